From an optimization exercise on the open Yosys and OpenROAD flow, aimed at small area, a short achievable clock period and few clock cycles per item; shortcuts taken in it are not production practice.
Where RTL was checked, it was by simulation tests only, not by an equivalence proof against the original.
Runs are listed by start time; runs that overlapped did not see each other's results, and the first one shown may already differ from the original design.
Some runs may be left out. An edit can pass the tests and still lose a function that they never use.
For runs 2 to 5, 14, 16 to 19, 22 and 23, only the layout was checked, not whether the RTL still works.

[design/flow/config.mk]
export PLATFORM = sky130hd
export DESIGN_NAME = idct_1d_serial
export DESIGN_NICKNAME = idct_1d_serial
export VERILOG_FILES = /design/flow/design.v
export SDC_FILE = /design/flow/constraint.sdc
export NUM_CORES = 4
export LEC_CHECK = 0
export CAP_MARGIN = 20
export CORE_MARGIN = 2
export CORE_UTILIZATION = 40
export SLEW_MARGIN = 20
[design/flow/constraint.sdc]
create_clock -name core_clock -period 11.0 [get_ports {clk}]
set_input_delay 2.2000 -clock core_clock [delete_from_list [all_inputs] [get_ports {clk}]]
set_output_delay 2.2000 -clock core_clock [all_outputs]
set_load 0.01 [all_outputs]
[design/flow/design.v]
module idct_1d_serial #(
    parameter int OFFSET = 0
) (
    input  logic        clk,
    input  logic        rst,
    input  logic [95:0] coef_in,
    input  logic        in_valid,
    output logic        in_ready,
    output logic [63:0] pix_out,
    output logic        out_valid,
    input  logic        out_ready
);
    typedef enum logic [1:0] {StIdle, StCalc, StDone} state_e;
    state_e             state_q, state_d;
    logic        [2:0]  k_q, k_d;
    logic        [95:0] coef_q, coef_d;
    logic        [63:0] pix_q, pix_d;
    logic        [7:0][23:0] acc_q;
    logic        [7:0][23:0] acc_d;
    logic signed [11:0] x_k;
    logic signed [7:0]  w;
    logic signed [19:0] prod;
    logic        [7:0][23:0] sum;
    logic               accept;
    function automatic logic signed [7:0] cmag(input int r);
        case (r)
            1:       cmag = 8'sh3F;
            2:       cmag = 8'sh3B;
            3:       cmag = 8'sh35;
            4:       cmag = 8'sh2D;
            5:       cmag = 8'sh24;
            6:       cmag = 8'sh18;
            7:       cmag = 8'sh0C;
            default: cmag = 8'sh00;
        endcase
    endfunction
    function automatic logic signed [7:0] weight(input int n, input logic [2:0] k);
        int q;
        int r;
        q = ((2 * n + 1) * int'(k)) % 32;
        r = (q <= 16) ? q : 32 - q;
        if (k == 3'd0) weight = 8'sh2D;
        else if (r < 8) weight = cmag(r);
        else weight = -cmag(16 - r);
    endfunction
    function automatic logic [7:0] to_pixel(input logic signed [23:0] a);
        logic signed [24:0] rnd;
        int                 y;
        rnd = 25'(a) + 25'sd64;
        y   = int'(rnd >>> 7) + OFFSET;
        if (y < 0) to_pixel = 8'd0;
        else if (y > 255) to_pixel = 8'd255;
        else to_pixel = 8'(y);
    endfunction
    always_ff @(posedge clk or posedge rst) begin
        if (rst) begin
            state_q <= StIdle;
        end else begin
            state_q <= state_d;
        end
    end
    always_comb begin
        state_d = state_q;
        unique case (state_q)
            StIdle: if (in_valid) state_d = StCalc;
            StCalc: if (k_q == 3'd7) state_d = StDone;
            StDone: if (out_ready) state_d = StIdle;
            default: state_d = StIdle;
        endcase
    end
    always_comb begin
        in_ready  = (state_q == StIdle);
        out_valid = (state_q == StDone);
        pix_out   = pix_q;
    end
    assign accept = (state_q == StIdle) && in_valid;
    always_comb begin
        x_k = '0;
        for (int j = 0; j < 8; j++) begin
            if (k_q == 3'(j)) x_k = coef_q[95 - 12 * j -: 12];
        end
        for (int i = 0; i < 8; i++) begin
            w      = weight(i, k_q);
            prod   = 20'(x_k) * 20'(w);
            sum[i] = $signed(acc_q[i]) + 24'(prod);
        end
        k_d    = k_q;
        coef_d = coef_q;
        pix_d  = pix_q;
        acc_d  = acc_q;
        if (accept) begin
            coef_d = coef_in;
            k_d    = 3'd0;
            acc_d  = '0;
        end else if (state_q == StCalc) begin
            acc_d = sum;
            k_d   = k_q + 3'd1;
            if (k_q == 3'd7) begin
                for (int i = 0; i < 8; i++) pix_d[63 - 8 * i -: 8] = to_pixel($signed(sum[i]));
            end
        end
    end
    always_ff @(posedge clk or posedge rst) begin
        if (rst) begin
            k_q    <= '0;
            coef_q <= '0;
            pix_q  <= '0;
            acc_q  <= '0;
        end else begin
            k_q    <= k_d;
            coef_q <= coef_d;
            pix_q  <= pix_d;
            acc_q  <= acc_d;
        end
    end
endmodule
[design/flow/run.sh]
#!/bin/bash
# synth_recipe.tcl (not shown) runs the flow's synth.tcl, then flattens the netlist and writes it again
# the make line also repeats each setting of config.mk as NAME=value (left out here)
make -C /OpenROAD-flow-scripts/flow DESIGN_CONFIG=/design/flow/config.mk WORK_HOME=/design/flow/orfs CLKGATE_MAP_FILE= SYNTH_SCRIPT=/design/flow/synth_recipe.tcl finish
==> flow_summary.ini, run 1 <==
[place]
gp_congestion = 0.937
io_buffer_count = 165
post_dp_hpwl_mm = 131

[timing]
timing.fmax_mhz = 95.4
final_setup_violation_count = 0
setup_tns_ns = 0
final.period_utilization = 0.953
clock-skew-final_ns = 0.0502
tightestPinTransition_ns = 1.08
final_period_minus_worst_setup_slack_ns = 10.49
finalMaxSlewViolations = 0
hold_viol = 0
maxSlewHeadroom = 0.263

[floorplan]
die_w_um = 381
core.rowCount = 138
initial_utilization = 0.402
core_region_area_um2 = 141000
floorplan.io_pins = 166
die_y_um = 381
floorplan.die_area_um2 = 145000

[logic_synthesis]
ys.warnings.count = 1
synth_flop_cell = dfrtp_1
synth_enable_flop_cells = 0
syn-mean-instance-area_um2 = 8.90
synth-async-reset-ratio = 1.00
syn-cell-area_um2 = 56800
yosys.cell_types.count = 104
portion_of_the_post_synthesis_area_used_by_sequential_elements = 0.157
synthesis.instances = 6384
synth_seq_cells = 357

[routing]
routed-via-count = 45600
drc_violations_left = 0
post_drt_via_cell_ratio = 5.43
drtIter0Drc = 3715
ant_nets = 0
dr_pass1_iterations = 8
drt-total-wl_mm = 170
routed_wire_per_std_cell_um = 20.2

[clocking]
tritoncts = built
numCtsBuffers = 51
cts.reportedPaths.clkPinSlew_ns = 0.06
clock_sinks = 357
clk_latency_ns = 0.69
ctsRootBufferMaster = clkbuf_16
cts_hold_repair.buffers = 0
cts_max_path_buffers = 3
cts_htree_levels = 2

[setup_path]
crit_path_top_delay_cell = o211ai_1
crit_buf_inv = 7
timing_worst_setup_path_type = flop to flop
critPathTopFamily = adder cells
worst-path-max-fanout = 12
timing.critical_path.to_type = flop
worst_r2r_path_cells = 36
cpPeakStageDelay_ns = 0.64
r2r_start = k_q[0]
critical_path_required_ns = 11.55
reg2reg_slack_ns = 0.51
critPathArrivalTime_ns = 11.04
r2r_end = pix_q[2]
startpoint_type = flop

[worst_hold_path]
timing.hold.worst.class = flop to flop
worstHoldPathCells = 2
hp-start = coef_q[90]
timing.hold.worst_endpoint = coef_q[90]

[outcome]
status = complete, no violations

[layout]
finish.net_count = 7962
commonest_non_fill_non_tap_cells_in_the_layout = 977 x inv_1, 909 x fa_1, 780 x nand2_1
mostFrequentLayoutCell = inv_1
syn_to_final_growth_pct = 11.2
utilization_after_layout = 0.448
fraction_of_final_layout_cells_sized_beyond_drive_strength_1 = 0.0616

[global_route]
gr-total-overflow = 0
antenna_found_initial = 6
grt_resource_usage_total = 0.239
via_count_of_the_first_global_routing_pass = 47200
grt_pass1_wl_mm = 273
grt_start_max_net_pins = 143

[job]
drv_cap = 0
Yosys cell counts (all sizes together) (34+ instances only):
cell    instances  area share
clkbuf        252       0.017
inv           981       0.065
a31oi          39      0.0043
nor3           91      0.0080
a22o           34      0.0052
mux2i          35      0.0062
a21o           65      0.0086
a211oi         47      0.0066
o21a           44      0.0059
o31ai          97       0.013
buf            34      0.0024
nand2b         67      0.0074
xnor2         172       0.027
nand4          38      0.0042
fa            909        0.32
xor2           84       0.013
a21oi         194       0.017
nor2          647       0.043
nor2b          35      0.0039
dfrtp         357        0.16
nand3         130       0.011
or3            40      0.0045
o211ai         45      0.0059
nand2         785       0.052
o21ai         244       0.022
ha            488        0.11
worst min-delay path, cell delays in order, from the launching register on:
cell     delay [ns]
dfrtp_1        0.34
nand2_1        0.05
nand2_1        0.06
flip-flops by register name (all words and copies together), names as in the netlist:
name / count
acc_q: 192
coef_q: 96
pix_q: 64
k_q: 3
state_q: 2
area by class of cell:
class / count / area (um2)
well taps: 1890 / 2360
diodes: 2 / 5.00
flip-flops and latches: 357 / 8930
multi-input cells: 4764 / 43600
clock inverters: 24 / 288
inverters: 982 / 3690
fillers: 13800 / 78000
clock buffers: 69 / 1450
repair buffers: 309 / 2840
logic make-up after synthesis:
family	Yosys count	synth area share
buf+inv	1268	0.0839
xor+xnor	256	0.0397
simple gates	2018	0.157
mux	53	0.00973
flops	357	0.157
other cells	1	0.0000660
fa+ha+maj	1397	0.428
compound gates	1034	0.125
how the worst max path moves through the flow:
stage	start	end	slack, ns	depth (start not counted)
after global routing	k_q[1]	pix_q[9]	-0.03	39
after detailed placement	k_q[1]	pix_q[16]	0.15	35
after global placement	k_q[1]	pix_q[8]	0.35	39
after floorplan	k_q[0]	pix_q[32]	0.1	46
final	k_q[0]	pix_q[2]	0.51	36
after CTS	k_q[1]	pix_q[16]	0.1	35
metal layers:
metal	track usage	share of wire	vias up
met5	0	0.00021	-
met4	0.0649	0.030	6
met3	0.0389	0.066	248
met2	0.373	0.45	1371
met1	0.342	0.46	23100
li1	-	-	20900
timing repair:
| action | in CTS | in global routing |
|---|---|---|
| resized for setup | 0 | 61 |
| endpoints found under the setup margin | 0 | 56 |
| setup buffers | 0 | 2 |
metrics by stage:
step	instance area, um2	instances	setup slack, ns	hold WS, ns
3_5_place_dp	61200	8300	0.147	0.463
5_1_grt	63200	8395	-0.0270	0.493
3_3_place_gp	61100	8299	0.346	0.457
4_1_cts	62900	8393	0.0992	0.477
2_1_floorplan	56900	6389	0.0989	0.446
6_report	63200	8397	0.514	0.473
Testbench counts, summed over its fixed seeds: cycles 16,000, items 1,600.
Power of run 1 is not shown: default switching activity piles up to over one toggle a cycle in this logic, so the estimate is an artifact.
## Run 2: large edit since run 1, in outline
design/flow/design.v: 116 -> 2584 lines; modules unchanged: 0
  idct_1d_serial: edited, 116 -> 2584 lines, shown in part
==> module idct_1d_serial, changes in run 2, first 48 of 2674 lines <==
@@ -10,107 +10,2575 @@
     output logic        out_valid,
     input  logic        out_ready
 );
-    typedef enum logic [1:0] {StIdle, StCalc, StDone} state_e;
-    state_e             state_q, state_d;
-    logic        [2:0]  k_q, k_d;
-    logic        [95:0] coef_q, coef_d;
-    logic        [63:0] pix_q, pix_d;
-    logic        [7:0][23:0] acc_q;
-    logic        [7:0][23:0] acc_d;
-    logic signed [11:0] x_k;
-    logic signed [7:0]  w;
-    logic signed [19:0] prod;
-    logic        [7:0][23:0] sum;
-    logic               accept;
-    function automatic logic signed [7:0] cmag(input int r);
-        case (r)
-            1:       cmag = 8'sh3F;
-            2:       cmag = 8'sh3B;
-            3:       cmag = 8'sh35;
-            4:       cmag = 8'sh2D;
-            5:       cmag = 8'sh24;
-            6:       cmag = 8'sh18;
-            7:       cmag = 8'sh0C;
-            default: cmag = 8'sh00;
-        endcase
+    function automatic logic [7:0] offset_pixel(input logic signed [13:0] y);
+        logic signed [15:0] t;
+        t = 16'(y) + 16'(OFFSET);
+        if (t < 0) offset_pixel = 8'd0;
+        else if (t > 255) offset_pixel = 8'd255;
+        else offset_pixel = t[7:0];
     endfunction
-    function automatic logic signed [7:0] weight(input int n, input logic [2:0] k);
-        int q;
-        int r;
-        q = ((2 * n + 1) * int'(k)) % 32;
-        r = (q <= 16) ? q : 32 - q;
-        if (k == 3'd0) weight = 8'sh2D;
-        else if (r < 8) weight = cmag(r);
-        else weight = -cmag(16 - r);
-    endfunction
-    function automatic logic [7:0] to_pixel(input logic signed [23:0] a);
-        logic signed [24:0] rnd;
-        int                 y;
-        rnd = 25'(a) + 25'sd64;
-        y   = int'(rnd >>> 7) + OFFSET;
removed: design/flow/run.sh
==> design/flow/flow/run.sh (new file) <==
#!/bin/bash
# Standard ORFS layout with one extra step between synthesis and floorplan:
# fixinv.py cancels the inverters that Yosys's adder extraction leaves between full-adder
# cells (a full adder is self-dual, so flipping its polarity is a pure rewiring).
# Every tool's output goes to a log file of its own in the work folder.
set -euo pipefail
WORK=$(pwd)
RES=$WORK/orfs/results/${FLOW_PLATFORM}/idct_1d_serial/base
EXTRA=()
if [[ -f flow/margin.txt ]]; then
  EXTRA+=("SETUP_SLACK_MARGIN=$(cat flow/margin.txt)")
fi
bash standard.sh ${EXTRA[@]+"${EXTRA[@]}"} "$RES/1_2_yosys.v" > "$WORK/synth.log" 2>&1
cp "$RES/1_2_yosys.v" "$WORK/1_2_yosys.orig.v"
python3 flow/fixinv.py "$WORK/1_2_yosys.orig.v" "$RES/1_2_yosys.v" > "$WORK/fixinv.log" 2>&1
bash standard.sh ${EXTRA[@]+"${EXTRA[@]}"} finish > "$WORK/layout.log" 2>&1
==> design/flow/flow/fixinv.py (new file) <==
#!/usr/bin/env python3
"""Cancel inverters around full-adder cells in a Yosys gate netlist.

A full adder is self-dual: FA(~a,~b,~c) = (~sum, ~cout).  Yosys's extract_fa picks
polarities cell by cell, which leaves inverters between adders.  This pass flips adders
(connects the complements of their inputs and complements their outputs) whenever that
lowers the number of inverters, then writes the netlist back.  The logic is unchanged.
usage: fixinv.py in.v out.v
"""
import re
import sys

OUTPINS = {'X', 'Y', 'Q', 'Q_N', 'SUM', 'COUT', 'HI', 'LO'}
INV = 'sky130_fd_sc_hd__inv_1'


def is_inv(t):
    return re.fullmatch(r'sky130_fd_sc_hd__(clk)?inv_\d+', t) is not None


def is_fa(t):
    return re.fullmatch(r'sky130_fd_sc_hd__fa_\d+', t) is not None


def main(src, dst):
    text = open(src).read()
    m = re.search(r'^(module .*?;\n)(.*?)^endmodule', text, re.S | re.M)
    head_mod, body = m.group(1), m.group(2)
    pre, post = text[:m.start()], text[m.end():]
    cell_re = re.compile(r'^  (sky130_fd_sc_hd__\w+) (\S+) \((.*?)\);\n', re.S | re.M)
    decls = []
    cells = {}
    order = []
    pos = 0
    for cm in cell_re.finditer(body):
        decls.append(body[pos:cm.start()])
        pos = cm.end()
        typ, name, pins = cm.group(1), cm.group(2), cm.group(3)
        pm = {}
        for p, n in re.findall(r'\.(\w+)\(((?:[^()])*)\)', pins):
            pm[p] = n.strip()
        cells[name] = [typ, pm]
        order.append(name)
    rest = body[pos:]
    if rest.strip():
        # assigns or other statements: keep them, but treat their nets as fixed
        pass
    declstr = ''.join(decls)
    outports = set()
    for om in re.finditer(r'^\s*output\s+(\[(\d+):(\d+)\]\s+)?(\S+?)\s*;', head_mod + declstr, re.M):
        if om.group(1):
            hi, lo = int(om.group(2)), int(om.group(3))
            for i in range(min(hi, lo), max(hi, lo) + 1):
                outports.add(f"{om.group(4)}[{i}]")
        else:
            outports.add(om.group(4))
    fixed = set(re.findall(r'[\\\w$\[\]\.]+', rest)) if rest.strip() else set()

    drv = {}
    loads = {}

    def add_load(n, c, p):
        loads.setdefault(n, set()).add((c, p))

    for c in order:
        typ, pm = cells[c]
        for p, n in pm.items():
            if p in OUTPINS:
                drv[n] = (c, p)
            else:
                add_load(n, c, p)
    for n in outports:
        add_load(n, '$PORT', n)

    cnt = [0]

    def newnet():
        cnt[0] += 1
        return f"_fixinv_{cnt[0]}_"

    def newinv(a):
        cnt[0] += 1
        c = f"_fixinvc_{cnt[0]}_"
        y = newnet()
        cells[c] = [INV, {'A': a, 'Y': y}]
        order.append(c)
        drv[y] = (c, 'Y')
        add_load(a, c, 'A')
        return c, y

    def inv_driver(n):
        d = drv.get(n)
        if d and d[0] in cells and is_inv(cells[d[0]][0]):
            return d[0]
        return None

    def inv_load(n):
        for c, p in loads.get(n, ()):
            if c != '$PORT' and c in cells and is_inv(cells[c][0]):
                return c
        return None

    def connect(c, p, n):
        old = cells[c][1][p]
        loads[old].discard((c, p))
        cells[c][1][p] = n
        add_load(n, c, p)

    def remove_cell(c):
        typ, pm = cells.pop(c)
        for p, n in pm.items():
            if p in OUTPINS:
                drv.pop(n, None)
            else:
                loads[n].discard((c, p))

    def gain(f):
        """inverters saved by flipping f (estimate)"""
        typ, pm = cells[f]
        g = 0
        for p in ('A', 'B', 'CIN'):
            n = pm[p]
            I = inv_driver(n)
            if I is not None:
                if len(loads[n]) == 1 and cells[I][1]['Y'] not in outports:
                    g += 1
            elif inv_load(n) is None:
                g -= 1
        for p in ('SUM', 'COUT'):
            o = pm[p]
            ls = loads.get(o, set())
            invs = [c for c, q in ls if c != '$PORT' and is_inv(cells[c][0])
                    and cells[c][1]['Y'] not in outports and cells[c][1]['Y'] not in fixed]
            others = len(ls) - len(invs)
            g += len(invs)
            if others:
                g -= 1
        return g

    def flip(f):
        typ, pm = cells[f]
        for p in ('A', 'B', 'CIN'):
            n = pm[p]
            I = inv_driver(n)
            if I is not None:
                connect(f, p, cells[I][1]['A'])
                if not loads[n] and n not in outports:
                    remove_cell(I)
            else:
                J = inv_load(n)
                y = cells[J][1]['Y'] if J else newinv(n)[1]
                connect(f, p, y)
        for p in ('SUM', 'COUT'):
            o = pm[p]
            o2 = newnet()
            drv.pop(o, None)
            cells[f][1][p] = o2
            drv[o2] = (f, p)
            ls = list(loads.get(o, set()))
            for c, q in ls:
                if c != '$PORT' and is_inv(cells[c][0]):
                    y = cells[c][1]['Y']
                    if y in outports or y in fixed:
                        continue
                    for c2, q2 in list(loads.get(y, set())):
                        connect(c2, q2, o2)
                    remove_cell(c)
            if loads.get(o):
                # remaining loads need the old polarity: o = ~o2
                cnt[0] += 1
                c = f"_fixinvc_{cnt[0]}_"
                cells[c] = [INV, {'A': o2, 'Y': o}]
                order.append(c)
                drv[o] = (c, 'Y')
                add_load(o2, c, 'A')

    def ninv():
        return sum(1 for c in cells if is_inv(cells[c][0]))

    before = ninv()
    fas = [c for c in order if is_fa(cells[c][0])]
    for it in range(20):
        changed = 0
        for f in fas:
            if gain(f) > 0:
                k0 = ninv()
                flip(f)
                changed += 1
        if not changed:
            break
    # merge inverters that share an input
    byin = {}
    for c in list(order):
        if c in cells and is_inv(cells[c][0]):
            a, y = cells[c][1]['A'], cells[c][1]['Y']
            if y in outports or y in fixed:
                continue
            if a in byin:
                keep = byin[a]
                ky = cells[keep][1]['Y']
                for c2, q2 in list(loads.get(y, set())):
                    connect(c2, q2, ky)
                remove_cell(c)
            else:
                byin[a] = c
    # drop inverters with no loads
    for c in list(order):
        if c in cells and is_inv(cells[c][0]):
            y = cells[c][1]['Y']
            if not loads.get(y) and y not in outports and y not in fixed:
                remove_cell(c)
    after = ninv()
    print(f"fixinv: inverters {before} -> {after}", file=sys.stderr)

    newnets = set()
    for c in order:
        if c in cells:
            for n in cells[c][1].values():
                if n.startswith('_fixinv_'):
                    newnets.add(n)
    out = [pre, head_mod, declstr]
    for n in sorted(newnets):
        out.append(f"  wire {n};\n")
    for c in order:
        if c not in cells:
            continue
        typ, pm = cells[c]
        pins = ',\n'.join(f"    .{p}({n}{' ' if n.startswith(chr(92)) else ''})" for p, n in pm.items())
        out.append(f"  {typ} {c} (\n{pins}\n  );\n")
    out.append(rest)
    out.append('endmodule')
    out.append(post)
    open(dst, 'w').write(''.join(out))


if __name__ == '__main__':
    main(sys.argv[1], sys.argv[2])
==> design/flow/flow/margin.txt (new file) <==
6.2
==> design/flow/standard.sh (new file) <==
#!/bin/bash
# synth_recipe.tcl (not shown) runs the flow's synth.tcl, then flattens the netlist and writes it again
# the make line also repeats each setting of config.mk as NAME=value (left out here)
make -C /OpenROAD-flow-scripts/flow DESIGN_CONFIG=/design/flow/config.mk WORK_HOME=/design/flow/orfs CLKGATE_MAP_FILE= SYNTH_SCRIPT=/design/flow/synth_recipe.tcl "${@:-finish}"
==> flow_summary.ini, run 2 <==
[timing]
clock-skew-final_ns = 0.0290
timing.fmax_mhz = 208
final.period_utilization = 0.438
finalMaxSlewViolations = 0
rsz0062_at_grt = true
tightestPinTransition_ns = 0.984
maxSlewHeadroom = 0.339
hold_viol = 0
setup_tns_ns = 0
final_period_minus_worst_setup_slack_ns = 4.81
final_setup_violation_count = 0

[setup_path]
critical_path_required_ns = 11.34
startpoint_type = flop
worst_r2r_path_cells = 12
r2r_end = eo0_q[10]
worst-path-max-fanout = 4
critical_path.startpoint = s_q[5]
crit_path_end = eo0_q[10]
critPathArrivalTime_ns = 5.16
reg2reg_slack_ns = 6.19
timing_worst_setup_path_type = flop to flop
cpPeakStageDelay_ns = 0.58
crit_path_top_delay_cell = fa_2
crit_path_frequent_cell = fa_2
r2r_start = s_q[5]
crit_path_cell_trace = buf_6 > fa_2 > fa_2 > fa_2 > fa_1 > ha_4 > or3_4 > a2111oi_4 > nor3_2 > or4_4 > a41oi_2 > xnor2_1
timing.critical_path.to_type = flop

[routing]
post_drt_via_cell_ratio = 5.26
ant_nets = 0
drt-total-wl_mm = 111
drc_violations_left = 0
dr_pass1_iterations = 6
routed-via-count = 26900
drtIter0Drc = 1875
routed_wire_per_std_cell_um = 21.6

[layout]
fraction_of_final_layout_cells_sized_beyond_drive_strength_1 = 0.120
total_area_of_sequential_cells_um2 = 10400
finish.net_count = 4919
layout.filler_cells = 8810
largest_register_ffs = 64
syn_to_final_growth_pct = 17.6
most_flop_heavy_register = pix_q
multi_input_comb_area_um2 = 27400
mostFrequentLayoutCell = fa_1
commonest_non_fill_non_tap_cells_in_the_layout = 524 x fa_1, 446 x ha_1, 401 x inv_1
utilization_after_layout = 0.474

[clocking]
cts.reportedPaths.clkPinSlew_ns = 0.06
tritoncts = built
numCtsBuffers = 44
cts_max_path_buffers = 3
ctsRootBufferMaster = clkbuf_16
cts_htree_levels = 2
clk_latency_ns = 0.60
clock_sinks = 348

[place]
post_dp_hpwl_mm = 90.5
gp_congestion = 0.946
io_buffer_count = 165

[logic_synthesis]
syn-cell-area_um2 = 38900
ys.warnings.count = 1
syn-mean-instance-area_um2 = 11.4
synthesis.instances = 3423

[floorplan]
floorplan.die_area_um2 = 99900
initial_utilization = 0.403
floorplan.io_pins = 166
core_region_area_um2 = 96600
die_w_um = 316
core.rowCount = 114
die_y_um = 316

[global_route]
grt_resource_usage_total = 0.223
grt_pass1_wl_mm = 168
via_count_of_the_first_global_routing_pass = 27400
grt_start_max_net_pins = 89
gr-total-overflow = 0
antenna_found_initial = 1

[worst_hold_path]
timing.hold.worst.class = flop to flop

[outcome]
status = complete, no violations

[job]
drv_cap = 0
[run 2: what timing repair did]
action                     in CTS  in global routing
hold buffers                    0                  0
setup buffers                 122                 78
resized for setup              73                119
setup endpoints to repair     152                142
pin swaps                      19                 63
[run 2: layout make-up]
type / instances / area share
inverters: 441 / 0.0371
clock buffers: 50 / 0.0245
diodes: 1 / 0.0000546
repair buffers: 371 / 0.0712
flip-flops and latches: 348 / 0.228
multi-input cells: 2601 / 0.598
clock inverters: 29 / 0.00667
well taps: 1276 / 0.0349
[run 2: layer usage]
| layer | up-vias | GRT usage | wire length [um] |
|---|---|---|---|
| li1 | 12700 | - | - |
| met3 | 139 | 0.0359 | 6670 |
| met4 | 0 | 0.0527 | 2590 |
| met2 | 749 | 0.351 | 50000 |
| met5 | - | 0 | 0 |
| met1 | 13400 | 0.323 | 51300 |
[run 2: worst max-delay path, delay by kind of cell (launching register included)]
kind	cells	cell delay (ns)
fa+ha+maj	5	2.19
compound gates	2	0.57
xor+xnor	1	0.09
simple gates	3	1.05
buf+inv	1	0.17
flops	1	0.49
[run 2: per-stage QoR]
step                      cell area, um2  worst slack [ns]  hold slack (ns)  std cells
final                              45800              6.19            0.470       5117
after global routing               45800              6.10            0.493       5116
after CTS                          44700              6.11            0.478       5038
after detailed placement           42100              5.24            0.455       4837
after global placement             42100              5.26            0.458       4837
after floorplan                    38900              4.17            0.430       3423
[run 2: worst min path at each step]
stage               depth (start not counted)    to   start
finish                                      1  ov_q  v_q[1]
floorplan                                   1  ov_q  v_q[1]
global route                                1  ov_q  v_q[1]
CTS                                         1  ov_q  v_q[1]
global placement                            1  ov_q  v_q[1]
detailed placement                          1  ov_q  v_q[1]
Power of run 2 is left out for the same reason.
==> run 3, diff against run 2 <==
--- a/design/flow/design.v
+++ b/design/flow/design.v
@@ -18,18 +18,15 @@
         else offset_pixel = t[7:0];
     endfunction
     logic [1:0] v_q;
-    logic ov_q;
     logic en;
-    assign en        = !ov_q || out_ready;
+    assign en        = !v_q[1] || out_ready;
     assign in_ready  = en;
-    assign out_valid = ov_q;
+    assign out_valid = v_q[1];
     always_ff @(posedge clk or posedge rst) begin
         if (rst) begin
-            v_q  <= '0;
-            ov_q <= 1'b0;
+            v_q <= '0;
         end else if (en) begin
-            v_q  <= {v_q, in_valid};
-            ov_q <= v_q[1];
+            v_q <= {v_q, in_valid};
         end
     end
     logic [12:0] s04_1;
@@ -2578,7 +2575,5 @@
     assign pix6_1253 = (OFFSET == 0) ? (ah1242[13] ? 8'd0 : ((ah1242[8] | ah1242[9] | ah1242[10] | ah1242[11] | ah1242[12]) ? 8'd255 : {ah1242[7], ah1242[6], ah1242[5], ah1242[4], ah1242[3], ah1242[2], ah1242[1], ah1242[0]})) : offset_pixel({ah1242[13], ah1242[12], ah1242[11], ah1242[10], ah1242[9], ah1242[8], ah1242[7], ah1242[6], ah1242[5], ah1242[4], ah1242[3], ah1242[2], ah1242[1], ah1242[0]});
     assign pix7_1254 = (OFFSET == 0) ? (ah1240[13] ? 8'd0 : ((ah1240[8] | ah1240[9] | ah1240[10] | ah1240[11] | ah1240[12]) ? 8'd255 : {ah1240[7], ah1240[6], ah1240[5], ah1240[4], ah1240[3], ah1240[2], ah1240[1], ah1240[0]})) : offset_pixel({ah1240[13], ah1240[12], ah1240[11], ah1240[10], ah1240[9], ah1240[8], ah1240[7], ah1240[6], ah1240[5], ah1240[4], ah1240[3], ah1240[2], ah1240[1], ah1240[0]});
     assign pix = {pix0_1247, pix1_1248, pix2_1249, pix3_1250, pix4_1251, pix5_1252, pix6_1253, pix7_1254};
-    logic [63:0] pix_q;
-    always_ff @(posedge clk) if (en) pix_q <= pix;
-    assign pix_out = pix_q;
+    assign pix_out = pix;
 endmodule
==> flow_summary.ini, run 3 <==
[outcome]
status = complete, no violations

[setup_path]
timing.critical_path.to_type = output port
worst-path-max-fanout = 8
r2r_end = eo0_q[22]
startpoint_type = flop
crit_buf_inv = 4
reg2reg_slack_ns = 6.20
cpPeakStageDelay_ns = 0.39
r2r_start = x3_q[8]
crit_path_top_delay_cell = edfxtp_1
worst_r2r_path_cells = 13
critPathArrivalTime_ns = 3.75
timing.critical_path.depth = 14
critical_path.startpoint = eo1_q[13]
crit_path_end = pix_out[10]
critPathTopFamily = compound AO/OA/AOI/OAI gates
critical_path_required_ns = 8.80
crit_path_cell_trace = buf_4 > fa_2 > fa_2 > nor2b_2 > o31a_1 > nor3_1 > o21ai_1 > a21oi_2 > a211o_1 > a2111oi_4 > buf_6 > buf_4 > a21oi_2 > buf_2
timing_worst_setup_path_type = flop to output port

[timing]
maxSlewHeadroom = 0.368
fin_worst_hold_slack_ns = 0.470
setup_tns_ns = 0
finalMaxSlewViolations = 0
clock-skew-final_ns = 0.0282
tightestPinTransition_ns = 0.922
rsz0062_at_grt = true
hold_viol = 0
final_setup_violation_count = 0
timing.fmax_mhz = 168
final_period_minus_worst_setup_slack_ns = 5.95
final.period_utilization = 0.541

[worst_hold_path]
timing.hold.worst.class = flop to flop

[routing]
routed-via-count = 27000
drc_violations_left = 0
routed_wire_per_std_cell_um = 21.8
dr_pass1_iterations = 8
drt-total-wl_mm = 112
drtIter0Drc = 1934
post_drt_via_cell_ratio = 5.29
ant_nets = 0

[global_route]
grt_start_max_net_pins = 65
grt_pass1_wl_mm = 167
gr-total-overflow = 0
antenna_found_initial = 5
via_count_of_the_first_global_routing_pass = 27300
grt_resource_usage_total = 0.234

[place]
post_dp_hpwl_mm = 90.1
io_buffer_count = 165
gp_congestion = 0.961

[floorplan]
core.rowCount = 111
die_w_um = 309
die_y_um = 309
core_region_area_um2 = 91900
floorplan.io_pins = 166
initial_utilization = 0.405
floorplan.die_area_um2 = 95600

[layout]
finish.net_count = 4956
commonest_non_fill_non_tap_cells_in_the_layout = 521 x fa_1, 437 x ha_1, 385 x inv_1
fraction_of_final_layout_cells_sized_beyond_drive_strength_1 = 0.187
syn_to_final_growth_pct = 21.0
mostFrequentLayoutCell = fa_1

[logic_synthesis]
syn-mean-instance-area_um2 = 10.9
ys.warnings.count = 1
synthesis.instances = 3402
syn-cell-area_um2 = 37200

[clocking]
numCtsBuffers = 34
tritoncts = built
cts_max_path_buffers = 3
cts_hold_repair.buffers = 0
cts.reportedPaths.clkPinSlew_ns = 0.06
clock_sinks = 283
ctsRootBufferMaster = clkbuf_16
cts_htree_levels = 2
clk_latency_ns = 0.56

[job]
drv_cap = 0
==> run 3: cell count changes in the layout (fill, tap and decap cells not counted), sizes merged, moves of 14 or more <==
cell and delta:
nor3 +22, a21o +14, edfxtp -64, o21ai -14, a31oi +14, nor2b +19, buf +136, clkdlybuf4s50 -65
==> run 3: worst min-delay path by stage <==
stage,start,endpoint,cells past startpoint
floorplan,v_q[0],v_q[1],1
global placement,v_q[0],v_q[1],1
detailed placement,v_q[0],v_q[1],1
CTS,v_q[0],v_q[1],1
global route,v_q[0],v_q[1],1
finish,v_q[0],v_q[1],1
==> run 3: cell type report <==
cell class	instances	area, um2
flip-flops and latches	283	8490
clock inverters	21	188
clock buffers	38	866
repair buffers	443	3720
fillers	8403	46900
well taps	1243	1560
diodes	1	2.50
multi-input cells	2652	28600
inverters	430	1660
==> run 3: repair_timing <==
action | CTS | global route
resized for setup | 413 | 215
setup buffers | 206 | 66
cloned | 2 | 0
endpoints found under the setup margin | 196 | 185
pin swaps | 77 | 94
==> run 3: per-stage QoR <==
step	util	std cells	area (um2)	setup WS [ns]
floorplan	-	3402	37500	4.61
global placement	0.442	4777	40600	4.90
detailed placement	0.442	4777	40600	4.91
CTS	0.474	5044	43600	5.02
global route	0.490	5110	45100	4.93
finish	0.490	5111	45100	5.05
==> run 3: per-layer routing <==
metal,vias to the layer above,wire (um),track usage
met2,774,52300,0.381
met1,13400,48900,0.323
li1,12700,-,-
met3,137,7370,0.0406
met5,-,13,0
met4,2,2870,0.0581
==> run 3: worst reg2reg max path, delay by kind of cell, from the launching register on <==
family                     cells  cell delay [ns]
buffers and inverters          2             0.27
DFF                            1             0.42
and+or+nand+nor                4             0.99
AOI/OAI and AO/OA              1             0.33
xor gates and xnor gates       1             0.10
adders and majority gates      5             2.39
Power of run 3 is left out for the same reason.
==> run 4, diff against run 3 <==
--- a/design/flow/design.v
+++ b/design/flow/design.v
@@ -1285,14 +1285,14 @@
     logic [27:0] eo1_q;
     logic [27:0] eo2_q;
     logic [27:0] eo3_q;
-    logic [13:0] ah1239;
-    logic [13:0] ah1240;
-    logic [13:0] ah1241;
-    logic [13:0] ah1242;
-    logic [13:0] ah1243;
-    logic [13:0] ah1244;
-    logic [13:0] ah1245;
-    logic [13:0] ah1246;
+    logic [14:0] ah1239;
+    logic [14:0] ah1240;
+    logic [14:0] ah1241;
+    logic [14:0] ah1242;
+    logic [14:0] ah1243;
+    logic [14:0] ah1244;
+    logic [14:0] ah1245;
+    logic [14:0] ah1246;
     logic [7:0] pix0_1247;
     logic [7:0] pix1_1248;
     logic [7:0] pix2_1249;
@@ -2558,22 +2558,22 @@
     always_ff @(posedge clk) if (en) eo1_q <= {bw1234, cy1233, o936[19], o936[18], o936[17], o936[16], o936[15], o936[14], o936[13], o936[12], o936[11], o936[10], o936[9], o936[8], o936[7], e332[19], e332[18], e332[17], e332[16], e332[15], e332[14], e332[13], e332[12], e332[11], e332[10], e332[9], e332[8], e332[7]};
     always_ff @(posedge clk) if (en) eo2_q <= {bw1236, cy1235, o1083[19], o1083[18], o1083[17], o1083[16], o1083[15], o1083[14], o1083[13], o1083[12], o1083[11], o1083[10], o1083[9], o1083[8], o1083[7], e483[19], e483[18], e483[17], e483[16], e483[15], e483[14], e483[13], e483[12], e483[11], e483[10], e483[9], e483[8], e483[7]};
     always_ff @(posedge clk) if (en) eo3_q <= {bw1238, cy1237, o1230[19], o1230[18], o1230[17], o1230[16], o1230[15], o1230[14], o1230[13], o1230[12], o1230[11], o1230[10], o1230[9], o1230[8], o1230[7], e638[19], e638[18], e638[17], e638[16], e638[15], e638[14], e638[13], e638[12], e638[11], e638[10], e638[9], e638[8], e638[7]};
-    assign ah1239 = {eo0_q[12], eo0_q[12], eo0_q[11], eo0_q[10], eo0_q[9], eo0_q[8], eo0_q[7], eo0_q[6], eo0_q[5], eo0_q[4], eo0_q[3], eo0_q[2], eo0_q[1], eo0_q[0]} + {eo0_q[25], eo0_q[25], eo0_q[24], eo0_q[23], eo0_q[22], eo0_q[21], eo0_q[20], eo0_q[19], eo0_q[18], eo0_q[17], eo0_q[16], eo0_q[15], eo0_q[14], eo0_q[13]} + {13'd0, eo0_q[26]};
-    assign ah1240 = {eo0_q[12], eo0_q[12], eo0_q[11], eo0_q[10], eo0_q[9], eo0_q[8], eo0_q[7], eo0_q[6], eo0_q[5], eo0_q[4], eo0_q[3], eo0_q[2], eo0_q[1], eo0_q[0]} + {~eo0_q[25], ~eo0_q[25], ~eo0_q[24], ~eo0_q[23], ~eo0_q[22], ~eo0_q[21], ~eo0_q[20], ~eo0_q[19], ~eo0_q[18], ~eo0_q[17], ~eo0_q[16], ~eo0_q[15], ~eo0_q[14], ~eo0_q[13]} + {13'd0, ~eo0_q[27]};
-    assign ah1241 = {eo1_q[12], eo1_q[12], eo1_q[11], eo1_q[10], eo1_q[9], eo1_q[8], eo1_q[7], eo1_q[6], eo1_q[5], eo1_q[4], eo1_q[3], eo1_q[2], eo1_q[1], eo1_q[0]} + {eo1_q[25], eo1_q[25], eo1_q[24], eo1_q[23], eo1_q[22], eo1_q[21], eo1_q[20], eo1_q[19], eo1_q[18], eo1_q[17], eo1_q[16], eo1_q[15], eo1_q[14], eo1_q[13]} + {13'd0, eo1_q[26]};
-    assign ah1242 = {eo1_q[12], eo1_q[12], eo1_q[11], eo1_q[10], eo1_q[9], eo1_q[8], eo1_q[7], eo1_q[6], eo1_q[5], eo1_q[4], eo1_q[3], eo1_q[2], eo1_q[1], eo1_q[0]} + {~eo1_q[25], ~eo1_q[25], ~eo1_q[24], ~eo1_q[23], ~eo1_q[22], ~eo1_q[21], ~eo1_q[20], ~eo1_q[19], ~eo1_q[18], ~eo1_q[17], ~eo1_q[16], ~eo1_q[15], ~eo1_q[14], ~eo1_q[13]} + {13'd0, ~eo1_q[27]};
-    assign ah1243 = {eo2_q[12], eo2_q[12], eo2_q[11], eo2_q[10], eo2_q[9], eo2_q[8], eo2_q[7], eo2_q[6], eo2_q[5], eo2_q[4], eo2_q[3], eo2_q[2], eo2_q[1], eo2_q[0]} + {eo2_q[25], eo2_q[25], eo2_q[24], eo2_q[23], eo2_q[22], eo2_q[21], eo2_q[20], eo2_q[19], eo2_q[18], eo2_q[17], eo2_q[16], eo2_q[15], eo2_q[14], eo2_q[13]} + {13'd0, eo2_q[26]};
-    assign ah1244 = {eo2_q[12], eo2_q[12], eo2_q[11], eo2_q[10], eo2_q[9], eo2_q[8], eo2_q[7], eo2_q[6], eo2_q[5], eo2_q[4], eo2_q[3], eo2_q[2], eo2_q[1], eo2_q[0]} + {~eo2_q[25], ~eo2_q[25], ~eo2_q[24], ~eo2_q[23], ~eo2_q[22], ~eo2_q[21], ~eo2_q[20], ~eo2_q[19], ~eo2_q[18], ~eo2_q[17], ~eo2_q[16], ~eo2_q[15], ~eo2_q[14], ~eo2_q[13]} + {13'd0, ~eo2_q[27]};
-    assign ah1245 = {eo3_q[12], eo3_q[12], eo3_q[11], eo3_q[10], eo3_q[9], eo3_q[8], eo3_q[7], eo3_q[6], eo3_q[5], eo3_q[4], eo3_q[3], eo3_q[2], eo3_q[1], eo3_q[0]} + {eo3_q[25], eo3_q[25], eo3_q[24], eo3_q[23], eo3_q[22], eo3_q[21], eo3_q[20], eo3_q[19], eo3_q[18], eo3_q[17], eo3_q[16], eo3_q[15], eo3_q[14], eo3_q[13]} + {13'd0, eo3_q[26]};
-    assign ah1246 = {eo3_q[12], eo3_q[12], eo3_q[11], eo3_q[10], eo3_q[9], eo3_q[8], eo3_q[7], eo3_q[6], eo3_q[5], eo3_q[4], eo3_q[3], eo3_q[2], eo3_q[1], eo3_q[0]} + {~eo3_q[25], ~eo3_q[25], ~eo3_q[24], ~eo3_q[23], ~eo3_q[22], ~eo3_q[21], ~eo3_q[20], ~eo3_q[19], ~eo3_q[18], ~eo3_q[17], ~eo3_q[16], ~eo3_q[15], ~eo3_q[14], ~eo3_q[13]} + {13'd0, ~eo3_q[27]};
-    assign pix0_1247 = (OFFSET == 0) ? (ah1239[13] ? 8'd0 : ((ah1239[8] | ah1239[9] | ah1239[10] | ah1239[11] | ah1239[12]) ? 8'd255 : {ah1239[7], ah1239[6], ah1239[5], ah1239[4], ah1239[3], ah1239[2], ah1239[1], ah1239[0]})) : offset_pixel({ah1239[13], ah1239[12], ah1239[11], ah1239[10], ah1239[9], ah1239[8], ah1239[7], ah1239[6], ah1239[5], ah1239[4], ah1239[3], ah1239[2], ah1239[1], ah1239[0]});
-    assign pix1_1248 = (OFFSET == 0) ? (ah1241[13] ? 8'd0 : ((ah1241[8] | ah1241[9] | ah1241[10] | ah1241[11] | ah1241[12]) ? 8'd255 : {ah1241[7], ah1241[6], ah1241[5], ah1241[4], ah1241[3], ah1241[2], ah1241[1], ah1241[0]})) : offset_pixel({ah1241[13], ah1241[12], ah1241[11], ah1241[10], ah1241[9], ah1241[8], ah1241[7], ah1241[6], ah1241[5], ah1241[4], ah1241[3], ah1241[2], ah1241[1], ah1241[0]});
-    assign pix2_1249 = (OFFSET == 0) ? (ah1243[13] ? 8'd0 : ((ah1243[8] | ah1243[9] | ah1243[10] | ah1243[11] | ah1243[12]) ? 8'd255 : {ah1243[7], ah1243[6], ah1243[5], ah1243[4], ah1243[3], ah1243[2], ah1243[1], ah1243[0]})) : offset_pixel({ah1243[13], ah1243[12], ah1243[11], ah1243[10], ah1243[9], ah1243[8], ah1243[7], ah1243[6], ah1243[5], ah1243[4], ah1243[3], ah1243[2], ah1243[1], ah1243[0]});
-    assign pix3_1250 = (OFFSET == 0) ? (ah1245[13] ? 8'd0 : ((ah1245[8] | ah1245[9] | ah1245[10] | ah1245[11] | ah1245[12]) ? 8'd255 : {ah1245[7], ah1245[6], ah1245[5], ah1245[4], ah1245[3], ah1245[2], ah1245[1], ah1245[0]})) : offset_pixel({ah1245[13], ah1245[12], ah1245[11], ah1245[10], ah1245[9], ah1245[8], ah1245[7], ah1245[6], ah1245[5], ah1245[4], ah1245[3], ah1245[2], ah1245[1], ah1245[0]});
-    assign pix4_1251 = (OFFSET == 0) ? (ah1246[13] ? 8'd0 : ((ah1246[8] | ah1246[9] | ah1246[10] | ah1246[11] | ah1246[12]) ? 8'd255 : {ah1246[7], ah1246[6], ah1246[5], ah1246[4], ah1246[3], ah1246[2], ah1246[1], ah1246[0]})) : offset_pixel({ah1246[13], ah1246[12], ah1246[11], ah1246[10], ah1246[9], ah1246[8], ah1246[7], ah1246[6], ah1246[5], ah1246[4], ah1246[3], ah1246[2], ah1246[1], ah1246[0]});
-    assign pix5_1252 = (OFFSET == 0) ? (ah1244[13] ? 8'd0 : ((ah1244[8] | ah1244[9] | ah1244[10] | ah1244[11] | ah1244[12]) ? 8'd255 : {ah1244[7], ah1244[6], ah1244[5], ah1244[4], ah1244[3], ah1244[2], ah1244[1], ah1244[0]})) : offset_pixel({ah1244[13], ah1244[12], ah1244[11], ah1244[10], ah1244[9], ah1244[8], ah1244[7], ah1244[6], ah1244[5], ah1244[4], ah1244[3], ah1244[2], ah1244[1], ah1244[0]});
-    assign pix6_1253 = (OFFSET == 0) ? (ah1242[13] ? 8'd0 : ((ah1242[8] | ah1242[9] | ah1242[10] | ah1242[11] | ah1242[12]) ? 8'd255 : {ah1242[7], ah1242[6], ah1242[5], ah1242[4], ah1242[3], ah1242[2], ah1242[1], ah1242[0]})) : offset_pixel({ah1242[13], ah1242[12], ah1242[11], ah1242[10], ah1242[9], ah1242[8], ah1242[7], ah1242[6], ah1242[5], ah1242[4], ah1242[3], ah1242[2], ah1242[1], ah1242[0]});
-    assign pix7_1254 = (OFFSET == 0) ? (ah1240[13] ? 8'd0 : ((ah1240[8] | ah1240[9] | ah1240[10] | ah1240[11] | ah1240[12]) ? 8'd255 : {ah1240[7], ah1240[6], ah1240[5], ah1240[4], ah1240[3], ah1240[2], ah1240[1], ah1240[0]})) : offset_pixel({ah1240[13], ah1240[12], ah1240[11], ah1240[10], ah1240[9], ah1240[8], ah1240[7], ah1240[6], ah1240[5], ah1240[4], ah1240[3], ah1240[2], ah1240[1], ah1240[0]});
+    assign ah1239 = {eo0_q[12], eo0_q[12], eo0_q[11], eo0_q[10], eo0_q[9], eo0_q[8], eo0_q[7], eo0_q[6], eo0_q[5], eo0_q[4], eo0_q[3], eo0_q[2], eo0_q[1], eo0_q[0], 1'b1} + {eo0_q[25], eo0_q[25], eo0_q[24], eo0_q[23], eo0_q[22], eo0_q[21], eo0_q[20], eo0_q[19], eo0_q[18], eo0_q[17], eo0_q[16], eo0_q[15], eo0_q[14], eo0_q[13], eo0_q[26]};
+    assign ah1240 = {eo0_q[12], eo0_q[12], eo0_q[11], eo0_q[10], eo0_q[9], eo0_q[8], eo0_q[7], eo0_q[6], eo0_q[5], eo0_q[4], eo0_q[3], eo0_q[2], eo0_q[1], eo0_q[0], 1'b1} + {~eo0_q[25], ~eo0_q[25], ~eo0_q[24], ~eo0_q[23], ~eo0_q[22], ~eo0_q[21], ~eo0_q[20], ~eo0_q[19], ~eo0_q[18], ~eo0_q[17], ~eo0_q[16], ~eo0_q[15], ~eo0_q[14], ~eo0_q[13], ~eo0_q[27]};
+    assign ah1241 = {eo1_q[12], eo1_q[12], eo1_q[11], eo1_q[10], eo1_q[9], eo1_q[8], eo1_q[7], eo1_q[6], eo1_q[5], eo1_q[4], eo1_q[3], eo1_q[2], eo1_q[1], eo1_q[0], 1'b1} + {eo1_q[25], eo1_q[25], eo1_q[24], eo1_q[23], eo1_q[22], eo1_q[21], eo1_q[20], eo1_q[19], eo1_q[18], eo1_q[17], eo1_q[16], eo1_q[15], eo1_q[14], eo1_q[13], eo1_q[26]};
+    assign ah1242 = {eo1_q[12], eo1_q[12], eo1_q[11], eo1_q[10], eo1_q[9], eo1_q[8], eo1_q[7], eo1_q[6], eo1_q[5], eo1_q[4], eo1_q[3], eo1_q[2], eo1_q[1], eo1_q[0], 1'b1} + {~eo1_q[25], ~eo1_q[25], ~eo1_q[24], ~eo1_q[23], ~eo1_q[22], ~eo1_q[21], ~eo1_q[20], ~eo1_q[19], ~eo1_q[18], ~eo1_q[17], ~eo1_q[16], ~eo1_q[15], ~eo1_q[14], ~eo1_q[13], ~eo1_q[27]};
+    assign ah1243 = {eo2_q[12], eo2_q[12], eo2_q[11], eo2_q[10], eo2_q[9], eo2_q[8], eo2_q[7], eo2_q[6], eo2_q[5], eo2_q[4], eo2_q[3], eo2_q[2], eo2_q[1], eo2_q[0], 1'b1} + {eo2_q[25], eo2_q[25], eo2_q[24], eo2_q[23], eo2_q[22], eo2_q[21], eo2_q[20], eo2_q[19], eo2_q[18], eo2_q[17], eo2_q[16], eo2_q[15], eo2_q[14], eo2_q[13], eo2_q[26]};
+    assign ah1244 = {eo2_q[12], eo2_q[12], eo2_q[11], eo2_q[10], eo2_q[9], eo2_q[8], eo2_q[7], eo2_q[6], eo2_q[5], eo2_q[4], eo2_q[3], eo2_q[2], eo2_q[1], eo2_q[0], 1'b1} + {~eo2_q[25], ~eo2_q[25], ~eo2_q[24], ~eo2_q[23], ~eo2_q[22], ~eo2_q[21], ~eo2_q[20], ~eo2_q[19], ~eo2_q[18], ~eo2_q[17], ~eo2_q[16], ~eo2_q[15], ~eo2_q[14], ~eo2_q[13], ~eo2_q[27]};
+    assign ah1245 = {eo3_q[12], eo3_q[12], eo3_q[11], eo3_q[10], eo3_q[9], eo3_q[8], eo3_q[7], eo3_q[6], eo3_q[5], eo3_q[4], eo3_q[3], eo3_q[2], eo3_q[1], eo3_q[0], 1'b1} + {eo3_q[25], eo3_q[25], eo3_q[24], eo3_q[23], eo3_q[22], eo3_q[21], eo3_q[20], eo3_q[19], eo3_q[18], eo3_q[17], eo3_q[16], eo3_q[15], eo3_q[14], eo3_q[13], eo3_q[26]};
+    assign ah1246 = {eo3_q[12], eo3_q[12], eo3_q[11], eo3_q[10], eo3_q[9], eo3_q[8], eo3_q[7], eo3_q[6], eo3_q[5], eo3_q[4], eo3_q[3], eo3_q[2], eo3_q[1], eo3_q[0], 1'b1} + {~eo3_q[25], ~eo3_q[25], ~eo3_q[24], ~eo3_q[23], ~eo3_q[22], ~eo3_q[21], ~eo3_q[20], ~eo3_q[19], ~eo3_q[18], ~eo3_q[17], ~eo3_q[16], ~eo3_q[15], ~eo3_q[14], ~eo3_q[13], ~eo3_q[27]};
+    assign pix0_1247 = (OFFSET == 0) ? (ah1239[14] ? 8'd0 : ((ah1239[9] | ah1239[10] | ah1239[11] | ah1239[12] | ah1239[13]) ? 8'd255 : {ah1239[8], ah1239[7], ah1239[6], ah1239[5], ah1239[4], ah1239[3], ah1239[2], ah1239[1]})) : offset_pixel({ah1239[14], ah1239[13], ah1239[12], ah1239[11], ah1239[10], ah1239[9], ah1239[8], ah1239[7], ah1239[6], ah1239[5], ah1239[4], ah1239[3], ah1239[2], ah1239[1]});
+    assign pix1_1248 = (OFFSET == 0) ? (ah1241[14] ? 8'd0 : ((ah1241[9] | ah1241[10] | ah1241[11] | ah1241[12] | ah1241[13]) ? 8'd255 : {ah1241[8], ah1241[7], ah1241[6], ah1241[5], ah1241[4], ah1241[3], ah1241[2], ah1241[1]})) : offset_pixel({ah1241[14], ah1241[13], ah1241[12], ah1241[11], ah1241[10], ah1241[9], ah1241[8], ah1241[7], ah1241[6], ah1241[5], ah1241[4], ah1241[3], ah1241[2], ah1241[1]});
+    assign pix2_1249 = (OFFSET == 0) ? (ah1243[14] ? 8'd0 : ((ah1243[9] | ah1243[10] | ah1243[11] | ah1243[12] | ah1243[13]) ? 8'd255 : {ah1243[8], ah1243[7], ah1243[6], ah1243[5], ah1243[4], ah1243[3], ah1243[2], ah1243[1]})) : offset_pixel({ah1243[14], ah1243[13], ah1243[12], ah1243[11], ah1243[10], ah1243[9], ah1243[8], ah1243[7], ah1243[6], ah1243[5], ah1243[4], ah1243[3], ah1243[2], ah1243[1]});
+    assign pix3_1250 = (OFFSET == 0) ? (ah1245[14] ? 8'd0 : ((ah1245[9] | ah1245[10] | ah1245[11] | ah1245[12] | ah1245[13]) ? 8'd255 : {ah1245[8], ah1245[7], ah1245[6], ah1245[5], ah1245[4], ah1245[3], ah1245[2], ah1245[1]})) : offset_pixel({ah1245[14], ah1245[13], ah1245[12], ah1245[11], ah1245[10], ah1245[9], ah1245[8], ah1245[7], ah1245[6], ah1245[5], ah1245[4], ah1245[3], ah1245[2], ah1245[1]});
+    assign pix4_1251 = (OFFSET == 0) ? (ah1246[14] ? 8'd0 : ((ah1246[9] | ah1246[10] | ah1246[11] | ah1246[12] | ah1246[13]) ? 8'd255 : {ah1246[8], ah1246[7], ah1246[6], ah1246[5], ah1246[4], ah1246[3], ah1246[2], ah1246[1]})) : offset_pixel({ah1246[14], ah1246[13], ah1246[12], ah1246[11], ah1246[10], ah1246[9], ah1246[8], ah1246[7], ah1246[6], ah1246[5], ah1246[4], ah1246[3], ah1246[2], ah1246[1]});
+    assign pix5_1252 = (OFFSET == 0) ? (ah1244[14] ? 8'd0 : ((ah1244[9] | ah1244[10] | ah1244[11] | ah1244[12] | ah1244[13]) ? 8'd255 : {ah1244[8], ah1244[7], ah1244[6], ah1244[5], ah1244[4], ah1244[3], ah1244[2], ah1244[1]})) : offset_pixel({ah1244[14], ah1244[13], ah1244[12], ah1244[11], ah1244[10], ah1244[9], ah1244[8], ah1244[7], ah1244[6], ah1244[5], ah1244[4], ah1244[3], ah1244[2], ah1244[1]});
+    assign pix6_1253 = (OFFSET == 0) ? (ah1242[14] ? 8'd0 : ((ah1242[9] | ah1242[10] | ah1242[11] | ah1242[12] | ah1242[13]) ? 8'd255 : {ah1242[8], ah1242[7], ah1242[6], ah1242[5], ah1242[4], ah1242[3], ah1242[2], ah1242[1]})) : offset_pixel({ah1242[14], ah1242[13], ah1242[12], ah1242[11], ah1242[10], ah1242[9], ah1242[8], ah1242[7], ah1242[6], ah1242[5], ah1242[4], ah1242[3], ah1242[2], ah1242[1]});
+    assign pix7_1254 = (OFFSET == 0) ? (ah1240[14] ? 8'd0 : ((ah1240[9] | ah1240[10] | ah1240[11] | ah1240[12] | ah1240[13]) ? 8'd255 : {ah1240[8], ah1240[7], ah1240[6], ah1240[5], ah1240[4], ah1240[3], ah1240[2], ah1240[1]})) : offset_pixel({ah1240[14], ah1240[13], ah1240[12], ah1240[11], ah1240[10], ah1240[9], ah1240[8], ah1240[7], ah1240[6], ah1240[5], ah1240[4], ah1240[3], ah1240[2], ah1240[1]});
     assign pix = {pix0_1247, pix1_1248, pix2_1249, pix3_1250, pix4_1251, pix5_1252, pix6_1253, pix7_1254};
     assign pix_out = pix;
 endmodule
--- a/design/flow/config.mk
+++ b/design/flow/config.mk
@@ -5,6 +5,7 @@
 export SDC_FILE = /design/flow/constraint.sdc
 export NUM_CORES = 4
 export LEC_CHECK = 0
+export ABC_CLOCK_PERIOD_IN_PS = 3000
 export CAP_MARGIN = 20
 export CORE_MARGIN = 2
 export CORE_UTILIZATION = 40
==> flow_summary.ini, run 4 <==
[routing]
dr_pass1_iterations = 5
routed_wire_per_std_cell_um = 21.2
post_drt_via_cell_ratio = 5.27
ant_nets = 0
drc_violations_left = 0
routed-via-count = 27600
drtIter0Drc = 1876
drt-total-wl_mm = 111

[global_route]
gr-total-overflow = 0
via_count_of_the_first_global_routing_pass = 27900
grt_start_max_net_pins = 75
grt_pass1_wl_mm = 169
antenna_found_initial = 6
grt_resource_usage_total = 0.229

[worst_hold_path]
timing.hold.worst.class = flop to flop

[job]
drv_cap = 0

[layout]
utilization_after_layout = 0.488
syn_to_final_growth_pct = 20.7
commonest_non_fill_non_tap_cells_in_the_layout = 524 x fa_1, 444 x ha_1, 422 x inv_1
finish.net_count = 5060
fraction_of_final_layout_cells_sized_beyond_drive_strength_1 = 0.185
cell_area_after_layout_um2 = 45600
mostFrequentLayoutCell = fa_1

[timing]
final_period_minus_worst_setup_slack_ns = 5.73
setup_tns_ns = 0
finalMaxSlewViolations = 0
final_setup_violation_count = 0
maxSlewHeadroom = 0.222
tightestPinTransition_ns = 1.16
final.period_utilization = 0.521
rsz0062_at_grt = true
timing.fmax_mhz = 174
clock-skew-final_ns = 0.0201
postLayoutSetupSlackWorst_ns = 5.27
hold_viol = 0

[setup_path]
startpoint_type = flop
critPathArrivalTime_ns = 3.53
reg2reg_slack_ns = 6.23
worst-path-max-fanout = 4
critical_path_required_ns = 8.80
timing.critical_path.to_type = output port
timing_worst_setup_path_type = flop to output port

[place]
cell_area_after_placement_um2 = 41000
place_worst_setup_slack_ns = 5.14
post_dp_hpwl_mm = 90.8
gp_congestion = 0.962
io_buffer_count = 165

[clocking]
cts_htree_levels = 2
cts_max_path_buffers = 3
tritoncts = built
clk_latency_ns = 0.57
clock_sinks = 283
cts_hold_repair.buffers = 0
numCtsBuffers = 34
cts.reportedPaths.clkPinSlew_ns = 0.07
ctsRootBufferMaster = clkbuf_16

[floorplan]
die_w_um = 311
die_y_um = 311
floorplan.die_area_um2 = 97000
core_region_area_um2 = 93500
initial_utilization = 0.405
core.rowCount = 112
floorplan.io_pins = 166

[logic_synthesis]
syn-mean-instance-area_um2 = 10.8
ys.warnings.count = 1
syn-cell-area_um2 = 37800
synthesis.instances = 3503

[outcome]
status = complete, no violations
-- run 4: layer usage --
metal  wire length [um]  share of wire  track usage
met1              48700           0.44        0.312
met2              50700           0.46        0.366
met3               8020          0.072       0.0518
met4               3440          0.031       0.0628
met5                 13        0.00012            0
-- run 4: final cells by class --
type / count / area, um2
Sequential cell: 283 / 8490
Timing Repair Buffer: 447 / 3680
Inverter: 463 / 1780
Tap cell: 1254 / 1570
Antenna cell: 3 / 7.51
Multi-Input combinational cell: 2718 / 29000
Clock buffer: 41 / 898
Clock inverter: 20 / 198
Fill cell: 8576 / 47800
-- run 4: path summary, 6_finish.rpt --
check	from	to	cells after the start
max	eo1_q[0]	pix_out[9]	13
min	v_q[0]	v_q[1]	1
max reg2reg	x6_q[3]	eo2_q[12]	14
min reg2reg	v_q[0]	v_q[1]	1
max in group asynchronous	rst	v_q[0]	2
min in group asynchronous	rst	v_q[1]	2
-- run 4: what timing repair did --
| action | in CTS | in global routing |
|---|---|---|
| endpoints found under the setup margin | 120 | 121 |
| pin swaps | 94 | 86 |
| cloned | 1 | 0 |
| resized for setup | 509 | 154 |
| setup buffers | 164 | 110 |
-- run 4: metrics by stage --
step / std cells / hold WS, ns
2_1_floorplan: 3503 / 0.430
3_3_place_gp: 4890 / 0.440
3_5_place_dp: 4890 / 0.453
4_1_cts: 5116 / 0.468
5_1_grt: 5226 / 0.506
6_report: 5229 / 0.471
-- run 4: worst max-delay path, stage by stage (launching register included) --
cell and delay (ns):
edfxtp_1 0.37, inv_2 0.08, fa_2 0.41, nor2b_1 0.13
o21ai_1 0.10, a21o_1 0.21, a211oi_2 0.29, a2111oi_2 0.09
or3b_4 0.42, a2111oi_4 0.38, buf_4 0.20, buf_4 0.12
a21oi_2 0.04, buf_2 0.14
Power of run 4 is left out for the same reason.
==> run 5, diff against run 4 <==
--- a/design/flow/design.v
+++ b/design/flow/design.v
@@ -17,16 +17,38 @@
         else if (t > 255) offset_pixel = 8'd255;
         else offset_pixel = t[7:0];
     endfunction
+    logic en_q;
     logic [1:0] v_q;
+    logic ov_q, sv_q, push, pop, ov_d, sv_d, en_d;
     logic en;
-    assign en        = !v_q[1] || out_ready;
-    assign in_ready  = en;
-    assign out_valid = v_q[1];
+    assign en        = en_q;
+    assign in_ready  = en_q;
+    assign out_valid = ov_q;
+    assign push      = en_q & v_q[1];
+    assign pop       = ov_q & out_ready;
+    always_comb begin
+        ov_d = ov_q;
+        sv_d = sv_q;
+        if (sv_q) begin
+            if (pop) sv_d = push;
+        end else if (ov_q && !pop) begin
+            sv_d = push;
+        end else begin
+            ov_d = push;
+        end
+        en_d = !(ov_d && sv_d);
+    end
     always_ff @(posedge clk or posedge rst) begin
         if (rst) begin
-            v_q <= '0;
-        end else if (en) begin
-            v_q <= {v_q, in_valid};
+            en_q <= 1'b0;
+            v_q  <= '0;
+            ov_q <= 1'b0;
+            sv_q <= 1'b0;
+        end else begin
+            en_q <= en_d;
+            if (en_q) v_q <= {v_q, in_valid};
+            ov_q <= ov_d;
+            sv_q <= sv_d;
         end
     end
     logic [12:0] s04_1;
@@ -2575,5 +2597,18 @@
     assign pix6_1253 = (OFFSET == 0) ? (ah1242[14] ? 8'd0 : ((ah1242[9] | ah1242[10] | ah1242[11] | ah1242[12] | ah1242[13]) ? 8'd255 : {ah1242[8], ah1242[7], ah1242[6], ah1242[5], ah1242[4], ah1242[3], ah1242[2], ah1242[1]})) : offset_pixel({ah1242[14], ah1242[13], ah1242[12], ah1242[11], ah1242[10], ah1242[9], ah1242[8], ah1242[7], ah1242[6], ah1242[5], ah1242[4], ah1242[3], ah1242[2], ah1242[1]});
     assign pix7_1254 = (OFFSET == 0) ? (ah1240[14] ? 8'd0 : ((ah1240[9] | ah1240[10] | ah1240[11] | ah1240[12] | ah1240[13]) ? 8'd255 : {ah1240[8], ah1240[7], ah1240[6], ah1240[5], ah1240[4], ah1240[3], ah1240[2], ah1240[1]})) : offset_pixel({ah1240[14], ah1240[13], ah1240[12], ah1240[11], ah1240[10], ah1240[9], ah1240[8], ah1240[7], ah1240[6], ah1240[5], ah1240[4], ah1240[3], ah1240[2], ah1240[1]});
     assign pix = {pix0_1247, pix1_1248, pix2_1249, pix3_1250, pix4_1251, pix5_1252, pix6_1253, pix7_1254};
-    assign pix_out = pix;
+    logic [63:0] pix_q, skid_q;
+    always_ff @(posedge clk) begin
+        if (sv_q) begin
+            if (pop) begin
+                pix_q  <= skid_q;
+                skid_q <= pix;
+            end
+        end else if (ov_q && !pop) begin
+            skid_q <= pix;
+        end else begin
+            pix_q <= pix;
+        end
+    end
+    assign pix_out = pix_q;
 endmodule
==> design/flow/flow/margin.txt (replaced) <==
6.7
==> flow_summary.ini, run 5 <==
[outcome]
status = complete, no violations

[layout]
cell_area_after_layout_um2 = 52400
multi_input_comb_area_um2 = 30600
utilization_after_layout = 0.497
fraction_of_final_layout_cells_sized_beyond_drive_strength_1 = 0.193
mostFrequentLayoutCell = fa_1
finish.net_count = 5391
layout.filler_cells = 9295
commonest_non_fill_non_tap_cells_in_the_layout = 476 x fa_1, 423 x inv_1, 409 x edfxtp_1
reg_top3 = pix_q: 64 flops, skid_q: 64 flops
antenna_cells = 0
total_area_of_sequential_cells_um2 = 12400
syn_to_final_growth_pct = 23.1

[setup_path]
timing.critical_path.depth = 15
crit_path_frequent_cell = fa_2
crit_path_cell_trace = buf_6 > fa_1 > fa_2 > fa_2 > fa_2 > ha_4 > nand3_2 > a21oi_2 > a21oi_2 > buf_6 > a211oi_4 > a2111oi_4 > o21bai_1 > a21oi_1 > xnor2_1
timing.critical_path.to_type = flop
cpPeakStageDelay_ns = 0.56
crit_path_top_delay_cell = fa_2
critPathArrivalTime_ns = 5.13
worst-path-max-fanout = 5
critPathTopFamily = adder cells
startpoint_type = flop
worst_r2r_path_cells = 15
critical_path_required_ns = 11.47
crit_buf_inv = 2
timing_worst_setup_path_type = flop to flop

[timing]
timing.fmax_mhz = 215
final_setup_violation_count = 0
final.period_utilization = 0.424
postLayoutSetupSlackWorst_ns = 6.34
final_period_minus_worst_setup_slack_ns = 4.66
clock-skew-final_ns = 0.0302
hold_viol = 0
finalMaxSlewViolations = 0
tightestPinTransition_ns = 1.04
setup_tns_ns = 0
rsz0062_at_grt = true
maxSlewHeadroom = 0.300

[logic_synthesis]
syn-cell-area_um2 = 42600
synthesis.instances = 3809
ys.warnings.count = 1
syn-mean-instance-area_um2 = 11.2

[clocking]
clock_sinks = 414
ctsRootBufferMaster = clkbuf_16
cts.reportedPaths.clkPinSlew_ns = 0.06
tritoncts = built
clk_latency_ns = 0.67
numCtsBuffers = 48
cts_max_path_buffers = 3
cts_htree_levels = 2
cts_hold_repair.buffers = 0

[routing]
dr_pass1_iterations = 25
drc_violations_left = 0
post_drt_via_cell_ratio = 5.35
routed-via-count = 30600
ant_nets = 0
drtIter0Drc = 2246
drt-total-wl_mm = 123
routed_wire_per_std_cell_um = 21.5

[worst_hold_path]
timing.hold.worst.class = flop to flop
worstHoldPathCells = 1

[global_route]
grt_start_max_net_pins = 84
antenna_found_initial = 2
grt_resource_usage_total = 0.224
gr-total-overflow = 0
grt_pass1_wl_mm = 186
via_count_of_the_first_global_routing_pass = 31200

[place]
place_worst_setup_slack_ns = 5.69
gp_congestion = 0.935
io_buffer_count = 165
cell_area_after_placement_um2 = 46100
post_dp_hpwl_mm = 96.8

[floorplan]
die_w_um = 330
initial_utilization = 0.404
floorplan.die_area_um2 = 109000
die_y_um = 330
core.rowCount = 119
core_region_area_um2 = 105000
floorplan.io_pins = 166

[job]
drv_cap = 0
-- run 5: changes by cell type in the layout (fill, tap and decap cells not counted), moves of 45 or more --
cell             before  now
edfxtp_1            281  409
fa_2                 11   59
buf_2                49    0
fa_1                524  476
clkdlybuf4s50_1      98  157
ha_4                 21   66
nor2_1              207  258
-- run 5: final timing paths --
kind | startpoint | end | slack (ns)
worst max-delay path | x3_q[6] | eo2_q[24] | 6.34
worst min-delay path | v_q[1] | v_q[1] | 0.52
worst max register to register | x3_q[6] | eo2_q[24] | 6.34
worst min register to register | v_q[1] | v_q[1] | 0.52
max in group asynchronous | rst | en_q | 9.06
min in group asynchronous | rst | ov_q | 1.74
-- run 5: worst register-to-register path, stage by stage, from the launching register on --
cell,delay [ns]
edfxtp_1,0.52
buf_6,0.19
fa_1,0.55
fa_2,0.46
fa_2,0.56
fa_2,0.47
ha_4,0.33
nand3_2,0.08
a21oi_2,0.17
a21oi_2,0.05
buf_6,0.13
a211oi_4,0.31
a2111oi_4,0.12
o21bai_1,0.16
a21oi_1,0.10
xnor2_1,0.28
-- run 5: stage by stage --
stage,hold WS [ns],std cells
2_1_floorplan,0.475,3809
3_3_place_gp,0.484,5315
3_5_place_dp,0.500,5315
4_1_cts,0.521,5636
5_1_grt,0.549,5707
6_report,0.518,5707
-- run 5: layout make-up --
cell class              instances  share of cell area
clock inverters                28             0.00776
repair buffers                482              0.0809
multi-input cells            2857               0.583
flip-flops and latches        414               0.237
well taps                    1391              0.0332
inverters                     475              0.0347
clock buffers                  60              0.0238
-- run 5: layer usage --
layer | vias up | GRT usage | wire (um) | share of wire
met1 | 15200 | 0.307 | 53700 | 0.44
met3 | 180 | 0.0389 | 7300 | 0.059
met5 | - | 0 | 13 | 0.00011
met2 | 864 | 0.369 | 58400 | 0.48
li1 | 14300 | - | - | -
met4 | 2 | 0.0614 | 3270 | 0.027
-- run 5: timing repair --
item,in CTS,in global routing
pin swaps,192,177
setup endpoints to repair,107,103
setup buffers,233,71
resized for setup,297,236
Power of run 5 is left out for the same reason.
==> run 6, diff against run 5 <==
--- a/design/flow/design.v
+++ b/design/flow/design.v
@@ -17,38 +17,19 @@
         else if (t > 255) offset_pixel = 8'd255;
         else offset_pixel = t[7:0];
     endfunction
-    logic en_q;
     logic [1:0] v_q;
-    logic ov_q, sv_q, push, pop, ov_d, sv_d, en_d;
+    logic ov_q;
     logic en;
-    assign en        = en_q;
-    assign in_ready  = en_q;
+    assign en        = !ov_q || out_ready;
+    assign in_ready  = en;
     assign out_valid = ov_q;
-    assign push      = en_q & v_q[1];
-    assign pop       = ov_q & out_ready;
-    always_comb begin
-        ov_d = ov_q;
-        sv_d = sv_q;
-        if (sv_q) begin
-            if (pop) sv_d = push;
-        end else if (ov_q && !pop) begin
-            sv_d = push;
-        end else begin
-            ov_d = push;
-        end
-        en_d = !(ov_d && sv_d);
-    end
     always_ff @(posedge clk or posedge rst) begin
         if (rst) begin
-            en_q <= 1'b0;
             v_q  <= '0;
             ov_q <= 1'b0;
-            sv_q <= 1'b0;
-        end else begin
-            en_q <= en_d;
-            if (en_q) v_q <= {v_q, in_valid};
-            ov_q <= ov_d;
-            sv_q <= sv_d;
+        end else if (en) begin
+            v_q  <= {v_q, in_valid};
+            ov_q <= v_q[1];
         end
     end
     logic [12:0] s04_1;
@@ -2597,18 +2578,7 @@
     assign pix6_1253 = (OFFSET == 0) ? (ah1242[14] ? 8'd0 : ((ah1242[9] | ah1242[10] | ah1242[11] | ah1242[12] | ah1242[13]) ? 8'd255 : {ah1242[8], ah1242[7], ah1242[6], ah1242[5], ah1242[4], ah1242[3], ah1242[2], ah1242[1]})) : offset_pixel({ah1242[14], ah1242[13], ah1242[12], ah1242[11], ah1242[10], ah1242[9], ah1242[8], ah1242[7], ah1242[6], ah1242[5], ah1242[4], ah1242[3], ah1242[2], ah1242[1]});
     assign pix7_1254 = (OFFSET == 0) ? (ah1240[14] ? 8'd0 : ((ah1240[9] | ah1240[10] | ah1240[11] | ah1240[12] | ah1240[13]) ? 8'd255 : {ah1240[8], ah1240[7], ah1240[6], ah1240[5], ah1240[4], ah1240[3], ah1240[2], ah1240[1]})) : offset_pixel({ah1240[14], ah1240[13], ah1240[12], ah1240[11], ah1240[10], ah1240[9], ah1240[8], ah1240[7], ah1240[6], ah1240[5], ah1240[4], ah1240[3], ah1240[2], ah1240[1]});
     assign pix = {pix0_1247, pix1_1248, pix2_1249, pix3_1250, pix4_1251, pix5_1252, pix6_1253, pix7_1254};
-    logic [63:0] pix_q, skid_q;
-    always_ff @(posedge clk) begin
-        if (sv_q) begin
-            if (pop) begin
-                pix_q  <= skid_q;
-                skid_q <= pix;
-            end
-        end else if (ov_q && !pop) begin
-            skid_q <= pix;
-        end else begin
-            pix_q <= pix;
-        end
-    end
+    logic [63:0] pix_q;
+    always_ff @(posedge clk) if (en) pix_q <= pix;
     assign pix_out = pix_q;
 endmodule
==> design/flow/flow/margin.txt (replaced) <==
6.2
==> flow_summary.ini, run 6 <==
[outcome]
status = complete, no violations

[clocking]
cts.reportedPaths.clkPinSlew_ns = 0.06
cts_htree_levels = 2
clk_latency_ns = 0.61
cts_max_path_buffers = 3
cts_hold_repair.buffers = 0
clock_sinks = 348
numCtsBuffers = 44
tritoncts = built
ctsRootBufferMaster = clkbuf_16

[setup_path]
startpoint_type = input pin
worst_r2r_path_cells = 15
timing.critical_path.depth = 3
critPathTopFamily = buffers and inverters
worst-path-max-fanout = 2
reg2reg_slack_ns = 6.19
crit_path_cell_trace = buf_12 > nand2b_4 > buf_6
r2r_end = eo1_q[11]
timing_worst_setup_path_type = input pin to output port
r2r_start = x6_q[0]
critical_path_required_ns = 8.80
cpPeakStageDelay_ns = 0.21
timing.critical_path.to_type = output port
critPathArrivalTime_ns = 2.71
crit_path_top_delay_cell = nand2b_4
crit_buf_inv = 2

[worst_hold_path]
worstHoldPathCells = 1
hp-start = v_q[1]
timing.hold.worst.class = flop to flop
timing.hold.worst_endpoint = ov_q

[global_route]
grt_pass1_wl_mm = 162
grt_resource_usage_total = 0.214
gr-total-overflow = 0
via_count_of_the_first_global_routing_pass = 27200
antenna_found_initial = 2
grt_start_max_net_pins = 77

[routing]
dr_pass1_iterations = 5
drtIter0Drc = 1604
ant_nets = 0
post_drt_via_cell_ratio = 5.21
drc_violations_left = 0
routed_wire_per_std_cell_um = 20.5
drt-total-wl_mm = 105
routed-via-count = 26600

[floorplan]
die_y_um = 316
floorplan.die_area_um2 = 100000
initial_utilization = 0.403
core_region_area_um2 = 96700
floorplan.io_pins = 166
die_w_um = 316
core.rowCount = 114

[layout]
finish.net_count = 4919
cell_area_after_layout_um2 = 45500
most_flop_heavy_register = pix_q
syn_to_final_growth_pct = 16.5
largest_register_ffs = 64
mostFrequentLayoutCell = fa_1
antenna_cells = 0
fraction_of_final_layout_cells_sized_beyond_drive_strength_1 = 0.0998
layout.filler_cells = 8862
commonest_non_fill_non_tap_cells_in_the_layout = 528 x fa_1, 462 x ha_1, 432 x inv_1

[timing]
setup_tns_ns = 0
maxSlewHeadroom = 0.286
clock-skew-final_ns = 0.0494
rsz0062_at_grt = true
final_period_minus_worst_setup_slack_ns = 4.91
final.period_utilization = 0.446
tightestPinTransition_ns = 1.06
hold_viol = 0
final_setup_violation_count = 0
finalMaxSlewViolations = 0
timing.fmax_mhz = 204

[place]
gp_congestion = 0.929
io_buffer_count = 165
post_dp_hpwl_mm = 85.3
cell_area_after_placement_um2 = 42200

[logic_synthesis]
syn-cell-area_um2 = 39000
ys.warnings.count = 1
synthesis.instances = 3468
syn-mean-instance-area_um2 = 11.3

[job]
drv_cap = 0
-- run 6: worst max-delay path by stage --
stage | start | end | slack [ns]
finish | out_ready | in_ready | 6.09
global route | x6_q[0] | eo1_q[11] | 6.05
CTS | out_ready | in_ready | 6.04
detailed placement | out_ready | in_ready | 4.59
global placement | out_ready | in_ready | 4.62
floorplan | out_ready | in_ready | 4.17
-- run 6: cell type report --
type                            instances  area [um2]  area share
Tap cell                             1276        1600      0.0351
Clock inverter                         31         373     0.00820
Timing Repair Buffer                  320        2860      0.0630
Clock buffer                           48        1120      0.0245
Sequential cell                       348       10400       0.230
Inverter                              464        1780      0.0392
Multi-Input combinational cell       2628       27300       0.600
-- run 6: metal layers --
layer | global-route usage | part of all wire
met3 | 0.0450 | 0.065
met5 | 0 | 0.00021
met1 | 0.292 | 0.44
met2 | 0.349 | 0.47
met4 | 0.0496 | 0.024
-- run 6: repair_timing --
item	4_1_cts	5_1_grt
resized for setup	71	99
pin swaps	17	42
setup endpoints to repair	128	121
endpoints found under the hold margin	0	0
gates cloned	2	0
setup buffers	84	65
-- run 6: through the flow --
step	setup WS, ns	hold slack, ns	utilization	std cells
3_5_place_dp	4.59	0.461	0.436	4885
2_1_floorplan	4.17	0.430	-	3468
5_1_grt	6.05	0.504	0.470	5115
3_3_place_gp	4.62	0.458	0.436	4885
6_report	6.09	0.468	0.470	5115
4_1_cts	6.04	0.476	0.461	5050
Testbench counts for the RTL of run 6, summed over its fixed seeds: cycles 1,624, items 1,600.
Power of run 6 is left out for the same reason.
==> run 7, diff against run 6 <==
--- a/design/flow/design.v
+++ b/design/flow/design.v
@@ -18,18 +18,18 @@
         else offset_pixel = t[7:0];
     endfunction
     logic [1:0] v_q;
-    logic ov_q;
+    logic ovn_q;
     logic en;
-    assign en        = !ov_q || out_ready;
+    assign en        = ovn_q | out_ready;
     assign in_ready  = en;
-    assign out_valid = ov_q;
+    assign out_valid = !ovn_q;
     always_ff @(posedge clk or posedge rst) begin
         if (rst) begin
-            v_q  <= '0;
-            ov_q <= 1'b0;
+            v_q   <= '0;
+            ovn_q <= 1'b1;
         end else if (en) begin
-            v_q  <= {v_q, in_valid};
-            ov_q <= v_q[1];
+            v_q   <= {v_q, in_valid};
+            ovn_q <= !v_q[1];
         end
     end
     logic [12:0] s04_1;
==> design/flow/flow/run.sh (replaced) <==
#!/bin/bash
# Standard ORFS layout with one extra step between synthesis and floorplan:
# fixinv.py cancels the inverters that Yosys's adder extraction leaves between full-adder
# cells (a full adder is self-dual, so flipping its polarity is a pure rewiring).
# flow/make_vars.txt, if present, lists extra ORFS make variables (one per line), e.g. the
# setup slack margin repair_timing aims for.  Every tool's output goes to its own log file.
set -euo pipefail
WORK=$(pwd)
RES=$WORK/orfs/results/${FLOW_PLATFORM}/idct_1d_serial/base
EXTRA=()
if [[ -f flow/make_vars.txt ]]; then
  while IFS= read -r line; do
    [[ -n "$line" ]] && EXTRA+=("$line")
  done < flow/make_vars.txt
fi
bash standard.sh ${EXTRA[@]+"${EXTRA[@]}"} "$RES/1_2_yosys.v" > "$WORK/synth.log" 2>&1
cp "$RES/1_2_yosys.v" "$WORK/1_2_yosys.orig.v"
python3 flow/fixinv.py "$WORK/1_2_yosys.orig.v" "$RES/1_2_yosys.v" > "$WORK/fixinv.log" 2>&1
bash standard.sh ${EXTRA[@]+"${EXTRA[@]}"} finish > "$WORK/layout.log" 2>&1
==> design/flow/flow/make_vars.txt (new file) <==
SETUP_SLACK_MARGIN=6.15
BUFFER_PORTS_ARGS=-buffer_cell sky130_fd_sc_hd__buf_1
removed: design/flow/flow/margin.txt
==> flow_summary.ini, run 7 <==
[timing]
setup_tns_ns = 0
final_setup_violation_count = 0
rsz0062_at_grt = true
fin_worst_hold_slack_ns = 0.386
timing.fmax_mhz = 206
finalMaxSlewViolations = 0
final_period_minus_worst_setup_slack_ns = 4.86
final.period_utilization = 0.442
tightestPinTransition_ns = 1.03
hold_viol = 0
clock-skew-final_ns = 0.0477
maxSlewHeadroom = 0.312

[routing]
post_drt_via_cell_ratio = 5.29
routed-via-count = 27500
routed_wire_per_std_cell_um = 20.4
ant_nets = 0
dr_pass1_iterations = 6
drt-total-wl_mm = 106
drc_violations_left = 0
drtIter0Drc = 2023

[global_route]
gr-total-overflow = 0
antenna_found_initial = 7
grt_resource_usage_total = 0.210
grt_pass1_wl_mm = 164
via_count_of_the_first_global_routing_pass = 27900
grt_start_max_net_pins = 152

[floorplan]
core_region_area_um2 = 98300
initial_utilization = 0.404
floorplan.io_pins = 166
die_y_um = 319
core.rowCount = 115
die_w_um = 319
floorplan.die_area_um2 = 102000

[job]
drv_cap = 0

[setup_path]
critPathArrivalTime_ns = 2.66
startpoint_type = input pin
timing_worst_setup_path_type = input pin to output port
worst-path-max-fanout = 2
critical_path_required_ns = 8.80
timing.critical_path.to_type = output port

[layout]
mostFrequentLayoutCell = fa_1
largest_register_ffs = 64
finish.net_count = 4993
fraction_of_final_layout_cells_sized_beyond_drive_strength_1 = 0.0807
antenna_cells = 0
syn_to_final_growth_pct = 12.4
most_flop_heavy_register = pix_q
utilization_after_layout = 0.453
commonest_non_fill_non_tap_cells_in_the_layout = 534 x fa_1, 473 x ha_1, 462 x inv_1

[clocking]
clk_latency_ns = 0.61
numCtsBuffers = 44
tritoncts = built
cts.reportedPaths.clkPinSlew_ns = 0.06
cts_hold_repair.buffers = 0
cts_htree_levels = 2
clock_sinks = 348
cts_max_path_buffers = 3
ctsRootBufferMaster = clkbuf_16

[worst_hold_path]
timing.hold.worst.class = flop to flop

[place]
io_buffer_count = 165
gp_congestion = 0.948
post_dp_hpwl_mm = 88.0

[logic_synthesis]
syn-cell-area_um2 = 39700
syn-mean-instance-area_um2 = 11.1
synthesis.instances = 3567
ys.warnings.count = 1

[outcome]
status = complete, no violations
[run 7: per-layer routing]
metal  vias to the layer above  global-route usage  routed length [um]
met1                     13500               0.284               47100
met4                         6              0.0717                3770
met2                       792               0.330               47500
li1                      13000                   -                   -
met5                         -             0.00520                  35
met3                       146              0.0527                7740
[run 7: stage by stage]
stage | worst slack [ns] | instances | cell area (um2)
after floorplan | 2.67 | 3567 | 39700
after global placement | 5.71 | 4986 | 41800
after detailed placement | 5.70 | 4986 | 41800
after CTS | 6.11 | 5110 | 43700
after global routing | 6.08 | 5202 | 44600
final | 6.14 | 5202 | 44600
[run 7: area by class of cell]
cell class,count,area (um2)
fill,9126,53700
multi-input combinational,2699,27400
sequential,348,10400
inverter,482,1850
timing repair buffer,305,1740
tap,1287,1610
clock buffer,50,1140
clock inverter,31,342
[run 7: worst paths after layout]
path,startpoint,to,slack (ns),depth (start not counted)
max,out_ready,in_ready,6.14,4
min,v_q[1],ovn_q,0.39,1
max reg2reg,x3_q[8],eo0_q[24],6.25,13
min reg2reg,v_q[1],ovn_q,0.39,1
max in group asynchronous,rst,ovn_q,9.37,2
min in group asynchronous,rst,v_q[1],1.42,2
[run 7: what timing repair did]
item                                    4_1_cts  5_1_grt
pin swaps                                     1        4
setup buffers                                43       92
gates resized for setup                      28       39
endpoints found under the setup margin       42       37
[run 7: critical path, stage by stage]
cell and delay (ns):
buf_6 0.09, nor2_4 0.10, clkinvlp_4 0.11, buf_8 0.15
Testbench counts for the RTL of run 7, summed over its fixed seeds: cycles 1,624, items 1,600.
Power of run 7 is left out for the same reason.
==> run 8, diff against run 7 <==
--- a/design/flow/config.mk
+++ b/design/flow/config.mk
@@ -8,5 +8,5 @@
 export ABC_CLOCK_PERIOD_IN_PS = 3000
 export CAP_MARGIN = 20
 export CORE_MARGIN = 2
-export CORE_UTILIZATION = 40
+export CORE_UTILIZATION = 55
 export SLEW_MARGIN = 20
==> flow_summary.ini, run 8 <==
[timing]
clock-skew-final_ns = 0.0427
final_period_minus_worst_setup_slack_ns = 4.89
setup_tns_ns = 0
timing.fmax_mhz = 205
maxSlewHeadroom = 0.345
finalMaxSlewViolations = 0
hold_viol = 0
final.period_utilization = 0.444
final_setup_violation_count = 0
rsz0062_at_grt = true
tightestPinTransition_ns = 0.977

[global_route]
antenna_found_initial = 0
gr-total-overflow = 0
grt_start_max_net_pins = 73
grt_resource_usage_total = 0.301
grt_pass1_wl_mm = 170
via_count_of_the_first_global_routing_pass = 29000

[setup_path]
critical_path.startpoint = out_ready
r2r_start = x1_q[7]
timing.critical_path.to_type = output port
critical_path_required_ns = 8.80
critPathTopFamily = buffers and inverters
crit_path_top_delay_cell = buf_8
worst-path-max-fanout = 2
cpPeakStageDelay_ns = 0.16
crit_buf_inv = 3
critPathArrivalTime_ns = 2.69
startpoint_type = input pin
crit_path_cell_trace = buf_6 > nor2_4 > clkinvlp_4 > buf_8
timing_worst_setup_path_type = input pin to output port

[place]
cell_area_after_placement_um2 = 41400
post_dp_hpwl_mm = 90.2
io_buffer_count = 165
gp_congestion = 0.963

[routing]
routed_wire_per_std_cell_um = 22.5
drtIter0Drc = 2015
post_drt_via_cell_ratio = 5.76
dr_pass1_iterations = 5
drc_violations_left = 0
drt-total-wl_mm = 110
routed-via-count = 28100
ant_nets = 0

[clocking]
cts.reportedPaths.clkPinSlew_ns = 0.06
cts_max_path_buffers = 3
tritoncts = built
ctsRootBufferMaster = clkbuf_16
clock_sinks = 348
clk_latency_ns = 0.62
numCtsBuffers = 42
cts_hold_repair.buffers = 0
cts_htree_levels = 2

[logic_synthesis]
ys.warnings.count = 1
syn-cell-area_um2 = 39700
synthesis.instances = 3567
syn-mean-instance-area_um2 = 11.1

[layout]
antenna_cells = 0
mostFrequentLayoutCell = fa_1
largest_register_ffs = 64
most_flop_heavy_register = pix_q
finish.net_count = 5002
cell_area_after_layout_um2 = 44200
commonest_non_fill_non_tap_cells_in_the_layout = 534 x fa_1, 470 x ha_1, 458 x inv_1
fraction_of_final_layout_cells_sized_beyond_drive_strength_1 = 0.0870
syn_to_final_growth_pct = 11.4

[worst_hold_path]
hp-start = v_q[1]
timing.hold.worst.class = flop to flop

[outcome]
status = complete, no violations

[floorplan]
core_region_area_um2 = 71500
initial_utilization = 0.555
die_y_um = 273
core.rowCount = 98
floorplan.io_pins = 166
die_w_um = 273
floorplan.die_area_um2 = 74300

[job]
drv_cap = 0
## run 8: cell types whose count changed in the layout (fill, tap and decap cells not counted), moves of 3 or more
| cell | before | now |
|---|---|---|
| a21oi_1 | 226 | 223 |
| a21oi_2 | 3 | 6 |
| a31oi_1 | 25 | 22 |
| buf_4 | 136 | 146 |
| bufinv_16 | 6 | 2 |
| clkbuf_16 | 45 | 42 |
| ha_1 | 473 | 470 |
| ha_4 | 1 | 5 |
| inv_1 | 462 | 458 |
| inv_2 | 7 | 10 |
## run 8: metal layers
| layer | up-vias | track usage | share of wire |
|---|---|---|---|
| li1 | 13000 | - | - |
| met1 | 14000 | 0.428 | 0.44 |
| met4 | 0 | 0.0733 | 0.025 |
| met5 | - | 0 | 0 |
| met2 | 857 | 0.477 | 0.46 |
| met3 | 129 | 0.0612 | 0.074 |
## run 8: area by class of cell
class / count / area [um2]
Clock buffer: 50 / 1090
Fill cell: 5747 / 27300
Clock inverter: 26 / 224
Tap cell: 950 / 1190
Sequential cell: 348 / 10400
Timing Repair inverter: 2 / 10.0
Timing Repair Buffer: 314 / 1790
Inverter: 482 / 1850
Multi-Input combinational cell: 2699 / 27600
## run 8: per-stage QoR
step / setup WS, ns / hold slack [ns] / util / cells
floorplan: 2.67 / 0.363 / - / 3567
global placement: 5.13 / 0.373 / 0.579 / 4651
detailed placement: 5.11 / 0.383 / 0.579 / 4651
CTS: 6.07 / 0.393 / 0.609 / 4810
global route: 6.08 / 0.423 / 0.618 / 4871
finish: 6.11 / 0.393 / 0.618 / 4871
## run 8: path summary, 6_finish.rpt
path	endpoint	slack (ns)	cells past startpoint
max	in_ready	6.11	4
min	ovn_q	0.39	1
max reg2reg	eo1_q[24]	6.23	12
min reg2reg	ovn_q	0.39	1
max in group asynchronous	ovn_q	9.33	2
min in group asynchronous	v_q[1]	1.45	2
## run 8: what timing repair did
item,4_1_cts,5_1_grt
hold endpoints to repair,0,0
setup endpoints to repair,115,58
setup buffers,81,61
gates cloned,2,0
pin swaps,5,10
gates resized for setup,47,45
Power of run 8 is left out for the same reason.
==> run 9, diff against run 8 <==
--- a/design/flow/config.mk
+++ b/design/flow/config.mk
@@ -8,5 +8,6 @@
 export ABC_CLOCK_PERIOD_IN_PS = 3000
 export CAP_MARGIN = 20
 export CORE_MARGIN = 2
-export CORE_UTILIZATION = 55
+export CORE_UTILIZATION = 40
+export CTS_BUF_LIST = sky130_fd_sc_hd__clkbuf_8
 export SLEW_MARGIN = 20
==> flow_summary.ini, run 9 <==
[timing]
timing.fmax_mhz = 206
finalMaxSlewViolations = 0
rsz0062_at_grt = true
final_setup_violation_count = 0
hold_viol = 0
maxSlewHeadroom = 0.319
clock-skew-final_ns = 0.0573
postLayoutSetupSlackWorst_ns = 6.14
setup_tns_ns = 0
fin_worst_hold_slack_ns = 0.384
tightestPinTransition_ns = 1.02
final_period_minus_worst_setup_slack_ns = 4.86
final.period_utilization = 0.442

[setup_path]
critical_path.startpoint = out_ready
worst-path-max-fanout = 2
timing_worst_setup_path_type = input pin to output port
timing.critical_path.to_type = output port
r2r_start = x7_q[8]
worst_r2r_path_cells = 14
reg2reg_slack_ns = 6.27
critical_path_required_ns = 8.80
r2r_end = eo1_q[23]
critPathArrivalTime_ns = 2.66
startpoint_type = input pin
crit_path_end = in_ready

[floorplan]
die_w_um = 319
initial_utilization = 0.404
die_y_um = 319
floorplan.die_area_um2 = 102000
core_region_area_um2 = 98300
floorplan.io_pins = 166
core.rowCount = 115

[clocking]
tritoncts = built
numCtsBuffers = 66
ctsRootBufferMaster = clkbuf_8
cts_htree_levels = 3
cts.reportedPaths.clkPinSlew_ns = 0.06
cts_max_path_buffers = 3
clock_sinks = 348
clk_latency_ns = 0.69

[routing]
drtIter0Drc = 2040
drt-total-wl_mm = 107
routed-via-count = 27600
post_drt_via_cell_ratio = 5.28
drc_violations_left = 0
dr_pass1_iterations = 5
routed_wire_per_std_cell_um = 20.4
ant_nets = 0

[job]
drv_cap = 0

[global_route]
grt_pass1_wl_mm = 165
via_count_of_the_first_global_routing_pass = 28000
gr-total-overflow = 0
antenna_found_initial = 8
grt_start_max_net_pins = 152
grt_resource_usage_total = 0.211

[layout]
largest_register_ffs = 64
syn_to_final_growth_pct = 11.8
multi_input_comb_area_um2 = 27400
fraction_of_final_layout_cells_sized_beyond_drive_strength_1 = 0.0826
commonest_non_fill_non_tap_cells_in_the_layout = 535 x fa_1, 478 x inv_1, 472 x ha_1
total_area_of_sequential_cells_um2 = 10400
finish.net_count = 5006
mostFrequentLayoutCell = fa_1
layout.filler_cells = 9162
most_flop_heavy_register = pix_q

[place]
io_buffer_count = 165
post_dp_hpwl_mm = 88.0
place_worst_setup_slack_ns = 5.70
gp_congestion = 0.948

[logic_synthesis]
syn-cell-area_um2 = 39700
syn-mean-instance-area_um2 = 11.1
synthesis.instances = 3567
ys.warnings.count = 1

[outcome]
status = complete, no violations

[worst_hold_path]
timing.hold.worst.class = flop to flop
[run 9: area by class of cell]
cell class / instances / area share
Antenna cell: 4 / 0.000226
Clock buffer: 68 / 0.0211
Clock inverter: 53 / 0.00858
Inverter: 482 / 0.0417
Multi-Input combinational cell: 2699 / 0.619
Sequential cell: 348 / 0.235
Tap cell: 1287 / 0.0363
Timing Repair Buffer: 296 / 0.0377
[run 9: critical path, stage by stage]
cell        delay, ns
buf_6            0.09
nor2_4           0.10
clkinvlp_4       0.11
buf_8            0.15
[run 9: stage by stage]
stage	instance area (um2)	utilization	instances
floorplan	39700	-	3567
global placement	41800	0.425	4986
detailed placement	41800	0.425	4986
CTS	43500	0.442	5143
global route	44300	0.451	5234
finish	44300	0.451	5237
[run 9: how the worst min path moves through the flow]
stage / startpoint / endpoint / slack (ns) / cells past startpoint
floorplan: v_q[1] / ovn_q / 0.36 / 1
global placement: v_q[1] / ovn_q / 0.37 / 1
detailed placement: v_q[1] / ovn_q / 0.38 / 1
CTS: v_q[1] / ovn_q / 0.39 / 1
global route: v_q[1] / ovn_q / 0.41 / 1
finish: v_q[1] / ovn_q / 0.38 / 1
[run 9: layer usage]
metal	wire [um]	global-route usage	vias up
met5	27	0	-
met4	2970	0.0589	4
met3	7930	0.0505	150
met2	48800	0.337	859
met1	47300	0.288	13600
li1	-	-	13100
[run 9: repair_timing]
action / CTS / global route
endpoints found under the setup margin: 41 / 39
resized for setup: 25 / 40
hold buffers: 0 / 0
pin swaps: 1 / 2
setup buffers: 36 / 90
Power of run 9 is left out for the same reason.
==> run 10, diff against run 9 <==
--- a/design/flow/design.v
+++ b/design/flow/design.v
@@ -21,14 +21,14 @@
     logic ovn_q;
     logic en;
     assign en        = ovn_q | out_ready;
-    assign in_ready  = en;
+    assign in_ready  = out_ready;
     assign out_valid = !ovn_q;
     always_ff @(posedge clk or posedge rst) begin
         if (rst) begin
             v_q   <= '0;
             ovn_q <= 1'b1;
         end else if (en) begin
-            v_q   <= {v_q, in_valid};
+            v_q   <= {v_q, in_valid & out_ready};
             ovn_q <= !v_q[1];
         end
     end
==> design/flow/flow/make_vars.txt (replaced) <==
SETUP_SLACK_MARGIN=6.45
BUFFER_PORTS_ARGS=-buffer_cell sky130_fd_sc_hd__buf_1
==> flow_summary.ini, run 10 <==
[layout]
mostFrequentLayoutCell = fa_1
fraction_of_final_layout_cells_sized_beyond_drive_strength_1 = 0.145
finish.net_count = 5116
syn_to_final_growth_pct = 16.5
commonest_non_fill_non_tap_cells_in_the_layout = 508 x fa_1, 461 x inv_1, 426 x ha_1
utilization_after_layout = 0.470
most_flop_heavy_register = pix_q
largest_register_ffs = 64
multi_input_comb_area_um2 = 28400
layout.filler_cells = 9006
total_area_of_sequential_cells_um2 = 10400

[clocking]
ctsRootBufferMaster = clkbuf_8
cts_max_path_buffers = 3
numCtsBuffers = 68
cts_hold_repair.buffers = 0
cts.reportedPaths.clkPinSlew_ns = 0.06
tritoncts = built
clk_latency_ns = 0.72
cts_htree_levels = 3
clock_sinks = 348

[timing]
timing.fmax_mhz = 217
final.period_utilization = 0.419
fin_worst_hold_slack_ns = 0.389
tightestPinTransition_ns = 1.14
final_period_minus_worst_setup_slack_ns = 4.61
hold_viol = 0
finalMaxSlewViolations = 0
final_setup_violation_count = 0
setup_tns_ns = 0
clock-skew-final_ns = 0.0437
rsz0062_at_grt = true
maxSlewHeadroom = 0.243

[setup_path]
timing.critical_path.to_type = flop
reg2reg_slack_ns = 6.39
r2r_end = eo1_q[11]
r2r_start = d_q[6]
critPathArrivalTime_ns = 5.06
worst_r2r_path_cells = 12
critical_path_required_ns = 11.45
startpoint_type = flop
timing_worst_setup_path_type = flop to flop
worst-path-max-fanout = 4

[global_route]
grt_resource_usage_total = 0.218
antenna_found_initial = 4
gr-total-overflow = 0
via_count_of_the_first_global_routing_pass = 28900
grt_start_max_net_pins = 160
grt_pass1_wl_mm = 169

[routing]
ant_nets = 0
dr_pass1_iterations = 5
drt-total-wl_mm = 110
routed_wire_per_std_cell_um = 20.6
drc_violations_left = 0
routed-via-count = 28200
post_drt_via_cell_ratio = 5.28
drtIter0Drc = 1877

[floorplan]
core.rowCount = 115
die_y_um = 319
die_w_um = 319
floorplan.io_pins = 166
initial_utilization = 0.404
floorplan.die_area_um2 = 102000
core_region_area_um2 = 98300

[logic_synthesis]
syn-mean-instance-area_um2 = 11.1
ys.warnings.count = 1
syn-cell-area_um2 = 39700
synthesis.instances = 3570

[worst_hold_path]
worstHoldPathCells = 1
timing.hold.worst.class = flop to flop
timing.hold.worst_endpoint = ovn_q
hp-start = v_q[1]

[place]
io_buffer_count = 165
gp_congestion = 0.909
post_dp_hpwl_mm = 88.2

[job]
drv_cap = 0

[outcome]
status = complete, no violations
run 10: cell types whose count changed in the layout (fill, tap and decap cells not counted), sizes merged:
| cell | previous run | this run |
|---|---|---|
| buf | 296 | 402 |
| clkinv | 28 | 19 |
| bufinv | 5 | 8 |
| clkinvlp | 15 | 13 |
| diode | 4 | 6 |
| inv | 487 | 489 |
| nand2 | 109 | 111 |
| clkbuf | 68 | 69 |
| mux2 | 4 | 3 |
| o21ai | 138 | 139 |
run 10: worst max path at each step:
stage                            from          to  slack, ns  cells after the start
final                          d_q[6]   eo1_q[11]       6.39                     12
after detailed placement  coef_in[25]  x5m3_q[11]       5.85                     12
after CTS                     x6_q[0]   eo1_q[11]       6.35                     14
after global placement    coef_in[25]  x5m3_q[11]       5.85                     12
after floorplan             out_ready     d_q[10]       3.13                      2
after global routing          x6_q[0]   eo1_q[11]       6.26                     13
run 10: cell type report:
| type | count | share of cell area |
|---|---|---|
| multi-input cells | 2701 | 0.616 |
| clock inverters | 47 | 0.00907 |
| clock buffers | 69 | 0.0206 |
| inverters | 482 | 0.0402 |
| diodes | 6 | 0.000325 |
| repair buffers | 402 | 0.0534 |
| flip-flops and latches | 348 | 0.226 |
| well taps | 1287 | 0.0349 |
run 10: metrics by stage:
| step | std cells | setup WS, ns | cell area (um2) |
|---|---|---|---|
| 2_1_floorplan | 3570 | 3.13 | 39700 |
| 3_3_place_gp | 4988 | 5.85 | 41800 |
| 3_5_place_dp | 4988 | 5.85 | 41800 |
| 4_1_cts | 5258 | 6.35 | 44700 |
| 5_1_grt | 5339 | 6.26 | 46200 |
| 6_report | 5342 | 6.39 | 46200 |
run 10: worst max-delay path: stages, from the launching register on:
cell and delay (ns):
edfxtp_1 0.50, fa_2 0.43, fa_1 0.59, fa_1 0.46, fa_1 0.53, ha_4 0.20, or3_4 0.40, o221ai_4 0.23
a31oi_4 0.13, or4_4 0.44, a31o_4 0.25, a21oi_4 0.12, xnor2_1 0.07
run 10: what timing repair did:
| item | in CTS | in global routing |
|---|---|---|
| pin swaps | 21 | 117 |
| hold endpoints to repair | 0 | 0 |
| setup endpoints to repair | 60 | 60 |
| cloned | 0 | 0 |
| resized for setup | 79 | 180 |
| setup buffers | 154 | 78 |
run 10: per-layer routing:
metal  vias to the layer above  part of all wire  track usage
met4                         0             0.031       0.0677
met5                         -                 0            0
met1                     14000              0.45        0.302
li1                      13300                 -            -
met2                       788              0.46        0.347
met3                       170             0.063       0.0392
Testbench counts for the RTL of run 10, summed over its fixed seeds: cycles 1,624, items 1,600.
Power of run 10 is left out for the same reason.
==> run 11, diff against run 10 <==
==> design/flow/flow/make_vars.txt (replaced) <==
SETUP_SLACK_MARGIN=6.3
BUFFER_PORTS_ARGS=-buffer_cell sky130_fd_sc_hd__buf_1
==> flow_summary.ini, run 11 <==
[outcome]
status = complete, no violations

[logic_synthesis]
syn-cell-area_um2 = 39700
ys.warnings.count = 1
syn-mean-instance-area_um2 = 11.1
synthesis.instances = 3570

[global_route]
grt_pass1_wl_mm = 168
gr-total-overflow = 0
grt_resource_usage_total = 0.217
grt_start_max_net_pins = 155
via_count_of_the_first_global_routing_pass = 28500
antenna_found_initial = 7

[setup_path]
critPathArrivalTime_ns = 5.11
critical_path.startpoint = d_q[4]
worst_r2r_path_cells = 14
r2r_start = d_q[4]
reg2reg_slack_ns = 6.29
timing_worst_setup_path_type = flop to flop
r2r_end = eo1_q[11]
startpoint_type = flop
timing.critical_path.to_type = flop
critical_path_required_ns = 11.40
worst-path-max-fanout = 6

[place]
io_buffer_count = 165
post_dp_hpwl_mm = 88.9
gp_congestion = 0.930

[layout]
most_flop_heavy_register = pix_q
syn_to_final_growth_pct = 13.3
commonest_non_fill_non_tap_cells_in_the_layout = 530 x fa_1, 473 x inv_1, 457 x ha_1
multi_input_comb_area_um2 = 27700
layout.filler_cells = 9187
mostFrequentLayoutCell = fa_1
largest_register_ffs = 64
fraction_of_final_layout_cells_sized_beyond_drive_strength_1 = 0.101
finish.net_count = 5045
total_area_of_sequential_cells_um2 = 10400

[timing]
rsz0062_at_grt = true
final_period_minus_worst_setup_slack_ns = 4.71
tightestPinTransition_ns = 1.06
final.period_utilization = 0.428
final_setup_violation_count = 0
hold_viol = 0
setup_tns_ns = 0
finalMaxSlewViolations = 0
timing.fmax_mhz = 212
clock-skew-final_ns = 0.0519
maxSlewHeadroom = 0.295

[floorplan]
die_y_um = 319
initial_utilization = 0.404
core_region_area_um2 = 98300
floorplan.io_pins = 166
core.rowCount = 115
floorplan.die_area_um2 = 102000
die_w_um = 319

[clocking]
cts_max_path_buffers = 3
clock_sinks = 348
cts_htree_levels = 3
numCtsBuffers = 68
ctsRootBufferMaster = clkbuf_8
cts.reportedPaths.clkPinSlew_ns = 0.06
clk_latency_ns = 0.70
cts_hold_repair.buffers = 0
tritoncts = built

[routing]
routed_wire_per_std_cell_um = 20.8
drt-total-wl_mm = 110
dr_pass1_iterations = 5
drtIter0Drc = 2050
routed-via-count = 28100
drc_violations_left = 0
post_drt_via_cell_ratio = 5.32
ant_nets = 0

[worst_hold_path]
hp-start = v_q[1]
worstHoldPathCells = 1
timing.hold.worst.class = flop to flop
timing.hold.worst_endpoint = ovn_q

[job]
drv_cap = 0
run 11: cell count changes in the layout (fill, tap and decap cells not counted), sizes merged:
cell      before  now
diode          6    5
clkinvlp      13   11
clkbuf        69   70
clkinv        19   23
bufinv         8    6
inv          489  492
buf          402  330
run 11: how the worst max path moves through the flow:
stage	endpoint	slack, ns	cells after the start
floorplan	d_q[10]	3.13	2
global placement	eo3_q[24]	5.75	13
detailed placement	eo3_q[24]	5.65	13
CTS	eo3_q[24]	6.26	13
global route	eo1_q[11]	6.19	14
finish	eo1_q[11]	6.29	14
run 11: cell type report:
type / count / area share
inverter: 482 / 0.0411
clock buffer: 69 / 0.0211
antenna: 5 / 0.000279
tap: 1287 / 0.0358
timing repair buffer: 331 / 0.0431
multi-input combinational: 2701 / 0.617
sequential: 348 / 0.232
clock inverter: 50 / 0.00875
run 11: worst max-delay path: stages (launching register included):
cell	delay, ns
edfxtp_1	0.44
buf_4	0.17
fa_2	0.54
fa_1	0.43
fa_1	0.51
fa_1	0.46
ha_4	0.28
o21a_1	0.10
o21a_1	0.19
o221ai_2	0.24
a31oi_2	0.15
or4_4	0.44
a31o_4	0.24
a21oi_2	0.14
xnor2_1	0.08
run 11: per-stage QoR:
step | utilization | hold WS (ns) | instance area [um2] | worst slack, ns | instances
2_1_floorplan | - | 0.363 | 39700 | 3.13 | 3570
3_3_place_gp | 0.425 | 0.367 | 41800 | 5.75 | 4985
3_5_place_dp | 0.425 | 0.375 | 41800 | 5.65 | 4985
4_1_cts | 0.447 | 0.384 | 43900 | 6.26 | 5188
5_1_grt | 0.457 | 0.394 | 44900 | 6.19 | 5269
6_report | 0.457 | 0.371 | 44900 | 6.29 | 5273
run 11: timing repair:
| action | 4_1_cts | 5_1_grt |
|---|---|---|
| setup buffers | 84 | 79 |
| endpoints found under the setup margin | 50 | 35 |
| resized for setup | 35 | 81 |
| hold endpoints to repair | 0 | 0 |
| pin swaps | 4 | 25 |
run 11: metal layers:
metal / track usage / wire length, um / part of all wire
met4: 0.0608 / 2800 / 0.025
met2: 0.352 / 50900 / 0.46
met3: 0.0424 / 7920 / 0.072
met5: 0 / 13 / 0.00012
met1: 0.295 / 48200 / 0.44
Power of run 11 is left out for the same reason.
==> run 12, diff against run 11 <==
==> design/flow/flow/make_vars.txt (replaced) <==
SETUP_SLACK_MARGIN=6.45
BUFFER_PORTS_ARGS=-buffer_cell sky130_fd_sc_hd__buf_1
--- a/design/flow/config.mk
+++ b/design/flow/config.mk
@@ -5,7 +5,7 @@
 export SDC_FILE = /design/flow/constraint.sdc
 export NUM_CORES = 4
 export LEC_CHECK = 0
-export ABC_CLOCK_PERIOD_IN_PS = 3000
+export ABC_CLOCK_PERIOD_IN_PS = 1200
 export CAP_MARGIN = 20
 export CORE_MARGIN = 2
 export CORE_UTILIZATION = 40
==> flow_summary.ini, run 12 <==
[global_route]
gr-total-overflow = 0
grt_resource_usage_total = 0.218
grt_pass1_wl_mm = 169
antenna_found_initial = 4
via_count_of_the_first_global_routing_pass = 28900
grt_start_max_net_pins = 160

[layout]
largest_register_ffs = 64
fraction_of_final_layout_cells_sized_beyond_drive_strength_1 = 0.145
syn_to_final_growth_pct = 16.5
cell_area_after_layout_um2 = 46200
finish.net_count = 5116
mostFrequentLayoutCell = fa_1
commonest_non_fill_non_tap_cells_in_the_layout = 508 x fa_1, 461 x inv_1, 426 x ha_1
layout.filler_cells = 9006
multi_input_comb_area_um2 = 28400
total_area_of_sequential_cells_um2 = 10400
most_flop_heavy_register = pix_q
utilization_after_layout = 0.470

[clocking]
ctsRootBufferMaster = clkbuf_8
cts_htree_levels = 3
clock_sinks = 348
numCtsBuffers = 68
cts_hold_repair.buffers = 0
tritoncts = built
cts_max_path_buffers = 3
clk_latency_ns = 0.72
cts.reportedPaths.clkPinSlew_ns = 0.06

[floorplan]
core.rowCount = 115
floorplan.die_area_um2 = 102000
initial_utilization = 0.404
core_region_area_um2 = 98300
die_w_um = 319
floorplan.io_pins = 166
die_y_um = 319

[routing]
post_drt_via_cell_ratio = 5.28
routed-via-count = 28200
routed_wire_per_std_cell_um = 20.6
drc_violations_left = 0
drtIter0Drc = 1877
dr_pass1_iterations = 5
drt-total-wl_mm = 110
ant_nets = 0

[outcome]
status = complete, no violations

[timing]
tightestPinTransition_ns = 1.14
maxSlewHeadroom = 0.243
rsz0062_at_grt = true
final_period_minus_worst_setup_slack_ns = 4.61
finalMaxSlewViolations = 0
postLayoutSetupSlackWorst_ns = 6.39
clock-skew-final_ns = 0.0437
timing.fmax_mhz = 217
setup_tns_ns = 0
final_setup_violation_count = 0
final.period_utilization = 0.419
hold_viol = 0

[setup_path]
worst-path-max-fanout = 4
timing.critical_path.depth = 12
critPathArrivalTime_ns = 5.06
crit_path_top_delay_cell = fa_1
critPathTopFamily = adder cells
crit_buf_inv = 0
r2r_start = d_q[6]
worst_r2r_path_cells = 12
crit_path_frequent_cell = fa_1
critical_path_required_ns = 11.45
crit_path_cell_trace = fa_2 > fa_1 > fa_1 > fa_1 > ha_4 > or3_4 > o221ai_4 > a31oi_4 > or4_4 > a31o_4 > a21oi_4 > xnor2_1
cpPeakStageDelay_ns = 0.59
startpoint_type = flop
timing.critical_path.to_type = flop
critical_path.startpoint = d_q[6]
timing_worst_setup_path_type = flop to flop

[logic_synthesis]
synthesis.instances = 3570
syn-mean-instance-area_um2 = 11.1
ys.warnings.count = 1
syn-cell-area_um2 = 39700

[place]
io_buffer_count = 165
post_dp_hpwl_mm = 88.2
cell_area_after_placement_um2 = 41800
gp_congestion = 0.909
place_worst_setup_slack_ns = 5.85

[job]
drv_cap = 0

[worst_hold_path]
hp-start = v_q[1]
worstHoldPathCells = 1
timing.hold.worst.class = flop to flop
==> run 12: worst register-to-register path, delay by kind of cell, from the launching register on <==
family                     cells  cell delay (ns)
and+or+nand+nor                2             0.84
adders and majority gates      5             2.21
AOI/OAI and AO/OA              4             0.74
xor gates and xnor gates       1             0.07
DFF                            1             0.50
==> run 12: cell type report <==
class	count	share of cell area
clock buffers	69	0.0206
diodes	6	0.000325
well taps	1287	0.0349
repair buffers	402	0.0534
clock inverters	47	0.00907
multi-input cells	2701	0.616
flip-flops and latches	348	0.226
inverters	482	0.0402
==> run 12: stage by stage <==
step	std cells	hold slack (ns)
after floorplan	3570	0.363
after global placement	4988	0.368
after detailed placement	4988	0.382
after CTS	5258	0.388
after global routing	5339	0.403
final	5342	0.389
==> run 12: worst paths after layout <==
path / to / slack (ns)
setup / recovery: eo1_q[11] / 6.39
hold / removal: ovn_q / 0.39
setup reg to reg: eo1_q[11] / 6.39
hold reg to reg: ovn_q / 0.39
max in group asynchronous: ovn_q / 9.46
min in group asynchronous: v_q[0] / 1.33
==> run 12: routing by layer <==
metal | vias to the layer above | GRT usage | routed length [um]
met5 | - | 0 | 0
met4 | 0 | 0.0677 | 3450
met3 | 170 | 0.0392 | 6960
met2 | 788 | 0.347 | 50400
met1 | 14000 | 0.302 | 49000
li1 | 13300 | - | -
==> run 12: repair_timing <==
| item | 4_1_cts | 5_1_grt |
|---|---|---|
| endpoints found under the hold margin | 0 | 0 |
| pin swaps | 21 | 117 |
| setup buffers | 154 | 78 |
| setup endpoints to repair | 60 | 60 |
| resized for setup | 79 | 180 |
Power of run 12 is left out for the same reason.
==> run 13, diff against run 12 <==
--- a/design/flow/flow/fixinv.py
+++ b/design/flow/flow/fixinv.py
@@ -188,6 +188,71 @@
                 changed += 1
         if not changed:
             break
+    # half adders whose outputs are only used inverted, or whose inputs both come from
+    # inverters, become two plain gates that absorb those inverters
+    AREA = {'xor2': 8.7584, 'xnor2': 8.7584, 'and2': 6.256, 'nand2': 3.7536,
+            'nor2': 3.7536, 'or2': 6.256}
+    OUTPIN = {'xor2': 'X', 'xnor2': 'Y', 'and2': 'X', 'nand2': 'Y', 'nor2': 'Y', 'or2': 'X'}
+    INVERSE = {'xor2': 'xnor2', 'xnor2': 'xor2', 'and2': 'nand2', 'nand2': 'and2',
+               'nor2': 'or2', 'or2': 'nor2'}
+    nha = 0
+    has = [c for c in order if c in cells and re.fullmatch(r'sky130_fd_sc_hd__ha_1', cells[c][0])]
+    for h in has:
+        pm = cells[h][1]
+        na, nb, ns, nc = pm['A'], pm['B'], pm['SUM'], pm['COUT']
+        Ia, Ib = inv_driver(na), inv_driver(nb)
+        use_src = Ia is not None and Ib is not None and Ia != Ib
+        if use_src:
+            ia, ib = cells[Ia][1]['A'], cells[Ib][1]['A']
+            sfun, cfun = 'xor2', 'nor2'
+        else:
+            ia, ib = na, nb
+            sfun, cfun = 'xor2', 'and2'
+        plan = []
+        saved = 12.512
+        for net, fun in ((ns, sfun), (nc, cfun)):
+            ls = loads.get(net, set())
+            invs = [c for c, q in ls if c != '$PORT' and is_inv(cells[c][0])
+                    and cells[c][1]['Y'] not in outports and cells[c][1]['Y'] not in fixed]
+            if ls and len(invs) == len(ls):
+                plan.append((net, INVERSE[fun], invs))
+                saved += 3.7536 * len(invs)
+                saved -= AREA[INVERSE[fun]]
+            else:
+                plan.append((net, fun, []))
+                saved -= AREA[fun]
+        if use_src:
+            for I, n in ((Ia, na), (Ib, nb)):
+                if len(loads[n]) == 1 and cells[I][1]['Y'] not in outports:
+                    saved += 3.7536
+        if saved <= 0.01:
+            continue
+        remove_cell(h)
+        for net, fun, invs in plan:
+            cnt[0] += 1
+            c = f"_fixinvc_{cnt[0]}_"
+            if invs:
+                out = cells[invs[0]][1]['Y']
+                for I in invs:
+                    y = cells[I][1]['Y']
+                    remove_cell(I)
+                    if y != out:
+                        for c2, q2 in list(loads.get(y, set())):
+                            connect(c2, q2, out)
+            else:
+                out = net
+            cells[c] = ['sky130_fd_sc_hd__' + fun + '_1', {'A': ia, 'B': ib, OUTPIN[fun]: out}]
+            order.append(c)
+            drv[out] = (c, OUTPIN[fun])
+            add_load(ia, c, 'A')
+            add_load(ib, c, 'B')
+        if use_src:
+            for I, n in ((Ia, na), (Ib, nb)):
+                if I in cells and not loads.get(n) and n not in outports:
+                    remove_cell(I)
+        nha += 1
+    print(f"fixinv: half adders split into gates: {nha}", file=sys.stderr)
+
     # merge inverters that share an input
     byin = {}
     for c in list(order):
==> design/flow/flow/make_vars.txt (replaced) <==
SETUP_SLACK_MARGIN=6.3
BUFFER_PORTS_ARGS=-buffer_cell sky130_fd_sc_hd__buf_1
--- a/design/flow/config.mk
+++ b/design/flow/config.mk
@@ -5,9 +5,10 @@
 export SDC_FILE = /design/flow/constraint.sdc
 export NUM_CORES = 4
 export LEC_CHECK = 0
-export ABC_CLOCK_PERIOD_IN_PS = 1200
+export ABC_CLOCK_PERIOD_IN_PS = 3000
 export CAP_MARGIN = 20
 export CORE_MARGIN = 2
 export CORE_UTILIZATION = 40
 export CTS_BUF_LIST = sky130_fd_sc_hd__clkbuf_8
+export GPL_TIMING_DRIVEN = 0
 export SLEW_MARGIN = 20
==> flow_summary.ini, run 13 <==
[place]
io_buffer_count = 165
gp_congestion = 0.924
numPlacedInstances = 5010
cell_area_after_placement_um2 = 41800
post_dp_hpwl_mm = 86.6

[timing]
finalMaxSlewViolations = 0
hold_viol = 0
rsz0062_at_grt = true
final_period_minus_worst_setup_slack_ns = 4.76
tightestPinTransition_ns = 0.844
timing.fmax_mhz = 210
final_setup_violation_count = 0
maxSlewHeadroom = 0.430
final.period_utilization = 0.433
fin_worst_hold_slack_ns = 0.376
clock-skew-final_ns = 0.0491
setup_tns_ns = 0

[job]
drv_cap = 0

[routing]
routed_wire_per_std_cell_um = 20.2
dr_pass1_iterations = 7
drt-total-wl_mm = 108
post_drt_via_cell_ratio = 5.29
ant_nets = 0
drc_violations_left = 0
drtIter0Drc = 1916
routed-via-count = 28100

[setup_path]
critical_path_required_ns = 11.44
worst_r2r_path_cells = 14
crit_path_cell_trace = inv_2 > fa_1 > fa_1 > fa_1 > fa_1 > ha_1 > nand3_1 > nand2_1 > a2111oi_4 > o21bai_1 > nand4_1 > nand3_1 > o41ai_4 > xnor2_2
critPathTopFamily = adder cells
r2r_start = x3_q[6]
timing_worst_setup_path_type = flop to flop
crit_path_top_delay_cell = fa_1
r2r_end = eo3_q[24]
critical_path.startpoint = x3_q[6]
critPathArrivalTime_ns = 5.20
timing.critical_path.to_type = flop
cpPeakStageDelay_ns = 0.55
crit_buf_inv = 1
crit_path_frequent_cell = fa_1
startpoint_type = flop
worst-path-max-fanout = 6
reg2reg_slack_ns = 6.24

[floorplan]
initial_utilization = 0.402
floorplan.die_area_um2 = 101000
floorplan.io_pins = 166
core_region_area_um2 = 98000
die_w_um = 318
die_y_um = 318
core.rowCount = 115

[global_route]
grt_resource_usage_total = 0.214
antenna_found_initial = 2
grt_pass1_wl_mm = 166
gr-total-overflow = 0
grt_start_max_net_pins = 37
via_count_of_the_first_global_routing_pass = 28800

[logic_synthesis]
synthesis.instances = 3547
syn-cell-area_um2 = 39400
syn-mean-instance-area_um2 = 11.1
ys.warnings.count = 1

[outcome]
status = complete, no violations

[worst_hold_path]
timing.hold.worst_endpoint = ovn_q
worstHoldPathCells = 1
timing.hold.worst.class = flop to flop
hp-start = v_q[1]

[layout]
cell_area_after_layout_um2 = 45700
finish.net_count = 5040
post_route_insts_no_fill = 5318
commonest_non_fill_non_tap_cells_in_the_layout = 521 x fa_1, 393 x ha_1, 392 x inv_1
mostFrequentLayoutCell = fa_1
syn_to_final_growth_pct = 16.0
most_flop_heavy_register = pix_q
fraction_of_final_layout_cells_sized_beyond_drive_strength_1 = 0.131
largest_register_ffs = 64

[clocking]
cts.reportedPaths.clkPinSlew_ns = 0.06
numCtsBuffers = 68
clock_sinks = 348
ctsRootBufferMaster = clkbuf_8
cts_max_path_buffers = 3
clk_latency_ns = 0.73
cts_hold_repair.buffers = 0
cts_htree_levels = 3
tritoncts = built
==> run 13: final cells by class <==
type / count / area [um2]
tap: 1287 / 1610
inverter: 409 / 1560
antenna: 1 / 2.50
buffer: 39 / 183
clock buffer: 69 / 950
fill: 8964 / 52300
sequential: 348 / 10400
multi-input combinational: 2751 / 28200
timing repair buffer: 365 / 2320
clock inverter: 49 / 383
==> run 13: worst max-delay path by stage <==
stage | to | depth (start not counted) | slack (ns)
after global routing | eo3_q[24] | 15 | 6.12
after detailed placement | eo3_q[24] | 14 | 5.25
after floorplan | d_q[10] | 2 | 3.13
final | eo3_q[24] | 14 | 6.24
after global placement | x2m3_q[11] | 3 | 0.33
after CTS | eo3_q[24] | 13 | 6.13
==> run 13: what timing repair did <==
item,4_1_cts,5_1_grt
pin swaps,40,101
hold endpoints to repair,0,0
setup buffers,120,69
gates resized for setup,109,124
setup endpoints to repair,66,46
==> run 13: metrics by stage <==
step	util	worst slack, ns
after floorplan	-	3.13
after global placement	0.425	0.333
after detailed placement	0.427	5.25
after CTS	0.455	6.13
after global routing	0.466	6.12
final	0.466	6.24
==> run 13: routing by layer <==
metal,global-route usage,routed length [um],part of all wire
met1,0.290,47700,0.44
met2,0.348,50100,0.47
met3,0.0408,7050,0.066
met4,0.0639,2690,0.025
met5,0,13,0.00012
Power of run 13 is left out for the same reason.
==> run 14, diff against run 13 <==
--- a/design/flow/design.v
+++ b/design/flow/design.v
@@ -1288,22 +1288,14 @@
     logic [27:0] eo1_q;
     logic [27:0] eo2_q;
     logic [27:0] eo3_q;
-    logic [14:0] ah1239;
-    logic [14:0] ah1240;
-    logic [14:0] ah1241;
-    logic [14:0] ah1242;
-    logic [14:0] ah1243;
-    logic [14:0] ah1244;
-    logic [14:0] ah1245;
-    logic [14:0] ah1246;
-    logic [7:0] pix0_1247;
-    logic [7:0] pix1_1248;
-    logic [7:0] pix2_1249;
-    logic [7:0] pix3_1250;
-    logic [7:0] pix4_1251;
-    logic [7:0] pix5_1252;
-    logic [7:0] pix6_1253;
-    logic [7:0] pix7_1254;
+    logic [7:0] pix0_1239;
+    logic [7:0] pix7_1240;
+    logic [7:0] pix1_1241;
+    logic [7:0] pix6_1242;
+    logic [7:0] pix2_1243;
+    logic [7:0] pix5_1244;
+    logic [7:0] pix3_1245;
+    logic [7:0] pix4_1246;
     logic [63:0] pix;
     assign s04_1 = {1'b1, ~coef_in[95], coef_in[94], coef_in[93], coef_in[92], coef_in[91], coef_in[90], coef_in[89], coef_in[88], coef_in[87], coef_in[86], coef_in[85], coef_in[84]} + {1'b0, ~coef_in[47], coef_in[46], coef_in[45], coef_in[44], coef_in[43], coef_in[42], coef_in[41], coef_in[40], coef_in[39], coef_in[38], coef_in[37], coef_in[36]};
     assign hs2 = coef_in[37] ^ coef_in[85];
@@ -1497,7 +1489,7 @@
     assign fc176 = (fc142 & fs143) | (fc142 & x2_q[10]) | (fs143 & x2_q[10]);
     assign fs177 = ~x2_q[11] ^ fc144 ^ s_q[12];
     assign fc178 = (~x2_q[11] & fc144) | (~x2_q[11] & s_q[12]) | (fc144 & s_q[12]);
-    assign e179 = {1'b1, fc178, fc176, fc174, fc172, fc170, fc168, fc166, ~fc164, ~fc162, ~fc160, fc158, fc156, fc154, ~fc152, fc150, fc148, hc146, ~x2_q[0], x2_q[0]} + {1'b0, ~s_q[12], fs177, fs175, fs173, fs171, fs169, fs167, fs165, ~fs163, ~fs161, ~fs159, fs157, fs155, fs153, ~fs151, fs149, fs147, ~hs145, s_q[0]};
+    idct_add #(.W(20)) u_add1 (.a({1'b1, fc178, fc176, fc174, fc172, fc170, fc168, fc166, ~fc164, ~fc162, ~fc160, fc158, fc156, fc154, ~fc152, fc150, fc148, hc146, ~x2_q[0], x2_q[0]}), .b({1'b0, ~s_q[12], fs177, fs175, fs173, fs171, fs169, fs167, fs165, ~fs163, ~fs161, ~fs159, fs157, fs155, fs153, ~fs151, fs149, fs147, ~hs145, s_q[0]}), .s(e179));
     assign hs180 = d_q[5] ^ d_q[3];
     assign hc181 = d_q[5] & d_q[3];
     assign fs182 = ~x6_q[0] ^ d_q[6] ^ d_q[4];
@@ -1650,7 +1642,7 @@
     assign fc329 = (fc297 & fs298) | (fc297 & ~d_q[11]) | (fs298 & ~d_q[11]);
     assign fs330 = ~fc299 ^ d_q[12] ^ x6_q[11];
     assign fc331 = (~fc299 & d_q[12]) | (~fc299 & x6_q[11]) | (d_q[12] & x6_q[11]);
-    assign e332 = {1'b1, fc331, ~fc329, ~fc327, ~fc325, fc323, fc321, fc319, fc317, fc315, fc313, fc311, fc309, fc307, fc305, fc303, hc301, hs300, d_q[1], d_q[0]} + {1'b0, ~d_q[12], fs330, ~fs328, ~fs326, ~fs324, fs322, fs320, fs318, fs316, fs314, fs312, fs310, fs308, fs306, fs304, fs302, x6_q[0], x6_q[1], x6_q[0]};
+    idct_add #(.W(20)) u_add2 (.a({1'b1, fc331, ~fc329, ~fc327, ~fc325, fc323, fc321, fc319, fc317, fc315, fc313, fc311, fc309, fc307, fc305, fc303, hc301, hs300, d_q[1], d_q[0]}), .b({1'b0, ~d_q[12], fs330, ~fs328, ~fs326, ~fs324, fs322, fs320, fs318, fs316, fs314, fs312, fs310, fs308, fs306, fs304, fs302, x6_q[0], x6_q[1], x6_q[0]}), .s(e332));
     assign hs333 = x2m3_q[1] ^ x6_q[4];
     assign hc334 = x2m3_q[1] | x6_q[4];
     assign fs335 = x2m3_q[2] ^ x6_q[5] ^ x6_q[3];
@@ -1801,7 +1793,7 @@
     assign fc480 = (~fc446 & fs447) | (~fc446 & x6_q[10]) | (fs447 & x6_q[10]);
     assign fs481 = ~x6_q[11] ^ fc448 ^ d_q[12];
     assign fc482 = (~x6_q[11] & fc448) | (~x6_q[11] & d_q[12]) | (fc448 & d_q[12]);
-    assign e483 = {1'b1, fc482, fc480, fc478, fc476, fc474, ~fc472, ~fc470, ~fc468, ~fc466, ~fc464, ~fc462, ~fc460, ~fc458, ~fc456, fc454, fc452, hc450, ~x6_q[0], x6_q[0]} + {1'b0, ~d_q[12], fs481, fs479, fs477, fs475, fs473, ~fs471, ~fs469, ~fs467, ~fs465, ~fs463, ~fs461, ~fs459, ~fs457, ~fs455, fs453, fs451, ~hs449, d_q[0]};
+    idct_add #(.W(20)) u_add3 (.a({1'b1, fc482, fc480, fc478, fc476, fc474, ~fc472, ~fc470, ~fc468, ~fc466, ~fc464, ~fc462, ~fc460, ~fc458, ~fc456, fc454, fc452, hc450, ~x6_q[0], x6_q[0]}), .b({1'b0, ~d_q[12], fs481, fs479, fs477, fs475, fs473, ~fs471, ~fs469, ~fs467, ~fs465, ~fs463, ~fs461, ~fs459, ~fs457, ~fs455, fs453, fs451, ~hs449, d_q[0]}), .s(e483));
     assign hs484 = x6m3_q[1] ^ s_q[4];
     assign hc485 = ~x6m3_q[1] & s_q[4];
     assign fs486 = ~x6m3_q[2] ^ s_q[5] ^ s_q[3];
@@ -1956,7 +1948,7 @@
     assign fc635 = (fc603 & fs604) | (fc603 & ~x6m3_q[13]) | (fs604 & ~x6m3_q[13]);
     assign fs636 = ~fc605 ^ s_q[12] ^ x2_q[11];
     assign fc637 = (~fc605 & s_q[12]) | (~fc605 & x2_q[11]) | (s_q[12] & x2_q[11]);
-    assign e638 = {1'b1, fc637, ~fc635, ~fc633, ~fc631, ~fc629, ~fc627, ~fc625, ~fc623, ~fc621, fc619, fc617, fc615, fc613, fc611, fc609, hc607, hs606, s_q[1], s_q[0]} + {1'b0, ~s_q[12], fs636, ~fs634, ~fs632, ~fs630, ~fs628, ~fs626, ~fs624, ~fs622, ~fs620, fs618, fs616, fs614, fs612, fs610, fs608, x2_q[0], x2_q[1], x2_q[0]};
+    idct_add #(.W(20)) u_add4 (.a({1'b1, fc637, ~fc635, ~fc633, ~fc631, ~fc629, ~fc627, ~fc625, ~fc623, ~fc621, fc619, fc617, fc615, fc613, fc611, fc609, hc607, hs606, s_q[1], s_q[0]}), .b({1'b0, ~s_q[12], fs636, ~fs634, ~fs632, ~fs630, ~fs628, ~fs626, ~fs624, ~fs622, ~fs620, fs618, fs616, fs614, fs612, fs610, fs608, x2_q[0], x2_q[1], x2_q[0]}), .s(e638));
     assign hs639 = x1_q[5] ^ x3_q[5];
     assign hc640 = ~x1_q[5] & x3_q[5];
     assign fs641 = ~x1_q[6] ^ x1_q[0] ^ x3_q[6];
@@ -2105,7 +2097,7 @@
     assign fc784 = (fc750 & fs751) | (fc750 & x3m3_q[12]) | (fs751 & x3m3_q[12]);
     assign fs785 = ~x3m3_q[13] ^ fc752 ^ x1_q[11];
     assign fc786 = (~x3m3_q[13] & fc752) | (~x3m3_q[13] & x1_q[11]) | (fc752 & x1_q[11]);
-    assign o787 = {1'b1, fc786, fc784, fc782, fc780, fc778, fc776, fc774, fc772, fc770, fc768, fc766, fc764, fc762, fc760, fc758, fc756, hc754, ~x1_q[0], x1_q[0]} + {1'b0, ~x1_q[11], fs785, fs783, fs781, fs779, fs777, fs775, fs773, fs771, fs769, fs767, fs765, fs763, fs761, fs759, fs757, fs755, ~hs753, x3_q[0]};
+    idct_add #(.W(20)) u_add5 (.a({1'b1, fc786, fc784, fc782, fc780, fc778, fc776, fc774, fc772, fc770, fc768, fc766, fc764, fc762, fc760, fc758, fc756, hc754, ~x1_q[0], x1_q[0]}), .b({1'b0, ~x1_q[11], fs785, fs783, fs781, fs779, fs777, fs775, fs773, fs771, fs769, fs767, fs765, fs763, fs761, fs759, fs757, fs755, ~hs753, x3_q[0]}), .s(o787));
     assign fs788 = x3m3_q[3] ^ x7_q[3];
     assign fc789 = x3m3_q[3] & x7_q[3];
     assign fs790 = x3m3_q[4] ^ x5_q[0];
@@ -2254,7 +2246,7 @@
     assign fc933 = (fc901 & fs902) | (fc901 & ~x7_q[11]) | (fs902 & ~x7_q[11]);
     assign fs934 = ~fc903 ^ x1m3_q[13] ^ x5_q[11];
     assign fc935 = (~fc903 & x1m3_q[13]) | (~fc903 & x5_q[11]) | (x1m3_q[13] & x5_q[11]);
-    assign o936 = {1'b1, fc935, ~fc933, ~fc931, ~fc929, ~fc927, ~fc925, ~fc923, ~fc921, ~fc919, ~fc917, ~fc915, ~fc913, ~fc911, ~fc909, fc907, hc905, hs904, x1_q[1], x1_q[0]} + {1'b0, ~x1m3_q[13], fs934, ~fs932, ~fs930, ~fs928, ~fs926, ~fs924, ~fs922, ~fs920, ~fs918, ~fs916, ~fs914, ~fs912, ~fs910, ~fs908, fs906, x5_q[2], x5_q[1], x5_q[0]};
+    idct_add #(.W(20)) u_add6 (.a({1'b1, fc935, ~fc933, ~fc931, ~fc929, ~fc927, ~fc925, ~fc923, ~fc921, ~fc919, ~fc917, ~fc915, ~fc913, ~fc911, ~fc909, fc907, hc905, hs904, x1_q[1], x1_q[0]}), .b({1'b0, ~x1m3_q[13], fs934, ~fs932, ~fs930, ~fs928, ~fs926, ~fs924, ~fs922, ~fs920, ~fs918, ~fs916, ~fs914, ~fs912, ~fs910, ~fs908, fs906, x5_q[2], x5_q[1], x5_q[0]}), .s(o936));
     assign hs937 = x1_q[3] ^ x1_q[0];
     assign hc938 = x1_q[3] & x1_q[0];
     assign fs939 = x3_q[0] ^ x1_q[4];
@@ -2401,7 +2393,7 @@
     assign fc1080 = (fc1048 & fs1049) | (fc1048 & ~x7m3_q[12]) | (fs1049 & ~x7m3_q[12]);
     assign fs1081 = ~fc1050 ^ x7m3_q[13] ^ x3_q[11];
     assign fc1082 = (~fc1050 & x7m3_q[13]) | (~fc1050 & x3_q[11]) | (x7m3_q[13] & x3_q[11]);
-    assign o1083 = {1'b1, fc1082, ~fc1080, ~fc1078, fc1076, fc1074, fc1072, fc1070, fc1068, fc1066, fc1064, fc1062, fc1060, fc1058, fc1056, fc1054, hc1052, hs1051, x3_q[1], x3_q[0]} + {1'b0, ~x7m3_q[13], fs1081, ~fs1079, ~fs1077, fs1075, fs1073, fs1071, fs1069, fs1067, fs1065, fs1063, fs1061, fs1059, fs1057, fs1055, fs1053, x7_q[0], x7_q[1], x7_q[0]};
+    idct_add #(.W(20)) u_add7 (.a({1'b1, fc1082, ~fc1080, ~fc1078, fc1076, fc1074, fc1072, fc1070, fc1068, fc1066, fc1064, fc1062, fc1060, fc1058, fc1056, fc1054, hc1052, hs1051, x3_q[1], x3_q[0]}), .b({1'b0, ~x7m3_q[13], fs1081, ~fs1079, ~fs1077, fs1075, fs1073, fs1071, fs1069, fs1067, fs1065, fs1063, fs1061, fs1059, fs1057, fs1055, fs1053, x7_q[0], x7_q[1], x7_q[0]}), .s(o1083));
     assign fs1084 = x3_q[3] ^ x3_q[0];
     assign fc1085 = x3_q[3] & x3_q[0];
     assign fs1086 = x3_q[4] ^ x3_q[1];
@@ -2548,7 +2540,7 @@
     assign fc1227 = (fc1195 & fs1196) | (fc1195 & ~x5m3_q[12]) | (fs1196 & ~x5m3_q[12]);
     assign fs1228 = ~fc1197 ^ x5m3_q[13] ^ x7_q[11];
     assign fc1229 = (~fc1197 & x5m3_q[13]) | (~fc1197 & x7_q[11]) | (x5m3_q[13] & x7_q[11]);
-    assign o1230 = {1'b1, fc1229, ~fc1227, ~fc1225, ~fc1223, ~fc1221, ~fc1219, ~fc1217, ~fc1215, ~fc1213, ~fc1211, fc1209, fc1207, fc1205, fc1203, fc1201, hc1199, hs1198, x5_q[1], x5_q[0]} + {1'b0, ~x5m3_q[13], fs1228, ~fs1226, ~fs1224, ~fs1222, ~fs1220, ~fs1218, ~fs1216, ~fs1214, ~fs1212, ~fs1210, fs1208, fs1206, fs1204, fs1202, fs1200, x7_q[2], x7_q[1], x7_q[0]};
+    idct_add #(.W(20)) u_add8 (.a({1'b1, fc1229, ~fc1227, ~fc1225, ~fc1223, ~fc1221, ~fc1219, ~fc1217, ~fc1215, ~fc1213, ~fc1211, fc1209, fc1207, fc1205, fc1203, fc1201, hc1199, hs1198, x5_q[1], x5_q[0]}), .b({1'b0, ~x5m3_q[13], fs1228, ~fs1226, ~fs1224, ~fs1222, ~fs1220, ~fs1218, ~fs1216, ~fs1214, ~fs1212, ~fs1210, fs1208, fs1206, fs1204, fs1202, fs1200, x7_q[2], x7_q[1], x7_q[0]}), .s(o1230));
     assign cy1231 = ({1'b0, {e179[6], e179[5], e179[4], e179[3], e179[2], e179[1], e179[0]}} + {1'b0, {o787[6], o787[5], o787[4], o787[3], o787[2], o787[1], o787[0]}}) >> 7;
     assign bw1232 = {e179[6], e179[5], e179[4], e179[3], e179[2], e179[1], e179[0]} < {o787[6], o787[5], o787[4], o787[3], o787[2], o787[1], o787[0]};
     assign cy1233 = ({1'b0, {e332[6], e332[5], e332[4], e332[3], e332[2], e332[1], e332[0]}} + {1'b0, {o936[6], o936[5], o936[4], o936[3], o936[2], o936[1], o936[0]}}) >> 7;
@@ -2561,24 +2553,51 @@
     always_ff @(posedge clk) if (en) eo1_q <= {bw1234, cy1233, o936[19], o936[18], o936[17], o936[16], o936[15], o936[14], o936[13], o936[12], o936[11], o936[10], o936[9], o936[8], o936[7], e332[19], e332[18], e332[17], e332[16], e332[15], e332[14], e332[13], e332[12], e332[11], e332[10], e332[9], e332[8], e332[7]};
     always_ff @(posedge clk) if (en) eo2_q <= {bw1236, cy1235, o1083[19], o1083[18], o1083[17], o1083[16], o1083[15], o1083[14], o1083[13], o1083[12], o1083[11], o1083[10], o1083[9], o1083[8], o1083[7], e483[19], e483[18], e483[17], e483[16], e483[15], e483[14], e483[13], e483[12], e483[11], e483[10], e483[9], e483[8], e483[7]};
     always_ff @(posedge clk) if (en) eo3_q <= {bw1238, cy1237, o1230[19], o1230[18], o1230[17], o1230[16], o1230[15], o1230[14], o1230[13], o1230[12], o1230[11], o1230[10], o1230[9], o1230[8], o1230[7], e638[19], e638[18], e638[17], e638[16], e638[15], e638[14], e638[13], e638[12], e638[11], e638[10], e638[9], e638[8], e638[7]};
-    assign ah1239 = {eo0_q[12], eo0_q[12], eo0_q[11], eo0_q[10], eo0_q[9], eo0_q[8], eo0_q[7], eo0_q[6], eo0_q[5], eo0_q[4], eo0_q[3], eo0_q[2], eo0_q[1], eo0_q[0], 1'b1} + {eo0_q[25], eo0_q[25], eo0_q[24], eo0_q[23], eo0_q[22], eo0_q[21], eo0_q[20], eo0_q[19], eo0_q[18], eo0_q[17], eo0_q[16], eo0_q[15], eo0_q[14], eo0_q[13], eo0_q[26]};
-    assign ah1240 = {eo0_q[12], eo0_q[12], eo0_q[11], eo0_q[10], eo0_q[9], eo0_q[8], eo0_q[7], eo0_q[6], eo0_q[5], eo0_q[4], eo0_q[3], eo0_q[2], eo0_q[1], eo0_q[0], 1'b1} + {~eo0_q[25], ~eo0_q[25], ~eo0_q[24], ~eo0_q[23], ~eo0_q[22], ~eo0_q[21], ~eo0_q[20], ~eo0_q[19], ~eo0_q[18], ~eo0_q[17], ~eo0_q[16], ~eo0_q[15], ~eo0_q[14], ~eo0_q[13], ~eo0_q[27]};
-    assign ah1241 = {eo1_q[12], eo1_q[12], eo1_q[11], eo1_q[10], eo1_q[9], eo1_q[8], eo1_q[7], eo1_q[6], eo1_q[5], eo1_q[4], eo1_q[3], eo1_q[2], eo1_q[1], eo1_q[0], 1'b1} + {eo1_q[25], eo1_q[25], eo1_q[24], eo1_q[23], eo1_q[22], eo1_q[21], eo1_q[20], eo1_q[19], eo1_q[18], eo1_q[17], eo1_q[16], eo1_q[15], eo1_q[14], eo1_q[13], eo1_q[26]};
-    assign ah1242 = {eo1_q[12], eo1_q[12], eo1_q[11], eo1_q[10], eo1_q[9], eo1_q[8], eo1_q[7], eo1_q[6], eo1_q[5], eo1_q[4], eo1_q[3], eo1_q[2], eo1_q[1], eo1_q[0], 1'b1} + {~eo1_q[25], ~eo1_q[25], ~eo1_q[24], ~eo1_q[23], ~eo1_q[22], ~eo1_q[21], ~eo1_q[20], ~eo1_q[19], ~eo1_q[18], ~eo1_q[17], ~eo1_q[16], ~eo1_q[15], ~eo1_q[14], ~eo1_q[13], ~eo1_q[27]};
-    assign ah1243 = {eo2_q[12], eo2_q[12], eo2_q[11], eo2_q[10], eo2_q[9], eo2_q[8], eo2_q[7], eo2_q[6], eo2_q[5], eo2_q[4], eo2_q[3], eo2_q[2], eo2_q[1], eo2_q[0], 1'b1} + {eo2_q[25], eo2_q[25], eo2_q[24], eo2_q[23], eo2_q[22], eo2_q[21], eo2_q[20], eo2_q[19], eo2_q[18], eo2_q[17], eo2_q[16], eo2_q[15], eo2_q[14], eo2_q[13], eo2_q[26]};
-    assign ah1244 = {eo2_q[12], eo2_q[12], eo2_q[11], eo2_q[10], eo2_q[9], eo2_q[8], eo2_q[7], eo2_q[6], eo2_q[5], eo2_q[4], eo2_q[3], eo2_q[2], eo2_q[1], eo2_q[0], 1'b1} + {~eo2_q[25], ~eo2_q[25], ~eo2_q[24], ~eo2_q[23], ~eo2_q[22], ~eo2_q[21], ~eo2_q[20], ~eo2_q[19], ~eo2_q[18], ~eo2_q[17], ~eo2_q[16], ~eo2_q[15], ~eo2_q[14], ~eo2_q[13], ~eo2_q[27]};
-    assign ah1245 = {eo3_q[12], eo3_q[12], eo3_q[11], eo3_q[10], eo3_q[9], eo3_q[8], eo3_q[7], eo3_q[6], eo3_q[5], eo3_q[4], eo3_q[3], eo3_q[2], eo3_q[1], eo3_q[0], 1'b1} + {eo3_q[25], eo3_q[25], eo3_q[24], eo3_q[23], eo3_q[22], eo3_q[21], eo3_q[20], eo3_q[19], eo3_q[18], eo3_q[17], eo3_q[16], eo3_q[15], eo3_q[14], eo3_q[13], eo3_q[26]};
-    assign ah1246 = {eo3_q[12], eo3_q[12], eo3_q[11], eo3_q[10], eo3_q[9], eo3_q[8], eo3_q[7], eo3_q[6], eo3_q[5], eo3_q[4], eo3_q[3], eo3_q[2], eo3_q[1], eo3_q[0], 1'b1} + {~eo3_q[25], ~eo3_q[25], ~eo3_q[24], ~eo3_q[23], ~eo3_q[22], ~eo3_q[21], ~eo3_q[20], ~eo3_q[19], ~eo3_q[18], ~eo3_q[17], ~eo3_q[16], ~eo3_q[15], ~eo3_q[14], ~eo3_q[13], ~eo3_q[27]};
-    assign pix0_1247 = (OFFSET == 0) ? (ah1239[14] ? 8'd0 : ((ah1239[9] | ah1239[10] | ah1239[11] | ah1239[12] | ah1239[13]) ? 8'd255 : {ah1239[8], ah1239[7], ah1239[6], ah1239[5], ah1239[4], ah1239[3], ah1239[2], ah1239[1]})) : offset_pixel({ah1239[14], ah1239[13], ah1239[12], ah1239[11], ah1239[10], ah1239[9], ah1239[8], ah1239[7], ah1239[6], ah1239[5], ah1239[4], ah1239[3], ah1239[2], ah1239[1]});
-    assign pix1_1248 = (OFFSET == 0) ? (ah1241[14] ? 8'd0 : ((ah1241[9] | ah1241[10] | ah1241[11] | ah1241[12] | ah1241[13]) ? 8'd255 : {ah1241[8], ah1241[7], ah1241[6], ah1241[5], ah1241[4], ah1241[3], ah1241[2], ah1241[1]})) : offset_pixel({ah1241[14], ah1241[13], ah1241[12], ah1241[11], ah1241[10], ah1241[9], ah1241[8], ah1241[7], ah1241[6], ah1241[5], ah1241[4], ah1241[3], ah1241[2], ah1241[1]});
-    assign pix2_1249 = (OFFSET == 0) ? (ah1243[14] ? 8'd0 : ((ah1243[9] | ah1243[10] | ah1243[11] | ah1243[12] | ah1243[13]) ? 8'd255 : {ah1243[8], ah1243[7], ah1243[6], ah1243[5], ah1243[4], ah1243[3], ah1243[2], ah1243[1]})) : offset_pixel({ah1243[14], ah1243[13], ah1243[12], ah1243[11], ah1243[10], ah1243[9], ah1243[8], ah1243[7], ah1243[6], ah1243[5], ah1243[4], ah1243[3], ah1243[2], ah1243[1]});
-    assign pix3_1250 = (OFFSET == 0) ? (ah1245[14] ? 8'd0 : ((ah1245[9] | ah1245[10] | ah1245[11] | ah1245[12] | ah1245[13]) ? 8'd255 : {ah1245[8], ah1245[7], ah1245[6], ah1245[5], ah1245[4], ah1245[3], ah1245[2], ah1245[1]})) : offset_pixel({ah1245[14], ah1245[13], ah1245[12], ah1245[11], ah1245[10], ah1245[9], ah1245[8], ah1245[7], ah1245[6], ah1245[5], ah1245[4], ah1245[3], ah1245[2], ah1245[1]});
-    assign pix4_1251 = (OFFSET == 0) ? (ah1246[14] ? 8'd0 : ((ah1246[9] | ah1246[10] | ah1246[11] | ah1246[12] | ah1246[13]) ? 8'd255 : {ah1246[8], ah1246[7], ah1246[6], ah1246[5], ah1246[4], ah1246[3], ah1246[2], ah1246[1]})) : offset_pixel({ah1246[14], ah1246[13], ah1246[12], ah1246[11], ah1246[10], ah1246[9], ah1246[8], ah1246[7], ah1246[6], ah1246[5], ah1246[4], ah1246[3], ah1246[2], ah1246[1]});
-    assign pix5_1252 = (OFFSET == 0) ? (ah1244[14] ? 8'd0 : ((ah1244[9] | ah1244[10] | ah1244[11] | ah1244[12] | ah1244[13]) ? 8'd255 : {ah1244[8], ah1244[7], ah1244[6], ah1244[5], ah1244[4], ah1244[3], ah1244[2], ah1244[1]})) : offset_pixel({ah1244[14], ah1244[13], ah1244[12], ah1244[11], ah1244[10], ah1244[9], ah1244[8], ah1244[7], ah1244[6], ah1244[5], ah1244[4], ah1244[3], ah1244[2], ah1244[1]});
-    assign pix6_1253 = (OFFSET == 0) ? (ah1242[14] ? 8'd0 : ((ah1242[9] | ah1242[10] | ah1242[11] | ah1242[12] | ah1242[13]) ? 8'd255 : {ah1242[8], ah1242[7], ah1242[6], ah1242[5], ah1242[4], ah1242[3], ah1242[2], ah1242[1]})) : offset_pixel({ah1242[14], ah1242[13], ah1242[12], ah1242[11], ah1242[10], ah1242[9], ah1242[8], ah1242[7], ah1242[6], ah1242[5], ah1242[4], ah1242[3], ah1242[2], ah1242[1]});
-    assign pix7_1254 = (OFFSET == 0) ? (ah1240[14] ? 8'd0 : ((ah1240[9] | ah1240[10] | ah1240[11] | ah1240[12] | ah1240[13]) ? 8'd255 : {ah1240[8], ah1240[7], ah1240[6], ah1240[5], ah1240[4], ah1240[3], ah1240[2], ah1240[1]})) : offset_pixel({ah1240[14], ah1240[13], ah1240[12], ah1240[11], ah1240[10], ah1240[9], ah1240[8], ah1240[7], ah1240[6], ah1240[5], ah1240[4], ah1240[3], ah1240[2], ah1240[1]});
-    assign pix = {pix0_1247, pix1_1248, pix2_1249, pix3_1250, pix4_1251, pix5_1252, pix6_1253, pix7_1254};
+    idct_pix #(.OFFSET(OFFSET)) u_pix9 (.eh({eo0_q[12], eo0_q[11], eo0_q[10], eo0_q[9], eo0_q[8], eo0_q[7], eo0_q[6], eo0_q[5], eo0_q[4], eo0_q[3], eo0_q[2], eo0_q[1], eo0_q[0]}), .oh({eo0_q[25], eo0_q[24], eo0_q[23], eo0_q[22], eo0_q[21], eo0_q[20], eo0_q[19], eo0_q[18], eo0_q[17], eo0_q[16], eo0_q[15], eo0_q[14], eo0_q[13]}), .cin(eo0_q[26]), .p(pix0_1239));
+    idct_pix #(.OFFSET(OFFSET)) u_pix10 (.eh({eo0_q[12], eo0_q[11], eo0_q[10], eo0_q[9], eo0_q[8], eo0_q[7], eo0_q[6], eo0_q[5], eo0_q[4], eo0_q[3], eo0_q[2], eo0_q[1], eo0_q[0]}), .oh({~eo0_q[25], ~eo0_q[24], ~eo0_q[23], ~eo0_q[22], ~eo0_q[21], ~eo0_q[20], ~eo0_q[19], ~eo0_q[18], ~eo0_q[17], ~eo0_q[16], ~eo0_q[15], ~eo0_q[14], ~eo0_q[13]}), .cin(~eo0_q[27]), .p(pix7_1240));
+    idct_pix #(.OFFSET(OFFSET)) u_pix11 (.eh({eo1_q[12], eo1_q[11], eo1_q[10], eo1_q[9], eo1_q[8], eo1_q[7], eo1_q[6], eo1_q[5], eo1_q[4], eo1_q[3], eo1_q[2], eo1_q[1], eo1_q[0]}), .oh({eo1_q[25], eo1_q[24], eo1_q[23], eo1_q[22], eo1_q[21], eo1_q[20], eo1_q[19], eo1_q[18], eo1_q[17], eo1_q[16], eo1_q[15], eo1_q[14], eo1_q[13]}), .cin(eo1_q[26]), .p(pix1_1241));
+    idct_pix #(.OFFSET(OFFSET)) u_pix12 (.eh({eo1_q[12], eo1_q[11], eo1_q[10], eo1_q[9], eo1_q[8], eo1_q[7], eo1_q[6], eo1_q[5], eo1_q[4], eo1_q[3], eo1_q[2], eo1_q[1], eo1_q[0]}), .oh({~eo1_q[25], ~eo1_q[24], ~eo1_q[23], ~eo1_q[22], ~eo1_q[21], ~eo1_q[20], ~eo1_q[19], ~eo1_q[18], ~eo1_q[17], ~eo1_q[16], ~eo1_q[15], ~eo1_q[14], ~eo1_q[13]}), .cin(~eo1_q[27]), .p(pix6_1242));
+    idct_pix #(.OFFSET(OFFSET)) u_pix13 (.eh({eo2_q[12], eo2_q[11], eo2_q[10], eo2_q[9], eo2_q[8], eo2_q[7], eo2_q[6], eo2_q[5], eo2_q[4], eo2_q[3], eo2_q[2], eo2_q[1], eo2_q[0]}), .oh({eo2_q[25], eo2_q[24], eo2_q[23], eo2_q[22], eo2_q[21], eo2_q[20], eo2_q[19], eo2_q[18], eo2_q[17], eo2_q[16], eo2_q[15], eo2_q[14], eo2_q[13]}), .cin(eo2_q[26]), .p(pix2_1243));
+    idct_pix #(.OFFSET(OFFSET)) u_pix14 (.eh({eo2_q[12], eo2_q[11], eo2_q[10], eo2_q[9], eo2_q[8], eo2_q[7], eo2_q[6], eo2_q[5], eo2_q[4], eo2_q[3], eo2_q[2], eo2_q[1], eo2_q[0]}), .oh({~eo2_q[25], ~eo2_q[24], ~eo2_q[23], ~eo2_q[22], ~eo2_q[21], ~eo2_q[20], ~eo2_q[19], ~eo2_q[18], ~eo2_q[17], ~eo2_q[16], ~eo2_q[15], ~eo2_q[14], ~eo2_q[13]}), .cin(~eo2_q[27]), .p(pix5_1244));
+    idct_pix #(.OFFSET(OFFSET)) u_pix15 (.eh({eo3_q[12], eo3_q[11], eo3_q[10], eo3_q[9], eo3_q[8], eo3_q[7], eo3_q[6], eo3_q[5], eo3_q[4], eo3_q[3], eo3_q[2], eo3_q[1], eo3_q[0]}), .oh({eo3_q[25], eo3_q[24], eo3_q[23], eo3_q[22], eo3_q[21], eo3_q[20], eo3_q[19], eo3_q[18], eo3_q[17], eo3_q[16], eo3_q[15], eo3_q[14], eo3_q[13]}), .cin(eo3_q[26]), .p(pix3_1245));
+    idct_pix #(.OFFSET(OFFSET)) u_pix16 (.eh({eo3_q[12], eo3_q[11], eo3_q[10], eo3_q[9], eo3_q[8], eo3_q[7], eo3_q[6], eo3_q[5], eo3_q[4], eo3_q[3], eo3_q[2], eo3_q[1], eo3_q[0]}), .oh({~eo3_q[25], ~eo3_q[24], ~eo3_q[23], ~eo3_q[22], ~eo3_q[21], ~eo3_q[20], ~eo3_q[19], ~eo3_q[18], ~eo3_q[17], ~eo3_q[16], ~eo3_q[15], ~eo3_q[14], ~eo3_q[13]}), .cin(~eo3_q[27]), .p(pix4_1246));
+    assign pix = {pix0_1239, pix1_1241, pix2_1243, pix3_1245, pix4_1246, pix5_1244, pix6_1242, pix7_1240};
     logic [63:0] pix_q;
     always_ff @(posedge clk) if (en) pix_q <= pix;
     assign pix_out = pix_q;
 endmodule
+module idct_add #(
+    parameter int W = 20
+) (
+    input  logic [W-1:0] a,
+    input  logic [W-1:0] b,
+    output logic [W-1:0] s
+);
+    assign s = a + b;
+endmodule
+module idct_pix #(
+    parameter int OFFSET = 0
+) (
+    input  logic [12:0] eh,
+    input  logic [12:0] oh,
+    input  logic        cin,
+    output logic [7:0]  p
+);
+    logic [14:0] t;
+    logic [13:0] y;
+    logic signed [15:0] yo;
+    assign t = {eh[12], eh, 1'b1} + {oh[12], oh, cin};
+    assign y = t[14:1];
+    always_comb begin
+        yo = 16'($signed(y)) + 16'(OFFSET);
+        if (OFFSET == 0) begin
+            p = y[13] ? 8'd0 : ((|y[12:8]) ? 8'd255 : y[7:0]);
+        end else if (yo < 0) begin
+            p = 8'd0;
+        end else if (yo > 255) begin
+            p = 8'd255;
+        end else begin
+            p = yo[7:0];
+        end
+    end
+endmodule
--- a/design/flow/config.mk
+++ b/design/flow/config.mk
@@ -10,5 +10,6 @@
 export CORE_MARGIN = 2
 export CORE_UTILIZATION = 40
 export CTS_BUF_LIST = sky130_fd_sc_hd__clkbuf_8
-export GPL_TIMING_DRIVEN = 0
 export SLEW_MARGIN = 20
+export SYNTH_HIERARCHICAL = 1
+export SYNTH_MINIMUM_KEEP_SIZE = 0
==> flow_summary.ini, run 14 <==
[clocking]
cts_htree_levels = 3
cts_hold_repair.buffers = 0
cts_max_path_buffers = 3
ctsRootBufferMaster = clkbuf_8
numCtsBuffers = 71
cts.reportedPaths.clkPinSlew_ns = 0.05
tritoncts = built
clk_latency_ns = 0.73
clock_sinks = 348

[place]
gp_congestion = 0.967
place_worst_setup_slack_ns = 5.98
post_dp_hpwl_mm = 95.7
io_buffer_count = 165

[setup_path]
cpPeakStageDelay_ns = 0.16
critical_path_required_ns = 8.80
crit_path_cell_trace = buf_2 > buf_1
reg2reg_slack_ns = 6.40
startpoint_type = input pin
timing_worst_setup_path_type = input pin to output port
crit_buf_inv = 2
worst_r2r_path_cells = 11
critPathArrivalTime_ns = 2.49
crit_path_top_delay_cell = buf_1
r2r_end = eo0_q[24]
timing.critical_path.to_type = output port
worst-path-max-fanout = 4
r2r_start = x1_q[1]
critPathTopFamily = buffers and inverters

[timing]
setup_tns_ns = 0
final_setup_violation_count = 0
final_period_minus_worst_setup_slack_ns = 4.69
clock-skew-final_ns = 0.0359
final.period_utilization = 0.426
finalMaxSlewViolations = 0
rsz0062_at_grt = false
postLayoutSetupSlackWorst_ns = 6.31
timing.fmax_mhz = 213
tightestPinTransition_ns = 1.13
maxSlewHeadroom = 0.249
hold_viol = 0

[worst_hold_path]
worstHoldPathCells = 1
timing.hold.worst.class = flop to flop
timing.hold.worst_endpoint = ovn_q
hp-start = v_q[1]

[routing]
routed-via-count = 31400
routed_wire_per_std_cell_um = 20.7
drc_violations_left = 0
post_drt_via_cell_ratio = 5.54
drt-total-wl_mm = 117
drtIter0Drc = 2021
ant_nets = 0
dr_pass1_iterations = 5

[floorplan]
core_region_area_um2 = 105000
die_w_um = 328
die_y_um = 328
initial_utilization = 0.402
core.rowCount = 119
floorplan.io_pins = 166
floorplan.die_area_um2 = 108000

[logic_synthesis]
syn-mean-instance-area_um2 = 11.0
ys.warnings.count = 8
synthesis.instances = 3829
syn-cell-area_um2 = 42100

[global_route]
gr-total-overflow = 0
grt_start_max_net_pins = 160
grt_resource_usage_total = 0.218
grt_pass1_wl_mm = 181
via_count_of_the_first_global_routing_pass = 31300
antenna_found_initial = 11

[job]
drv_cap = 0

[layout]
mostFrequentLayoutCell = fa_1
most_flop_heavy_register = pix_q
finish.net_count = 5274
fraction_of_final_layout_cells_sized_beyond_drive_strength_1 = 0.0960
layout.filler_cells = 9887
largest_register_ffs = 64
commonest_non_fill_non_tap_cells_in_the_layout = 534 x fa_1, 415 x ha_1, 390 x inv_1
syn_to_final_growth_pct = 12.2

[outcome]
status = complete, no violations
==> run 14: cell count changes in the layout (fill, tap and decap cells not counted), sizes merged, moves of 24 or more <==
cell / before / now
a21o: 62 / 121
nor3: 99 / 16
nand4: 13 / 43
buf: 377 / 337
nor2: 218 / 144
xor2: 86 / 152
a21oi: 229 / 307
xnor2: 193 / 158
and3: 24 / 55
nand2: 146 / 212
o31a: 25 / 1
a41oi: 2 / 80
nand3: 42 / 87
==> run 14: metal layers <==
metal	GRT usage	up-vias	wire length, um
li1	-	14700	-
met3	0.0417	199	7240
met1	0.294	15500	51800
met4	0.0682	8	3790
met5	0	-	53
met2	0.353	983	54400
==> run 14: area by class of cell <==
cell class / instances / area, um2 / share of cell area
multi-input combinational: 3060 / 30200 / 0.640
tap: 1391 / 1740 / 0.0368
timing repair buffer: 337 / 1970 / 0.0418
inverter: 399 / 1530 / 0.0323
clock inverter: 52 / 335 / 0.00710
clock buffer: 73 / 1000 / 0.0213
antenna: 6 / 15.0 / 0.000318
sequential: 348 / 10400 / 0.221
==> run 14: worst max-delay path by stage <==
stage / startpoint / endpoint / slack (ns) / depth (start not counted)
after global routing: s_q[4] / eo3_q[27] / 6.25 / 16
after floorplan: out_ready / d_q[10] / 3.13 / 2
after CTS: x1_q[5] / eo2_q[24] / 6.30 / 12
after detailed placement: x1m3_q[13] / eo1_q[24] / 5.98 / 11
after global placement: x1m3_q[13] / eo0_q[24] / 6.10 / 12
final: out_ready / in_ready / 6.31 / 2
==> run 14: through the flow <==
stage / area (um2) / hold WS (ns) / util / std cells
floorplan: 42200 / 0.363 / - / 3843
global placement: 44400 / 0.369 / 0.423 / 5365
detailed placement: 44400 / 0.391 / 0.423 / 5365
CTS: 46100 / 0.398 / 0.440 / 5539
global route: 47300 / 0.423 / 0.451 / 5666
finish: 47300 / 0.398 / 0.451 / 5666
==> run 14: what timing repair did <==
| action | CTS | global route |
|---|---|---|
| endpoints found under the setup margin | 43 | 59 |
| pin swaps | 0 | 12 |
| setup buffers | 49 | 121 |
| gates resized for setup | 12 | 50 |
Power of run 14 is left out for the same reason.
==> run 15, diff against run 14 <==
==> design/flow/design.v: back to that of run 10 <==
--- a/design/flow/config.mk
+++ b/design/flow/config.mk
@@ -11,5 +11,3 @@
 export CORE_UTILIZATION = 40
 export CTS_BUF_LIST = sky130_fd_sc_hd__clkbuf_8
 export SLEW_MARGIN = 20
-export SYNTH_HIERARCHICAL = 1
-export SYNTH_MINIMUM_KEEP_SIZE = 0
==> flow_summary.ini, run 15 <==
[worst_hold_path]
timing.hold.worst.class = flop to flop

[routing]
routed-via-count = 27800
post_drt_via_cell_ratio = 5.27
drtIter0Drc = 1760
ant_nets = 0
dr_pass1_iterations = 5
drc_violations_left = 0
routed_wire_per_std_cell_um = 20.6
drt-total-wl_mm = 109

[timing]
rsz0062_at_grt = true
final_period_minus_worst_setup_slack_ns = 4.68
tightestPinTransition_ns = 0.995
final_setup_violation_count = 0
fin_worst_hold_slack_ns = 0.387
finalMaxSlewViolations = 0
final.period_utilization = 0.425
maxSlewHeadroom = 0.336
setup_tns_ns = 0
hold_viol = 0
clock-skew-final_ns = 0.0246
timing.fmax_mhz = 214

[clocking]
tritoncts = built
clock_sinks = 348
clk_latency_ns = 0.70
numCtsBuffers = 71
cts_max_path_buffers = 3
cts_htree_levels = 3
cts.reportedPaths.clkPinSlew_ns = 0.06
ctsRootBufferMaster = clkbuf_8

[logic_synthesis]
synthesis.instances = 3547
syn-cell-area_um2 = 39400
syn-mean-instance-area_um2 = 11.1
ys.warnings.count = 1

[floorplan]
initial_utilization = 0.402
die_y_um = 318
floorplan.io_pins = 166
floorplan.die_area_um2 = 101000
core.rowCount = 115
core_region_area_um2 = 98000
die_w_um = 318

[layout]
syn_to_final_growth_pct = 14.1
most_flop_heavy_register = pix_q
commonest_non_fill_non_tap_cells_in_the_layout = 524 x fa_1, 396 x ha_1, 392 x inv_1
largest_register_ffs = 64
mostFrequentLayoutCell = fa_1
finish.net_count = 5002
fraction_of_final_layout_cells_sized_beyond_drive_strength_1 = 0.115

[place]
post_dp_hpwl_mm = 88.5
gp_congestion = 0.936
io_buffer_count = 165

[setup_path]
cpPeakStageDelay_ns = 0.59
critical_path_required_ns = 11.44
critPathTopFamily = adder cells
worst_r2r_path_cells = 13
r2r_start = d_q[5]
startpoint_type = flop
r2r_end = eo1_q[11]
crit_path_frequent_cell = fa_1
crit_buf_inv = 1
critical_path.startpoint = d_q[5]
critPathArrivalTime_ns = 5.12
reg2reg_slack_ns = 6.32
crit_path_end = eo1_q[11]
timing.critical_path.to_type = flop
crit_path_cell_trace = buf_4 > fa_1 > fa_1 > fa_1 > fa_1 > ha_4 > o21a_1 > o21ai_1 > a31oi_4 > or4_4 > a31o_4 > a21oi_4 > xnor2_1
crit_path_top_delay_cell = fa_1
timing_worst_setup_path_type = flop to flop
timing.critical_path.depth = 13
worst-path-max-fanout = 5

[job]
drv_cap = 0

[global_route]
grt_pass1_wl_mm = 166
antenna_found_initial = 5
grt_start_max_net_pins = 154
gr-total-overflow = 0
grt_resource_usage_total = 0.216
via_count_of_the_first_global_routing_pass = 28400

[outcome]
status = complete, no violations
## run 15: cell type report
| class | instances | area, um2 |
|---|---|---|
| antenna | 2 | 5.00 |
| clock buffer | 72 | 991 |
| clock inverter | 53 | 307 |
| fill | 9136 | 53000 |
| inverter | 409 | 1570 |
| multi-input combinational | 2751 | 27900 |
| sequential | 348 | 10400 |
| tap | 1287 | 1610 |
| timing repair buffer | 363 | 2160 |
## run 15: what timing repair did
action	in CTS	in global routing
pin swaps	11	61
gates resized for setup	49	106
endpoints found under the setup margin	56	47
hold buffers	0	0
setup buffers	81	112
## run 15: metrics by stage
| stage | setup slack, ns | cells | util | area [um2] |
|---|---|---|---|---|
| after detailed placement | 5.59 | 4965 | 0.423 | 41500 |
| after CTS | 6.24 | 5171 | 0.445 | 43600 |
| after global routing | 6.12 | 5284 | 0.459 | 44900 |
| after global placement | 5.64 | 4965 | 0.423 | 41500 |
| after floorplan | 3.13 | 3547 | - | 39400 |
| final | 6.32 | 5285 | 0.459 | 44900 |
## run 15: layer usage
layer	GRT usage	part of all wire
met5	0	0.00049
met4	0.0644	0.030
met3	0.0577	0.072
met2	0.347	0.46
met1	0.285	0.44
## run 15: worst reg2reg max path: stages (launching register included)
cell,delay [ns]
edfxtp_1,0.49
buf_4,0.21
fa_1,0.45
fa_1,0.52
fa_1,0.52
fa_1,0.59
ha_4,0.24
o21a_1,0.19
o21ai_1,0.22
a31oi_4,0.06
or4_4,0.51
a31o_4,0.24
a21oi_4,0.12
xnor2_1,0.08
## run 15: worst min path at each step
| stage | from | to | slack [ns] | cells past startpoint |
|---|---|---|---|---|
| 2_1_floorplan | v_q[1] | ovn_q | 0.36 | 1 |
| 3_3_place_gp | v_q[1] | ovn_q | 0.37 | 1 |
| 3_5_place_dp | v_q[1] | ovn_q | 0.38 | 1 |
| 4_1_cts | v_q[1] | ovn_q | 0.39 | 1 |
| 5_1_grt | v_q[1] | ovn_q | 0.41 | 1 |
| 6_report | v_q[1] | ovn_q | 0.39 | 1 |
Testbench counts for the RTL of run 15, summed over its fixed seeds: cycles 1,624, items 1,600.
Power of run 15 is left out for the same reason.
==> run 16, diff against run 15 <==
--- a/design/flow/design.v
+++ b/design/flow/design.v
@@ -1497,7 +1497,7 @@
     assign fc176 = (fc142 & fs143) | (fc142 & x2_q[10]) | (fs143 & x2_q[10]);
     assign fs177 = ~x2_q[11] ^ fc144 ^ s_q[12];
     assign fc178 = (~x2_q[11] & fc144) | (~x2_q[11] & s_q[12]) | (fc144 & s_q[12]);
-    assign e179 = {1'b1, fc178, fc176, fc174, fc172, fc170, fc168, fc166, ~fc164, ~fc162, ~fc160, fc158, fc156, fc154, ~fc152, fc150, fc148, hc146, ~x2_q[0], x2_q[0]} + {1'b0, ~s_q[12], fs177, fs175, fs173, fs171, fs169, fs167, fs165, ~fs163, ~fs161, ~fs159, fs157, fs155, fs153, ~fs151, fs149, fs147, ~hs145, s_q[0]};
+    idct_add #(.W(20)) u_add1 (.a({1'b1, fc178, fc176, fc174, fc172, fc170, fc168, fc166, ~fc164, ~fc162, ~fc160, fc158, fc156, fc154, ~fc152, fc150, fc148, hc146, ~x2_q[0], x2_q[0]}), .b({1'b0, ~s_q[12], fs177, fs175, fs173, fs171, fs169, fs167, fs165, ~fs163, ~fs161, ~fs159, fs157, fs155, fs153, ~fs151, fs149, fs147, ~hs145, s_q[0]}), .s(e179));
     assign hs180 = d_q[5] ^ d_q[3];
     assign hc181 = d_q[5] & d_q[3];
     assign fs182 = ~x6_q[0] ^ d_q[6] ^ d_q[4];
@@ -1650,7 +1650,7 @@
     assign fc329 = (fc297 & fs298) | (fc297 & ~d_q[11]) | (fs298 & ~d_q[11]);
     assign fs330 = ~fc299 ^ d_q[12] ^ x6_q[11];
     assign fc331 = (~fc299 & d_q[12]) | (~fc299 & x6_q[11]) | (d_q[12] & x6_q[11]);
-    assign e332 = {1'b1, fc331, ~fc329, ~fc327, ~fc325, fc323, fc321, fc319, fc317, fc315, fc313, fc311, fc309, fc307, fc305, fc303, hc301, hs300, d_q[1], d_q[0]} + {1'b0, ~d_q[12], fs330, ~fs328, ~fs326, ~fs324, fs322, fs320, fs318, fs316, fs314, fs312, fs310, fs308, fs306, fs304, fs302, x6_q[0], x6_q[1], x6_q[0]};
+    idct_add #(.W(20)) u_add2 (.a({1'b1, fc331, ~fc329, ~fc327, ~fc325, fc323, fc321, fc319, fc317, fc315, fc313, fc311, fc309, fc307, fc305, fc303, hc301, hs300, d_q[1], d_q[0]}), .b({1'b0, ~d_q[12], fs330, ~fs328, ~fs326, ~fs324, fs322, fs320, fs318, fs316, fs314, fs312, fs310, fs308, fs306, fs304, fs302, x6_q[0], x6_q[1], x6_q[0]}), .s(e332));
     assign hs333 = x2m3_q[1] ^ x6_q[4];
     assign hc334 = x2m3_q[1] | x6_q[4];
     assign fs335 = x2m3_q[2] ^ x6_q[5] ^ x6_q[3];
@@ -1801,7 +1801,7 @@
     assign fc480 = (~fc446 & fs447) | (~fc446 & x6_q[10]) | (fs447 & x6_q[10]);
     assign fs481 = ~x6_q[11] ^ fc448 ^ d_q[12];
     assign fc482 = (~x6_q[11] & fc448) | (~x6_q[11] & d_q[12]) | (fc448 & d_q[12]);
-    assign e483 = {1'b1, fc482, fc480, fc478, fc476, fc474, ~fc472, ~fc470, ~fc468, ~fc466, ~fc464, ~fc462, ~fc460, ~fc458, ~fc456, fc454, fc452, hc450, ~x6_q[0], x6_q[0]} + {1'b0, ~d_q[12], fs481, fs479, fs477, fs475, fs473, ~fs471, ~fs469, ~fs467, ~fs465, ~fs463, ~fs461, ~fs459, ~fs457, ~fs455, fs453, fs451, ~hs449, d_q[0]};
+    idct_add #(.W(20)) u_add3 (.a({1'b1, fc482, fc480, fc478, fc476, fc474, ~fc472, ~fc470, ~fc468, ~fc466, ~fc464, ~fc462, ~fc460, ~fc458, ~fc456, fc454, fc452, hc450, ~x6_q[0], x6_q[0]}), .b({1'b0, ~d_q[12], fs481, fs479, fs477, fs475, fs473, ~fs471, ~fs469, ~fs467, ~fs465, ~fs463, ~fs461, ~fs459, ~fs457, ~fs455, fs453, fs451, ~hs449, d_q[0]}), .s(e483));
     assign hs484 = x6m3_q[1] ^ s_q[4];
     assign hc485 = ~x6m3_q[1] & s_q[4];
     assign fs486 = ~x6m3_q[2] ^ s_q[5] ^ s_q[3];
@@ -1956,7 +1956,7 @@
     assign fc635 = (fc603 & fs604) | (fc603 & ~x6m3_q[13]) | (fs604 & ~x6m3_q[13]);
     assign fs636 = ~fc605 ^ s_q[12] ^ x2_q[11];
     assign fc637 = (~fc605 & s_q[12]) | (~fc605 & x2_q[11]) | (s_q[12] & x2_q[11]);
-    assign e638 = {1'b1, fc637, ~fc635, ~fc633, ~fc631, ~fc629, ~fc627, ~fc625, ~fc623, ~fc621, fc619, fc617, fc615, fc613, fc611, fc609, hc607, hs606, s_q[1], s_q[0]} + {1'b0, ~s_q[12], fs636, ~fs634, ~fs632, ~fs630, ~fs628, ~fs626, ~fs624, ~fs622, ~fs620, fs618, fs616, fs614, fs612, fs610, fs608, x2_q[0], x2_q[1], x2_q[0]};
+    idct_add #(.W(20)) u_add4 (.a({1'b1, fc637, ~fc635, ~fc633, ~fc631, ~fc629, ~fc627, ~fc625, ~fc623, ~fc621, fc619, fc617, fc615, fc613, fc611, fc609, hc607, hs606, s_q[1], s_q[0]}), .b({1'b0, ~s_q[12], fs636, ~fs634, ~fs632, ~fs630, ~fs628, ~fs626, ~fs624, ~fs622, ~fs620, fs618, fs616, fs614, fs612, fs610, fs608, x2_q[0], x2_q[1], x2_q[0]}), .s(e638));
     assign hs639 = x1_q[5] ^ x3_q[5];
     assign hc640 = ~x1_q[5] & x3_q[5];
     assign fs641 = ~x1_q[6] ^ x1_q[0] ^ x3_q[6];
@@ -2105,7 +2105,7 @@
     assign fc784 = (fc750 & fs751) | (fc750 & x3m3_q[12]) | (fs751 & x3m3_q[12]);
     assign fs785 = ~x3m3_q[13] ^ fc752 ^ x1_q[11];
     assign fc786 = (~x3m3_q[13] & fc752) | (~x3m3_q[13] & x1_q[11]) | (fc752 & x1_q[11]);
-    assign o787 = {1'b1, fc786, fc784, fc782, fc780, fc778, fc776, fc774, fc772, fc770, fc768, fc766, fc764, fc762, fc760, fc758, fc756, hc754, ~x1_q[0], x1_q[0]} + {1'b0, ~x1_q[11], fs785, fs783, fs781, fs779, fs777, fs775, fs773, fs771, fs769, fs767, fs765, fs763, fs761, fs759, fs757, fs755, ~hs753, x3_q[0]};
+    idct_add #(.W(20)) u_add5 (.a({1'b1, fc786, fc784, fc782, fc780, fc778, fc776, fc774, fc772, fc770, fc768, fc766, fc764, fc762, fc760, fc758, fc756, hc754, ~x1_q[0], x1_q[0]}), .b({1'b0, ~x1_q[11], fs785, fs783, fs781, fs779, fs777, fs775, fs773, fs771, fs769, fs767, fs765, fs763, fs761, fs759, fs757, fs755, ~hs753, x3_q[0]}), .s(o787));
     assign fs788 = x3m3_q[3] ^ x7_q[3];
     assign fc789 = x3m3_q[3] & x7_q[3];
     assign fs790 = x3m3_q[4] ^ x5_q[0];
@@ -2254,7 +2254,7 @@
     assign fc933 = (fc901 & fs902) | (fc901 & ~x7_q[11]) | (fs902 & ~x7_q[11]);
     assign fs934 = ~fc903 ^ x1m3_q[13] ^ x5_q[11];
     assign fc935 = (~fc903 & x1m3_q[13]) | (~fc903 & x5_q[11]) | (x1m3_q[13] & x5_q[11]);
-    assign o936 = {1'b1, fc935, ~fc933, ~fc931, ~fc929, ~fc927, ~fc925, ~fc923, ~fc921, ~fc919, ~fc917, ~fc915, ~fc913, ~fc911, ~fc909, fc907, hc905, hs904, x1_q[1], x1_q[0]} + {1'b0, ~x1m3_q[13], fs934, ~fs932, ~fs930, ~fs928, ~fs926, ~fs924, ~fs922, ~fs920, ~fs918, ~fs916, ~fs914, ~fs912, ~fs910, ~fs908, fs906, x5_q[2], x5_q[1], x5_q[0]};
+    idct_add #(.W(20)) u_add6 (.a({1'b1, fc935, ~fc933, ~fc931, ~fc929, ~fc927, ~fc925, ~fc923, ~fc921, ~fc919, ~fc917, ~fc915, ~fc913, ~fc911, ~fc909, fc907, hc905, hs904, x1_q[1], x1_q[0]}), .b({1'b0, ~x1m3_q[13], fs934, ~fs932, ~fs930, ~fs928, ~fs926, ~fs924, ~fs922, ~fs920, ~fs918, ~fs916, ~fs914, ~fs912, ~fs910, ~fs908, fs906, x5_q[2], x5_q[1], x5_q[0]}), .s(o936));
     assign hs937 = x1_q[3] ^ x1_q[0];
     assign hc938 = x1_q[3] & x1_q[0];
     assign fs939 = x3_q[0] ^ x1_q[4];
@@ -2401,7 +2401,7 @@
     assign fc1080 = (fc1048 & fs1049) | (fc1048 & ~x7m3_q[12]) | (fs1049 & ~x7m3_q[12]);
     assign fs1081 = ~fc1050 ^ x7m3_q[13] ^ x3_q[11];
     assign fc1082 = (~fc1050 & x7m3_q[13]) | (~fc1050 & x3_q[11]) | (x7m3_q[13] & x3_q[11]);
-    assign o1083 = {1'b1, fc1082, ~fc1080, ~fc1078, fc1076, fc1074, fc1072, fc1070, fc1068, fc1066, fc1064, fc1062, fc1060, fc1058, fc1056, fc1054, hc1052, hs1051, x3_q[1], x3_q[0]} + {1'b0, ~x7m3_q[13], fs1081, ~fs1079, ~fs1077, fs1075, fs1073, fs1071, fs1069, fs1067, fs1065, fs1063, fs1061, fs1059, fs1057, fs1055, fs1053, x7_q[0], x7_q[1], x7_q[0]};
+    idct_add #(.W(20)) u_add7 (.a({1'b1, fc1082, ~fc1080, ~fc1078, fc1076, fc1074, fc1072, fc1070, fc1068, fc1066, fc1064, fc1062, fc1060, fc1058, fc1056, fc1054, hc1052, hs1051, x3_q[1], x3_q[0]}), .b({1'b0, ~x7m3_q[13], fs1081, ~fs1079, ~fs1077, fs1075, fs1073, fs1071, fs1069, fs1067, fs1065, fs1063, fs1061, fs1059, fs1057, fs1055, fs1053, x7_q[0], x7_q[1], x7_q[0]}), .s(o1083));
     assign fs1084 = x3_q[3] ^ x3_q[0];
     assign fc1085 = x3_q[3] & x3_q[0];
     assign fs1086 = x3_q[4] ^ x3_q[1];
@@ -2548,7 +2548,7 @@
     assign fc1227 = (fc1195 & fs1196) | (fc1195 & ~x5m3_q[12]) | (fs1196 & ~x5m3_q[12]);
     assign fs1228 = ~fc1197 ^ x5m3_q[13] ^ x7_q[11];
     assign fc1229 = (~fc1197 & x5m3_q[13]) | (~fc1197 & x7_q[11]) | (x5m3_q[13] & x7_q[11]);
-    assign o1230 = {1'b1, fc1229, ~fc1227, ~fc1225, ~fc1223, ~fc1221, ~fc1219, ~fc1217, ~fc1215, ~fc1213, ~fc1211, fc1209, fc1207, fc1205, fc1203, fc1201, hc1199, hs1198, x5_q[1], x5_q[0]} + {1'b0, ~x5m3_q[13], fs1228, ~fs1226, ~fs1224, ~fs1222, ~fs1220, ~fs1218, ~fs1216, ~fs1214, ~fs1212, ~fs1210, fs1208, fs1206, fs1204, fs1202, fs1200, x7_q[2], x7_q[1], x7_q[0]};
+    idct_add #(.W(20)) u_add8 (.a({1'b1, fc1229, ~fc1227, ~fc1225, ~fc1223, ~fc1221, ~fc1219, ~fc1217, ~fc1215, ~fc1213, ~fc1211, fc1209, fc1207, fc1205, fc1203, fc1201, hc1199, hs1198, x5_q[1], x5_q[0]}), .b({1'b0, ~x5m3_q[13], fs1228, ~fs1226, ~fs1224, ~fs1222, ~fs1220, ~fs1218, ~fs1216, ~fs1214, ~fs1212, ~fs1210, fs1208, fs1206, fs1204, fs1202, fs1200, x7_q[2], x7_q[1], x7_q[0]}), .s(o1230));
     assign cy1231 = ({1'b0, {e179[6], e179[5], e179[4], e179[3], e179[2], e179[1], e179[0]}} + {1'b0, {o787[6], o787[5], o787[4], o787[3], o787[2], o787[1], o787[0]}}) >> 7;
     assign bw1232 = {e179[6], e179[5], e179[4], e179[3], e179[2], e179[1], e179[0]} < {o787[6], o787[5], o787[4], o787[3], o787[2], o787[1], o787[0]};
     assign cy1233 = ({1'b0, {e332[6], e332[5], e332[4], e332[3], e332[2], e332[1], e332[0]}} + {1'b0, {o936[6], o936[5], o936[4], o936[3], o936[2], o936[1], o936[0]}}) >> 7;
@@ -2582,3 +2582,38 @@
     always_ff @(posedge clk) if (en) pix_q <= pix;
     assign pix_out = pix_q;
 endmodule
+module idct_add #(
+    parameter int W = 20
+) (
+    input  logic [W-1:0] a,
+    input  logic [W-1:0] b,
+    output logic [W-1:0] s
+);
+    assign s = a + b;
+endmodule
+module idct_pix #(
+    parameter int OFFSET = 0
+) (
+    input  logic [12:0] eh,
+    input  logic [12:0] oh,
+    input  logic        cin,
+    output logic [7:0]  p
+);
+    logic [14:0] t;
+    logic [13:0] y;
+    logic signed [15:0] yo;
+    assign t = {eh[12], eh, 1'b1} + {oh[12], oh, cin};
+    assign y = t[14:1];
+    always_comb begin
+        yo = 16'($signed(y)) + 16'(OFFSET);
+        if (OFFSET == 0) begin
+            p = y[13] ? 8'd0 : ((|y[12:8]) ? 8'd255 : y[7:0]);
+        end else if (yo < 0) begin
+            p = 8'd0;
+        end else if (yo > 255) begin
+            p = 8'd255;
+        end else begin
+            p = yo[7:0];
+        end
+    end
+endmodule
--- a/design/flow/config.mk
+++ b/design/flow/config.mk
@@ -11,3 +11,5 @@
 export CORE_UTILIZATION = 40
 export CTS_BUF_LIST = sky130_fd_sc_hd__clkbuf_8
 export SLEW_MARGIN = 20
+export SYNTH_HIERARCHICAL = 1
+export SYNTH_MINIMUM_KEEP_SIZE = 0
==> flow_summary.ini, run 16 <==
[worst_hold_path]
worstHoldPathCells = 1
timing.hold.worst_endpoint = ovn_q
timing.hold.worst.class = flop to flop
hp-start = v_q[1]

[setup_path]
crit_buf_inv = 2
cpPeakStageDelay_ns = 0.14
r2r_start = x7_q[6]
reg2reg_slack_ns = 6.35
crit_path_top_delay_cell = clkbuf_2
r2r_end = eo1_q[23]
worst_r2r_path_cells = 11
startpoint_type = input pin
critPathArrivalTime_ns = 2.47
worst-path-max-fanout = 4
critPathTopFamily = buffers and inverters
timing.critical_path.to_type = output port
crit_path_cell_trace = buf_2 > clkbuf_2
timing_worst_setup_path_type = input pin to output port
critical_path_required_ns = 8.80

[job]
drv_cap = 0

[place]
post_dp_hpwl_mm = 95.1
cell_area_after_placement_um2 = 43500
gp_congestion = 0.946
io_buffer_count = 165

[floorplan]
floorplan.die_area_um2 = 106000
floorplan.io_pins = 166
initial_utilization = 0.405
core.rowCount = 117
die_w_um = 325
core_region_area_um2 = 102000
die_y_um = 325

[routing]
dr_pass1_iterations = 12
drtIter0Drc = 2118
post_drt_via_cell_ratio = 5.42
drc_violations_left = 0
ant_nets = 0
drt-total-wl_mm = 116
routed_wire_per_std_cell_um = 20.8
routed-via-count = 30100

[logic_synthesis]
ys.warnings.count = 7
syn-cell-area_um2 = 41300
syn-mean-instance-area_um2 = 11.0
synthesis.instances = 3767

[layout]
finish.net_count = 5200
largest_register_ffs = 64
commonest_non_fill_non_tap_cells_in_the_layout = 534 x fa_1, 426 x ha_1, 410 x inv_1
most_flop_heavy_register = pix_q
syn_to_final_growth_pct = 12.1
fraction_of_final_layout_cells_sized_beyond_drive_strength_1 = 0.0948
mostFrequentLayoutCell = fa_1
cell_area_after_layout_um2 = 46300

[timing]
hold_viol = 0
tightestPinTransition_ns = 1.07
setup_tns_ns = 0
fin_worst_hold_slack_ns = 0.393
finalMaxSlewViolations = 0
clock-skew-final_ns = 0.0340
final_period_minus_worst_setup_slack_ns = 4.67
maxSlewHeadroom = 0.285
rsz0062_at_grt = true
final_setup_violation_count = 0
final.period_utilization = 0.425
timing.fmax_mhz = 214

[global_route]
antenna_found_initial = 7
via_count_of_the_first_global_routing_pass = 29800
gr-total-overflow = 0
grt_pass1_wl_mm = 177
grt_start_max_net_pins = 156
grt_resource_usage_total = 0.217

[clocking]
cts_hold_repair.buffers = 0
cts_htree_levels = 3
clk_latency_ns = 0.69
ctsRootBufferMaster = clkbuf_8
tritoncts = built
cts.reportedPaths.clkPinSlew_ns = 0.05
numCtsBuffers = 67
clock_sinks = 348
cts_max_path_buffers = 3

[outcome]
status = complete, no violations
## run 16: changes by cell type in the layout (fill, tap and decap cells not counted), moves of 21 or more
cell / before / now
nand2b_1: 48 / 27
nand2_1: 146 / 195
nand3_1: 42 / 65
a21o_1: 60 / 84
nor2_1: 215 / 179
nor3_1: 91 / 43
a21oi_1: 225 / 296
a211oi_1: 17 / 40
ha_1: 396 / 426
## run 16: routing by layer
metal | share of wire | global-route usage
met1 | 0.44 | 0.299
met2 | 0.47 | 0.351
met3 | 0.062 | 0.0366
met4 | 0.031 | 0.0660
met5 | 0.00013 | 0
## run 16: stage by stage
stage | setup slack [ns] | util | instances
2_1_floorplan | 3.13 | - | 3781
3_3_place_gp | 5.76 | 0.426 | 5261
3_5_place_dp | 5.82 | 0.426 | 5261
4_1_cts | 6.30 | 0.442 | 5406
5_1_grt | 6.24 | 0.454 | 5550
6_report | 6.33 | 0.454 | 5553
## run 16: how the worst max path moves through the flow
stage / slack (ns) / end / depth (start not counted) / from
final: 6.33 / in_ready / 2 / out_ready
after global routing: 6.24 / eo0_q[11] / 12 / s_q[5]
after CTS: 6.30 / eo2_q[10] / 10 / d_q[4]
after detailed placement: 5.82 / d_q[12] / 12 / coef_in[38]
after global placement: 5.76 / d_q[12] / 12 / coef_in[38]
after floorplan: 3.13 / d_q[10] / 2 / out_ready
## run 16: cell type report
| cell class | count | area (um2) |
|---|---|---|
| antenna | 6 | 15.0 |
| clock buffer | 70 | 963 |
| clock inverter | 41 | 330 |
| fill | 9586 | 55700 |
| inverter | 408 | 1560 |
| multi-input combinational | 2966 | 29200 |
| sequential | 348 | 10400 |
| tap | 1368 | 1710 |
| timing repair buffer | 346 | 2060 |
## run 16: repair_timing
action,4_1_cts,5_1_grt
endpoints found under the setup margin,28,63
cloned,0,0
pin swaps,0,4
setup buffers,34,141
resized for setup,9,31
Power of run 16 is left out for the same reason.
==> run 17, diff against run 16 <==
--- a/design/flow/design.v
+++ b/design/flow/design.v
@@ -17,19 +17,38 @@
         else if (t > 255) offset_pixel = 8'd255;
         else offset_pixel = t[7:0];
     endfunction
+    logic en_q;
     logic [1:0] v_q;
-    logic ovn_q;
+    logic ov_q, sv_q, push, pop, ov_d, sv_d, en_d;
     logic en;
-    assign en        = ovn_q | out_ready;
-    assign in_ready  = out_ready;
-    assign out_valid = !ovn_q;
+    assign en        = en_q;
+    assign in_ready  = en_q;
+    assign out_valid = ov_q;
+    assign push      = en_q & v_q[1];
+    assign pop       = ov_q & out_ready;
+    always_comb begin
+        ov_d = ov_q;
+        sv_d = sv_q;
+        if (sv_q) begin
+            if (pop) sv_d = push;
+        end else if (ov_q && !pop) begin
+            sv_d = push;
+        end else begin
+            ov_d = push;
+        end
+        en_d = !(ov_d && sv_d);
+    end
     always_ff @(posedge clk or posedge rst) begin
         if (rst) begin
-            v_q   <= '0;
-            ovn_q <= 1'b1;
-        end else if (en) begin
-            v_q   <= {v_q, in_valid & out_ready};
-            ovn_q <= !v_q[1];
+            en_q <= 1'b0;
+            v_q  <= '0;
+            ov_q <= 1'b0;
+            sv_q <= 1'b0;
+        end else begin
+            en_q <= en_d;
+            if (en_q) v_q <= {v_q, in_valid};
+            ov_q <= ov_d;
+            sv_q <= sv_d;
         end
     end
     logic [12:0] s04_1;
@@ -2578,8 +2597,19 @@
     assign pix6_1253 = (OFFSET == 0) ? (ah1242[14] ? 8'd0 : ((ah1242[9] | ah1242[10] | ah1242[11] | ah1242[12] | ah1242[13]) ? 8'd255 : {ah1242[8], ah1242[7], ah1242[6], ah1242[5], ah1242[4], ah1242[3], ah1242[2], ah1242[1]})) : offset_pixel({ah1242[14], ah1242[13], ah1242[12], ah1242[11], ah1242[10], ah1242[9], ah1242[8], ah1242[7], ah1242[6], ah1242[5], ah1242[4], ah1242[3], ah1242[2], ah1242[1]});
     assign pix7_1254 = (OFFSET == 0) ? (ah1240[14] ? 8'd0 : ((ah1240[9] | ah1240[10] | ah1240[11] | ah1240[12] | ah1240[13]) ? 8'd255 : {ah1240[8], ah1240[7], ah1240[6], ah1240[5], ah1240[4], ah1240[3], ah1240[2], ah1240[1]})) : offset_pixel({ah1240[14], ah1240[13], ah1240[12], ah1240[11], ah1240[10], ah1240[9], ah1240[8], ah1240[7], ah1240[6], ah1240[5], ah1240[4], ah1240[3], ah1240[2], ah1240[1]});
     assign pix = {pix0_1247, pix1_1248, pix2_1249, pix3_1250, pix4_1251, pix5_1252, pix6_1253, pix7_1254};
-    logic [63:0] pix_q;
-    always_ff @(posedge clk) if (en) pix_q <= pix;
+    logic [63:0] pix_q, skid_q;
+    always_ff @(posedge clk) begin
+        if (sv_q) begin
+            if (pop) begin
+                pix_q  <= skid_q;
+                skid_q <= pix;
+            end
+        end else if (ov_q && !pop) begin
+            skid_q <= pix;
+        end else begin
+            pix_q <= pix;
+        end
+    end
     assign pix_out = pix_q;
 endmodule
 module idct_add #(
==> design/flow/flow/make_vars.txt (replaced) <==
SETUP_SLACK_MARGIN=6.9
BUFFER_PORTS_ARGS=-buffer_cell sky130_fd_sc_hd__buf_1
==> flow_summary.ini, run 17 <==
[setup_path]
critical_path_required_ns = 11.47
timing.critical_path.to_type = flop
worst_r2r_path_cells = 13
critPathArrivalTime_ns = 4.88
startpoint_type = flop
r2r_start = d_q[4]
r2r_end = eo1_q[12]
reg2reg_slack_ns = 6.59
worst-path-max-fanout = 5
timing_worst_setup_path_type = flop to flop

[global_route]
grt_start_max_net_pins = 94
gr-total-overflow = 0
grt_resource_usage_total = 0.230
antenna_found_initial = 1
grt_pass1_wl_mm = 204
via_count_of_the_first_global_routing_pass = 33800

[clocking]
clk_latency_ns = 0.73
cts_hold_repair.buffers = 0
ctsRootBufferMaster = clkbuf_8
cts.reportedPaths.clkPinSlew_ns = 0.06
cts_max_path_buffers = 3
numCtsBuffers = 77
clock_sinks = 414
cts_htree_levels = 3
tritoncts = built

[routing]
ant_nets = 0
post_drt_via_cell_ratio = 5.46
drt-total-wl_mm = 134
drc_violations_left = 0
dr_pass1_iterations = 8
routed-via-count = 33800
drtIter0Drc = 2669
routed_wire_per_std_cell_um = 21.6

[timing]
tightestPinTransition_ns = 1.03
rsz0062_at_grt = true
timing.fmax_mhz = 227
maxSlewHeadroom = 0.292
final.period_utilization = 0.401
finalMaxSlewViolations = 0
final_setup_violation_count = 0
clock-skew-final_ns = 0.0460
setup_tns_ns = 0
hold_viol = 0
final_period_minus_worst_setup_slack_ns = 4.41

[floorplan]
core.rowCount = 122
die_w_um = 339
die_y_um = 339
floorplan.io_pins = 166
core_region_area_um2 = 111000
floorplan.die_area_um2 = 115000
initial_utilization = 0.404

[layout]
layout.filler_cells = 10000
fraction_of_final_layout_cells_sized_beyond_drive_strength_1 = 0.231
finish.net_count = 5693
mostFrequentLayoutCell = fa_1
syn_to_final_growth_pct = 22.1
commonest_non_fill_non_tap_cells_in_the_layout = 448 x fa_1, 435 x inv_1, 409 x edfxtp_1
total_area_of_sequential_cells_um2 = 12400
multi_input_comb_area_um2 = 33200
reg_top3 = pix_q: 64 flops, skid_q: 64 flops

[logic_synthesis]
ys.warnings.count = 7
syn-mean-instance-area_um2 = 11.0
synthesis.instances = 4086
syn-cell-area_um2 = 44800

[outcome]
status = complete, no violations

[place]
post_dp_hpwl_mm = 104
io_buffer_count = 165
gp_congestion = 0.978

[worst_hold_path]
timing.hold.worst.class = flop to flop
timing.hold.worst_endpoint = v_q[1]
worstHoldPathCells = 1
hp-start = v_q[0]

[job]
drv_cap = 0
run 17: timing repair:
item / in CTS / in global routing
pin swaps: 209 / 184
gates resized for setup: 369 / 251
hold endpoints to repair: 0 / 0
setup buffers: 285 / 81
setup endpoints to repair: 110 / 115
run 17: area by class of cell:
cell class              instances  share of cell area
well taps                    1488              0.0341
inverters                     476              0.0340
clock buffers                  78              0.0196
diodes                          2           0.0000916
flip-flops and latches        414               0.227
clock inverters                62             0.00762
multi-input cells            3120               0.607
repair buffers                542              0.0705
run 17: per-layer routing:
metal / track usage / share of wire
met1: 0.327 / 0.45
met2: 0.352 / 0.44
met3: 0.0481 / 0.071
met4: 0.0706 / 0.030
met5: 0 / 0
run 17: worst max-delay path by stage:
stage / start / end / depth (start not counted)
4_1_cts: d_q[4] / eo2_q[10] / 12
3_5_place_dp: x2m3_q[0] / eo3_q[11] / 11
3_3_place_gp: x7_q[11] / eo3_q[21] / 11
5_1_grt: s_q[3] / eo0_q[10] / 15
2_1_floorplan: en_q / in_ready / 0
6_report: d_q[4] / eo1_q[12] / 13
run 17: critical path, cell delays in order (launching register included):
cell      delay, ns
edfxtp_1       0.52
buf_4          0.20
buf_6          0.12
fa_1           0.43
fa_1           0.52
fa_2           0.45
fa_1           0.51
ha_4           0.32
and3_4         0.20
and3_2         0.20
a31oi_4        0.14
buf_4          0.18
a21oi_1        0.12
and3b_2        0.24
run 17: stage by stage:
step	instance area [um2]	std cells	util	hold slack (ns)	worst slack, ns
CTS	52800	6098	0.477	0.503	6.61
detailed placement	47500	5673	0.429	0.503	6.14
finish	54700	6182	0.493	0.501	6.59
floorplan	45400	4100	-	0.475	6.57
global route	54700	6181	0.493	0.528	6.50
global placement	47500	5673	0.429	0.489	6.24
Power of run 17 is left out for the same reason.
==> run 18, diff against run 17 <==
--- a/design/flow/design.v
+++ b/design/flow/design.v
@@ -40,7 +40,7 @@
     end
     always_ff @(posedge clk or posedge rst) begin
         if (rst) begin
-            en_q <= 1'b0;
+            en_q <= 1'b1;
             v_q  <= '0;
             ov_q <= 1'b0;
             sv_q <= 1'b0;
==> design/flow/flow/make_vars.txt (replaced) <==
SETUP_SLACK_MARGIN=6.7
BUFFER_PORTS_ARGS=-buffer_cell sky130_fd_sc_hd__buf_1
==> flow_summary.ini, run 18 <==
[outcome]
status = complete, no violations

[logic_synthesis]
syn-cell-area_um2 = 44900
ys.warnings.count = 7
synthesis.instances = 4115
syn-mean-instance-area_um2 = 10.9

[timing]
final_setup_violation_count = 0
finalMaxSlewViolations = 0
final.period_utilization = 0.402
maxSlewHeadroom = 0.378
clock-skew-final_ns = 0.0428
tightestPinTransition_ns = 0.933
timing.fmax_mhz = 226
hold_viol = 0
setup_tns_ns = 0
rsz0062_at_grt = true
fin_worst_hold_slack_ns = 0.508
final_period_minus_worst_setup_slack_ns = 4.42

[clocking]
cts_htree_levels = 3
cts_hold_repair.buffers = 0
clock_sinks = 414
cts_max_path_buffers = 3
numCtsBuffers = 78
tritoncts = built
cts.reportedPaths.clkPinSlew_ns = 0.06
ctsRootBufferMaster = clkbuf_8
clk_latency_ns = 0.72

[place]
post_dp_hpwl_mm = 104
cell_area_after_placement_um2 = 47100
gp_congestion = 0.954
io_buffer_count = 165

[setup_path]
timing_worst_setup_path_type = flop to flop
critPathArrivalTime_ns = 4.86
critical_path_required_ns = 11.45
timing.critical_path.to_type = flop
startpoint_type = flop
worst-path-max-fanout = 5

[layout]
commonest_non_fill_non_tap_cells_in_the_layout = 475 x fa_1, 448 x inv_1, 409 x edfxtp_1
mostFrequentLayoutCell = fa_1
reg_top3 = pix_q: 64 flops, skid_q: 64 flops
finish.net_count = 5610
fraction_of_final_layout_cells_sized_beyond_drive_strength_1 = 0.173
multi_input_comb_area_um2 = 32200
cell_area_after_layout_um2 = 52600
total_area_of_sequential_cells_um2 = 12400
layout.filler_cells = 10300
syn_to_final_growth_pct = 17.0

[floorplan]
die_y_um = 339
core_region_area_um2 = 111000
floorplan.io_pins = 166
core.rowCount = 122
initial_utilization = 0.404
floorplan.die_area_um2 = 115000
die_w_um = 339

[routing]
drtIter0Drc = 2535
dr_pass1_iterations = 8
drc_violations_left = 0
ant_nets = 0
drt-total-wl_mm = 131
routed-via-count = 33400
post_drt_via_cell_ratio = 5.47
routed_wire_per_std_cell_um = 21.5

[global_route]
grt_pass1_wl_mm = 201
via_count_of_the_first_global_routing_pass = 33600
grt_met2_use = 0.346
gr-max-usage-layer = met2
groute.layer.met3.usage = 0.0474
met1_usage = 0.319
grt_resource_usage_total = 0.225
grt_start_max_net_pins = 95
gr-total-overflow = 0
antenna_found_initial = 2

[job]
drv_cap = 0

[worst_hold_path]
timing.hold.worst.class = flop to flop
## run 18: stage by stage
| step | std cells | utilization | worst slack [ns] |
|---|---|---|---|
| 6_report | 6101 | 0.473 | 6.58 |
| 5_1_grt | 6101 | 0.473 | 6.51 |
| 4_1_cts | 6046 | 0.462 | 6.61 |
| 3_5_place_dp | 5698 | 0.423 | 6.01 |
| 3_3_place_gp | 5698 | 0.423 | 6.07 |
| 2_1_floorplan | 4129 | - | 6.58 |
## run 18: layout make-up
type                       instances  share of cell area
multi-input combinational       3144               0.613
sequential                       414               0.236
timing repair buffer             432              0.0524
tap                             1488              0.0354
inverter                         477              0.0352
clock buffer                      78              0.0204
clock inverter                    67             0.00793
antenna                            1           0.0000476
## run 18: path summary, 6_finish.rpt
kind | from | to | slack (ns) | cells past startpoint
setup / recovery | d_q[6] | eo1_q[10] | 6.58 | 11
hold / removal | v_q[0] | v_q[1] | 0.51 | 1
setup reg to reg | d_q[6] | eo1_q[10] | 6.58 | 11
hold reg to reg | v_q[0] | v_q[1] | 0.51 | 1
max in group asynchronous | rst | en_q | 9.41 | 2
min in group asynchronous | rst | ov_q | 1.35 | 2
## run 18: repair_timing
| action | 4_1_cts | 5_1_grt |
|---|---|---|
| gates resized for setup | 274 | 177 |
| setup endpoints to repair | 109 | 90 |
| endpoints found under the hold margin | 0 | 0 |
| pin swaps | 91 | 116 |
| setup buffers | 203 | 54 |
## run 18: metal layers
metal	wire length (um)	vias up
li1	-	15500
met1	59700	16600
met2	57500	1112
met3	9840	227
met4	4000	0
met5	0	-
## run 18: critical path, cell delays in order (launching register included)
cell and delay, ns:
edfxtp_1 0.46, buf_4 0.18, fa_2 0.59, fa_2 0.44, fa_2 0.57, fa_2 0.47
ha_4 0.29, a2111oi_4 0.31, o21ai_2 0.16, a31oi_4 0.30, a21oi_2 0.09, o311a_1 0.30
Power of run 18 is left out for the same reason.
==> run 19, diff against run 18 <==
--- a/design/flow/design.v
+++ b/design/flow/design.v
@@ -17,38 +17,19 @@
         else if (t > 255) offset_pixel = 8'd255;
         else offset_pixel = t[7:0];
     endfunction
-    logic en_q;
     logic [1:0] v_q;
-    logic ov_q, sv_q, push, pop, ov_d, sv_d, en_d;
+    logic ovn_q;
     logic en;
-    assign en        = en_q;
-    assign in_ready  = en_q;
-    assign out_valid = ov_q;
-    assign push      = en_q & v_q[1];
-    assign pop       = ov_q & out_ready;
-    always_comb begin
-        ov_d = ov_q;
-        sv_d = sv_q;
-        if (sv_q) begin
-            if (pop) sv_d = push;
-        end else if (ov_q && !pop) begin
-            sv_d = push;
-        end else begin
-            ov_d = push;
-        end
-        en_d = !(ov_d && sv_d);
-    end
+    assign en        = ovn_q | out_ready;
+    assign in_ready  = out_ready;
+    assign out_valid = !ovn_q;
     always_ff @(posedge clk or posedge rst) begin
         if (rst) begin
-            en_q <= 1'b1;
-            v_q  <= '0;
-            ov_q <= 1'b0;
-            sv_q <= 1'b0;
-        end else begin
-            en_q <= en_d;
-            if (en_q) v_q <= {v_q, in_valid};
-            ov_q <= ov_d;
-            sv_q <= sv_d;
+            v_q   <= '0;
+            ovn_q <= 1'b1;
+        end else if (en) begin
+            v_q   <= {v_q, in_valid & out_ready};
+            ovn_q <= !v_q[1];
         end
     end
     logic [12:0] s04_1;
@@ -1307,22 +1288,14 @@
     logic [27:0] eo1_q;
     logic [27:0] eo2_q;
     logic [27:0] eo3_q;
-    logic [14:0] ah1239;
-    logic [14:0] ah1240;
-    logic [14:0] ah1241;
-    logic [14:0] ah1242;
-    logic [14:0] ah1243;
-    logic [14:0] ah1244;
-    logic [14:0] ah1245;
-    logic [14:0] ah1246;
-    logic [7:0] pix0_1247;
-    logic [7:0] pix1_1248;
-    logic [7:0] pix2_1249;
-    logic [7:0] pix3_1250;
-    logic [7:0] pix4_1251;
-    logic [7:0] pix5_1252;
-    logic [7:0] pix6_1253;
-    logic [7:0] pix7_1254;
+    logic [7:0] pix0_1239;
+    logic [7:0] pix7_1240;
+    logic [7:0] pix1_1241;
+    logic [7:0] pix6_1242;
+    logic [7:0] pix2_1243;
+    logic [7:0] pix5_1244;
+    logic [7:0] pix3_1245;
+    logic [7:0] pix4_1246;
     logic [63:0] pix;
     assign s04_1 = {1'b1, ~coef_in[95], coef_in[94], coef_in[93], coef_in[92], coef_in[91], coef_in[90], coef_in[89], coef_in[88], coef_in[87], coef_in[86], coef_in[85], coef_in[84]} + {1'b0, ~coef_in[47], coef_in[46], coef_in[45], coef_in[44], coef_in[43], coef_in[42], coef_in[41], coef_in[40], coef_in[39], coef_in[38], coef_in[37], coef_in[36]};
     assign hs2 = coef_in[37] ^ coef_in[85];
@@ -1516,7 +1489,7 @@
     assign fc176 = (fc142 & fs143) | (fc142 & x2_q[10]) | (fs143 & x2_q[10]);
     assign fs177 = ~x2_q[11] ^ fc144 ^ s_q[12];
     assign fc178 = (~x2_q[11] & fc144) | (~x2_q[11] & s_q[12]) | (fc144 & s_q[12]);
-    idct_add #(.W(20)) u_add1 (.a({1'b1, fc178, fc176, fc174, fc172, fc170, fc168, fc166, ~fc164, ~fc162, ~fc160, fc158, fc156, fc154, ~fc152, fc150, fc148, hc146, ~x2_q[0], x2_q[0]}), .b({1'b0, ~s_q[12], fs177, fs175, fs173, fs171, fs169, fs167, fs165, ~fs163, ~fs161, ~fs159, fs157, fs155, fs153, ~fs151, fs149, fs147, ~hs145, s_q[0]}), .s(e179));
+    assign e179 = {1'b1, fc178, fc176, fc174, fc172, fc170, fc168, fc166, ~fc164, ~fc162, ~fc160, fc158, fc156, fc154, ~fc152, fc150, fc148, hc146, ~x2_q[0], x2_q[0]} + {1'b0, ~s_q[12], fs177, fs175, fs173, fs171, fs169, fs167, fs165, ~fs163, ~fs161, ~fs159, fs157, fs155, fs153, ~fs151, fs149, fs147, ~hs145, s_q[0]};
     assign hs180 = d_q[5] ^ d_q[3];
     assign hc181 = d_q[5] & d_q[3];
     assign fs182 = ~x6_q[0] ^ d_q[6] ^ d_q[4];
@@ -1669,7 +1642,7 @@
     assign fc329 = (fc297 & fs298) | (fc297 & ~d_q[11]) | (fs298 & ~d_q[11]);
     assign fs330 = ~fc299 ^ d_q[12] ^ x6_q[11];
     assign fc331 = (~fc299 & d_q[12]) | (~fc299 & x6_q[11]) | (d_q[12] & x6_q[11]);
-    idct_add #(.W(20)) u_add2 (.a({1'b1, fc331, ~fc329, ~fc327, ~fc325, fc323, fc321, fc319, fc317, fc315, fc313, fc311, fc309, fc307, fc305, fc303, hc301, hs300, d_q[1], d_q[0]}), .b({1'b0, ~d_q[12], fs330, ~fs328, ~fs326, ~fs324, fs322, fs320, fs318, fs316, fs314, fs312, fs310, fs308, fs306, fs304, fs302, x6_q[0], x6_q[1], x6_q[0]}), .s(e332));
+    assign e332 = {1'b1, fc331, ~fc329, ~fc327, ~fc325, fc323, fc321, fc319, fc317, fc315, fc313, fc311, fc309, fc307, fc305, fc303, hc301, hs300, d_q[1], d_q[0]} + {1'b0, ~d_q[12], fs330, ~fs328, ~fs326, ~fs324, fs322, fs320, fs318, fs316, fs314, fs312, fs310, fs308, fs306, fs304, fs302, x6_q[0], x6_q[1], x6_q[0]};
     assign hs333 = x2m3_q[1] ^ x6_q[4];
     assign hc334 = x2m3_q[1] | x6_q[4];
     assign fs335 = x2m3_q[2] ^ x6_q[5] ^ x6_q[3];
@@ -1820,7 +1793,7 @@
     assign fc480 = (~fc446 & fs447) | (~fc446 & x6_q[10]) | (fs447 & x6_q[10]);
     assign fs481 = ~x6_q[11] ^ fc448 ^ d_q[12];
     assign fc482 = (~x6_q[11] & fc448) | (~x6_q[11] & d_q[12]) | (fc448 & d_q[12]);
-    idct_add #(.W(20)) u_add3 (.a({1'b1, fc482, fc480, fc478, fc476, fc474, ~fc472, ~fc470, ~fc468, ~fc466, ~fc464, ~fc462, ~fc460, ~fc458, ~fc456, fc454, fc452, hc450, ~x6_q[0], x6_q[0]}), .b({1'b0, ~d_q[12], fs481, fs479, fs477, fs475, fs473, ~fs471, ~fs469, ~fs467, ~fs465, ~fs463, ~fs461, ~fs459, ~fs457, ~fs455, fs453, fs451, ~hs449, d_q[0]}), .s(e483));
+    assign e483 = {1'b1, fc482, fc480, fc478, fc476, fc474, ~fc472, ~fc470, ~fc468, ~fc466, ~fc464, ~fc462, ~fc460, ~fc458, ~fc456, fc454, fc452, hc450, ~x6_q[0], x6_q[0]} + {1'b0, ~d_q[12], fs481, fs479, fs477, fs475, fs473, ~fs471, ~fs469, ~fs467, ~fs465, ~fs463, ~fs461, ~fs459, ~fs457, ~fs455, fs453, fs451, ~hs449, d_q[0]};
     assign hs484 = x6m3_q[1] ^ s_q[4];
     assign hc485 = ~x6m3_q[1] & s_q[4];
     assign fs486 = ~x6m3_q[2] ^ s_q[5] ^ s_q[3];
@@ -1975,7 +1948,7 @@
     assign fc635 = (fc603 & fs604) | (fc603 & ~x6m3_q[13]) | (fs604 & ~x6m3_q[13]);
     assign fs636 = ~fc605 ^ s_q[12] ^ x2_q[11];
     assign fc637 = (~fc605 & s_q[12]) | (~fc605 & x2_q[11]) | (s_q[12] & x2_q[11]);
-    idct_add #(.W(20)) u_add4 (.a({1'b1, fc637, ~fc635, ~fc633, ~fc631, ~fc629, ~fc627, ~fc625, ~fc623, ~fc621, fc619, fc617, fc615, fc613, fc611, fc609, hc607, hs606, s_q[1], s_q[0]}), .b({1'b0, ~s_q[12], fs636, ~fs634, ~fs632, ~fs630, ~fs628, ~fs626, ~fs624, ~fs622, ~fs620, fs618, fs616, fs614, fs612, fs610, fs608, x2_q[0], x2_q[1], x2_q[0]}), .s(e638));
+    assign e638 = {1'b1, fc637, ~fc635, ~fc633, ~fc631, ~fc629, ~fc627, ~fc625, ~fc623, ~fc621, fc619, fc617, fc615, fc613, fc611, fc609, hc607, hs606, s_q[1], s_q[0]} + {1'b0, ~s_q[12], fs636, ~fs634, ~fs632, ~fs630, ~fs628, ~fs626, ~fs624, ~fs622, ~fs620, fs618, fs616, fs614, fs612, fs610, fs608, x2_q[0], x2_q[1], x2_q[0]};
     assign hs639 = x1_q[5] ^ x3_q[5];
     assign hc640 = ~x1_q[5] & x3_q[5];
     assign fs641 = ~x1_q[6] ^ x1_q[0] ^ x3_q[6];
@@ -2124,7 +2097,7 @@
     assign fc784 = (fc750 & fs751) | (fc750 & x3m3_q[12]) | (fs751 & x3m3_q[12]);
     assign fs785 = ~x3m3_q[13] ^ fc752 ^ x1_q[11];
     assign fc786 = (~x3m3_q[13] & fc752) | (~x3m3_q[13] & x1_q[11]) | (fc752 & x1_q[11]);
-    idct_add #(.W(20)) u_add5 (.a({1'b1, fc786, fc784, fc782, fc780, fc778, fc776, fc774, fc772, fc770, fc768, fc766, fc764, fc762, fc760, fc758, fc756, hc754, ~x1_q[0], x1_q[0]}), .b({1'b0, ~x1_q[11], fs785, fs783, fs781, fs779, fs777, fs775, fs773, fs771, fs769, fs767, fs765, fs763, fs761, fs759, fs757, fs755, ~hs753, x3_q[0]}), .s(o787));
+    assign o787 = {1'b1, fc786, fc784, fc782, fc780, fc778, fc776, fc774, fc772, fc770, fc768, fc766, fc764, fc762, fc760, fc758, fc756, hc754, ~x1_q[0], x1_q[0]} + {1'b0, ~x1_q[11], fs785, fs783, fs781, fs779, fs777, fs775, fs773, fs771, fs769, fs767, fs765, fs763, fs761, fs759, fs757, fs755, ~hs753, x3_q[0]};
     assign fs788 = x3m3_q[3] ^ x7_q[3];
     assign fc789 = x3m3_q[3] & x7_q[3];
     assign fs790 = x3m3_q[4] ^ x5_q[0];
@@ -2273,7 +2246,7 @@
     assign fc933 = (fc901 & fs902) | (fc901 & ~x7_q[11]) | (fs902 & ~x7_q[11]);
     assign fs934 = ~fc903 ^ x1m3_q[13] ^ x5_q[11];
     assign fc935 = (~fc903 & x1m3_q[13]) | (~fc903 & x5_q[11]) | (x1m3_q[13] & x5_q[11]);
-    idct_add #(.W(20)) u_add6 (.a({1'b1, fc935, ~fc933, ~fc931, ~fc929, ~fc927, ~fc925, ~fc923, ~fc921, ~fc919, ~fc917, ~fc915, ~fc913, ~fc911, ~fc909, fc907, hc905, hs904, x1_q[1], x1_q[0]}), .b({1'b0, ~x1m3_q[13], fs934, ~fs932, ~fs930, ~fs928, ~fs926, ~fs924, ~fs922, ~fs920, ~fs918, ~fs916, ~fs914, ~fs912, ~fs910, ~fs908, fs906, x5_q[2], x5_q[1], x5_q[0]}), .s(o936));
+    assign o936 = {1'b1, fc935, ~fc933, ~fc931, ~fc929, ~fc927, ~fc925, ~fc923, ~fc921, ~fc919, ~fc917, ~fc915, ~fc913, ~fc911, ~fc909, fc907, hc905, hs904, x1_q[1], x1_q[0]} + {1'b0, ~x1m3_q[13], fs934, ~fs932, ~fs930, ~fs928, ~fs926, ~fs924, ~fs922, ~fs920, ~fs918, ~fs916, ~fs914, ~fs912, ~fs910, ~fs908, fs906, x5_q[2], x5_q[1], x5_q[0]};
     assign hs937 = x1_q[3] ^ x1_q[0];
     assign hc938 = x1_q[3] & x1_q[0];
     assign fs939 = x3_q[0] ^ x1_q[4];
@@ -2420,7 +2393,7 @@
     assign fc1080 = (fc1048 & fs1049) | (fc1048 & ~x7m3_q[12]) | (fs1049 & ~x7m3_q[12]);
     assign fs1081 = ~fc1050 ^ x7m3_q[13] ^ x3_q[11];
     assign fc1082 = (~fc1050 & x7m3_q[13]) | (~fc1050 & x3_q[11]) | (x7m3_q[13] & x3_q[11]);
-    idct_add #(.W(20)) u_add7 (.a({1'b1, fc1082, ~fc1080, ~fc1078, fc1076, fc1074, fc1072, fc1070, fc1068, fc1066, fc1064, fc1062, fc1060, fc1058, fc1056, fc1054, hc1052, hs1051, x3_q[1], x3_q[0]}), .b({1'b0, ~x7m3_q[13], fs1081, ~fs1079, ~fs1077, fs1075, fs1073, fs1071, fs1069, fs1067, fs1065, fs1063, fs1061, fs1059, fs1057, fs1055, fs1053, x7_q[0], x7_q[1], x7_q[0]}), .s(o1083));
+    assign o1083 = {1'b1, fc1082, ~fc1080, ~fc1078, fc1076, fc1074, fc1072, fc1070, fc1068, fc1066, fc1064, fc1062, fc1060, fc1058, fc1056, fc1054, hc1052, hs1051, x3_q[1], x3_q[0]} + {1'b0, ~x7m3_q[13], fs1081, ~fs1079, ~fs1077, fs1075, fs1073, fs1071, fs1069, fs1067, fs1065, fs1063, fs1061, fs1059, fs1057, fs1055, fs1053, x7_q[0], x7_q[1], x7_q[0]};
     assign fs1084 = x3_q[3] ^ x3_q[0];
     assign fc1085 = x3_q[3] & x3_q[0];
     assign fs1086 = x3_q[4] ^ x3_q[1];
@@ -2567,7 +2540,7 @@
     assign fc1227 = (fc1195 & fs1196) | (fc1195 & ~x5m3_q[12]) | (fs1196 & ~x5m3_q[12]);
     assign fs1228 = ~fc1197 ^ x5m3_q[13] ^ x7_q[11];
     assign fc1229 = (~fc1197 & x5m3_q[13]) | (~fc1197 & x7_q[11]) | (x5m3_q[13] & x7_q[11]);
-    idct_add #(.W(20)) u_add8 (.a({1'b1, fc1229, ~fc1227, ~fc1225, ~fc1223, ~fc1221, ~fc1219, ~fc1217, ~fc1215, ~fc1213, ~fc1211, fc1209, fc1207, fc1205, fc1203, fc1201, hc1199, hs1198, x5_q[1], x5_q[0]}), .b({1'b0, ~x5m3_q[13], fs1228, ~fs1226, ~fs1224, ~fs1222, ~fs1220, ~fs1218, ~fs1216, ~fs1214, ~fs1212, ~fs1210, fs1208, fs1206, fs1204, fs1202, fs1200, x7_q[2], x7_q[1], x7_q[0]}), .s(o1230));
+    assign o1230 = {1'b1, fc1229, ~fc1227, ~fc1225, ~fc1223, ~fc1221, ~fc1219, ~fc1217, ~fc1215, ~fc1213, ~fc1211, fc1209, fc1207, fc1205, fc1203, fc1201, hc1199, hs1198, x5_q[1], x5_q[0]} + {1'b0, ~x5m3_q[13], fs1228, ~fs1226, ~fs1224, ~fs1222, ~fs1220, ~fs1218, ~fs1216, ~fs1214, ~fs1212, ~fs1210, fs1208, fs1206, fs1204, fs1202, fs1200, x7_q[2], x7_q[1], x7_q[0]};
     assign cy1231 = ({1'b0, {e179[6], e179[5], e179[4], e179[3], e179[2], e179[1], e179[0]}} + {1'b0, {o787[6], o787[5], o787[4], o787[3], o787[2], o787[1], o787[0]}}) >> 7;
     assign bw1232 = {e179[6], e179[5], e179[4], e179[3], e179[2], e179[1], e179[0]} < {o787[6], o787[5], o787[4], o787[3], o787[2], o787[1], o787[0]};
     assign cy1233 = ({1'b0, {e332[6], e332[5], e332[4], e332[3], e332[2], e332[1], e332[0]}} + {1'b0, {o936[6], o936[5], o936[4], o936[3], o936[2], o936[1], o936[0]}}) >> 7;
@@ -2580,36 +2553,17 @@
     always_ff @(posedge clk) if (en) eo1_q <= {bw1234, cy1233, o936[19], o936[18], o936[17], o936[16], o936[15], o936[14], o936[13], o936[12], o936[11], o936[10], o936[9], o936[8], o936[7], e332[19], e332[18], e332[17], e332[16], e332[15], e332[14], e332[13], e332[12], e332[11], e332[10], e332[9], e332[8], e332[7]};
     always_ff @(posedge clk) if (en) eo2_q <= {bw1236, cy1235, o1083[19], o1083[18], o1083[17], o1083[16], o1083[15], o1083[14], o1083[13], o1083[12], o1083[11], o1083[10], o1083[9], o1083[8], o1083[7], e483[19], e483[18], e483[17], e483[16], e483[15], e483[14], e483[13], e483[12], e483[11], e483[10], e483[9], e483[8], e483[7]};
     always_ff @(posedge clk) if (en) eo3_q <= {bw1238, cy1237, o1230[19], o1230[18], o1230[17], o1230[16], o1230[15], o1230[14], o1230[13], o1230[12], o1230[11], o1230[10], o1230[9], o1230[8], o1230[7], e638[19], e638[18], e638[17], e638[16], e638[15], e638[14], e638[13], e638[12], e638[11], e638[10], e638[9], e638[8], e638[7]};
-    assign ah1239 = {eo0_q[12], eo0_q[12], eo0_q[11], eo0_q[10], eo0_q[9], eo0_q[8], eo0_q[7], eo0_q[6], eo0_q[5], eo0_q[4], eo0_q[3], eo0_q[2], eo0_q[1], eo0_q[0], 1'b1} + {eo0_q[25], eo0_q[25], eo0_q[24], eo0_q[23], eo0_q[22], eo0_q[21], eo0_q[20], eo0_q[19], eo0_q[18], eo0_q[17], eo0_q[16], eo0_q[15], eo0_q[14], eo0_q[13], eo0_q[26]};
-    assign ah1240 = {eo0_q[12], eo0_q[12], eo0_q[11], eo0_q[10], eo0_q[9], eo0_q[8], eo0_q[7], eo0_q[6], eo0_q[5], eo0_q[4], eo0_q[3], eo0_q[2], eo0_q[1], eo0_q[0], 1'b1} + {~eo0_q[25], ~eo0_q[25], ~eo0_q[24], ~eo0_q[23], ~eo0_q[22], ~eo0_q[21], ~eo0_q[20], ~eo0_q[19], ~eo0_q[18], ~eo0_q[17], ~eo0_q[16], ~eo0_q[15], ~eo0_q[14], ~eo0_q[13], ~eo0_q[27]};
-    assign ah1241 = {eo1_q[12], eo1_q[12], eo1_q[11], eo1_q[10], eo1_q[9], eo1_q[8], eo1_q[7], eo1_q[6], eo1_q[5], eo1_q[4], eo1_q[3], eo1_q[2], eo1_q[1], eo1_q[0], 1'b1} + {eo1_q[25], eo1_q[25], eo1_q[24], eo1_q[23], eo1_q[22], eo1_q[21], eo1_q[20], eo1_q[19], eo1_q[18], eo1_q[17], eo1_q[16], eo1_q[15], eo1_q[14], eo1_q[13], eo1_q[26]};
-    assign ah1242 = {eo1_q[12], eo1_q[12], eo1_q[11], eo1_q[10], eo1_q[9], eo1_q[8], eo1_q[7], eo1_q[6], eo1_q[5], eo1_q[4], eo1_q[3], eo1_q[2], eo1_q[1], eo1_q[0], 1'b1} + {~eo1_q[25], ~eo1_q[25], ~eo1_q[24], ~eo1_q[23], ~eo1_q[22], ~eo1_q[21], ~eo1_q[20], ~eo1_q[19], ~eo1_q[18], ~eo1_q[17], ~eo1_q[16], ~eo1_q[15], ~eo1_q[14], ~eo1_q[13], ~eo1_q[27]};
-    assign ah1243 = {eo2_q[12], eo2_q[12], eo2_q[11], eo2_q[10], eo2_q[9], eo2_q[8], eo2_q[7], eo2_q[6], eo2_q[5], eo2_q[4], eo2_q[3], eo2_q[2], eo2_q[1], eo2_q[0], 1'b1} + {eo2_q[25], eo2_q[25], eo2_q[24], eo2_q[23], eo2_q[22], eo2_q[21], eo2_q[20], eo2_q[19], eo2_q[18], eo2_q[17], eo2_q[16], eo2_q[15], eo2_q[14], eo2_q[13], eo2_q[26]};
-    assign ah1244 = {eo2_q[12], eo2_q[12], eo2_q[11], eo2_q[10], eo2_q[9], eo2_q[8], eo2_q[7], eo2_q[6], eo2_q[5], eo2_q[4], eo2_q[3], eo2_q[2], eo2_q[1], eo2_q[0], 1'b1} + {~eo2_q[25], ~eo2_q[25], ~eo2_q[24], ~eo2_q[23], ~eo2_q[22], ~eo2_q[21], ~eo2_q[20], ~eo2_q[19], ~eo2_q[18], ~eo2_q[17], ~eo2_q[16], ~eo2_q[15], ~eo2_q[14], ~eo2_q[13], ~eo2_q[27]};
-    assign ah1245 = {eo3_q[12], eo3_q[12], eo3_q[11], eo3_q[10], eo3_q[9], eo3_q[8], eo3_q[7], eo3_q[6], eo3_q[5], eo3_q[4], eo3_q[3], eo3_q[2], eo3_q[1], eo3_q[0], 1'b1} + {eo3_q[25], eo3_q[25], eo3_q[24], eo3_q[23], eo3_q[22], eo3_q[21], eo3_q[20], eo3_q[19], eo3_q[18], eo3_q[17], eo3_q[16], eo3_q[15], eo3_q[14], eo3_q[13], eo3_q[26]};
-    assign ah1246 = {eo3_q[12], eo3_q[12], eo3_q[11], eo3_q[10], eo3_q[9], eo3_q[8], eo3_q[7], eo3_q[6], eo3_q[5], eo3_q[4], eo3_q[3], eo3_q[2], eo3_q[1], eo3_q[0], 1'b1} + {~eo3_q[25], ~eo3_q[25], ~eo3_q[24], ~eo3_q[23], ~eo3_q[22], ~eo3_q[21], ~eo3_q[20], ~eo3_q[19], ~eo3_q[18], ~eo3_q[17], ~eo3_q[16], ~eo3_q[15], ~eo3_q[14], ~eo3_q[13], ~eo3_q[27]};
-    assign pix0_1247 = (OFFSET == 0) ? (ah1239[14] ? 8'd0 : ((ah1239[9] | ah1239[10] | ah1239[11] | ah1239[12] | ah1239[13]) ? 8'd255 : {ah1239[8], ah1239[7], ah1239[6], ah1239[5], ah1239[4], ah1239[3], ah1239[2], ah1239[1]})) : offset_pixel({ah1239[14], ah1239[13], ah1239[12], ah1239[11], ah1239[10], ah1239[9], ah1239[8], ah1239[7], ah1239[6], ah1239[5], ah1239[4], ah1239[3], ah1239[2], ah1239[1]});
-    assign pix1_1248 = (OFFSET == 0) ? (ah1241[14] ? 8'd0 : ((ah1241[9] | ah1241[10] | ah1241[11] | ah1241[12] | ah1241[13]) ? 8'd255 : {ah1241[8], ah1241[7], ah1241[6], ah1241[5], ah1241[4], ah1241[3], ah1241[2], ah1241[1]})) : offset_pixel({ah1241[14], ah1241[13], ah1241[12], ah1241[11], ah1241[10], ah1241[9], ah1241[8], ah1241[7], ah1241[6], ah1241[5], ah1241[4], ah1241[3], ah1241[2], ah1241[1]});
-    assign pix2_1249 = (OFFSET == 0) ? (ah1243[14] ? 8'd0 : ((ah1243[9] | ah1243[10] | ah1243[11] | ah1243[12] | ah1243[13]) ? 8'd255 : {ah1243[8], ah1243[7], ah1243[6], ah1243[5], ah1243[4], ah1243[3], ah1243[2], ah1243[1]})) : offset_pixel({ah1243[14], ah1243[13], ah1243[12], ah1243[11], ah1243[10], ah1243[9], ah1243[8], ah1243[7], ah1243[6], ah1243[5], ah1243[4], ah1243[3], ah1243[2], ah1243[1]});
-    assign pix3_1250 = (OFFSET == 0) ? (ah1245[14] ? 8'd0 : ((ah1245[9] | ah1245[10] | ah1245[11] | ah1245[12] | ah1245[13]) ? 8'd255 : {ah1245[8], ah1245[7], ah1245[6], ah1245[5], ah1245[4], ah1245[3], ah1245[2], ah1245[1]})) : offset_pixel({ah1245[14], ah1245[13], ah1245[12], ah1245[11], ah1245[10], ah1245[9], ah1245[8], ah1245[7], ah1245[6], ah1245[5], ah1245[4], ah1245[3], ah1245[2], ah1245[1]});
-    assign pix4_1251 = (OFFSET == 0) ? (ah1246[14] ? 8'd0 : ((ah1246[9] | ah1246[10] | ah1246[11] | ah1246[12] | ah1246[13]) ? 8'd255 : {ah1246[8], ah1246[7], ah1246[6], ah1246[5], ah1246[4], ah1246[3], ah1246[2], ah1246[1]})) : offset_pixel({ah1246[14], ah1246[13], ah1246[12], ah1246[11], ah1246[10], ah1246[9], ah1246[8], ah1246[7], ah1246[6], ah1246[5], ah1246[4], ah1246[3], ah1246[2], ah1246[1]});
-    assign pix5_1252 = (OFFSET == 0) ? (ah1244[14] ? 8'd0 : ((ah1244[9] | ah1244[10] | ah1244[11] | ah1244[12] | ah1244[13]) ? 8'd255 : {ah1244[8], ah1244[7], ah1244[6], ah1244[5], ah1244[4], ah1244[3], ah1244[2], ah1244[1]})) : offset_pixel({ah1244[14], ah1244[13], ah1244[12], ah1244[11], ah1244[10], ah1244[9], ah1244[8], ah1244[7], ah1244[6], ah1244[5], ah1244[4], ah1244[3], ah1244[2], ah1244[1]});
-    assign pix6_1253 = (OFFSET == 0) ? (ah1242[14] ? 8'd0 : ((ah1242[9] | ah1242[10] | ah1242[11] | ah1242[12] | ah1242[13]) ? 8'd255 : {ah1242[8], ah1242[7], ah1242[6], ah1242[5], ah1242[4], ah1242[3], ah1242[2], ah1242[1]})) : offset_pixel({ah1242[14], ah1242[13], ah1242[12], ah1242[11], ah1242[10], ah1242[9], ah1242[8], ah1242[7], ah1242[6], ah1242[5], ah1242[4], ah1242[3], ah1242[2], ah1242[1]});
-    assign pix7_1254 = (OFFSET == 0) ? (ah1240[14] ? 8'd0 : ((ah1240[9] | ah1240[10] | ah1240[11] | ah1240[12] | ah1240[13]) ? 8'd255 : {ah1240[8], ah1240[7], ah1240[6], ah1240[5], ah1240[4], ah1240[3], ah1240[2], ah1240[1]})) : offset_pixel({ah1240[14], ah1240[13], ah1240[12], ah1240[11], ah1240[10], ah1240[9], ah1240[8], ah1240[7], ah1240[6], ah1240[5], ah1240[4], ah1240[3], ah1240[2], ah1240[1]});
-    assign pix = {pix0_1247, pix1_1248, pix2_1249, pix3_1250, pix4_1251, pix5_1252, pix6_1253, pix7_1254};
-    logic [63:0] pix_q, skid_q;
-    always_ff @(posedge clk) begin
-        if (sv_q) begin
-            if (pop) begin
-                pix_q  <= skid_q;
-                skid_q <= pix;
-            end
-        end else if (ov_q && !pop) begin
-            skid_q <= pix;
-        end else begin
-            pix_q <= pix;
-        end
-    end
+    idct_pix #(.OFFSET(OFFSET)) u_pix1 (.eh({eo0_q[12], eo0_q[11], eo0_q[10], eo0_q[9], eo0_q[8], eo0_q[7], eo0_q[6], eo0_q[5], eo0_q[4], eo0_q[3], eo0_q[2], eo0_q[1], eo0_q[0]}), .oh({eo0_q[25], eo0_q[24], eo0_q[23], eo0_q[22], eo0_q[21], eo0_q[20], eo0_q[19], eo0_q[18], eo0_q[17], eo0_q[16], eo0_q[15], eo0_q[14], eo0_q[13]}), .cin(eo0_q[26]), .p(pix0_1239));
+    idct_pix #(.OFFSET(OFFSET)) u_pix2 (.eh({eo0_q[12], eo0_q[11], eo0_q[10], eo0_q[9], eo0_q[8], eo0_q[7], eo0_q[6], eo0_q[5], eo0_q[4], eo0_q[3], eo0_q[2], eo0_q[1], eo0_q[0]}), .oh({~eo0_q[25], ~eo0_q[24], ~eo0_q[23], ~eo0_q[22], ~eo0_q[21], ~eo0_q[20], ~eo0_q[19], ~eo0_q[18], ~eo0_q[17], ~eo0_q[16], ~eo0_q[15], ~eo0_q[14], ~eo0_q[13]}), .cin(~eo0_q[27]), .p(pix7_1240));
+    idct_pix #(.OFFSET(OFFSET)) u_pix3 (.eh({eo1_q[12], eo1_q[11], eo1_q[10], eo1_q[9], eo1_q[8], eo1_q[7], eo1_q[6], eo1_q[5], eo1_q[4], eo1_q[3], eo1_q[2], eo1_q[1], eo1_q[0]}), .oh({eo1_q[25], eo1_q[24], eo1_q[23], eo1_q[22], eo1_q[21], eo1_q[20], eo1_q[19], eo1_q[18], eo1_q[17], eo1_q[16], eo1_q[15], eo1_q[14], eo1_q[13]}), .cin(eo1_q[26]), .p(pix1_1241));
+    idct_pix #(.OFFSET(OFFSET)) u_pix4 (.eh({eo1_q[12], eo1_q[11], eo1_q[10], eo1_q[9], eo1_q[8], eo1_q[7], eo1_q[6], eo1_q[5], eo1_q[4], eo1_q[3], eo1_q[2], eo1_q[1], eo1_q[0]}), .oh({~eo1_q[25], ~eo1_q[24], ~eo1_q[23], ~eo1_q[22], ~eo1_q[21], ~eo1_q[20], ~eo1_q[19], ~eo1_q[18], ~eo1_q[17], ~eo1_q[16], ~eo1_q[15], ~eo1_q[14], ~eo1_q[13]}), .cin(~eo1_q[27]), .p(pix6_1242));
+    idct_pix #(.OFFSET(OFFSET)) u_pix5 (.eh({eo2_q[12], eo2_q[11], eo2_q[10], eo2_q[9], eo2_q[8], eo2_q[7], eo2_q[6], eo2_q[5], eo2_q[4], eo2_q[3], eo2_q[2], eo2_q[1], eo2_q[0]}), .oh({eo2_q[25], eo2_q[24], eo2_q[23], eo2_q[22], eo2_q[21], eo2_q[20], eo2_q[19], eo2_q[18], eo2_q[17], eo2_q[16], eo2_q[15], eo2_q[14], eo2_q[13]}), .cin(eo2_q[26]), .p(pix2_1243));
+    idct_pix #(.OFFSET(OFFSET)) u_pix6 (.eh({eo2_q[12], eo2_q[11], eo2_q[10], eo2_q[9], eo2_q[8], eo2_q[7], eo2_q[6], eo2_q[5], eo2_q[4], eo2_q[3], eo2_q[2], eo2_q[1], eo2_q[0]}), .oh({~eo2_q[25], ~eo2_q[24], ~eo2_q[23], ~eo2_q[22], ~eo2_q[21], ~eo2_q[20], ~eo2_q[19], ~eo2_q[18], ~eo2_q[17], ~eo2_q[16], ~eo2_q[15], ~eo2_q[14], ~eo2_q[13]}), .cin(~eo2_q[27]), .p(pix5_1244));
+    idct_pix #(.OFFSET(OFFSET)) u_pix7 (.eh({eo3_q[12], eo3_q[11], eo3_q[10], eo3_q[9], eo3_q[8], eo3_q[7], eo3_q[6], eo3_q[5], eo3_q[4], eo3_q[3], eo3_q[2], eo3_q[1], eo3_q[0]}), .oh({eo3_q[25], eo3_q[24], eo3_q[23], eo3_q[22], eo3_q[21], eo3_q[20], eo3_q[19], eo3_q[18], eo3_q[17], eo3_q[16], eo3_q[15], eo3_q[14], eo3_q[13]}), .cin(eo3_q[26]), .p(pix3_1245));
+    idct_pix #(.OFFSET(OFFSET)) u_pix8 (.eh({eo3_q[12], eo3_q[11], eo3_q[10], eo3_q[9], eo3_q[8], eo3_q[7], eo3_q[6], eo3_q[5], eo3_q[4], eo3_q[3], eo3_q[2], eo3_q[1], eo3_q[0]}), .oh({~eo3_q[25], ~eo3_q[24], ~eo3_q[23], ~eo3_q[22], ~eo3_q[21], ~eo3_q[20], ~eo3_q[19], ~eo3_q[18], ~eo3_q[17], ~eo3_q[16], ~eo3_q[15], ~eo3_q[14], ~eo3_q[13]}), .cin(~eo3_q[27]), .p(pix4_1246));
+    assign pix = {pix0_1239, pix1_1241, pix2_1243, pix3_1245, pix4_1246, pix5_1244, pix6_1242, pix7_1240};
+    logic [63:0] pix_q;
+    always_ff @(posedge clk) if (en) pix_q <= pix;
     assign pix_out = pix_q;
 endmodule
 module idct_add #(
==> design/flow/flow/make_vars.txt (replaced) <==
SETUP_SLACK_MARGIN=6.3
BUFFER_PORTS_ARGS=-buffer_cell sky130_fd_sc_hd__buf_1
==> flow_summary.ini, run 19 <==
[setup_path]
crit_path_top_delay_cell = clkbuf_2
startpoint_type = input pin
critPathArrivalTime_ns = 2.47
crit_buf_inv = 2
cpPeakStageDelay_ns = 0.14
critPathTopFamily = buffers and inverters
crit_path_cell_trace = buf_2 > clkbuf_2
timing_worst_setup_path_type = input pin to output port
timing.critical_path.to_type = output port
critical_path_required_ns = 8.80
worst-path-max-fanout = 4

[floorplan]
floorplan.die_area_um2 = 104000
core.rowCount = 116
initial_utilization = 0.405
floorplan.io_pins = 166
die_w_um = 323
die_y_um = 323
core_region_area_um2 = 100000

[timing]
final_period_minus_worst_setup_slack_ns = 4.67
hold_viol = 0
clock-skew-final_ns = 0.0453
rsz0062_at_grt = true
finalMaxSlewViolations = 0
setup_tns_ns = 0
tightestPinTransition_ns = 0.942
timing.fmax_mhz = 214
maxSlewHeadroom = 0.370
final_setup_violation_count = 0
final.period_utilization = 0.424

[layout]
syn_to_final_growth_pct = 12.8
most_flop_heavy_register = pix_q
mostFrequentLayoutCell = fa_1
finish.net_count = 5057
largest_register_ffs = 64
utilization_after_layout = 0.457
commonest_non_fill_non_tap_cells_in_the_layout = 533 x fa_1, 408 x ha_1, 355 x inv_1
fraction_of_final_layout_cells_sized_beyond_drive_strength_1 = 0.0980

[global_route]
grt_resource_usage_total = 0.228
antenna_found_initial = 6
via_count_of_the_first_global_routing_pass = 29800
grt_start_max_net_pins = 155
gr-total-overflow = 0
grt_pass1_wl_mm = 180

[outcome]
status = complete, no violations

[clocking]
cts_max_path_buffers = 3
clock_sinks = 348
cts_htree_levels = 3
ctsRootBufferMaster = clkbuf_8
clk_latency_ns = 0.68
numCtsBuffers = 68
cts.reportedPaths.clkPinSlew_ns = 0.06
tritoncts = built

[routing]
routed-via-count = 29700
drtIter0Drc = 2071
ant_nets = 0
post_drt_via_cell_ratio = 5.48
dr_pass1_iterations = 5
drc_violations_left = 0
drt-total-wl_mm = 119
routed_wire_per_std_cell_um = 21.9

[logic_synthesis]
ys.warnings.count = 8
syn-mean-instance-area_um2 = 11.2
syn-cell-area_um2 = 40700
synthesis.instances = 3616

[place]
io_buffer_count = 165
post_dp_hpwl_mm = 98.5
gp_congestion = 0.966

[worst_hold_path]
timing.hold.worst.class = flop to flop

[job]
drv_cap = 0
-- run 19: per-stage QoR --
step           hold slack, ns  instances  setup WS, ns  area, um2
2_1_floorplan           0.363       3616          3.13      40700
3_3_place_gp            0.367       5127          5.61      42900
3_5_place_dp            0.390       5127          5.60      42900
4_1_cts                 0.398       5299          6.30      44700
5_1_grt                 0.416       5410          6.22      45900
6_report                0.399       5410          6.33      45900
-- run 19: worst paths after layout --
kind	from	end	slack, ns	depth (start not counted)
max	out_ready	in_ready	6.33	2
min reg2reg	v_q[1]	ovn_q	0.40	1
min in group asynchronous	rst	v_q[0]	1.36	2
max in group asynchronous	rst	ovn_q	9.43	2
max reg2reg	s_q[3]	eo0_q[2]	6.39	12
min	v_q[1]	ovn_q	0.40	1
-- run 19: cell type report --
class,instances,area (um2)
Multi-Input combinational cell,2888,29100
Inverter,363,1400
Timing Repair Buffer,334,1920
Clock inverter,46,337
Tap cell,1357,1700
Sequential cell,348,10400
Antenna cell,1,2.50
Fill cell,9487,54600
Clock buffer,73,1000
-- run 19: metal layers --
metal / global-route usage / vias to the layer above / share of wire
met2: 0.362 / 909 / 0.46
li1: - / 13800 / -
met4: 0.0646 / 10 / 0.026
met3: 0.0387 / 183 / 0.066
met1: 0.321 / 14800 / 0.45
met5: 0 / - / 0.00048
-- run 19: worst register-to-register path, stage by stage, from the launching register on --
cell and delay (ns):
edfxtp_1 0.44, buf_4 0.19, fa_1 0.51, fa_1 0.58
fa_1 0.45, fa_1 0.47, ha_1 0.34, o21a_1 0.15
o21ai_2 0.06, a31oi_1 0.21, a21o_1 0.15, a21oi_1 0.08
xnor2_1 0.67
-- run 19: what timing repair did --
action	in CTS	in global routing
resized for setup	26	56
cloned	0	0
setup endpoints to repair	51	57
setup buffers	53	110
pin swaps	0	11
hold buffers	0	0
Power of run 19 is left out for the same reason.
==> run 20, diff against run 19 <==
==> design/flow/design.v: back to that of run 10 <==
--- a/design/flow/config.mk
+++ b/design/flow/config.mk
@@ -10,6 +10,5 @@
 export CORE_MARGIN = 2
 export CORE_UTILIZATION = 40
 export CTS_BUF_LIST = sky130_fd_sc_hd__clkbuf_8
+export PLACE_DENSITY = 0.75
 export SLEW_MARGIN = 20
-export SYNTH_HIERARCHICAL = 1
-export SYNTH_MINIMUM_KEEP_SIZE = 0
==> flow_summary.ini, run 20 <==
[outcome]
status = complete, no violations

[setup_path]
critical_path_required_ns = 11.43
timing_worst_setup_path_type = flop to flop
timing.critical_path.to_type = flop
reg2reg_slack_ns = 6.30
startpoint_type = flop
worst-path-max-fanout = 4
critPathArrivalTime_ns = 5.13

[routing]
drt-total-wl_mm = 109
wl_met3_mm = 7.79
topRoutingLayerUsed = met5
post_route_m1_wl_mm = 45.6
dr_pass1_iterations = 5
drtIter0Drc = 2250
ant_nets = 0
routed_wire_per_std_cell_um = 20.7
met2RoutedLength_mm = 51.6
post_drt_via_cell_ratio = 5.42
routed-via-count = 28500
drc_violations_left = 0

[place]
gp_congestion = 0.978
io_buffer_count = 165
post_dp_hpwl_mm = 87.0
place_worst_setup_slack_ns = 5.78

[timing]
hold_viol = 0
timing.fmax_mhz = 213
maxSlewHeadroom = 0.405
final_period_minus_worst_setup_slack_ns = 4.70
tightestPinTransition_ns = 0.892
final.period_utilization = 0.428
clock-skew-final_ns = 0.0314
rsz0062_at_grt = true
postLayoutSetupSlackWorst_ns = 6.30
final_setup_violation_count = 0
setup_tns_ns = 0
fin_worst_hold_slack_ns = 0.391
finalMaxSlewViolations = 0

[layout]
fraction_of_final_layout_cells_sized_beyond_drive_strength_1 = 0.106
syn_to_final_growth_pct = 13.3
total_area_of_sequential_cells_um2 = 10400
largest_register_ffs = 64
most_flop_heavy_register = pix_q
utilization_after_layout = 0.455
layout.filler_cells = 8766
finish.net_count = 4980
multi_input_comb_area_um2 = 27700
commonest_non_fill_non_tap_cells_in_the_layout = 532 x fa_1, 400 x ha_1, 398 x inv_1
mostFrequentLayoutCell = fa_1

[global_route]
gr-total-overflow = 0
grt_resource_usage_total = 0.210
via_count_of_the_first_global_routing_pass = 28500
antenna_found_initial = 5
grt_pass1_wl_mm = 165
grt_start_max_net_pins = 196

[floorplan]
die_w_um = 318
floorplan.io_pins = 166
floorplan.die_area_um2 = 101000
die_y_um = 318
core_region_area_um2 = 98000
initial_utilization = 0.402
core.rowCount = 115

[clocking]
ctsRootBufferMaster = clkbuf_8
clk_latency_ns = 0.70
clock_sinks = 348
tritoncts = built
cts_max_path_buffers = 3
numCtsBuffers = 61
cts_htree_levels = 2
cts.reportedPaths.clkPinSlew_ns = 0.07

[logic_synthesis]
synthesis.instances = 3547
ys.warnings.count = 1
syn-mean-instance-area_um2 = 11.1
syn-cell-area_um2 = 39400

[job]
drv_cap = 0

[worst_hold_path]
timing.hold.worst.class = flop to flop
==> run 20: cell count changes in the layout (fill, tap and decap cells not counted), moves of 23 or more <==
cell     previous run  this run
nor2_1            192       215
xnor2_1           167       191
nor3_1             45        95
a41oi_1            74         2
nand2_1           183       146
xor2_1            127        84
a21o_1            103        60
inv_1             355       398
o21ai_0            53       125
o21ai_1            57        11
==> run 20: critical path, stage by stage (launching register included) <==
cell and delay, ns:
edfxtp_1 0.44, clkinvlp_4 0.21, fa_1 0.58, fa_1 0.44, fa_1 0.56, inv_1 0.06
fa_1 0.52, ha_4 0.22, and3_1 0.21, o311a_1 0.17, o41ai_4 0.44, o31ai_2 0.13
o41a_1 0.33, xor2_1 0.15
==> run 20: final cells by class <==
class                           count  share of cell area
Timing Repair Buffer              351              0.0465
Multi-Input combinational cell   2751               0.621
Clock inverter                     46             0.00667
Antenna cell                        3            0.000168
Inverter                          409              0.0352
Sequential cell                   348               0.234
Tap cell                         1287              0.0361
Clock buffer                       67              0.0207
==> run 20: final timing paths <==
path | from | cells past startpoint | to
max in group asynchronous | rst | 2 | ovn_q
setup reg to reg | x3_q[8] | 13 | eo0_q[24]
hold reg to reg | v_q[1] | 1 | ovn_q
hold / removal | v_q[1] | 1 | ovn_q
min in group asynchronous | rst | 2 | v_q[0]
setup / recovery | x3_q[8] | 13 | eo0_q[24]
==> run 20: what timing repair did <==
item / CTS / global route
setup buffers: 75 / 104
pin swaps: 5 / 36
gates resized for setup: 40 / 81
hold buffers: 0 / 0
endpoints found under the setup margin: 48 / 40
==> run 20: per-layer routing <==
metal	up-vias	GRT usage
met4	6	0.0607
met3	223	0.0385
li1	13100	-
met1	14100	0.279
met2	1056	0.351
met5	-	0
==> run 20: per-stage QoR <==
step                instance area, um2  instances
finish                           44600       5262
global route                     44600       5260
CTS                              43400       5153
detailed placement               41500       4965
global placement                 41500       4965
floorplan                        39400       3547
Testbench counts for the RTL of run 20, summed over its fixed seeds: cycles 1,624, items 1,600.
Power of run 20 is left out for the same reason.
==> run 21, diff against run 20 <==
==> design/flow/flow/make_vars.txt (replaced) <==
SETUP_SLACK_MARGIN=6.36
BUFFER_PORTS_ARGS=-buffer_cell sky130_fd_sc_hd__buf_1
--- a/design/flow/config.mk
+++ b/design/flow/config.mk
@@ -10,5 +10,4 @@
 export CORE_MARGIN = 2
 export CORE_UTILIZATION = 40
 export CTS_BUF_LIST = sky130_fd_sc_hd__clkbuf_8
-export PLACE_DENSITY = 0.75
 export SLEW_MARGIN = 20
==> flow_summary.ini, run 21 <==
[floorplan]
die_y_um = 318
core_region_area_um2 = 98000
core.rowCount = 115
initial_utilization = 0.402
floorplan.io_pins = 166
die_w_um = 318
floorplan.die_area_um2 = 101000

[global_route]
grt_start_max_net_pins = 89
antenna_found_initial = 3
grt_pass1_wl_mm = 165
grt_resource_usage_total = 0.215
via_count_of_the_first_global_routing_pass = 28200
gr-total-overflow = 0

[timing]
timing.fmax_mhz = 215
finalMaxSlewViolations = 0
final_period_minus_worst_setup_slack_ns = 4.64
final.period_utilization = 0.422
maxSlewHeadroom = 0.390
clock-skew-final_ns = 0.0404
rsz0062_at_grt = true
final_setup_violation_count = 0
setup_tns_ns = 0
hold_viol = 0
tightestPinTransition_ns = 0.916

[layout]
total_area_of_sequential_cells_um2 = 10400
layout.filler_cells = 9035
most_flop_heavy_register = pix_q
largest_register_ffs = 64
fraction_of_final_layout_cells_sized_beyond_drive_strength_1 = 0.123
mostFrequentLayoutCell = fa_1
finish.net_count = 4999
multi_input_comb_area_um2 = 28000
syn_to_final_growth_pct = 14.8
commonest_non_fill_non_tap_cells_in_the_layout = 520 x fa_1, 395 x inv_1, 389 x ha_1

[setup_path]
reg2reg_slack_ns = 6.36
critical_path_required_ns = 11.44
timing_worst_setup_path_type = flop to flop
timing.critical_path.to_type = flop
crit_path_cell_trace = buf_6 > ha_4 > fa_1 > fa_1 > fa_1 > ha_4 > o21a_1 > o21a_1 > o221ai_2 > a31oi_2 > or4_4 > a31o_4 > a21oi_2 > xnor2_1
cpPeakStageDelay_ns = 0.60
r2r_start = d_q[5]
crit_path_frequent_cell = fa_1
startpoint_type = flop
worst_r2r_path_cells = 14
critPathArrivalTime_ns = 5.08
crit_buf_inv = 1
critPathTopFamily = adder cells
worst-path-max-fanout = 6
r2r_end = eo1_q[11]
crit_path_top_delay_cell = fa_1

[routing]
routed_wire_per_std_cell_um = 20.6
ant_nets = 0
routed-via-count = 27800
drtIter0Drc = 1826
dr_pass1_iterations = 5
drt-total-wl_mm = 109
post_drt_via_cell_ratio = 5.26
drc_violations_left = 0

[worst_hold_path]
timing.hold.worst_endpoint = ovn_q
timing.hold.worst.class = flop to flop
hp-start = v_q[1]
worstHoldPathCells = 1

[place]
post_dp_hpwl_mm = 88.1
gp_congestion = 0.910
io_buffer_count = 165

[clocking]
ctsRootBufferMaster = clkbuf_8
tritoncts = built
cts_htree_levels = 3
numCtsBuffers = 67
cts.reportedPaths.clkPinSlew_ns = 0.07
clock_sinks = 348
clk_latency_ns = 0.70
cts_max_path_buffers = 3

[logic_synthesis]
ys.warnings.count = 1
syn-cell-area_um2 = 39400
synthesis.instances = 3547
syn-mean-instance-area_um2 = 11.1

[outcome]
status = complete, no violations

[job]
drv_cap = 0
-- run 21: how the worst max path moves through the flow --
stage | cells after the start | start | slack (ns) | endpoint
final | 14 | d_q[5] | 6.36 | eo1_q[11]
after detailed placement | 13 | x7_q[1] | 5.67 | eo3_q[24]
after floorplan | 2 | out_ready | 3.13 | d_q[10]
after global routing | 14 | x1m3_q[13] | 6.23 | eo0_q[24]
after CTS | 13 | x3_q[6] | 6.27 | eo3_q[24]
after global placement | 13 | x7_q[1] | 5.69 | eo3_q[24]
-- run 21: worst register-to-register path, stage by stage, from the launching register on --
cell and delay (ns):
edfxtp_1 0.49, buf_6 0.18, ha_4 0.25, fa_1 0.43, fa_1 0.49, fa_1 0.60
ha_4 0.24, o21a_1 0.17, o21a_1 0.19, o221ai_2 0.23, a31oi_2 0.15, or4_4 0.50
a31o_4 0.23, a21oi_2 0.15, xnor2_1 0.08
-- run 21: timing repair --
action	in CTS	in global routing
setup endpoints to repair	59	56
hold buffers	0	0
pin swaps	25	57
setup buffers	114	78
resized for setup	70	122
-- run 21: layout make-up --
cell class	count	share of cell area
antenna	2	0.000111
sequential	348	0.231
tap	1287	0.0356
inverter	409	0.0348
timing repair buffer	364	0.0475
clock buffer	70	0.0213
multi-input combinational	2751	0.620
clock inverter	52	0.00982
-- run 21: per-layer routing --
metal | global-route usage | routed length (um) | up-vias
met5 | 0 | 19 | -
met4 | 0.0691 | 3560 | 4
met3 | 0.0587 | 8020 | 182
met2 | 0.340 | 49000 | 817
li1 | - | - | 13100
met1 | 0.286 | 48100 | 13600
-- run 21: through the flow --
step	std cells	setup WS, ns	hold WS [ns]	area (um2)	util
after floorplan	3547	3.13	0.363	39400	-
after CTS	5203	6.27	0.379	44100	0.450
after global routing	5282	6.23	0.415	45200	0.461
after global placement	4967	5.69	0.368	41500	0.424
after detailed placement	4967	5.67	0.378	41500	0.424
final	5283	6.36	0.376	45200	0.461
Power of run 21 is left out for the same reason.
==> run 22, diff against run 21 <==
--- a/design/flow/design.v
+++ b/design/flow/design.v
@@ -18,18 +18,15 @@
         else offset_pixel = t[7:0];
     endfunction
     logic [1:0] v_q;
-    logic ovn_q;
     logic en;
-    assign en        = ovn_q | out_ready;
+    assign en        = !v_q[1] || out_ready;
     assign in_ready  = out_ready;
-    assign out_valid = !ovn_q;
+    assign out_valid = v_q[1];
     always_ff @(posedge clk or posedge rst) begin
         if (rst) begin
-            v_q   <= '0;
-            ovn_q <= 1'b1;
+            v_q <= '0;
         end else if (en) begin
-            v_q   <= {v_q, in_valid & out_ready};
-            ovn_q <= !v_q[1];
+            v_q <= {v_q, in_valid & out_ready};
         end
     end
     logic [12:0] s04_1;
@@ -1288,22 +1285,14 @@
     logic [27:0] eo1_q;
     logic [27:0] eo2_q;
     logic [27:0] eo3_q;
-    logic [14:0] ah1239;
-    logic [14:0] ah1240;
-    logic [14:0] ah1241;
-    logic [14:0] ah1242;
-    logic [14:0] ah1243;
-    logic [14:0] ah1244;
-    logic [14:0] ah1245;
-    logic [14:0] ah1246;
-    logic [7:0] pix0_1247;
-    logic [7:0] pix1_1248;
-    logic [7:0] pix2_1249;
-    logic [7:0] pix3_1250;
-    logic [7:0] pix4_1251;
-    logic [7:0] pix5_1252;
-    logic [7:0] pix6_1253;
-    logic [7:0] pix7_1254;
+    logic [7:0] pix0_1239;
+    logic [7:0] pix7_1240;
+    logic [7:0] pix1_1241;
+    logic [7:0] pix6_1242;
+    logic [7:0] pix2_1243;
+    logic [7:0] pix5_1244;
+    logic [7:0] pix3_1245;
+    logic [7:0] pix4_1246;
     logic [63:0] pix;
     assign s04_1 = {1'b1, ~coef_in[95], coef_in[94], coef_in[93], coef_in[92], coef_in[91], coef_in[90], coef_in[89], coef_in[88], coef_in[87], coef_in[86], coef_in[85], coef_in[84]} + {1'b0, ~coef_in[47], coef_in[46], coef_in[45], coef_in[44], coef_in[43], coef_in[42], coef_in[41], coef_in[40], coef_in[39], coef_in[38], coef_in[37], coef_in[36]};
     assign hs2 = coef_in[37] ^ coef_in[85];
@@ -2561,24 +2550,49 @@
     always_ff @(posedge clk) if (en) eo1_q <= {bw1234, cy1233, o936[19], o936[18], o936[17], o936[16], o936[15], o936[14], o936[13], o936[12], o936[11], o936[10], o936[9], o936[8], o936[7], e332[19], e332[18], e332[17], e332[16], e332[15], e332[14], e332[13], e332[12], e332[11], e332[10], e332[9], e332[8], e332[7]};
     always_ff @(posedge clk) if (en) eo2_q <= {bw1236, cy1235, o1083[19], o1083[18], o1083[17], o1083[16], o1083[15], o1083[14], o1083[13], o1083[12], o1083[11], o1083[10], o1083[9], o1083[8], o1083[7], e483[19], e483[18], e483[17], e483[16], e483[15], e483[14], e483[13], e483[12], e483[11], e483[10], e483[9], e483[8], e483[7]};
     always_ff @(posedge clk) if (en) eo3_q <= {bw1238, cy1237, o1230[19], o1230[18], o1230[17], o1230[16], o1230[15], o1230[14], o1230[13], o1230[12], o1230[11], o1230[10], o1230[9], o1230[8], o1230[7], e638[19], e638[18], e638[17], e638[16], e638[15], e638[14], e638[13], e638[12], e638[11], e638[10], e638[9], e638[8], e638[7]};
-    assign ah1239 = {eo0_q[12], eo0_q[12], eo0_q[11], eo0_q[10], eo0_q[9], eo0_q[8], eo0_q[7], eo0_q[6], eo0_q[5], eo0_q[4], eo0_q[3], eo0_q[2], eo0_q[1], eo0_q[0], 1'b1} + {eo0_q[25], eo0_q[25], eo0_q[24], eo0_q[23], eo0_q[22], eo0_q[21], eo0_q[20], eo0_q[19], eo0_q[18], eo0_q[17], eo0_q[16], eo0_q[15], eo0_q[14], eo0_q[13], eo0_q[26]};
-    assign ah1240 = {eo0_q[12], eo0_q[12], eo0_q[11], eo0_q[10], eo0_q[9], eo0_q[8], eo0_q[7], eo0_q[6], eo0_q[5], eo0_q[4], eo0_q[3], eo0_q[2], eo0_q[1], eo0_q[0], 1'b1} + {~eo0_q[25], ~eo0_q[25], ~eo0_q[24], ~eo0_q[23], ~eo0_q[22], ~eo0_q[21], ~eo0_q[20], ~eo0_q[19], ~eo0_q[18], ~eo0_q[17], ~eo0_q[16], ~eo0_q[15], ~eo0_q[14], ~eo0_q[13], ~eo0_q[27]};
-    assign ah1241 = {eo1_q[12], eo1_q[12], eo1_q[11], eo1_q[10], eo1_q[9], eo1_q[8], eo1_q[7], eo1_q[6], eo1_q[5], eo1_q[4], eo1_q[3], eo1_q[2], eo1_q[1], eo1_q[0], 1'b1} + {eo1_q[25], eo1_q[25], eo1_q[24], eo1_q[23], eo1_q[22], eo1_q[21], eo1_q[20], eo1_q[19], eo1_q[18], eo1_q[17], eo1_q[16], eo1_q[15], eo1_q[14], eo1_q[13], eo1_q[26]};
-    assign ah1242 = {eo1_q[12], eo1_q[12], eo1_q[11], eo1_q[10], eo1_q[9], eo1_q[8], eo1_q[7], eo1_q[6], eo1_q[5], eo1_q[4], eo1_q[3], eo1_q[2], eo1_q[1], eo1_q[0], 1'b1} + {~eo1_q[25], ~eo1_q[25], ~eo1_q[24], ~eo1_q[23], ~eo1_q[22], ~eo1_q[21], ~eo1_q[20], ~eo1_q[19], ~eo1_q[18], ~eo1_q[17], ~eo1_q[16], ~eo1_q[15], ~eo1_q[14], ~eo1_q[13], ~eo1_q[27]};
-    assign ah1243 = {eo2_q[12], eo2_q[12], eo2_q[11], eo2_q[10], eo2_q[9], eo2_q[8], eo2_q[7], eo2_q[6], eo2_q[5], eo2_q[4], eo2_q[3], eo2_q[2], eo2_q[1], eo2_q[0], 1'b1} + {eo2_q[25], eo2_q[25], eo2_q[24], eo2_q[23], eo2_q[22], eo2_q[21], eo2_q[20], eo2_q[19], eo2_q[18], eo2_q[17], eo2_q[16], eo2_q[15], eo2_q[14], eo2_q[13], eo2_q[26]};
-    assign ah1244 = {eo2_q[12], eo2_q[12], eo2_q[11], eo2_q[10], eo2_q[9], eo2_q[8], eo2_q[7], eo2_q[6], eo2_q[5], eo2_q[4], eo2_q[3], eo2_q[2], eo2_q[1], eo2_q[0], 1'b1} + {~eo2_q[25], ~eo2_q[25], ~eo2_q[24], ~eo2_q[23], ~eo2_q[22], ~eo2_q[21], ~eo2_q[20], ~eo2_q[19], ~eo2_q[18], ~eo2_q[17], ~eo2_q[16], ~eo2_q[15], ~eo2_q[14], ~eo2_q[13], ~eo2_q[27]};
-    assign ah1245 = {eo3_q[12], eo3_q[12], eo3_q[11], eo3_q[10], eo3_q[9], eo3_q[8], eo3_q[7], eo3_q[6], eo3_q[5], eo3_q[4], eo3_q[3], eo3_q[2], eo3_q[1], eo3_q[0], 1'b1} + {eo3_q[25], eo3_q[25], eo3_q[24], eo3_q[23], eo3_q[22], eo3_q[21], eo3_q[20], eo3_q[19], eo3_q[18], eo3_q[17], eo3_q[16], eo3_q[15], eo3_q[14], eo3_q[13], eo3_q[26]};
-    assign ah1246 = {eo3_q[12], eo3_q[12], eo3_q[11], eo3_q[10], eo3_q[9], eo3_q[8], eo3_q[7], eo3_q[6], eo3_q[5], eo3_q[4], eo3_q[3], eo3_q[2], eo3_q[1], eo3_q[0], 1'b1} + {~eo3_q[25], ~eo3_q[25], ~eo3_q[24], ~eo3_q[23], ~eo3_q[22], ~eo3_q[21], ~eo3_q[20], ~eo3_q[19], ~eo3_q[18], ~eo3_q[17], ~eo3_q[16], ~eo3_q[15], ~eo3_q[14], ~eo3_q[13], ~eo3_q[27]};
-    assign pix0_1247 = (OFFSET == 0) ? (ah1239[14] ? 8'd0 : ((ah1239[9] | ah1239[10] | ah1239[11] | ah1239[12] | ah1239[13]) ? 8'd255 : {ah1239[8], ah1239[7], ah1239[6], ah1239[5], ah1239[4], ah1239[3], ah1239[2], ah1239[1]})) : offset_pixel({ah1239[14], ah1239[13], ah1239[12], ah1239[11], ah1239[10], ah1239[9], ah1239[8], ah1239[7], ah1239[6], ah1239[5], ah1239[4], ah1239[3], ah1239[2], ah1239[1]});
-    assign pix1_1248 = (OFFSET == 0) ? (ah1241[14] ? 8'd0 : ((ah1241[9] | ah1241[10] | ah1241[11] | ah1241[12] | ah1241[13]) ? 8'd255 : {ah1241[8], ah1241[7], ah1241[6], ah1241[5], ah1241[4], ah1241[3], ah1241[2], ah1241[1]})) : offset_pixel({ah1241[14], ah1241[13], ah1241[12], ah1241[11], ah1241[10], ah1241[9], ah1241[8], ah1241[7], ah1241[6], ah1241[5], ah1241[4], ah1241[3], ah1241[2], ah1241[1]});
-    assign pix2_1249 = (OFFSET == 0) ? (ah1243[14] ? 8'd0 : ((ah1243[9] | ah1243[10] | ah1243[11] | ah1243[12] | ah1243[13]) ? 8'd255 : {ah1243[8], ah1243[7], ah1243[6], ah1243[5], ah1243[4], ah1243[3], ah1243[2], ah1243[1]})) : offset_pixel({ah1243[14], ah1243[13], ah1243[12], ah1243[11], ah1243[10], ah1243[9], ah1243[8], ah1243[7], ah1243[6], ah1243[5], ah1243[4], ah1243[3], ah1243[2], ah1243[1]});
-    assign pix3_1250 = (OFFSET == 0) ? (ah1245[14] ? 8'd0 : ((ah1245[9] | ah1245[10] | ah1245[11] | ah1245[12] | ah1245[13]) ? 8'd255 : {ah1245[8], ah1245[7], ah1245[6], ah1245[5], ah1245[4], ah1245[3], ah1245[2], ah1245[1]})) : offset_pixel({ah1245[14], ah1245[13], ah1245[12], ah1245[11], ah1245[10], ah1245[9], ah1245[8], ah1245[7], ah1245[6], ah1245[5], ah1245[4], ah1245[3], ah1245[2], ah1245[1]});
-    assign pix4_1251 = (OFFSET == 0) ? (ah1246[14] ? 8'd0 : ((ah1246[9] | ah1246[10] | ah1246[11] | ah1246[12] | ah1246[13]) ? 8'd255 : {ah1246[8], ah1246[7], ah1246[6], ah1246[5], ah1246[4], ah1246[3], ah1246[2], ah1246[1]})) : offset_pixel({ah1246[14], ah1246[13], ah1246[12], ah1246[11], ah1246[10], ah1246[9], ah1246[8], ah1246[7], ah1246[6], ah1246[5], ah1246[4], ah1246[3], ah1246[2], ah1246[1]});
-    assign pix5_1252 = (OFFSET == 0) ? (ah1244[14] ? 8'd0 : ((ah1244[9] | ah1244[10] | ah1244[11] | ah1244[12] | ah1244[13]) ? 8'd255 : {ah1244[8], ah1244[7], ah1244[6], ah1244[5], ah1244[4], ah1244[3], ah1244[2], ah1244[1]})) : offset_pixel({ah1244[14], ah1244[13], ah1244[12], ah1244[11], ah1244[10], ah1244[9], ah1244[8], ah1244[7], ah1244[6], ah1244[5], ah1244[4], ah1244[3], ah1244[2], ah1244[1]});
-    assign pix6_1253 = (OFFSET == 0) ? (ah1242[14] ? 8'd0 : ((ah1242[9] | ah1242[10] | ah1242[11] | ah1242[12] | ah1242[13]) ? 8'd255 : {ah1242[8], ah1242[7], ah1242[6], ah1242[5], ah1242[4], ah1242[3], ah1242[2], ah1242[1]})) : offset_pixel({ah1242[14], ah1242[13], ah1242[12], ah1242[11], ah1242[10], ah1242[9], ah1242[8], ah1242[7], ah1242[6], ah1242[5], ah1242[4], ah1242[3], ah1242[2], ah1242[1]});
-    assign pix7_1254 = (OFFSET == 0) ? (ah1240[14] ? 8'd0 : ((ah1240[9] | ah1240[10] | ah1240[11] | ah1240[12] | ah1240[13]) ? 8'd255 : {ah1240[8], ah1240[7], ah1240[6], ah1240[5], ah1240[4], ah1240[3], ah1240[2], ah1240[1]})) : offset_pixel({ah1240[14], ah1240[13], ah1240[12], ah1240[11], ah1240[10], ah1240[9], ah1240[8], ah1240[7], ah1240[6], ah1240[5], ah1240[4], ah1240[3], ah1240[2], ah1240[1]});
-    assign pix = {pix0_1247, pix1_1248, pix2_1249, pix3_1250, pix4_1251, pix5_1252, pix6_1253, pix7_1254};
-    logic [63:0] pix_q;
-    always_ff @(posedge clk) if (en) pix_q <= pix;
-    assign pix_out = pix_q;
+    idct_pix #(.OFFSET(OFFSET)) u_pix1 (.eh({eo0_q[12], eo0_q[11], eo0_q[10], eo0_q[9], eo0_q[8], eo0_q[7], eo0_q[6], eo0_q[5], eo0_q[4], eo0_q[3], eo0_q[2], eo0_q[1], eo0_q[0]}), .oh({eo0_q[25], eo0_q[24], eo0_q[23], eo0_q[22], eo0_q[21], eo0_q[20], eo0_q[19], eo0_q[18], eo0_q[17], eo0_q[16], eo0_q[15], eo0_q[14], eo0_q[13]}), .cin(eo0_q[26]), .p(pix0_1239));
+    idct_pix #(.OFFSET(OFFSET)) u_pix2 (.eh({eo0_q[12], eo0_q[11], eo0_q[10], eo0_q[9], eo0_q[8], eo0_q[7], eo0_q[6], eo0_q[5], eo0_q[4], eo0_q[3], eo0_q[2], eo0_q[1], eo0_q[0]}), .oh({~eo0_q[25], ~eo0_q[24], ~eo0_q[23], ~eo0_q[22], ~eo0_q[21], ~eo0_q[20], ~eo0_q[19], ~eo0_q[18], ~eo0_q[17], ~eo0_q[16], ~eo0_q[15], ~eo0_q[14], ~eo0_q[13]}), .cin(~eo0_q[27]), .p(pix7_1240));
+    idct_pix #(.OFFSET(OFFSET)) u_pix3 (.eh({eo1_q[12], eo1_q[11], eo1_q[10], eo1_q[9], eo1_q[8], eo1_q[7], eo1_q[6], eo1_q[5], eo1_q[4], eo1_q[3], eo1_q[2], eo1_q[1], eo1_q[0]}), .oh({eo1_q[25], eo1_q[24], eo1_q[23], eo1_q[22], eo1_q[21], eo1_q[20], eo1_q[19], eo1_q[18], eo1_q[17], eo1_q[16], eo1_q[15], eo1_q[14], eo1_q[13]}), .cin(eo1_q[26]), .p(pix1_1241));
+    idct_pix #(.OFFSET(OFFSET)) u_pix4 (.eh({eo1_q[12], eo1_q[11], eo1_q[10], eo1_q[9], eo1_q[8], eo1_q[7], eo1_q[6], eo1_q[5], eo1_q[4], eo1_q[3], eo1_q[2], eo1_q[1], eo1_q[0]}), .oh({~eo1_q[25], ~eo1_q[24], ~eo1_q[23], ~eo1_q[22], ~eo1_q[21], ~eo1_q[20], ~eo1_q[19], ~eo1_q[18], ~eo1_q[17], ~eo1_q[16], ~eo1_q[15], ~eo1_q[14], ~eo1_q[13]}), .cin(~eo1_q[27]), .p(pix6_1242));
+    idct_pix #(.OFFSET(OFFSET)) u_pix5 (.eh({eo2_q[12], eo2_q[11], eo2_q[10], eo2_q[9], eo2_q[8], eo2_q[7], eo2_q[6], eo2_q[5], eo2_q[4], eo2_q[3], eo2_q[2], eo2_q[1], eo2_q[0]}), .oh({eo2_q[25], eo2_q[24], eo2_q[23], eo2_q[22], eo2_q[21], eo2_q[20], eo2_q[19], eo2_q[18], eo2_q[17], eo2_q[16], eo2_q[15], eo2_q[14], eo2_q[13]}), .cin(eo2_q[26]), .p(pix2_1243));
+    idct_pix #(.OFFSET(OFFSET)) u_pix6 (.eh({eo2_q[12], eo2_q[11], eo2_q[10], eo2_q[9], eo2_q[8], eo2_q[7], eo2_q[6], eo2_q[5], eo2_q[4], eo2_q[3], eo2_q[2], eo2_q[1], eo2_q[0]}), .oh({~eo2_q[25], ~eo2_q[24], ~eo2_q[23], ~eo2_q[22], ~eo2_q[21], ~eo2_q[20], ~eo2_q[19], ~eo2_q[18], ~eo2_q[17], ~eo2_q[16], ~eo2_q[15], ~eo2_q[14], ~eo2_q[13]}), .cin(~eo2_q[27]), .p(pix5_1244));
+    idct_pix #(.OFFSET(OFFSET)) u_pix7 (.eh({eo3_q[12], eo3_q[11], eo3_q[10], eo3_q[9], eo3_q[8], eo3_q[7], eo3_q[6], eo3_q[5], eo3_q[4], eo3_q[3], eo3_q[2], eo3_q[1], eo3_q[0]}), .oh({eo3_q[25], eo3_q[24], eo3_q[23], eo3_q[22], eo3_q[21], eo3_q[20], eo3_q[19], eo3_q[18], eo3_q[17], eo3_q[16], eo3_q[15], eo3_q[14], eo3_q[13]}), .cin(eo3_q[26]), .p(pix3_1245));
+    idct_pix #(.OFFSET(OFFSET)) u_pix8 (.eh({eo3_q[12], eo3_q[11], eo3_q[10], eo3_q[9], eo3_q[8], eo3_q[7], eo3_q[6], eo3_q[5], eo3_q[4], eo3_q[3], eo3_q[2], eo3_q[1], eo3_q[0]}), .oh({~eo3_q[25], ~eo3_q[24], ~eo3_q[23], ~eo3_q[22], ~eo3_q[21], ~eo3_q[20], ~eo3_q[19], ~eo3_q[18], ~eo3_q[17], ~eo3_q[16], ~eo3_q[15], ~eo3_q[14], ~eo3_q[13]}), .cin(~eo3_q[27]), .p(pix4_1246));
+    assign pix = {pix0_1239, pix1_1241, pix2_1243, pix3_1245, pix4_1246, pix5_1244, pix6_1242, pix7_1240};
+    assign pix_out = pix;
+endmodule
+module idct_add #(
+    parameter int W = 20
+) (
+    input  logic [W-1:0] a,
+    input  logic [W-1:0] b,
+    output logic [W-1:0] s
+);
+    assign s = a + b;
+endmodule
+module idct_pix #(
+    parameter int OFFSET = 0
+) (
+    input  logic [12:0] eh,
+    input  logic [12:0] oh,
+    input  logic        cin,
+    output logic [7:0]  p
+);
+    logic [14:0] t;
+    logic [13:0] y;
+    logic signed [15:0] yo;
+    assign t = {eh[12], eh, 1'b1} + {oh[12], oh, cin};
+    assign y = t[14:1];
+    always_comb begin
+        yo = 16'($signed(y)) + 16'(OFFSET);
+        if (OFFSET == 0) begin
+            p = y[13] ? 8'd0 : ((|y[12:8]) ? 8'd255 : y[7:0]);
+        end else if (yo < 0) begin
+            p = 8'd0;
+        end else if (yo > 255) begin
+            p = 8'd255;
+        end else begin
+            p = yo[7:0];
+        end
+    end
 endmodule
==> design/flow/flow/make_vars.txt (replaced) <==
SETUP_SLACK_MARGIN=6.3
BUFFER_PORTS_ARGS=-buffer_cell sky130_fd_sc_hd__buf_1
--- a/design/flow/config.mk
+++ b/design/flow/config.mk
@@ -11,3 +11,5 @@
 export CORE_UTILIZATION = 40
 export CTS_BUF_LIST = sky130_fd_sc_hd__clkbuf_8
 export SLEW_MARGIN = 20
+export SYNTH_HIERARCHICAL = 1
+export SYNTH_MINIMUM_KEEP_SIZE = 0
==> flow_summary.ini, run 22 <==
[global_route]
grt_resource_usage_total = 0.236
grt_start_max_net_pins = 78
gr-total-overflow = 0
via_count_of_the_first_global_routing_pass = 29100
grt_pass1_wl_mm = 176
antenna_found_initial = 3

[timing]
tightestPinTransition_ns = 1.01
clock-skew-final_ns = 0.0323
setup_tns_ns = 0
final_setup_violation_count = 0
finalMaxSlewViolations = 0
timing.fmax_mhz = 183
maxSlewHeadroom = 0.324
hold_viol = 0
final_period_minus_worst_setup_slack_ns = 5.47
final.period_utilization = 0.497
rsz0062_at_grt = true

[floorplan]
floorplan.die_area_um2 = 97800
core_region_area_um2 = 94700
die_w_um = 313
core.rowCount = 113
die_y_um = 313
initial_utilization = 0.402
floorplan.io_pins = 166

[routing]
post_drt_via_cell_ratio = 5.45
drt-total-wl_mm = 116
ant_nets = 0
routed-via-count = 28600
routed_wire_per_std_cell_um = 22.0
dr_pass1_iterations = 5
drtIter0Drc = 1952
drc_violations_left = 0

[clocking]
cts_hold_repair.buffers = 0
cts_htree_levels = 2
cts_max_path_buffers = 3
tritoncts = built
numCtsBuffers = 53
clock_sinks = 283
clk_latency_ns = 0.68
ctsRootBufferMaster = clkbuf_8
cts.reportedPaths.clkPinSlew_ns = 0.07

[layout]
post_route_insts_no_fill = 5247
cell_area_after_layout_um2 = 45000
multi_input_comb_area_um2 = 29800
fraction_of_final_layout_cells_sized_beyond_drive_strength_1 = 0.176
layout.filler_cells = 8826
total_area_of_sequential_cells_um2 = 8490
finish.net_count = 4997
commonest_non_fill_non_tap_cells_in_the_layout = 521 x fa_1, 390 x ha_1, 344 x inv_1
syn_to_final_growth_pct = 18.0
mostFrequentLayoutCell = fa_1

[setup_path]
timing_worst_setup_path_type = flop to output port
crit_path_frequent_cell = a21o_1
critical_path_required_ns = 8.80
cpPeakStageDelay_ns = 0.50
critPathArrivalTime_ns = 3.27
worst-path-max-fanout = 7
timing.critical_path.to_type = output port
startpoint_type = flop
crit_path_top_delay_cell = edfxtp_1
crit_path_cell_trace = ha_4 > a21o_1 > a21o_1 > a2111o_1 > o21a_1 > nor4_4 > buf_6 > a41oi_1 > clkbuf_2

[logic_synthesis]
syn-mean-instance-area_um2 = 10.9
syn-cell-area_um2 = 38100
ys.warnings.count = 8
synthesis.instances = 3492

[place]
io_buffer_count = 165
numPlacedInstances = 4913
post_dp_hpwl_mm = 94.4
cell_area_after_placement_um2 = 40300
gp_congestion = 0.970

[outcome]
status = complete, no violations

[job]
drv_cap = 0

[worst_hold_path]
timing.hold.worst.class = flop to flop
-- run 22: stage by stage --
| step | worst slack, ns | hold slack [ns] | util |
|---|---|---|---|
| floorplan | 6.37 | 0.435 | - |
| global placement | 5.80 | 0.451 | 0.425 |
| detailed placement | 5.80 | 0.465 | 0.425 |
| CTS | 5.52 | 0.484 | 0.461 |
| global route | 5.42 | 0.508 | 0.475 |
| finish | 5.53 | 0.478 | 0.475 |
-- run 22: path summary, 6_finish.rpt --
| path | start | end | slack (ns) | cells past startpoint |
|---|---|---|---|---|
| worst max-delay path | eo2_q[6] | pix_out[22] | 5.53 | 9 |
| worst min-delay path | v_q[0] | v_q[1] | 0.48 | 1 |
| worst max register to register | x3_q[6] | eo0_q[23] | 6.35 | 13 |
| worst min register to register | v_q[0] | v_q[1] | 0.48 | 1 |
| max in group asynchronous | rst | v_q[1] | 9.55 | 2 |
| min in group asynchronous | rst | v_q[0] | 1.34 | 2 |
-- run 22: critical path: cells and delay by family (launching register included) --
family	cells	cell delay (ns)
AO/OA/AOI/OAI	5	1.13
adder cells (fa/ha/maj)	1	0.28
buffers and inverters	2	0.35
flip-flops	1	0.50
AND/OR/NAND/NOR	1	0.33
-- run 22: area by class of cell --
class / count / share of cell area
Tap cell: 1265 / 0.0352
Antenna cell: 2 / 0.000111
Clock inverter: 45 / 0.00873
Inverter: 368 / 0.0313
Clock buffer: 53 / 0.0162
Multi-Input combinational cell: 2827 / 0.662
Sequential cell: 283 / 0.189
Timing Repair Buffer: 404 / 0.0576
-- run 22: routing by layer --
metal | share of wire | GRT usage | vias to the layer above
met1 | 0.45 | 0.334 | 14300
met3 | 0.066 | 0.0420 | 142
li1 | - | - | 13300
met5 | 0 | 0 | -
met4 | 0.031 | 0.0646 | 0
met2 | 0.45 | 0.375 | 907
-- run 22: repair_timing --
item                       4_1_cts  5_1_grt
setup endpoints to repair      125      118
setup buffers                  149       85
pin swaps                      135       70
resized for setup              255      151
Power of run 22 is left out for the same reason.
==> run 23, diff against run 22 <==
--- a/design/flow/design.v
+++ b/design/flow/design.v
@@ -18,15 +18,18 @@
         else offset_pixel = t[7:0];
     endfunction
     logic [1:0] v_q;
+    logic ovn_q;
     logic en;
-    assign en        = !v_q[1] || out_ready;
+    assign en        = ovn_q | out_ready;
     assign in_ready  = out_ready;
-    assign out_valid = v_q[1];
+    assign out_valid = !ovn_q;
     always_ff @(posedge clk or posedge rst) begin
         if (rst) begin
-            v_q <= '0;
+            v_q   <= '0;
+            ovn_q <= 1'b1;
         end else if (en) begin
-            v_q <= {v_q, in_valid & out_ready};
+            v_q   <= {v_q, in_valid & out_ready};
+            ovn_q <= !v_q[1];
         end
     end
     logic [12:0] s04_1;
@@ -1285,14 +1288,22 @@
     logic [27:0] eo1_q;
     logic [27:0] eo2_q;
     logic [27:0] eo3_q;
-    logic [7:0] pix0_1239;
-    logic [7:0] pix7_1240;
-    logic [7:0] pix1_1241;
-    logic [7:0] pix6_1242;
-    logic [7:0] pix2_1243;
-    logic [7:0] pix5_1244;
-    logic [7:0] pix3_1245;
-    logic [7:0] pix4_1246;
+    logic [14:0] ah1239;
+    logic [14:0] ah1240;
+    logic [14:0] ah1241;
+    logic [14:0] ah1242;
+    logic [14:0] ah1243;
+    logic [14:0] ah1244;
+    logic [14:0] ah1245;
+    logic [14:0] ah1246;
+    logic [7:0] pix0_1247;
+    logic [7:0] pix1_1248;
+    logic [7:0] pix2_1249;
+    logic [7:0] pix3_1250;
+    logic [7:0] pix4_1251;
+    logic [7:0] pix5_1252;
+    logic [7:0] pix6_1253;
+    logic [7:0] pix7_1254;
     logic [63:0] pix;
     assign s04_1 = {1'b1, ~coef_in[95], coef_in[94], coef_in[93], coef_in[92], coef_in[91], coef_in[90], coef_in[89], coef_in[88], coef_in[87], coef_in[86], coef_in[85], coef_in[84]} + {1'b0, ~coef_in[47], coef_in[46], coef_in[45], coef_in[44], coef_in[43], coef_in[42], coef_in[41], coef_in[40], coef_in[39], coef_in[38], coef_in[37], coef_in[36]};
     assign hs2 = coef_in[37] ^ coef_in[85];
@@ -2094,7 +2105,7 @@
     assign fc784 = (fc750 & fs751) | (fc750 & x3m3_q[12]) | (fs751 & x3m3_q[12]);
     assign fs785 = ~x3m3_q[13] ^ fc752 ^ x1_q[11];
     assign fc786 = (~x3m3_q[13] & fc752) | (~x3m3_q[13] & x1_q[11]) | (fc752 & x1_q[11]);
-    assign o787 = {1'b1, fc786, fc784, fc782, fc780, fc778, fc776, fc774, fc772, fc770, fc768, fc766, fc764, fc762, fc760, fc758, fc756, hc754, ~x1_q[0], x1_q[0]} + {1'b0, ~x1_q[11], fs785, fs783, fs781, fs779, fs777, fs775, fs773, fs771, fs769, fs767, fs765, fs763, fs761, fs759, fs757, fs755, ~hs753, x3_q[0]};
+    idct_add #(.W(20)) u_add1 (.a({1'b1, fc786, fc784, fc782, fc780, fc778, fc776, fc774, fc772, fc770, fc768, fc766, fc764, fc762, fc760, fc758, fc756, hc754, ~x1_q[0], x1_q[0]}), .b({1'b0, ~x1_q[11], fs785, fs783, fs781, fs779, fs777, fs775, fs773, fs771, fs769, fs767, fs765, fs763, fs761, fs759, fs757, fs755, ~hs753, x3_q[0]}), .s(o787));
     assign fs788 = x3m3_q[3] ^ x7_q[3];
     assign fc789 = x3m3_q[3] & x7_q[3];
     assign fs790 = x3m3_q[4] ^ x5_q[0];
@@ -2243,7 +2254,7 @@
     assign fc933 = (fc901 & fs902) | (fc901 & ~x7_q[11]) | (fs902 & ~x7_q[11]);
     assign fs934 = ~fc903 ^ x1m3_q[13] ^ x5_q[11];
     assign fc935 = (~fc903 & x1m3_q[13]) | (~fc903 & x5_q[11]) | (x1m3_q[13] & x5_q[11]);
-    assign o936 = {1'b1, fc935, ~fc933, ~fc931, ~fc929, ~fc927, ~fc925, ~fc923, ~fc921, ~fc919, ~fc917, ~fc915, ~fc913, ~fc911, ~fc909, fc907, hc905, hs904, x1_q[1], x1_q[0]} + {1'b0, ~x1m3_q[13], fs934, ~fs932, ~fs930, ~fs928, ~fs926, ~fs924, ~fs922, ~fs920, ~fs918, ~fs916, ~fs914, ~fs912, ~fs910, ~fs908, fs906, x5_q[2], x5_q[1], x5_q[0]};
+    idct_add #(.W(20)) u_add2 (.a({1'b1, fc935, ~fc933, ~fc931, ~fc929, ~fc927, ~fc925, ~fc923, ~fc921, ~fc919, ~fc917, ~fc915, ~fc913, ~fc911, ~fc909, fc907, hc905, hs904, x1_q[1], x1_q[0]}), .b({1'b0, ~x1m3_q[13], fs934, ~fs932, ~fs930, ~fs928, ~fs926, ~fs924, ~fs922, ~fs920, ~fs918, ~fs916, ~fs914, ~fs912, ~fs910, ~fs908, fs906, x5_q[2], x5_q[1], x5_q[0]}), .s(o936));
     assign hs937 = x1_q[3] ^ x1_q[0];
     assign hc938 = x1_q[3] & x1_q[0];
     assign fs939 = x3_q[0] ^ x1_q[4];
@@ -2390,7 +2401,7 @@
     assign fc1080 = (fc1048 & fs1049) | (fc1048 & ~x7m3_q[12]) | (fs1049 & ~x7m3_q[12]);
     assign fs1081 = ~fc1050 ^ x7m3_q[13] ^ x3_q[11];
     assign fc1082 = (~fc1050 & x7m3_q[13]) | (~fc1050 & x3_q[11]) | (x7m3_q[13] & x3_q[11]);
-    assign o1083 = {1'b1, fc1082, ~fc1080, ~fc1078, fc1076, fc1074, fc1072, fc1070, fc1068, fc1066, fc1064, fc1062, fc1060, fc1058, fc1056, fc1054, hc1052, hs1051, x3_q[1], x3_q[0]} + {1'b0, ~x7m3_q[13], fs1081, ~fs1079, ~fs1077, fs1075, fs1073, fs1071, fs1069, fs1067, fs1065, fs1063, fs1061, fs1059, fs1057, fs1055, fs1053, x7_q[0], x7_q[1], x7_q[0]};
+    idct_add #(.W(20)) u_add3 (.a({1'b1, fc1082, ~fc1080, ~fc1078, fc1076, fc1074, fc1072, fc1070, fc1068, fc1066, fc1064, fc1062, fc1060, fc1058, fc1056, fc1054, hc1052, hs1051, x3_q[1], x3_q[0]}), .b({1'b0, ~x7m3_q[13], fs1081, ~fs1079, ~fs1077, fs1075, fs1073, fs1071, fs1069, fs1067, fs1065, fs1063, fs1061, fs1059, fs1057, fs1055, fs1053, x7_q[0], x7_q[1], x7_q[0]}), .s(o1083));
     assign fs1084 = x3_q[3] ^ x3_q[0];
     assign fc1085 = x3_q[3] & x3_q[0];
     assign fs1086 = x3_q[4] ^ x3_q[1];
@@ -2537,7 +2548,7 @@
     assign fc1227 = (fc1195 & fs1196) | (fc1195 & ~x5m3_q[12]) | (fs1196 & ~x5m3_q[12]);
     assign fs1228 = ~fc1197 ^ x5m3_q[13] ^ x7_q[11];
     assign fc1229 = (~fc1197 & x5m3_q[13]) | (~fc1197 & x7_q[11]) | (x5m3_q[13] & x7_q[11]);
-    assign o1230 = {1'b1, fc1229, ~fc1227, ~fc1225, ~fc1223, ~fc1221, ~fc1219, ~fc1217, ~fc1215, ~fc1213, ~fc1211, fc1209, fc1207, fc1205, fc1203, fc1201, hc1199, hs1198, x5_q[1], x5_q[0]} + {1'b0, ~x5m3_q[13], fs1228, ~fs1226, ~fs1224, ~fs1222, ~fs1220, ~fs1218, ~fs1216, ~fs1214, ~fs1212, ~fs1210, fs1208, fs1206, fs1204, fs1202, fs1200, x7_q[2], x7_q[1], x7_q[0]};
+    idct_add #(.W(20)) u_add4 (.a({1'b1, fc1229, ~fc1227, ~fc1225, ~fc1223, ~fc1221, ~fc1219, ~fc1217, ~fc1215, ~fc1213, ~fc1211, fc1209, fc1207, fc1205, fc1203, fc1201, hc1199, hs1198, x5_q[1], x5_q[0]}), .b({1'b0, ~x5m3_q[13], fs1228, ~fs1226, ~fs1224, ~fs1222, ~fs1220, ~fs1218, ~fs1216, ~fs1214, ~fs1212, ~fs1210, fs1208, fs1206, fs1204, fs1202, fs1200, x7_q[2], x7_q[1], x7_q[0]}), .s(o1230));
     assign cy1231 = ({1'b0, {e179[6], e179[5], e179[4], e179[3], e179[2], e179[1], e179[0]}} + {1'b0, {o787[6], o787[5], o787[4], o787[3], o787[2], o787[1], o787[0]}}) >> 7;
     assign bw1232 = {e179[6], e179[5], e179[4], e179[3], e179[2], e179[1], e179[0]} < {o787[6], o787[5], o787[4], o787[3], o787[2], o787[1], o787[0]};
     assign cy1233 = ({1'b0, {e332[6], e332[5], e332[4], e332[3], e332[2], e332[1], e332[0]}} + {1'b0, {o936[6], o936[5], o936[4], o936[3], o936[2], o936[1], o936[0]}}) >> 7;
@@ -2550,16 +2561,26 @@
     always_ff @(posedge clk) if (en) eo1_q <= {bw1234, cy1233, o936[19], o936[18], o936[17], o936[16], o936[15], o936[14], o936[13], o936[12], o936[11], o936[10], o936[9], o936[8], o936[7], e332[19], e332[18], e332[17], e332[16], e332[15], e332[14], e332[13], e332[12], e332[11], e332[10], e332[9], e332[8], e332[7]};
     always_ff @(posedge clk) if (en) eo2_q <= {bw1236, cy1235, o1083[19], o1083[18], o1083[17], o1083[16], o1083[15], o1083[14], o1083[13], o1083[12], o1083[11], o1083[10], o1083[9], o1083[8], o1083[7], e483[19], e483[18], e483[17], e483[16], e483[15], e483[14], e483[13], e483[12], e483[11], e483[10], e483[9], e483[8], e483[7]};
     always_ff @(posedge clk) if (en) eo3_q <= {bw1238, cy1237, o1230[19], o1230[18], o1230[17], o1230[16], o1230[15], o1230[14], o1230[13], o1230[12], o1230[11], o1230[10], o1230[9], o1230[8], o1230[7], e638[19], e638[18], e638[17], e638[16], e638[15], e638[14], e638[13], e638[12], e638[11], e638[10], e638[9], e638[8], e638[7]};
-    idct_pix #(.OFFSET(OFFSET)) u_pix1 (.eh({eo0_q[12], eo0_q[11], eo0_q[10], eo0_q[9], eo0_q[8], eo0_q[7], eo0_q[6], eo0_q[5], eo0_q[4], eo0_q[3], eo0_q[2], eo0_q[1], eo0_q[0]}), .oh({eo0_q[25], eo0_q[24], eo0_q[23], eo0_q[22], eo0_q[21], eo0_q[20], eo0_q[19], eo0_q[18], eo0_q[17], eo0_q[16], eo0_q[15], eo0_q[14], eo0_q[13]}), .cin(eo0_q[26]), .p(pix0_1239));
-    idct_pix #(.OFFSET(OFFSET)) u_pix2 (.eh({eo0_q[12], eo0_q[11], eo0_q[10], eo0_q[9], eo0_q[8], eo0_q[7], eo0_q[6], eo0_q[5], eo0_q[4], eo0_q[3], eo0_q[2], eo0_q[1], eo0_q[0]}), .oh({~eo0_q[25], ~eo0_q[24], ~eo0_q[23], ~eo0_q[22], ~eo0_q[21], ~eo0_q[20], ~eo0_q[19], ~eo0_q[18], ~eo0_q[17], ~eo0_q[16], ~eo0_q[15], ~eo0_q[14], ~eo0_q[13]}), .cin(~eo0_q[27]), .p(pix7_1240));
-    idct_pix #(.OFFSET(OFFSET)) u_pix3 (.eh({eo1_q[12], eo1_q[11], eo1_q[10], eo1_q[9], eo1_q[8], eo1_q[7], eo1_q[6], eo1_q[5], eo1_q[4], eo1_q[3], eo1_q[2], eo1_q[1], eo1_q[0]}), .oh({eo1_q[25], eo1_q[24], eo1_q[23], eo1_q[22], eo1_q[21], eo1_q[20], eo1_q[19], eo1_q[18], eo1_q[17], eo1_q[16], eo1_q[15], eo1_q[14], eo1_q[13]}), .cin(eo1_q[26]), .p(pix1_1241));
-    idct_pix #(.OFFSET(OFFSET)) u_pix4 (.eh({eo1_q[12], eo1_q[11], eo1_q[10], eo1_q[9], eo1_q[8], eo1_q[7], eo1_q[6], eo1_q[5], eo1_q[4], eo1_q[3], eo1_q[2], eo1_q[1], eo1_q[0]}), .oh({~eo1_q[25], ~eo1_q[24], ~eo1_q[23], ~eo1_q[22], ~eo1_q[21], ~eo1_q[20], ~eo1_q[19], ~eo1_q[18], ~eo1_q[17], ~eo1_q[16], ~eo1_q[15], ~eo1_q[14], ~eo1_q[13]}), .cin(~eo1_q[27]), .p(pix6_1242));
-    idct_pix #(.OFFSET(OFFSET)) u_pix5 (.eh({eo2_q[12], eo2_q[11], eo2_q[10], eo2_q[9], eo2_q[8], eo2_q[7], eo2_q[6], eo2_q[5], eo2_q[4], eo2_q[3], eo2_q[2], eo2_q[1], eo2_q[0]}), .oh({eo2_q[25], eo2_q[24], eo2_q[23], eo2_q[22], eo2_q[21], eo2_q[20], eo2_q[19], eo2_q[18], eo2_q[17], eo2_q[16], eo2_q[15], eo2_q[14], eo2_q[13]}), .cin(eo2_q[26]), .p(pix2_1243));
-    idct_pix #(.OFFSET(OFFSET)) u_pix6 (.eh({eo2_q[12], eo2_q[11], eo2_q[10], eo2_q[9], eo2_q[8], eo2_q[7], eo2_q[6], eo2_q[5], eo2_q[4], eo2_q[3], eo2_q[2], eo2_q[1], eo2_q[0]}), .oh({~eo2_q[25], ~eo2_q[24], ~eo2_q[23], ~eo2_q[22], ~eo2_q[21], ~eo2_q[20], ~eo2_q[19], ~eo2_q[18], ~eo2_q[17], ~eo2_q[16], ~eo2_q[15], ~eo2_q[14], ~eo2_q[13]}), .cin(~eo2_q[27]), .p(pix5_1244));
-    idct_pix #(.OFFSET(OFFSET)) u_pix7 (.eh({eo3_q[12], eo3_q[11], eo3_q[10], eo3_q[9], eo3_q[8], eo3_q[7], eo3_q[6], eo3_q[5], eo3_q[4], eo3_q[3], eo3_q[2], eo3_q[1], eo3_q[0]}), .oh({eo3_q[25], eo3_q[24], eo3_q[23], eo3_q[22], eo3_q[21], eo3_q[20], eo3_q[19], eo3_q[18], eo3_q[17], eo3_q[16], eo3_q[15], eo3_q[14], eo3_q[13]}), .cin(eo3_q[26]), .p(pix3_1245));
-    idct_pix #(.OFFSET(OFFSET)) u_pix8 (.eh({eo3_q[12], eo3_q[11], eo3_q[10], eo3_q[9], eo3_q[8], eo3_q[7], eo3_q[6], eo3_q[5], eo3_q[4], eo3_q[3], eo3_q[2], eo3_q[1], eo3_q[0]}), .oh({~eo3_q[25], ~eo3_q[24], ~eo3_q[23], ~eo3_q[22], ~eo3_q[21], ~eo3_q[20], ~eo3_q[19], ~eo3_q[18], ~eo3_q[17], ~eo3_q[16], ~eo3_q[15], ~eo3_q[14], ~eo3_q[13]}), .cin(~eo3_q[27]), .p(pix4_1246));
-    assign pix = {pix0_1239, pix1_1241, pix2_1243, pix3_1245, pix4_1246, pix5_1244, pix6_1242, pix7_1240};
-    assign pix_out = pix;
+    assign ah1239 = {eo0_q[12], eo0_q[12], eo0_q[11], eo0_q[10], eo0_q[9], eo0_q[8], eo0_q[7], eo0_q[6], eo0_q[5], eo0_q[4], eo0_q[3], eo0_q[2], eo0_q[1], eo0_q[0], 1'b1} + {eo0_q[25], eo0_q[25], eo0_q[24], eo0_q[23], eo0_q[22], eo0_q[21], eo0_q[20], eo0_q[19], eo0_q[18], eo0_q[17], eo0_q[16], eo0_q[15], eo0_q[14], eo0_q[13], eo0_q[26]};
+    assign ah1240 = {eo0_q[12], eo0_q[12], eo0_q[11], eo0_q[10], eo0_q[9], eo0_q[8], eo0_q[7], eo0_q[6], eo0_q[5], eo0_q[4], eo0_q[3], eo0_q[2], eo0_q[1], eo0_q[0], 1'b1} + {~eo0_q[25], ~eo0_q[25], ~eo0_q[24], ~eo0_q[23], ~eo0_q[22], ~eo0_q[21], ~eo0_q[20], ~eo0_q[19], ~eo0_q[18], ~eo0_q[17], ~eo0_q[16], ~eo0_q[15], ~eo0_q[14], ~eo0_q[13], ~eo0_q[27]};
+    assign ah1241 = {eo1_q[12], eo1_q[12], eo1_q[11], eo1_q[10], eo1_q[9], eo1_q[8], eo1_q[7], eo1_q[6], eo1_q[5], eo1_q[4], eo1_q[3], eo1_q[2], eo1_q[1], eo1_q[0], 1'b1} + {eo1_q[25], eo1_q[25], eo1_q[24], eo1_q[23], eo1_q[22], eo1_q[21], eo1_q[20], eo1_q[19], eo1_q[18], eo1_q[17], eo1_q[16], eo1_q[15], eo1_q[14], eo1_q[13], eo1_q[26]};
+    assign ah1242 = {eo1_q[12], eo1_q[12], eo1_q[11], eo1_q[10], eo1_q[9], eo1_q[8], eo1_q[7], eo1_q[6], eo1_q[5], eo1_q[4], eo1_q[3], eo1_q[2], eo1_q[1], eo1_q[0], 1'b1} + {~eo1_q[25], ~eo1_q[25], ~eo1_q[24], ~eo1_q[23], ~eo1_q[22], ~eo1_q[21], ~eo1_q[20], ~eo1_q[19], ~eo1_q[18], ~eo1_q[17], ~eo1_q[16], ~eo1_q[15], ~eo1_q[14], ~eo1_q[13], ~eo1_q[27]};
+    assign ah1243 = {eo2_q[12], eo2_q[12], eo2_q[11], eo2_q[10], eo2_q[9], eo2_q[8], eo2_q[7], eo2_q[6], eo2_q[5], eo2_q[4], eo2_q[3], eo2_q[2], eo2_q[1], eo2_q[0], 1'b1} + {eo2_q[25], eo2_q[25], eo2_q[24], eo2_q[23], eo2_q[22], eo2_q[21], eo2_q[20], eo2_q[19], eo2_q[18], eo2_q[17], eo2_q[16], eo2_q[15], eo2_q[14], eo2_q[13], eo2_q[26]};
+    assign ah1244 = {eo2_q[12], eo2_q[12], eo2_q[11], eo2_q[10], eo2_q[9], eo2_q[8], eo2_q[7], eo2_q[6], eo2_q[5], eo2_q[4], eo2_q[3], eo2_q[2], eo2_q[1], eo2_q[0], 1'b1} + {~eo2_q[25], ~eo2_q[25], ~eo2_q[24], ~eo2_q[23], ~eo2_q[22], ~eo2_q[21], ~eo2_q[20], ~eo2_q[19], ~eo2_q[18], ~eo2_q[17], ~eo2_q[16], ~eo2_q[15], ~eo2_q[14], ~eo2_q[13], ~eo2_q[27]};
+    assign ah1245 = {eo3_q[12], eo3_q[12], eo3_q[11], eo3_q[10], eo3_q[9], eo3_q[8], eo3_q[7], eo3_q[6], eo3_q[5], eo3_q[4], eo3_q[3], eo3_q[2], eo3_q[1], eo3_q[0], 1'b1} + {eo3_q[25], eo3_q[25], eo3_q[24], eo3_q[23], eo3_q[22], eo3_q[21], eo3_q[20], eo3_q[19], eo3_q[18], eo3_q[17], eo3_q[16], eo3_q[15], eo3_q[14], eo3_q[13], eo3_q[26]};
+    assign ah1246 = {eo3_q[12], eo3_q[12], eo3_q[11], eo3_q[10], eo3_q[9], eo3_q[8], eo3_q[7], eo3_q[6], eo3_q[5], eo3_q[4], eo3_q[3], eo3_q[2], eo3_q[1], eo3_q[0], 1'b1} + {~eo3_q[25], ~eo3_q[25], ~eo3_q[24], ~eo3_q[23], ~eo3_q[22], ~eo3_q[21], ~eo3_q[20], ~eo3_q[19], ~eo3_q[18], ~eo3_q[17], ~eo3_q[16], ~eo3_q[15], ~eo3_q[14], ~eo3_q[13], ~eo3_q[27]};
+    assign pix0_1247 = (OFFSET == 0) ? (ah1239[14] ? 8'd0 : ((ah1239[9] | ah1239[10] | ah1239[11] | ah1239[12] | ah1239[13]) ? 8'd255 : {ah1239[8], ah1239[7], ah1239[6], ah1239[5], ah1239[4], ah1239[3], ah1239[2], ah1239[1]})) : offset_pixel({ah1239[14], ah1239[13], ah1239[12], ah1239[11], ah1239[10], ah1239[9], ah1239[8], ah1239[7], ah1239[6], ah1239[5], ah1239[4], ah1239[3], ah1239[2], ah1239[1]});
+    assign pix1_1248 = (OFFSET == 0) ? (ah1241[14] ? 8'd0 : ((ah1241[9] | ah1241[10] | ah1241[11] | ah1241[12] | ah1241[13]) ? 8'd255 : {ah1241[8], ah1241[7], ah1241[6], ah1241[5], ah1241[4], ah1241[3], ah1241[2], ah1241[1]})) : offset_pixel({ah1241[14], ah1241[13], ah1241[12], ah1241[11], ah1241[10], ah1241[9], ah1241[8], ah1241[7], ah1241[6], ah1241[5], ah1241[4], ah1241[3], ah1241[2], ah1241[1]});
+    assign pix2_1249 = (OFFSET == 0) ? (ah1243[14] ? 8'd0 : ((ah1243[9] | ah1243[10] | ah1243[11] | ah1243[12] | ah1243[13]) ? 8'd255 : {ah1243[8], ah1243[7], ah1243[6], ah1243[5], ah1243[4], ah1243[3], ah1243[2], ah1243[1]})) : offset_pixel({ah1243[14], ah1243[13], ah1243[12], ah1243[11], ah1243[10], ah1243[9], ah1243[8], ah1243[7], ah1243[6], ah1243[5], ah1243[4], ah1243[3], ah1243[2], ah1243[1]});
+    assign pix3_1250 = (OFFSET == 0) ? (ah1245[14] ? 8'd0 : ((ah1245[9] | ah1245[10] | ah1245[11] | ah1245[12] | ah1245[13]) ? 8'd255 : {ah1245[8], ah1245[7], ah1245[6], ah1245[5], ah1245[4], ah1245[3], ah1245[2], ah1245[1]})) : offset_pixel({ah1245[14], ah1245[13], ah1245[12], ah1245[11], ah1245[10], ah1245[9], ah1245[8], ah1245[7], ah1245[6], ah1245[5], ah1245[4], ah1245[3], ah1245[2], ah1245[1]});
+    assign pix4_1251 = (OFFSET == 0) ? (ah1246[14] ? 8'd0 : ((ah1246[9] | ah1246[10] | ah1246[11] | ah1246[12] | ah1246[13]) ? 8'd255 : {ah1246[8], ah1246[7], ah1246[6], ah1246[5], ah1246[4], ah1246[3], ah1246[2], ah1246[1]})) : offset_pixel({ah1246[14], ah1246[13], ah1246[12], ah1246[11], ah1246[10], ah1246[9], ah1246[8], ah1246[7], ah1246[6], ah1246[5], ah1246[4], ah1246[3], ah1246[2], ah1246[1]});
+    assign pix5_1252 = (OFFSET == 0) ? (ah1244[14] ? 8'd0 : ((ah1244[9] | ah1244[10] | ah1244[11] | ah1244[12] | ah1244[13]) ? 8'd255 : {ah1244[8], ah1244[7], ah1244[6], ah1244[5], ah1244[4], ah1244[3], ah1244[2], ah1244[1]})) : offset_pixel({ah1244[14], ah1244[13], ah1244[12], ah1244[11], ah1244[10], ah1244[9], ah1244[8], ah1244[7], ah1244[6], ah1244[5], ah1244[4], ah1244[3], ah1244[2], ah1244[1]});
+    assign pix6_1253 = (OFFSET == 0) ? (ah1242[14] ? 8'd0 : ((ah1242[9] | ah1242[10] | ah1242[11] | ah1242[12] | ah1242[13]) ? 8'd255 : {ah1242[8], ah1242[7], ah1242[6], ah1242[5], ah1242[4], ah1242[3], ah1242[2], ah1242[1]})) : offset_pixel({ah1242[14], ah1242[13], ah1242[12], ah1242[11], ah1242[10], ah1242[9], ah1242[8], ah1242[7], ah1242[6], ah1242[5], ah1242[4], ah1242[3], ah1242[2], ah1242[1]});
+    assign pix7_1254 = (OFFSET == 0) ? (ah1240[14] ? 8'd0 : ((ah1240[9] | ah1240[10] | ah1240[11] | ah1240[12] | ah1240[13]) ? 8'd255 : {ah1240[8], ah1240[7], ah1240[6], ah1240[5], ah1240[4], ah1240[3], ah1240[2], ah1240[1]})) : offset_pixel({ah1240[14], ah1240[13], ah1240[12], ah1240[11], ah1240[10], ah1240[9], ah1240[8], ah1240[7], ah1240[6], ah1240[5], ah1240[4], ah1240[3], ah1240[2], ah1240[1]});
+    assign pix = {pix0_1247, pix1_1248, pix2_1249, pix3_1250, pix4_1251, pix5_1252, pix6_1253, pix7_1254};
+    logic [63:0] pix_q;
+    always_ff @(posedge clk) if (en) pix_q <= pix;
+    assign pix_out = pix_q;
 endmodule
 module idct_add #(
     parameter int W = 20
==> flow_summary.ini, run 23 <==
[layout]
most_flop_heavy_register = pix_q
commonest_non_fill_non_tap_cells_in_the_layout = 522 x fa_1, 411 x ha_1, 401 x inv_1
layout.filler_cells = 9328
fraction_of_final_layout_cells_sized_beyond_drive_strength_1 = 0.104
mostFrequentLayoutCell = fa_1
syn_to_final_growth_pct = 13.6
largest_register_ffs = 64
finish.net_count = 5073

[clocking]
cts.reportedPaths.clkPinSlew_ns = 0.06
cts_max_path_buffers = 3
cts_hold_repair.buffers = 0
tritoncts = built
ctsRootBufferMaster = clkbuf_8
clock_sinks = 348
clk_latency_ns = 0.74
cts_htree_levels = 2
numCtsBuffers = 61

[setup_path]
critical_path.startpoint = d_q[6]
crit_path_cell_trace = buf_6 > fa_1 > fa_1 > fa_1 > fa_1 > ha_4 > a21o_1 > a21oi_2 > nor3b_4 > a21oi_2 > a221o_1 > o41a_1 > xor2_1
timing_worst_setup_path_type = flop to flop
crit_path_frequent_cell = fa_1
critPathArrivalTime_ns = 5.19
r2r_start = d_q[6]
crit_path_top_delay_cell = fa_1
cpPeakStageDelay_ns = 0.58
timing.critical_path.to_type = flop
startpoint_type = flop
worst-path-max-fanout = 4
critical_path_required_ns = 11.48

[timing]
hold_viol = 0
finalMaxSlewViolations = 0
maxSlewHeadroom = 0.311
timing.fmax_mhz = 213
final_setup_violation_count = 0
tightestPinTransition_ns = 1.03
setup_tns_ns = 0
rsz0062_at_grt = true
fin_worst_hold_slack_ns = 0.386
final.period_utilization = 0.428
final_period_minus_worst_setup_slack_ns = 4.70
clock-skew-final_ns = 0.0394
postLayoutSetupSlackWorst_ns = 6.30

[place]
gp_congestion = 0.952
post_dp_hpwl_mm = 87.4
place_worst_setup_slack_ns = 5.70
io_buffer_count = 165

[routing]
drc_violations_left = 0
post_drt_via_cell_ratio = 5.33
drtIter0Drc = 1914
dr_pass1_iterations = 5
ant_nets = 0
routed_wire_per_std_cell_um = 20.2
routed-via-count = 28500
drt-total-wl_mm = 108

[floorplan]
initial_utilization = 0.402
die_w_um = 321
floorplan.die_area_um2 = 103000
floorplan.io_pins = 166
die_y_um = 321
core_region_area_um2 = 99900
core.rowCount = 116

[logic_synthesis]
syn-cell-area_um2 = 40200
ys.warnings.count = 7
synthesis.instances = 3631
syn-mean-instance-area_um2 = 11.1

[global_route]
gr-total-overflow = 0
grt_start_max_net_pins = 148
grt_resource_usage_total = 0.209
grt_pass1_wl_mm = 165
antenna_found_initial = 6
via_count_of_the_first_global_routing_pass = 28300

[outcome]
status = complete, no violations

[worst_hold_path]
timing.hold.worst.class = flop to flop
hp-start = v_q[1]

[job]
drv_cap = 0
run 23: layout make-up:
class	instances	area (um2)	area share
clock inverters	53	480	0.0105
multi-input cells	2832	28500	0.625
flip-flops and latches	348	10400	0.229
clock buffers	61	840	0.0184
repair buffers	359	2180	0.0478
well taps	1298	1620	0.0356
diodes	2	5.00	0.000110
inverters	405	1550	0.0339
run 23: final timing paths:
kind | end | slack [ns] | cells past startpoint
worst min-delay path | ovn_q | 0.39 | 1
worst max register to register | eo1_q[10] | 6.30 | 13
min in group asynchronous | v_q[0] | 1.30 | 2
worst max-delay path | eo1_q[10] | 6.30 | 13
max in group asynchronous | ovn_q | 9.49 | 2
worst min register to register | ovn_q | 0.39 | 1
run 23: stage by stage:
stage	cell area [um2]	instances	utilization
finish	45600	5358	0.457
global route	45600	5358	0.457
CTS	44500	5253	0.445
detailed placement	42300	5054	0.424
global placement	42300	5054	0.424
floorplan	40200	3637	-
run 23: worst max-delay path, delay by kind of cell (launching register included):
kind	cells	cell delay, ns
AOI/OAI and AO/OA	5	1.20
xor gates and xnor gates	1	0.15
adders and majority gates	5	2.27
buffers and inverters	1	0.16
DFF	1	0.45
and+or+nand+nor	1	0.23
run 23: timing repair:
item,4_1_cts,5_1_grt
setup endpoints to repair,37,53
pin swaps,6,47
cloned,0,0
setup buffers,85,103
resized for setup,27,81
run 23: routing by layer:
| layer | wire length [um] | global-route usage | up-vias |
|---|---|---|---|
| met5 | 31 | 0 | - |
| met4 | 3770 | 0.0729 | 4 |
| met3 | 6370 | 0.0393 | 158 |
| met2 | 48900 | 0.327 | 791 |
| met1 | 49400 | 0.293 | 14100 |
| li1 | - | - | 13500 |
Power of run 23 is left out for the same reason.

[port drivers added, routing unchanged]
Ports are ideal in the flow. The routed layouts listed here were re-timed in OpenROAD.
Step 1, drivers: a clkbuf_16 drives clk and a buf_2 each remaining input, both assumed.
Step 2 times the ports against the registers' clock, not the clock port: input delays grow and output delays shrink by t, the midpoint of the rising clock arrivals with the driver on.
Three values: ideal ports, drivers, drivers and shift; two values: the first two.
run	shift t [ns]	slack for setup (ns)	worst setup path after step 2
run 1	0.746	0.514 / 0.514 / 0.514	register to register
run 2	0.651	6.186 / 6.186 / 5.790	input to register
run 3	0.611	5.052 / 4.991 / 5.602	register to output
run 4	0.619	5.269 / 5.205 / 5.784	input to register
run 5	0.723	6.340 / 6.340 / 6.106	input to register
run 6	0.647	6.089 / 6.044 / 5.711	input to register
run 7	0.655	6.142 / 6.111 / 5.741	input to register
run 8	0.662	6.113 / 6.082 / 5.742	input to register
run 9	0.729	6.140 / 6.109 / 5.751	input to register
run 10	0.761	6.388 / 6.356 / 5.936	input to register
run 11	0.744	6.290 / 6.290 / 5.868	input to register
run 12	0.761	6.388 / 6.356 / 5.936	input to register
run 13	0.770	6.236 / 6.236 / 5.681	input to register
run 14	0.774	6.315 / 6.291 / 6.265	input to register
run 15	0.752	6.322 / 6.304 / 5.797	input to register
run 16	0.733	6.329 / 6.308 / 5.832	input to register
run 17	0.778	6.589 / 6.589 / 6.280	input to register
run 18	0.756	6.583 / 6.583 / 6.198	input to register
run 19	0.721	6.331 / 6.305 / 6.062	input to register
run 20	0.748	6.297 / 6.281 / 5.831	input to register
run 21	0.751	6.358 / 6.347 / 5.829	input to register
run 22	0.734	5.530 / 5.464 / 5.952	input to register
run 23	0.790	6.295 / 6.295 / 5.882	input to register
After both steps every run listed still meets setup and hold. For run 13, which loses most, drivers alone change the setup slack by 0.000 ns; drivers and shift together by -0.555 ns.
